Background: an optimization exercise with open tools, aiming at small area. Do not read the settings as production practice. At most, simulation tests tie the RTL to the original design; equivalence was not proved. Runs are listed by start time; runs that overlapped did not see each other's results, and the first one shown may already differ from the original design. Not every run is shown, and edits may drop behaviour that the tests do not exercise. The RTL of runs 5 to 8, 10 to 14 and 29 was laid out without a check of its function. Power figures rest on the tool's default switching activity, not on a simulated workload.

==> flow/design.v <==
    localparam int BOARD_W = 10;    
    localparam int POS_W   = 4;     
    localparam int STEP_W  = 12;    
    localparam int GROWTH_PERIOD_LOG2 = 4;
    localparam logic [POS_W-1:0] RED_CROWN_H  = 4'd2;
    localparam logic [POS_W-1:0] RED_CROWN_V  = 4'd3;
    localparam logic [POS_W-1:0] BLUE_CROWN_H = 4'd8;
    localparam logic [POS_W-1:0] BLUE_CROWN_V = 4'd7;
    localparam logic [1:0] NPC  = 2'd0;
    localparam logic [1:0] RED  = 2'd1;
    localparam logic [1:0] BLUE = 2'd2;
    localparam logic [1:0] TERRITORY = 2'd0;
    localparam logic [1:0] MOUNTAIN  = 2'd1;
    localparam logic [1:0] CROWN     = 2'd2;
    localparam logic [1:0] CITY      = 2'd3;
    localparam logic [2:0] KEY_W     = 3'd0;
    localparam logic [2:0] KEY_A     = 3'd1;
    localparam logic [2:0] KEY_S     = 3'd2;
    localparam logic [2:0] KEY_D     = 3'd3;
    localparam logic [2:0] KEY_SPACE = 3'd4;
    localparam logic [2:0] KEY_Z     = 3'd5;
    localparam logic [2:0] KEY_NONE  = 3'd6;    
    localparam logic [1:0] CHOOSE     = 2'b00;
    localparam logic [1:0] MOVE_TOTAL = 2'b10;
    localparam logic [1:0] MOVE_HALF  = 2'b11;
    localparam logic [2:0] READY        = 3'd0;
    localparam logic [2:0] IN_ROUND     = 3'd1;
    localparam logic [2:0] CHECK_WIN    = 3'd2;
    localparam logic [2:0] ROUND_SWITCH = 3'd3;
    localparam logic [2:0] GAME_OVER    = 3'd4;
    localparam logic [1:0] MOVE_BLOCKED  = 2'd0;
    localparam logic [1:0] MOVE_PEACEFUL = 2'd1;
    localparam logic [1:0] MOVE_ATTACK   = 2'd2;
`timescale 1ns/10ps
module board_store #(
    parameter int TROOP_W = 9
) (
    input  logic               clk_100M,
    input  logic               reset,
    input  logic [3:0]         board_cur_h,
    input  logic [3:0]         board_cur_v,
    input  logic [3:0]         board_host_h,
    input  logic [3:0]         board_host_v,
    input  logic               board_move_req,
    input  logic [3:0]         board_move_h,
    input  logic [3:0]         board_move_v,
    input  logic               board_half,
    input  logic               board_load_layout,
    input  logic               board_grow,
    input  logic               board_grow_all,
    input  logic [1:0]         board_current_player,
    output logic [1:0]         board_cur_owner,
    output logic [TROOP_W-1:0] board_cur_troop,
    output logic [3:0]         board_host_cell,
    output logic [TROOP_W-1:0] board_host_troop,
    output logic [1:0]         board_move_result,
    output logic               board_red_crown_lost,
    output logic               board_blue_crown_lost
);
    localparam int BOARD_W = 10;    
    localparam int POS_W   = 4;     
    localparam int STEP_W  = 12;    
    localparam int GROWTH_PERIOD_LOG2 = 4;
    localparam logic [POS_W-1:0] RED_CROWN_H  = 4'd2;
    localparam logic [POS_W-1:0] RED_CROWN_V  = 4'd3;
    localparam logic [POS_W-1:0] BLUE_CROWN_H = 4'd8;
    localparam logic [POS_W-1:0] BLUE_CROWN_V = 4'd7;
    localparam logic [1:0] NPC  = 2'd0;
    localparam logic [1:0] RED  = 2'd1;
    localparam logic [1:0] BLUE = 2'd2;
    localparam logic [1:0] TERRITORY = 2'd0;
    localparam logic [1:0] MOUNTAIN  = 2'd1;
    localparam logic [1:0] CROWN     = 2'd2;
    localparam logic [1:0] CITY      = 2'd3;
    localparam logic [2:0] KEY_W     = 3'd0;
    localparam logic [2:0] KEY_A     = 3'd1;
    localparam logic [2:0] KEY_S     = 3'd2;
    localparam logic [2:0] KEY_D     = 3'd3;
    localparam logic [2:0] KEY_SPACE = 3'd4;
    localparam logic [2:0] KEY_Z     = 3'd5;
    localparam logic [2:0] KEY_NONE  = 3'd6;    
    localparam logic [1:0] CHOOSE     = 2'b00;
    localparam logic [1:0] MOVE_TOTAL = 2'b10;
    localparam logic [1:0] MOVE_HALF  = 2'b11;
    localparam logic [2:0] READY        = 3'd0;
    localparam logic [2:0] IN_ROUND     = 3'd1;
    localparam logic [2:0] CHECK_WIN    = 3'd2;
    localparam logic [2:0] ROUND_SWITCH = 3'd3;
    localparam logic [2:0] GAME_OVER    = 3'd4;
    localparam logic [1:0] MOVE_BLOCKED  = 2'd0;
    localparam logic [1:0] MOVE_PEACEFUL = 2'd1;
    localparam logic [1:0] MOVE_ATTACK   = 2'd2;
    localparam logic [TROOP_W-1:0] RED_CROWN_TROOP  = TROOP_W'(87);
    localparam logic [TROOP_W-1:0] BLUE_CROWN_TROOP = TROOP_W'(89);
    localparam logic [TROOP_W-1:0] RED_CITY_TROOP   = TROOP_W'(25);
    logic [1:0]         owners [BOARD_W][BOARD_W];
    logic [1:0]         pieces [BOARD_W][BOARD_W];
    logic [TROOP_W-1:0] troops [BOARD_W][BOARD_W];
    logic [3:0]         dst_cell;
    logic [TROOP_W-1:0] src_troop;
    logic [TROOP_W-1:0] dst_troop;
    logic [TROOP_W-1:0] sent;         
    logic               own_target;
    logic               capture;
    function automatic logic [3:0] layout_cell(int h, int v);
        if (h == RED_CROWN_H && v == RED_CROWN_V) begin
            layout_cell = {RED, CROWN};
        end else if (h == BLUE_CROWN_H && v == BLUE_CROWN_V) begin
            layout_cell = {BLUE, CROWN};
        end else if (v == 5) begin
            layout_cell = {NPC, CITY};       
        end else if (h + v == 9 && h >= 6) begin
            layout_cell = {NPC, MOUNTAIN};
        end else if (h >= 2 && h <= 5 && v >= 2 && v <= 5) begin
            layout_cell = {RED, CITY};
        end else begin
            layout_cell = {NPC, TERRITORY};
        end
    endfunction
    function automatic logic [TROOP_W-1:0] layout_troop(logic [3:0] c);
        if (c[1:0] == CROWN) begin
            layout_troop = (c[3:2] == RED) ? RED_CROWN_TROOP : BLUE_CROWN_TROOP;
        end else if (c[1:0] == CITY && c[3:2] == RED) begin
            layout_troop = RED_CITY_TROOP;
        end else begin
            layout_troop = '0;
        end
    endfunction
    function automatic logic grows(logic [3:0] c, logic all_cells);
        grows = c[3:2] != NPC && (all_cells || c[1:0] == CITY || c[1:0] == CROWN);
    endfunction
    assign dst_cell   = {owners[board_move_h][board_move_v], pieces[board_move_h][board_move_v]};
    assign src_troop  = troops[board_cur_h][board_cur_v];
    assign dst_troop  = troops[board_move_h][board_move_v];
    assign sent       = board_half ? src_troop >> 1 : src_troop - 1'b1;
    assign own_target = dst_cell[3:2] == board_current_player;
    assign capture    = !own_target && sent > dst_troop;   
    assign board_cur_owner  = owners[board_cur_h][board_cur_v];
    assign board_cur_troop  = src_troop;
    assign board_host_cell  = {owners[board_host_h][board_host_v], pieces[board_host_h][board_host_v]};
    assign board_host_troop = troops[board_host_h][board_host_v];
    assign board_red_crown_lost  = owners[RED_CROWN_H][RED_CROWN_V] != RED;
    assign board_blue_crown_lost = owners[BLUE_CROWN_H][BLUE_CROWN_V] != BLUE;
    always_comb begin
        if (dst_cell[1:0] == MOUNTAIN) begin
            board_move_result = MOVE_BLOCKED;
        end else if (dst_cell[3:2] == NPC || own_target) begin
            board_move_result = MOVE_PEACEFUL;
        end else begin
            board_move_result = MOVE_ATTACK;    
        end
    end
    always_ff @(posedge clk_100M or posedge reset) begin
        if (reset) begin
            for (int h = 0; h < BOARD_W; h++) begin
                for (int v = 0; v < BOARD_W; v++) begin
                    owners[h][v] <= NPC;
                    pieces[h][v] <= TERRITORY;
                end
            end
        end else if (board_load_layout) begin
            for (int h = 0; h < BOARD_W; h++) begin
                for (int v = 0; v < BOARD_W; v++) begin
                    {owners[h][v], pieces[h][v]} <= layout_cell(h, v);
                end
            end
        end else if (board_move_req && capture) begin
            owners[board_move_h][board_move_v] <= board_current_player;
        end
    end
    always_ff @(posedge clk_100M) begin
        if (board_load_layout) begin
            for (int h = 0; h < BOARD_W; h++) begin
                for (int v = 0; v < BOARD_W; v++) begin
                    troops[h][v] <= layout_troop(layout_cell(h, v));
                end
            end
        end else if (board_move_req) begin
            troops[board_cur_h][board_cur_v] <= src_troop - sent;
            if (own_target) begin
                troops[board_move_h][board_move_v] <= dst_troop + sent;
            end else if (capture) begin
                troops[board_move_h][board_move_v] <= sent - dst_troop;   
            end else begin
                troops[board_move_h][board_move_v] <= dst_troop - sent;
            end
        end else if (board_grow) begin
            for (int h = 0; h < BOARD_W; h++) begin
                for (int v = 0; v < BOARD_W; v++) begin
                    if (grows({owners[h][v], pieces[h][v]}, board_grow_all)) begin
                        troops[h][v] <= troops[h][v] + 1'b1;
                    end
                end
            end
        end
    end
endmodule
`timescale 1ns/10ps
module game_ctrl #(
    parameter int TROOP_W = 9
) (
    input  logic               clk_100M,
    input  logic               reset,
    input  logic               key_ready,
    input  logic [2:0]         key_data,
    output logic               key_read_fin,
    input  logic               start,
    output logic [3:0]         board_cur_h,
    output logic [3:0]         board_cur_v,
    output logic               board_move_req,
    output logic [3:0]         board_move_h,
    output logic [3:0]         board_move_v,
    output logic               board_half,
    output logic               board_load_layout,
    output logic               board_grow,
    output logic               board_grow_all,
    output logic [1:0]         board_current_player,
    input  logic [1:0]         board_cur_owner,
    input  logic [TROOP_W-1:0] board_cur_troop,
    input  logic [1:0]         board_move_result,
    input  logic               board_red_crown_lost,
    input  logic               board_blue_crown_lost,
    output logic [2:0]         state,
    output logic [1:0]         current_player,
    output logic [1:0]         winner,
    output logic [1:0]         cursor_mode,
    output logic [3:0]         cursor_h,
    output logic [3:0]         cursor_v
);
    localparam int BOARD_W = 10;    
    localparam int POS_W   = 4;     
    localparam int STEP_W  = 12;    
    localparam int GROWTH_PERIOD_LOG2 = 4;
    localparam logic [POS_W-1:0] RED_CROWN_H  = 4'd2;
    localparam logic [POS_W-1:0] RED_CROWN_V  = 4'd3;
    localparam logic [POS_W-1:0] BLUE_CROWN_H = 4'd8;
    localparam logic [POS_W-1:0] BLUE_CROWN_V = 4'd7;
    localparam logic [1:0] NPC  = 2'd0;
    localparam logic [1:0] RED  = 2'd1;
    localparam logic [1:0] BLUE = 2'd2;
    localparam logic [1:0] TERRITORY = 2'd0;
    localparam logic [1:0] MOUNTAIN  = 2'd1;
    localparam logic [1:0] CROWN     = 2'd2;
    localparam logic [1:0] CITY      = 2'd3;
    localparam logic [2:0] KEY_W     = 3'd0;
    localparam logic [2:0] KEY_A     = 3'd1;
    localparam logic [2:0] KEY_S     = 3'd2;
    localparam logic [2:0] KEY_D     = 3'd3;
    localparam logic [2:0] KEY_SPACE = 3'd4;
    localparam logic [2:0] KEY_Z     = 3'd5;
    localparam logic [2:0] KEY_NONE  = 3'd6;    
    localparam logic [1:0] CHOOSE     = 2'b00;
    localparam logic [1:0] MOVE_TOTAL = 2'b10;
    localparam logic [1:0] MOVE_HALF  = 2'b11;
    localparam logic [2:0] READY        = 3'd0;
    localparam logic [2:0] IN_ROUND     = 3'd1;
    localparam logic [2:0] CHECK_WIN    = 3'd2;
    localparam logic [2:0] ROUND_SWITCH = 3'd3;
    localparam logic [2:0] GAME_OVER    = 3'd4;
    localparam logic [1:0] MOVE_BLOCKED  = 2'd0;
    localparam logic [1:0] MOVE_PEACEFUL = 2'd1;
    localparam logic [1:0] MOVE_ATTACK   = 2'd2;
    logic [2:0]         pending;      
    logic [STEP_W-1:0]  step_cnt;
    logic [STEP_W-1:0]  round_next;   
    logic               fsm_run;
    logic               tgt_ok;
    logic [3:0]         tgt_h;
    logic [3:0]         tgt_v;
    logic [1:0]         next_player;
    assign fsm_run     = !key_ready;    
    assign round_next  = (step_cnt + 1'b1) >> 1;
    assign next_player = (current_player == RED) ? BLUE : RED;
    always_comb begin
        tgt_ok = 1'b0;
        tgt_h  = cursor_h;
        tgt_v  = cursor_v;
        case (pending)
            KEY_W: begin
                tgt_ok = cursor_v != '0;
                tgt_v  = tgt_ok ? cursor_v - 1'b1 : cursor_v;
            end
            KEY_A: begin
                tgt_ok = cursor_h != '0;
                tgt_h  = tgt_ok ? cursor_h - 1'b1 : cursor_h;
            end
            KEY_S: begin
                tgt_ok = cursor_v != POS_W'(BOARD_W - 1);
                tgt_v  = tgt_ok ? cursor_v + 1'b1 : cursor_v;
            end
            KEY_D: begin
                tgt_ok = cursor_h != POS_W'(BOARD_W - 1);
                tgt_h  = tgt_ok ? cursor_h + 1'b1 : cursor_h;
            end
            default: ;
        endcase
    end
    assign board_cur_h          = cursor_h;
    assign board_cur_v          = cursor_v;
    assign board_move_h         = tgt_h;
    assign board_move_v         = tgt_v;
    assign board_half           = cursor_mode == MOVE_HALF;
    assign board_current_player = current_player;
    assign board_load_layout    = fsm_run && state == READY && start;
    assign board_move_req       = fsm_run && state == IN_ROUND && cursor_mode != CHOOSE
                                  && tgt_ok && board_move_result != MOVE_BLOCKED;
    assign board_grow     = fsm_run && state == ROUND_SWITCH && step_cnt[0];
    assign board_grow_all = round_next[GROWTH_PERIOD_LOG2-1:0] == '0;
    always_ff @(posedge clk_100M or posedge reset) begin
        if (reset) begin
            key_read_fin   <= 1'b0;
            pending        <= KEY_NONE;
            state          <= READY;
            current_player <= NPC;
            winner         <= NPC;
            cursor_mode    <= CHOOSE;
            cursor_h       <= '0;
            cursor_v       <= '0;
            step_cnt       <= '0;
        end else begin
            key_read_fin <= key_ready;    
            if (key_ready) begin
                if (key_data <= 3'd5) begin
                    pending <= key_data;    
                end
            end else begin
                case (state)
                    READY: if (start) begin
                        state          <= IN_ROUND;
                        pending        <= KEY_NONE;
                        current_player <= RED;       
                        winner         <= NPC;
                        cursor_mode    <= CHOOSE;
                        cursor_h       <= RED_CROWN_H;
                        cursor_v       <= RED_CROWN_V;
                        step_cnt       <= '0;
                    end
                    IN_ROUND: if (pending != KEY_NONE) begin
                        pending <= KEY_NONE;
                        if (cursor_mode == CHOOSE) begin
                            if (tgt_ok) begin
                                cursor_h <= tgt_h;
                                cursor_v <= tgt_v;
                            end else if (pending == KEY_SPACE
                                         && board_cur_owner == current_player
                                         && board_cur_troop >= 2) begin
                                cursor_mode <= MOVE_TOTAL;
                            end
                        end else if (pending == KEY_Z) begin
                            cursor_mode <= (cursor_mode == MOVE_TOTAL) ? MOVE_HALF : MOVE_TOTAL;
                        end else if (pending == KEY_SPACE) begin
                            cursor_mode <= CHOOSE;
                        end else if (board_move_req) begin
                            state <= (board_move_result == MOVE_ATTACK) ? CHECK_WIN : ROUND_SWITCH;
                        end
                    end
                    CHECK_WIN: begin
                        if (board_red_crown_lost) begin
                            winner <= BLUE;
                            state  <= GAME_OVER;
                        end else if (board_blue_crown_lost) begin
                            winner <= RED;
                            state  <= GAME_OVER;
                        end else begin
                            state <= ROUND_SWITCH;
                        end
                    end
                    ROUND_SWITCH: begin
                        current_player <= next_player;
                        cursor_mode    <= CHOOSE;
                        cursor_h       <= (next_player == RED) ? RED_CROWN_H : BLUE_CROWN_H;
                        cursor_v       <= (next_player == RED) ? RED_CROWN_V : BLUE_CROWN_V;
                        step_cnt       <= step_cnt + 1'b1;
                        state          <= IN_ROUND;
                    end
                    GAME_OVER: pending <= KEY_NONE;   
                    default: state <= READY;
                endcase
            end
        end
    end
endmodule
`timescale 1ns/10ps
module game_regs #(
    parameter int TROOP_W = 9
) (
    input  logic               clk_100M,
    input  logic               reset,
    input  logic               wb_cyc,
    input  logic               wb_stb,
    input  logic               wb_we,
    input  logic [7:0]         wb_adr,
    input  logic [31:0]        wb_dat_i,
    output logic [31:0]        wb_dat_o,
    output logic               wb_ack,
    output logic               start,
    output logic [3:0]         board_host_h,
    output logic [3:0]         board_host_v,
    input  logic [3:0]         board_host_cell,
    input  logic [TROOP_W-1:0] board_host_troop,
    input  logic [2:0]         state,
    input  logic [1:0]         current_player,
    input  logic [1:0]         winner,
    input  logic [1:0]         cursor_mode,
    input  logic [3:0]         cursor_h,
    input  logic [3:0]         cursor_v
);
    localparam int BOARD_W = 10;    
    localparam int POS_W   = 4;     
    localparam int STEP_W  = 12;    
    localparam int GROWTH_PERIOD_LOG2 = 4;
    localparam logic [POS_W-1:0] RED_CROWN_H  = 4'd2;
    localparam logic [POS_W-1:0] RED_CROWN_V  = 4'd3;
    localparam logic [POS_W-1:0] BLUE_CROWN_H = 4'd8;
    localparam logic [POS_W-1:0] BLUE_CROWN_V = 4'd7;
    localparam logic [1:0] NPC  = 2'd0;
    localparam logic [1:0] RED  = 2'd1;
    localparam logic [1:0] BLUE = 2'd2;
    localparam logic [1:0] TERRITORY = 2'd0;
    localparam logic [1:0] MOUNTAIN  = 2'd1;
    localparam logic [1:0] CROWN     = 2'd2;
    localparam logic [1:0] CITY      = 2'd3;
    localparam logic [2:0] KEY_W     = 3'd0;
    localparam logic [2:0] KEY_A     = 3'd1;
    localparam logic [2:0] KEY_S     = 3'd2;
    localparam logic [2:0] KEY_D     = 3'd3;
    localparam logic [2:0] KEY_SPACE = 3'd4;
    localparam logic [2:0] KEY_Z     = 3'd5;
    localparam logic [2:0] KEY_NONE  = 3'd6;    
    localparam logic [1:0] CHOOSE     = 2'b00;
    localparam logic [1:0] MOVE_TOTAL = 2'b10;
    localparam logic [1:0] MOVE_HALF  = 2'b11;
    localparam logic [2:0] READY        = 3'd0;
    localparam logic [2:0] IN_ROUND     = 3'd1;
    localparam logic [2:0] CHECK_WIN    = 3'd2;
    localparam logic [2:0] ROUND_SWITCH = 3'd3;
    localparam logic [2:0] GAME_OVER    = 3'd4;
    localparam logic [1:0] MOVE_BLOCKED  = 2'd0;
    localparam logic [1:0] MOVE_PEACEFUL = 2'd1;
    localparam logic [1:0] MOVE_ATTACK   = 2'd2;
    localparam logic [7:0] ADR_CTRL   = 8'd0;
    localparam logic [7:0] ADR_STATUS = 8'd1;
    logic        req;
    logic [6:0]  cell_idx;    
    logic        cell_hit;
    logic [31:0] rd_data;
    assign req      = wb_cyc && wb_stb && !wb_ack;
    assign cell_idx = wb_adr[6:0];
    assign cell_hit = wb_adr[7] && cell_idx < 7'd100;
    assign board_host_h = cell_hit ? POS_W'(cell_idx / 7'd10) : '0;
    assign board_host_v = cell_hit ? POS_W'(cell_idx % 7'd10) : '0;
    always_comb begin
        rd_data = '0;
        if (wb_adr == ADR_STATUS) begin
            rd_data[2:0]   = state;
            rd_data[5:4]   = current_player;
            rd_data[7:6]   = winner;
            rd_data[9:8]   = cursor_mode;
            rd_data[19:16] = cursor_h;
            rd_data[23:20] = cursor_v;
        end else if (cell_hit) begin
            rd_data[TROOP_W-1:0] = board_host_troop;
            rd_data[17:16]       = board_host_cell[1:0];
            rd_data[25:24]       = board_host_cell[3:2];
        end
    end
    always_ff @(posedge clk_100M or posedge reset) begin
        if (reset) begin
            wb_ack <= 1'b0;
            start  <= 1'b0;
        end else begin
            wb_ack <= req;                  
            start  <= req && wb_we && wb_adr == ADR_CTRL && wb_dat_i[0];
        end
    end
    always_ff @(posedge clk_100M) begin
        if (req) begin
            wb_dat_o <= rd_data;
        end
    end
endmodule
`timescale 1ns/10ps
module game_top #(
    parameter int TROOP_W = 9
) (
    input  logic               clk_100M,
    input  logic               reset,
    input  logic               key_ready,
    input  logic [2:0]         key_data,
    output logic               key_read_fin,
    input  logic               wb_cyc,
    input  logic               wb_stb,
    input  logic               wb_we,
    input  logic [7:0]         wb_adr,
    input  logic [31:0]        wb_dat_i,
    output logic [31:0]        wb_dat_o,
    output logic               wb_ack
);
    localparam int BOARD_W = 10;    
    localparam int POS_W   = 4;     
    localparam int STEP_W  = 12;    
    localparam int GROWTH_PERIOD_LOG2 = 4;
    localparam logic [POS_W-1:0] RED_CROWN_H  = 4'd2;
    localparam logic [POS_W-1:0] RED_CROWN_V  = 4'd3;
    localparam logic [POS_W-1:0] BLUE_CROWN_H = 4'd8;
    localparam logic [POS_W-1:0] BLUE_CROWN_V = 4'd7;
    localparam logic [1:0] NPC  = 2'd0;
    localparam logic [1:0] RED  = 2'd1;
    localparam logic [1:0] BLUE = 2'd2;
    localparam logic [1:0] TERRITORY = 2'd0;
    localparam logic [1:0] MOUNTAIN  = 2'd1;
    localparam logic [1:0] CROWN     = 2'd2;
    localparam logic [1:0] CITY      = 2'd3;
    localparam logic [2:0] KEY_W     = 3'd0;
    localparam logic [2:0] KEY_A     = 3'd1;
    localparam logic [2:0] KEY_S     = 3'd2;
    localparam logic [2:0] KEY_D     = 3'd3;
    localparam logic [2:0] KEY_SPACE = 3'd4;
    localparam logic [2:0] KEY_Z     = 3'd5;
    localparam logic [2:0] KEY_NONE  = 3'd6;    
    localparam logic [1:0] CHOOSE     = 2'b00;
    localparam logic [1:0] MOVE_TOTAL = 2'b10;
    localparam logic [1:0] MOVE_HALF  = 2'b11;
    localparam logic [2:0] READY        = 3'd0;
    localparam logic [2:0] IN_ROUND     = 3'd1;
    localparam logic [2:0] CHECK_WIN    = 3'd2;
    localparam logic [2:0] ROUND_SWITCH = 3'd3;
    localparam logic [2:0] GAME_OVER    = 3'd4;
    localparam logic [1:0] MOVE_BLOCKED  = 2'd0;
    localparam logic [1:0] MOVE_PEACEFUL = 2'd1;
    localparam logic [1:0] MOVE_ATTACK   = 2'd2;
    logic             start;
    logic [2:0]         state;
    logic [1:0]         current_player;
    logic [1:0]         winner;
    logic [1:0]         cursor_mode;
    logic [3:0]         cursor_h;
    logic [3:0]         cursor_v;
    logic [3:0]         board_cur_h, board_cur_v;
    logic [1:0]         board_cur_owner;
    logic [TROOP_W-1:0] board_cur_troop;
    logic [3:0]         board_host_h, board_host_v;
    logic [3:0]         board_host_cell;
    logic [TROOP_W-1:0] board_host_troop;
    logic               board_move_req;
    logic [3:0]         board_move_h, board_move_v;
    logic               board_half;
    logic [1:0]         board_move_result;
    logic               board_load_layout;
    logic               board_grow;
    logic               board_grow_all;
    logic [1:0]         board_current_player;
    logic               board_red_crown_lost;
    logic               board_blue_crown_lost;
    game_ctrl #(.TROOP_W(TROOP_W)) ctrl_i (
        .clk_100M       (clk_100M),
        .reset          (reset),
        .key_ready      (key_ready),
        .key_data       (key_data),
        .key_read_fin   (key_read_fin),
        .start          (start),
        .board_cur_h           (board_cur_h),
        .board_cur_v           (board_cur_v),
        .board_move_req        (board_move_req),
        .board_move_h          (board_move_h),
        .board_move_v          (board_move_v),
        .board_half            (board_half),
        .board_load_layout     (board_load_layout),
        .board_grow            (board_grow),
        .board_grow_all        (board_grow_all),
        .board_current_player  (board_current_player),
        .board_cur_owner       (board_cur_owner),
        .board_cur_troop       (board_cur_troop),
        .board_move_result     (board_move_result),
        .board_red_crown_lost  (board_red_crown_lost),
        .board_blue_crown_lost (board_blue_crown_lost),
        .state          (state),
        .current_player (current_player),
        .winner         (winner),
        .cursor_mode    (cursor_mode),
        .cursor_h       (cursor_h),
        .cursor_v       (cursor_v)
    );
    game_regs #(.TROOP_W(TROOP_W)) regs_i (
        .clk_100M       (clk_100M),
        .reset          (reset),
        .wb_cyc         (wb_cyc),
        .wb_stb         (wb_stb),
        .wb_we          (wb_we),
        .wb_adr         (wb_adr),
        .wb_dat_i       (wb_dat_i),
        .wb_dat_o       (wb_dat_o),
        .wb_ack         (wb_ack),
        .start          (start),
        .board_host_h          (board_host_h),
        .board_host_v          (board_host_v),
        .board_host_cell       (board_host_cell),
        .board_host_troop      (board_host_troop),
        .state          (state),
        .current_player (current_player),
        .winner         (winner),
        .cursor_mode    (cursor_mode),
        .cursor_h       (cursor_h),
        .cursor_v       (cursor_v)
    );
    board_store #(.TROOP_W(TROOP_W)) store_i (
        .clk_100M (clk_100M),
        .reset    (reset),
        .board_cur_h           (board_cur_h),
        .board_cur_v           (board_cur_v),
        .board_host_h          (board_host_h),
        .board_host_v          (board_host_v),
        .board_move_req        (board_move_req),
        .board_move_h          (board_move_h),
        .board_move_v          (board_move_v),
        .board_half            (board_half),
        .board_load_layout     (board_load_layout),
        .board_grow            (board_grow),
        .board_grow_all        (board_grow_all),
        .board_current_player  (board_current_player),
        .board_cur_owner       (board_cur_owner),
        .board_cur_troop       (board_cur_troop),
        .board_host_cell       (board_host_cell),
        .board_host_troop      (board_host_troop),
        .board_move_result     (board_move_result),
        .board_red_crown_lost  (board_red_crown_lost),
        .board_blue_crown_lost (board_blue_crown_lost)
    );
endmodule
==> flow/config.mk <==
export PLATFORM = sky130hd
export DESIGN_NAME = game_top
export DESIGN_NICKNAME = game_top
export VERILOG_FILES = /design/flow/design.v
export SDC_FILE = /design/flow/constraint.sdc
export NUM_CORES = 8
export LEC_CHECK = 0
export CAP_MARGIN = 20
export CORE_MARGIN = 2
export CORE_UTILIZATION = 40
export SLEW_MARGIN = 20
==> flow/run.sh <==
#!/bin/bash
# synth_recipe.tcl (not shown) runs the flow's synth.tcl, then flattens the netlist and writes it again
# the make line also repeats each setting of config.mk as NAME=value (left out here)
make -C /OpenROAD-flow-scripts/flow DESIGN_CONFIG=/design/flow/config.mk WORK_HOME=/design/flow/orfs CLKGATE_MAP_FILE= SYNTH_SCRIPT=/design/flow/synth_recipe.tcl finish
==> flow/constraint.sdc <==
create_clock -name core_clock -period 12.0 [get_ports {clk_100M}]
set_input_delay 2.4000 -clock core_clock [delete_from_list [all_inputs] [get_ports {clk_100M}]]
set_output_delay 2.4000 -clock core_clock [all_outputs]
set_load 0.01 [all_outputs]
==> run notes, run 1 <==
Hold Crit Endpoint ctrl_i.winner[1]; CTS buffer count around 180; post-DP HPWL ~490 mm; Avg Inst Size Synth just over 9 um2; Final Hold Viols 0; initial core utilization 0.403; hold_buf cts 0; Post-Place Cells 15800; Yosys reg bits between 1000 and 1500; worst hold stages 1; port bufs 39; via/cell ratio a little under 8; most frequent cell after synthesis nand2_1; Hold Path Class reg2reg; post-layout net count roughly 12000; total of max-cap violations 0; RSZ-0062 raised after global routing false; H-tree depth 4; Crit Reg-Reg Endpoint store_i.troops[90][4]; Post-synth ARST share 0.163; drt first pass iters 11; Global Route met3 Usage 0.214; Primary FF master, synth edfxtp_1; num ports a little over 80; drt first-iter violations ~25000; Die Height ~540 um; first-pass GRT wire length 962 mm; Worst-Margin Slew approximately 1300 ps; Synth area leaders edfxtp_1, mux4_2, a21oi_1, dfrtp_1, nand2_1; Remaining DRCs 0; met1 Use GR 0.597; initial antenna violation count between 90 and 100; crit path capture type flop; R2R cell count 25; internal reg-to-reg setup slack between 900 and 1000 ps; GRT Total Usage 0.471; worst-path maximum fanout 55; status timing/DRC/antenna clean; GRT busiest layer met2; Critical Path Start Type flop; Area growth syn-to-layout 10.8%; clock root buffer master clkbuf_16; cell accounting for the most synthesized area edfxtp_1; Hold Crit Start ctrl_i.winner[1]; layout cell share with drive strength beyond 1 0.139; EDFF count, synth 1172; Clock transition at path regs ~60 ps; Gate Count Post-Synth roughly 13000; routed wire length approximately 720 mm; antenna-violating nets left 0; final setup violation count 0; vias 125000; largest net degree at the start of global routing roughly 160; Layout Cells excl Fill between 15000 and 20000; Setup Skew 64.4 ps; CTS tree done; worst path bufs/invs 5; Max-slew headroom 0.101; cell area after synthesis about 120000 um2; Final min period 11020 ps; core footprint ~290000 um2; fmax between 0.09 and 0.1 GHz; top cell type's share of synthesized area 0.303; register area share after synthesis 0.353; Required @ worst endpoint 12600 ps; die area between 200000 and 300000 um2; WS Path Type reg2reg; CP peak stage delay between 1000 and 1500 ps; number of core rows approximately 200; vias in the first global route 112000; postcts setup bufs 0; commonest cells in the netlist nand2_1, a21oi_1, edfxtp_1; CTS sink cnt approximately 1400; met2 usage 0.640; final period utilization 0.918; RD Place Congestion 1.09; Final Max Tran Viols 0; sum of negative setup slack 0 ps; yosys warns 5; hold slack final between 500 and 600 ps; endpoint arrival time on the critical path about 12000 ps; reg2reg start ctrl_i.cursor_v[0]; critical path's slowest cell dfrtp_4; Max Buffers Root-to-Sink 4; Wirelength per Cell approximately 44 um; CTS-repair resized insts 0; CP delay by family, top compound AO/OA/AOI/OAI gates; Yosys cell types 95; GR Overflow Total 0; chip width about 540 um; clk latency of the worst-skew pair around 950 ps
[sequential cells by signal, summed over array words and instances, names as in the netlist]
| name | count |
|---|---|
| regs_i.wb_ack | 1 |
| ctrl_i.state | 3 |
| ctrl_i.pending | 3 |
| regs_i.start | 1 |
| ctrl_i.winner | 2 |
| ctrl_i.key_read_fin | 1 |
| ctrl_i.current_player | 2 |
| ctrl_i.cursor_mode | 2 |
| regs_i.wb_dat_o | 20 |
| ctrl_i.step_cnt | 5 |
| store_i.owners | 200 |
| ctrl_i.cursor_h | 4 |
| ctrl_i.cursor_v | 4 |
| store_i.troops | 1152 |
| store_i.pieces | 1 |
[final cells by class]
| cell class | instances | area [um2] |
|---|---|---|
| Inverter | 106 | 408 |
| Tap cell | 3781 | 4730 |
| Fill cell | 27700 | 160000 |
| Clock buffer | 221 | 4770 |
| Antenna cell | 87 | 218 |
| Timing Repair Buffer | 540 | 5070 |
| Clock inverter | 102 | 1080 |
| Multi-Input combinational cell | 9988 | 71500 |
| Sequential cell | 1401 | 40900 |
[how the worst max path moves through the flow]
stage,startpoint,end,slack (ps),cells after the start
final,ctrl_i.cursor_v[0],store_i.troops[90][4],980,25
after CTS,ctrl_i.cursor_h[0],store_i.troops[0][8],1580,28
after detailed placement,ctrl_i.cursor_h[0],store_i.troops[0][8],1630,28
after global placement,wb_adr[6],regs_i.wb_dat_o[7],1050,22
after global routing,ctrl_i.cursor_v[0],store_i.troops[0][8],1060,32
after floorplan,ctrl_i.cursor_v[0],store_i.troops[96][8],1510,41
[per-stage QoR]
| stage | setup WS, ps | util | area [um2] |
|---|---|---|---|
| after floorplan | 1510 | - | 116000 |
| after global placement | 1050 | 0.424 | 122000 |
| after detailed placement | 1630 | 0.424 | 122000 |
| after CTS | 1580 | 0.445 | 128000 |
| after global routing | 1060 | 0.445 | 128000 |
| final | 984 | 0.446 | 129000 |
[cells in the final DEF, fill, tap and decap left out, types with 33 or more instances in the layout]
master / Yosys / final
a22o_1: 46 / 46
ha_1: 161 / 157
nand2_1: 1350 / 1327
o21ai_1: 69 / 66
a221oi_1: 116 / 115
nand4_1: 215 / 215
nor3_1: 398 / 376
xnor2_1: 231 / 216
nor2_2: 0 / 49
a21oi_1: 1216 / 1212
o221ai_1: 115 / 115
clkinv_2: 0 / 37
diode_2: 0 / 87
and2_1: 70 / 67
dfrtp_1: 227 / 226
xor2_1: 516 / 502
mux2_2: 33 / 33
a22oi_1: 155 / 155
edfxtp_1: 1172 / 1172
a31oi_1: 102 / 101
nor2_1: 1058 / 1000
o21a_1: 37 / 37
buf_4: 28 / 427
o22ai_1: 637 / 637
inv_1: 101 / 100
clkdlybuf4s50_1: 0 / 37
and3_1: 128 / 126
clkbuf_16: 0 / 180
mux4_2: 678 / 678
buf_12: 0 / 73
o21ai_0: 702 / 694
nand3_1: 787 / 786
mux2i_1: 326 / 320
a311oi_1: 37 / 36
o211ai_1: 117 / 117
a211oi_1: 302 / 300
[cells by family after synthesis]
| logic type | count (synthesis) | synth area share |
|---|---|---|
| compound gates | 3865 | 0.205 |
| xor+xnor | 752 | 0.0571 |
| fa+ha+maj | 171 | 0.0191 |
| buf+inv | 1227 | 0.0427 |
| flops | 1401 | 0.353 |
| mux | 1038 | 0.163 |
| other cells | 1 | 0.0000323 |
| simple gates | 4150 | 0.160 |
[routing by layer]
metal  vias to the layer above  wire [um]  share of wire
met5                         -        521        0.00073
met4                        76      55900          0.078
met3                      2667     120000           0.17
met2                     12300     285000           0.40
met1                     62000     256000           0.36
li1                      48200          -              -
Power of run 1 is not shown: default switching activity piles up to over one toggle a cycle in this logic, so the estimate is an artifact.
==> run 2, diff against run 1 <==
==> flow/design.v (replaced) <==
    localparam int BOARD_W = 10;    
    localparam int POS_W   = 4;     
    localparam int STEP_W  = 12;    
    localparam int GROWTH_PERIOD_LOG2 = 4;
    localparam logic [POS_W-1:0] RED_CROWN_H  = 4'd2;
    localparam logic [POS_W-1:0] RED_CROWN_V  = 4'd3;
    localparam logic [POS_W-1:0] BLUE_CROWN_H = 4'd8;
    localparam logic [POS_W-1:0] BLUE_CROWN_V = 4'd7;
    localparam logic [1:0] NPC  = 2'd0;
    localparam logic [1:0] RED  = 2'd1;
    localparam logic [1:0] BLUE = 2'd2;
    localparam logic [1:0] TERRITORY = 2'd0;
    localparam logic [1:0] MOUNTAIN  = 2'd1;
    localparam logic [1:0] CROWN     = 2'd2;
    localparam logic [1:0] CITY      = 2'd3;
    localparam logic [2:0] KEY_W     = 3'd0;
    localparam logic [2:0] KEY_A     = 3'd1;
    localparam logic [2:0] KEY_S     = 3'd2;
    localparam logic [2:0] KEY_D     = 3'd3;
    localparam logic [2:0] KEY_SPACE = 3'd4;
    localparam logic [2:0] KEY_Z     = 3'd5;
    localparam logic [2:0] KEY_NONE  = 3'd6;    
    localparam logic [1:0] CHOOSE     = 2'b00;
    localparam logic [1:0] MOVE_TOTAL = 2'b10;
    localparam logic [1:0] MOVE_HALF  = 2'b11;
    localparam logic [2:0] READY        = 3'd0;
    localparam logic [2:0] IN_ROUND     = 3'd1;
    localparam logic [2:0] CHECK_WIN    = 3'd2;
    localparam logic [2:0] ROUND_SWITCH = 3'd3;
    localparam logic [2:0] GAME_OVER    = 3'd4;
    localparam logic [1:0] MOVE_BLOCKED  = 2'd0;
    localparam logic [1:0] MOVE_PEACEFUL = 2'd1;
    localparam logic [1:0] MOVE_ATTACK   = 2'd2;
`timescale 1ns/10ps
module game_top #(
    parameter int TROOP_W = 9
) (
    input  logic               clk_100M,
    input  logic               reset,
    input  logic               key_ready,
    input  logic [2:0]         key_data,
    output logic               key_read_fin,
    input  logic               wb_cyc,
    input  logic               wb_stb,
    input  logic               wb_we,
    input  logic [7:0]         wb_adr,
    input  logic [31:0]        wb_dat_i,
    output logic [31:0]        wb_dat_o,
    output logic               wb_ack
);
    localparam int BOARD_W = 10;    
    localparam int POS_W   = 4;     
    localparam int STEP_W  = 12;    
    localparam int GROWTH_PERIOD_LOG2 = 4;
    localparam logic [POS_W-1:0] RED_CROWN_H  = 4'd2;
    localparam logic [POS_W-1:0] RED_CROWN_V  = 4'd3;
    localparam logic [POS_W-1:0] BLUE_CROWN_H = 4'd8;
    localparam logic [POS_W-1:0] BLUE_CROWN_V = 4'd7;
    localparam logic [1:0] NPC  = 2'd0;
    localparam logic [1:0] RED  = 2'd1;
    localparam logic [1:0] BLUE = 2'd2;
    localparam logic [1:0] TERRITORY = 2'd0;
    localparam logic [1:0] MOUNTAIN  = 2'd1;
    localparam logic [1:0] CROWN     = 2'd2;
    localparam logic [1:0] CITY      = 2'd3;
    localparam logic [2:0] KEY_W     = 3'd0;
    localparam logic [2:0] KEY_A     = 3'd1;
    localparam logic [2:0] KEY_S     = 3'd2;
    localparam logic [2:0] KEY_D     = 3'd3;
    localparam logic [2:0] KEY_SPACE = 3'd4;
    localparam logic [2:0] KEY_Z     = 3'd5;
    localparam logic [2:0] KEY_NONE  = 3'd6;    
    localparam logic [1:0] CHOOSE     = 2'b00;
    localparam logic [1:0] MOVE_TOTAL = 2'b10;
    localparam logic [1:0] MOVE_HALF  = 2'b11;
    localparam logic [2:0] READY        = 3'd0;
    localparam logic [2:0] IN_ROUND     = 3'd1;
    localparam logic [2:0] CHECK_WIN    = 3'd2;
    localparam logic [2:0] ROUND_SWITCH = 3'd3;
    localparam logic [2:0] GAME_OVER    = 3'd4;
    localparam logic [1:0] MOVE_BLOCKED  = 2'd0;
    localparam logic [1:0] MOVE_PEACEFUL = 2'd1;
    localparam logic [1:0] MOVE_ATTACK   = 2'd2;
    function automatic logic [3:0] layout_cell(logic [3:0] h, logic [3:0] v);
        if (h == RED_CROWN_H && v == RED_CROWN_V) begin
            layout_cell = {RED, CROWN};
        end else if (h == BLUE_CROWN_H && v == BLUE_CROWN_V) begin
            layout_cell = {BLUE, CROWN};
        end else if (v == 5) begin
            layout_cell = {NPC, CITY};
        end else if (5'(h) + 5'(v) == 5'd9 && h >= 6) begin
            layout_cell = {NPC, MOUNTAIN};
        end else if (h >= 2 && h <= 5 && v >= 2 && v <= 5) begin
            layout_cell = {RED, CITY};
        end else begin
            layout_cell = {NPC, TERRITORY};
        end
    endfunction
    function automatic logic [TROOP_W-1:0] layout_troop(logic [3:0] c);
        if (c[1:0] == CROWN) begin
            layout_troop = (c[3:2] == RED) ? TROOP_W'(87) : TROOP_W'(89);
        end else if (c[1:0] == CITY && c[3:2] == RED) begin
            layout_troop = TROOP_W'(25);
        end else begin
            layout_troop = '0;
        end
    endfunction
    function automatic logic [1:0] piece_of(logic [3:0] h, logic [3:0] v);
        logic [3:0] c;
        c = layout_cell(h, v);
        piece_of = c[1:0];
    endfunction
    function automatic logic every_round(logic [3:0] h, logic [3:0] v);
        logic [1:0] p;
        p = piece_of(h, v);
        every_round = p == CITY || p == CROWN;
    endfunction
    logic [2:0]         state;
    logic [1:0]         current_player;
    logic [1:0]         winner;
    logic [1:0]         cursor_mode;
    logic [3:0]         cursor_h;
    logic [3:0]         cursor_v;
    logic [2:0]         pending;
    logic [13:0]        step_cnt;      
    logic [TROOP_W-1:0] srcv;          
    logic               pend_wr;       
    logic [TROOP_W-1:0] cell_troop [BOARD_W][BOARD_W];
    logic [1:0]         cell_own   [BOARD_W][BOARD_W];
    logic               start;
    logic               loaded;
    logic               fsm_run;
    logic [TROOP_W-1:0] g_city;
    logic [TROOP_W-1:0] g_terr;
    assign fsm_run = !key_ready;
    assign loaded  = state != READY;
    assign g_city  = step_cnt[9:1];
    assign g_terr  = step_cnt[13:5];
    function automatic logic [8:0] neighbour(logic [3:0] h, logic [3:0] v, logic [2:0] key);
        logic       ok;
        logic [3:0] th;
        logic [3:0] tv;
        ok = 1'b0;
        th = h;
        tv = v;
        case (key)
            KEY_W: begin
                ok = v != '0;
                tv = ok ? v - 1'b1 : v;
            end
            KEY_A: begin
                ok = h != '0;
                th = ok ? h - 1'b1 : h;
            end
            KEY_S: begin
                ok = v != POS_W'(BOARD_W - 1);
                tv = ok ? v + 1'b1 : v;
            end
            KEY_D: begin
                ok = h != POS_W'(BOARD_W - 1);
                th = ok ? h + 1'b1 : h;
            end
            default: ;
        endcase
        neighbour = {ok, th, tv};
    endfunction
    logic       tgt_ok;
    logic [3:0] tgt_h;
    logic [3:0] tgt_v;
    logic       tgt_mtn;       
    logic       tgt_city;      
    logic       cell_hit;
    logic [3:0] wb_h;
    logic [3:0] wb_v;
    assign cell_hit = wb_adr[7] && wb_adr[6:0] < 7'd100;
    assign wb_h     = 4'(wb_adr[6:0] / 7'd10);    
    assign wb_v     = 4'(wb_adr[6:0] % 7'd10);
    logic               need_port;     
    logic               defer_q;       
    logic [3:0]         hq_h;          
    logic [3:0]         hq_v;
    logic               undo_hit_q;    
    logic [TROOP_W-1:0] undo_troop_q;  
    logic [1:0]         undo_own_q;
    logic [3:0]         ph;
    logic [3:0]         pv;
    logic [BOARD_W-1:0] ph_sel;
    logic [BOARD_W-1:0] pv_sel;
    logic [TROOP_W-1:0] raw_troop;
    logic [1:0]         raw_own;
    logic [TROOP_W-1:0] port_rel;
    logic [1:0]         port_own;
    logic [TROOP_W-1:0] port_abs;
    assign need_port = fsm_run && state == IN_ROUND && pending != KEY_NONE;
    assign ph = need_port ? tgt_h : (defer_q ? hq_h : wb_h);
    assign pv = need_port ? tgt_v : (defer_q ? hq_v : wb_v);
    logic [TROOP_W-1:0] col_troop [BOARD_W];
    logic [1:0]         col_own   [BOARD_W];
    always_comb begin
        for (int i = 0; i < BOARD_W; i++) begin
            ph_sel[i] = ph == 4'(i);
            pv_sel[i] = pv == 4'(i);
        end
        raw_troop = '0;
        raw_own   = NPC;
        for (int h = 0; h < BOARD_W; h++) begin
            col_troop[h] = '0;
            col_own[h]   = NPC;
            for (int v = 0; v < BOARD_W; v++) begin
                if (piece_of(4'(h), 4'(v)) != MOUNTAIN) begin
                    col_troop[h] = col_troop[h] | ({TROOP_W{pv_sel[v]}} & cell_troop[h][v]);
                    col_own[h]   = col_own[h]   | ({2{pv_sel[v]}} & cell_own[h][v]);
                end
            end
            raw_troop = raw_troop | ({TROOP_W{ph_sel[h]}} & col_troop[h]);
            raw_own   = raw_own   | ({2{ph_sel[h]}} & col_own[h]);
        end
    end
    assign port_rel = (defer_q && undo_hit_q) ? undo_troop_q : raw_troop;
    assign port_own = (defer_q && undo_hit_q) ? undo_own_q : raw_own;
    assign port_abs = (port_own == NPC) ? '0
                    : port_rel + (every_round(ph, pv) ? g_city : g_terr);
    logic               half;
    logic [TROOP_W-1:0] sent;
    logic [TROOP_W-1:0] src_left;
    logic               own_target;
    logic [TROOP_W:0]   dst_diff;
    logic               capture;
    logic               blocked;
    logic               attack;
    logic               move_req;
    logic [TROOP_W-1:0] dst_new;
    logic [1:0]         dst_own_new;
    logic [TROOP_W-1:0] g_tgt;
    logic [TROOP_W-1:0] sent_g;
    logic [TROOP_W-1:0] g_cur;
    logic [TROOP_W-1:0] src_rel;
    assign half       = cursor_mode == MOVE_HALF;
    assign sent       = half ? srcv >> 1 : srcv - 1'b1;
    assign src_left   = half ? (srcv >> 1) + TROOP_W'(srcv[0]) : TROOP_W'(1);
    assign g_tgt      = tgt_city ? g_city : g_terr;
    assign sent_g     = sent - g_tgt;
    assign g_cur      = every_round(cursor_h, cursor_v) ? g_city : g_terr;
    assign src_rel    = srcv - g_cur;
    assign own_target = port_own == current_player;
    assign dst_diff   = {1'b0, port_abs} - {1'b0, sent};
    assign capture    = !own_target && dst_diff[TROOP_W];    
    assign blocked    = tgt_mtn;
    assign attack     = port_own != NPC && !own_target;
    assign move_req   = fsm_run && state == IN_ROUND && cursor_mode != CHOOSE
                        && tgt_ok && !blocked;
    assign dst_new    = own_target ? port_rel + sent
                      : capture    ? sent_g - port_abs
                      :              port_rel - sent;
    assign dst_own_new = capture ? current_player : port_own;
    logic               load;
    logic               wr_en;
    logic [3:0]         wr_h;
    logic [3:0]         wr_v;
    logic [1:0]         wr_own;
    logic [TROOP_W-1:0] wr_troop;
    logic [BOARD_W-1:0] wr_hsel;
    logic [BOARD_W-1:0] wr_vsel;
    assign load     = fsm_run && state == READY && start;
    assign wr_en    = move_req || pend_wr;
    assign wr_h     = move_req ? tgt_h : cursor_h;
    assign wr_v     = move_req ? tgt_v : cursor_v;
    assign wr_own   = move_req ? dst_own_new : current_player;
    assign wr_troop = move_req ? dst_new : src_rel;
    logic [TROOP_W-1:0] wr_troop_hi;
    logic [TROOP_W-1:0] wr_troop_lo;
    logic               wr_blue_hi;
    logic               wr_blue_lo;
    assign wr_troop_hi = wr_troop | {TROOP_W{load}};
    assign wr_troop_lo = wr_troop & ~{TROOP_W{load}};
    assign wr_blue_hi  = wr_own == BLUE || load;
    assign wr_blue_lo  = wr_own == BLUE && !load;
    always_comb begin
        for (int i = 0; i < BOARD_W; i++) begin
            wr_hsel[i] = load || (wr_en && wr_h == 4'(i));
            wr_vsel[i] = load || wr_v == 4'(i);
        end
    end
    for (genvar gh = 0; gh < BOARD_W; gh++) begin : g_col
        for (genvar gv = 0; gv < BOARD_W; gv++) begin : g_cell
            localparam logic [3:0] LAYOUT_C = layout_cell(4'(gh), 4'(gv));
            logic en;
            assign en = wr_hsel[gh] && wr_vsel[gv];
            if (LAYOUT_C[1:0] == MOUNTAIN) begin : g_mtn
                assign cell_troop[gh][gv] = '0;
                assign cell_own[gh][gv]   = NPC;
            end else if (LAYOUT_C[3:2] == NPC) begin : g_npc
                always_ff @(posedge clk_100M) begin
                    if (en) begin
                        cell_troop[gh][gv] <= wr_troop;
                        cell_own[gh][gv]   <= wr_own;
                    end
                end
            end else begin : g_player
                localparam logic [TROOP_W-1:0] LT = layout_troop(LAYOUT_C);
                logic blue;    
                always_ff @(posedge clk_100M) begin
                    if (en) begin
                        for (int b = 0; b < TROOP_W; b++) begin
                            cell_troop[gh][gv][b] <= LT[b] ? wr_troop_hi[b] : wr_troop_lo[b];
                        end
                        blue <= (LAYOUT_C[3:2] == BLUE) ? wr_blue_hi : wr_blue_lo;
                    end
                end
                assign cell_own[gh][gv] = blue ? BLUE : RED;
            end
        end
    end
    logic [1:0]  next_player;
    logic [2:0]  state_n;
    logic [1:0]  player_n;
    logic [1:0]  winner_n;
    logic [1:0]  mode_n;
    logic [3:0]  cursor_h_n;
    logic [3:0]  cursor_v_n;
    logic [2:0]  pending_n;
    logic [13:0] step_n;
    logic [8:0]  tgt_n;
    assign next_player = (current_player == RED) ? BLUE : RED;
    always_comb begin
        state_n    = state;
        player_n   = current_player;
        winner_n   = winner;
        mode_n     = cursor_mode;
        cursor_h_n = cursor_h;
        cursor_v_n = cursor_v;
        pending_n  = pending;
        step_n     = step_cnt;
        if (key_ready) begin
            if (key_data <= 3'd5) pending_n = key_data;    
        end else begin
            case (state)
                READY: if (start) begin
                    state_n    = IN_ROUND;
                    pending_n  = KEY_NONE;
                    player_n   = RED;
                    winner_n   = NPC;
                    mode_n     = CHOOSE;
                    cursor_h_n = RED_CROWN_H;
                    cursor_v_n = RED_CROWN_V;
                end
                IN_ROUND: if (pending != KEY_NONE) begin
                    pending_n = KEY_NONE;
                    if (cursor_mode == CHOOSE) begin
                        if (tgt_ok) begin
                            cursor_h_n = tgt_h;
                            cursor_v_n = tgt_v;
                        end else if (pending == KEY_SPACE && port_own == current_player
                                     && port_abs >= 2) begin
                            mode_n = MOVE_TOTAL;
                        end
                    end else if (pending == KEY_Z) begin
                        mode_n = (cursor_mode == MOVE_TOTAL) ? MOVE_HALF : MOVE_TOTAL;
                    end else if (pending == KEY_SPACE) begin
                        mode_n = CHOOSE;
                    end else if (move_req) begin
                        state_n = attack ? CHECK_WIN : ROUND_SWITCH;
                    end
                end
                CHECK_WIN: begin
                    if (cell_own[RED_CROWN_H][RED_CROWN_V] != RED) begin
                        winner_n = BLUE;
                        state_n  = GAME_OVER;
                    end else if (cell_own[BLUE_CROWN_H][BLUE_CROWN_V] != BLUE) begin
                        winner_n = RED;
                        state_n  = GAME_OVER;
                    end else begin
                        state_n = ROUND_SWITCH;
                    end
                end
                ROUND_SWITCH: begin
                    player_n   = next_player;
                    mode_n     = CHOOSE;
                    cursor_h_n = (next_player == RED) ? RED_CROWN_H : BLUE_CROWN_H;
                    cursor_v_n = (next_player == RED) ? RED_CROWN_V : BLUE_CROWN_V;
                    step_n     = step_cnt + 1'b1;    
                    state_n    = IN_ROUND;
                end
                GAME_OVER: pending_n = KEY_NONE;   
                default: state_n = READY;
            endcase
        end
    end
    assign tgt_n = neighbour(cursor_h_n, cursor_v_n, pending_n);
    always_ff @(posedge clk_100M or posedge reset) begin
        if (reset) begin
            key_read_fin   <= 1'b0;
            state          <= READY;
            current_player <= NPC;
            winner         <= NPC;
            cursor_mode    <= CHOOSE;
            cursor_h       <= '0;
            cursor_v       <= '0;
            step_cnt       <= '0;
        end else begin
            key_read_fin   <= key_ready;
            state          <= state_n;
            current_player <= player_n;
            winner         <= winner_n;
            cursor_mode    <= mode_n;
            cursor_h       <= cursor_h_n;
            cursor_v       <= cursor_v_n;
            step_cnt       <= step_n;
        end
    end
    always_ff @(posedge clk_100M) begin
        pending  <= pending_n;
        tgt_ok   <= tgt_n[8];
        tgt_h    <= tgt_n[7:4];
        tgt_v    <= tgt_n[3:0];
        tgt_mtn  <= piece_of(tgt_n[7:4], tgt_n[3:0]) == MOUNTAIN;
        tgt_city <= every_round(tgt_n[7:4], tgt_n[3:0]);
        if (need_port && cursor_mode == CHOOSE) begin
            srcv <= port_abs;
        end else if (move_req) begin
            srcv <= src_left;
        end
        pend_wr <= move_req;
    end
    logic               req;
    logic [31:0]        rd_data;
    logic [31:0]        dat_q;
    logic [TROOP_W-1:0] host_troop;
    assign req = wb_cyc && wb_stb && !wb_ack;
    assign host_troop = (pend_wr && wb_h == cursor_h && wb_v == cursor_v) ? srcv : port_abs;
    always_comb begin
        rd_data = '0;
        if (wb_adr == 8'd1) begin
            rd_data[2:0]   = state;
            rd_data[5:4]   = current_player;
            rd_data[7:6]   = winner;
            rd_data[9:8]   = cursor_mode;
            rd_data[19:16] = cursor_h;
            rd_data[23:20] = cursor_v;
        end else if (cell_hit) begin
            rd_data[TROOP_W-1:0] = host_troop;
            rd_data[17:16]       = loaded ? piece_of(wb_h, wb_v) : TERRITORY;
            rd_data[25:24]       = loaded ? port_own : NPC;
        end
    end
    always_ff @(posedge clk_100M or posedge reset) begin
        if (reset) begin
            wb_ack <= 1'b0;
            start  <= 1'b0;
        end else begin
            wb_ack <= req;
            start  <= req && wb_we && wb_adr == 8'd0 && wb_dat_i[0];
        end
    end
    always_ff @(posedge clk_100M) begin
        dat_q        <= rd_data;
        defer_q      <= req && need_port && cell_hit;
        hq_h         <= wb_h;
        hq_v         <= wb_v;
        undo_hit_q   <= wb_h == tgt_h && wb_v == tgt_v;
        undo_troop_q <= raw_troop;
        undo_own_q   <= raw_own;
    end
    always_comb begin
        wb_dat_o = dat_q;
        if (defer_q) begin
            wb_dat_o[TROOP_W-1:0] = port_abs;
            wb_dat_o[25:24]       = port_own;
        end
    end
endmodule
--- a/flow/config.mk
+++ b/flow/config.mk
@@ -6,6 +6,8 @@
 export NUM_CORES = 8
 export LEC_CHECK = 0
+export ABC_AREA = 1
 export CAP_MARGIN = 20
 export CORE_MARGIN = 2
 export CORE_UTILIZATION = 40
+export CTS_BUF_LIST = sky130_fd_sc_hd__clkbuf_4 sky130_fd_sc_hd__clkbuf_8
 export SLEW_MARGIN = 20
==> run 2 against run 1 <==
  * Flip-flop and latch count down 259
  * Clock skew rose by 8.0 ps
  * Hold slack got worse by 40 ps
  * Critical endpoint is now wb_dat_o[6]
  * Highest routed layer is now met4
==> run notes, run 2 <==
register area share after synthesis 0.684 (+0.332); max reg flops 864 (-25%); Filler cells 10900 (-61%); CTS sink cnt 1142 (-18%); critical path's slowest cell a221oi_1; core footprint 122000 um2 (-58%); Final min period 11600 ps (+584 ps); routed wire length 154 mm (-79%); Total Power roughly 15 mW; DP Area 54600 um2 (-55%); Die Height 354 um (-35%); Pleak 22.3 nW; post-synthesis simple-gate area fraction 0.149 (-0.0111); pwr dens between 200 and 300 nW/um2; largest net degree at the start of global routing 84 (-48%); GRT Total Usage 0.242 (-0.229); top cell type's share of synthesized area 0.644 (+0.341); biggest regs cell_troop: 864 flops, cell_own: 166 flops, step_cnt: 14 flops; Yosys reg bits 1142 (-18%); Hold Path Class reg2reg; WS Path Type in2out; Setup Skew 72.4 ps (+8.02 ps); area of the multi-input gates 13500 um2 (-81%); Required @ worst endpoint 9600 ps (-3000 ps); clk latency of the worst-skew pair 900 ps (-50 ps); CTS buffer count 179 (+0.56%); cell area after synthesis 49000 um2 (-58%); commonest cells in the netlist edfxtp_1, nand2_1, nor2_1; port bufs 39 (unchanged); Wirelength per Cell 24.1 um (-46%); antenna-violating nets left 0 (unchanged); vias in the first global route 32900 (-70%); status timing/DRC/antenna clean; commonest non-fill, non-tap cell in the layout edfxtp_1; Top reg by flops cell_troop; endpoint arrival time on the critical path 9200 ps (-2420 ps); Area growth syn-to-layout 19.2%; worst-path maximum fanout 6 (-89%); Final Hold Viols 0 (unchanged); Worst-Margin Slew 1180 ps (-171 ps); RSZ-0062 raised after global routing false; crit path capture type output port; total of max-cap violations 0 (unchanged); initial antenna violation count 2 (-98%); CP peak stage delay 620 ps (-420 ps); most frequent cell after synthesis edfxtp_1; Final Max Tran Viols 0 (unchanged); Max Buffers Root-to-Sink 3 (-1); Post-synth ARST share 0.0298 (-0.134); initial core utilization 0.403 (about the same); Avg Inst Size Synth 11.8 um2 (+28%); most frequent cells in the layout edfxtp_1, nand2_1, nor2_1; Synth area leaders edfxtp_1, nand2_1, nor2_1, inv_1, a221oi_1; drt first pass iters 5 (-6); final setup violation count 0 (unchanged); Critical Path Start Type primary input; Remaining DRCs 0 (unchanged); die area 125000 um2 (-57%); Clock transition at path regs 60 ps (about the same); final period utilization 0.967 (+0.0486); chip width 354 um (-35%); via/cell ratio 5.46 (-29%); clock root buffer master clkbuf_8; Gate Count Post-Synth 4158 (-67%); H-tree depth 4 (unchanged); num ports 83 (unchanged); sequential cell area 33600 um2 (-18%); Primary FF master, synth edfxtp_1; RD Place Congestion 0.905 (-17%); adder-cell share of the synthesized area 0.0228 (+0.00374); post-synthesis xor/xnor area fraction 0.00965 (-0.0475); fin area 58500 um2 (-55%); CTS tree done; number of core rows 128 (-35%); first-pass GRT wire length 222 mm (-77%); post-DP HPWL 106 mm (-78%); fmax 0.0862 GHz (-5.0%); GR Overflow Total 0 (unchanged); Yosys cell types 63 (-34%); yosys warns 26 (+21); vias 34900 (-72%); Max-slew headroom 0.212 (+0.111); worst vdd ir between 200 and 250 uV; worst setup margin 400 ps (-584 ps); layout cell share with drive strength beyond 1 0.186 (+0.0473); cell accounting for the most synthesized area edfxtp_1; post-layout net count 4764 (-62%); EDFF count, synth 1052 (-10%); Compound-Gate Fraction of Synth Area 0.0847 (-0.121); setup slack at placement -269 ps (-1900 ps); mux cell area share after synthesis 0 (-0.163); largest family of logic cells by synthesized area simple AND/OR/NAND/NOR gates; drt first-iter violations 4399 (-82%)
run 2: cell types whose count changed after synthesis, moves of 223 or more:
| cell | before | now |
|---|---|---|
| clkbuf_1 | 795 | 68 |
| a211oi_1 | 302 | 4 |
| nand3_1 | 787 | 227 |
| mux4_2 | 678 | 0 |
| a21oi_1 | 1216 | 123 |
| xnor2_1 | 231 | 8 |
| mux2i_1 | 326 | 0 |
| nor2_1 | 1058 | 502 |
| nor3_1 | 398 | 28 |
| o21ai_0 | 702 | 125 |
| nand2_1 | 1350 | 795 |
| xor2_1 | 516 | 46 |
| inv_1 | 101 | 385 |
| o22ai_1 | 637 | 14 |
run 2: repair_timing:
item,in CTS,in global routing
pin swaps,9,12
gates resized for setup,9,49
endpoints found under the setup margin,2,4
hold buffers,0,0
setup buffers,9,2
endpoints found under the hold margin,0,0
run 2: path summary, 6_finish.rpt:
| kind | startpoint | to | slack [ps] | cells past startpoint |
|---|---|---|---|---|
| max in group asynchronous | reset | wb_ack | 9680 | 3 |
| worst max-delay path | wb_adr[4] | wb_dat_o[6] | 400 | 49 |
| worst min-delay path | wb_ack | defer_q | 480 | 1 |
| worst min register to register | wb_ack | defer_q | 480 | 1 |
| worst max register to register | state[2] | cell_troop[8][8] | 3180 | 51 |
| min in group asynchronous | reset | state[0] | 1960 | 3 |
run 2: report_power, final:
| group | leakage, nW | switching (mW) | internal (mW) |
|---|---|---|---|
| clock network | 1.86 | 1.56 | 1.71 |
| registers | 10.3 | 0.0848 | 5.36 |
| logic | 10.1 | 4.06 | 2.08 |
| total | 22.3 | 5.71 | 9.15 |
run 2: through the flow:
stage	hold WS [ps]	util	cells	setup TNS, ps
final	481	0.480	6392	0
after global routing	500	0.480	6392	0
after CTS	485	0.478	6389	0
after detailed placement	472	0.448	6067	-401
after global placement	471	0.448	6064	-363
after floorplan	449	-	4169	0
run 2: kinds of logic (layout without fill, tap and decap cells):
kind of cell	Yosys count	in the layout
AOI/OAI and AO/OA	598	598
xor gates and xnor gates	54	54
adders and majority gates	81	81
buffers and inverters	576	1173
DFF	1142	1142
other	1	13
and+or+nand+nor	1706	1706
run 2: layout make-up:
class	count	share of cell area
Sequential cell	1142	0.574
Multi-Input combinational cell	2451	0.231
Timing Repair Buffer	454	0.0735
Clock buffer	242	0.0508
Tap cell	1625	0.0348
Inverter	406	0.0262
Clock inverter	71	0.00944
Antenna cell	1	0.0000428
run 2: worst max-delay path: cells and delay by family:
| kind | cells | cell delay [ps] |
|---|---|---|
| AND/OR/NAND/NOR | 28 | 2660 |
| buffers and inverters | 12 | 1990 |
| AO/OA/AOI/OAI | 6 | 1500 |
| adder cells (fa/ha/maj) | 3 | 620 |
run 2: routing by layer:
metal	GRT usage	share of wire
met2	0.379	0.46
met5	0	0
met3	0.0449	0.091
met4	0.0929	0.036
met1	0.335	0.41
==> run 3, diff against run 2 <==
--- a/flow/config.mk
+++ b/flow/config.mk
@@ -9,5 +9,8 @@
 export CAP_MARGIN = 20
 export CORE_MARGIN = 2
-export CORE_UTILIZATION = 40
-export CTS_BUF_LIST = sky130_fd_sc_hd__clkbuf_4 sky130_fd_sc_hd__clkbuf_8
+export CORE_UTILIZATION = 60
+export CTS_BUF_LIST = sky130_fd_sc_hd__clkbuf_8
+export CTS_CLUSTER_DIAMETER = 50
+export CTS_CLUSTER_SIZE = 20
+export GPL_TIMING_DRIVEN = 0
 export SLEW_MARGIN = 20
==> run 3 against run 2 <==
  * Final area shrank 2.6%
  * Register-to-register slack lost 1400 ps
  * Clock-buffer cell count shrank 128
  * Hold slack gained 3.0 ps
  * First-iteration DRC count grew 48%
  * Maximum frequency shrank 1.0%
  * Flip-flop and latch count is the same
  * Sequential share of layout area grew 1.5 points
  * Combinational power shrank 5.9%
  * Highest routed layer is now met5
==> run notes, run 3 <==
GRT Total Usage 0.403 (+0.161); commonest cells in the netlist edfxtp_1, nand2_1, nor2_1; Top reg by flops cell_troop; max reg flops 864 (unchanged); endpoint arrival time on the critical path 9320 ps (+120 ps); hold_buf cts 0 (unchanged); post-DP HPWL 120 mm (+14%); layout cell share with drive strength beyond 1 0.177 (-0.00931); Area growth syn-to-layout 16.1%; worst-path maximum fanout 10 (+4); Gate Count Post-Synth 4158 (unchanged); clk latency of the worst-skew pair 810 ps (-90 ps); first-pass GRT wire length 238 mm (+7.0%); Max-slew headroom 0.189 (-0.0237); status timing/DRC/antenna clean; Clock transition at path regs 80 ps (+20 ps); fmax 0.0853 GHz (-1.0%); R2R cell count 42 (-18%); pwr dens 247 nW/um2 (-2.7%); largest net degree at the start of global routing 85 (+1.2%); worst setup margin 280 ps (-120 ps); clock root buffer master clkbuf_8; Crit Reg-Reg Endpoint cell_troop[24][4]; routed wire length 172 mm (+12%); Wirelength per Cell 30.7 um (+28%); yosys warns 26 (unchanged); core footprint 80700 um2 (-34%); commonest non-fill, non-tap cell in the layout edfxtp_1; via/cell ratio 6.50 (+19%); initial core utilization 0.608 (+0.205); Post-synth ARST share 0.0298 (unchanged); Synth area leaders edfxtp_1, nand2_1, nor2_1, inv_1, a221oi_1; Required @ worst endpoint 9600 ps (about the same); worst vdd ir 211 uV (-5.9%); Primary FF master, synth edfxtp_1; internal reg-to-reg setup slack 1820 ps (-1360 ps); Yosys reg bits 1142 (unchanged); drt first-iter violations 6495 (+48%); total of max-cap violations 0 (unchanged); Final Max Tran Viols 0 (unchanged); chip width 290 um (-18%); num ports 83 (unchanged); CTS tree done; most frequent cells in the layout edfxtp_1, nand2_1, nor2_1; vias 36300 (+4.2%); Hold Crit Start wb_ack; CP peak stage delay 750 ps (+130 ps); Remaining DRCs 0 (unchanged); drt first pass iters 6 (+1); final period utilization 0.977 (+0.0100); cell area after synthesis 49000 um2 (unchanged); Die Height 290 um (-18%); cell accounting for the most synthesized area edfxtp_1; CTS buffer count 111 (-38%); Worst-Margin Slew 1220 ps (+38.6 ps); Hold Path Class reg2reg; final setup violation count 0 (unchanged); initial antenna violation count 8 (+6); crit path capture type output port; EDFF count, synth 1052 (unchanged); critical path's slowest cell nor4_2; Max Buffers Root-to-Sink 3 (unchanged); RD Place Congestion 1.01 (+12%); GR Overflow Total 0 (unchanged); Critical Path Start Type primary input; die area 84000 um2 (-33%); reg2reg start state[2]; CP Launch Point wb_adr[6]; Final min period 11720 ps (+120 ps); top cell type's share of synthesized area 0.644 (unchanged); port bufs 39 (unchanged); Avg Inst Size Synth 11.8 um2 (unchanged); WS Path Type in2out; antenna-violating nets left 0 (unchanged); worst hold stages 1 (unchanged); number of core rows 104 (-19%); CTS sink cnt 1142 (unchanged); Post-Place Cells 5338 (-12%); Setup Skew 73.3 ps (+0.912 ps); most frequent cell after synthesis edfxtp_1; CP most frequent cell nand2_4; setup slack at placement -3010 ps (-2740 ps); Hold Crit Endpoint wb_ack; Layout Cells excl Fill 5591 (-13%); register area share after synthesis 0.684 (unchanged); H-tree depth 3 (-1); post-layout net count 4557 (-4.3%); sum of negative setup slack 0 ps (unchanged); Pleak 21.2 nW (-4.7%); Total Power 14.1 mW (-5.3%); Yosys cell types 63 (unchanged); vias in the first global route 32700 (-0.67%); biggest regs cell_troop: 864 flops, cell_own: 166 flops, step_cnt: 14 flops; Final Hold Viols 0 (unchanged)
[run 3: cell types whose count changed in the layout (fill, tap and decap cells not counted), moves of 49 or more]
| cell | delta |
|---|---|
| clkbuf_8 | -64 |
| buf_6 | +52 |
| buf_12 | -49 |
| nor2_1 | -64 |
| nor2_2 | +57 |
| buf_4 | -269 |
[run 3: worst max-delay path: cells and delay by family]
family / cells / cell delay [ps]
AO/OA/AOI/OAI: 4 / 1010
adder cells (fa/ha/maj): 2 / 540
buffers and inverters: 10 / 1350
AND/OR/NAND/NOR: 28 / 3990
[run 3: how the worst max path moves through the flow]
stage                     slack [ps]  depth (start not counted)                                       end
after floorplan                  750                         63                          cell_troop[0][0]
after global placement         -5860                         62                         cell_troop[76][0]
after detailed placement       -3010                         66  g_col[3].g_cell[4].genblk1.g_player.blue
after CTS                         20                         54                               wb_dat_o[8]
after global routing             -90                         57                               wb_dat_o[8]
final                            280                         44                               wb_dat_o[8]
[run 3: logic make-up (layout without fill, tap and decap cells)]
family / after synthesis / count (layout) / share of synthesized area
compound gates: 598 / 598 / 0.0847
xor+xnor: 54 / 54 / 0.00965
fa+ha+maj: 81 / 81 / 0.0228
buf+inv: 576 / 929 / 0.0493
flops: 1142 / 1142 / 0.684
other cells: 1 / 18 / 0.0000765
simple gates: 1706 / 1709 / 0.149
[run 3: final cells by class]
class,instances,area [um2]
inverter,406,1550
buffer,156,1330
timing repair buffer,156,1840
multi-input combinational,2454,14600
tap,1060,1330
clock inverter,97,1150
antenna,6,15.0
fill,5692,23700
sequential,1142,33600
clock buffer,114,1570
[run 3: timing repair]
item                                    4_1_cts  5_1_grt
endpoints found under the setup margin     1052      985
setup buffers                                20       25
gates resized for setup                     335      109
gates cloned                                  0        3
pin swaps                                    35       46
[run 3: report_power, final]
group          internal [mW]  leakage [nW]  total (mW)  switching [mW]
logic                   1.65          9.51        5.78            4.14
registers               5.36          10.3        5.43          0.0705
clock network           1.26          1.38        2.86            1.60
total                   8.27          21.2        14.1            5.80
[run 3: metal layers]
| metal | vias to the layer above | routed length [um] | global-route usage |
|---|---|---|---|
| met2 | 3009 | 70900 | 0.570 |
| met1 | 17500 | 64200 | 0.585 |
| met5 | - | 31 | 0 |
| met3 | 535 | 26500 | 0.107 |
| li1 | 15300 | - | - |
| met4 | 4 | 10000 | 0.186 |
[run 3: per-stage QoR]
stage	area, um2	utilization	hold slack, ps
final	56900	0.706	484
after detailed placement	52300	0.648	471
after CTS	56300	0.698	479
after global placement	50800	0.630	458
after floorplan	49100	-	449
after global routing	56900	0.706	513
==> run 4, diff against run 3 <==
==> flow/flow/run.sh (new file) <==
#!/bin/bash
# Own layout flow: the standard flow (standard.sh) with two changes:
#  - synthesis: Yosys's abc pass maps the logic with flow/abc_map.script, an
#    area-oriented mapping, instead of ORFS's abc script (registers untouched);
#  - clock tree: clkbuf_8 buffers, larger sink clusters, no dummy loads.
# Each tool's output is in orfs/logs (ORFS) and flow_make.log here.
set -euo pipefail
W=$(pwd)
cat > "$W/own_synth.tcl" <<EOS
# The standard synthesis (synth_recipe.tcl), with abc's script replaced
proc abc {args} {
  set i [lsearch -exact \$args -script]
  if {\$i >= 0} { lset args [expr {\$i + 1}] {$W/flow/abc_map.script} }
  puts "abc with script $W/flow/abc_map.script"
  yosys abc {*}\$args
}
source {$W/synth_recipe.tcl}
EOS
CTS="-sink_clustering_enable -repair_clock_nets -dont_use_dummy_load"
CTS="$CTS -buf_list sky130_fd_sc_hd__clkbuf_8 -sink_clustering_size 20 -sink_clustering_max_diameter 50"
bash "$W/standard.sh" "SYNTH_SCRIPT=$W/own_synth.tcl" "CTS_ARGS=$CTS" finish > "$W/flow_make.log" 2>&1
==> flow/flow/abc_map.script (new file) <==
strash
&get -n
&st
&dc2
&dch
&nf -R 1000
&put
==> flow/standard.sh (new file) <==
#!/bin/bash
# synth_recipe.tcl (not shown) runs the flow's synth.tcl, then flattens the netlist and writes it again
# the make line also repeats each setting of config.mk as NAME=value (left out here)
make -C /OpenROAD-flow-scripts/flow DESIGN_CONFIG=/design/flow/config.mk WORK_HOME=/design/flow/orfs CLKGATE_MAP_FILE= SYNTH_SCRIPT=/design/flow/synth_recipe.tcl "${@:-finish}"
--- a/flow/config.mk
+++ b/flow/config.mk
@@ -10,7 +10,4 @@
 export CORE_MARGIN = 2
 export CORE_UTILIZATION = 60
-export CTS_BUF_LIST = sky130_fd_sc_hd__clkbuf_8
-export CTS_CLUSTER_DIAMETER = 50
-export CTS_CLUSTER_SIZE = 20
 export GPL_TIMING_DRIVEN = 0
 export SLEW_MARGIN = 20
removed: flow/run.sh
==> run 4 against run 3 <==
  * Now fails the layout checks on negative setup slack
  * Sequential power fell by 7.4%
  * Non-clock buffer count fell by 56
  * Critical path depth rose by 6
  * Utilization barely moved
  * Largest power group unchanged
==> run notes, run 4 <==
status failed layout checks; Failing Checks negative setup slack; Critical Path Start Type primary input; worst vdd ir 165 uV (-22%); total of max-cap violations 0 (unchanged); RD Place Congestion 0.933 (-7.5%); Post-Place Cells 3935 (-26%); number of core rows 100 (-3.8%); Gate Count Post-Synth 2831 (-32%); Total Power 12.2 mW (-13%); Required @ worst endpoint 9600 ps (about the same); post-DP HPWL 85.8 mm (-29%); Primary FF master, synth edfxtp_1; commonest cells in the netlist edfxtp_1, a222oi_1, nor2_1; CTS tree done; most frequent cells in the layout edfxtp_1, a222oi_1, a21oi_1; crit path capture type output port; worst setup margin -489 ps (-769 ps); top cell type's share of synthesized area 0.701 (+0.0564); largest family of logic cells by synthesized area compound AO/OA/AOI/OAI gates; layout cell share with drive strength beyond 1 0.186 (+0.00939); CP peak stage delay 630 ps (-120 ps); chip width 278 um (-4.1%); Pleak 16.8 nW (-21%); EDFF count, synth 1052 (unchanged); commonest non-fill, non-tap cell in the layout edfxtp_1; fin area 52600 um2 (-7.7%); worst-path maximum fanout 18 (+8); GRT Total Usage 0.364 (-0.0382); Clock transition at path regs 50 ps (-30 ps); cell area after synthesis 45100 um2 (-8.0%); Layout Cells excl Fill 4156 (-26%); critical path's slowest cell nor4_4; fmax 0.0801 GHz (-6.2%); register area share after synthesis 0.744 (+0.0599); Remaining DRCs 0 (unchanged); Wirelength per Cell 34.2 um (+11%); Compound-Gate Fraction of Synth Area 0.138 (+0.0536); vias 30000 (-17%); Worst-Margin Slew 1430 ps (+219 ps); antenna-violating nets left 0 (unchanged); Die Height 278 um (-4.1%); Setup Skew 110 ps (+36.9 ps); core footprint 74400 um2 (-7.7%); die area 77400 um2 (-7.9%); endpoint arrival time on the critical path 10090 ps (+770 ps); WS Path Type in2out; final period utilization 1.04 (+0.0641); max reg flops 864 (unchanged); vias in the first global route 29200 (-11%); routed wire length 142 mm (-17%); CTS buffer count 104 (-6.3%); clock root buffer master clkbuf_8; via/cell ratio 7.22 (+11%); adder-cell share of the synthesized area 0.0248 (+0.00200); yosys warns 26 (unchanged); final setup violation count 17 (+17); GR Overflow Total 0 (unchanged); H-tree depth 3 (unchanged); Hold Path Class reg2reg; CTS sink cnt 1142 (unchanged); post-synthesis xor/xnor area fraction 0.0136 (+0.00395); biggest regs cell_troop: 864 flops, cell_own: 166 flops, step_cnt: 14 flops; post-layout net count 3317 (-27%); Final min period 12490 ps (+769 ps); Area growth syn-to-layout 16.5%; Util after Layout 0.706 (about the same); pwr dens 233 nW/um2 (-5.9%); first-pass GRT wire length 202 mm (-15%); Final Max Tran Viols 0 (unchanged); DP Area 49300 um2 (-5.7%); Top reg by flops cell_troop; Avg Inst Size Synth 15.9 um2 (+35%); most frequent cell after synthesis edfxtp_1; initial core utilization 0.606 (-0.00212); Post-synth ARST share 0.0298 (unchanged); num ports 83 (unchanged); Final Hold Viols 0 (unchanged); largest net degree at the start of global routing 71 (-16%); drt first pass iters 7 (+1); initial antenna violation count 7 (-1); mux cell area share after synthesis 0.00952 (+0.00952); Yosys cell types 56 (-11%); RSZ-0062 raised after global routing true; Synth area leaders edfxtp_1, a222oi_1, dfxtp_1, dfrtp_1, a21oi_1; Yosys reg bits 1142 (unchanged); cell accounting for the most synthesized area edfxtp_1; clk latency of the worst-skew pair 790 ps (-20 ps); port bufs 39 (unchanged); drt first-iter violations 5636 (-13%); Max-slew headroom 0.0438 (-0.145); post-synthesis simple-gate area fraction 0.0584 (-0.0905); Max Buffers Root-to-Sink 3 (unchanged); Filler cells 4758 (-16%)
[run 4: per-stage QoR]
stage          TNS (ps)  worst slack, ps  hold slack, ps
2_1_floorplan   -662400            -1200             439
6_report          -2240             -489             461
3_3_place_gp   -7856720            -9180             449
4_1_cts           -16.7            -14.4             462
5_1_grt          -21600             -830             504
3_5_place_dp   -3481160            -4070             455
[run 4: area by class of cell]
type                            count  area [um2]  area share
Buffer                             21         158     0.00300
Timing Repair inverter              1        11.3    0.000214
Antenna cell                        2        5.00   0.0000952
Clock buffer                      104        1430      0.0272
Tap cell                          969        1210      0.0231
Multi-Input combinational cell   1593       12500       0.237
Sequential cell                  1142       33600       0.639
Inverter                           89         402     0.00764
Timing Repair Buffer              235        3300      0.0627
[run 4: layer usage]
metal  share of wire  global-route usage  vias to the layer above
li1                -                   -                    12400
met1            0.37               0.503                    15000
met2            0.45               0.548                     2200
met3            0.13              0.0981                      400
met4           0.051               0.163                        4
met5         0.00058             0.00625                        -
[run 4: final timing paths]
path,start,end,slack (ps),cells after the start
setup / recovery,wb_adr[4],wb_dat_o[8],-490,50
hold / removal,wb_ack,wb_ack,460,1
setup reg to reg,state[0],g_col[2].g_cell[3].genblk1.g_player.blue,1810,45
hold reg to reg,wb_ack,wb_ack,460,1
max in group asynchronous,reset,start,9470,2
min in group asynchronous,reset,state[0],2090,2
[run 4: critical path: cells and delay by family]
family	cells	cell delay, ps
xor+xnor	5	840
buf+inv	12	1360
mux	1	170
fa+ha+maj	2	380
compound gates	13	2170
simple gates	17	2690
[run 4: power breakdown]
group          total, mW  switching (mW)  internal, mW
Combinational       5.25            3.31          1.93
Sequential          5.03           0.117          4.91
Clock               1.95            1.18         0.767
Total               12.2            4.61          7.61
[run 4: what timing repair did]
| action | 4_1_cts | 5_1_grt |
|---|---|---|
| pin swaps | 58 | 45 |
| setup endpoints to repair | 1057 | 596 |
| gates cloned | 13 | 2 |
| setup buffers | 80 | 23 |
| hold buffers | 0 | 0 |
| gates resized for setup | 144 | 66 |
[run 4: logic make-up (layout without fill, tap and decap cells)]
group | count (synthesis) | count (layout)
buf+inv | 110 | 450
fa+ha+maj | 81 | 81
mux | 41 | 41
xor+xnor | 70 | 70
compound gates | 818 | 818
simple gates | 568 | 571
flops | 1142 | 1142
other cells | 1 | 14
==> run 5, diff against run 4 <==
--- a/flow/design.v
+++ b/flow/design.v
@@ -116,4 +116,17 @@
         every_round = p == CITY || p == CROWN;
     endfunction
+    function automatic logic [1:0] piece_at(logic [6:0] a);
+        logic [3:0] c;
+        piece_at = TERRITORY;
+        for (int i = 0; i < BOARD_W * BOARD_W; i++) begin
+            c = layout_cell(4'(i / BOARD_W), 4'(i % BOARD_W));
+            if (a == 7'(i)) piece_at = c[1:0];
+        end
+    endfunction
+    function automatic logic every_round_at(logic [6:0] a);
+        logic [1:0] p;
+        p = piece_at(a);
+        every_round_at = p == CITY || p == CROWN;
+    endfunction
     logic [2:0]         state;
     logic [1:0]         current_player;
@@ -170,21 +183,18 @@
     logic       tgt_mtn;       
     logic       tgt_city;      
+    logic [6:0] tgt_idx;       
     logic       cell_hit;
-    logic [3:0] wb_h;
-    logic [3:0] wb_v;
+    logic [6:0] wb_idx;
     assign cell_hit = wb_adr[7] && wb_adr[6:0] < 7'd100;
-    assign wb_h     = 4'(wb_adr[6:0] / 7'd10);    
-    assign wb_v     = 4'(wb_adr[6:0] % 7'd10);
+    assign wb_idx   = wb_adr[6:0];
     logic               need_port;     
     logic               defer_q;       
-    logic [3:0]         hq_h;          
-    logic [3:0]         hq_v;
+    logic [6:0]         hq_idx;        
     logic               undo_hit_q;    
     logic [TROOP_W-1:0] undo_troop_q;  
     logic [1:0]         undo_own_q;
-    logic [3:0]         ph;
-    logic [3:0]         pv;
-    logic [BOARD_W-1:0] ph_sel;
-    logic [BOARD_W-1:0] pv_sel;
+    logic [6:0]         pidx;
+    logic [12:0]        phi_sel;       
+    logic [7:0]         plo_sel;       
     logic [TROOP_W-1:0] raw_troop;
     logic [1:0]         raw_own;
@@ -193,26 +203,32 @@
     logic [TROOP_W-1:0] port_abs;
     assign need_port = fsm_run && state == IN_ROUND && pending != KEY_NONE;
-    assign ph = need_port ? tgt_h : (defer_q ? hq_h : wb_h);
-    assign pv = need_port ? tgt_v : (defer_q ? hq_v : wb_v);
-    logic [TROOP_W-1:0] col_troop [BOARD_W];
-    logic [1:0]         col_own   [BOARD_W];
+    assign pidx = defer_q ? hq_idx : (need_port ? tgt_idx : wb_idx);
+    logic [TROOP_W-1:0] grp_troop [13];
+    logic [1:0]         grp_own   [13];
     always_comb begin
-        for (int i = 0; i < BOARD_W; i++) begin
-            ph_sel[i] = ph == 4'(i);
-            pv_sel[i] = pv == 4'(i);
+        for (int i = 0; i < 13; i++) begin
+            phi_sel[i] = defer_q ? hq_idx[6:3] == 4'(i)
+                       : need_port ? tgt_idx[6:3] == 4'(i) : wb_idx[6:3] == 4'(i);
+        end
+        for (int i = 0; i < 8; i++) begin
+            plo_sel[i] = defer_q ? hq_idx[2:0] == 3'(i)
+                       : need_port ? tgt_idx[2:0] == 3'(i) : wb_idx[2:0] == 3'(i);
         end
         raw_troop = '0;
         raw_own   = NPC;
-        for (int h = 0; h < BOARD_W; h++) begin
-            col_troop[h] = '0;
-            col_own[h]   = NPC;
-            for (int v = 0; v < BOARD_W; v++) begin
-                if (piece_of(4'(h), 4'(v)) != MOUNTAIN) begin
-                    col_troop[h] = col_troop[h] | ({TROOP_W{pv_sel[v]}} & cell_troop[h][v]);
-                    col_own[h]   = col_own[h]   | ({2{pv_sel[v]}} & cell_own[h][v]);
+        for (int g = 0; g < 13; g++) begin
+            grp_troop[g] = '0;
+            grp_own[g]   = NPC;
+            for (int l = 0; l < 8; l++) begin
+                if (g * 8 + l < BOARD_W * BOARD_W
+                    && piece_at(7'(g * 8 + l)) != MOUNTAIN) begin
+                    grp_troop[g] = grp_troop[g]
+                                 | ({TROOP_W{plo_sel[l]}} & cell_troop[(g*8+l) / BOARD_W][(g*8+l) % BOARD_W]);
+                    grp_own[g]   = grp_own[g]
+                                 | ({2{plo_sel[l]}} & cell_own[(g*8+l) / BOARD_W][(g*8+l) % BOARD_W]);
                 end
             end
-            raw_troop = raw_troop | ({TROOP_W{ph_sel[h]}} & col_troop[h]);
-            raw_own   = raw_own   | ({2{ph_sel[h]}} & col_own[h]);
+            raw_troop = raw_troop | ({TROOP_W{phi_sel[g]}} & grp_troop[g]);
+            raw_own   = raw_own   | ({2{phi_sel[g]}} & grp_own[g]);
         end
     end
@@ -220,10 +236,9 @@
     assign port_own = (defer_q && undo_hit_q) ? undo_own_q : raw_own;
     assign port_abs = (port_own == NPC) ? '0
-                    : port_rel + (every_round(ph, pv) ? g_city : g_terr);
+                    : port_rel + (every_round_at(pidx) ? g_city : g_terr);
     logic               half;
     logic [TROOP_W-1:0] sent;
     logic [TROOP_W-1:0] src_left;
     logic               own_target;
-    logic [TROOP_W:0]   dst_diff;
     logic               capture;
     logic               blocked;
@@ -233,24 +248,34 @@
     logic [1:0]         dst_own_new;
     logic [TROOP_W-1:0] g_tgt;
-    logic [TROOP_W-1:0] sent_g;
+    logic [TROOP_W:0]   sent_g;        
+    logic [TROOP_W-1:0] sent_2g;       
     logic [TROOP_W-1:0] g_cur;
     logic [TROOP_W-1:0] src_rel;
+    logic               tgt_owned;
+    logic               carry_g;       
+    logic               gt;            
+    logic               capture_owned;
     assign half       = cursor_mode == MOVE_HALF;
     assign sent       = half ? srcv >> 1 : srcv - 1'b1;
     assign src_left   = half ? (srcv >> 1) + TROOP_W'(srcv[0]) : TROOP_W'(1);
     assign g_tgt      = tgt_city ? g_city : g_terr;
-    assign sent_g     = sent - g_tgt;
+    assign sent_g     = {1'b0, sent} - {1'b0, g_tgt};
+    assign sent_2g    = sent_g[TROOP_W-1:0] - g_tgt;
     assign g_cur      = every_round(cursor_h, cursor_v) ? g_city : g_terr;
     assign src_rel    = srcv - g_cur;
     assign own_target = port_own == current_player;
-    assign dst_diff   = {1'b0, port_abs} - {1'b0, sent};
-    assign capture    = !own_target && dst_diff[TROOP_W];    
+    assign tgt_owned  = port_own != NPC;
+    assign carry_g    = ({1'b0, port_rel} + {1'b0, g_tgt}) >= (TROOP_W+1)'(1 << TROOP_W);
+    assign gt         = sent_g[TROOP_W-1:0] > port_rel;
+    assign capture_owned = gt ? (carry_g || !sent_g[TROOP_W]) : (carry_g && !sent_g[TROOP_W]);
+    assign capture    = !own_target && (tgt_owned ? capture_owned : sent != '0);
     assign blocked    = tgt_mtn;
-    assign attack     = port_own != NPC && !own_target;
+    assign attack     = tgt_owned && !own_target;
     assign move_req   = fsm_run && state == IN_ROUND && cursor_mode != CHOOSE
                         && tgt_ok && !blocked;
     assign dst_new    = own_target ? port_rel + sent
-                      : capture    ? sent_g - port_abs
-                      :              port_rel - sent;
+                      : !capture   ? port_rel - sent
+                      : tgt_owned  ? sent_2g - port_rel
+                      :              sent_g[TROOP_W-1:0];
     assign dst_own_new = capture ? current_player : port_own;
     logic               load;
@@ -416,4 +441,5 @@
         tgt_mtn  <= piece_of(tgt_n[7:4], tgt_n[3:0]) == MOUNTAIN;
         tgt_city <= every_round(tgt_n[7:4], tgt_n[3:0]);
+        tgt_idx  <= 7'(tgt_n[7:4]) * 7'd10 + 7'(tgt_n[3:0]);
         if (need_port && cursor_mode == CHOOSE) begin
             srcv <= port_abs;
@@ -428,5 +454,5 @@
     logic [TROOP_W-1:0] host_troop;
     assign req = wb_cyc && wb_stb && !wb_ack;
-    assign host_troop = (pend_wr && wb_h == cursor_h && wb_v == cursor_v) ? srcv : port_abs;
+    assign host_troop = (pend_wr && wb_idx == 7'(cursor_h) * 7'd10 + 7'(cursor_v)) ? srcv : port_abs;
     always_comb begin
         rd_data = '0;
@@ -440,5 +466,5 @@
         end else if (cell_hit) begin
             rd_data[TROOP_W-1:0] = host_troop;
-            rd_data[17:16]       = loaded ? piece_of(wb_h, wb_v) : TERRITORY;
+            rd_data[17:16]       = loaded ? piece_at(wb_idx) : TERRITORY;
             rd_data[25:24]       = loaded ? port_own : NPC;
         end
@@ -456,7 +482,6 @@
         dat_q        <= rd_data;
         defer_q      <= req && need_port && cell_hit;
-        hq_h         <= wb_h;
-        hq_v         <= wb_v;
-        undo_hit_q   <= wb_h == tgt_h && wb_v == tgt_v;
+        hq_idx       <= wb_idx;
+        undo_hit_q   <= wb_idx == tgt_idx;
         undo_troop_q <= raw_troop;
         undo_own_q   <= raw_own;
--- a/flow/flow/run.sh
+++ b/flow/flow/run.sh
@@ -18,4 +18,4 @@
 EOS
 CTS="-sink_clustering_enable -repair_clock_nets -dont_use_dummy_load"
-CTS="$CTS -buf_list sky130_fd_sc_hd__clkbuf_8 -sink_clustering_size 20 -sink_clustering_max_diameter 50"
+CTS="$CTS -buf_list sky130_fd_sc_hd__clkbuf_8 -sink_clustering_size 16 -sink_clustering_max_diameter 45"
 bash "$W/standard.sh" "SYNTH_SCRIPT=$W/own_synth.tcl" "CTS_ARGS=$CTS" finish > "$W/flow_make.log" 2>&1
==> run 5 against run 4 <==
  * Now clean on timing, DRC and antenna
  * Utilization down 1.8 points
  * Global-route usage shrank 1.5 points
  * Die area up 2.8%
  * Critical path depth fell by 22
  * Sequential power about the same
  * Clock-buffer cell count rose by 11
  * Wire length decreased by 3.4%
  * Cell count is 5.2% higher
  * Register-to-register slack improved by 30 ps
  * Clock power rose by 4%
  * Via count increased by 1.5%
  * Clock skew grew 28 ps
==> run notes, run 5 <==
Layout Cells excl Fill 4371 (+5.2%); number of core rows 101 (+1.0%); post-synthesis simple-gate area fraction 0.0634 (+0.00496); die area 79500 um2 (+2.8%); Top reg by flops cell_troop; Wirelength per Cell 31.4 um (-8.2%); most frequent cells in the layout edfxtp_1, a222oi_1, nand2_1; GR Overflow Total 0 (unchanged); Avg Inst Size Synth 15.2 um2 (-4.4%); top cell type's share of synthesized area 0.681 (-0.0194); layout cell share with drive strength beyond 1 0.131 (-0.0555); adder-cell share of the synthesized area 0.0326 (+0.00784); post-layout net count 3498 (+5.5%); Critical Path Stages 28 (-44%); Critical Path Start Type primary input; worst vdd ir 158 uV (-4.0%); final setup violation count 0 (-17); yosys warns 26 (unchanged); hold_buf cts 0 (unchanged); pwr dens 226 nW/um2 (-3.1%); Primary FF master, synth edfxtp_1; Pleak 17.0 nW (+1.5%); critical path's slowest cell a221oi_1; post-synthesis xor/xnor area fraction 0.0149 (+0.00132); Final Hold Viols 0 (unchanged); num ports 83 (unchanged); commonest cells in the netlist edfxtp_1, nor2_1, a222oi_1; Setup Skew 138 ps (+27.6 ps); Post-synth ARST share 0.0296 (-0.000130); cell area after synthesis 46400 um2 (+2.9%); Yosys reg bits 1147 (+0.44%); Hold Path Class reg2reg; Post-Place Cells 4232 (+7.5%); Synth area leaders edfxtp_1, a222oi_1, dfxtp_1, ha_1, a22oi_1; final period utilization 0.962 (-0.0783); status timing/DRC/antenna clean; port bufs 39 (unchanged); CTS tree done; vias in the first global route 29700 (+1.8%); Gate Count Post-Synth 3047 (+7.6%); Filler cells 5162 (+8.5%); CP most frequent cell a21oi_1; endpoint arrival time on the critical path 9150 ps (-940 ps); Required @ worst endpoint 9600 ps (about the same); Area growth syn-to-layout 13.1%; Compound-Gate Fraction of Synth Area 0.140 (+0.00194); mux cell area share after synthesis 0.0110 (+0.00152); CTS buffer count 115 (+11%); largest family of logic cells by synthesized area compound AO/OA/AOI/OAI gates; largest net degree at the start of global routing 84 (+18%); worst path bufs/invs 5 (-7); Final Max Tran Viols 0 (unchanged); sum of negative setup slack 0 ps (+2240 ps); fin area 52400 um2 (-0.21%); commonest non-fill, non-tap cell in the layout edfxtp_1; clock root buffer master clkbuf_8; RD Place Congestion 0.926 (-0.74%); vias 30500 (+1.5%); max reg flops 864 (unchanged); worst-path maximum fanout 13 (-5); RSZ-0062 raised after global routing false; WS Path Type in2out; R2R cell count 35 (-22%); post-DP HPWL 91.8 mm (+7.0%); Yosys cell types 61 (+8.9%); drt first pass iters 8 (+1); Max Buffers Root-to-Sink 3 (unchanged); chip width 282 um (+1.4%); total of max-cap violations 0 (unchanged); cell accounting for the most synthesized area edfxtp_1; worst hold stages 1 (unchanged); Remaining DRCs 0 (unchanged); initial antenna violation count 5 (-2); first-pass GRT wire length 200 mm (-1.0%); antenna-violating nets left 0 (unchanged); clk latency of the worst-skew pair 790 ps (about the same); most frequent cell after synthesis edfxtp_1; Final min period 11550 ps (-940 ps); CTS sink cnt 1147 (+0.44%); EDFF count, synth 1052 (unchanged); CP delay by family, top compound AO/OA/AOI/OAI gates; drt first-iter violations 4938 (-12%); routed wire length 137 mm (-3.4%); Clock transition at path regs 60 ps (about the same); DP Area 50400 um2 (+2.3%); register area share after synthesis 0.726 (-0.0185); biggest regs cell_troop: 864 flops, cell_own: 166 flops, step_cnt: 14 flops; initial core utilization 0.609 (+0.00293); via/cell ratio 6.97 (-3.5%); crit path capture type output port; CP peak stage delay 660 ps (+30 ps); Die Height 282 um (+1.4%); H-tree depth 3 (unchanged); Worst-Margin Slew 1170 ps (-262 ps); GRT Total Usage 0.349 (-0.0149); core footprint 76200 um2 (+2.4%); Max-slew headroom 0.215 (+0.172); fmax 0.0866 GHz (+8.1%)
run 5: changes by cell type after synthesis, moves of 18 or more:
cell / change
nand3_1: +30
o22ai_1: +26
a222oi_1: -122
a21boi_0: -49
ha_1: +26
a22o_1: +34
a22oi_1: +113
nand2_1: +48
a221oi_1: +50
nor2_1: +18
and2_0: -26
run 5: what timing repair did:
action	CTS	global route
gates resized for setup	36	30
pin swaps	7	10
setup endpoints to repair	338	4
setup buffers	10	9
run 5: stage by stage:
stage	setup WS [ps]	utilization	power (mW)	hold slack [ps]
after global routing	85.4	0.688	12.3	503
after global placement	-8660	0.632	9.24	456
after detailed placement	-2160	0.662	9.66	466
after floorplan	13.5	-	7.72	439
after CTS	27.8	0.685	11.7	470
final	451	0.688	11.8	467
run 5: final timing paths:
check | from | to | slack (ps)
setup / recovery | key_ready | wb_dat_o[7] | 450
hold / removal | winner[0] | dat_q[6] | 470
setup reg to reg | state[0] | cell_troop[23][8] | 1840
hold reg to reg | winner[0] | dat_q[6] | 470
max in group asynchronous | reset | cursor_v[2] | 9440
min in group asynchronous | reset | key_read_fin | 2060
run 5: final cells by class:
class	instances	area, um2	share of cell area
multi-input cells	1786	13000	0.248
flip-flops and latches	1147	33700	0.642
diodes	4	10.0	0.000191
inverters	104	409	0.00780
plain buffers	21	158	0.00301
repair buffers	164	2300	0.0439
clock buffers	115	1580	0.0302
well taps	1030	1290	0.0246
run 5: cells by family (layout without fill, tap and decap cells):
group                    count (synthesis)  count (layout)
flip-flops                            1147            1147
AO/OA/AOI/OAI                          888             888
AND/OR/NAND/NOR                        648             648
buffers and inverters                  125             404
adder cells (fa/ha/maj)                111             111
XOR/XNOR                                79              79
multiplexers                            48              48
other                                    1              16
run 5: per-layer routing:
metal	routed length (um)	global-route usage	vias up
met5	8	0	-
met3	16700	0.0865	373
met2	61700	0.533	1923
met4	7150	0.155	2
li1	-	-	13000
met1	51700	0.481	15200
run 5: power by group:
part           total (mW)  switching [mW]  internal (mW)
Combinational        4.73            3.15           1.58
Sequential           5.06           0.110           4.95
Clock                2.03            1.19          0.844
==> run 6, diff against run 5 <==
==> flow/run.sh (new file) <==
#!/bin/bash
# synth_recipe.tcl (not shown) runs the flow's synth.tcl, then flattens the netlist and writes it again
# the make line also repeats each setting of config.mk as NAME=value (left out here)
make -C /OpenROAD-flow-scripts/flow DESIGN_CONFIG=/design/flow/config.mk WORK_HOME=/design/flow/orfs CLKGATE_MAP_FILE= SYNTH_SCRIPT=/design/flow/synth_recipe.tcl finish
--- a/flow/config.mk
+++ b/flow/config.mk
@@ -10,4 +10,7 @@
 export CORE_MARGIN = 2
 export CORE_UTILIZATION = 60
+export CTS_BUF_LIST = sky130_fd_sc_hd__clkbuf_8
+export CTS_CLUSTER_DIAMETER = 45
+export CTS_CLUSTER_SIZE = 16
 export GPL_TIMING_DRIVEN = 0
 export SLEW_MARGIN = 20
removed: flow/flow/run.sh
removed: flow/flow/abc_map.script
removed: flow/standard.sh
==> run 6 against run 5 <==
  * Critical endpoint is now wb_dat_o[8]
  * Largest cell class unchanged
  * Clock skew is 31 ps lower
  * Hold slack worse by 30 ps
  * Sequential share of layout area is 4.5 points lower
  * Critical path type unchanged
  * Non-clock buffer count is 100 higher
  * Total power is 32% higher
  * Maximum frequency is 2.2% lower
  * Die area is 7.5% higher
  * Still clean on timing, DRC and antenna
  * Synthesized area is 7.6% higher
==> run notes, run 6 <==
total of max-cap violations 0 (unchanged); Top reg by flops cell_troop; most frequent cells in the layout edfxtp_1, nand2_1, inv_1; drt first pass iters 8 (unchanged); commonest non-fill, non-tap cell in the layout edfxtp_1; pwr dens 276 nW/um2 (+23%); CTS tree done; WS Path Type in2out; via/cell ratio 6.48 (-7.1%); hold_buf cts 0 (unchanged); Max Buffers Root-to-Sink 3 (unchanged); max reg flops 864 (unchanged); Yosys reg bits 1147 (unchanged); RD Place Congestion 0.991 (+7.0%); CP Launch Point key_ready; Post-Place Cells 5435 (+28%); clock root buffer master clkbuf_8; commonest cells in the netlist edfxtp_1, nand2_1, nor2_1; Avg Inst Size Synth 11.8 um2 (-23%); status timing/DRC/antenna clean; Die Height 292 um (+3.7%); die area 85500 um2 (+7.5%); CTS sink cnt 1147 (unchanged); Area growth syn-to-layout 13.1% (about the same); CP peak stage delay 580 ps (-80 ps); Synth area leaders edfxtp_1, nand2_1, a22oi_1, nor2_1, dfxtp_1; reg2reg start state[1]; Gate Count Post-Synth 4241 (+39%); drt first-iter violations 6100 (+24%); Final Max Tran Viols 0 (unchanged); GR Overflow Total 0 (unchanged); Setup Skew 107 ps (-31.2 ps); post-DP HPWL 123 mm (+35%); initial core utilization 0.607 (-0.00178); register area share after synthesis 0.675 (-0.0513); layout cell share with drive strength beyond 1 0.143 (+0.0125); yosys warns 26 (unchanged); Worst-Margin Slew 1200 ps (+25.6 ps); Hold Path Class reg2reg; Pleak 20.8 nW (+22%); top cell type's share of synthesized area 0.633 (-0.0482); GRT Total Usage 0.417 (+0.0672); Crit Reg-Reg Endpoint g_col[2].g_cell[3].genblk1.g_player.blue; Required @ worst endpoint 9600 ps (about the same); Layout Cells excl Fill 5654 (+29%); end point of the critical path wb_dat_o[8]; fmax 0.0846 GHz (-2.2%); Remaining DRCs 0 (unchanged); critical path's slowest cell clkdlybuf4s50_1; port bufs 39 (unchanged); vias in the first global route 33100 (+12%); antenna-violating nets left 0 (unchanged); Primary FF master, synth edfxtp_1; num ports 83 (unchanged); crit path capture type output port; postcts setup bufs 0 (-10); fin area 56400 um2 (+7.6%); internal reg-to-reg setup slack 3380 ps (+1540 ps); R2R cell count 38 (+8.6%); chip width 292 um (+3.7%); Util after Layout 0.686 (-0.00207); CTS buffer count 120 (+4.3%); cell accounting for the most synthesized area edfxtp_1; Yosys cell types 70 (+15%); Final Hold Viols 0 (unchanged); DP Area 53300 um2 (+5.7%); cell area after synthesis 49900 um2 (+7.6%); worst-path maximum fanout 19 (+6); H-tree depth 3 (unchanged); routed wire length 179 mm (+30%); most frequent cell after synthesis edfxtp_1; biggest regs cell_troop: 864 flops, cell_own: 166 flops, step_cnt: 14 flops; Critical Path Start Type primary input; Clock transition at path regs 70 ps (about the same); post-layout net count 4643 (+33%); Final min period 11810 ps (+265 ps); endpoint arrival time on the critical path 9410 ps (+260 ps); largest net degree at the start of global routing 84 (unchanged); initial antenna violation count 7 (+2); Post-synth ARST share 0.0296 (unchanged); worst vdd ir 504 uV (+220%); Wirelength per Cell 31.6 um (+0.69%); first-pass GRT wire length 247 mm (+24%); final period utilization 0.984 (+0.0221); final setup violation count 0 (unchanged); clk latency of the worst-skew pair 840 ps (+50 ps); core footprint 82200 um2 (+7.9%); CP most frequent cell nor2_1; Max-slew headroom 0.201 (-0.0142); number of core rows 105 (+4.0%); RSZ-0062 raised after global routing false; EDFF count, synth 1052 (unchanged); vias 36600 (+20%)
[run 6: cell count changes after synthesis, moves of 53 or more]
cell	previous run	this run
inv_1	0	303
a21oi_1	174	103
clkinv_1	104	4
nor2_1	230	360
buf_2	0	63
nand3_1	62	165
nand4_1	17	72
a222oi_1	182	0
nand2_1	180	1021
a31oi_1	74	21
a22oi_1	136	203
[run 6: logic make-up (layout without fill, tap and decap cells)]
group / count (synthesis) / count (layout) / share of synthesized area
and+or+nand+nor: 1763 / 1763 / 0.150
DFF: 1147 / 1147 / 0.675
AOI/OAI and AO/OA: 650 / 650 / 0.0876
buffers and inverters: 493 / 822 / 0.0443
adders and majority gates: 111 / 111 / 0.0303
xor gates and xnor gates: 75 / 75 / 0.0132
other: 1 / 15 / 0.0000751
muxes: 1 / 1 / 0.000201
[run 6: critical path: cells and delay by family]
family | cells | cell delay, ps
adder cells (fa/ha/maj) | 2 | 670
buffers and inverters | 11 | 2590
AO/OA/AOI/OAI | 5 | 830
AND/OR/NAND/NOR | 20 | 2860
[run 6: power breakdown]
part	internal [mW]	switching [mW]
combinational	1.84	5.03
clock	1.39	1.49
sequential	5.75	0.0881
total	8.98	6.62
[run 6: layout make-up]
class                           count  area (um2)
Inverter                          318        1210
Sequential cell                  1147       33700
Fill cell                        5996       25800
Clock inverter                     95        1040
Timing Repair Buffer              113        1520
Clock buffer                      124        1710
Tap cell                         1070        1340
Multi-Input combinational cell   2612       14800
Buffer                            172        1180
Antenna cell                        3        7.51
[run 6: how the worst min path moves through the flow]
| stage | start | end | depth (start not counted) |
|---|---|---|---|
| after floorplan | step_cnt[13] | step_cnt[13] | 1 |
| after global placement | wb_ack | wb_ack | 1 |
| after detailed placement | wb_ack | wb_ack | 1 |
| after CTS | wb_ack | wb_ack | 1 |
| after global routing | wb_ack | wb_ack | 1 |
| final | wb_ack | wb_ack | 1 |
[run 6: layer usage]
metal | track usage | share of wire
met5 | 0 | 0.000073
met4 | 0.208 | 0.060
met3 | 0.112 | 0.15
met2 | 0.603 | 0.42
met1 | 0.586 | 0.37
[run 6: metrics by stage]
step / hold WS, ps / worst slack (ps) / power [mW] / TNS, ps
after CTS: 439 / 12.0 / 15.3 / 0
after detailed placement: 428 / -1660 / 12.4 / -7140
after floorplan: 463 / 2780 / 9.78 / 0
after global routing: 455 / 30.8 / 16.2 / 0
after global placement: 425 / -2180 / 12.2 / -823630
final: 437 / 186 / 15.6 / 0
[run 6: timing repair]
action,in CTS,in global routing
gates resized for setup,122,34
pin swaps,1,4
endpoints found under the setup margin,8,4
==> run 7, diff against run 6 <==
==> flow/flow/run.sh (new file) <==
#!/bin/bash
# Own layout flow: the standard flow (standard.sh) with two changes:
#  - synthesis: Yosys's abc pass maps the logic with flow/abc_map.script, an
#    area-oriented mapping, instead of ORFS's abc script (registers untouched);
#  - clock tree: clkbuf_8 buffers, larger sink clusters, no dummy loads.
# Each tool's output is in orfs/logs (ORFS) and flow_make.log here.
set -euo pipefail
W=$(pwd)
cat > "$W/own_synth.tcl" <<EOS
# The standard synthesis (synth_recipe.tcl), with abc's script replaced
proc abc {args} {
  set i [lsearch -exact \$args -script]
  if {\$i >= 0} { lset args [expr {\$i + 1}] {$W/flow/abc_map.script} }
  puts "abc with script $W/flow/abc_map.script"
  yosys abc {*}\$args
}
source {$W/synth_recipe.tcl}
EOS
CTS="-sink_clustering_enable -repair_clock_nets -dont_use_dummy_load"
CTS="$CTS -buf_list sky130_fd_sc_hd__clkbuf_8 -sink_clustering_size 16 -sink_clustering_max_diameter 45"
bash "$W/standard.sh" "SYNTH_SCRIPT=$W/own_synth.tcl" "CTS_ARGS=$CTS" finish > "$W/flow_make.log" 2>&1
==> flow/flow/abc_map.script (new file) <==
strash
&get -n
&st
&dc2
&dch
&nf -R 1000
&put
==> flow/standard.sh (new file) <==
#!/bin/bash
# synth_recipe.tcl (not shown) runs the flow's synth.tcl, then flattens the netlist and writes it again
# the make line also repeats each setting of config.mk as NAME=value (left out here)
make -C /OpenROAD-flow-scripts/flow DESIGN_CONFIG=/design/flow/config.mk WORK_HOME=/design/flow/orfs CLKGATE_MAP_FILE= SYNTH_SCRIPT=/design/flow/synth_recipe.tcl "${@:-finish}"
==> flow/config.mk (replaced) <==
export PLATFORM = sky130hd
export DESIGN_NAME = game_top
export DESIGN_NICKNAME = game_top
export VERILOG_FILES = /design/flow/design.v
export SDC_FILE = /design/flow/constraint.sdc
export NUM_CORES = 8
export LEC_CHECK = 0
export ABC_AREA = 1
export CAP_MARGIN = 5
export CORE_MARGIN = 2
export CORE_UTILIZATION = 60
export GPL_TIMING_DRIVEN = 0
export SLEW_MARGIN = 5
removed: flow/run.sh
==> run 7 against run 6 <==
  * The layout now fails its checks (max-capacitance violations)
  * Wire length down 22%
  * Worst setup slack better by 37 ps
  * Total power down 24%
  * Synthesized cell count down 28%
  * Utilization up 0.17 points
  * Clock skew up 21 ps
==> run notes, run 7 <==
Remaining DRCs 0 (unchanged); Die Height 282 um (-3.6%); area of the multi-input gates 12700 um2 (-14%); CTS sink cnt 1147 (unchanged); vias 30600 (-16%); worst-path maximum fanout 15 (-4); H-tree depth 3 (unchanged); number of core rows 101 (-3.8%); Setup Skew 128 ps (+20.8 ps); first-pass GRT wire length 201 mm (-19%); core footprint 76200 um2 (-7.3%); endpoint arrival time on the critical path 9380 ps (-30 ps); initial core utilization 0.609 (+0.00178); fmax 0.0849 GHz (+0.31%); initial antenna violation count 6 (-1); Util after Layout 0.688 (+0.00167); Primary FF master, synth edfxtp_1; Final Max Tran Viols 10 (+10); CTS tree done; Top reg by flops cell_troop; final period utilization 0.981 (-0.00304); R2R cell count 26 (-32%); Hold Crit Endpoint dat_q[6]; most frequent cells in the layout edfxtp_1, nor2_1, a222oi_1; Final min period 11780 ps (-36.5 ps); clock root buffer master clkbuf_8; Pleak 17.1 nW (-18%); Failing Checks max-capacitance violations; Worst-Margin Slew 1500 ps (+304 ps); GRT Total Usage 0.352 (-0.0644); cell area after synthesis 46400 um2 (-7.1%); Avg Inst Size Synth 15.2 um2 (+29%); post-DP HPWL 92.0 mm (-26%); top cell type's share of synthesized area 0.681 (+0.0482); layout cell share with drive strength beyond 1 0.106 (-0.0374); commonest cells in the netlist edfxtp_1, nor2_1, a222oi_1; Hold Path Class reg2reg; commonest non-fill, non-tap cell in the layout edfxtp_1; via/cell ratio 7.00 (+8.2%); DP Area 50200 um2 (-5.7%); hold_buf cts 0 (unchanged); fin area 52400 um2 (-7.1%); reg2reg start state[0]; Max-slew headroom -0.00631 (-0.207); internal reg-to-reg setup slack 1750 ps (-1630 ps); status failed layout checks; worst vdd ir 165 uV (-67%); GR Overflow Total 0 (unchanged); biggest regs cell_troop: 864 flops, cell_own: 166 flops, step_cnt: 14 flops; WS Path Type in2out; Yosys reg bits 1147 (unchanged); pwr dens 227 nW/um2 (-18%); Net Switching 4.48 mW (-32%); final setup violation count 0 (unchanged); most frequent cell after synthesis edfxtp_1; worst hold stages 1 (unchanged); Sw Ratio 0.376 (-0.0483); drt first pass iters 8 (unchanged); Logic pwr share 0.402 (-0.039); Area growth syn-to-layout 13.0% (about the same); Gate Count Post-Synth 3047 (-28%); total of max-cap violations 1 (+1); EDFF count, synth 1052 (unchanged); Clock transition at path regs 70 ps (about the same); register area share after synthesis 0.726 (+0.0513); vias in the first global route 29900 (-9.8%); max reg flops 864 (unchanged); Total Power 11.9 mW (-24%); Critical Path Start Type primary input; sequential cell area 33700 um2 (about the same); Filler cells 5161 (-14%); post-layout net count 3499 (-25%); Final Hold Viols 0 (unchanged); Max Buffers Root-to-Sink 3 (unchanged); worst setup margin 223 ps (+36.5 ps); num ports 83 (unchanged); die area 79500 um2 (-7.0%); setup slack at placement -2550 ps (-890 ps); routed wire length 139 mm (-22%); Post-Place Cells 4224 (-22%); cell accounting for the most synthesized area edfxtp_1; Wirelength per Cell 31.8 um (+0.51%); chip width 282 um (-3.6%); largest net degree at the start of global routing 85 (+1.2%); cell internal pwr 7.43 mW (-17%); Crit Reg-Reg Endpoint cell_troop[45][2]; Clk pwr share 0.174 (-0.011); drt first-iter violations 4811 (-21%); Hold Crit Start winner[0]; Reg power frac 0.425 (+0.051); Synth area leaders edfxtp_1, a222oi_1, dfxtp_1, ha_1, a22oi_1; antenna-violating nets left 0 (unchanged); Post-synth ARST share 0.0296 (unchanged); Required @ worst endpoint 9600 ps (about the same); Yosys cell types 61 (-13%); yosys warns 26 (unchanged); crit path capture type output port; clk latency of the worst-skew pair 790 ps (-50 ps); Layout Cells excl Fill 4371 (-23%); RD Place Congestion 0.926 (-6.6%); CTS buffer count 118 (-1.7%); port bufs 39 (unchanged)
==> run 7: area by class of cell <==
cell class | count | share of cell area
antenna | 3 | 0.000143
timing repair buffer | 161 | 0.0483
inverter | 104 | 0.00762
multi-input combinational | 1787 | 0.243
clock buffer | 118 | 0.0310
tap | 1030 | 0.0246
sequential | 1147 | 0.642
buffer | 21 | 0.00301
==> run 7: how the worst max path moves through the flow <==
stage,start,endpoint,slack (ps),depth (start not counted)
floorplan,key_ready,wb_dat_o[8],10,28
global placement,key_ready,cell_troop[42][0],-8660,20
detailed placement,key_ready,wb_dat_o[8],-2550,31
CTS,key_ready,wb_dat_o[8],30,34
global route,wb_adr[3],wb_dat_o[8],-70,24
finish,wb_adr[3],wb_dat_o[8],220,24
==> run 7: what timing repair did <==
item,in CTS,in global routing
cloned,1,0
pin swaps,10,8
endpoints found under the hold margin,0,0
endpoints found under the setup margin,469,4
setup buffers,16,5
resized for setup,39,34
==> run 7: metrics by stage <==
step,TNS (ps),hold WS [ps]
floorplan,0,439
global placement,-8102010,456
detailed placement,-757460,466
CTS,0,452
global route,-73.2,486
finish,0,444
==> run 7: power groups by stage <==
stage / Clock [mW] / Combinational (mW) / Sequential [mW]
finish: 2.07 / 4.79 / 5.06
CTS: 2.08 / 4.63 / 5.05
floorplan: 0 / 2.59 / 5.13
global route: 2.22 / 5.10 / 5.07
detailed placement: 0 / 4.54 / 5.14
global placement: 0 / 4.00 / 5.23
==> run 7: routing by layer <==
layer  vias up  wire length [um]  GRT usage
met2      2079             63800      0.543
met1     15200             50800      0.478
met5         -                23          0
met4         4              6650      0.155
li1      13000                 -          -
met3       346             17700     0.0911
==> run 7: critical path: stages <==
cell             delay (ps)
clkdlybuf4s50_1         940
nor2_1                  180
o31a_1                  430
nand4_1                 870
a31oi_1                 260
or4_1                   530
nor4_4                  470
nand3_2                 210
mux2i_4                 250
clkinv_2                150
ha_1                    340
o21ai_0                  90
nand2b_1                100
and2_0                  180
o21ai_0                 170
clkinv_1                110
o21ai_1                 170
nand2b_1                 80
a21oi_1                 180
xor2_1                  120
a21oi_1                 200
o21ai_2                 140
a21oi_1                 210
clkdlybuf4s50_1         570
==> run 7: logic make-up (layout without fill, tap and decap cells) <==
group,count (synthesis),after routing,share of synthesized area
AOI/OAI and AO/OA,888,888,0.140
xor gates and xnor gates,79,79,0.0149
adders and majority gates,111,111,0.0326
buffers and inverters,125,404,0.0118
DFF,1147,1147,0.726
muxes,48,48,0.0110
other,1,15,0.0000809
and+or+nand+nor,648,649,0.0634
==> run 8, diff against run 7 <==
--- a/flow/design.v
+++ b/flow/design.v
@@ -204,6 +204,4 @@
     assign need_port = fsm_run && state == IN_ROUND && pending != KEY_NONE;
     assign pidx = defer_q ? hq_idx : (need_port ? tgt_idx : wb_idx);
-    logic [TROOP_W-1:0] grp_troop [13];
-    logic [1:0]         grp_own   [13];
     always_comb begin
         for (int i = 0; i < 13; i++) begin
@@ -218,17 +216,13 @@
         raw_own   = NPC;
         for (int g = 0; g < 13; g++) begin
-            grp_troop[g] = '0;
-            grp_own[g]   = NPC;
             for (int l = 0; l < 8; l++) begin
                 if (g * 8 + l < BOARD_W * BOARD_W
                     && piece_at(7'(g * 8 + l)) != MOUNTAIN) begin
-                    grp_troop[g] = grp_troop[g]
-                                 | ({TROOP_W{plo_sel[l]}} & cell_troop[(g*8+l) / BOARD_W][(g*8+l) % BOARD_W]);
-                    grp_own[g]   = grp_own[g]
-                                 | ({2{plo_sel[l]}} & cell_own[(g*8+l) / BOARD_W][(g*8+l) % BOARD_W]);
+                    raw_troop = raw_troop
+                              | ({TROOP_W{phi_sel[g] && plo_sel[l]}} & cell_troop[(g*8+l) / BOARD_W][(g*8+l) % BOARD_W]);
+                    raw_own   = raw_own
+                              | ({2{phi_sel[g] && plo_sel[l]}} & cell_own[(g*8+l) / BOARD_W][(g*8+l) % BOARD_W]);
                 end
             end
-            raw_troop = raw_troop | ({TROOP_W{phi_sel[g]}} & grp_troop[g]);
-            raw_own   = raw_own   | ({2{phi_sel[g]}} & grp_own[g]);
         end
     end
@@ -274,6 +268,7 @@
     assign move_req   = fsm_run && state == IN_ROUND && cursor_mode != CHOOSE
                         && tgt_ok && !blocked;
-    assign dst_new    = own_target ? port_rel + sent
-                      : !capture   ? port_rel - sent
+    logic [TROOP_W-1:0] r_pm_sent;
+    assign r_pm_sent  = port_rel + (own_target ? sent : ~sent) + TROOP_W'(!own_target);
+    assign dst_new    = !capture   ? r_pm_sent
                       : tgt_owned  ? sent_2g - port_rel
                       :              sent_g[TROOP_W-1:0];
--- a/flow/config.mk
+++ b/flow/config.mk
@@ -7,7 +7,7 @@
 export LEC_CHECK = 0
 export ABC_AREA = 1
-export CAP_MARGIN = 5
+export CAP_MARGIN = 20
 export CORE_MARGIN = 2
 export CORE_UTILIZATION = 60
 export GPL_TIMING_DRIVEN = 0
-export SLEW_MARGIN = 5
+export SLEW_MARGIN = 20
==> run 8 against run 7 <==
  * Utilization grew 1.2 points
  * Sequential power grew 5.9%
  * Sequential share of layout area shrank 1.0 points
  * Fails layout checks on negative setup slack
  * Total power grew 8.3%
  * Global-route usage grew 10 points
==> run notes, run 8 <==
layout cell share with drive strength beyond 1 0.181 (+0.0753); Final min period 12150 ps (+378 ps); hold_buf cts 0 (unchanged); drt first-iter violations 7411 (+54%); commonest cells in the netlist edfxtp_1, nor2_1, nand2_1; post-synthesis xor/xnor area fraction 0.0156 (+0.000643); post-synthesis simple-gate area fraction 0.0840 (+0.0206); RD Place Congestion 1.01 (+8.9%); Final Hold Viols 0 (unchanged); drt first pass iters 13 (+5); Top reg by flops cell_troop; yosys warns 24 (-7.7%); CP most frequent cell nand4_1; Primary FF master, synth edfxtp_1; antenna-violating nets left 0 (unchanged); total of max-cap violations 0 (-1); Compound-Gate Fraction of Synth Area 0.123 (-0.0170); Remaining DRCs 0 (unchanged); post-DP HPWL 121 mm (+32%); fmax 0.0823 GHz (-3.1%); first-pass GRT wire length 242 mm (+20%); max reg flops 864 (unchanged); GR Overflow Total 0 (unchanged); Avg Inst Size Synth 15.0 um2 (-1.6%); largest net degree at the start of global routing 84 (-1.2%); number of core rows 101 (unchanged); Layout Cells excl Fill 4466 (+2.2%); register area share after synthesis 0.729 (+0.00358); Post-synth ARST share 0.0296 (unchanged); Synth area leaders edfxtp_1, a222oi_1, a22oi_1, nor2_1, dfxtp_1; clock root buffer master clkbuf_8; initial antenna violation count 14 (+8); Hold Crit Start winner[1]; Wirelength per Cell 40.3 um (+27%); GRT Total Usage 0.454 (+0.102); routed wire length 180 mm (+29%); post-layout net count 3576 (+2.2%); worst path bufs/invs 3 (-1); top cell type's share of synthesized area 0.685 (+0.00336); biggest regs cell_troop: 864 flops, cell_own: 166 flops, step_cnt: 14 flops; H-tree depth 3 (unchanged); Yosys cell types 60 (-1.6%); CP Launch Point wb_adr[4]; reg2reg start state[2]; CP peak stage delay 800 ps (-140 ps); Pleak 17.2 nW (+0.68%); via/cell ratio 7.59 (+8.3%); worst setup margin -155 ps (-378 ps); core footprint 76100 um2 (-0.17%); final setup violation count 86 (+86); clk latency of the worst-skew pair 850 ps (+60 ps); status failed layout checks; Required @ worst endpoint 9600 ps (about the same); Hold Crit Endpoint dat_q[7]; worst-path maximum fanout 26 (+11); Worst-Margin Slew 1330 ps (-172 ps); num ports 83 (unchanged); Area growth syn-to-layout 15.4%; CTS sink cnt 1147 (unchanged); worst hold stages 1 (unchanged); endpoint arrival time on the critical path 9750 ps (+370 ps); Critical Path Start Type primary input; CTS tree done; Setup Skew 153 ps (+25.9 ps); vias in the first global route 30900 (+3.4%); Crit Reg-Reg Endpoint cell_troop[6][6]; port bufs 39 (unchanged); chip width 281 um (-0.24%); initial core utilization 0.607 (-0.00198); crit-path cells dlygate4sd2_1 > nor3_1 > a22oi_1 > nor2_1 > a31oi_4 > nor2_2 > buf_8 > a22o_1 > a221oi_2 > nand4_1 > a2111oi_0 > nand4_1 > nand4b_1 > mux2i_4 > nand2_2 > a21boi_1 > o21ai_2 > a21oi_1 > clkdlybuf4s50_1; Final Max Tran Viols 0 (-10); most frequent cells in the layout edfxtp_1, a22oi_1, nand2_1; internal reg-to-reg setup slack 380 ps (-1370 ps); Max Buffers Root-to-Sink 3 (unchanged); CP delay by family, top compound AO/OA/AOI/OAI gates; cell accounting for the most synthesized area edfxtp_1; most frequent cell after synthesis edfxtp_1; hold slack final 495 ps (+51.4 ps); Gate Count Post-Synth 3082 (+1.1%); EDFF count, synth 1052 (unchanged); cell area after synthesis 46100 um2 (-0.49%); crit path capture type output port; pwr dens 242 nW/um2 (+6.6%); Die Height 281 um (-0.24%); Yosys reg bits 1147 (unchanged); Hold Path Class reg2reg; largest family of logic cells by synthesized area compound AO/OA/AOI/OAI gates; final period utilization 1.01 (+0.0315); Filler cells 5058 (-2.0%); worst vdd ir 203 uV (+23%); commonest non-fill, non-tap cell in the layout edfxtp_1; R2R cell count 29 (+12%); Post-Place Cells 4297 (+1.7%); CTS buffer count 117 (-0.85%); adder-cell share of the synthesized area 0.0297 (-0.00293); critical path's slowest cell nand4b_1; die area 79100 um2 (-0.49%); WS Path Type in2out; Failing Checks negative setup slack; Max-slew headroom 0.113 (+0.120); Clock transition at path regs 90 ps (+20 ps); mux cell area share after synthesis 0.00737 (-0.00366); vias 33900 (+11%)
-- run 8: changes by cell type in the layout (fill, tap and decap cells not counted), moves of 19 or more --
cell,change
o21ai_0,-19
a21oi_1,-39
o22ai_1,-22
nand4_1,+77
a31oi_1,-54
nor2_1,-81
a22oi_1,+55
a222oi_1,-25
buf_4,+32
a221oi_1,-25
buf_6,+37
nor2_4,+50
nor2_2,+129
-- run 8: logic make-up after synthesis --
logic type               Yosys count
AND/OR/NAND/NOR                  845
XOR/XNOR                          82
other                              1
multiplexers                      32
AO/OA/AOI/OAI                    766
buffers and inverters            109
adder cells (fa/ha/maj)          100
flip-flops                      1147
-- run 8: area by class of cell --
type / count / area, um2 / share of cell area
plain buffers: 21 / 158 / 0.00296
flip-flops and latches: 1147 / 33700 / 0.632
well taps: 1030 / 1290 / 0.0242
diodes: 11 / 27.5 / 0.000517
clock buffers: 117 / 1610 / 0.0302
inverters: 88 / 352 / 0.00660
repair buffers: 213 / 2680 / 0.0504
multi-input cells: 1839 / 13500 / 0.253
-- run 8: per-layer routing --
metal | routed length, um | track usage | share of wire | up-vias
met5 | 557 | 0.0354 | 0.0031 | -
met4 | 13400 | 0.253 | 0.075 | 28
met3 | 32500 | 0.211 | 0.18 | 852
met2 | 75500 | 0.647 | 0.42 | 3504
met1 | 57900 | 0.574 | 0.32 | 16400
li1 | - | - | - | 13100
-- run 8: repair_timing --
item,4_1_cts,5_1_grt
cloned,0,2
resized for setup,76,51
pin swaps,16,18
setup buffers,26,11
setup endpoints to repair,956,148
-- run 8: through the flow --
step / setup slack, ps / utilization / TNS (ps) / power (mW) / instance area (um2)
after floorplan: 907 / - / 0 / 8.36 / 46200
after global placement: -7350 / 0.629 / -5457490 / 10.1 / 47900
after detailed placement: -2420 / 0.669 / -1656610 / 10.5 / 50900
after CTS: 2.35 / 0.696 / 0 / 12.6 / 53000
after global routing: -184 / 0.700 / -196 / 13.3 / 53200
final: -155 / 0.700 / -2420 / 12.9 / 53200
-- run 8: report_power, final --
| group | internal, mW | total (mW) | switching, mW | leakage [nW] |
|---|---|---|---|---|
| Clock | 0.858 | 2.12 | 1.26 | 0.841 |
| Combinational | 1.73 | 5.42 | 3.69 | 6.00 |
| Sequential | 5.24 | 5.36 | 0.128 | 10.4 |
-- run 8: worst max-delay path by stage --
stage	endpoint	slack [ps]	cells after the start
3_3_place_gp	g_col[4].g_cell[2].genblk1.g_player.blue	-7350	34
2_1_floorplan	cell_troop[22][8]	910	32
3_5_place_dp	cell_troop[17][6]	-2420	33
6_report	wb_dat_o[8]	-150	19
5_1_grt	wb_dat_o[8]	-180	30
4_1_cts	wb_dat_o[7]	2	29
==> run 9, diff against run 8 <==
--- a/flow/design.v
+++ b/flow/design.v
@@ -116,17 +116,22 @@
         every_round = p == CITY || p == CROWN;
     endfunction
-    function automatic logic [1:0] piece_at(logic [6:0] a);
+    function automatic logic [255:0] piece_table();
         logic [3:0] c;
-        piece_at = TERRITORY;
+        piece_table = '0;
         for (int i = 0; i < BOARD_W * BOARD_W; i++) begin
             c = layout_cell(4'(i / BOARD_W), 4'(i % BOARD_W));
-            if (a == 7'(i)) piece_at = c[1:0];
+            piece_table[2*i +: 2] = c[1:0];
         end
     endfunction
-    function automatic logic every_round_at(logic [6:0] a);
-        logic [1:0] p;
-        p = piece_at(a);
-        every_round_at = p == CITY || p == CROWN;
+    function automatic logic [127:0] city_table();
+        logic [3:0] c;
+        city_table = '0;
+        for (int i = 0; i < BOARD_W * BOARD_W; i++) begin
+            c = layout_cell(4'(i / BOARD_W), 4'(i % BOARD_W));
+            city_table[i] = c[1:0] == CITY || c[1:0] == CROWN;
+        end
     endfunction
+    localparam logic [255:0] PIECE_TAB = piece_table();
+    localparam logic [127:0] CITY_TAB  = city_table();
     logic [2:0]         state;
     logic [1:0]         current_player;
@@ -204,4 +209,6 @@
     assign need_port = fsm_run && state == IN_ROUND && pending != KEY_NONE;
     assign pidx = defer_q ? hq_idx : (need_port ? tgt_idx : wb_idx);
+    logic [TROOP_W-1:0] grp_troop [13];
+    logic [1:0]         grp_own   [13];
     always_comb begin
         for (int i = 0; i < 13; i++) begin
@@ -216,13 +223,17 @@
         raw_own   = NPC;
         for (int g = 0; g < 13; g++) begin
+            grp_troop[g] = '0;
+            grp_own[g]   = NPC;
             for (int l = 0; l < 8; l++) begin
                 if (g * 8 + l < BOARD_W * BOARD_W
-                    && piece_at(7'(g * 8 + l)) != MOUNTAIN) begin
-                    raw_troop = raw_troop
-                              | ({TROOP_W{phi_sel[g] && plo_sel[l]}} & cell_troop[(g*8+l) / BOARD_W][(g*8+l) % BOARD_W]);
-                    raw_own   = raw_own
-                              | ({2{phi_sel[g] && plo_sel[l]}} & cell_own[(g*8+l) / BOARD_W][(g*8+l) % BOARD_W]);
+                    && PIECE_TAB[2*(g*8+l) +: 2] != MOUNTAIN) begin
+                    grp_troop[g] = grp_troop[g]
+                                 | ({TROOP_W{plo_sel[l]}} & cell_troop[(g*8+l) / BOARD_W][(g*8+l) % BOARD_W]);
+                    grp_own[g]   = grp_own[g]
+                                 | ({2{plo_sel[l]}} & cell_own[(g*8+l) / BOARD_W][(g*8+l) % BOARD_W]);
                 end
             end
+            raw_troop = raw_troop | ({TROOP_W{phi_sel[g]}} & grp_troop[g]);
+            raw_own   = raw_own   | ({2{phi_sel[g]}} & grp_own[g]);
         end
     end
@@ -230,5 +241,5 @@
     assign port_own = (defer_q && undo_hit_q) ? undo_own_q : raw_own;
     assign port_abs = (port_own == NPC) ? '0
-                    : port_rel + (every_round_at(pidx) ? g_city : g_terr);
+                    : port_rel + (CITY_TAB[pidx] ? g_city : g_terr);
     logic               half;
     logic [TROOP_W-1:0] sent;
@@ -268,7 +279,6 @@
     assign move_req   = fsm_run && state == IN_ROUND && cursor_mode != CHOOSE
                         && tgt_ok && !blocked;
-    logic [TROOP_W-1:0] r_pm_sent;
-    assign r_pm_sent  = port_rel + (own_target ? sent : ~sent) + TROOP_W'(!own_target);
-    assign dst_new    = !capture   ? r_pm_sent
+    assign dst_new    = own_target ? port_rel + sent
+                      : !capture   ? port_rel - sent
                       : tgt_owned  ? sent_2g - port_rel
                       :              sent_g[TROOP_W-1:0];
@@ -461,5 +471,5 @@
         end else if (cell_hit) begin
             rd_data[TROOP_W-1:0] = host_troop;
-            rd_data[17:16]       = loaded ? piece_at(wb_idx) : TERRITORY;
+            rd_data[17:16]       = loaded ? PIECE_TAB[2*wb_idx +: 2] : TERRITORY;
             rd_data[25:24]       = loaded ? port_own : NPC;
         end
==> run 9 against run 8 <==
  * Now clean on timing, DRC and antenna
  * Flip-flop and latch count is the same
  * Combinational power shrank 6.3%
  * Hold slack got worse by 13 ps
  * Global-route usage down 11 points
  * Sequential power fell by 3%
  * Critical path depth grew 14
  * First-iteration DRC count is 38% lower
  * Total power shrank 4.5%
  * Clock power decreased by 5%
  * Largest power group is now registers
==> run notes, run 9 <==
pwr dens 235 nW/um2 (-3.0%); Pleak 17.0 nW (-1.4%); antenna-violating nets left 0 (unchanged); max reg flops 864 (unchanged); Required @ worst endpoint 9600 ps (about the same); Primary FF master, synth edfxtp_1; GRT Total Usage 0.342 (-0.112); commonest cells in the netlist edfxtp_1, nor2_1, nand2_1; Yosys cell types 61 (+1.7%); critical path's slowest cell clkdlybuf4s50_1; Yosys reg bits 1147 (unchanged); fmax 0.0851 GHz (+3.5%); die area 79500 um2 (+0.42%); commonest non-fill, non-tap cell in the layout edfxtp_1; Max Buffers Root-to-Sink 3 (unchanged); CTS tree done; Top reg by flops cell_troop; initial antenna violation count 3 (-11); RD Place Congestion 0.899 (-11%); first-pass GRT wire length 194 mm (-20%); worst-path maximum fanout 24 (-7.7%); number of core rows 101 (unchanged); Wirelength per Cell 31.4 um (-22%); Final Max Tran Viols 0 (unchanged); CTS sink cnt 1147 (unchanged); Util after Layout 0.688 (-0.0118); Hold Crit Start winner[1]; hold slack final 482 ps (-13.1 ps); Total Power 12.3 mW (-4.5%); worst hold stages 2 (+1); clk latency of the worst-skew pair 780 ps (-70 ps); vias in the first global route 28500 (-7.7%); worst path bufs/invs 7 (+4); reg2reg start state[0]; post-layout net count 3452 (-3.5%); Clock transition at path regs 70 ps (-20 ps); Filler cells 5085 (+0.53%); cell accounting for the most synthesized area edfxtp_1; num ports 83 (unchanged); CP delay by family, top compound AO/OA/AOI/OAI gates; initial core utilization 0.608 (+0.00156); Max-slew headroom 0.192 (+0.0791); fin area 52400 um2 (-1.5%); Clk pwr share 0.164 (about the same); Post-synth ARST share 0.0296 (unchanged); CP Launch Point key_ready; Synth area leaders edfxtp_1, a222oi_1, ha_1, a22oi_1, dfxtp_1; EDFF count, synth 1052 (unchanged); Crit Reg-Reg Endpoint cell_troop[68][2]; Area growth syn-to-layout 13.1%; R2R cell count 32 (+10%); drt first-iter violations 4627 (-38%); RSZ-0062 raised after global routing true; post-synthesis xor/xnor area fraction 0.0159 (+0.000312); status timing/DRC/antenna clean; cell area after synthesis 46300 um2 (+0.42%); largest family of logic cells by synthesized area compound AO/OA/AOI/OAI gates; Logic pwr share 0.412 (-0.008); Net Switching 4.71 mW (-7.2%); CP peak stage delay 550 ps (-250 ps); GR Overflow Total 0 (unchanged); yosys warns 26 (+8.3%); Remaining DRCs 0 (unchanged); port bufs 39 (unchanged); routed wire length 136 mm (-25%); biggest regs cell_troop: 864 flops, cell_own: 166 flops, step_cnt: 14 flops; H-tree depth 3 (unchanged); layout cell share with drive strength beyond 1 0.127 (-0.0540); crit path capture type output port; post-synthesis simple-gate area fraction 0.0601 (-0.0239); Critical Path Start Type primary input; core footprint 76200 um2 (+0.17%); Hold Path Class reg2reg; register area share after synthesis 0.726 (-0.00307); final setup violation count 0 (-100%); Worst-Margin Slew 1210 ps (-123 ps); DP Area 50500 um2 (-0.78%); largest net degree at the start of global routing 84 (unchanged); Sw Ratio 0.382 (-0.0113); Final min period 11750 ps (-408 ps); Hold Crit Endpoint dat_q[7]; Die Height 282 um (+0.21%); Reg power frac 0.424 (+0.008); clock root buffer master clkbuf_8; vias 30000 (-11%); drt first pass iters 7 (-6); Avg Inst Size Synth 15.4 um2 (+2.7%); internal reg-to-reg setup slack 1930 ps (+1550 ps); hold_buf cts 0 (unchanged); adder-cell share of the synthesized area 0.0346 (+0.00490); endpoint arrival time on the critical path 9350 ps (-400 ps); worst setup margin 253 ps (+408 ps); via/cell ratio 6.96 (-8.3%); worst vdd ir 186 uV (-8.3%); setup slack at placement -2240 ps (+180 ps); post-DP HPWL 90.1 mm (-26%); Final Hold Viols 0 (unchanged); most frequent cells in the layout edfxtp_1, a222oi_1, a22oi_1; final period utilization 0.979 (-0.0340); WS Path Type in2out; total of max-cap violations 0 (unchanged); CTS buffer count 114 (-2.6%); top cell type's share of synthesized area 0.682 (-0.00288); most frequent cell after synthesis edfxtp_1; Setup Skew 121 ps (-32.3 ps); Gate Count Post-Synth 3015 (-2.2%); Compound-Gate Fraction of Synth Area 0.140 (+0.0165); cell internal pwr 7.61 mW (-2.7%); mux cell area share after synthesis 0.0116 (+0.00423); chip width 282 um (+0.21%)
[run 9: cell count changes after synthesis, sizes merged, moves of 25 or more]
cell,previous run,this run
a221oi,32,62
nand3,54,88
nor2,329,215
a22oi,189,164
nand2,202,166
a31oi,22,75
nand4,94,10
[run 9: repair_timing]
action | in CTS | in global routing
cloned | 0 | 0
setup endpoints to repair | 577 | 3
pin swaps | 5 | 8
setup buffers | 6 | 6
resized for setup | 47 | 25
[run 9: power by group through the flow]
stage / Sequential [mW] / Combinational (mW) / Clock, mW
floorplan: 5.31 / 2.71 / 0
global placement: 5.43 / 4.24 / 0
detailed placement: 5.30 / 4.85 / 0
CTS: 5.22 / 4.92 / 2.04
global route: 5.23 / 5.39 / 2.17
finish: 5.22 / 5.08 / 2.02
[run 9: metal layers]
metal | vias to the layer above | part of all wire | GRT usage
li1 | 12800 | - | -
met1 | 15000 | 0.38 | 0.477
met2 | 1901 | 0.45 | 0.524
met5 | - | 0.00017 | 0
met3 | 336 | 0.12 | 0.0719
met4 | 4 | 0.052 | 0.154
[run 9: stage by stage]
step	std cells	setup TNS, ps
2_1_floorplan	3026	0
3_3_place_gp	4095	-7717660
3_5_place_dp	4184	-940870
4_1_cts	4304	0
5_1_grt	4314	-81.2
6_report	4315	0
[run 9: final cells by class]
class / instances / area (um2) / area share
diodes: 2 / 5.00 / 0.0000955
plain buffers: 21 / 158 / 0.00301
clock buffers: 114 / 1570 / 0.0299
inverters: 101 / 410 / 0.00783
multi-input cells: 1757 / 13000 / 0.248
flip-flops and latches: 1147 / 33700 / 0.642
well taps: 1030 / 1290 / 0.0246
repair buffers: 143 / 2330 / 0.0445
[run 9: logic make-up after synthesis]
| logic type | Yosys count |
|---|---|
| other | 1 |
| XOR/XNOR | 84 |
| multiplexers | 50 |
| AND/OR/NAND/NOR | 616 |
| flip-flops | 1147 |
| buffers and inverters | 122 |
| adder cells (fa/ha/maj) | 118 |
| AO/OA/AOI/OAI | 877 |
[run 9: worst register-to-register path, delay by kind of cell (launching register included)]
kind / cells / cell delay, ps
AO/OA/AOI/OAI: 12 / 4100
adder cells (fa/ha/maj): 1 / 380
buffers and inverters: 10 / 2600
flip-flops: 1 / 460
AND/OR/NAND/NOR: 9 / 1960
[run 9: worst max-delay path by stage]
stage                                   end  cells past startpoint
after CTS                       wb_dat_o[8]                     33
after detailed placement        wb_dat_o[8]                     33
after floorplan                 wb_dat_o[8]                     29
final                           wb_dat_o[8]                     33
after global routing            wb_dat_o[7]                     30
after global placement    cell_troop[43][4]                     28
==> run 10, diff against run 9 <==
--- a/flow/design.v
+++ b/flow/design.v
@@ -279,6 +279,7 @@
     assign move_req   = fsm_run && state == IN_ROUND && cursor_mode != CHOOSE
                         && tgt_ok && !blocked;
-    assign dst_new    = own_target ? port_rel + sent
-                      : !capture   ? port_rel - sent
+    logic [TROOP_W-1:0] r_pm_sent;
+    assign r_pm_sent  = port_rel + (own_target ? sent : ~sent) + TROOP_W'(!own_target);
+    assign dst_new    = !capture   ? r_pm_sent
                       : tgt_owned  ? sent_2g - port_rel
                       :              sent_g[TROOP_W-1:0];
==> run 10 against run 9 <==
  * Die area decreased by 0.32%
  * Sequential share of layout area increased by 0.22 points
  * Sequential power is 2% lower
  * Largest power group unchanged
  * Synthesized area decreased by 0.32%
  * Still clean
  * Flip-flop and latch count is the same
  * Critical endpoint is now wb_dat_o[7]
  * Register-to-register slack got worse by 670 ps
  * Via count barely moved
==> run notes, run 10 <==
drt first pass iters 7 (unchanged); clock root buffer master clkbuf_8; GRT busiest layer met2; Max-slew headroom 0.222 (+0.0294); GR Overflow Total 0 (unchanged); initial core utilization 0.607 (-0.000947); hold slack final 462 ps (-19.6 ps); setup slack at placement -1560 ps (+680 ps); adder-cell share of the synthesized area 0.0321 (-0.00249); H-tree depth 3 (unchanged); most frequent cells in the layout edfxtp_1, a22oi_1, nand2_1; Hold Path Class reg2reg; RD Place Congestion 0.895 (-0.52%); critical path's slowest cell a222oi_1; CP peak stage delay 940 ps (+390 ps); worst-path maximum fanout 24 (unchanged); Setup Skew 123 ps (+2.37 ps); vias in the first global route 28900 (+1.3%); layout cell share with drive strength beyond 1 0.127 (+0.000474); Worst-Margin Slew 1160 ps (-43.9 ps); RSZ-0062 raised after global routing false; Area growth syn-to-layout 13.1% (about the same); crit path capture type output port; Final Max Tran Viols 0 (unchanged); Die Height 281 um (-0.16%); post-layout net count 3470 (+0.52%); CTS tree done; R2R cell count 38 (+19%); Required @ worst endpoint 9600 ps (about the same); total of max-cap violations 0 (unchanged); number of core rows 101 (unchanged); Global Route met3 Usage 0.0648 (-0.00713); biggest regs cell_troop: 864 flops, cell_own: 166 flops, step_cnt: 14 flops; Clock transition at path regs 70 ps (about the same); Synth area leaders edfxtp_1, a222oi_1, a22oi_1, dfxtp_1, ha_1; reg2reg start state[0]; Hold Crit Start wb_ack; Crit Reg-Reg Endpoint cell_troop[24][8]; Wirelength per Cell 31.2 um (-0.63%); commonest non-fill, non-tap cell in the layout edfxtp_1; post-synthesis simple-gate area fraction 0.0676 (+0.00748); Yosys cell types 59 (-3.3%); Compound-Gate Fraction of Synth Area 0.139 (-0.00104); internal reg-to-reg setup slack 1260 ps (-670 ps); pwr dens 231 nW/um2 (-1.7%); yosys warns 26 (unchanged); Pleak 17.0 nW (-0.20%); port bufs 39 (unchanged); num ports 83 (unchanged); Avg Inst Size Synth 15.2 um2 (-0.95%); commonest cells in the netlist edfxtp_1, nor2_1, a22oi_1; WS Path Type in2out; sequential cell area 33700 um2 (unchanged); Critical Path Start Type primary input; Gate Count Post-Synth 3034 (+0.63%); antenna-violating nets left 0 (unchanged); chip width 281 um (-0.16%); mux cell area share after synthesis 0.00691 (-0.00470); status timing/DRC/antenna clean; cell area after synthesis 46200 um2 (-0.32%); endpoint arrival time on the critical path 9360 ps (about the same); EDFF count, synth 1052 (unchanged); CTS buffer count 114 (unchanged); Final min period 11760 ps (+13.2 ps); Primary FF master, synth edfxtp_1; final setup violation count 0 (unchanged); area of the multi-input gates 12800 um2 (-1.6%); clk latency of the worst-skew pair 790 ps (about the same); cell accounting for the most synthesized area edfxtp_1; drt first-iter violations 4623 (-0.086%); register area share after synthesis 0.729 (+0.00234); largest net degree at the start of global routing 84 (unchanged); vias 30000 (-0.080%); Total Power 12.1 mW (-2.1%); die area 79200 um2 (-0.32%); top cell type's share of synthesized area 0.684 (+0.00220); via/cell ratio 6.91 (-0.68%); max reg flops 864 (unchanged); Final Hold Viols 0 (unchanged); Max Buffers Root-to-Sink 3 (unchanged); core footprint 76100 um2 (-0.17%); CP most frequent cell a21oi_1; met1 Use GR 0.478 (+0.00124); post-DP HPWL 90.0 mm (about the same); Top reg by flops cell_troop; largest family of logic cells by synthesized area compound AO/OA/AOI/OAI gates; initial antenna violation count 5 (+2); CTS sink cnt 1147 (unchanged); DP Area 50500 um2 (about the same); Remaining DRCs 0 (unchanged); first-pass GRT wire length 196 mm (+0.67%); Post-synth ARST share 0.0296 (unchanged); Filler cells 5243 (+3.1%); routed wire length 136 mm (about the same); most frequent cell after synthesis edfxtp_1; fmax 0.0850 GHz (-0.11%); GRT Total Usage 0.344 (+0.00188); Yosys reg bits 1147 (unchanged); worst hold stages 1 (-1); worst vdd ir 196 uV (+5.3%); post-synthesis xor/xnor area fraction 0.0144 (-0.00147); Hold Crit Endpoint wb_ack; final period utilization 0.980 (+0.00110); worst setup margin 240 ps (-13.2 ps); fin area 52300 um2 (-0.34%); met2 usage 0.542 (+0.0179)
-- run 10: cell count changes after synthesis, moves of 11 or more --
cell	delta
mux2_1	-15
nand3_1	+42
nand2_1	+11
o21ai_0	+13
a31oi_1	-43
a22oi_1	+17
nor2_1	+18
o22ai_1	-18
a22o_1	+19
-- run 10: worst max path at each step --
| stage | from | to | slack (ps) | cells after the start |
|---|---|---|---|---|
| detailed placement | key_ready | wb_dat_o[8] | -1560 | 34 |
| CTS | key_ready | wb_dat_o[8] | 10 | 33 |
| global route | key_ready | wb_dat_o[7] | 10 | 29 |
| global placement | key_ready | cell_troop[87][4] | -8980 | 29 |
| floorplan | key_ready | wb_dat_o[8] | 80 | 28 |
| finish | key_ready | wb_dat_o[7] | 240 | 29 |
-- run 10: cells by family (layout without fill, tap and decap cells) --
group                    after synthesis  count (layout)
buffers and inverters                120             384
flip-flops                          1147            1147
AO/OA/AOI/OAI                        860             860
AND/OR/NAND/NOR                      691             692
XOR/XNOR                              76              76
adder cells (fa/ha/maj)              109             109
other                                  1              13
multiplexers                          30              30
-- run 10: layer usage --
metal / routed length, um / vias to the layer above
li1: - / 12900
met1: 51700 / 15000
met2: 63700 / 1829
met3: 14200 / 284
met4: 6030 / 4
met5: 26 / -
-- run 10: what timing repair did --
action,CTS,global route
setup buffers,2,6
pin swaps,6,7
cloned,1,0
setup endpoints to repair,83,18
resized for setup,35,25
hold buffers,0,0
-- run 10: where the power goes --
part           leakage [nW]  total (mW)  switching [mW]  internal [mW]
Clock                 0.820        2.04            1.20          0.838
Sequential             10.4        5.14           0.105           5.04
Combinational          5.76        4.88            3.25           1.64
Total                  17.0        12.1            4.55           7.51
-- run 10: worst max-delay path, delay by kind of cell --
kind                       cells  cell delay (ps)
AOI/OAI and AO/OA             13             3470
buffers and inverters          6             1470
and+or+nand+nor                8             1490
xor gates and xnor gates       1              150
adders and majority gates      1              310
-- run 10: layout make-up --
cell class	count	share of cell area
diodes	1	0.0000479
plain buffers	21	0.00302
clock buffers	114	0.0300
inverters	99	0.00764
multi-input cells	1779	0.245
flip-flops and latches	1147	0.644
well taps	1030	0.0247
repair buffers	150	0.0455
-- run 10: metrics by stage --
stage | utilization | setup TNS [ps] | std cells
after floorplan | - | 0 | 3045
after global placement | 0.631 | -7587100 | 4114
after detailed placement | 0.663 | -388530 | 4216
after CTS | 0.685 | 0 | 4333
after global routing | 0.687 | 0 | 4341
final | 0.687 | 0 | 4341
==> run 11, diff against run 10 <==
--- a/flow/design.v
+++ b/flow/design.v
@@ -135,6 +135,6 @@
     localparam logic [127:0] CITY_TAB  = city_table();
     logic [2:0]         state;
-    logic [1:0]         current_player;
-    logic [1:0]         winner;
+    logic [1:0]         current_player;    
+    logic [1:0]         winner;            
     logic [1:0]         cursor_mode;
     logic [3:0]         cursor_h;
@@ -345,6 +345,4 @@
     logic [1:0]  next_player;
     logic [2:0]  state_n;
-    logic [1:0]  player_n;
-    logic [1:0]  winner_n;
     logic [1:0]  mode_n;
     logic [3:0]  cursor_h_n;
@@ -353,9 +351,10 @@
     logic [13:0] step_n;
     logic [8:0]  tgt_n;
+    assign current_player = (state == READY) ? NPC : (step_cnt[0] ? BLUE : RED);
+    assign winner      = (state != GAME_OVER) ? NPC
+                       : (cell_own[RED_CROWN_H][RED_CROWN_V] != RED) ? BLUE : RED;
     assign next_player = (current_player == RED) ? BLUE : RED;
     always_comb begin
         state_n    = state;
-        player_n   = current_player;
-        winner_n   = winner;
         mode_n     = cursor_mode;
         cursor_h_n = cursor_h;
@@ -370,6 +369,4 @@
                     state_n    = IN_ROUND;
                     pending_n  = KEY_NONE;
-                    player_n   = RED;
-                    winner_n   = NPC;
                     mode_n     = CHOOSE;
                     cursor_h_n = RED_CROWN_H;
@@ -396,8 +393,6 @@
                 CHECK_WIN: begin
                     if (cell_own[RED_CROWN_H][RED_CROWN_V] != RED) begin
-                        winner_n = BLUE;
                         state_n  = GAME_OVER;
                     end else if (cell_own[BLUE_CROWN_H][BLUE_CROWN_V] != BLUE) begin
-                        winner_n = RED;
                         state_n  = GAME_OVER;
                     end else begin
@@ -406,5 +401,4 @@
                 end
                 ROUND_SWITCH: begin
-                    player_n   = next_player;
                     mode_n     = CHOOSE;
                     cursor_h_n = (next_player == RED) ? RED_CROWN_H : BLUE_CROWN_H;
@@ -423,6 +417,4 @@
             key_read_fin   <= 1'b0;
             state          <= READY;
-            current_player <= NPC;
-            winner         <= NPC;
             cursor_mode    <= CHOOSE;
             cursor_h       <= '0;
@@ -432,6 +424,4 @@
             key_read_fin   <= key_ready;
             state          <= state_n;
-            current_player <= player_n;
-            winner         <= winner_n;
             cursor_mode    <= mode_n;
             cursor_h       <= cursor_h_n;
==> run 11 against run 10 <==
  * Still clean
  * Synthesized cell count down 1.5%
  * Register-to-register slack better by 490 ps
  * Sequential share of layout area up 0.20 points
  * Combinational power up 5.9%
  * Critical path type unchanged
  * Largest power group unchanged
==> run notes, run 11 <==
Wirelength per Cell 31.4 um (+0.41%); layout cell share with drive strength beyond 1 0.127 (-0.000728); sequential cell area 33600 um2 (-0.30%); worst hold stages 1 (unchanged); cell accounting for the most synthesized area edfxtp_1; Top reg by flops cell_troop; post-DP HPWL 89.7 mm (-0.43%); port bufs 39 (unchanged); final period utilization 0.967 (-0.0130); CP most frequent cell a21oi_1; CTS tree done; Yosys reg bits 1143 (-0.35%); Setup Skew 154 ps (+30.8 ps); critical path's slowest cell clkdlybuf4s50_1; drt first-iter violations 4302 (-6.9%); reg2reg start state[2]; Yosys cell types 59 (unchanged); Max Buffers Root-to-Sink 3 (unchanged); Remaining DRCs 0 (unchanged); DP Area 50100 um2 (-0.67%); Total Power 12.5 mW (+3.3%); Final Max Tran Viols 0 (unchanged); Post-Place Cells 4160 (-1.3%); yosys warns 26 (unchanged); top cell type's share of synthesized area 0.687 (+0.00273); RD Place Congestion 0.921 (+2.9%); Critical Path Start Type primary input; Primary FF master, synth edfxtp_1; endpoint arrival time on the critical path 9200 ps (-160 ps); drt first pass iters 9 (+2); Hold Crit Endpoint step_cnt[13]; final setup violation count 0 (unchanged); pwr dens 240 nW/um2 (+4.0%); hold_buf cts 0 (unchanged); first-pass GRT wire length 195 mm (-0.42%); fin area 51900 um2 (-0.61%); Avg Inst Size Synth 15.4 um2 (+1.1%); largest net degree at the start of global routing 84 (unchanged); routed wire length 135 mm (-0.75%); Clock transition at path regs 40 ps (-30 ps); Worst-Margin Slew 1220 ps (+56.5 ps); CTS buffer count 118 (+3.5%); max reg flops 864 (unchanged); initial core utilization 0.606 (-0.00141); internal reg-to-reg setup slack 1750 ps (+490 ps); vias in the first global route 29000 (+0.34%); Max-slew headroom 0.184 (-0.0378); Gate Count Post-Synth 2989 (-1.5%); core footprint 75900 um2 (-0.17%); post-layout net count 3418 (-1.5%); commonest non-fill, non-tap cell in the layout edfxtp_1; Post-synth ARST share 0.0262 (-0.00340); Crit Reg-Reg Endpoint cell_troop[84][6]; H-tree depth 3 (unchanged); Pleak 16.8 nW (-0.99%); Final Hold Viols 0 (unchanged); most frequent cell after synthesis edfxtp_1; Synth area leaders edfxtp_1, a222oi_1, a22oi_1, dfxtp_1, ha_1; register area share after synthesis 0.729 (+0.000737); R2R cell count 31 (-18%); num ports 83 (unchanged); number of core rows 101 (unchanged); worst-path maximum fanout 15 (-38%); Util after Layout 0.684 (-0.00306); clk latency of the worst-skew pair 800 ps (about the same); Area growth syn-to-layout 12.9%; Required @ worst endpoint 9600 ps (about the same); CP peak stage delay 530 ps (-410 ps); vias 29800 (-0.76%); Filler cells 5164 (-1.5%); status timing/DRC/antenna clean; WS Path Type in2out; total of max-cap violations 0 (unchanged); antenna-violating nets left 0 (unchanged); die area 78900 um2 (-0.39%); cell area after synthesis 46000 um2 (-0.40%); Die Height 281 um (-0.20%); chip width 281 um (-0.20%); commonest cells in the netlist edfxtp_1, nor2_1, a222oi_1; GRT Total Usage 0.344 (-0.000433); RSZ-0062 raised after global routing false; hold slack final 537 ps (+74.1 ps); Layout Cells excl Fill 4291 (-1.2%); clock root buffer master clkbuf_8; worst vdd ir 227 uV (+16%); crit path capture type output port; Hold Crit Start step_cnt[13]; initial antenna violation count 2 (-3); most frequent cells in the layout edfxtp_1, a222oi_1, nand2_1; fmax 0.0862 GHz (+1.3%); EDFF count, synth 1052 (unchanged); CTS sink cnt 1143 (-0.35%); Final min period 11600 ps (-156 ps); biggest regs cell_troop: 864 flops, cell_own: 166 flops, step_cnt: 14 flops; via/cell ratio 6.94 (+0.40%); GR Overflow Total 0 (unchanged); Hold Path Class reg2reg; area of the multi-input gates 12700 um2 (-0.93%)
## run 11: cell count changes after synthesis, sizes merged, moves of 5 or more
cell    change
nor2       -20
a21o        -7
a22oi      -17
clkinv      -7
nand4       -7
mux2       +11
a31oi       +8
a22o       -15
a222oi     +17
nand2       -5
o21ai       -6
nor4        -5
## run 11: final cells by class
cell class                 instances  share of cell area
inverter                          92             0.00708
multi-input combinational       1744               0.244
tap                             1030              0.0248
clock buffer                     118              0.0313
timing repair buffer             140              0.0433
antenna                            3            0.000145
buffer                            21             0.00304
sequential                      1143               0.646
## run 11: metrics by stage
| step | setup slack (ps) | TNS [ps] |
|---|---|---|
| floorplan | 176 | 0 |
| global placement | -8490 | -7891820 |
| detailed placement | -1260 | -299460 |
| CTS | 12.5 | 0 |
| global route | 36.5 | 0 |
| finish | 396 | 0 |
## run 11: worst max-delay path by stage
| stage | startpoint | endpoint | depth (start not counted) |
|---|---|---|---|
| finish | key_ready | wb_dat_o[8] | 34 |
| global route | key_ready | wb_dat_o[8] | 34 |
| CTS | wb_adr[1] | wb_dat_o[8] | 31 |
| detailed placement | key_ready | wb_dat_o[8] | 33 |
| global placement | key_ready | cell_troop[24][4] | 28 |
| floorplan | key_ready | wb_dat_o[8] | 23 |
## run 11: worst max-delay path: cells and delay by family
kind,cells,cell delay (ps)
mux,1,410
simple gates,8,1260
buf+inv,8,1600
xor+xnor,1,210
fa+ha+maj,2,400
compound gates,14,2890
## run 11: repair_timing
action,4_1_cts,5_1_grt
setup endpoints to repair,181,3
cloned,0,0
pin swaps,4,6
setup buffers,8,1
gates resized for setup,28,19
## run 11: layer usage
layer / GRT usage / routed length (um) / vias up
met5: 0 / 0 / -
met4: 0.132 / 5150 / 0
met3: 0.0727 / 15600 / 276
li1: - / - / 12700
met1: 0.482 / 51700 / 14900
met2: 0.533 / 62100 / 1847
## run 11: cells by family after synthesis
family,share of synthesized area
AO/OA/AOI/OAI,0.136
XOR/XNOR,0.0150
adder cells (fa/ha/maj),0.0325
buffers and inverters,0.0109
flip-flops,0.729
multiplexers,0.0105
other,0.0000815
AND/OR/NAND/NOR,0.0654
## run 11: report_power, final
part | internal, mW | leakage, nW | total [mW] | switching (mW)
sequential | 5.13 | 10.4 | 5.24 | 0.111
combinational | 1.70 | 5.60 | 5.17 | 3.46
clock | 0.865 | 0.848 | 2.06 | 1.20
total | 7.70 | 16.8 | 12.5 | 4.77
==> run 12, diff against run 11 <==
--- a/flow/flow/run.sh
+++ b/flow/flow/run.sh
@@ -3,5 +3,6 @@
 #  - synthesis: Yosys's abc pass maps the logic with flow/abc_map.script, an
 #    area-oriented mapping, instead of ORFS's abc script (registers untouched);
-#  - clock tree: clkbuf_8 buffers, larger sink clusters, no dummy loads.
+#  - clock tree: clkbuf_8 buffers, larger sink clusters, no dummy loads;
+#  - port buffers: buf_1 cells (every port still gets its buffer).
 # Each tool's output is in orfs/logs (ORFS) and flow_make.log here.
 set -euo pipefail
@@ -19,3 +20,4 @@
 CTS="-sink_clustering_enable -repair_clock_nets -dont_use_dummy_load"
 CTS="$CTS -buf_list sky130_fd_sc_hd__clkbuf_8 -sink_clustering_size 16 -sink_clustering_max_diameter 45"
-bash "$W/standard.sh" "SYNTH_SCRIPT=$W/own_synth.tcl" "CTS_ARGS=$CTS" finish > "$W/flow_make.log" 2>&1
+bash "$W/standard.sh" "SYNTH_SCRIPT=$W/own_synth.tcl" "CTS_ARGS=$CTS" \
+  "BUFFER_PORTS_ARGS=-buffer_cell sky130_fd_sc_hd__buf_1" finish > "$W/flow_make.log" 2>&1
==> run 12 against run 11 <==
  * Still clean
  * Register-to-register slack better by 230 ps
  * Maximum frequency down 0.57%
  * Cell count about the same
  * Sequential power about the same
  * Clock power about the same
  * Global-route usage about the same
  * Synthesized area unchanged
  * Synthesized cell count unchanged
  * First-iteration DRC count up 1.9%
  * Hold slack better by 25 ps
  * Largest power group unchanged
  * Highest routed layer is now met5
==> run notes, run 12 <==
status timing/DRC/antenna clean; commonest non-fill, non-tap cell in the layout edfxtp_1; crit path capture type output port; port bufs 39 (unchanged); largest net degree at the start of global routing 84 (unchanged); post-DP HPWL 89.5 mm (-0.17%); Required @ worst endpoint 9600 ps (about the same); Final Max Tran Viols 0 (unchanged); Sw Ratio 0.381 (-0.00195); Synth area leaders edfxtp_1, a222oi_1, a22oi_1, dfxtp_1, ha_1; first-pass GRT wire length 194 mm (-0.41%); antenna-violating nets left 0 (unchanged); post-layout net count 3421 (+0.088%); CTS tree done; R2R cell count 25 (-19%); Yosys cell types 59 (unchanged); biggest regs cell_troop: 864 flops, cell_own: 166 flops, step_cnt: 14 flops; Die Height 281 um (unchanged); fin area 51800 um2 (-0.35%); chip width 281 um (unchanged); GR Overflow Total 0 (unchanged); Yosys reg bits 1143 (unchanged); critical path's slowest cell mux2_2; top cell type's share of synthesized area 0.687 (unchanged); endpoint arrival time on the critical path 9270 ps (+70 ps); Critical Path Start Type primary input; Reg power frac 0.423 (+0.003); area of the multi-input gates 12600 um2 (-0.45%); met2 usage 0.533 (about the same); initial core utilization 0.606 (unchanged); DP Area 50000 um2 (-0.22%); EDFF count, synth 1052 (unchanged); yosys warns 26 (unchanged); max reg flops 864 (unchanged); fmax 0.0857 GHz (-0.57%); worst vdd ir 210 uV (-7.5%); Global Route met3 Usage 0.0725 (-0.000166); Top reg by flops cell_troop; Wirelength per Cell 31.4 um (about the same); Clk pwr share 0.164 (-0.002); vias 29700 (-0.36%); worst path bufs/invs 8 (unchanged); num ports 83 (unchanged); Crit Reg-Reg Endpoint cell_troop[84][6]; Setup Skew 126 ps (-27.9 ps); initial antenna violation count 2 (unchanged); Net Switching 4.72 mW (-1.1%); Post-synth ARST share 0.0262 (unchanged); total of max-cap violations 0 (unchanged); core footprint 75900 um2 (unchanged); layout cell share with drive strength beyond 1 0.124 (-0.00318); CP delay by family, top compound AO/OA/AOI/OAI gates; vias in the first global route 28400 (-2.0%); clk latency of the worst-skew pair 790 ps (about the same); final setup violation count 0 (unchanged); drt first-iter violations 4385 (+1.9%); GRT Total Usage 0.344 (about the same); Logic pwr share 0.413 (about the same); CP Launch Point key_ready; Hold Path Class reg2reg; RSZ-0062 raised after global routing false; Critical Path Stages 33 (-2.9%); final period utilization 0.972 (+0.00553); worst-path maximum fanout 18 (+3); Area growth syn-to-layout 12.5%; H-tree depth 3 (unchanged); Clock transition at path regs 50 ps (about the same); RD Place Congestion 0.911 (-1.0%); drt first pass iters 9 (unchanged); sum of negative setup slack 0 ps (unchanged); WS Path Type in2out; via/cell ratio 6.92 (-0.39%); CP most frequent cell a21oi_1; CTS sink cnt 1143 (unchanged); commonest cells in the netlist edfxtp_1, nor2_1, a222oi_1; Avg Inst Size Synth 15.4 um2 (unchanged); met1 Use GR 0.483 (+0.000751); hold_buf cts 0 (unchanged); most frequent cells in the layout edfxtp_1, a222oi_1, nand2_1; sequential cell area 33600 um2 (unchanged); Max-slew headroom 0.220 (+0.0366); Final min period 11670 ps (+66.4 ps); Remaining DRCs 0 (unchanged); internal reg-to-reg setup slack 1980 ps (+230 ps); most frequent cell after synthesis edfxtp_1; pwr dens 239 nW/um2 (-0.29%); Final Hold Viols 0 (unchanged); CP peak stage delay 440 ps (-90 ps); Gate Count Post-Synth 2989 (unchanged); end point of the critical path wb_dat_o[8]; Primary FF master, synth edfxtp_1; routed wire length 135 mm (about the same); die area 78900 um2 (unchanged); CTS buffer count 117 (-0.85%); Util after Layout 0.681 (-0.00237); Worst-Margin Slew 1160 ps (-54.7 ps); cell area after synthesis 46000 um2 (unchanged); cell internal pwr 7.67 mW (-0.32%); GRT busiest layer met2; number of core rows 101 (unchanged); clock root buffer master clkbuf_8; Max Buffers Root-to-Sink 3 (unchanged); reg2reg start state[2]; Pleak 16.8 nW (-0.33%); register area share after synthesis 0.729 (unchanged); cell accounting for the most synthesized area edfxtp_1; Filler cells 5190 (+0.50%)
[run 12: cell count changes in the layout (fill, tap and decap cells not counted), moves of 3 or more]
cell / before / now
buf_1: 0 / 38
o21ai_1: 4 / 1
buf_4: 33 / 30
o21ai_0: 78 / 81
buf_16: 30 / 36
nor2_1: 104 / 107
clkdlybuf4s50_1: 35 / 0
buf_8: 29 / 26
[run 12: area by class of cell]
cell class / instances / share of cell area
Timing Repair Buffer: 144 / 0.0415
Clock buffer: 117 / 0.0311
Tap cell: 1030 / 0.0249
Antenna cell: 1 / 0.0000484
Multi-Input combinational cell: 1744 / 0.244
Buffer: 21 / 0.00305
Inverter: 92 / 0.00706
Sequential cell: 1143 / 0.649
[run 12: per-stage QoR]
step	hold WS, ps	setup WS, ps	instances	power [mW]
final	562	330	4292	12.4
after global routing	575	10.8	4292	12.9
after CTS	560	55.8	4288	12.3
after detailed placement	549	-779	4165	10.3
after global placement	536	-8540	4069	9.85
after floorplan	486	176	3000	8.18
[run 12: what timing repair did]
action                                 in CTS  in global routing
setup buffers                               6                  0
resized for setup                           8                 12
pin swaps                                   3                  0
setup endpoints to repair                   5                  4
endpoints found under the hold margin       0                  0
[run 12: cell families (layout without fill, tap and decap cells)]
group | after synthesis | in the layout | share of synthesized area
other | 1 | 13 | 0.0000815
flip-flops | 1143 | 1143 | 0.729
buffers and inverters | 113 | 374 | 0.0109
XOR/XNOR | 79 | 79 | 0.0150
adder cells (fa/ha/maj) | 110 | 110 | 0.0325
AO/OA/AOI/OAI | 835 | 835 | 0.136
multiplexers | 45 | 45 | 0.0105
AND/OR/NAND/NOR | 663 | 663 | 0.0654
[run 12: worst min path at each step]
stage	startpoint	slack (ps)	endpoint	cells after the start
finish	step_cnt[13]	560	step_cnt[13]	1
global route	step_cnt[13]	580	step_cnt[13]	1
CTS	tgt_idx[5]	560	undo_hit_q	2
detailed placement	step_cnt[13]	550	step_cnt[13]	1
global placement	step_cnt[13]	540	step_cnt[13]	1
floorplan	step_cnt[13]	490	step_cnt[13]	1
[run 12: power groups by stage]
stage                     Sequential, mW  Combinational [mW]  Clock, mW
after floorplan                     5.33                2.85          0
after global placement              5.47                4.38          0
after detailed placement            5.32                4.97          0
after CTS                           5.23                5.01       2.06
after global routing                5.24                5.48       2.19
final                               5.24                5.12       2.03
[run 12: metal layers]
layer | wire length [um] | part of all wire | vias up
li1 | - | - | 12700
met1 | 51500 | 0.38 | 14800
met2 | 62400 | 0.46 | 1819
met3 | 15100 | 0.11 | 295
met4 | 5580 | 0.041 | 2
met5 | 11 | 0.000082 | -
==> run 13, diff against run 12 <==
--- a/flow/flow/run.sh
+++ b/flow/flow/run.sh
@@ -3,6 +3,5 @@
 #  - synthesis: Yosys's abc pass maps the logic with flow/abc_map.script, an
 #    area-oriented mapping, instead of ORFS's abc script (registers untouched);
-#  - clock tree: clkbuf_8 buffers, larger sink clusters, no dummy loads;
-#  - port buffers: buf_1 cells (every port still gets its buffer).
+#  - clock tree: clkbuf_8 buffers, larger sink clusters, no dummy loads.
 # Each tool's output is in orfs/logs (ORFS) and flow_make.log here.
 set -euo pipefail
@@ -20,4 +19,3 @@
 CTS="-sink_clustering_enable -repair_clock_nets -dont_use_dummy_load"
 CTS="$CTS -buf_list sky130_fd_sc_hd__clkbuf_8 -sink_clustering_size 16 -sink_clustering_max_diameter 45"
-bash "$W/standard.sh" "SYNTH_SCRIPT=$W/own_synth.tcl" "CTS_ARGS=$CTS" \
-  "BUFFER_PORTS_ARGS=-buffer_cell sky130_fd_sc_hd__buf_1" finish > "$W/flow_make.log" 2>&1
+bash "$W/standard.sh" "SYNTH_SCRIPT=$W/own_synth.tcl" "CTS_ARGS=$CTS" finish > "$W/flow_make.log" 2>&1
--- a/flow/config.mk
+++ b/flow/config.mk
@@ -11,3 +11,4 @@
 export CORE_UTILIZATION = 60
 export GPL_TIMING_DRIVEN = 0
+export PLACE_DENSITY = 0.72
 export SLEW_MARGIN = 20
==> run 13 against run 12 <==
  * Highest routed layer unchanged
  * Total power barely moved
  * First-iteration DRC count rose by 6.7%
  * Global-route usage fell by 0.62 points
  * Synthesized area did not move
  * Wire length fell by 1.8%
  * Maximum frequency fell by 0.62%
  * Via count rose by 0.88%
==> run notes, run 13 <==
CP delay by family, top compound AO/OA/AOI/OAI gates; drt first-iter violations 4677 (+6.7%); Util after Layout 0.681 (about the same); GRT busiest layer met2; pwr dens 240 nW/um2 (about the same); CP Launch Point key_ready; Global Route met3 Usage 0.0944 (+0.0219); routed wire length 132 mm (-1.8%); biggest regs cell_troop: 864 flops, cell_own: 166 flops, step_cnt: 14 flops; Top reg by flops cell_troop; most frequent cells in the layout edfxtp_1, a222oi_1, nand2_1; commonest non-fill, non-tap cell in the layout edfxtp_1; via/cell ratio 7.00 (+1.2%); H-tree depth 3 (unchanged); Max-slew headroom 0.180 (-0.0400); Post-synth ARST share 0.0262 (unchanged); endpoint arrival time on the critical path 9340 ps (+70 ps); RD Place Congestion 0.891 (-2.2%); Critical Path Stages 31 (-6.1%); Critical Path Start Type primary input; R2R cell count 34 (+36%); reg2reg start state[2]; register area share after synthesis 0.729 (unchanged); vias 29900 (+0.88%); area of the multi-input gates 12600 um2 (+0.18%); CTS buffer count 109 (-6.8%); Primary FF master, synth edfxtp_1; yosys warns 26 (unchanged); die area 78900 um2 (unchanged); layout cell share with drive strength beyond 1 0.121 (-0.00255); num ports 83 (unchanged); top cell type's share of synthesized area 0.687 (unchanged); Wirelength per Cell 30.9 um (-1.5%); met1 Use GR 0.462 (-0.0211); RSZ-0062 raised after global routing false; vias in the first global route 29000 (+2.1%); Yosys reg bits 1143 (unchanged); worst vdd ir 243 uV (+16%); Gate Count Post-Synth 2989 (unchanged); Max Buffers Root-to-Sink 3 (unchanged); met2 usage 0.518 (-0.0153); clock root buffer master clkbuf_8; Setup Skew 119 ps (-7.58 ps); crit path capture type output port; cell area after synthesis 46000 um2 (unchanged); drt first pass iters 10 (+1); number of core rows 101 (unchanged); CTS tree done; CP peak stage delay 610 ps (+170 ps); initial antenna violation count 3 (+1); most frequent cell after synthesis edfxtp_1; EDFF count, synth 1052 (unchanged); GR Overflow Total 0 (unchanged); worst setup margin 257 ps (-72.6 ps); setup slack at placement -1320 ps (-543 ps); Remaining DRCs 0 (unchanged); antenna-violating nets left 0 (unchanged); worst hold stages 1 (unchanged); Avg Inst Size Synth 15.4 um2 (unchanged); Filler cells 5000 (-3.7%); core footprint 75900 um2 (unchanged); Area growth syn-to-layout 12.4% (about the same); Yosys cell types 59 (unchanged); post-layout net count 3407 (-0.41%); Clock transition at path regs 60 ps (about the same); Final Hold Viols 0 (unchanged); GRT Total Usage 0.338 (-0.00617); critical path's slowest cell a222oi_1; initial core utilization 0.606 (unchanged); Hold Path Class reg2reg; Worst-Margin Slew 1220 ps (+59.7 ps); first-pass GRT wire length 192 mm (-0.77%); status timing/DRC/antenna clean; final setup violation count 0 (unchanged); commonest cells in the netlist edfxtp_1, nor2_1, a222oi_1; port bufs 39 (unchanged); clk latency of the worst-skew pair 770 ps (-20 ps); WS Path Type in2out; CP most frequent cell a21oi_1; largest net degree at the start of global routing 84 (unchanged); Synth area leaders edfxtp_1, a222oi_1, a22oi_1, dfxtp_1, ha_1; worst path bufs/invs 8 (unchanged); chip width 281 um (unchanged); sequential cell area 33600 um2 (unchanged); Final Max Tran Viols 0 (unchanged); total of max-cap violations 0 (unchanged); Final min period 11740 ps (+72.6 ps); Required @ worst endpoint 9600 ps (about the same); Pleak 16.7 nW (about the same); cell accounting for the most synthesized area edfxtp_1; final period utilization 0.979 (+0.00605); post-DP HPWL 86.7 mm (-3.2%); worst-path maximum fanout 22 (+4); max reg flops 864 (unchanged); Hold Crit Start step_cnt[13]; CTS sink cnt 1143 (unchanged); fmax 0.0852 GHz (-0.62%); Die Height 281 um (unchanged)
## run 13: cell counts after synthesis
Identical to the previous run, type by type.
## run 13: timing repair
| item | CTS | global route |
|---|---|---|
| hold buffers | 0 | 0 |
| pin swaps | 2 | 3 |
| endpoints found under the hold margin | 0 | 0 |
| resized for setup | 20 | 18 |
| setup buffers | 4 | 3 |
| gates cloned | 1 | 0 |
| endpoints found under the setup margin | 8 | 3 |
## run 13: power by group
part	switching, mW	internal (mW)
sequential	0.112	5.13
clock	1.17	0.802
combinational	3.49	1.69
total	4.77	7.61
## run 13: through the flow
step / instance area (um2) / power [mW] / setup TNS [ps] / instances / hold WS, ps
after CTS: 51600 / 12.2 / 0 / 4271 / 539
after detailed placement: 50000 / 10.3 / -135480 / 4157 / 519
after global placement: 47800 / 9.81 / -7333760 / 4069 / 515
after floorplan: 46100 / 8.18 / 0 / 3000 / 486
final: 51700 / 12.4 / 0 / 4278 / 543
after global routing: 51700 / 12.9 / 0 / 4278 / 573
## run 13: path summary, 6_finish.rpt
| check | to | slack [ps] |
|---|---|---|
| setup / recovery | wb_dat_o[8] | 260 |
| min in group asynchronous | cursor_v[1] | 2040 |
| setup reg to reg | cell_troop[80][6] | 2060 |
| max in group asynchronous | start | 9520 |
| hold / removal | step_cnt[13] | 540 |
| hold reg to reg | step_cnt[13] | 540 |
## run 13: final cells by class
cell class,instances,share of cell area
flip-flops and latches,1143,0.649
multi-input cells,1745,0.244
repair buffers,137,0.0423
clock buffers,109,0.0290
well taps,1030,0.0249
inverters,92,0.00714
plain buffers,21,0.00305
diodes,1,0.0000484
## run 13: layer usage
| layer | vias to the layer above | part of all wire | wire, um |
|---|---|---|---|
| met5 | - | 0.000098 | 13 |
| met4 | 2 | 0.042 | 5530 |
| met3 | 326 | 0.14 | 17900 |
| met2 | 2087 | 0.46 | 60900 |
| met1 | 14800 | 0.36 | 48000 |
| li1 | 12700 | - | - |
## run 13: cell families after synthesis
group,share of synthesized area
buffers and inverters,0.0109
XOR/XNOR,0.0150
adder cells (fa/ha/maj),0.0325
AO/OA/AOI/OAI,0.136
flip-flops,0.729
multiplexers,0.0105
other,0.0000815
AND/OR/NAND/NOR,0.0654
==> run 14, diff against run 13 <==
--- a/flow/design.v
+++ b/flow/design.v
@@ -213,10 +213,8 @@
     always_comb begin
         for (int i = 0; i < 13; i++) begin
-            phi_sel[i] = defer_q ? hq_idx[6:3] == 4'(i)
-                       : need_port ? tgt_idx[6:3] == 4'(i) : wb_idx[6:3] == 4'(i);
+            phi_sel[i] = pidx[6:3] == 4'(i);
         end
         for (int i = 0; i < 8; i++) begin
-            plo_sel[i] = defer_q ? hq_idx[2:0] == 3'(i)
-                       : need_port ? tgt_idx[2:0] == 3'(i) : wb_idx[2:0] == 3'(i);
+            plo_sel[i] = pidx[2:0] == 3'(i);
         end
         raw_troop = '0;
@@ -240,6 +238,7 @@
     assign port_rel = (defer_q && undo_hit_q) ? undo_troop_q : raw_troop;
     assign port_own = (defer_q && undo_hit_q) ? undo_own_q : raw_own;
-    assign port_abs = (port_own == NPC) ? '0
-                    : port_rel + (CITY_TAB[pidx] ? g_city : g_terr);
+    logic [TROOP_W:0]   port_sum;
+    assign port_sum = {1'b0, port_rel} + {1'b0, CITY_TAB[pidx] ? g_city : g_terr};
+    assign port_abs = (port_own == NPC) ? '0 : port_sum[TROOP_W-1:0];
     logic               half;
     logic [TROOP_W-1:0] sent;
@@ -271,5 +270,5 @@
     assign own_target = port_own == current_player;
     assign tgt_owned  = port_own != NPC;
-    assign carry_g    = ({1'b0, port_rel} + {1'b0, g_tgt}) >= (TROOP_W+1)'(1 << TROOP_W);
+    assign carry_g    = port_sum[TROOP_W];    
     assign gt         = sent_g[TROOP_W-1:0] > port_rel;
     assign capture_owned = gt ? (carry_g || !sent_g[TROOP_W]) : (carry_g && !sent_g[TROOP_W]);
--- a/flow/flow/run.sh
+++ b/flow/flow/run.sh
@@ -3,5 +3,6 @@
 #  - synthesis: Yosys's abc pass maps the logic with flow/abc_map.script, an
 #    area-oriented mapping, instead of ORFS's abc script (registers untouched);
-#  - clock tree: clkbuf_8 buffers, larger sink clusters, no dummy loads.
+#  - clock tree: clkbuf_8 buffers, larger sink clusters, no dummy loads;
+#  - port buffers: buf_1 cells (every port still gets its buffer).
 # Each tool's output is in orfs/logs (ORFS) and flow_make.log here.
 set -euo pipefail
@@ -19,3 +20,4 @@
 CTS="-sink_clustering_enable -repair_clock_nets -dont_use_dummy_load"
 CTS="$CTS -buf_list sky130_fd_sc_hd__clkbuf_8 -sink_clustering_size 16 -sink_clustering_max_diameter 45"
-bash "$W/standard.sh" "SYNTH_SCRIPT=$W/own_synth.tcl" "CTS_ARGS=$CTS" finish > "$W/flow_make.log" 2>&1
+bash "$W/standard.sh" "SYNTH_SCRIPT=$W/own_synth.tcl" "CTS_ARGS=$CTS" \
+  "BUFFER_PORTS_ARGS=-buffer_cell sky130_fd_sc_hd__buf_1" finish > "$W/flow_make.log" 2>&1
--- a/flow/config.mk
+++ b/flow/config.mk
@@ -11,4 +11,3 @@
 export CORE_UTILIZATION = 60
 export GPL_TIMING_DRIVEN = 0
-export PLACE_DENSITY = 0.72
 export SLEW_MARGIN = 20
==> run 14 against run 13 <==
  * Register-to-register slack lost 660 ps
  * Clock-buffer cell count rose by 10
  * Critical path depth is 4 lower
  * Final area shrank 0.15%
  * Maximum frequency increased by 0.83%
  * Total power decreased by 2.3%
  * Flip-flop and latch count unchanged
  * Non-clock buffer count rose by 9
  * Largest cell class unchanged
==> run notes, run 14 <==
Final Hold Viols 0 (unchanged); Post-synth ARST share 0.0262 (unchanged); most frequent cell after synthesis edfxtp_1; Wirelength per Cell 32.3 um (+4.4%); chip width 280 um (-0.39%); Final Max Tran Viols 0 (unchanged); sum of negative setup slack 0 ps (unchanged); Critical Path Start Type primary input; total of max-cap violations 0 (unchanged); post-DP HPWL 89.6 mm (+3.4%); DP Area 49700 um2 (-0.65%); drt first-iter violations 4439 (-5.1%); Hold Path Class reg2reg; Metal-1 WL 51.3 mm (+7.0%); initial core utilization 0.604 (-0.00176); fmax 0.0859 GHz (+0.83%); cell accounting for the most synthesized area edfxtp_1; number of core rows 101 (unchanged); biggest regs cell_troop: 864 flops, cell_own: 166 flops, step_cnt: 14 flops; H-tree depth 3 (unchanged); top cell type's share of synthesized area 0.692 (+0.00546); initial antenna violation count 7 (+4); worst vdd ir 125 uV (-48%); layout cell share with drive strength beyond 1 0.126 (+0.00541); CP peak stage delay 740 ps (+130 ps); CTS buffer count 119 (+9.2%); CTS sink cnt 1143 (unchanged); clk latency of the worst-skew pair 810 ps (+40 ps); Final min period 11650 ps (-96.1 ps); final setup violation count 0 (unchanged); Setup Skew 144 ps (+25.0 ps); num ports 83 (unchanged); first-pass GRT wire length 195 mm (+1.1%); critical path's slowest cell nor4_1; yosys warns 26 (unchanged); via/cell ratio 7.06 (+0.85%); GRT Total Usage 0.345 (+0.00757); Max-slew headroom 0.209 (+0.0281); worst-path maximum fanout 23 (+4.5%); Worst-Margin Slew 1180 ps (-41.4 ps); Max Buffers Root-to-Sink 3 (unchanged); GR Overflow Total 0 (unchanged); hold_buf cts 0 (unchanged); DR WL met2 63.2 mm (+3.7%); vias 29600 (-1.1%); port bufs 39 (unchanged); Yosys cell types 59 (unchanged); Die Height 280 um (-0.39%); Area growth syn-to-layout 13.1%; cell area after synthesis 45600 um2 (-0.79%); crit path capture type output port; RD Place Congestion 0.932 (+4.5%); largest net degree at the start of global routing 84 (unchanged); vias in the first global route 28300 (-2.4%); final period utilization 0.971 (-0.00801); commonest non-fill, non-tap cell in the layout edfxtp_1; metal3 WL 14.1 mm (-21%); most frequent cells in the layout edfxtp_1, a22oi_1, a222oi_1; core footprint 75600 um2 (-0.50%); CTS tree done; post-layout net count 3361 (-1.4%); antenna-violating nets left 0 (unchanged); WS Path Type in2out; Yosys reg bits 1143 (unchanged); commonest cells in the netlist edfxtp_1, nor2_1, a22oi_1; Filler cells 5120 (+2.4%); drt first pass iters 7 (-3); Avg Inst Size Synth 15.6 um2 (+1.1%); Pleak 16.5 nW (-1.6%); DR top layer met5; die area 78300 um2 (-0.77%); endpoint arrival time on the critical path 9250 ps (-90 ps); Remaining DRCs 0 (unchanged); EDFF count, synth 1052 (unchanged); Required @ worst endpoint 9600 ps (about the same); register area share after synthesis 0.735 (+0.00580); status timing/DRC/antenna clean; routed wire length 135 mm (+2.4%); Top reg by flops cell_troop; Clock transition at path regs 60 ps (about the same); Gate Count Post-Synth 2934 (-1.8%); clock root buffer master clkbuf_8; fin area 51600 um2 (-0.15%); Synth area leaders edfxtp_1, a222oi_1, a22oi_1, dfxtp_1, ha_1; max reg flops 864 (unchanged); Primary FF master, synth edfxtp_1; pwr dens 234 nW/um2 (-2.2%)
-- run 14: changes by cell type after synthesis, moves of 19 or more --
cell	before	now
nor4_1	6	25
o22ai_1	5	28
nand2_1	172	127
a31oi_1	40	89
a22o_1	48	25
a221oi_1	59	36
a22oi_1	164	205
nand3_1	132	75
-- run 14: final timing paths --
path                              start           endpoint  slack, ps  cells past startpoint
max reg2reg                    state[0]  cell_troop[57][6]       1400                     33
max                           wb_adr[2]        wb_dat_o[8]        350                     27
min in group asynchronous         reset        cursor_v[0]       1700                      2
min                        step_cnt[13]       step_cnt[13]        540                      1
max in group asynchronous         reset        step_cnt[6]       9850                      2
min reg2reg                step_cnt[13]       step_cnt[13]        540                      1
-- run 14: power by group --
group | switching [mW] | leakage (nW) | internal (mW)
combinational | 3.22 | 5.26 | 1.63
clock | 1.21 | 0.856 | 0.872
sequential | 0.106 | 10.4 | 5.07
-- run 14: per-stage QoR --
stage	total power, mW	hold WS (ps)	setup WS, ps	cells	util
2_1_floorplan	7.84	482	-229	2945	-
5_1_grt	12.6	570	-4.51	4194	0.683
4_1_cts	12.0	538	63.4	4177	0.680
3_5_place_dp	9.93	525	-2150	4056	0.657
6_report	12.1	535	354	4194	0.683
3_3_place_gp	9.40	525	-8520	3962	0.624
-- run 14: kinds of logic (layout without fill, tap and decap cells) --
kind of cell               count (synthesis)  in the layout  share of synthesized area
AOI/OAI and AO/OA                        876            876                      0.139
muxes                                     50             50                     0.0116
adders and majority gates                100            100                     0.0300
buffers and inverters                    103            368                     0.0102
and+or+nand+nor                          579            580                     0.0580
xor gates and xnor gates                  82             82                     0.0157
other                                      1             17                  0.0000821
DFF                                     1143           1143                      0.735
-- run 14: worst max-delay path: cells and delay by family --
kind	cells	cell delay, ps
AO/OA/AOI/OAI	8	2140
XOR/XNOR	1	320
adder cells (fa/ha/maj)	1	360
buffers and inverters	10	2170
AND/OR/NAND/NOR	7	1810
-- run 14: timing repair --
action,4_1_cts,5_1_grt
setup endpoints to repair,905,225
pin swaps,1,4
setup buffers,1,10
gates resized for setup,16,18
cloned,1,0
endpoints found under the hold margin,0,0
-- run 14: final cells by class --
type / count / area, um2 / area share
Tap cell: 978 / 1220 / 0.0237
Inverter: 82 / 333 / 0.00645
Buffer: 21 / 158 / 0.00305
Antenna cell: 5 / 12.5 / 0.000242
Multi-Input combinational cell: 1700 / 12400 / 0.240
Clock buffer: 119 / 1640 / 0.0317
Timing Repair Buffer: 146 / 2300 / 0.0446
Sequential cell: 1143 / 33600 / 0.650
-- run 14: metal layers --
| metal | track usage | vias to the layer above |
|---|---|---|
| li1 | - | 12600 |
| met1 | 0.479 | 14800 |
| met2 | 0.538 | 1854 |
| met3 | 0.0627 | 319 |
| met4 | 0.157 | 4 |
| met5 | 0 | - |
==> run 15, diff against run 14 <==
--- a/flow/design.v
+++ b/flow/design.v
@@ -254,5 +254,4 @@
     logic [TROOP_W:0]   sent_g;        
     logic [TROOP_W-1:0] sent_2g;       
-    logic [TROOP_W-1:0] g_cur;
     logic [TROOP_W-1:0] src_rel;
     logic               tgt_owned;
@@ -266,6 +265,5 @@
     assign sent_g     = {1'b0, sent} - {1'b0, g_tgt};
     assign sent_2g    = sent_g[TROOP_W-1:0] - g_tgt;
-    assign g_cur      = every_round(cursor_h, cursor_v) ? g_city : g_terr;
-    assign src_rel    = srcv - g_cur;
+    assign src_rel    = srcv - g_tgt;
     assign own_target = port_own == current_player;
     assign tgt_owned  = port_own != NPC;
@@ -294,6 +292,6 @@
     assign load     = fsm_run && state == READY && start;
     assign wr_en    = move_req || pend_wr;
-    assign wr_h     = move_req ? tgt_h : cursor_h;
-    assign wr_v     = move_req ? tgt_v : cursor_v;
+    assign wr_h     = tgt_h;    
+    assign wr_v     = tgt_v;
     assign wr_own   = move_req ? dst_own_new : current_player;
     assign wr_troop = move_req ? dst_new : src_rel;
@@ -449,5 +447,5 @@
     logic [TROOP_W-1:0] host_troop;
     assign req = wb_cyc && wb_stb && !wb_ack;
-    assign host_troop = (pend_wr && wb_idx == 7'(cursor_h) * 7'd10 + 7'(cursor_v)) ? srcv : port_abs;
+    assign host_troop = (pend_wr && wb_idx == tgt_idx) ? srcv : port_abs;    
     always_comb begin
         rd_data = '0;
--- a/flow/config.mk
+++ b/flow/config.mk
@@ -11,3 +11,5 @@
 export CORE_UTILIZATION = 60
 export GPL_TIMING_DRIVEN = 0
+export PLACE_DENSITY = 0.72
+export SETUP_SLACK_MARGIN = 0.15
 export SLEW_MARGIN = 20
==> run 15 against run 14 <==
  * Sequential power fell by 2%
  * Total power down 3.0%
  * Final area is 1.4% lower
  * Utilization rose by 0.056 points
  * Wire length decreased by 4.8%
  * Sequential share of layout area up 0.93 points
  * Maximum frequency shrank 0.21%
  * Worst setup slack got worse by 24 ps
  * Clock power decreased by 5%
  * Flip-flop and latch count stayed put
  * Clock skew is 16 ps lower
==> run notes, run 15 <==
status timing/DRC/antenna clean; Gate Count Post-Synth 2880 (-1.8%); routed wire length 129 mm (-4.8%); Avg Inst Size Synth 15.7 um2 (+0.81%); largest net degree at the start of global routing 84 (unchanged); first-pass GRT wire length 187 mm (-3.9%); worst setup margin 329 ps (-24.1 ps); antenna-violating nets left 0 (unchanged); core footprint 74400 um2 (-1.5%); Post-synth ARST share 0.0262 (unchanged); final setup violation count 0 (unchanged); Primary FF master, synth edfxtp_1; Worst-Margin Slew 1200 ps (+17.8 ps); sum of negative setup slack 0 ps (unchanged); worst-path maximum fanout 22 (-4.3%); top cell type's share of synthesized area 0.699 (+0.00730); Die Height 278 um (-0.52%); CP most frequent cell a21oi_1; H-tree depth 3 (unchanged); Pleak 16.1 nW (-2.0%); CTS tree done; Critical Path Start Type primary input; initial core utilization 0.607 (+0.00271); hold slack final 488 ps (-46.8 ps); via/cell ratio 7.16 (+1.4%); drt first-iter violations 4721 (+6.4%); crit path capture type output port; max reg flops 864 (unchanged); num ports 83 (unchanged); GRT Total Usage 0.332 (-0.0136); Top reg by flops cell_troop; Final Max Tran Viols 0 (unchanged); commonest non-fill, non-tap cell in the layout edfxtp_1; total of max-cap violations 0 (unchanged); Max Buffers Root-to-Sink 3 (unchanged); final period utilization 0.973 (+0.00201); Final min period 11670 ps (+24.1 ps); commonest cells in the netlist edfxtp_1, nor2_1, a22oi_1; CTS buffer count 110 (-7.6%); clk latency of the worst-skew pair 780 ps (-30 ps); port bufs 39 (unchanged); die area 77500 um2 (-1.0%); Max-slew headroom 0.196 (-0.0124); critical path's slowest cell a221oi_1; drt first pass iters 8 (+1); Util after Layout 0.684 (about the same); EDFF count, synth 1052 (unchanged); worst vdd ir 181 uV (+44%); post-DP HPWL 85.0 mm (-5.1%); biggest regs cell_troop: 864 flops, cell_own: 166 flops, step_cnt: 14 flops; Clock transition at path regs 60 ps (about the same); number of core rows 100 (-0.99%); RSZ-0062 raised after global routing false; WS Path Type in2out; cell area after synthesis 45200 um2 (-1.0%); Synth area leaders edfxtp_1, a222oi_1, a22oi_1, dfxtp_1, ha_1; most frequent cells in the layout edfxtp_1, a22oi_1, a222oi_1; DP Area 49000 um2 (-1.3%); CTS sink cnt 1143 (unchanged); post-layout net count 3290 (-2.1%); endpoint arrival time on the critical path 9270 ps (+20 ps); Yosys reg bits 1143 (unchanged); Final Hold Viols 0 (unchanged); fmax 0.0857 GHz (-0.21%); fin area 50900 um2 (-1.4%); internal reg-to-reg setup slack 1290 ps (-110 ps); RD Place Congestion 0.930 (-0.23%); Setup Skew 128 ps (-15.7 ps); vias in the first global route 28500 (+0.62%); vias 29500 (-0.47%); layout cell share with drive strength beyond 1 0.128 (+0.00190); CP peak stage delay 540 ps (-200 ps); pwr dens 231 nW/um2 (-1.6%); clock root buffer master clkbuf_8; chip width 278 um (-0.52%); setup slack at placement -2090 ps (+57.7 ps); Yosys cell types 59 (unchanged); cell accounting for the most synthesized area edfxtp_1; hold_buf cts 0 (unchanged); Hold Path Class reg2reg; Total Power 11.7 mW (-3.0%); most frequent cell after synthesis edfxtp_1; Layout Cells excl Fill 4118 (-1.8%); initial antenna violation count 8 (+1); Post-Place Cells 3992 (-1.6%); register area share after synthesis 0.743 (+0.00776); Required @ worst endpoint 9600 ps (about the same); Remaining DRCs 0 (unchanged); yosys warns 26 (unchanged); Wirelength per Cell 31.3 um (-3.1%); GR Overflow Total 0 (unchanged); Area growth syn-to-layout 12.7%
run 15: cell types whose count changed in the layout (fill, tap and decap cells not counted), sizes merged, moves of 7 or more:
| cell | delta |
|---|---|
| o22ai | +7 |
| mux2i | -14 |
| nand3 | -15 |
| a221oi | +8 |
| a31oi | +7 |
| nand2 | +10 |
| clkbuf | -8 |
| o21ai | -11 |
| nor2 | -15 |
run 15: area by class of cell:
class	instances	area, um2
Sequential cell	1143	33600
Inverter	84	334
Multi-Input combinational cell	1643	11900
Timing Repair Buffer	147	2210
Tap cell	969	1210
Buffer	21	158
Antenna cell	1	2.50
Fill cell	4844	23500
Clock buffer	110	1510
run 15: final timing paths:
| check | startpoint | end | cells after the start |
|---|---|---|---|
| worst max-delay path | key_ready | wb_dat_o[7] | 29 |
| worst min-delay path | step_cnt[13] | step_cnt[13] | 1 |
| worst max register to register | state[2] | cell_troop[15][6] | 32 |
| worst min register to register | step_cnt[13] | step_cnt[13] | 1 |
| max in group asynchronous | reset | cursor_mode[0] | 2 |
| min in group asynchronous | reset | wb_ack | 2 |
run 15: routing by layer:
| layer | wire length [um] | GRT usage |
|---|---|---|
| met1 | 46400 | 0.451 |
| met5 | 44 | 0 |
| met4 | 6490 | 0.154 |
| met2 | 59700 | 0.517 |
| met3 | 16200 | 0.0726 |
run 15: cells by family after synthesis:
group | after synthesis | share of synthesized area
and+or+nand+nor | 560 | 0.0566
AOI/OAI and AO/OA | 873 | 0.140
DFF | 1143 | 0.743
xor gates and xnor gates | 72 | 0.0140
other | 1 | 0.0000830
buffers and inverters | 105 | 0.0105
adders and majority gates | 92 | 0.0278
muxes | 34 | 0.00812
run 15: what timing repair did:
item,in CTS,in global routing
setup endpoints to repair,752,169
pin swaps,2,5
resized for setup,31,17
setup buffers,4,8
endpoints found under the hold margin,0,0
run 15: worst max-delay path: cells and delay by family:
family	cells	cell delay (ps)
simple gates	7	1490
mux	1	360
fa+ha+maj	1	320
buf+inv	6	1270
xor+xnor	1	160
compound gates	13	3230
run 15: power breakdown:
| part | leakage (nW) | switching, mW | internal, mW |
|---|---|---|---|
| clock | 0.791 | 1.18 | 0.809 |
| combinational | 4.99 | 3.07 | 1.59 |
| sequential | 10.4 | 0.101 | 4.99 |
| total | 16.1 | 4.35 | 7.39 |
==> run 16, diff against run 15 <==
--- a/flow/config.mk
+++ b/flow/config.mk
@@ -10,6 +10,6 @@
 export CORE_MARGIN = 2
 export CORE_UTILIZATION = 60
+export GPL_ROUTABILITY_DRIVEN = 0
 export GPL_TIMING_DRIVEN = 0
 export PLACE_DENSITY = 0.72
-export SETUP_SLACK_MARGIN = 0.15
 export SLEW_MARGIN = 20
==> run 16 against run 15 <==
  * Critical path depth is 2 higher
  * Global-route usage barely moved
  * Combinational power fell by 1%
  * Clock-buffer cell count fell by 2
  * Largest power group unchanged
  * Highest routed layer is now met4
==> run notes, run 16 <==
chip width 278 um (unchanged); via/cell ratio 7.18 (+0.39%); Crit Reg-Reg Endpoint cell_troop[23][7]; Max-slew headroom 0.181 (-0.0151); worst vdd ir 186 uV (+3.1%); EDFF count, synth 1052 (unchanged); Util after Layout 0.683 (about the same); endpoint arrival time on the critical path 9300 ps (+30 ps); critical path's slowest cell nor4_1; final setup violation count 0 (unchanged); reg2reg start state[2]; biggest regs cell_troop: 864 flops, cell_own: 166 flops, step_cnt: 14 flops; status timing/DRC/antenna clean; layout cell share with drive strength beyond 1 0.123 (-0.00565); Max Buffers Root-to-Sink 3 (unchanged); Post-Place Cells 3989 (-0.075%); WS Path Type in2out; initial core utilization 0.607 (unchanged); Required @ worst endpoint 9600 ps (about the same); antenna-violating nets left 0 (unchanged); crit path capture type output port; Post-synth ARST share 0.0262 (unchanged); GR Overflow Total 0 (unchanged); Yosys reg bits 1143 (unchanged); max reg flops 864 (unchanged); Gate Count Post-Synth 2880 (unchanged); Yosys cell types 59 (unchanged); commonest non-fill, non-tap cell in the layout edfxtp_1; Pleak 16.1 nW (-0.23%); top cell type's share of synthesized area 0.699 (unchanged); internal reg-to-reg setup slack 1370 ps (+80 ps); Final min period 11700 ps (+28.9 ps); Hold Crit Start cursor_v[2]; Area growth syn-to-layout 12.6% (about the same); fmax 0.0855 GHz (-0.25%); initial antenna violation count 4 (-4); Filler cells 4799 (-0.93%); routed wire length 129 mm (about the same); cell area after synthesis 45200 um2 (unchanged); Final Max Tran Viols 0 (unchanged); CP delay by family, top compound AO/OA/AOI/OAI gates; CP most frequent cell a21oi_1; Hold Path Class reg2reg; worst hold stages 1 (unchanged); final period utilization 0.975 (+0.00241); post-layout net count 3280 (-0.30%); Top reg by flops cell_troop; GRT Total Usage 0.331 (about the same); die area 77500 um2 (unchanged); commonest cells in the netlist edfxtp_1, nor2_1, a22oi_1; worst path bufs/invs 7 (+1); CTS sink cnt 1143 (unchanged); Final Hold Viols 0 (unchanged); register area share after synthesis 0.743 (unchanged); Total Power 11.7 mW (-0.65%); most frequent cells in the layout edfxtp_1, a22oi_1, a222oi_1; Hold Crit Endpoint wb_dat_o[22]; vias 29500 (+0.17%); CP peak stage delay 460 ps (-80 ps); vias in the first global route 28500 (-0.074%); Die Height 278 um (unchanged); pwr dens 229 nW/um2 (-0.57%); Layout Cells excl Fill 4109 (-0.22%); Setup Skew 124 ps (-4.19 ps); Worst-Margin Slew 1230 ps (+27.1 ps); largest net degree at the start of global routing 84 (unchanged); H-tree depth 3 (unchanged); first-pass GRT wire length 187 mm (-0.10%); Remaining DRCs 0 (unchanged); Primary FF master, synth edfxtp_1; CTS buffer count 108 (-1.8%); RSZ-0062 raised after global routing true; R2R cell count 37 (+16%); Avg Inst Size Synth 15.7 um2 (unchanged); Critical Path Start Type primary input; port bufs 39 (unchanged); Clock transition at path regs 70 ps (about the same); number of core rows 100 (unchanged); Synth area leaders edfxtp_1, a222oi_1, a22oi_1, dfxtp_1, ha_1; drt first-iter violations 5091 (+7.8%); yosys warns 26 (unchanged); post-DP HPWL 84.8 mm (-0.24%); cell accounting for the most synthesized area edfxtp_1; CTS tree done; core footprint 74400 um2 (unchanged); num ports 83 (unchanged); most frequent cell after synthesis edfxtp_1; clock root buffer master clkbuf_8; drt first pass iters 8 (unchanged); clk latency of the worst-skew pair 790 ps (about the same); total of max-cap violations 0 (unchanged); Wirelength per Cell 31.4 um (+0.22%); worst-path maximum fanout 19 (-14%)
run 16: cell counts after synthesis:
No cell type changed its count.
run 16: per-stage QoR:
| step | setup WS (ps) | setup TNS, ps | hold WS, ps | area (um2) |
|---|---|---|---|---|
| 3_3_place_gp | -7490 | -6475390 | 479 | 46700 |
| 4_1_cts | 28.2 | 0 | 491 | 50700 |
| 6_report | 301 | 0 | 486 | 50900 |
| 3_5_place_dp | -1600 | -554430 | 483 | 49100 |
| 5_1_grt | -6.48 | -6.48 | 527 | 50900 |
| 2_1_floorplan | 204 | 0 | 448 | 45300 |
run 16: cell type report:
cell class / instances / area (um2) / share of cell area
well taps: 969 / 1210 / 0.0238
plain buffers: 21 / 158 / 0.00310
clock buffers: 108 / 1490 / 0.0292
multi-input cells: 1643 / 11900 / 0.233
inverters: 84 / 329 / 0.00647
repair buffers: 139 / 2250 / 0.0443
flip-flops and latches: 1143 / 33600 / 0.660
diodes: 2 / 5.00 / 0.0000984
run 16: repair_timing:
item / CTS / global route
setup buffers: 1 / 3
setup endpoints to repair: 266 / 224
hold buffers: 0 / 0
pin swaps: 0 / 1
gates resized for setup: 19 / 17
run 16: routing by layer:
metal,up-vias,global-route usage,share of wire
met3,352,0.0745,0.13
met2,2201,0.520,0.47
met5,-,0,0
met1,14600,0.446,0.36
li1,12400,-,-
met4,0,0.154,0.052
run 16: logic make-up (layout without fill, tap and decap cells):
group | after synthesis | in the layout | share of synthesized area
muxes | 34 | 34 | 0.00812
buffers and inverters | 105 | 352 | 0.0105
and+or+nand+nor | 560 | 560 | 0.0566
xor gates and xnor gates | 72 | 72 | 0.0140
AOI/OAI and AO/OA | 873 | 873 | 0.140
DFF | 1143 | 1143 | 0.743
other | 1 | 14 | 0.0000830
adders and majority gates | 92 | 92 | 0.0278
run 16: power breakdown:
part	internal (mW)	leakage (nW)	switching (mW)	total (mW)
sequential	4.99	10.4	0.102	5.09
clock	0.796	0.777	1.18	1.97
combinational	1.55	4.96	3.05	4.60
total	7.33	16.1	4.33	11.7
run 16: worst max-delay path by stage:
stage	slack (ps)	depth (start not counted)	start	endpoint
2_1_floorplan	200	27	key_ready	wb_dat_o[8]
3_3_place_gp	-7490	30	key_ready	cell_troop[24][5]
3_5_place_dp	-1600	29	key_ready	cell_troop[24][7]
4_1_cts	30	36	key_ready	cell_troop[32][8]
5_1_grt	-6	33	key_ready	wb_dat_o[8]
6_report	300	31	key_ready	wb_dat_o[7]
run 16: worst reg2reg max path, delay by kind of cell (launching register included):
kind / cells / cell delay, ps
DFF: 1 / 510
adders and majority gates: 2 / 580
and+or+nand+nor: 13 / 4120
AOI/OAI and AO/OA: 15 / 3400
muxes: 1 / 360
buffers and inverters: 6 / 1350
==> run 17, diff against run 16 <==
--- a/flow/flow/run.sh
+++ b/flow/flow/run.sh
@@ -3,5 +3,5 @@
 #  - synthesis: Yosys's abc pass maps the logic with flow/abc_map.script, an
 #    area-oriented mapping, instead of ORFS's abc script (registers untouched);
-#  - clock tree: clkbuf_8 buffers, larger sink clusters, no dummy loads;
+#  - clock tree: clkbuf_16 buffers, larger sink clusters, no dummy loads;
 #  - port buffers: buf_1 cells (every port still gets its buffer).
 # Each tool's output is in orfs/logs (ORFS) and flow_make.log here.
@@ -19,5 +19,5 @@
 EOS
 CTS="-sink_clustering_enable -repair_clock_nets -dont_use_dummy_load"
-CTS="$CTS -buf_list sky130_fd_sc_hd__clkbuf_8 -sink_clustering_size 16 -sink_clustering_max_diameter 45"
+CTS="$CTS -buf_list sky130_fd_sc_hd__clkbuf_16 -sink_clustering_size 24 -sink_clustering_max_diameter 50"
 bash "$W/standard.sh" "SYNTH_SCRIPT=$W/own_synth.tcl" "CTS_ARGS=$CTS" \
   "BUFFER_PORTS_ARGS=-buffer_cell sky130_fd_sc_hd__buf_1" finish > "$W/flow_make.log" 2>&1
--- a/flow/config.mk
+++ b/flow/config.mk
@@ -10,5 +10,4 @@
 export CORE_MARGIN = 2
 export CORE_UTILIZATION = 60
-export GPL_ROUTABILITY_DRIVEN = 0
 export GPL_TIMING_DRIVEN = 0
 export PLACE_DENSITY = 0.72
==> run 17 against run 16 <==
  * Register-to-register slack lost 60 ps
  * Via count is 0.37% lower
  * Wire length is 0.40% higher
  * Sequential share of layout area decreased by 1.1 points
  * Global-route usage is 0.27 points higher
  * Largest cell class unchanged
  * Flip-flop and latch count stayed put
  * Largest power group unchanged
  * Combinational power hardly changed
  * Highest routed layer is now met5
==> run notes, run 17 <==
Max Buffers Root-to-Sink 3 (unchanged); post-DP HPWL 84.5 mm (-0.35%); Hold Crit Start cursor_v[2]; die area 77500 um2 (unchanged); CTS sink cnt 1143 (unchanged); Worst-Margin Slew 1230 ps (+4.33 ps); biggest regs cell_troop: 864 flops, cell_own: 166 flops, step_cnt: 14 flops; sum of negative setup slack 0 ps (unchanged); cell area after synthesis 45200 um2 (unchanged); port bufs 39 (unchanged); Util after Layout 0.695 (+0.0119); Yosys reg bits 1143 (unchanged); EDFF count, synth 1052 (unchanged); Crit Reg-Reg Endpoint cell_own[65][1]; post-layout net count 3266 (-0.43%); via/cell ratio 7.18 (about the same); Synth area leaders edfxtp_1, a222oi_1, a22oi_1, dfxtp_1, ha_1; GR Overflow Total 0 (unchanged); Final Hold Viols 0 (unchanged); Post-synth ARST share 0.0262 (unchanged); Pleak 16.5 nW (+2.4%); vias in the first global route 28700 (+0.69%); post-synthesis xor/xnor area fraction 0.0140 (unchanged); critical path's slowest cell a31oi_1; Die Height 278 um (unchanged); commonest non-fill, non-tap cell in the layout edfxtp_1; GRT Total Usage 0.334 (+0.00272); CTS buffer count 98 (-9.3%); top cell type's share of synthesized area 0.699 (unchanged); antenna-violating nets left 0 (unchanged); most frequent cell after synthesis edfxtp_1; Post-Place Cells 3985 (-0.10%); register area share after synthesis 0.743 (unchanged); Wirelength per Cell 31.6 um (+0.75%); layout cell share with drive strength beyond 1 0.121 (-0.00169); final setup violation count 0 (unchanged); largest family of logic cells by synthesized area compound AO/OA/AOI/OAI gates; RD Place Congestion slightly above 0.9; Filler cells 4629 (-3.5%); Hold Path Class reg2reg; fin area 51800 um2 (+1.7%); Max-slew headroom 0.178 (-0.00289); RSZ-0062 raised after global routing true; Area growth syn-to-layout 14.6%; drt first-iter violations 4975 (-2.3%); crit path capture type output port; Final Max Tran Viols 0 (unchanged); final period utilization 0.981 (+0.00588); largest net degree at the start of global routing 84 (unchanged); CTS tree done; Remaining DRCs 0 (unchanged); mux cell area share after synthesis 0.00812 (unchanged); commonest cells in the netlist edfxtp_1, nor2_1, a22oi_1; Compound-Gate Fraction of Synth Area 0.140 (unchanged); WS Path Type in2out; Gate Count Post-Synth 2880 (unchanged); CP peak stage delay 700 ps (+240 ps); routed wire length 129 mm (+0.40%); Yosys cell types 59 (unchanged); hold slack final 480 ps (-6.98 ps); worst path bufs/invs 6 (-1); clock root buffer master clkbuf_16; endpoint arrival time on the critical path 9370 ps (+70 ps); Top reg by flops cell_troop; H-tree depth 3 (unchanged); R2R cell count 37 (unchanged); chip width 278 um (unchanged); Avg Inst Size Synth 15.7 um2 (unchanged); worst hold stages 1 (unchanged); number of core rows 100 (unchanged); DP Area 49000 um2 (-0.30%); Primary FF master, synth edfxtp_1; CP Launch Point key_ready; status timing/DRC/antenna clean; Setup Skew 82.7 ps (-41.2 ps); max reg flops 864 (unchanged); initial antenna violation count 5 (+1); yosys warns 26 (unchanged); worst-path maximum fanout 12 (-7); initial core utilization 0.607 (unchanged); total of max-cap violations 0 (unchanged); num ports 83 (unchanged); Clock transition at path regs 60 ps (about the same); cell accounting for the most synthesized area edfxtp_1; Hold Crit Endpoint wb_dat_o[22]; internal reg-to-reg setup slack 1310 ps (-60 ps); adder-cell share of the synthesized area 0.0278 (unchanged); Required @ worst endpoint 9600 ps (about the same); fmax 0.0850 GHz (-0.60%); first-pass GRT wire length 189 mm (+1.2%); post-synthesis simple-gate area fraction 0.0566 (unchanged); CP delay by family, top simple AND/OR/NAND/NOR gates; core footprint 74400 um2 (unchanged); drt first pass iters 9 (+1); Critical Path Start Type primary input; reg2reg start state[2]; most frequent cells in the layout edfxtp_1, a22oi_1, a222oi_1; Layout Cells excl Fill 4095 (-0.34%); clk latency of the worst-skew pair 680 ps (-110 ps); vias 29400 (-0.37%); Critical Path Stages 29 (-6.5%); pwr dens 240 nW/um2 (+4.5%); worst vdd ir 208 uV (+12%); Final min period 11770 ps (+70.5 ps)
[run 17: cell counts after synthesis]
Identical to the previous run, type by type.
[run 17: worst max-delay path by stage]
stage / slack (ps) / endpoint
finish: 230 / wb_dat_o[8]
detailed placement: -1740 / cell_troop[54][7]
global placement: -7660 / cell_troop[24][5]
global route: -40 / wb_dat_o[8]
CTS: 10 / wb_dat_o[7]
floorplan: 200 / wb_dat_o[8]
[run 17: cell families (layout without fill, tap and decap cells)]
| kind of cell | after synthesis | after routing |
|---|---|---|
| DFF | 1143 | 1143 |
| xor gates and xnor gates | 72 | 72 |
| adders and majority gates | 92 | 92 |
| other | 1 | 14 |
| AOI/OAI and AO/OA | 873 | 873 |
| and+or+nand+nor | 560 | 560 |
| muxes | 34 | 34 |
| buffers and inverters | 105 | 338 |
[run 17: per-stage QoR]
step	setup slack (ps)	total power [mW]
after floorplan	204	7.70
after global placement	-7660	9.05
after detailed placement	-1740	9.58
after CTS	11.9	12.2
after global routing	-36.6	12.9
final	230	12.4
[run 17: area by class of cell]
type,instances,area (um2),share of cell area
flip-flops and latches,1143,33600,0.649
multi-input cells,1643,11900,0.230
clock buffers,98,2450,0.0474
repair buffers,135,2110,0.0407
well taps,969,1210,0.0234
inverters,84,347,0.00670
plain buffers,21,158,0.00305
diodes,2,5.00,0.0000967
[run 17: where the power goes]
group	switching, mW	internal, mW	total (mW)
clock	1.26	1.43	2.69
sequential	0.0992	5.00	5.09
combinational	3.05	1.56	4.61
[run 17: per-layer routing]
layer  GRT usage  up-vias  wire length [um]  part of all wire
li1            -    12300                 -                 -
met1       0.451    14500             46300              0.36
met2       0.518     2155             59500              0.46
met3      0.0766      399             16400              0.13
met4       0.163        4              7130             0.055
met5           0        -                20           0.00015
[run 17: repair_timing]
item	CTS	global route
endpoints found under the setup margin	660	398
hold buffers	0	0
endpoints found under the hold margin	0	0
setup buffers	1	8
gates resized for setup	20	23
pin swaps	0	4
==> run 18, diff against run 17 <==
--- a/flow/flow/run.sh
+++ b/flow/flow/run.sh
@@ -3,5 +3,5 @@
 #  - synthesis: Yosys's abc pass maps the logic with flow/abc_map.script, an
 #    area-oriented mapping, instead of ORFS's abc script (registers untouched);
-#  - clock tree: clkbuf_16 buffers, larger sink clusters, no dummy loads;
+#  - clock tree: clkbuf_8 buffers, larger sink clusters, no dummy loads;
 #  - port buffers: buf_1 cells (every port still gets its buffer).
 # Each tool's output is in orfs/logs (ORFS) and flow_make.log here.
@@ -18,6 +18,8 @@
 source {$W/synth_recipe.tcl}
 EOS
+# the platform's don't-use cells, and the largest plain buffers
+DONT_USE="sky130_fd_sc_hd__probe_p_8 sky130_fd_sc_hd__probec_p_8 sky130_fd_sc_hd__lpflow_bleeder_1 sky130_fd_sc_hd__lpflow_clkbufkapwr_1 sky130_fd_sc_hd__lpflow_clkbufkapwr_16 sky130_fd_sc_hd__lpflow_clkbufkapwr_2 sky130_fd_sc_hd__lpflow_clkbufkapwr_4 sky130_fd_sc_hd__lpflow_clkbufkapwr_8 sky130_fd_sc_hd__lpflow_clkinvkapwr_1 sky130_fd_sc_hd__lpflow_clkinvkapwr_16 sky130_fd_sc_hd__lpflow_clkinvkapwr_2 sky130_fd_sc_hd__lpflow_clkinvkapwr_4 sky130_fd_sc_hd__lpflow_clkinvkapwr_8 sky130_fd_sc_hd__lpflow_decapkapwr_12 sky130_fd_sc_hd__lpflow_decapkapwr_3 sky130_fd_sc_hd__lpflow_decapkapwr_4 sky130_fd_sc_hd__lpflow_decapkapwr_6 sky130_fd_sc_hd__lpflow_decapkapwr_8 sky130_fd_sc_hd__lpflow_inputiso0n_1 sky130_fd_sc_hd__lpflow_inputiso0p_1 sky130_fd_sc_hd__lpflow_inputiso1n_1 sky130_fd_sc_hd__lpflow_inputiso1p_1 sky130_fd_sc_hd__lpflow_inputisolatch_1 sky130_fd_sc_hd__lpflow_isobufsrc_1 sky130_fd_sc_hd__lpflow_isobufsrc_16 sky130_fd_sc_hd__lpflow_isobufsrc_2 sky130_fd_sc_hd__lpflow_isobufsrc_4 sky130_fd_sc_hd__lpflow_isobufsrc_8 sky130_fd_sc_hd__lpflow_isobufsrckapwr_16 sky130_fd_sc_hd__lpflow_lsbuf_lh_hl_isowell_tap_1 sky130_fd_sc_hd__lpflow_lsbuf_lh_hl_isowell_tap_2 sky130_fd_sc_hd__lpflow_lsbuf_lh_hl_isowell_tap_4 sky130_fd_sc_hd__lpflow_lsbuf_lh_isowell_4 sky130_fd_sc_hd__lpflow_lsbuf_lh_isowell_tap_1 sky130_fd_sc_hd__lpflow_lsbuf_lh_isowell_tap_2 sky130_fd_sc_hd__lpflow_lsbuf_lh_isowell_tap_4 sky130_fd_sc_hd__buf_6 sky130_fd_sc_hd__buf_8 sky130_fd_sc_hd__buf_12 sky130_fd_sc_hd__buf_16"
 CTS="-sink_clustering_enable -repair_clock_nets -dont_use_dummy_load"
-CTS="$CTS -buf_list sky130_fd_sc_hd__clkbuf_16 -sink_clustering_size 24 -sink_clustering_max_diameter 50"
+CTS="$CTS -buf_list sky130_fd_sc_hd__clkbuf_8 -sink_clustering_size 16 -sink_clustering_max_diameter 45"
 bash "$W/standard.sh" "SYNTH_SCRIPT=$W/own_synth.tcl" "CTS_ARGS=$CTS" \
-  "BUFFER_PORTS_ARGS=-buffer_cell sky130_fd_sc_hd__buf_1" finish > "$W/flow_make.log" 2>&1
+  "BUFFER_PORTS_ARGS=-buffer_cell sky130_fd_sc_hd__buf_1" "DONT_USE_CELLS=$DONT_USE" finish > "$W/flow_make.log" 2>&1
--- a/flow/config.mk
+++ b/flow/config.mk
@@ -10,4 +10,5 @@
 export CORE_MARGIN = 2
 export CORE_UTILIZATION = 60
+export GPL_ROUTABILITY_DRIVEN = 0
 export GPL_TIMING_DRIVEN = 0
 export PLACE_DENSITY = 0.72
==> run 18 against run 17 <==
  * Utilization shrank 1.7 points
  * Combinational power shrank 2%
  * Largest power group unchanged
  * Clock skew grew 20 ps
  * Synthesized area is the same
  * Clock power shrank 27%
  * Final area shrank 2.5%
  * Critical path type unchanged
==> run notes, run 18 <==
clk latency of the worst-skew pair 760 ps (+80 ps); largest net degree at the start of global routing 84 (unchanged); H-tree depth 3 (unchanged); worst-path maximum fanout 23 (+11); fin area 50500 um2 (-2.5%); most frequent cell after synthesis edfxtp_1; Wirelength per Cell 31.3 um (-1.0%); Gate Count Post-Synth 2880 (unchanged); GRT Total Usage 0.329 (-0.00473); DP Area 48600 um2 (-0.76%); Max-slew headroom 0.182 (+0.00332); num ports 83 (unchanged); Post-Place Cells 3983 (-0.050%); hold_buf cts 0 (unchanged); max reg flops 864 (unchanged); CP peak stage delay 340 ps (-360 ps); internal reg-to-reg setup slack 1140 ps (-170 ps); register area share after synthesis 0.743 (unchanged); Yosys cell types 59 (unchanged); Top reg by flops cell_troop; core footprint 74400 um2 (unchanged); crit path capture type output port; vias 29300 (-0.28%); sequential cell area 33600 um2 (unchanged); drt first-iter violations 5014 (+0.78%); Clock transition at path regs 80 ps (+20 ps); Pleak 16.1 nW (-2.1%); Synth area leaders edfxtp_1, a222oi_1, a22oi_1, dfxtp_1, ha_1; Hold Crit Endpoint wb_dat_o[18]; Logic pwr share 0.389 (+0.017); setup slack at placement -2160 ps (-422 ps); endpoint arrival time on the critical path 9350 ps (-20 ps); antenna-violating nets left 0 (unchanged); layout cell share with drive strength beyond 1 0.122 (+0.000571); Net Switching 4.26 mW (-3.3%); commonest non-fill, non-tap cell in the layout edfxtp_1; Crit Reg-Reg Endpoint g_col[4].g_cell[4].genblk1.g_player.blue; post-DP HPWL 83.9 mm (-0.75%); die area 77500 um2 (unchanged); cell area after synthesis 45200 um2 (unchanged); Yosys reg bits 1143 (unchanged); biggest regs cell_troop: 864 flops, cell_own: 166 flops, step_cnt: 14 flops; Final Max Tran Viols 0 (unchanged); Sw Ratio 0.369 (+0.0130); Max Buffers Root-to-Sink 3 (unchanged); Clk pwr share 0.171 (-0.046); post-layout net count 3276 (+0.31%); area of the multi-input gates 11900 um2 (+0.12%); Required @ worst endpoint 9600 ps (about the same); cell accounting for the most synthesized area edfxtp_1; final setup violation count 0 (unchanged); final period utilization 0.979 (-0.00147); commonest cells in the netlist edfxtp_1, nor2_1, a22oi_1; top cell type's share of synthesized area 0.699 (unchanged); Worst-Margin Slew 1220 ps (-9.50 ps); CTS tree done; Setup Skew 103 ps (+20.0 ps); GR Overflow Total 0 (unchanged); CP most frequent cell a21oi_1; fmax 0.0851 GHz (+0.15%); Hold Crit Start cursor_h[2]; Die Height 278 um (unchanged); Hold Path Class reg2reg; number of core rows 100 (unchanged); Post-synth ARST share 0.0262 (unchanged); via/cell ratio 7.14 (-0.59%); critical path's slowest cell bufbuf_8; chip width 278 um (unchanged); initial core utilization 0.607 (unchanged); status timing/DRC/antenna clean; Avg Inst Size Synth 15.7 um2 (unchanged); clock root buffer master clkbuf_8; Critical Path Start Type primary input; Filler cells 4882 (+5.5%); pwr dens 229 nW/um2 (-4.3%); first-pass GRT wire length 186 mm (-1.8%); Total Power 11.6 mW (-6.7%); Final Hold Viols 0 (unchanged); total of max-cap violations 0 (unchanged); CTS buffer count 108 (+10%); EDFF count, synth 1052 (unchanged); port bufs 39 (unchanged); most frequent cells in the layout edfxtp_1, a22oi_1, a222oi_1; worst setup margin 248 ps (+17.7 ps); worst hold stages 1 (unchanged); drt first pass iters 9 (unchanged); cell internal pwr 7.30 mW (-8.6%); Area growth syn-to-layout 11.7%; WS Path Type in2out; vias in the first global route 28300 (-1.4%); Layout Cells excl Fill 4108 (+0.32%); Primary FF master, synth edfxtp_1; yosys warns 26 (unchanged); reg2reg start state[2]; initial antenna violation count 3 (-2); Final min period 11750 ps (-17.7 ps); routed wire length 128 mm (-0.68%); R2R cell count 32 (-14%); worst vdd ir 184 uV (-12%); CTS sink cnt 1143 (unchanged); Reg power frac 0.440 (+0.029); Remaining DRCs 0 (unchanged)
run 18: cell type report:
cell class,instances,area share
Antenna cell,5,0.000248
Buffer,21,0.00312
Clock buffer,108,0.0295
Inverter,84,0.00652
Multi-Input combinational cell,1644,0.236
Sequential cell,1143,0.665
Tap cell,969,0.0240
Timing Repair Buffer,134,0.0352
run 18: metal layers:
| metal | vias up | global-route usage | routed length (um) |
|---|---|---|---|
| li1 | 12300 | - | - |
| met5 | - | 0 | 0 |
| met1 | 14500 | 0.448 | 46500 |
| met2 | 2093 | 0.514 | 59700 |
| met4 | 0 | 0.154 | 6310 |
| met3 | 366 | 0.0703 | 16000 |
run 18: logic make-up after synthesis:
family                   share of synthesized area
buffers and inverters                       0.0105
AO/OA/AOI/OAI                                0.140
adder cells (fa/ha/maj)                     0.0278
XOR/XNOR                                    0.0140
AND/OR/NAND/NOR                             0.0566
flip-flops                                   0.743
multiplexers                               0.00812
other                                    0.0000830
run 18: worst max-delay path by stage:
stage / startpoint / end / slack, ps / cells after the start
global placement: key_ready / cell_troop[24][5] / -7490 / 30
global route: key_ready / wb_dat_o[7] / -40 / 30
finish: key_ready / wb_dat_o[7] / 250 / 31
detailed placement: key_ready / cell_troop[24][8] / -2160 / 36
floorplan: key_ready / wb_dat_o[8] / 200 / 27
CTS: key_ready / wb_dat_o[7] / 10 / 31
run 18: repair_timing:
action / 4_1_cts / 5_1_grt
setup endpoints to repair: 746 / 279
setup buffers: 6 / 4
cloned: 1 / 0
hold endpoints to repair: 0 / 0
gates resized for setup: 28 / 20
pin swaps: 3 / 5
run 18: critical path, delay by kind of cell:
kind	cells	cell delay [ps]
mux	1	330
compound gates	13	2670
xor+xnor	1	150
simple gates	8	1540
buf+inv	7	1860
fa+ha+maj	1	340
run 18: stage by stage:
step           hold WS (ps)  TNS (ps)   util
5_1_grt                 512     -76.7  0.678
6_report                488         0  0.678
2_1_floorplan           448         0      -
4_1_cts                 486         0  0.675
3_3_place_gp            479  -6475390  0.627
3_5_place_dp            487  -1011090  0.653
run 18: power groups by stage:
stage	sequential [mW]	clock, mW	combinational [mW]
2_1_floorplan	5.17	0	2.54
3_3_place_gp	5.26	0	3.78
3_5_place_dp	5.17	0	4.27
4_1_cts	5.09	1.98	4.34
5_1_grt	5.10	2.11	4.80
6_report	5.09	1.97	4.50
==> run 19, diff against run 18 <==
==> flow/flow/run.sh (replaced) <==
#!/bin/bash
# Own layout flow: the standard flow (standard.sh) with two changes:
#  - synthesis: Yosys's abc pass maps the logic with flow/abc_map.script, an
#    area-oriented mapping, instead of ORFS's abc script (registers untouched);
#  - clock tree: clkbuf_8 buffers, larger sink clusters, no dummy loads;
#  - port buffers: buf_1 cells (every port still gets its buffer).
# Each tool's output is in orfs/logs (ORFS) and flow_make.log here.
set -euo pipefail
W=$(pwd)
cat > "$W/own_synth.tcl" <<EOS
# The standard synthesis (synth_recipe.tcl), with abc's script replaced
proc abc {args} {
  set i [lsearch -exact \$args -script]
  if {\$i >= 0} { lset args [expr {\$i + 1}] {$W/flow/abc_map.script} }
  puts "abc with script $W/flow/abc_map.script"
  yosys abc {*}\$args
}
source {$W/synth_recipe.tcl}
EOS
# the platform's don't-use cells, and the largest plain buffers
DONT_USE="sky130_fd_sc_hd__probe_p_8 sky130_fd_sc_hd__probec_p_8 sky130_fd_sc_hd__lpflow_bleeder_1 sky130_fd_sc_hd__lpflow_clkbufkapwr_1 sky130_fd_sc_hd__lpflow_clkbufkapwr_16 sky130_fd_sc_hd__lpflow_clkbufkapwr_2 sky130_fd_sc_hd__lpflow_clkbufkapwr_4 sky130_fd_sc_hd__lpflow_clkbufkapwr_8 sky130_fd_sc_hd__lpflow_clkinvkapwr_1 sky130_fd_sc_hd__lpflow_clkinvkapwr_16 sky130_fd_sc_hd__lpflow_clkinvkapwr_2 sky130_fd_sc_hd__lpflow_clkinvkapwr_4 sky130_fd_sc_hd__lpflow_clkinvkapwr_8 sky130_fd_sc_hd__lpflow_decapkapwr_12 sky130_fd_sc_hd__lpflow_decapkapwr_3 sky130_fd_sc_hd__lpflow_decapkapwr_4 sky130_fd_sc_hd__lpflow_decapkapwr_6 sky130_fd_sc_hd__lpflow_decapkapwr_8 sky130_fd_sc_hd__lpflow_inputiso0n_1 sky130_fd_sc_hd__lpflow_inputiso0p_1 sky130_fd_sc_hd__lpflow_inputiso1n_1 sky130_fd_sc_hd__lpflow_inputiso1p_1 sky130_fd_sc_hd__lpflow_inputisolatch_1 sky130_fd_sc_hd__lpflow_isobufsrc_1 sky130_fd_sc_hd__lpflow_isobufsrc_16 sky130_fd_sc_hd__lpflow_isobufsrc_2 sky130_fd_sc_hd__lpflow_isobufsrc_4 sky130_fd_sc_hd__lpflow_isobufsrc_8 sky130_fd_sc_hd__lpflow_isobufsrckapwr_16 sky130_fd_sc_hd__lpflow_lsbuf_lh_hl_isowell_tap_1 sky130_fd_sc_hd__lpflow_lsbuf_lh_hl_isowell_tap_2 sky130_fd_sc_hd__lpflow_lsbuf_lh_hl_isowell_tap_4 sky130_fd_sc_hd__lpflow_lsbuf_lh_isowell_4 sky130_fd_sc_hd__lpflow_lsbuf_lh_isowell_tap_1 sky130_fd_sc_hd__lpflow_lsbuf_lh_isowell_tap_2 sky130_fd_sc_hd__lpflow_lsbuf_lh_isowell_tap_4 sky130_fd_sc_hd__buf_12 sky130_fd_sc_hd__buf_16"
CTS="-sink_clustering_enable -repair_clock_nets -dont_use_dummy_load"
CTS="$CTS -buf_list sky130_fd_sc_hd__clkbuf_8 -sink_clustering_size 16 -sink_clustering_max_diameter 45"
bash "$W/standard.sh" "SYNTH_SCRIPT=$W/own_synth.tcl" "CTS_ARGS=$CTS" \
  "BUFFER_PORTS_ARGS=-buffer_cell sky130_fd_sc_hd__buf_1" "DONT_USE_CELLS=$DONT_USE" finish > "$W/flow_make.log" 2>&1
==> run 19 against run 18 <==
  * Non-clock buffer count fell by 1
  * Synthesized area did not move
  * Synthesized cell count did not move
  * Hold slack got worse by 4.3 ps
  * Worst setup slack got worse by 6.9 ps
  * Combinational power fell by 3%
  * Wire length fell by 1.2%
  * Maximum frequency barely moved
  * Utilization fell by 0.58 points
  * First-iteration DRC count fell by 12%
  * Die area did not move
  * Clock skew rose by 8.6 ps
  * Largest power group unchanged
==> run notes, run 19 <==
Yosys reg bits 1143 (unchanged); most frequent cells in the layout edfxtp_1, a22oi_1, a222oi_1; CTS buffer count 106 (-1.9%); Post-Place Cells 3986 (+0.075%); Hold Path Class reg2reg; Required @ worst endpoint 9600 ps (about the same); antenna-violating nets left 0 (unchanged); H-tree depth 3 (unchanged); die area 77500 um2 (unchanged); endpoint arrival time on the critical path 9360 ps (about the same); Remaining DRCs 0 (unchanged); routed wire length 127 mm (-1.2%); WS Path Type in2out; CTS sink cnt 1143 (unchanged); cell accounting for the most synthesized area edfxtp_1; worst vdd ir 196 uV (+6.5%); commonest cells in the netlist edfxtp_1, nor2_1, a22oi_1; worst-path maximum fanout 23 (unchanged); first-pass GRT wire length 185 mm (-0.45%); Area growth syn-to-layout 10.7%; register area share after synthesis 0.743 (unchanged); Primary FF master, synth edfxtp_1; Filler cells 4951 (+1.4%); CTS tree done; top cell type's share of synthesized area 0.699 (unchanged); Sw Ratio 0.373 (+0.00421); Top reg by flops cell_troop; port bufs 39 (unchanged); Util after Layout 0.672 (-0.00578); vias in the first global route 28300 (+0.24%); GR Overflow Total 0 (unchanged); Avg Inst Size Synth 15.7 um2 (unchanged); most frequent cell after synthesis edfxtp_1; biggest regs cell_troop: 864 flops, cell_own: 166 flops, step_cnt: 14 flops; Worst-Margin Slew 1230 ps (+2.20 ps); Critical Path Start Type primary input; chip width 278 um (unchanged); Max Buffers Root-to-Sink 3 (unchanged); cell area after synthesis 45200 um2 (unchanged); initial core utilization 0.607 (unchanged); num ports 83 (unchanged); cell internal pwr 7.15 mW (-2.1%); number of core rows 100 (unchanged); EDFF count, synth 1052 (unchanged); yosys warns 26 (unchanged); CP most frequent cell a21oi_1; Final min period 11760 ps (+6.85 ps); Clk pwr share 0.171 (about the same); vias 29100 (-0.75%); max reg flops 864 (unchanged); CP peak stage delay 450 ps (+110 ps); status timing/DRC/antenna clean; Setup Skew 111 ps (+8.62 ps); final setup violation count 0 (unchanged); Post-synth ARST share 0.0262 (unchanged); total of max-cap violations 0 (unchanged); Wirelength per Cell 31.0 um (-0.98%); Total Power 11.4 mW (-1.4%); commonest non-fill, non-tap cell in the layout edfxtp_1; clk latency of the worst-skew pair 770 ps (about the same); core footprint 74400 um2 (unchanged); largest net degree at the start of global routing 84 (unchanged); Final Max Tran Viols 0 (unchanged); Net Switching 4.25 mW (-0.28%); Die Height 278 um (unchanged); hold slack final 483 ps (-4.26 ps); post-layout net count 3272 (-0.12%); critical path's slowest cell mux2i_2; Max-slew headroom 0.183 (+0.00154); Yosys cell types 59 (unchanged); Pleak 15.8 nW (-2.2%); Gate Count Post-Synth 2880 (unchanged); hold_buf cts 0 (unchanged); clock root buffer master clkbuf_8; Logic pwr share 0.383 (-0.006); Layout Cells excl Fill 4100 (-0.19%); final period utilization 0.980 (about the same); post-DP HPWL 83.6 mm (-0.26%); Final Hold Viols 0 (unchanged); crit path capture type output port; pwr dens 228 nW/um2 (-0.56%); initial antenna violation count 6 (+3); fmax 0.0850 GHz (about the same); layout cell share with drive strength beyond 1 0.121 (-0.000484); GRT Total Usage 0.327 (-0.00195); Clock transition at path regs 80 ps (about the same); Reg power frac 0.446 (+0.006); Synth area leaders edfxtp_1, a222oi_1, a22oi_1, dfxtp_1, ha_1; drt first pass iters 9 (unchanged); via/cell ratio 7.10 (-0.55%); drt first-iter violations 4430 (-12%)
-- run 19: cell types whose count changed in the layout (fill, tap and decap cells not counted), sizes merged --
cell,previous run,this run
diode,5,1
nor2,209,208
buf,93,153
clkbuf,109,107
bufbuf,53,0
clkdlybuf4s18,1,0
dlygate4sd1,7,0
clkinvlp,0,1
clkinv,82,81
-- run 19: layer usage --
metal | GRT usage | up-vias | share of wire
met5 | 0 | - | 0.00046
met4 | 0.152 | 8 | 0.049
met3 | 0.0805 | 345 | 0.13
met2 | 0.510 | 2096 | 0.46
met1 | 0.440 | 14300 | 0.35
li1 | - | 12300 | -
-- run 19: worst paths after layout --
| kind | start | depth (start not counted) | slack, ps | to |
|---|---|---|---|---|
| min | cursor_v[2] | 1 | 480 | wb_dat_o[22] |
| max reg2reg | state[2] | 38 | 1330 | cell_troop[23][7] |
| max in group asynchronous | reset | 3 | 9920 | step_cnt[0] |
| min reg2reg | cursor_v[2] | 1 | 480 | wb_dat_o[22] |
| max | key_ready | 31 | 240 | wb_dat_o[7] |
| min in group asynchronous | reset | 2 | 1620 | step_cnt[6] |
-- run 19: through the flow --
step | instance area (um2) | TNS, ps | setup WS [ps]
floorplan | 45300 | 0 | 204
global placement | 46700 | -6475390 | -7490
detailed placement | 48300 | -635440 | -1670
CTS | 49900 | 0 | 15.6
global route | 50000 | -38.3 | -36.7
finish | 50000 | 0 | 241
-- run 19: cells by family after synthesis --
kind of cell    synth area share
xor+xnor                  0.0140
compound gates             0.140
flops                      0.743
fa+ha+maj                 0.0278
simple gates              0.0566
mux                      0.00812
buf+inv                   0.0105
other cells            0.0000830
-- run 19: power by group through the flow --
stage               registers (mW)  clock network, mW  logic [mW]
floorplan                     5.17                  0        2.54
global placement              5.26                  0        3.78
detailed placement            5.17                  0        4.20
CTS                           5.09               1.96        4.23
global route                  5.10               2.10        4.67
finish                        5.09               1.95        4.37
-- run 19: what timing repair did --
action,4_1_cts,5_1_grt
endpoints found under the setup margin,329,245
gates resized for setup,20,18
pin swaps,1,2
setup buffers,1,4
-- run 19: final cells by class --
type                    instances  area [um2]  area share
clock buffers                 106        1460      0.0292
multi-input cells            1643       11900       0.237
well taps                     969        1210      0.0242
diodes                          1        2.50   0.0000500
plain buffers                  21         158     0.00315
repair buffers                133        1440      0.0288
flip-flops and latches       1143       33600       0.671
inverters                      84         332     0.00663
-- run 19: critical path: cells and delay by family --
family | cells | cell delay [ps]
compound gates | 13 | 2670
xor+xnor | 1 | 160
fa+ha+maj | 1 | 360
buf+inv | 7 | 1570
mux | 1 | 450
simple gates | 8 | 1680
==> run 20, diff against run 19 <==
--- a/flow/flow/run.sh
+++ b/flow/flow/run.sh
@@ -3,5 +3,5 @@
 #  - synthesis: Yosys's abc pass maps the logic with flow/abc_map.script, an
 #    area-oriented mapping, instead of ORFS's abc script (registers untouched);
-#  - clock tree: clkbuf_8 buffers, larger sink clusters, no dummy loads;
+#  - clock tree: clkbuf_4 buffers, larger sink clusters, no dummy loads;
 #  - port buffers: buf_1 cells (every port still gets its buffer).
 # Each tool's output is in orfs/logs (ORFS) and flow_make.log here.
@@ -21,5 +21,5 @@
 DONT_USE="sky130_fd_sc_hd__probe_p_8 sky130_fd_sc_hd__probec_p_8 sky130_fd_sc_hd__lpflow_bleeder_1 sky130_fd_sc_hd__lpflow_clkbufkapwr_1 sky130_fd_sc_hd__lpflow_clkbufkapwr_16 sky130_fd_sc_hd__lpflow_clkbufkapwr_2 sky130_fd_sc_hd__lpflow_clkbufkapwr_4 sky130_fd_sc_hd__lpflow_clkbufkapwr_8 sky130_fd_sc_hd__lpflow_clkinvkapwr_1 sky130_fd_sc_hd__lpflow_clkinvkapwr_16 sky130_fd_sc_hd__lpflow_clkinvkapwr_2 sky130_fd_sc_hd__lpflow_clkinvkapwr_4 sky130_fd_sc_hd__lpflow_clkinvkapwr_8 sky130_fd_sc_hd__lpflow_decapkapwr_12 sky130_fd_sc_hd__lpflow_decapkapwr_3 sky130_fd_sc_hd__lpflow_decapkapwr_4 sky130_fd_sc_hd__lpflow_decapkapwr_6 sky130_fd_sc_hd__lpflow_decapkapwr_8 sky130_fd_sc_hd__lpflow_inputiso0n_1 sky130_fd_sc_hd__lpflow_inputiso0p_1 sky130_fd_sc_hd__lpflow_inputiso1n_1 sky130_fd_sc_hd__lpflow_inputiso1p_1 sky130_fd_sc_hd__lpflow_inputisolatch_1 sky130_fd_sc_hd__lpflow_isobufsrc_1 sky130_fd_sc_hd__lpflow_isobufsrc_16 sky130_fd_sc_hd__lpflow_isobufsrc_2 sky130_fd_sc_hd__lpflow_isobufsrc_4 sky130_fd_sc_hd__lpflow_isobufsrc_8 sky130_fd_sc_hd__lpflow_isobufsrckapwr_16 sky130_fd_sc_hd__lpflow_lsbuf_lh_hl_isowell_tap_1 sky130_fd_sc_hd__lpflow_lsbuf_lh_hl_isowell_tap_2 sky130_fd_sc_hd__lpflow_lsbuf_lh_hl_isowell_tap_4 sky130_fd_sc_hd__lpflow_lsbuf_lh_isowell_4 sky130_fd_sc_hd__lpflow_lsbuf_lh_isowell_tap_1 sky130_fd_sc_hd__lpflow_lsbuf_lh_isowell_tap_2 sky130_fd_sc_hd__lpflow_lsbuf_lh_isowell_tap_4 sky130_fd_sc_hd__buf_12 sky130_fd_sc_hd__buf_16"
 CTS="-sink_clustering_enable -repair_clock_nets -dont_use_dummy_load"
-CTS="$CTS -buf_list sky130_fd_sc_hd__clkbuf_8 -sink_clustering_size 16 -sink_clustering_max_diameter 45"
+CTS="$CTS -buf_list sky130_fd_sc_hd__clkbuf_4 -sink_clustering_size 10 -sink_clustering_max_diameter 35"
 bash "$W/standard.sh" "SYNTH_SCRIPT=$W/own_synth.tcl" "CTS_ARGS=$CTS" \
   "BUFFER_PORTS_ARGS=-buffer_cell sky130_fd_sc_hd__buf_1" "DONT_USE_CELLS=$DONT_USE" finish > "$W/flow_make.log" 2>&1
--- a/flow/config.mk
+++ b/flow/config.mk
@@ -13,3 +13,4 @@
 export GPL_TIMING_DRIVEN = 0
 export PLACE_DENSITY = 0.72
+export SETUP_SLACK_MARGIN = 0.15
 export SLEW_MARGIN = 20
==> run 20 against run 19 <==
  * Still clean
  * Flip-flop and latch count stayed put
  * Wire length rose by 1.7%
  * Register-to-register slack lost 530 ps
  * Synthesized cell count is the same
==> run notes, run 20 <==
status timing/DRC/antenna clean; CTS buffer count 158 (+49%); post-DP HPWL 83.9 mm (+0.34%); Hold Crit Endpoint wb_dat_o[19]; post-layout net count 3325 (+1.6%); Crit Reg-Reg Endpoint cell_troop[22][7]; final setup violation count 0 (unchanged); Total Power 11.3 mW (-0.92%); layout cell share with drive strength beyond 1 0.141 (+0.0197); internal reg-to-reg setup slack 800 ps (-530 ps); max reg flops 864 (unchanged); critical path's slowest cell and2_1; worst setup margin 401 ps (+160 ps); initial core utilization 0.607 (unchanged); Critical Path Start Type primary input; vias in the first global route 28600 (+0.86%); pwr dens 227 nW/um2 (-0.57%); port bufs 39 (unchanged); Setup Skew 113 ps (+1.62 ps); worst path bufs/invs 8 (+1); drt first-iter violations 5157 (+16%); die area 77500 um2 (unchanged); Final Max Tran Viols 0 (unchanged); Max Buffers Root-to-Sink 3 (unchanged); EDFF count, synth 1052 (unchanged); CP delay by family, top simple AND/OR/NAND/NOR gates; fin area 49900 um2 (-0.36%); yosys warns 26 (unchanged); reg2reg start state[2]; most frequent cells in the layout edfxtp_1, a22oi_1, clkbuf_4; initial antenna violation count 3 (-3); Yosys cell types 59 (unchanged); Remaining DRCs 0 (unchanged); Area growth syn-to-layout 10.4%; Wirelength per Cell 31.1 um (+0.41%); Pleak 15.8 nW (-0.13%); Top reg by flops cell_troop; Synth area leaders edfxtp_1, a222oi_1, a22oi_1, dfxtp_1, ha_1; number of core rows 100 (unchanged); cell accounting for the most synthesized area edfxtp_1; worst vdd ir 210 uV (+7.4%); WS Path Type in2reg; biggest regs cell_troop: 864 flops, cell_own: 166 flops, step_cnt: 14 flops; commonest cells in the netlist edfxtp_1, nor2_1, a22oi_1; commonest non-fill, non-tap cell in the layout edfxtp_1; H-tree depth 4 (+1); CTS sink cnt 1143 (unchanged); core footprint 74400 um2 (unchanged); Worst-Margin Slew 1220 ps (-1.84 ps); clk latency of the worst-skew pair 1050 ps (+280 ps); worst-path maximum fanout 28 (+22%); Yosys reg bits 1143 (unchanged); CTS tree done; Required @ worst endpoint 12600 ps (+3000 ps); final period utilization 0.967 (-0.0134); num ports 83 (unchanged); Hold Crit Start cursor_h[3]; Avg Inst Size Synth 15.7 um2 (unchanged); Primary FF master, synth edfxtp_1; Final Hold Viols 0 (unchanged); fmax 0.0862 GHz (+1.4%); routed wire length 129 mm (+1.7%); largest net degree at the start of global routing 84 (unchanged); most frequent cell after synthesis edfxtp_1; clock root buffer master clkbuf_4; first-pass GRT wire length 187 mm (+1.3%); drt first pass iters 9 (unchanged); endpoint arrival time on the critical path 12200 ps (+2840 ps); Filler cells 5028 (+1.6%); vias 29800 (+2.2%); hold_buf cts 0 (unchanged); worst hold stages 1 (unchanged); top cell type's share of synthesized area 0.699 (unchanged); Post-synth ARST share 0.0262 (unchanged); cell area after synthesis 45200 um2 (unchanged); GRT Total Usage 0.333 (+0.00549); antenna-violating nets left 0 (unchanged); register area share after synthesis 0.743 (unchanged); total of max-cap violations 0 (unchanged); Die Height 278 um (unchanged); Clock transition at path regs 90 ps (about the same); RSZ-0062 raised after global routing false; Hold Path Class reg2reg; Final min period 11600 ps (-160 ps); Gate Count Post-Synth 2880 (unchanged); GR Overflow Total 0 (unchanged); setup slack at placement -1840 ps (-164 ps); DP Area 48300 um2 (about the same); R2R cell count 36 (-5.3%); via/cell ratio 7.17 (+0.94%); chip width 278 um (unchanged); CP peak stage delay 970 ps (+520 ps); CP most frequent cell buf_8; crit path capture type flop; Max-slew headroom 0.181 (-0.00179)
==> run 20: changes by cell type in the layout (fill, tap and decap cells not counted), sizes merged <==
cell and delta:
clkbuf +52, clkinv +1, clkinvlp -1, nor2 +1
==> run 20: worst max path at each step <==
stage | start | end | slack [ps] | cells past startpoint
2_1_floorplan | key_ready | wb_dat_o[8] | 200 | 27
3_3_place_gp | key_ready | cell_troop[24][4] | -7420 | 31
3_5_place_dp | key_ready | cell_troop[24][7] | -1840 | 35
4_1_cts | key_ready | wb_dat_o[8] | 160 | 35
5_1_grt | key_ready | wb_dat_o[8] | 160 | 35
6_report | key_ready | cell_troop[22][7] | 400 | 36
==> run 20: per-stage QoR <==
| step | TNS [ps] | std cells | util | hold slack (ps) |
|---|---|---|---|---|
| after floorplan | 0 | 2891 | - | 448 |
| after global placement | -6440010 | 3899 | 0.627 | 477 |
| after detailed placement | -650720 | 3983 | 0.649 | 467 |
| after CTS | 0 | 4144 | 0.666 | 435 |
| after global routing | 0 | 4153 | 0.670 | 473 |
| final | 0 | 4153 | 0.670 | 432 |
==> run 20: report_power, final <==
group | leakage [nW] | switching [mW] | total [mW] | internal [mW]
combinational | 4.67 | 3.03 | 4.43 | 1.40
sequential | 10.4 | 0.0997 | 5.09 | 4.99
clock | 0.727 | 1.18 | 1.78 | 0.604
==> run 20: cell families (layout without fill, tap and decap cells) <==
| kind of cell | Yosys count | after routing | synth area share |
|---|---|---|---|
| AO/OA/AOI/OAI | 873 | 873 | 0.140 |
| XOR/XNOR | 72 | 72 | 0.0140 |
| adder cells (fa/ha/maj) | 92 | 92 | 0.0278 |
| buffers and inverters | 105 | 396 | 0.0105 |
| flip-flops | 1143 | 1143 | 0.743 |
| multiplexers | 34 | 34 | 0.00812 |
| other | 1 | 13 | 0.0000830 |
| AND/OR/NAND/NOR | 560 | 561 | 0.0566 |
==> run 20: worst register-to-register path, delay by kind of cell, from the launching register on <==
kind	cells	cell delay [ps]
and+or+nand+nor	12	4570
buffers and inverters	7	1630
DFF	1	510
muxes	1	340
AOI/OAI and AO/OA	14	3120
adders and majority gates	2	570
==> run 20: cell type report <==
cell class                 instances  area [um2]  area share
sequential                      1143       33600       0.673
multi-input combinational       1644       12000       0.240
inverter                          84         333     0.00668
antenna                            1        2.50   0.0000502
buffer                            21         158     0.00316
clock buffer                     158        1190      0.0238
tap                              969        1210      0.0243
timing repair buffer             133        1420      0.0285
==> run 20: repair_timing <==
item | 4_1_cts | 5_1_grt
pin swaps | 0 | 6
setup endpoints to repair | 232 | 186
gates resized for setup | 23 | 33
gates cloned | 0 | 1
setup buffers | 3 | 5
==> run 20: per-layer routing <==
layer,vias to the layer above,share of wire,GRT usage
li1,12500,-,-
met1,14600,0.36,0.447
met2,2245,0.46,0.516
met3,387,0.13,0.0804
met4,0,0.049,0.161
met5,-,0,0
==> run 21, diff against run 20 <==
--- a/flow/config.mk
+++ b/flow/config.mk
@@ -12,5 +12,5 @@
 export GPL_ROUTABILITY_DRIVEN = 0
 export GPL_TIMING_DRIVEN = 0
-export PLACE_DENSITY = 0.72
+export PLACE_DENSITY = 0.66
 export SETUP_SLACK_MARGIN = 0.15
 export SLEW_MARGIN = 20
==> run 21 against run 20 <==
  * Clock power hardly changed
  * Total power is 0.13% higher
  * Wire length increased by 1.5%
  * Flip-flop and latch count unchanged
  * Maximum frequency up 0.67%
  * First-iteration DRC count down 17%
  * Critical path type is now in2out
  * Worst setup slack better by 77 ps
  * Synthesized area stayed put
  * Critical endpoint is now wb_dat_o[5]
  * Sequential share of layout area down 0.071 points
  * Global-route usage increased by 0.90 points
  * Synthesized cell count unchanged
==> run notes, run 21 <==
cell internal pwr 7.01 mW (+0.22%); Util after Layout 0.670 (+0.000706); register area share after synthesis 0.743 (unchanged); Post-synth ARST share 0.0262 (unchanged); worst vdd ir 228 uV (+8.2%); top cell type's share of synthesized area 0.699 (unchanged); commonest non-fill, non-tap cell in the layout edfxtp_1; routed wire length 131 mm (+1.5%); cell accounting for the most synthesized area edfxtp_1; chip width 278 um (unchanged); Wirelength per Cell 31.5 um (+1.3%); Yosys cell types 59 (unchanged); endpoint arrival time on the critical path 9120 ps (-3080 ps); Max Buffers Root-to-Sink 3 (unchanged); Final min period 11520 ps (-77.5 ps); Top reg by flops cell_troop; fmax 0.0868 GHz (+0.67%); max reg flops 864 (unchanged); crit path capture type output port; Hold Crit Start step_cnt[13]; Die Height 278 um (unchanged); Crit Reg-Reg Endpoint cell_troop[42][8]; Logic pwr share 0.392 (about the same); Reg power frac 0.450 (about the same); Avg Inst Size Synth 15.7 um2 (unchanged); final period utilization 0.960 (-0.00646); Hold Crit Endpoint step_cnt[13]; drt first-iter violations 4297 (-17%); worst-path maximum fanout 21 (-25%); layout cell share with drive strength beyond 1 0.139 (-0.00179); worst path bufs/invs 2 (-6); Required @ worst endpoint 9600 ps (-3000 ps); antenna-violating nets left 0 (unchanged); Area growth syn-to-layout 10.5%; clock root buffer master clkbuf_4; CTS tree done; initial core utilization 0.607 (unchanged); via/cell ratio 7.05 (-1.6%); reg2reg start state[2]; pwr dens 227 nW/um2 (about the same); vias in the first global route 28600 (+0.29%); drt first pass iters 10 (+1); first-pass GRT wire length 191 mm (+2.0%); DP Area 48500 um2 (+0.35%); GRT Total Usage 0.342 (+0.00901); Final Hold Viols 0 (unchanged); EDFF count, synth 1052 (unchanged); cell area after synthesis 45200 um2 (unchanged); post-layout net count 3330 (+0.15%); biggest regs cell_troop: 864 flops, cell_own: 166 flops, step_cnt: 14 flops; die area 77500 um2 (unchanged); most frequent cells in the layout edfxtp_1, a22oi_1, clkbuf_4; crit-path cells buf_2 > nor3_1 > and3_1 > nor2_1 > o31ai_4 > nor2_1 > nand2_2 > a41oi_1 > or4_1 > nor3_1 > nand3_1 > mux2_1 > nor2_2 > a21oi_1 > o21ai_0 > a21oi_1 > buf_1; RSZ-0062 raised after global routing false; Final Max Tran Viols 0 (unchanged); GR Overflow Total 0 (unchanged); CTS sink cnt 1143 (unchanged); H-tree depth 4 (unchanged); fin area 49900 um2 (+0.11%); Sw Ratio 0.381 (-0.000570); Clock transition at path regs 50 ps (-40 ps); Critical Path Start Type primary input; CP delay by family, top simple AND/OR/NAND/NOR gates; largest net degree at the start of global routing 84 (unchanged); core footprint 74400 um2 (unchanged); Synth area leaders edfxtp_1, a222oi_1, a22oi_1, dfxtp_1, ha_1; vias 29300 (-1.4%); clk latency of the worst-skew pair 1100 ps (+50 ps); CTS buffer count 158 (unchanged); Gate Count Post-Synth 2880 (unchanged); status timing/DRC/antenna clean; num ports 83 (unchanged); initial antenna violation count 7 (+4); post-DP HPWL 86.1 mm (+2.6%); Yosys reg bits 1143 (unchanged); number of core rows 100 (unchanged); port bufs 39 (unchanged); worst hold stages 1 (unchanged); Worst-Margin Slew 1230 ps (+4.42 ps); yosys warns 26 (unchanged); Hold Path Class reg2reg; commonest cells in the netlist edfxtp_1, nor2_1, a22oi_1; CP peak stage delay 800 ps (-170 ps); internal reg-to-reg setup slack 1010 ps (+210 ps); Pleak 15.8 nW (+0.25%); final setup violation count 0 (unchanged); Clk pwr share 0.158 (about the same); Remaining DRCs 0 (unchanged); R2R cell count 38 (+5.6%); WS Path Type in2out; Primary FF master, synth edfxtp_1; most frequent cell after synthesis edfxtp_1; critical path's slowest cell nor2_2; Setup Skew 173 ps (+60.5 ps); total of max-cap violations 0 (unchanged); Max-slew headroom 0.178 (-0.00296); Net Switching 4.31 mW (about the same)
==> run 21: changes by cell type in the layout (fill, tap and decap cells not counted), sizes merged <==
| cell | change |
|---|---|
| buf | +6 |
| clkbuf | -1 |
| clkinv | +1 |
| diode | +1 |
| inv | -1 |
==> run 21: area by class of cell <==
| cell class | count | area [um2] |
|---|---|---|
| Clock buffer | 158 | 1190 |
| Tap cell | 969 | 1210 |
| Inverter | 84 | 333 |
| Fill cell | 5146 | 24500 |
| Timing Repair Buffer | 138 | 1510 |
| Antenna cell | 2 | 5.00 |
| Sequential cell | 1143 | 33600 |
| Multi-Input combinational cell | 1644 | 11900 |
| Buffer | 21 | 158 |
==> run 21: metal layers <==
layer / GRT usage / vias up / wire (um)
met1: 0.460 / 14500 / 48600
met2: 0.530 / 1966 / 60600
met3: 0.0855 / 342 / 15600
met5: 0 / - / 31
li1: - / 12500 / -
met4: 0.158 / 4 / 6110
==> run 21: kinds of logic (layout without fill, tap and decap cells) <==
group | after synthesis | in the layout | share of synthesized area
AO/OA/AOI/OAI | 873 | 873 | 0.140
XOR/XNOR | 72 | 72 | 0.0140
adder cells (fa/ha/maj) | 92 | 92 | 0.0278
buffers and inverters | 105 | 401 | 0.0105
flip-flops | 1143 | 1143 | 0.743
multiplexers | 34 | 34 | 0.00812
other | 1 | 14 | 0.0000830
AND/OR/NAND/NOR | 560 | 561 | 0.0566
==> run 21: worst max-delay path by stage <==
stage,from,endpoint,depth (start not counted)
after global placement,key_ready,cell_troop[44][4],31
after CTS,key_ready,wb_dat_o[8],36
after global routing,key_ready,wb_dat_o[8],28
final,key_ready,wb_dat_o[5],17
after detailed placement,key_ready,cell_troop[24][7],35
after floorplan,key_ready,wb_dat_o[8],27
==> run 21: repair_timing <==
| item | in CTS | in global routing |
|---|---|---|
| hold buffers | 0 | 0 |
| gates resized for setup | 19 | 24 |
| cloned | 1 | 0 |
| pin swaps | 2 | 3 |
| setup buffers | 2 | 2 |
| setup endpoints to repair | 348 | 120 |
==> run 21: power by group through the flow <==
stage                     Clock, mW  Combinational, mW  Sequential [mW]
final                          1.79               4.43             5.09
after global routing           1.97               4.75             5.10
after CTS                      1.81               4.32             5.09
after detailed placement          0               4.27             5.18
after global placement            0               3.85             5.26
after floorplan                   0               2.55             5.16
==> run 21: per-stage QoR <==
| stage | hold WS [ps] | worst slack (ps) | cells | setup TNS [ps] | power, mW |
|---|---|---|---|---|---|
| 2_1_floorplan | 448 | 204 | 2891 | 0 | 7.71 |
| 3_3_place_gp | 480 | -7640 | 3899 | -6829230 | 9.11 |
| 3_5_place_dp | 487 | -1600 | 3992 | -788080 | 9.44 |
| 4_1_cts | 494 | 157 | 4153 | 0 | 11.2 |
| 5_1_grt | 533 | 150 | 4159 | 0 | 11.8 |
| 6_report | 491 | 479 | 4159 | 0 | 11.3 |
==> run 22, diff against run 21 <==
--- a/flow/design.v
+++ b/flow/design.v
@@ -197,6 +197,4 @@
     logic [6:0]         hq_idx;        
     logic               undo_hit_q;    
-    logic [TROOP_W-1:0] undo_troop_q;  
-    logic [1:0]         undo_own_q;
     logic [6:0]         pidx;
     logic [12:0]        phi_sel;       
@@ -236,6 +234,6 @@
         end
     end
-    assign port_rel = (defer_q && undo_hit_q) ? undo_troop_q : raw_troop;
-    assign port_own = (defer_q && undo_hit_q) ? undo_own_q : raw_own;
+    assign port_rel = raw_troop;
+    assign port_own = raw_own;
     logic [TROOP_W:0]   port_sum;
     assign port_sum = {1'b0, port_rel} + {1'b0, CITY_TAB[pidx] ? g_city : g_terr};
@@ -477,10 +475,8 @@
         hq_idx       <= wb_idx;
         undo_hit_q   <= wb_idx == tgt_idx;
-        undo_troop_q <= raw_troop;
-        undo_own_q   <= raw_own;
     end
     always_comb begin
         wb_dat_o = dat_q;
-        if (defer_q) begin
+        if (defer_q && !undo_hit_q) begin
             wb_dat_o[TROOP_W-1:0] = port_abs;
             wb_dat_o[25:24]       = port_own;
--- a/flow/config.mk
+++ b/flow/config.mk
@@ -12,5 +12,5 @@
 export GPL_ROUTABILITY_DRIVEN = 0
 export GPL_TIMING_DRIVEN = 0
-export PLACE_DENSITY = 0.66
+export PLACE_DENSITY = 0.72
 export SETUP_SLACK_MARGIN = 0.15
 export SLEW_MARGIN = 20
==> run 22 against run 21 <==
  * Register-to-register slack gained 340 ps
  * Critical endpoint is now wb_dat_o[8]
  * Die area is 0.47% lower
  * Cell count fell by 0.38%
  * Clock power fell by 4%
  * Worst setup slack worse by 46 ps
  * Flip-flop and latch count shrank 11
==> run notes, run 22 <==
biggest regs cell_troop: 864 flops, cell_own: 166 flops, step_cnt: 14 flops; vias in the first global route 28100 (-1.9%); Required @ worst endpoint 9600 ps (about the same); status timing/DRC/antenna clean; Util after Layout 0.663 (-0.00692); yosys warns 26 (unchanged); GR Overflow Total 0 (unchanged); pwr dens 225 nW/um2 (-0.73%); worst-path maximum fanout 24 (+14%); cell internal pwr 6.87 mW (-2.0%); Layout Cells excl Fill 4143 (-0.38%); Yosys cell types 57 (-3.4%); final period utilization 0.964 (+0.00384); Die Height 278 um (-0.24%); Clk pwr share 0.154 (-0.004); Net Switching 4.23 mW (-1.8%); Top reg by flops cell_troop; max reg flops 864 (unchanged); routed wire length 126 mm (-4.1%); Logic pwr share 0.391 (about the same); largest net degree at the start of global routing 62 (-26%); Final Hold Viols 0 (unchanged); Remaining DRCs 0 (unchanged); reg2reg start state[2]; most frequent cell after synthesis edfxtp_1; commonest non-fill, non-tap cell in the layout edfxtp_1; number of core rows 100 (unchanged); most frequent cells in the layout edfxtp_1, nand2_1, a22oi_1; CP peak stage delay 460 ps (-340 ps); fmax 0.0864 GHz (-0.40%); Wirelength per Cell 30.3 um (-3.7%); Hold Crit Start cursor_v[2]; Gate Count Post-Synth 2882 (+0.069%); commonest cells in the netlist edfxtp_1, nand2_1, nor2_1; register area share after synthesis 0.742 (-0.00132); top cell type's share of synthesized area 0.703 (+0.00337); fin area 49300 um2 (-1.2%); critical path's slowest cell fa_1; CP most frequent cell buf_8; antenna-violating nets left 0 (unchanged); first-pass GRT wire length 184 mm (-3.8%); Final min period 11570 ps (+46.1 ps); worst vdd ir 181 uV (-20%); Synth area leaders edfxtp_1, a222oi_1, a22oi_1, dfxtp_1, ha_1; via/cell ratio 7.09 (+0.54%); CTS tree done; DP Area 48000 um2 (-0.91%); Yosys reg bits 1132 (-0.96%); final setup violation count 0 (unchanged); Max-slew headroom 0.180 (+0.00144); H-tree depth 4 (unchanged); Post-Place Cells 3984 (-0.20%); Clock transition at path regs 100 ps (+50 ps); chip width 278 um (-0.24%); core footprint 74300 um2 (-0.17%); Reg power frac 0.455 (+0.005); num ports 83 (unchanged); port bufs 39 (unchanged); worst setup margin 433 ps (-46.1 ps); Total Power 11.1 mW (-1.9%); layout cell share with drive strength beyond 1 0.126 (-0.0125); total of max-cap violations 0 (unchanged); Pleak 15.7 nW (-0.84%); clk latency of the worst-skew pair 1060 ps (-40 ps); clock root buffer master clkbuf_4; Filler cells 5126 (-0.39%); Critical Path Start Type primary input; drt first pass iters 9 (-1); crit path capture type output port; post-DP HPWL 81.8 mm (-5.0%); GRT Total Usage 0.327 (-0.0150); Primary FF master, synth edfxtp_1; Hold Path Class reg2reg; cell accounting for the most synthesized area edfxtp_1; setup slack at placement -1360 ps (+244 ps); Worst-Margin Slew 1230 ps (-2.16 ps); Max Buffers Root-to-Sink 3 (unchanged); post-layout net count 3315 (-0.45%); Sw Ratio 0.381 (+0.000525); drt first-iter violations 4835 (+13%); Final Max Tran Viols 0 (unchanged); CP Launch Point key_ready; initial core utilization 0.605 (-0.00189); CTS buffer count 150 (-5.1%); cell area after synthesis 45000 um2 (-0.48%); Setup Skew 148 ps (-24.9 ps); WS Path Type in2out; Post-synth ARST share 0.0265 (+0.000255); Avg Inst Size Synth 15.6 um2 (-0.55%); RSZ-0062 raised after global routing false; die area 77100 um2 (-0.47%); hold_buf cts 0 (unchanged); hold slack final 482 ps (-9.72 ps); vias 29400 (+0.15%); EDFF count, synth 1052 (unchanged); CTS sink cnt 1132 (-0.96%); sum of negative setup slack 0 ps (unchanged); Area growth syn-to-layout 9.67%; endpoint arrival time on the critical path 9170 ps (+50 ps); initial antenna violation count 2 (-5)
-- run 22: layout make-up --
class,instances,area (um2),share of cell area
tap,969,1210,0.0246
inverter,73,287,0.00581
timing repair buffer,129,1350,0.0273
clock buffer,150,1130,0.0228
multi-input combinational,1667,11800,0.240
sequential,1132,33300,0.676
antenna,2,5.00,0.000102
buffer,21,158,0.00320
-- run 22: routing by layer --
| layer | track usage | share of wire | up-vias | wire length [um] |
|---|---|---|---|---|
| met5 | 0 | 0 | - | 0 |
| met4 | 0.158 | 0.050 | 0 | 6250 |
| met3 | 0.0819 | 0.13 | 328 | 16600 |
| met2 | 0.497 | 0.46 | 2165 | 57900 |
| met1 | 0.446 | 0.36 | 14500 | 44900 |
| li1 | - | - | 12400 | - |
-- run 22: timing repair --
item / in CTS / in global routing
hold endpoints to repair: 0 / 0
setup endpoints to repair: 73 / 17
pin swaps: 0 / 4
resized for setup: 10 / 9
setup buffers: 0 / 2
-- run 22: kinds of logic after synthesis --
logic type,after synthesis,synth area share
flip-flops,1132,0.742
AO/OA/AOI/OAI,800,0.134
XOR/XNOR,72,0.0140
buffers and inverters,94,0.00960
other,1,0.0000834
adder cells (fa/ha/maj),92,0.0279
AND/OR/NAND/NOR,668,0.0672
multiplexers,23,0.00546
-- run 22: final timing paths --
path	to	slack (ps)	cells past startpoint
hold / removal	wb_dat_o[22]	480	1
min in group asynchronous	cursor_h[3]	1380	2
max in group asynchronous	state[0]	10210	2
hold reg to reg	wb_dat_o[22]	480	1
setup / recovery	wb_dat_o[8]	430	29
setup reg to reg	g_col[5].g_cell[3].genblk1.g_player.blue	1350	32
-- run 22: worst max-delay path: cells and delay by family --
family | cells | cell delay (ps)
buffers and inverters | 7 | 1390
AOI/OAI and AO/OA | 10 | 2130
xor gates and xnor gates | 1 | 160
and+or+nand+nor | 8 | 2030
adders and majority gates | 2 | 730
muxes | 1 | 280
-- run 22: power groups by stage --
stage / Sequential [mW] / Combinational, mW / Clock [mW]
2_1_floorplan: 5.13 / 2.51 / 0
3_3_place_gp: 5.23 / 3.77 / 0
3_5_place_dp: 5.13 / 4.17 / 0
4_1_cts: 5.04 / 4.20 / 1.74
5_1_grt: 5.05 / 4.63 / 1.89
6_report: 5.05 / 4.34 / 1.71
==> run 23, diff against run 22 <==
--- a/flow/config.mk
+++ b/flow/config.mk
@@ -9,8 +9,8 @@
 export CAP_MARGIN = 20
 export CORE_MARGIN = 2
-export CORE_UTILIZATION = 60
+export CORE_UTILIZATION = 65
 export GPL_ROUTABILITY_DRIVEN = 0
 export GPL_TIMING_DRIVEN = 0
-export PLACE_DENSITY = 0.72
+export PLACE_DENSITY = 0.75
 export SETUP_SLACK_MARGIN = 0.15
 export SLEW_MARGIN = 20
==> run 23 against run 22 <==
  * Maximum frequency barely moved
  * Wire length decreased by 0.13%
  * Via count up 0.48%
  * Worst setup slack worse by 2.9 ps
  * Register-to-register slack improved by 160 ps
  * Sequential power hardly changed
  * Still clean on timing, DRC and antenna
  * Non-clock buffer count is 2 higher
  * Synthesized cell count did not move
  * Synthesized area unchanged
  * First-iteration DRC count is 11% higher
  * Clock power grew 3%
  * Hold slack better by 21 ps
==> run notes, run 23 <==
mux cell area share after synthesis 0.00546 (unchanged); post-synthesis xor/xnor area fraction 0.0140 (unchanged); CTS tree done; biggest regs cell_troop: 864 flops, cell_own: 166 flops, step_cnt: 14 flops; Top reg by flops cell_troop; Hold Path Class reg2reg; initial antenna violation count 6 (+4); Final min period 11570 ps (+2.85 ps); CP delay by family, top compound AO/OA/AOI/OAI gates; chip width 267 um (-3.9%); worst-path maximum fanout 23 (-4.2%); area of the multi-input gates 11800 um2 (unchanged); largest family of logic cells by synthesized area compound AO/OA/AOI/OAI gates; Post-synth ARST share 0.0265 (unchanged); number of core rows 96 (-4.0%); Filler cells 4286 (-16%); initial core utilization 0.655 (+0.0506); max reg flops 864 (unchanged); layout cell share with drive strength beyond 1 0.132 (+0.00589); CP most frequent cell a21oi_1; port bufs 39 (unchanged); Required @ worst endpoint 9600 ps (about the same); antenna-violating nets left 0 (unchanged); yosys warns 26 (unchanged); EDFF count, synth 1052 (unchanged); Worst-Margin Slew 1340 ps (+115 ps); Yosys reg bits 1132 (unchanged); hold_buf cts 0 (unchanged); register area share after synthesis 0.742 (unchanged); endpoint arrival time on the critical path 9170 ps (about the same); WS Path Type in2out; GRT Total Usage 0.358 (+0.0311); Final Hold Viols 0 (unchanged); hold slack final 502 ps (+20.9 ps); Max Buffers Root-to-Sink 3 (unchanged); status timing/DRC/antenna clean; setup slack at placement -1370 ps (-8.21 ps); Avg Inst Size Synth 15.6 um2 (unchanged); top cell type's share of synthesized area 0.703 (unchanged); num ports 83 (unchanged); Primary FF master, synth edfxtp_1; die area 71300 um2 (-7.6%); vias in the first global route 28600 (+1.6%); core footprint 68600 um2 (-7.7%); post-layout net count 3325 (+0.30%); Setup Skew 144 ps (-4.34 ps); routed wire length 126 mm (-0.13%); drt first-iter violations 5356 (+11%); post-DP HPWL 81.7 mm (-0.10%); GR Overflow Total 0 (unchanged); Final Max Tran Viols 0 (unchanged); clock root buffer master clkbuf_4; CTS buffer count 158 (+5.3%); Compound-Gate Fraction of Synth Area 0.134 (unchanged); largest net degree at the start of global routing 62 (unchanged); adder-cell share of the synthesized area 0.0279 (unchanged); sequential cell area 33300 um2 (unchanged); Die Height 267 um (-3.9%); fmax 0.0864 GHz (about the same); total of max-cap violations 0 (unchanged); worst setup margin 430 ps (-2.85 ps); critical path's slowest cell fa_1; pwr dens 226 nW/um2 (+0.59%); commonest non-fill, non-tap cell in the layout edfxtp_1; Util after Layout 0.720 (+0.0564); first-pass GRT wire length 184 mm (-0.14%); Yosys cell types 57 (unchanged); Synth area leaders edfxtp_1, a222oi_1, a22oi_1, dfxtp_1, ha_1; Clock transition at path regs 100 ps (about the same); clk latency of the worst-skew pair 1050 ps (about the same); Area growth syn-to-layout 9.81%; vias 29500 (+0.48%); Remaining DRCs 0 (unchanged); most frequent cells in the layout edfxtp_1, nand2_1, a22oi_1; RSZ-0062 raised after global routing false; post-synthesis simple-gate area fraction 0.0672 (unchanged); worst vdd ir 190 uV (+4.6%); crit path capture type output port; Post-Place Cells 3949 (-0.88%); worst path bufs/invs 5 (-2); Pleak 15.7 nW (+0.32%); Max-slew headroom 0.106 (-0.0743); Layout Cells excl Fill 4117 (-0.63%); commonest cells in the netlist edfxtp_1, nand2_1, nor2_1; Wirelength per Cell 30.5 um (+0.50%); cell accounting for the most synthesized area edfxtp_1; drt first pass iters 7 (-2); most frequent cell after synthesis edfxtp_1; via/cell ratio 7.17 (+1.1%); final setup violation count 0 (unchanged); Total Power 11.2 mW (+0.72%); cell area after synthesis 45000 um2 (unchanged); Gate Count Post-Synth 2882 (unchanged); CTS sink cnt 1132 (unchanged); H-tree depth 4 (unchanged); Critical Path Start Type primary input; final period utilization 0.964 (about the same); CP peak stage delay 460 ps (about the same)
-- run 23: cell counts after synthesis --
Identical to the previous run, type by type.
-- run 23: repair_timing --
item,4_1_cts,5_1_grt
endpoints found under the setup margin,48,34
setup buffers,0,4
gates cloned,0,0
gates resized for setup,10,12
pin swaps,0,2
-- run 23: cell families (layout without fill, tap and decap cells) --
| logic type | Yosys count | after routing |
|---|---|---|
| DFF | 1132 | 1132 |
| other | 1 | 16 |
| muxes | 23 | 23 |
| adders and majority gates | 92 | 92 |
| AOI/OAI and AO/OA | 800 | 800 |
| buffers and inverters | 94 | 383 |
| and+or+nand+nor | 668 | 668 |
| xor gates and xnor gates | 72 | 72 |
-- run 23: per-layer routing --
layer	track usage	routed length, um
met5	0	10
met3	0.103	17800
met4	0.174	6330
met2	0.538	57600
met1	0.486	43800
-- run 23: path summary, 6_finish.rpt --
| kind | start | to | slack [ps] | cells past startpoint |
|---|---|---|---|---|
| worst min-delay path | cursor_v[3] | wb_dat_o[23] | 500 | 1 |
| max in group asynchronous | reset | step_cnt[9] | 10240 | 2 |
| min in group asynchronous | reset | state[0] | 1360 | 2 |
| worst max register to register | state[2] | g_col[3].g_cell[3].genblk1.g_player.blue | 1510 | 35 |
| worst max-delay path | key_ready | wb_dat_o[8] | 430 | 28 |
| worst min register to register | cursor_v[3] | wb_dat_o[23] | 500 | 1 |
-- run 23: stage by stage --
step / cell area, um2 / setup TNS [ps]
after floorplan: 45100 / 0
after global placement: 46400 / -6338980
after detailed placement: 48000 / -341360
after CTS: 49200 / 0
after global routing: 49400 / 0
final: 49400 / 0
-- run 23: where the power goes --
| group | internal (mW) | leakage (nW) | total [mW] | switching, mW |
|---|---|---|---|---|
| Clock | 0.604 | 0.727 | 1.76 | 1.15 |
| Sequential | 4.95 | 10.3 | 5.04 | 0.0973 |
| Combinational | 1.36 | 4.71 | 4.38 | 3.02 |
-- run 23: area by class of cell --
cell class,instances,share of cell area
clock buffers,158,0.0240
repair buffers,131,0.0282
plain buffers,21,0.00319
inverters,73,0.00580
well taps,931,0.0236
multi-input cells,1667,0.240
flip-flops and latches,1132,0.675
diodes,4,0.000203
==> run 24, diff against run 23 <==
--- a/flow/config.mk
+++ b/flow/config.mk
@@ -9,8 +9,8 @@
 export CAP_MARGIN = 20
 export CORE_MARGIN = 2
-export CORE_UTILIZATION = 65
+export CORE_UTILIZATION = 60
 export GPL_ROUTABILITY_DRIVEN = 0
 export GPL_TIMING_DRIVEN = 0
-export PLACE_DENSITY = 0.75
-export SETUP_SLACK_MARGIN = 0.15
+export PLACE_DENSITY = 0.72
+export SETUP_SLACK_MARGIN = 0.05
 export SLEW_MARGIN = 20
==> run 24 against run 23 <==
  * Via count shrank 0.20%
  * Die area is 8.2% higher
  * Still clean on timing, DRC and antenna
  * Hold slack worse by 8.9 ps
  * Utilization down 5.5 points
  * Clock power barely moved
  * Critical path depth is 1 higher
  * Combinational power about the same
  * Sequential power hardly changed
  * Largest cell class unchanged
  * Clock-buffer cell count is 6 lower
  * Highest routed layer unchanged
  * Flip-flop and latch count stayed put
  * Synthesized area unchanged
==> run notes, run 24 <==
internal reg-to-reg setup slack 1640 ps (+130 ps); antenna-violating nets left 0 (unchanged); Final min period 11720 ps (+154 ps); core footprint 74300 um2 (+8.4%); first-pass GRT wire length 185 mm (+0.87%); Final Max Tran Viols 0 (unchanged); total of max-cap violations 0 (unchanged); drt first-iter violations 5001 (-6.6%); max reg flops 864 (unchanged); DR top layer met5; Avg Inst Size Synth 15.6 um2 (unchanged); top cell type's share of synthesized area 0.703 (unchanged); worst hold stages 1 (unchanged); cell area after synthesis 45000 um2 (unchanged); status timing/DRC/antenna clean; Remaining DRCs 0 (unchanged); register area share after synthesis 0.742 (unchanged); WS Path Type in2out; drt first pass iters 12 (+5); Clock transition at path regs 80 ps (-20 ps); crit path capture type output port; Wirelength per Cell 30.5 um (about the same); fmax 0.0853 GHz (-1.3%); pwr dens 226 nW/um2 (-0.34%); GR Overflow Total 0 (unchanged); port bufs 39 (unchanged); clk latency of the worst-skew pair 1040 ps (about the same); Top reg by flops cell_troop; commonest cells in the netlist edfxtp_1, nand2_1, nor2_1; Gate Count Post-Synth 2882 (unchanged); Hold Crit Start cursor_h[2]; Critical Path Start Type primary input; worst vdd ir 146 uV (-23%); Filler cells 5039 (+18%); num ports 83 (unchanged); Total Power 11.2 mW (-0.19%); vias 29500 (-0.20%); final period utilization 0.977 (+0.0128); hold_buf cts 0 (unchanged); Hold Path Class reg2reg; Primary FF master, synth edfxtp_1; Max Buffers Root-to-Sink 3 (unchanged); most frequent cell after synthesis edfxtp_1; Required @ worst endpoint 9600 ps (about the same); Setup Skew 94.4 ps (-49.7 ps); cell accounting for the most synthesized area edfxtp_1; DR WL met2 58.4 mm (+1.4%); metal3 WL 16.7 mm (-6.4%); worst-path maximum fanout 24 (+4.3%); commonest non-fill, non-tap cell in the layout edfxtp_1; vias in the first global route 28500 (-0.27%); routed wire length 127 mm (+0.93%); initial core utilization 0.605 (-0.0506); Max-slew headroom 0.153 (+0.0479); Hold Crit Endpoint wb_dat_o[18]; R2R cell count 40 (+14%); endpoint arrival time on the critical path 9320 ps (+150 ps); most frequent cells in the layout edfxtp_1, nand2_1, a22oi_1; layout cell share with drive strength beyond 1 0.131 (-0.000943); Final Hold Viols 0 (unchanged); Pleak 15.7 nW (about the same); Post-synth ARST share 0.0265 (unchanged); final setup violation count 0 (unchanged); H-tree depth 4 (unchanged); CP peak stage delay 470 ps (about the same); EDFF count, synth 1052 (unchanged); Area growth syn-to-layout 9.98%; post-layout net count 3325 (unchanged); CTS sink cnt 1132 (unchanged); critical path's slowest cell fa_1; GRT Total Usage 0.329 (-0.0287); initial antenna violation count 4 (-2); chip width 278 um (+4.0%); largest net degree at the start of global routing 62 (unchanged); sum of negative setup slack 0 ps (unchanged); Yosys cell types 57 (unchanged); Synth area leaders edfxtp_1, a222oi_1, a22oi_1, dfxtp_1, ha_1; RSZ-0062 raised after global routing false; biggest regs cell_troop: 864 flops, cell_own: 166 flops, step_cnt: 14 flops; post-DP HPWL 83.1 mm (+1.6%); Crit Reg-Reg Endpoint cell_troop[24][8]; Die Height 278 um (+4.0%); CTS tree done; die area 77100 um2 (+8.2%); number of core rows 100 (+4.2%); CTS buffer count 152 (-3.8%); reg2reg start state[2]; yosys warns 26 (unchanged); via/cell ratio 7.09 (-1.1%); Worst-Margin Slew 1270 ps (-75.8 ps); Yosys reg bits 1132 (unchanged); Metal-1 WL 44.4 mm (+1.3%); clock root buffer master clkbuf_4
==> run 24: cell counts after synthesis <==
Identical to the previous run, type by type.
==> run 24: final cells by class <==
class                   count  area (um2)  area share
diodes                      2        5.00    0.000101
plain buffers              21         158     0.00319
clock buffers             152        1140      0.0231
inverters                  73         285     0.00577
multi-input cells        1667       11800       0.239
flip-flops and latches   1132       33300       0.674
well taps                 969        1210      0.0245
repair buffers            137        1470      0.0296
==> run 24: worst max-delay path: cells and delay by family <==
family / cells / cell delay [ps]
fa+ha+maj: 2 / 750
buf+inv: 7 / 1380
compound gates: 10 / 2180
mux: 1 / 310
simple gates: 8 / 2080
xor+xnor: 1 / 160
==> run 24: through the flow <==
step                hold slack, ps  setup WS, ps  cells  utilization  area [um2]
CTS                            500           118   4144        0.664       49300
global placement               464         -7810   3901        0.625       46400
global route                   523          70.1   4152        0.665       49400
floorplan                      448         -52.6   2893            -       45100
detailed placement             482         -1360   3992        0.648       48100
finish                         493           276   4153        0.665       49400
==> run 24: power by group <==
| part | internal [mW] | switching (mW) | leakage [nW] | total [mW] |
|---|---|---|---|---|
| Combinational | 1.38 | 3.00 | 4.75 | 4.37 |
| Clock | 0.582 | 1.16 | 0.699 | 1.74 |
| Sequential | 4.95 | 0.0981 | 10.3 | 5.04 |
| Total | 6.90 | 4.25 | 15.7 | 11.2 |
==> run 24: worst max path at each step <==
stage / start / to / slack, ps / depth (start not counted)
6_report: key_ready / wb_dat_o[8] / 280 / 29
4_1_cts: key_ready / wb_dat_o[8] / 120 / 29
2_1_floorplan: key_ready / cell_troop[22][8] / -50 / 30
3_5_place_dp: key_ready / cell_troop[43][8] / -1360 / 38
5_1_grt: key_ready / wb_dat_o[8] / 70 / 29
3_3_place_gp: key_ready / cell_troop[42][5] / -7810 / 29
==> run 24: routing by layer <==
metal	up-vias	track usage
li1	12400	-
met1	14400	0.441
met5	-	0.00313
met2	2207	0.505
met4	6	0.171
met3	440	0.0802
==> run 24: cells by family (layout without fill, tap and decap cells) <==
kind of cell | after synthesis | in the layout | share of synthesized area
buffers and inverters | 94 | 383 | 0.00960
AO/OA/AOI/OAI | 800 | 800 | 0.134
flip-flops | 1132 | 1132 | 0.742
other | 1 | 14 | 0.0000834
XOR/XNOR | 72 | 72 | 0.0140
multiplexers | 23 | 23 | 0.00546
AND/OR/NAND/NOR | 668 | 668 | 0.0672
adder cells (fa/ha/maj) | 92 | 92 | 0.0279
==> run 24: what timing repair did <==
item,in CTS,in global routing
endpoints found under the hold margin,0,0
setup endpoints to repair,85,3
setup buffers,0,5
gates resized for setup,11,8
pin swaps,0,3
==> run 25, diff against run 24 <==
--- a/flow/config.mk
+++ b/flow/config.mk
@@ -11,6 +11,6 @@
 export CORE_UTILIZATION = 60
 export GPL_ROUTABILITY_DRIVEN = 0
-export GPL_TIMING_DRIVEN = 0
+export GPL_TIMING_DRIVEN = 1
 export PLACE_DENSITY = 0.72
-export SETUP_SLACK_MARGIN = 0.05
+export SETUP_SLACK_MARGIN = 0.15
 export SLEW_MARGIN = 20
==> run 25 against run 24 <==
  * Largest power group unchanged
  * Highest routed layer is now met4
  * Synthesized cell count is the same
  * Clock-buffer cell count grew 2
  * Utilization shrank 0.72 points
  * Hold slack lost 42 ps
  * Non-clock buffer count increased by 79
  * Combinational power about the same
  * Wire length is 3.8% higher
  * Sequential power barely moved
  * Still clean on timing, DRC and antenna
==> run notes, run 25 <==
Final Hold Viols 0 (unchanged); status timing/DRC/antenna clean; commonest cells in the netlist edfxtp_1, nand2_1, nor2_1; Yosys reg bits 1132 (unchanged); Setup Skew 141 ps (+46.8 ps); Max-slew headroom 0.122 (-0.0316); Pleak 15.9 nW (+1.0%); initial antenna violation count 3 (-1); Area growth syn-to-layout 8.78%; max reg flops 864 (unchanged); chip width 278 um (unchanged); pwr dens 228 nW/um2 (+1.2%); Worst-Margin Slew 1310 ps (+47.2 ps); CP Launch Point key_ready; drt first-iter violations 5279 (+5.6%); post-synthesis simple-gate area fraction 0.0672 (unchanged); post-layout net count 3407 (+2.5%); cell accounting for the most synthesized area edfxtp_1; clock root buffer master clkbuf_4; Synth area leaders edfxtp_1, a222oi_1, a22oi_1, dfxtp_1, ha_1; port bufs 39 (unchanged); worst-path maximum fanout 20 (-17%); RSZ-0062 raised after global routing false; Die Height 278 um (unchanged); core footprint 74300 um2 (unchanged); Yosys cell types 57 (unchanged); largest net degree at the start of global routing 84 (+35%); H-tree depth 4 (unchanged); Avg Inst Size Synth 15.6 um2 (unchanged); top cell type's share of synthesized area 0.703 (unchanged); drt first pass iters 8 (-4); CP peak stage delay 820 ps (+350 ps); Top reg by flops cell_troop; largest family of logic cells by synthesized area compound AO/OA/AOI/OAI gates; Final Max Tran Viols 0 (unchanged); hold slack final 452 ps (-41.9 ps); CTS buffer count 154 (+1.3%); initial core utilization 0.605 (unchanged); CTS tree done; final setup violation count 0 (unchanged); Post-synth ARST share 0.0265 (unchanged); fmax 0.0863 GHz (+1.2%); post-synthesis xor/xnor area fraction 0.0140 (unchanged); worst vdd ir 170 uV (+16%); Compound-Gate Fraction of Synth Area 0.134 (unchanged); CTS sink cnt 1132 (unchanged); Wirelength per Cell 31.0 um (+1.7%); register area share after synthesis 0.742 (unchanged); WS Path Type in2out; commonest non-fill, non-tap cell in the layout edfxtp_1; layout cell share with drive strength beyond 1 0.138 (+0.00650); num ports 83 (unchanged); DP Area 47600 um2 (-1.2%); biggest regs cell_troop: 864 flops, cell_own: 166 flops, step_cnt: 14 flops; most frequent cell after synthesis edfxtp_1; reg2reg start state[2]; final period utilization 0.966 (-0.0112); most frequent cells in the layout edfxtp_1, nand2_1, a22oi_1; die area 77100 um2 (unchanged); endpoint arrival time on the critical path 9190 ps (-130 ps); yosys warns 26 (unchanged); Primary FF master, synth edfxtp_1; first-pass GRT wire length 192 mm (+3.8%); critical path's slowest cell nor2_4; Hold Path Class reg2reg; Clock transition at path regs 100 ps (+20 ps); sum of negative setup slack 0 ps (unchanged); Max Buffers Root-to-Sink 3 (unchanged); cell area after synthesis 45000 um2 (unchanged); post-DP HPWL 86.6 mm (+4.2%); Final min period 11590 ps (-134 ps); Hold Crit Start cursor_h[2]; mux cell area share after synthesis 0.00546 (unchanged); worst setup margin 410 ps (+134 ps); GRT Total Usage 0.342 (+0.0124); Gate Count Post-Synth 2882 (unchanged); total of max-cap violations 0 (unchanged); routed wire length 132 mm (+3.8%); Required @ worst endpoint 9600 ps (about the same); EDFF count, synth 1052 (unchanged); setup slack at placement 559 ps (+1920 ps); GR Overflow Total 0 (unchanged); antenna-violating nets left 0 (unchanged); vias in the first global route 29300 (+3.0%); crit path capture type output port; number of core rows 100 (unchanged); Total Power 11.2 mW (+0.12%); Critical Path Start Type primary input; clk latency of the worst-skew pair 1120 ps (+80 ps); Remaining DRCs 0 (unchanged); Layout Cells excl Fill 4240 (+2.1%); via/cell ratio 7.09 (about the same); Util after Layout 0.658 (-0.00722); internal reg-to-reg setup slack 2340 ps (+700 ps); adder-cell share of the synthesized area 0.0279 (unchanged); Post-Place Cells 4074 (+2.1%); fin area 48900 um2 (-1.1%); vias 30100 (+2.1%)
==> run 25: cell types whose count changed in the layout (fill, tap and decap cells not counted), sizes merged <==
cell      delta
buf         +80
clkbuf       +1
clkinv       -4
clkinvlp     -1
diode        +5
inv          +5
nor2         +1
==> run 25: final timing paths <==
| check | to | depth (start not counted) |
|---|---|---|
| hold reg to reg | wb_dat_o[18] | 1 |
| hold / removal | wb_dat_o[18] | 1 |
| max in group asynchronous | step_cnt[13] | 3 |
| setup / recovery | wb_dat_o[7] | 26 |
| min in group asynchronous | start | 3 |
| setup reg to reg | cell_troop[22][5] | 33 |
==> run 25: metal layers <==
layer	vias to the layer above	wire, um	track usage
met5	-	0	0
met1	14700	46800	0.465
met3	421	17500	0.0807
met4	0	7190	0.171
met2	2331	60000	0.522
li1	12600	-	-
==> run 25: power by group <==
| part | total (mW) | switching, mW | internal (mW) |
|---|---|---|---|
| logic | 4.37 | 3.07 | 1.29 |
| registers | 5.04 | 0.0949 | 4.95 |
| clock network | 1.76 | 1.17 | 0.589 |
==> run 25: cell families (layout without fill, tap and decap cells) <==
kind of cell | count (synthesis) | count (layout)
DFF | 1132 | 1132
other | 1 | 19
buffers and inverters | 94 | 464
AOI/OAI and AO/OA | 800 | 800
and+or+nand+nor | 668 | 669
muxes | 23 | 23
xor gates and xnor gates | 72 | 72
adders and majority gates | 92 | 92
==> run 25: final cells by class <==
class	instances	area, um2
antenna	7	17.5
sequential	1132	33300
inverter	73	275
clock buffer	154	1160
fill	5254	25400
tap	969	1210
timing repair buffer	237	1290
multi-input combinational	1668	11600
==> run 25: timing repair <==
item / CTS / global route
setup endpoints to repair: 0 / 2
setup buffers: 0 / 2
hold buffers: 0 / 0
resized for setup: 0 / 2
==> run 25: worst max-delay path, delay by kind of cell <==
family                   cells  cell delay [ps]
AND/OR/NAND/NOR              6             2240
AO/OA/AOI/OAI               10             1950
buffers and inverters        7             1770
multiplexers                 1              330
adder cells (fa/ha/maj)      1              300
XOR/XNOR                     1              160
==> run 26, diff against run 25 <==
--- a/flow/config.mk
+++ b/flow/config.mk
@@ -12,5 +12,5 @@
 export GPL_ROUTABILITY_DRIVEN = 0
 export GPL_TIMING_DRIVEN = 1
-export PLACE_DENSITY = 0.72
+export PLACE_DENSITY = 0.65
 export SETUP_SLACK_MARGIN = 0.15
 export SLEW_MARGIN = 20
==> run 26 against run 25 <==
  * Via count decreased by 0.98%
  * Clock-buffer cell count up 7
  * Flip-flop and latch count did not move
  * Critical path type unchanged
  * Die area stayed put
  * Sequential share of layout area about the same
  * Worst setup slack improved by 220 ps
  * Critical path depth is 4 higher
  * Clock power increased by 2%
  * Maximum frequency grew 1.9%
  * Cell count about the same
==> run notes, run 26 <==
RSZ-0062 raised after global routing false; chip width 278 um (unchanged); Area growth syn-to-layout 8.75% (about the same); worst setup margin 628 ps (+217 ps); Synth area leaders edfxtp_1, a222oi_1, a22oi_1, dfxtp_1, ha_1; met2 usage 0.522 (about the same); antenna-violating nets left 0 (unchanged); CTS buffer count 161 (+4.5%); Remaining DRCs 0 (unchanged); layout cell share with drive strength beyond 1 0.135 (-0.00296); Wirelength per Cell 31.9 um (+2.9%); Top reg by flops cell_troop; R2R cell count 40 (+21%); CP peak stage delay 460 ps (-360 ps); register area share after synthesis 0.742 (unchanged); Util after Layout 0.658 (about the same); post-DP HPWL 89.0 mm (+2.8%); yosys warns 26 (unchanged); number of core rows 100 (unchanged); initial core utilization 0.605 (unchanged); Final min period 11370 ps (-217 ps); Setup Skew 163 ps (+22.1 ps); postcts setup bufs 0 (unchanged); Final Hold Viols 0 (unchanged); Critical Path Start Type primary input; Pleak 15.9 nW (+0.21%); CTS sink cnt 1132 (unchanged); Total Power 11.2 mW (+0.21%); Die Height 278 um (unchanged); sequential cell area 33300 um2 (unchanged); Hold Path Class reg2reg; num ports 83 (unchanged); Global Route met3 Usage 0.0820 (+0.00135); final period utilization 0.948 (-0.0181); commonest cells in the netlist edfxtp_1, nand2_1, nor2_1; hold slack final 477 ps (+25.8 ps); endpoint arrival time on the critical path 8970 ps (-220 ps); critical path's slowest cell and2_0; first-pass GRT wire length 196 mm (+2.2%); die area 77100 um2 (unchanged); core footprint 74300 um2 (unchanged); H-tree depth 4 (unchanged); port bufs 39 (unchanged); Required @ worst endpoint 9600 ps (about the same); max reg flops 864 (unchanged); Gate Count Post-Synth 2882 (unchanged); total of max-cap violations 0 (unchanged); EDFF count, synth 1052 (unchanged); CTS tree done; commonest non-fill, non-tap cell in the layout edfxtp_1; Worst-Margin Slew 1190 ps (-122 ps); Avg Inst Size Synth 15.6 um2 (unchanged); status timing/DRC/antenna clean; GRT Total Usage 0.353 (+0.0113); Primary FF master, synth edfxtp_1; vias in the first global route 28700 (-2.2%); largest net degree at the start of global routing 84 (unchanged); worst vdd ir 150 uV (-12%); drt first-iter violations 5056 (-4.2%); initial antenna violation count 2 (-1); GR Overflow Total 0 (unchanged); crit path capture type output port; WS Path Type in2out; internal reg-to-reg setup slack 2420 ps (+80 ps); Yosys cell types 57 (unchanged); Max-slew headroom 0.203 (+0.0814); sum of negative setup slack 0 ps (unchanged); Yosys reg bits 1132 (unchanged); most frequent cell after synthesis edfxtp_1; met1 Use GR 0.504 (+0.0396); area of the multi-input gates 11600 um2 (-0.47%); clk latency of the worst-skew pair 1080 ps (-40 ps); pwr dens 229 nW/um2 (+0.24%); final setup violation count 0 (unchanged); via/cell ratio 7.02 (-0.96%); Clock transition at path regs 70 ps (-30 ps); Filler cells 5355 (+1.9%); worst hold stages 1 (unchanged); Final Max Tran Viols 0 (unchanged); most frequent cells in the layout edfxtp_1, nand2_1, a22oi_1; Max Buffers Root-to-Sink 3 (unchanged); post-layout net count 3412 (+0.15%); cell area after synthesis 45000 um2 (unchanged); GRT busiest layer met2; clock root buffer master clkbuf_4; fmax 0.0879 GHz (+1.9%); routed wire length 135 mm (+2.9%); setup slack at placement 613 ps (+54.1 ps); cell accounting for the most synthesized area edfxtp_1; biggest regs cell_troop: 864 flops, cell_own: 166 flops, step_cnt: 14 flops; drt first pass iters 7 (-1); vias 29800 (-0.98%); Post-synth ARST share 0.0265 (unchanged); top cell type's share of synthesized area 0.703 (unchanged); worst-path maximum fanout 20 (unchanged)
-- run 26: cell families after synthesis --
| family | count (synthesis) | synth area share |
|---|---|---|
| flops | 1132 | 0.742 |
| fa+ha+maj | 92 | 0.0279 |
| buf+inv | 94 | 0.00960 |
| compound gates | 800 | 0.134 |
| other cells | 1 | 0.0000834 |
| xor+xnor | 72 | 0.0140 |
| mux | 23 | 0.00546 |
| simple gates | 668 | 0.0672 |
-- run 26: critical path, delay by kind of cell --
family                     cells  cell delay, ps
buffers and inverters          8            1630
AOI/OAI and AO/OA             12            2880
xor gates and xnor gates       1             140
adders and majority gates      1             370
and+or+nand+nor                8            1520
-- run 26: layout make-up --
type / count / share of cell area
antenna: 1 / 0.0000512
clock buffer: 161 / 0.0247
inverter: 73 / 0.00563
multi-input combinational: 1667 / 0.236
sequential: 1132 / 0.682
tap: 969 / 0.0248
timing repair buffer: 236 / 0.0265
-- run 26: timing repair --
action                     CTS  global route
hold buffers                 0             0
setup endpoints to repair    0             2
gates resized for setup      0             2
-- run 26: final timing paths --
path,startpoint,to
hold reg to reg,cursor_h[3],wb_dat_o[19]
max in group asynchronous,reset,step_cnt[2]
min in group asynchronous,reset,key_read_fin
hold / removal,cursor_h[3],wb_dat_o[19]
setup / recovery,key_ready,wb_dat_o[8]
setup reg to reg,state[2],cell_troop[87][8]
-- run 26: metal layers --
metal  vias to the layer above  wire (um)
met5                         -          0
met4                         0       5970
met3                       329      17300
met2                      2098      61400
met1                     14700      50700
li1                      12600          -
-- run 26: power by group --
part,total (mW),leakage (nW),internal [mW],switching (mW)
clock,1.80,0.741,0.614,1.18
sequential,5.04,10.3,4.95,0.0867
combinational,4.36,4.90,1.27,3.09
total,11.2,15.9,6.83,4.36
-- run 26: through the flow --
| stage | cell area (um2) | instances |
|---|---|---|
| floorplan | 45100 | 2893 |
| global placement | 47400 | 4068 |
| detailed placement | 47500 | 4072 |
| CTS | 48800 | 4233 |
| global route | 48900 | 4239 |
| finish | 48900 | 4239 |
==> run 27, diff against run 26 <==
--- a/flow/config.mk
+++ b/flow/config.mk
@@ -12,5 +12,5 @@
 export GPL_ROUTABILITY_DRIVEN = 0
 export GPL_TIMING_DRIVEN = 1
-export PLACE_DENSITY = 0.65
+export PLACE_DENSITY = 0.8
 export SETUP_SLACK_MARGIN = 0.15
 export SLEW_MARGIN = 20
==> run 27 against run 26 <==
  * Critical path depth down 2
  * Die area unchanged
  * Total power down 0.37%
  * Global-route usage down 1.5 points
  * Largest cell class unchanged
  * Register-to-register slack better by 20 ps
  * Final area about the same
  * Sequential share of layout area up 0.059 points
  * Critical endpoint unchanged
  * Synthesized area unchanged
==> run notes, run 27 <==
GR Overflow Total 0 (unchanged); initial antenna violation count 8 (+6); post-layout net count 3393 (-0.56%); Remaining DRCs 0 (unchanged); Hold Path Class reg2reg; Required @ worst endpoint 9600 ps (about the same); WS Path Type in2out; Max Buffers Root-to-Sink 3 (unchanged); largest net degree at the start of global routing 84 (unchanged); fmax 0.0872 GHz (-0.83%); RSZ-0062 raised after global routing false; CTS buffer count 154 (-4.3%); first-pass GRT wire length 191 mm (-2.6%); Pleak 15.8 nW (-0.54%); initial core utilization 0.605 (unchanged); post-DP HPWL 85.0 mm (-4.5%); sequential cell area 33300 um2 (unchanged); drt first pass iters 19 (+12); layout cell share with drive strength beyond 1 0.134 (-0.000750); clk latency of the worst-skew pair 1080 ps (about the same); antenna-violating nets left 0 (unchanged); Total Power 11.2 mW (-0.37%); Yosys cell types 57 (unchanged); most frequent cells in the layout edfxtp_1, nand2_1, a22oi_1; Final min period 11470 ps (+94.8 ps); commonest non-fill, non-tap cell in the layout edfxtp_1; num ports 83 (unchanged); Final Max Tran Viols 0 (unchanged); chip width 278 um (unchanged); Wirelength per Cell 31.1 um (-2.5%); most frequent cell after synthesis edfxtp_1; worst vdd ir 182 uV (+21%); commonest cells in the netlist edfxtp_1, nand2_1, nor2_1; Max-slew headroom 0.115 (-0.0887); Area growth syn-to-layout 8.66% (about the same); hold_buf cts 0 (unchanged); worst-path maximum fanout 14 (-30%); Post-synth ARST share 0.0265 (unchanged); port bufs 39 (unchanged); DP Area 47400 um2 (-0.31%); Primary FF master, synth edfxtp_1; crit path capture type output port; Worst-Margin Slew 1330 ps (+137 ps); final period utilization 0.956 (+0.00790); clock root buffer master clkbuf_4; number of core rows 100 (unchanged); Setup Skew 103 ps (-60.3 ps); drt first-iter violations 5818 (+15%); Final Hold Viols 0 (unchanged); die area 77100 um2 (unchanged); pwr dens 228 nW/um2 (-0.29%); area of the multi-input gates 11600 um2 (+0.48%); final setup violation count 0 (unchanged); cell area after synthesis 45000 um2 (unchanged); vias 30700 (+3.2%); Die Height 278 um (unchanged); max reg flops 864 (unchanged); Clock transition at path regs 70 ps (about the same); core footprint 74300 um2 (unchanged); H-tree depth 4 (unchanged); Critical Path Start Type primary input; cell accounting for the most synthesized area edfxtp_1; register area share after synthesis 0.742 (unchanged); CTS sink cnt 1132 (unchanged); Gate Count Post-Synth 2882 (unchanged); yosys warns 26 (unchanged); routed wire length 132 mm (-2.7%); via/cell ratio 7.27 (+3.4%); GRT Total Usage 0.338 (-0.0150); top cell type's share of synthesized area 0.703 (unchanged); biggest regs cell_troop: 864 flops, cell_own: 166 flops, step_cnt: 14 flops; Filler cells 4991 (-6.8%); Synth area leaders edfxtp_1, a222oi_1, a22oi_1, dfxtp_1, ha_1; Yosys reg bits 1132 (unchanged); CTS tree done; endpoint arrival time on the critical path 9070 ps (+100 ps); Avg Inst Size Synth 15.6 um2 (unchanged); vias in the first global route 29700 (+3.4%); Top reg by flops cell_troop; sum of negative setup slack 0 ps (unchanged); EDFF count, synth 1052 (unchanged); fin area 48800 um2 (about the same); total of max-cap violations 0 (unchanged); status timing/DRC/antenna clean
## run 27: cell types whose count changed in the layout (fill, tap and decap cells not counted), sizes merged
cell,change
buf,-14
clkbuf,-6
diode,+9
nor2,+1
## run 27: kinds of logic (layout without fill, tap and decap cells)
kind of cell             after synthesis  count (layout)  share of synthesized area
AO/OA/AOI/OAI                        800             800                      0.134
XOR/XNOR                              72              72                     0.0140
adder cells (fa/ha/maj)               92              92                     0.0279
buffers and inverters                 94             450                    0.00960
flip-flops                          1132            1132                      0.742
multiplexers                          23              23                    0.00546
other                                  1              22                  0.0000834
AND/OR/NAND/NOR                      668             669                     0.0672
## run 27: repair_timing
action | 4_1_cts | 5_1_grt
resized for setup | 0 | 6
setup endpoints to repair | 0 | 2
setup buffers | 0 | 9
## run 27: worst paths after layout
path | start | endpoint | slack (ps) | cells past startpoint
worst max-delay path | key_ready | wb_dat_o[8] | 530 | 28
worst min-delay path | cursor_v[2] | wb_dat_o[22] | 490 | 1
worst max register to register | state[2] | cell_own[48][1] | 2440 | 36
worst min register to register | cursor_v[2] | wb_dat_o[22] | 490 | 1
max in group asynchronous | reset | step_cnt[12] | 9960 | 3
min in group asynchronous | reset | cursor_v[1] | 1480 | 3
## run 27: critical path, cell delays in order
cell,delay (ps)
clkbuf_2,210
nor2_1,270
nand2_1,240
a211oi_1,330
a21o_2,330
clkinv_1,160
nand2_2,300
nor2_4,180
buf_2,170
buf_2,120
a222oi_1,330
nand3_1,280
a22oi_1,300
nand4_1,170
nor2_1,440
clkinv_1,290
ha_1,290
fa_1,460
a21o_1,170
a21oi_1,220
o21bai_1,110
a21oi_1,240
o21bai_1,100
a21oi_1,180
xnor2_1,170
nand2_1,180
o21ai_0,210
buf_1,180
## run 27: stage by stage
| stage | hold WS (ps) | util | cells | setup WS, ps |
|---|---|---|---|---|
| after CTS | 484 | 0.653 | 4202 | 446 |
| after global routing | 512 | 0.657 | 4224 | 214 |
| after floorplan | 448 | - | 2893 | 287 |
| after global placement | 466 | 0.637 | 4044 | 628 |
| after detailed placement | 467 | 0.638 | 4048 | 454 |
| final | 487 | 0.657 | 4229 | 533 |
## run 27: power by group
group	switching [mW]	leakage, nW	internal (mW)
sequential	0.106	10.3	4.95
combinational	3.06	4.85	1.26
clock	1.18	0.709	0.589
total	4.35	15.8	6.81
## run 27: cell type report
class,count,share of cell area
flip-flops and latches,1132,0.683
multi-input cells,1668,0.238
repair buffers,223,0.0252
well taps,969,0.0248
clock buffers,154,0.0237
inverters,73,0.00564
diodes,10,0.000512
## run 27: routing by layer
| metal | global-route usage | wire [um] | vias to the layer above |
|---|---|---|---|
| met5 | 0.000625 | 9 | - |
| met2 | 0.514 | 59100 | 2958 |
| met1 | 0.435 | 42600 | 14600 |
| met4 | 0.185 | 8640 | 2 |
| li1 | - | - | 12600 |
| met3 | 0.107 | 21300 | 572 |
==> run 28, diff against run 27 <==
--- a/flow/flow/run.sh
+++ b/flow/flow/run.sh
@@ -21,5 +21,5 @@
 DONT_USE="sky130_fd_sc_hd__probe_p_8 sky130_fd_sc_hd__probec_p_8 sky130_fd_sc_hd__lpflow_bleeder_1 sky130_fd_sc_hd__lpflow_clkbufkapwr_1 sky130_fd_sc_hd__lpflow_clkbufkapwr_16 sky130_fd_sc_hd__lpflow_clkbufkapwr_2 sky130_fd_sc_hd__lpflow_clkbufkapwr_4 sky130_fd_sc_hd__lpflow_clkbufkapwr_8 sky130_fd_sc_hd__lpflow_clkinvkapwr_1 sky130_fd_sc_hd__lpflow_clkinvkapwr_16 sky130_fd_sc_hd__lpflow_clkinvkapwr_2 sky130_fd_sc_hd__lpflow_clkinvkapwr_4 sky130_fd_sc_hd__lpflow_clkinvkapwr_8 sky130_fd_sc_hd__lpflow_decapkapwr_12 sky130_fd_sc_hd__lpflow_decapkapwr_3 sky130_fd_sc_hd__lpflow_decapkapwr_4 sky130_fd_sc_hd__lpflow_decapkapwr_6 sky130_fd_sc_hd__lpflow_decapkapwr_8 sky130_fd_sc_hd__lpflow_inputiso0n_1 sky130_fd_sc_hd__lpflow_inputiso0p_1 sky130_fd_sc_hd__lpflow_inputiso1n_1 sky130_fd_sc_hd__lpflow_inputiso1p_1 sky130_fd_sc_hd__lpflow_inputisolatch_1 sky130_fd_sc_hd__lpflow_isobufsrc_1 sky130_fd_sc_hd__lpflow_isobufsrc_16 sky130_fd_sc_hd__lpflow_isobufsrc_2 sky130_fd_sc_hd__lpflow_isobufsrc_4 sky130_fd_sc_hd__lpflow_isobufsrc_8 sky130_fd_sc_hd__lpflow_isobufsrckapwr_16 sky130_fd_sc_hd__lpflow_lsbuf_lh_hl_isowell_tap_1 sky130_fd_sc_hd__lpflow_lsbuf_lh_hl_isowell_tap_2 sky130_fd_sc_hd__lpflow_lsbuf_lh_hl_isowell_tap_4 sky130_fd_sc_hd__lpflow_lsbuf_lh_isowell_4 sky130_fd_sc_hd__lpflow_lsbuf_lh_isowell_tap_1 sky130_fd_sc_hd__lpflow_lsbuf_lh_isowell_tap_2 sky130_fd_sc_hd__lpflow_lsbuf_lh_isowell_tap_4 sky130_fd_sc_hd__buf_12 sky130_fd_sc_hd__buf_16"
 CTS="-sink_clustering_enable -repair_clock_nets -dont_use_dummy_load"
-CTS="$CTS -buf_list sky130_fd_sc_hd__clkbuf_4 -sink_clustering_size 10 -sink_clustering_max_diameter 35"
+CTS="$CTS -buf_list {sky130_fd_sc_hd__clkbuf_2 sky130_fd_sc_hd__clkbuf_4} -sink_clustering_size 10 -sink_clustering_max_diameter 35"
 bash "$W/standard.sh" "SYNTH_SCRIPT=$W/own_synth.tcl" "CTS_ARGS=$CTS" \
   "BUFFER_PORTS_ARGS=-buffer_cell sky130_fd_sc_hd__buf_1" "DONT_USE_CELLS=$DONT_USE" finish > "$W/flow_make.log" 2>&1
--- a/flow/config.mk
+++ b/flow/config.mk
@@ -12,5 +12,5 @@
 export GPL_ROUTABILITY_DRIVEN = 0
 export GPL_TIMING_DRIVEN = 1
-export PLACE_DENSITY = 0.8
+export PLACE_DENSITY = 0.72
 export SETUP_SLACK_MARGIN = 0.15
 export SLEW_MARGIN = 20
==> run 28 against run 27 <==
  * Still clean
  * Total power up 0.16%
  * Register-to-register slack worse by 100 ps
  * Combinational power rose by 1%
  * Clock-buffer cell count did not move
  * Critical path depth decreased by 2
  * Wire length barely moved
  * Via count shrank 2.1%
  * Sequential share of layout area down 0.080 points
  * Hold slack got worse by 36 ps
  * Final area is 0.12% higher
==> run notes, run 28 <==
status timing/DRC/antenna clean; Yosys reg bits 1132 (unchanged); Net Switching 4.34 mW (-0.14%); most frequent cells in the layout edfxtp_1, nand2_1, a22oi_1; cell accounting for the most synthesized area edfxtp_1; pwr dens 228 nW/um2 (about the same); initial core utilization 0.605 (unchanged); chip width 278 um (unchanged); register area share after synthesis 0.742 (unchanged); Filler cells 5254 (+5.3%); commonest non-fill, non-tap cell in the layout edfxtp_1; critical path's slowest cell nor2_4; Avg Inst Size Synth 15.6 um2 (unchanged); number of core rows 100 (unchanged); die area 77100 um2 (unchanged); GRT Total Usage 0.342 (+0.00374); vias in the first global route 29300 (-1.1%); Top reg by flops cell_troop; Worst-Margin Slew 1310 ps (-15.7 ps); RSZ-0062 raised after global routing false; H-tree depth 4 (unchanged); layout cell share with drive strength beyond 1 0.138 (+0.00371); Required @ worst endpoint 9600 ps (about the same); num ports 83 (unchanged); Layout Cells excl Fill 4240 (+0.26%); CTS sink cnt 1132 (unchanged); core footprint 74300 um2 (unchanged); Max Buffers Root-to-Sink 3 (unchanged); Total Power 11.2 mW (+0.16%); sum of negative setup slack 0 ps (unchanged); Remaining DRCs 0 (unchanged); Primary FF master, synth edfxtp_1; Synth area leaders edfxtp_1, a222oi_1, a22oi_1, dfxtp_1, ha_1; final setup violation count 0 (unchanged); Util after Layout 0.658 (+0.000774); endpoint arrival time on the critical path 9190 ps (+120 ps); Final Hold Viols 0 (unchanged); commonest cells in the netlist edfxtp_1, nand2_1, nor2_1; CTS tree done; Post-Place Cells 4074 (+0.64%); GR Overflow Total 0 (unchanged); drt first pass iters 8 (-11); cell internal pwr 6.83 mW (+0.36%); Clock transition at path regs 100 ps (+30 ps); Clk pwr share 0.157 (-0.002); port bufs 39 (unchanged); max reg flops 864 (unchanged); post-layout net count 3407 (+0.41%); post-DP HPWL 86.6 mm (+1.8%); biggest regs cell_troop: 864 flops, cell_own: 166 flops, step_cnt: 14 flops; Post-synth ARST share 0.0265 (unchanged); yosys warns 26 (unchanged); CTS buffer count 154 (unchanged); antenna-violating nets left 0 (unchanged); Final Max Tran Viols 0 (unchanged); setup slack at placement 559 ps (+105 ps); largest net degree at the start of global routing 84 (unchanged); Final min period 11590 ps (+122 ps); EDFF count, synth 1052 (unchanged); Setup Skew 141 ps (+38.2 ps); Wirelength per Cell 31.0 um (-0.34%); Hold Path Class reg2reg; worst vdd ir 170 uV (-6.6%); Sw Ratio 0.389 (-0.00119); Die Height 278 um (unchanged); initial antenna violation count 3 (-5); Pleak 15.9 nW (+0.34%); clk latency of the worst-skew pair 1120 ps (+40 ps); worst setup margin 410 ps (-122 ps); fin area 48900 um2 (+0.12%); WS Path Type in2out; clock root buffer master clkbuf_4; drt first-iter violations 5279 (-9.3%); cell area after synthesis 45000 um2 (unchanged); DP Area 47600 um2 (+0.35%); vias 30100 (-2.1%); Max-slew headroom 0.122 (+0.00727); routed wire length 132 mm (about the same); Gate Count Post-Synth 2882 (unchanged); most frequent cell after synthesis edfxtp_1; hold slack final 452 ps (-35.7 ps); CP peak stage delay 820 ps (+360 ps); worst path bufs/invs 7 (+1); fmax 0.0863 GHz (-1.1%); Critical Path Start Type primary input; crit path capture type output port; total of max-cap violations 0 (unchanged); first-pass GRT wire length 192 mm (+0.53%); Logic pwr share 0.391 (+0.003); Yosys cell types 57 (unchanged); Area growth syn-to-layout 8.78%; final period utilization 0.966 (+0.0102); hold_buf cts 0 (unchanged); Reg power frac 0.451 (-0.003); worst-path maximum fanout 20 (+6); via/cell ratio 7.09 (-2.4%); top cell type's share of synthesized area 0.703 (unchanged); CP delay by family, top simple AND/OR/NAND/NOR gates
-- run 28: area by class of cell --
type | instances | area [um2] | area share
flip-flops and latches | 1132 | 33300 | 0.682
inverters | 73 | 275 | 0.00563
diodes | 7 | 17.5 | 0.000358
multi-input cells | 1668 | 11600 | 0.237
repair buffers | 237 | 1290 | 0.0265
clock buffers | 154 | 1160 | 0.0236
well taps | 969 | 1210 | 0.0248
-- run 28: worst register-to-register path, delay by kind of cell, from the launching register on --
family | cells | cell delay, ps
muxes | 1 | 330
DFF | 1 | 520
and+or+nand+nor | 9 | 2840
adders and majority gates | 1 | 300
AOI/OAI and AO/OA | 15 | 3250
buffers and inverters | 7 | 2080
-- run 28: cells by family (layout without fill, tap and decap cells) --
| group | Yosys count | in the layout | share of synthesized area |
|---|---|---|---|
| AO/OA/AOI/OAI | 800 | 800 | 0.134 |
| AND/OR/NAND/NOR | 668 | 669 | 0.0672 |
| XOR/XNOR | 72 | 72 | 0.0140 |
| other | 1 | 19 | 0.0000834 |
| multiplexers | 23 | 23 | 0.00546 |
| adder cells (fa/ha/maj) | 92 | 92 | 0.0279 |
| buffers and inverters | 94 | 464 | 0.00960 |
| flip-flops | 1132 | 1132 | 0.742 |
-- run 28: timing repair --
item,in CTS,in global routing
gates resized for setup,0,2
hold endpoints to repair,0,0
setup buffers,0,2
setup endpoints to repair,0,2
-- run 28: worst paths after layout --
check	cells after the start	start	slack, ps	to
setup / recovery	26	key_ready	410	wb_dat_o[7]
hold / removal	1	cursor_h[2]	450	wb_dat_o[18]
setup reg to reg	33	state[2]	2340	cell_troop[22][5]
hold reg to reg	1	cursor_h[2]	450	wb_dat_o[18]
max in group asynchronous	3	reset	9990	step_cnt[13]
min in group asynchronous	3	reset	1510	start
-- run 28: layer usage --
metal | up-vias | wire [um] | GRT usage
li1 | 12600 | - | -
met1 | 14700 | 46800 | 0.465
met2 | 2331 | 60000 | 0.522
met3 | 421 | 17500 | 0.0807
met4 | 0 | 7190 | 0.171
met5 | - | 0 | 0
-- run 28: power by group through the flow --
stage | logic (mW) | registers [mW] | clock network (mW)
after detailed placement | 4.19 | 5.13 | 0
after floorplan | 2.51 | 5.13 | 0
after global routing | 4.64 | 5.05 | 1.91
final | 4.37 | 5.04 | 1.76
after global placement | 4.04 | 5.12 | 0
after CTS | 4.22 | 5.04 | 1.77
==> run 29, diff against run 28 <==
--- a/flow/design.v
+++ b/flow/design.v
@@ -251,5 +251,4 @@
     logic [TROOP_W-1:0] g_tgt;
     logic [TROOP_W:0]   sent_g;        
-    logic [TROOP_W-1:0] sent_2g;       
     logic [TROOP_W-1:0] src_rel;
     logic               tgt_owned;
@@ -262,5 +261,4 @@
     assign g_tgt      = tgt_city ? g_city : g_terr;
     assign sent_g     = {1'b0, sent} - {1'b0, g_tgt};
-    assign sent_2g    = sent_g[TROOP_W-1:0] - g_tgt;
     assign src_rel    = srcv - g_tgt;
     assign own_target = port_own == current_player;
@@ -277,5 +275,5 @@
     assign r_pm_sent  = port_rel + (own_target ? sent : ~sent) + TROOP_W'(!own_target);
     assign dst_new    = !capture   ? r_pm_sent
-                      : tgt_owned  ? sent_2g - port_rel
+                      : tgt_owned  ? sent_g[TROOP_W-1:0] - port_abs
                       :              sent_g[TROOP_W-1:0];
     assign dst_own_new = capture ? current_player : port_own;
@@ -459,4 +457,5 @@
             rd_data[17:16]       = loaded ? PIECE_TAB[2*wb_idx +: 2] : TERRITORY;
             rd_data[25:24]       = loaded ? port_own : NPC;
+            if (req && need_port) {rd_data[9], rd_data[23:18]} = wb_idx;
         end
     end
@@ -473,9 +472,13 @@
         dat_q        <= rd_data;
         defer_q      <= req && need_port && cell_hit;
-        hq_idx       <= wb_idx;
         undo_hit_q   <= wb_idx == tgt_idx;
     end
+    assign hq_idx = {dat_q[9], dat_q[23:18]};
     always_comb begin
         wb_dat_o = dat_q;
+        if (defer_q) begin
+            wb_dat_o[9]     = 1'b0;
+            wb_dat_o[23:18] = '0;
+        end
         if (defer_q && !undo_hit_q) begin
             wb_dat_o[TROOP_W-1:0] = port_abs;
--- a/flow/flow/run.sh
+++ b/flow/flow/run.sh
@@ -21,5 +21,5 @@
 DONT_USE="sky130_fd_sc_hd__probe_p_8 sky130_fd_sc_hd__probec_p_8 sky130_fd_sc_hd__lpflow_bleeder_1 sky130_fd_sc_hd__lpflow_clkbufkapwr_1 sky130_fd_sc_hd__lpflow_clkbufkapwr_16 sky130_fd_sc_hd__lpflow_clkbufkapwr_2 sky130_fd_sc_hd__lpflow_clkbufkapwr_4 sky130_fd_sc_hd__lpflow_clkbufkapwr_8 sky130_fd_sc_hd__lpflow_clkinvkapwr_1 sky130_fd_sc_hd__lpflow_clkinvkapwr_16 sky130_fd_sc_hd__lpflow_clkinvkapwr_2 sky130_fd_sc_hd__lpflow_clkinvkapwr_4 sky130_fd_sc_hd__lpflow_clkinvkapwr_8 sky130_fd_sc_hd__lpflow_decapkapwr_12 sky130_fd_sc_hd__lpflow_decapkapwr_3 sky130_fd_sc_hd__lpflow_decapkapwr_4 sky130_fd_sc_hd__lpflow_decapkapwr_6 sky130_fd_sc_hd__lpflow_decapkapwr_8 sky130_fd_sc_hd__lpflow_inputiso0n_1 sky130_fd_sc_hd__lpflow_inputiso0p_1 sky130_fd_sc_hd__lpflow_inputiso1n_1 sky130_fd_sc_hd__lpflow_inputiso1p_1 sky130_fd_sc_hd__lpflow_inputisolatch_1 sky130_fd_sc_hd__lpflow_isobufsrc_1 sky130_fd_sc_hd__lpflow_isobufsrc_16 sky130_fd_sc_hd__lpflow_isobufsrc_2 sky130_fd_sc_hd__lpflow_isobufsrc_4 sky130_fd_sc_hd__lpflow_isobufsrc_8 sky130_fd_sc_hd__lpflow_isobufsrckapwr_16 sky130_fd_sc_hd__lpflow_lsbuf_lh_hl_isowell_tap_1 sky130_fd_sc_hd__lpflow_lsbuf_lh_hl_isowell_tap_2 sky130_fd_sc_hd__lpflow_lsbuf_lh_hl_isowell_tap_4 sky130_fd_sc_hd__lpflow_lsbuf_lh_isowell_4 sky130_fd_sc_hd__lpflow_lsbuf_lh_isowell_tap_1 sky130_fd_sc_hd__lpflow_lsbuf_lh_isowell_tap_2 sky130_fd_sc_hd__lpflow_lsbuf_lh_isowell_tap_4 sky130_fd_sc_hd__buf_12 sky130_fd_sc_hd__buf_16"
 CTS="-sink_clustering_enable -repair_clock_nets -dont_use_dummy_load"
-CTS="$CTS -buf_list {sky130_fd_sc_hd__clkbuf_2 sky130_fd_sc_hd__clkbuf_4} -sink_clustering_size 10 -sink_clustering_max_diameter 35"
+CTS="$CTS -buf_list sky130_fd_sc_hd__clkbuf_4 -sink_clustering_size 10 -sink_clustering_max_diameter 35"
 bash "$W/standard.sh" "SYNTH_SCRIPT=$W/own_synth.tcl" "CTS_ARGS=$CTS" \
   "BUFFER_PORTS_ARGS=-buffer_cell sky130_fd_sc_hd__buf_1" "DONT_USE_CELLS=$DONT_USE" finish > "$W/flow_make.log" 2>&1
==> run 29 against run 28 <==
  * Largest cell class unchanged
  * Clock-buffer cell count unchanged
  * Critical endpoint is now wb_dat_o[8]
  * Largest power group unchanged
  * Final area down 0.79%
  * Sequential share of layout area up 0.25 points
  * Worst setup slack better by 120 ps
  * Sequential power down 4%
  * Register-to-register slack worse by 80 ps
  * Non-clock buffer count down 11
  * Synthesized area down 0.83%
  * Clock power about the same
  * Still clean
==> run notes, run 29 <==
status timing/DRC/antenna clean; largest net degree at the start of global routing 85 (+1.2%); Final Hold Viols 0 (unchanged); cell accounting for the most synthesized area edfxtp_1; Wirelength per Cell 31.3 um (+0.79%); biggest regs cell_troop: 864 flops, cell_own: 166 flops, dat_q: 18 flops; Required @ worst endpoint 9600 ps (about the same); routed wire length 131 mm (-0.59%); postcts setup bufs 0 (unchanged); CP Launch Point key_ready; worst vdd ir 150 uV (-12%); initial core utilization 0.609 (+0.00410); GRT Total Usage 0.342 (about the same); Clock transition at path regs 90 ps (about the same); initial antenna violation count 10 (+7); Final Max Tran Viols 0 (unchanged); internal reg-to-reg setup slack 2260 ps (-80 ps); Pleak 15.4 nW (-2.7%); Hold Crit Start pending[0]; commonest non-fill, non-tap cell in the layout edfxtp_1; drt first-iter violations 5215 (-1.2%); most frequent cells in the layout edfxtp_1, a22oi_1, clkbuf_4; Avg Inst Size Synth 15.7 um2 (+0.67%); reg2reg start state[0]; pwr dens 199 nW/um2 (-13%); Post-synth ARST share 0.0267 (+0.000165); Gate Count Post-Synth 2839 (-1.5%); RSZ-0062 raised after global routing false; Synth area leaders edfxtp_1, a222oi_1, a22oi_1, ha_1, dfxtp_1; Util after Layout 0.663 (+0.00476); number of core rows 99 (-1.0%); Primary FF master, synth edfxtp_1; post-layout net count 3347 (-1.8%); post-DP HPWL 84.4 mm (-2.5%); CP most frequent cell a21oi_1; Critical Path Start Type primary input; die area 76500 um2 (-0.82%); largest family of logic cells by synthesized area compound AO/OA/AOI/OAI gates; CP peak stage delay 610 ps (-210 ps); vias 29800 (-0.88%); post-synthesis xor/xnor area fraction 0.0134 (-0.000668); Max-slew headroom 0.193 (+0.0708); Hold Path Class reg2reg; vias in the first global route 28800 (-1.8%); endpoint arrival time on the critical path 9070 ps (-120 ps); Final min period 11470 ps (-121 ps); CTS buffer count 154 (unchanged); core footprint 73200 um2 (-1.5%); worst-path maximum fanout 19 (-5.0%); Worst-Margin Slew 1210 ps (-101 ps); via/cell ratio 7.13 (+0.49%); Top reg by flops cell_troop; top cell type's share of synthesized area 0.709 (+0.00590); yosys warns 26 (unchanged); Yosys reg bits 1125 (-0.62%); drt first pass iters 12 (+4); CTS sink cnt 1125 (-0.62%); mux cell area share after synthesis 0.00693 (+0.00148); first-pass GRT wire length 190 mm (-1.1%); Max Buffers Root-to-Sink 3 (unchanged); worst setup margin 531 ps (+121 ps); max reg flops 864 (unchanged); CTS tree done; total of max-cap violations 0 (unchanged); area of the multi-input gates 11400 um2 (-1.4%); Remaining DRCs 0 (unchanged); clock root buffer master clkbuf_4; Yosys cell types 60 (+5.3%); num ports 83 (unchanged); setup slack at placement 443 ps (-116 ps); cell area after synthesis 44600 um2 (-0.83%); chip width 277 um (-0.41%); Total Power 9.67 mW (-13%); sequential cell area 33200 um2 (-0.42%); Setup Skew 131 ps (-10.3 ps); clk latency of the worst-skew pair 1070 ps (-50 ps); Die Height 277 um (-0.41%); Compound-Gate Fraction of Synth Area 0.143 (+0.00910); commonest cells in the netlist edfxtp_1, nor2_1, a22oi_1; Filler cells 5075 (-3.4%); port bufs 39 (unchanged); antenna-violating nets left 0 (unchanged); final period utilization 0.956 (-0.0101); GR Overflow Total 0 (unchanged); final setup violation count 0 (unchanged); post-synthesis simple-gate area fraction 0.0589 (-0.00828); EDFF count, synth 1052 (unchanged); WS Path Type in2out; H-tree depth 4 (unchanged); layout cell share with drive strength beyond 1 0.136 (-0.00230); fmax 0.0872 GHz (+1.1%); most frequent cell after synthesis edfxtp_1; Area growth syn-to-layout 8.83% (about the same); register area share after synthesis 0.745 (+0.00308); critical path's slowest cell a2111oi_1; adder-cell share of the synthesized area 0.0242 (-0.00369); crit path capture type output port
## run 29: cell types whose count changed in the layout (fill, tap and decap cells not counted), moves of 11 or more
cell / delta
nor2_1: +17
o21ai_0: -11
nand2_1: -46
a21oi_1: +25
a222oi_1: -14
a41oi_1: +11
a22o_1: -22
a31oi_1: +54
a22oi_1: +17
nand3_1: -61
and2_0: -13
## run 29: repair_timing
action | CTS | global route
hold buffers | 0 | 0
setup endpoints to repair | 0 | 2
gates resized for setup | 0 | 3
## run 29: worst max-delay path: cells and delay by family
kind | cells | cell delay, ps
adders and majority gates | 2 | 840
and+or+nand+nor | 10 | 2010
xor gates and xnor gates | 1 | 190
buffers and inverters | 6 | 1330
AOI/OAI and AO/OA | 10 | 2250
## run 29: cell families after synthesis
group / count (synthesis)
flops: 1125
compound gates: 867
simple gates: 579
buf+inv: 88
fa+ha+maj: 82
xor+xnor: 68
mux: 29
other cells: 1
## run 29: per-stage QoR
step	TNS (ps)	hold WS (ps)	cell area, um2	std cells
after CTS	0	511	48300	4173
final	0	511	48500	4182
after global placement	0	489	47000	4013
after global routing	0	540	48500	4179
after detailed placement	0	490	47200	4019
after floorplan	-1250	440	44700	2850
## run 29: final cells by class
class	count	area share
Timing Repair Buffer	226	0.0251
Tap cell	959	0.0247
Clock buffer	154	0.0238
Inverter	74	0.00572
Antenna cell	7	0.000361
Sequential cell	1125	0.684
Multi-Input combinational cell	1637	0.236
## run 29: power by group
part / leakage (nW) / total [mW] / internal [mW] / switching (mW)
Combinational: 4.53 / 3.07 / 0.917 / 2.16
Clock: 0.709 / 1.75 / 0.589 / 1.16
Sequential: 10.2 / 4.85 / 4.76 / 0.0839
## run 29: path summary, 6_finish.rpt
check	to	cells after the start
max in group asynchronous	cursor_v[1]	3
min in group asynchronous	key_read_fin	3
max	wb_dat_o[8]	29
max reg2reg	cell_troop[8][6]	36
min	cursor_mode[1]	2
min reg2reg	cursor_mode[1]	2
## run 29: layer usage
metal / wire (um) / vias up / global-route usage
li1: - / 12500 / -
met1: 46600 / 14500 / 0.460
met2: 59800 / 2330 / 0.517
met3: 18100 / 413 / 0.0975
met4: 6020 / 10 / 0.165
met5: 161 / - / 0.0100
==> run 30, diff against run 29 <==
--- a/flow/design.v
+++ b/flow/design.v
@@ -251,4 +251,5 @@
     logic [TROOP_W-1:0] g_tgt;
     logic [TROOP_W:0]   sent_g;        
+    logic [TROOP_W-1:0] sent_2g;       
     logic [TROOP_W-1:0] src_rel;
     logic               tgt_owned;
@@ -261,4 +262,5 @@
     assign g_tgt      = tgt_city ? g_city : g_terr;
     assign sent_g     = {1'b0, sent} - {1'b0, g_tgt};
+    assign sent_2g    = sent_g[TROOP_W-1:0] - g_tgt;
     assign src_rel    = srcv - g_tgt;
     assign own_target = port_own == current_player;
@@ -275,5 +277,5 @@
     assign r_pm_sent  = port_rel + (own_target ? sent : ~sent) + TROOP_W'(!own_target);
     assign dst_new    = !capture   ? r_pm_sent
-                      : tgt_owned  ? sent_g[TROOP_W-1:0] - port_abs
+                      : tgt_owned  ? sent_2g - port_rel
                       :              sent_g[TROOP_W-1:0];
     assign dst_own_new = capture ? current_player : port_own;
==> run 30 against run 29 <==
  * Still clean on timing, DRC and antenna
  * Die area rose by 0.29%
  * Via count rose by 0.48%
  * Global-route usage rose by 0.059 points
  * Largest cell class unchanged
  * Critical path type unchanged
  * First-iteration DRC count fell by 2.0%
  * Critical path depth fell by 3
  * Clock-buffer cell count rose by 1
  * Combinational power rose by 45%
  * Sequential share of layout area barely moved
  * Hold slack got worse by 56 ps
  * Non-clock buffer count fell by 35
  * Total power rose by 17%
  * Worst setup slack improved by 33 ps
  * Highest routed layer unchanged
==> run notes, run 30 <==
Avg Inst Size Synth 15.7 um2 (+0.19%); H-tree depth 4 (unchanged); WS Path Type in2out; drt first pass iters 9 (-3); vias 30000 (+0.48%); chip width 277 um (+0.14%); via/cell ratio 7.19 (+0.89%); Critical Path Start Type primary input; largest family of logic cells by synthesized area compound AO/OA/AOI/OAI gates; Wirelength per Cell 31.7 um (+1.4%); Remaining DRCs 0 (unchanged); Yosys reg bits 1125 (unchanged); layout cell share with drive strength beyond 1 0.126 (-0.0101); worst vdd ir 268 uV (+79%); sequential cell area 33200 um2 (unchanged); CTS buffer count 155 (+0.65%); largest net degree at the start of global routing 84 (-1.2%); Final Max Tran Viols 0 (unchanged); port bufs 39 (unchanged); Max-slew headroom 0.111 (-0.0818); Max Buffers Root-to-Sink 3 (unchanged); top cell type's share of synthesized area 0.707 (-0.00208); final setup violation count 0 (unchanged); post-DP HPWL 85.3 mm (+1.1%); CTS sink cnt 1125 (unchanged); status timing/DRC/antenna clean; Setup Skew 128 ps (-3.22 ps); Die Height 277 um (+0.14%); GR Overflow Total 0 (unchanged); Hold Path Class reg2reg; final period utilization 0.953 (-0.00276); pwr dens 234 nW/um2 (+17%); DP Area 47100 um2 (about the same); yosys warns 26 (unchanged); Total Power 11.3 mW (+17%); Area growth syn-to-layout 8.49%; cell accounting for the most synthesized area edfxtp_1; area of the multi-input gates 11600 um2 (+0.99%); antenna-violating nets left 0 (unchanged); sum of negative setup slack 0 ps (unchanged); worst-path maximum fanout 20 (+1); register area share after synthesis 0.743 (-0.00219); R2R cell count 29 (-19%); Final Hold Viols 0 (unchanged); RSZ-0062 raised after global routing false; clock root buffer master clkbuf_4; vias in the first global route 28900 (+0.13%); routed wire length 132 mm (+1.0%); post-layout net count 3330 (-0.51%); worst hold stages 1 (-1); max reg flops 864 (unchanged); Clock transition at path regs 90 ps (about the same); Primary FF master, synth edfxtp_1; drt first-iter violations 5109 (-2.0%); first-pass GRT wire length 191 mm (+0.49%); biggest regs cell_troop: 864 flops, cell_own: 166 flops, dat_q: 18 flops; EDFF count, synth 1052 (unchanged); initial antenna violation count 6 (-4); CTS tree done; most frequent cell after synthesis edfxtp_1; commonest cells in the netlist edfxtp_1, nor2_1, a22oi_1; GRT Total Usage 0.342 (+0.000589); CP most frequent cell a21oi_1; Top reg by flops cell_troop; Gate Count Post-Synth 2842 (+0.11%); clk latency of the worst-skew pair 1080 ps (about the same); num ports 83 (unchanged); fin area 48500 um2 (about the same); total of max-cap violations 0 (unchanged); post-synthesis simple-gate area fraction 0.0573 (-0.00163); CP peak stage delay 640 ps (+30 ps); Synth area leaders edfxtp_1, a222oi_1, a22oi_1, ha_1, dfxtp_1; core footprint 74100 um2 (+1.2%); adder-cell share of the synthesized area 0.0283 (+0.00407); Worst-Margin Slew 1300 ps (+89.1 ps); initial core utilization 0.604 (-0.00533); Yosys cell types 57 (-5.0%); most frequent cells in the layout edfxtp_1, a22oi_1, a222oi_1; crit path capture type output port; mux cell area share after synthesis 0.00621 (-0.000720); Compound-Gate Fraction of Synth Area 0.144 (+0.00115); Pleak 15.5 nW (+0.18%); post-synthesis xor/xnor area fraction 0.0125 (-0.000823); endpoint arrival time on the critical path 9040 ps (-30 ps); die area 76700 um2 (+0.29%); Required @ worst endpoint 9600 ps (about the same); Filler cells 5189 (+2.2%); critical path's slowest cell or4_1; Final min period 11440 ps (-33.2 ps); cell area after synthesis 44700 um2 (+0.29%); fmax 0.0874 GHz (+0.29%); Post-synth ARST share 0.0267 (unchanged); commonest non-fill, non-tap cell in the layout edfxtp_1; number of core rows 100 (+1.0%); hold_buf cts 0 (unchanged)
[run 30: per-stage QoR]
stage                     hold slack [ps]   util  cells  setup slack (ps)
after global routing                  494  0.655   4162               253
after CTS                             451  0.652   4152               377
after floorplan                       433      -   2853               158
final                                 455  0.655   4165               564
after detailed placement              439  0.637   3997               413
after global placement                435  0.634   3988               509
[run 30: kinds of logic after synthesis]
| logic type | Yosys count |
|---|---|
| other cells | 1 |
| compound gates | 880 |
| buf+inv | 90 |
| xor+xnor | 64 |
| mux | 26 |
| simple gates | 563 |
| flops | 1125 |
| fa+ha+maj | 93 |
[run 30: layout make-up]
cell class,count,share of cell area
multi-input cells,1640,0.238
repair buffers,191,0.0218
flip-flops and latches,1125,0.684
well taps,969,0.0250
clock buffers,155,0.0240
diodes,9,0.000464
inverters,76,0.00588
[run 30: where the power goes]
| group | switching, mW | internal (mW) | total, mW |
|---|---|---|---|
| clock | 1.17 | 0.593 | 1.76 |
| sequential | 0.0884 | 5.02 | 5.10 |
| combinational | 3.17 | 1.29 | 4.46 |
| total | 4.42 | 6.90 | 11.3 |
[run 30: timing repair]
| action | CTS | global route |
|---|---|---|
| setup buffers | 0 | 0 |
| resized for setup | 0 | 7 |
| setup endpoints to repair | 0 | 2 |
[run 30: layer usage]
metal | vias to the layer above | track usage | share of wire
li1 | 12500 | - | -
met1 | 14600 | 0.458 | 0.35
met2 | 2398 | 0.522 | 0.45
met3 | 427 | 0.0899 | 0.14
met4 | 2 | 0.181 | 0.060
met5 | - | 0 | 0.00014
[run 30: worst max-delay path, delay by kind of cell]
family          cells  cell delay (ps)
simple gates        7             2430
compound gates     12             2560
buf+inv             5             1080
xor+xnor            1              150
fa+ha+maj           1              370
[run 30: worst paths after layout]
kind | start | to | slack (ps)
max in group asynchronous | reset | cursor_v[3] | 9920
worst min-delay path | wb_ack | wb_ack | 450
worst max-delay path | key_ready | wb_dat_o[8] | 560
worst max register to register | state[2] | cell_troop[22][6] | 1860
min in group asynchronous | reset | start | 1540
worst min register to register | wb_ack | wb_ack | 450
==> run 31, diff against run 30 <==
--- a/flow/config.mk
+++ b/flow/config.mk
@@ -12,5 +12,5 @@
 export GPL_ROUTABILITY_DRIVEN = 0
 export GPL_TIMING_DRIVEN = 1
-export PLACE_DENSITY = 0.72
+export PLACE_DENSITY = 0.8
 export SETUP_SLACK_MARGIN = 0.15
 export SLEW_MARGIN = 20
==> run 31 against run 30 <==
  * Still clean
  * Maximum frequency fell by 1.2%
  * Global-route usage is 0.90 points lower
  * Sequential power about the same
  * Total power is 0.33% lower
  * Final area about the same
  * Clock power barely moved
  * Synthesized area unchanged
  * First-iteration DRC count increased by 14%
  * Clock skew rose by 48 ps
  * Critical path type unchanged
  * Largest power group unchanged
==> run notes, run 31 <==
Pleak 15.5 nW (-0.16%); total of max-cap violations 0 (unchanged); Top reg by flops cell_troop; Yosys reg bits 1125 (unchanged); drt first pass iters 10 (+1); Max Buffers Root-to-Sink 3 (unchanged); Final Max Tran Viols 0 (unchanged); vias in the first global route 29300 (+1.7%); cell accounting for the most synthesized area edfxtp_1; Final Hold Viols 0 (unchanged); Post-synth ARST share 0.0267 (unchanged); commonest cells in the netlist edfxtp_1, nor2_1, a22oi_1; first-pass GRT wire length 188 mm (-1.6%); postcts setup bufs 0 (unchanged); cell area after synthesis 44700 um2 (unchanged); post-DP HPWL 83.8 mm (-1.7%); endpoint arrival time on the critical path 9180 ps (+140 ps); WS Path Type in2out; max reg flops 864 (unchanged); Critical Path Start Type primary input; yosys warns 26 (unchanged); Layout Cells excl Fill 4167 (+0.048%); GRT Total Usage 0.333 (-0.00899); Area growth syn-to-layout 8.50% (about the same); via/cell ratio 7.29 (+1.4%); initial core utilization 0.604 (unchanged); fmax 0.0864 GHz (-1.2%); Post-Place Cells 3998 (+0.025%); Worst-Margin Slew 1340 ps (+44.8 ps); CTS tree done; initial antenna violation count 9 (+3); num ports 83 (unchanged); Avg Inst Size Synth 15.7 um2 (unchanged); worst setup margin 425 ps (-140 ps); top cell type's share of synthesized area 0.707 (unchanged); post-layout net count 3327 (-0.090%); final setup violation count 0 (unchanged); biggest regs cell_troop: 864 flops, cell_own: 166 flops, dat_q: 18 flops; commonest non-fill, non-tap cell in the layout edfxtp_1; largest net degree at the start of global routing 84 (unchanged); Wirelength per Cell 30.9 um (-2.6%); layout cell share with drive strength beyond 1 0.128 (+0.00294); clock root buffer master clkbuf_4; clk latency of the worst-skew pair 1100 ps (+20 ps); core footprint 74100 um2 (unchanged); Setup Skew 176 ps (+48.0 ps); pwr dens 233 nW/um2 (-0.34%); CTS-repair resized insts 0 (unchanged); port bufs 39 (unchanged); most frequent cells in the layout edfxtp_1, a22oi_1, a222oi_1; Remaining DRCs 0 (unchanged); chip width 277 um (unchanged); number of core rows 100 (unchanged); crit path capture type output port; status timing/DRC/antenna clean; drt first-iter violations 5817 (+14%); Primary FF master, synth edfxtp_1; Synth area leaders edfxtp_1, a222oi_1, a22oi_1, ha_1, dfxtp_1; vias 30400 (+1.5%); CTS sink cnt 1125 (unchanged); Final min period 11580 ps (+140 ps); die area 76700 um2 (unchanged); Max-slew headroom 0.103 (-0.00746); RSZ-0062 raised after global routing false; Util after Layout 0.655 (about the same); Yosys cell types 57 (unchanged); GR Overflow Total 0 (unchanged); H-tree depth 4 (unchanged); worst vdd ir 210 uV (-22%); Clock transition at path regs 90 ps (about the same); sum of negative setup slack 0 ps (unchanged); Hold Path Class reg2reg; final period utilization 0.965 (+0.0116); antenna-violating nets left 0 (unchanged); CTS buffer count 151 (-2.6%); setup slack at placement 480 ps (+67.4 ps); Gate Count Post-Synth 2842 (unchanged); most frequent cell after synthesis edfxtp_1; Filler cells 4989 (-3.9%); hold_buf cts 0 (unchanged); routed wire length 129 mm (-2.5%); Required @ worst endpoint 9600 ps (about the same); Die Height 277 um (unchanged); register area share after synthesis 0.743 (unchanged); EDFF count, synth 1052 (unchanged); worst-path maximum fanout 23 (+15%)
run 31: cell counts after synthesis:
Identical to the previous run, type by type.
run 31: area by class of cell:
cell class,instances,area (um2),area share
Inverter,76,285,0.00588
Sequential cell,1125,33200,0.684
Timing Repair Buffer,194,1060,0.0219
Antenna cell,14,35.0,0.000722
Tap cell,969,1210,0.0250
Multi-Input combinational cell,1638,11600,0.239
Clock buffer,151,1130,0.0234
run 31: routing by layer:
layer  vias up  part of all wire  GRT usage
li1      12500                 -          -
met1     14600              0.34      0.435
met2      2802              0.45      0.504
met3       530              0.15      0.101
met4         6             0.062      0.187
met5         -           0.00093    0.00688
run 31: worst paths after layout:
path                            cells past startpoint      start  slack (ps)                end
max in group asynchronous                           3      reset       10000        step_cnt[2]
worst max-delay path                               26  key_ready         420        wb_dat_o[8]
worst max register to register                     35   state[2]        1880  cell_troop[75][1]
worst min-delay path                                1     wb_ack         480             wb_ack
min in group asynchronous                           3      reset        1490           state[2]
worst min register to register                      1     wb_ack         480             wb_ack
run 31: worst max-delay path, stage by stage:
cell      delay (ps)
buf_1             90
nor2_1           150
nand2_1          250
nor2_1           200
a211oi_1          90
a21oi_1          650
nand2_1          330
nor2_4           810
buf_4            410
buf_2            270
a22oi_1          120
a31oi_1          570
nor4_1           180
and2_0           350
clkinv_1         180
ha_1             290
a21o_1           190
a21oi_1          260
o21bai_1         100
a21oi_1          220
o21bai_1         100
a21oi_1          180
xnor2_1          150
o21ai_0          240
a21oi_1          200
buf_1            170
run 31: cell families after synthesis:
| group | Yosys count | share of synthesized area |
|---|---|---|
| AO/OA/AOI/OAI | 880 | 0.144 |
| XOR/XNOR | 64 | 0.0125 |
| adder cells (fa/ha/maj) | 93 | 0.0283 |
| buffers and inverters | 90 | 0.00873 |
| flip-flops | 1125 | 0.743 |
| multiplexers | 26 | 0.00621 |
| other | 1 | 0.0000839 |
| AND/OR/NAND/NOR | 563 | 0.0573 |
run 31: report_power, final:
part,switching (mW),internal (mW)
Sequential,0.0876,5.01
Combinational,3.14,1.31
Clock,1.16,0.577
run 31: metrics by stage:
stage	total power, mW	instance area, um2	hold slack [ps]
2_1_floorplan	7.80	44800	433
3_3_place_gp	9.19	47000	449
3_5_place_dp	9.40	47100	456
4_1_cts	11.1	48300	470
5_1_grt	11.7	48500	499
6_report	11.3	48500	477
==> run 32, diff against run 31 <==
--- a/flow/config.mk
+++ b/flow/config.mk
@@ -12,5 +12,5 @@
 export GPL_ROUTABILITY_DRIVEN = 0
 export GPL_TIMING_DRIVEN = 1
-export PLACE_DENSITY = 0.8
-export SETUP_SLACK_MARGIN = 0.15
+export PLACE_DENSITY = 0.72
+export SETUP_SLACK_MARGIN = 0.08
 export SLEW_MARGIN = 20
==> run 32 against run 31 <==
  * Still clean
  * Maximum frequency grew 0.37%
  * Sequential power is essentially flat
  * Non-clock buffer count shrank 3
  * Synthesized cell count did not move
  * Critical path type unchanged
  * Critical endpoint unchanged
  * Largest power group unchanged
  * Highest routed layer unchanged
==> run notes, run 32 <==
Wirelength per Cell 31.5 um (+2.0%); Final Hold Viols 0 (unchanged); cell area after synthesis 44700 um2 (unchanged); crit path capture type output port; Post-synth ARST share 0.0267 (unchanged); WS Path Type in2out; layout cell share with drive strength beyond 1 0.124 (-0.00412); vias 29900 (-1.7%); cell accounting for the most synthesized area edfxtp_1; Final Max Tran Viols 0 (unchanged); Reg power frac 0.452 (about the same); max reg flops 864 (unchanged); initial core utilization 0.604 (unchanged); Avg Inst Size Synth 15.7 um2 (unchanged); GRT busiest layer met2; cell internal pwr 6.90 mW (about the same); register area share after synthesis 0.743 (unchanged); status timing/DRC/antenna clean; sum of negative setup slack 0 ps (unchanged); RSZ-0062 raised after global routing false; commonest cells in the netlist edfxtp_1, nor2_1, a22oi_1; top cell type's share of synthesized area 0.707 (unchanged); endpoint arrival time on the critical path 9130 ps (-50 ps); Clk pwr share 0.155 (about the same); Net Switching 4.40 mW (+0.43%); GR Overflow Total 0 (unchanged); critical path's slowest cell a21oi_1; met2 usage 0.522 (+0.0178); worst setup margin 468 ps (+42.8 ps); EDFF count, synth 1052 (unchanged); num ports 83 (unchanged); setup slack at placement 413 ps (-67.4 ps); port bufs 39 (unchanged); total of max-cap violations 0 (unchanged); worst vdd ir 269 uV (+28%); yosys warns 26 (unchanged); vias in the first global route 28900 (-1.7%); Remaining DRCs 0 (unchanged); Worst-Margin Slew 1290 ps (-59.2 ps); internal reg-to-reg setup slack 1950 ps (+70 ps); H-tree depth 4 (unchanged); fmax 0.0867 GHz (+0.37%); Total Power 11.3 mW (+0.14%); Yosys reg bits 1125 (unchanged); drt first pass iters 8 (-2); final period utilization 0.961 (-0.00357); Required @ worst endpoint 9600 ps (about the same); post-layout net count 3328 (+0.030%); most frequent cell after synthesis edfxtp_1; hold slack final 458 ps (-18.6 ps); Area growth syn-to-layout 8.43% (about the same); Post-Place Cells 3997 (-0.025%); Die Height 277 um (unchanged); Max-slew headroom 0.121 (+0.0173); CTS sink cnt 1125 (unchanged); antenna-violating nets left 0 (unchanged); CP delay by family, top compound AO/OA/AOI/OAI gates; CP peak stage delay 690 ps (-120 ps); clk latency of the worst-skew pair 1060 ps (-40 ps); Global Route met3 Usage 0.0899 (-0.0112); worst hold stages 1 (unchanged); worst path bufs/invs 4 (-1); Synth area leaders edfxtp_1, a222oi_1, a22oi_1, ha_1, dfxtp_1; Setup Skew 125 ps (-51.0 ps); clock root buffer master clkbuf_4; Layout Cells excl Fill 4159 (-0.19%); Critical Path Stages 25 (-3.8%); most frequent cells in the layout edfxtp_1, a22oi_1, a222oi_1; core footprint 74100 um2 (unchanged); Max Buffers Root-to-Sink 3 (unchanged); Yosys cell types 57 (unchanged); Final min period 11530 ps (-42.8 ps); worst-path maximum fanout 20 (-13%); met1 Use GR 0.458 (+0.0230); drt first-iter violations 5138 (-12%); routed wire length 131 mm (+1.8%); postcts setup bufs 0 (unchanged); Sw Ratio 0.389 (+0.00115); first-pass GRT wire length 191 mm (+1.7%); Gate Count Post-Synth 2842 (unchanged); commonest non-fill, non-tap cell in the layout edfxtp_1; initial antenna violation count 6 (-3); Logic pwr share 0.393 (-0.002); via/cell ratio 7.18 (-1.5%); pwr dens 233 nW/um2 (+0.21%); R2R cell count 33 (-5.7%); CP most frequent cell a21oi_1; chip width 277 um (unchanged); CTS buffer count 155 (+2.6%); GRT Total Usage 0.342 (+0.00899); post-DP HPWL 85.3 mm (+1.7%); largest net degree at the start of global routing 84 (unchanged); Critical Path Start Type primary input; Primary FF master, synth edfxtp_1; die area 76700 um2 (unchanged); biggest regs cell_troop: 864 flops, cell_own: 166 flops, dat_q: 18 flops; Clock transition at path regs 90 ps (about the same); Hold Path Class reg2reg; final setup violation count 0 (unchanged); Pleak 15.5 nW (+0.14%); hold_buf cts 0 (unchanged); Top reg by flops cell_troop; CTS tree done; number of core rows 100 (unchanged)
## run 32: cell counts after synthesis
No cell type changed its count.
## run 32: area by class of cell
type / count / area [um2]
multi-input cells: 1638 / 11500
diodes: 5 / 12.5
inverters: 76 / 285
clock buffers: 155 / 1160
repair buffers: 191 / 1060
flip-flops and latches: 1125 / 33200
well taps: 969 / 1210
fillers: 5191 / 25600
## run 32: kinds of logic after synthesis
family / Yosys count / share of synthesized area
muxes: 26 / 0.00621
other: 1 / 0.0000839
AOI/OAI and AO/OA: 880 / 0.144
buffers and inverters: 90 / 0.00873
DFF: 1125 / 0.743
xor gates and xnor gates: 64 / 0.0125
and+or+nand+nor: 563 / 0.0573
adders and majority gates: 93 / 0.0283
## run 32: worst paths after layout
check / end / from
max in group asynchronous: step_cnt[2] / reset
hold / removal: wb_ack / wb_ack
hold reg to reg: wb_ack / wb_ack
setup reg to reg: cell_troop[22][8] / state[2]
min in group asynchronous: start / reset
setup / recovery: wb_dat_o[8] / key_ready
## run 32: power groups by stage
stage / logic [mW] / clock network [mW] / registers, mW
final: 4.44 / 1.76 / 5.10
after global placement: 4.10 / 0 / 5.18
after CTS: 4.30 / 1.77 / 5.10
after floorplan: 2.61 / 0 / 5.19
after global routing: 4.75 / 1.93 / 5.11
after detailed placement: 4.28 / 0 / 5.19
## run 32: timing repair
item | in CTS | in global routing
endpoints found under the setup margin | 0 | 2
resized for setup | 0 | 5
endpoints found under the hold margin | 0 | 0
## run 32: layer usage
layer,part of all wire,routed length (um)
met5,0.000099,13
met4,0.055,7180
met3,0.13,17500
met2,0.46,59700
met1,0.36,46600
## run 32: worst reg2reg max path: cells and delay by family, from the launching register on
kind	cells	cell delay (ps)
and+or+nand+nor	15	4930
AOI/OAI and AO/OA	10	2130
buffers and inverters	4	1170
xor gates and xnor gates	3	610
DFF	1	530
adders and majority gates	1	440
## run 32: metrics by stage
step / util / cell area [um2]
after floorplan: - / 44800
after global placement: 0.634 / 47000
after detailed placement: 0.637 / 47100
after CTS: 0.652 / 48300
after global routing: 0.655 / 48500
final: 0.655 / 48500
==> run 33, diff against run 32 <==
--- a/flow/config.mk
+++ b/flow/config.mk
@@ -9,8 +9,8 @@
 export CAP_MARGIN = 20
 export CORE_MARGIN = 2
-export CORE_UTILIZATION = 60
+export CORE_UTILIZATION = 55
 export GPL_ROUTABILITY_DRIVEN = 0
 export GPL_TIMING_DRIVEN = 1
 export PLACE_DENSITY = 0.72
-export SETUP_SLACK_MARGIN = 0.08
+export SETUP_SLACK_MARGIN = 0.15
 export SLEW_MARGIN = 20
==> run 33 against run 32 <==
  * Utilization shrank 5.1 points
  * Global-route usage shrank 2.6 points
  * Worst setup slack gained 120 ps
  * Wire length grew 0.28%
  * Die area grew 9.0%
  * Clock skew grew 57 ps
  * Critical path depth shrank 3
  * Flip-flop and latch count is the same
  * Sequential power is essentially flat
  * Synthesized cell count is the same
  * Combinational power is essentially flat
  * Critical path type unchanged
==> run notes, run 33 <==
status timing/DRC/antenna clean; cell accounting for the most synthesized area edfxtp_1; Final Max Tran Viols 0 (unchanged); area of the multi-input gates 11600 um2 (+0.40%); fin area 48600 um2 (+0.35%); Worst-Margin Slew 1340 ps (+58.6 ps); Global Route met3 Usage 0.0891 (-0.000880); via/cell ratio 7.04 (-1.9%); RSZ-0062 raised after global routing false; chip width 289 um (+4.4%); CP peak stage delay 840 ps (+150 ps); GR Overflow Total 0 (unchanged); biggest regs cell_troop: 864 flops, cell_own: 166 flops, dat_q: 18 flops; clk latency of the worst-skew pair 1120 ps (+60 ps); Max Buffers Root-to-Sink 3 (unchanged); cell area after synthesis 44700 um2 (unchanged); WS Path Type in2out; vias in the first global route 28800 (-0.076%); most frequent cells in the layout edfxtp_1, a22oi_1, a222oi_1; initial antenna violation count 10 (+4); Top reg by flops cell_troop; top cell type's share of synthesized area 0.707 (unchanged); Yosys cell types 57 (unchanged); Final min period 11410 ps (-122 ps); port bufs 39 (unchanged); pwr dens 232 nW/um2 (-0.40%); crit-path cells buf_1 > nor2_1 > nand2_1 > buf_2 > nor2_1 > a211oi_1 > a21oi_1 > nor2_4 > buf_2 > a222oi_1 > nand3_1 > a21oi_1 > o22ai_1 > or3_1 > nor4_1 > nand2_1 > ha_1 > a21oi_1 > xnor2_1 > o21ai_0 > a21oi_1 > buf_1; critical path's slowest cell nor4_1; Required @ worst endpoint 9600 ps (about the same); vias 29900 (+0.26%); Final Hold Viols 0 (unchanged); R2R cell count 32 (-3.0%); sum of negative setup slack 0 ps (unchanged); number of core rows 104 (+4.0%); num ports 83 (unchanged); Filler cells 5896 (+14%); internal reg-to-reg setup slack 2040 ps (+90 ps); core footprint 80500 um2 (+8.7%); Remaining DRCs 0 (unchanged); total of max-cap violations 0 (unchanged); met1 Use GR 0.425 (-0.0327); GRT Total Usage 0.317 (-0.0258); CP most frequent cell a21oi_1; largest net degree at the start of global routing 84 (unchanged); CTS sink cnt 1125 (unchanged); Synth area leaders edfxtp_1, a222oi_1, a22oi_1, ha_1, dfxtp_1; post-layout net count 3327 (-0.030%); GRT busiest layer met2; register area share after synthesis 0.743 (unchanged); Primary FF master, synth edfxtp_1; Setup Skew 182 ps (+57.0 ps); Clock transition at path regs 70 ps (-20 ps); Die Height 289 um (+4.4%); Gate Count Post-Synth 2842 (unchanged); Area growth syn-to-layout 8.80%; layout cell share with drive strength beyond 1 0.130 (+0.00569); H-tree depth 4 (unchanged); met2 usage 0.482 (-0.0394); final setup violation count 0 (unchanged); initial core utilization 0.555 (-0.0485); worst vdd ir 205 uV (-24%); EDFF count, synth 1052 (unchanged); final period utilization 0.951 (-0.0102); Pleak 15.4 nW (-0.17%); drt first-iter violations 5173 (+0.68%); max reg flops 864 (unchanged); die area 83600 um2 (+9.0%); commonest non-fill, non-tap cell in the layout edfxtp_1; commonest cells in the netlist edfxtp_1, nor2_1, a22oi_1; fmax 0.0876 GHz (+1.1%); endpoint arrival time on the critical path 9010 ps (-120 ps); Avg Inst Size Synth 15.7 um2 (unchanged); DP Area 47300 um2 (+0.35%); worst hold stages 1 (unchanged); Max-slew headroom 0.104 (-0.0169); post-DP HPWL 84.5 mm (-0.99%); Yosys reg bits 1125 (unchanged); worst-path maximum fanout 18 (-10%); Post-synth ARST share 0.0267 (unchanged); CTS buffer count 155 (unchanged); first-pass GRT wire length 191 mm (about the same); routed wire length 131 mm (+0.28%); CTS tree done; clock root buffer master clkbuf_4; crit path capture type output port; yosys warns 26 (unchanged); Hold Path Class reg2reg; most frequent cell after synthesis edfxtp_1; Wirelength per Cell 30.9 um (-1.9%); drt first pass iters 10 (+2); Critical Path Start Type primary input; hold_buf cts 0 (unchanged); sequential cell area 33200 um2 (unchanged); antenna-violating nets left 0 (unchanged); postcts setup bufs 0 (unchanged)
run 33: path summary, 6_finish.rpt:
path                       startpoint                 to
max                         key_ready        wb_dat_o[8]
min                            wb_ack             wb_ack
max reg2reg                  state[2]  cell_troop[30][1]
min reg2reg                    wb_ack             wb_ack
max in group asynchronous       reset        step_cnt[2]
min in group asynchronous       reset              start
run 33: cells by family (layout without fill, tap and decap cells):
kind of cell,count (synthesis),count (layout),share of synthesized area
and+or+nand+nor,563,563,0.0573
DFF,1125,1125,0.743
xor gates and xnor gates,64,64,0.0125
buffers and inverters,90,421,0.00873
AOI/OAI and AO/OA,880,880,0.144
adders and majority gates,93,93,0.0283
other,1,19,0.0000839
muxes,26,26,0.00621
run 33: cell type report:
cell class | count | share of cell area
Inverter | 76 | 0.00586
Timing Repair Buffer | 190 | 0.0219
Antenna cell | 7 | 0.000360
Multi-Input combinational cell | 1638 | 0.238
Sequential cell | 1125 | 0.682
Tap cell | 1060 | 0.0273
Clock buffer | 155 | 0.0239
run 33: timing repair:
action / CTS / global route
endpoints found under the hold margin: 0 / 0
resized for setup: 0 / 2
setup endpoints to repair: 0 / 1
run 33: metal layers:
layer	part of all wire	up-vias
li1	-	12500
met5	0.00039	-
met2	0.45	2390
met3	0.14	398
met1	0.36	14600
met4	0.050	8
run 33: where the power goes:
part | leakage, nW | switching, mW | internal (mW)
clock | 0.713 | 1.17 | 0.592
sequential | 10.2 | 0.0878 | 5.01
combinational | 4.52 | 3.12 | 1.32
run 33: critical path: cells and delay by family:
| kind | cells | cell delay [ps] |
|---|---|---|
| buf+inv | 4 | 820 |
| simple gates | 8 | 2590 |
| xor+xnor | 1 | 160 |
| compound gates | 8 | 2610 |
| fa+ha+maj | 1 | 430 |
run 33: per-stage QoR:
step           utilization  hold slack, ps  power, mW  cells  setup slack (ps)
2_1_floorplan            -             433       7.80   2853               158
3_3_place_gp         0.585             444       9.29   4075               555
3_5_place_dp         0.587             447       9.45   4084               506
4_1_cts              0.602             457       11.2   4239               487
5_1_grt              0.604             470       11.8   4248               224
6_report             0.604             466       11.3   4251               590

[re-timing with driven ports]
How much do the figures lean on ideal ports? The routed layouts below were timed once more, with nothing changed but the port constraints.
Step 1: set_driving_cell puts a clkbuf_16 on clk_100M and a buf_2 on each other input, an assumption about the parent block.
Step 2 also shifts input and output timing later by t, the mid clock arrival at the registers, as if the neighbouring blocks saw the same clock.
a / b / c = no drivers / after step 1 / after step 2; a / b = the first two.
run	shift t [ns]	setup WS [ns]	clock arrival spread, ns
run 1	1.026	0.984 / 0.984 / 0.984	0.064 / 0.065
run 2	0.937	0.400 / 0.376 / 0.376	0.073 / 0.072
run 3	0.835	0.280 / 0.257 / -0.259	0.073 / 0.073
run 4	0.798	-0.489 / -0.546 / -0.899	0.110 / 0.110
run 5	0.785	0.451 / 0.433 / 0.287	0.138 / 0.138
run 6	0.853	0.186 / 0.165 / 0.165	0.107 / 0.107
run 7	0.785	0.223 / 0.195 / 0.140	0.128 / 0.128
run 8	0.830	-0.155 / -0.179 / -0.906	0.154 / 0.153
run 9	0.785	0.253 / 0.233 / 0.233	0.121 / 0.121
run 10	0.800	0.240 / 0.209 / -0.245	0.123 / 0.123
run 11	0.780	0.396 / 0.372 / 0.152	0.154 / 0.155
run 12	0.795	0.330 / 0.307 / 0.226	0.126 / 0.126
run 13	0.767	0.257 / 0.229 / 0.229	0.119 / 0.119
run 14	0.801	0.354 / 0.262 / -0.411	0.144 / 0.143
run 15	0.787	0.329 / 0.305 / -0.278	0.128 / 0.128
run 16	0.793	0.301 / 0.279 / -0.173	0.123 / 0.124
run 17	0.706	0.230 / 0.208 / -0.252	0.082 / 0.083
run 18	0.771	0.248 / 0.225 / -0.323	0.103 / 0.103
run 19	0.783	0.241 / 0.218 / -0.187	0.111 / 0.111
run 20	1.056	0.401 / 0.395 / -0.614	0.113 / 0.113
run 21	1.081	0.479 / 0.456 / -0.524	0.174 / 0.173
run 22	1.051	0.433 / 0.412 / -0.326	0.148 / 0.148
run 23	1.038	0.430 / 0.409 / -0.294	0.144 / 0.144
run 24	1.054	0.276 / 0.246 / -0.237	0.094 / 0.095
run 25	1.117	0.410 / 0.382 / 0.313	0.142 / 0.141
run 26	1.063	0.628 / 0.595 / 0.540	0.163 / 0.163
run 27	1.090	0.533 / 0.508 / 0.508	0.103 / 0.103
run 28	1.117	0.410 / 0.382 / 0.313	0.142 / 0.141
run 29	1.065	0.531 / 0.502 / 0.502	0.131 / 0.131
run 30	1.081	0.564 / 0.540 / 0.226	0.128 / 0.128
run 31	1.079	0.425 / 0.396 / 0.335	0.176 / 0.175
run 32	1.062	0.468 / 0.442 / 0.380	0.125 / 0.125
run 33	1.097	0.590 / 0.562 / 0.432	0.182 / 0.182
With both steps, setup timing fails in 13 of these runs, where it was met with ideal ports. The setup slack of run 20, which loses most, moves by -0.006 ns with the drivers and by -1.015 ns with both steps.
